This is an optimization exercise on Yosys and OpenROAD, whose aim is small area and a short achievable clock period, not a production implementation.
RTL that was checked went through simulation tests only; none was proved equivalent to the original.
Runs are listed by start time; runs that overlapped did not see each other's results, and the first one shown may already differ from the original design.
The series may have gaps, and a smaller design here may also do less where the tests do not look.
No functional check of the RTL was part of runs 16 to 18 and 22 to 24.

$ cat flow/config.mk
export PLATFORM = sky130hd
export DESIGN_NAME = sidAudioPath
export DESIGN_NICKNAME = sidAudioPath
export VERILOG_FILES = /design/flow/design.v
export SDC_FILE = /design/flow/constraint.sdc
export NUM_CORES = 4
export LEC_CHECK = 0
export CAP_MARGIN = 20
export CORE_MARGIN = 2
export CORE_UTILIZATION = 40
export SLEW_MARGIN = 20
$ cat flow/constraint.sdc
create_clock -name core_clock -period 20.0 [get_ports {clk}]
set_input_delay 4.0000 -clock core_clock [delete_from_list [all_inputs] [get_ports {clk}]]
set_output_delay 4.0000 -clock core_clock [all_outputs]
set_load 0.01 [all_outputs]
$ cat flow/design.v
package sidPkg;
  typedef enum logic [1:0] {
    modeBypass   = 2'd0,   
    modeLowpass  = 2'd1,   
    modeHighpass = 2'd2    
  } filterMode_t;
  typedef logic signed [15:0] sample_t;   
  typedef logic signed [16:0] wide_t;     
  typedef logic signed [11:0] voice_t;    
  function automatic wide_t satWide(input logic signed [17:0] x);
    if (x[17] != x[16]) begin
      satWide = x[17] ? 17'h10000 : 17'h0ffff;   
    end else begin
      satWide = x[16:0];
    end
  endfunction
endpackage
`timescale 1ns/1ps
module clipper (
  input  sidPkg::wide_t   in,
  output sidPkg::sample_t out
);
  logic overflow;   
  assign overflow = in[16] ^ in[15];
  always_comb begin
    if (overflow) begin
      if (in[16]) begin
        out = 16'sh8000;   
      end else begin
        out = 16'sh7fff;   
      end
    end else begin
      out = in[15:0];   
    end
  end
endmodule
`timescale 1ns/1ps
module mult16x16 (
  input  sidPkg::wide_t   signal,
  input  logic [15:0]     coef,
  output sidPkg::sample_t out
);
  sidPkg::sample_t    clipped;   
  logic signed [32:0] product;   
  clipper clip0 (
    .in (signal),
    .out(clipped)
  );
  assign product = clipped * $signed({1'b0, coef});   
  assign out     = product[31:16];                    
endmodule
module mdac16x4 (
  input  logic            clk,
  input  sidPkg::sample_t voice,
  input  logic [3:0]      vol,
  output sidPkg::sample_t out
);
  logic signed [31:0] product;   
  assign product = voice * $signed({1'b0, vol});
  always_ff @(posedge clk) begin
    out <= product[19:4];   
  end
endmodule
module mdac12x8 (
  input  logic            clk,
  input  sidPkg::voice_t  voice,
  input  logic [7:0]      env,
  output sidPkg::sample_t out
);
  logic signed [15:0] voiceHigh;   
  logic signed [31:0] product;     
  assign voiceHigh = {voice, 4'b0000};
  assign product   = voiceHigh * $signed({1'b0, env});   
  always_ff @(posedge clk) begin
    out <= product[23:8];   
  end
endmodule
`timescale 1ns/1ps
module voiceMixer (
  input  logic                   clk,
  input  logic                   rst,
  input  logic                   sampleValid,
  input  sidPkg::voice_t         voice0,
  input  sidPkg::voice_t         voice1,
  input  sidPkg::voice_t         voice2,
  input  logic [7:0]             env0,
  input  logic [7:0]             env1,
  input  logic [7:0]             env2,
  input  logic [3-1:0] filterRoute,
  output sidPkg::wide_t          filtIn,
  output sidPkg::wide_t          directSum,
  output logic                   mixValid
);
  sidPkg::voice_t         voiceArr [3];   
  logic [7:0]             envArr   [3];
  sidPkg::sample_t        scaled   [3];   
  logic [3-1:0] routeReg;                 
  logic signed [17:0]     filtAcc;                  
  logic signed [17:0]     directAcc;
  assign voiceArr[0] = voice0;
  assign voiceArr[1] = voice1;
  assign voiceArr[2] = voice2;
  assign envArr[0]   = env0;
  assign envArr[1]   = env1;
  assign envArr[2]   = env2;
  for (genvar i = 0; i < 3; i++) begin : gMdac
    mdac12x8 mdac (
      .clk  (clk),
      .voice(voiceArr[i]),
      .env  (envArr[i]),
      .out  (scaled[i])
    );
  end
  always_ff @(posedge clk) begin
    routeReg <= filterRoute;   
    if (rst) begin
      mixValid <= 1'b0;
    end else begin
      mixValid <= sampleValid;
    end
  end
  always_comb begin
    filtAcc   = '0;
    directAcc = '0;
    for (int i = 0; i < 3; i++) begin
      if (routeReg[i]) begin
        filtAcc = filtAcc + 18'(scaled[i]);   
      end else begin
        directAcc = directAcc + 18'(scaled[i]);
      end
    end
  end
  assign filtIn    = sidPkg::satWide(filtAcc);
  assign directSum = sidPkg::satWide(directAcc);
endmodule
`timescale 1ns/1ps
module voiceFilter (
  input  logic                clk,
  input  logic                rst,
  input  logic                mixValid,
  input  sidPkg::wide_t       filtIn,
  input  sidPkg::wide_t       directSum,
  input  sidPkg::filterMode_t mode,
  input  logic [15:0]         coef,
  output sidPkg::sample_t     filtOut,
  output sidPkg::wide_t       directOut,
  output logic                filtValid
);
  sidPkg::sample_t    lp;         
  logic signed [17:0] diffFull;   
  sidPkg::wide_t      diffWide;   
  sidPkg::sample_t    diff;       
  sidPkg::sample_t    multOut;    
  sidPkg::wide_t      lpSum;      
  sidPkg::sample_t    lpNext;     
  sidPkg::sample_t    inClip;     
  sidPkg::sample_t    selOut;     
  assign diffFull = {filtIn[16], filtIn} - {{2{lp[15]}}, lp};
  assign diffWide = sidPkg::satWide(diffFull);
  clipper clipDiff (
    .in (diffWide),
    .out(diff)
  );
  mult16x16 mult0 (
    .signal(diffWide),   
    .coef  (coef),
    .out   (multOut)
  );
  assign lpSum = {lp[15], lp} + {multOut[15], multOut};
  clipper clipState (
    .in (lpSum),
    .out(lpNext)
  );
  clipper clipIn (
    .in (filtIn),
    .out(inClip)
  );
  always_comb begin
    case (mode)
      sidPkg::modeLowpass:  selOut = lpNext;
      sidPkg::modeHighpass: selOut = diff;
      default:              selOut = inClip;   
    endcase
  end
  always_ff @(posedge clk) begin
    if (rst) begin
      lp        <= '0;
      filtOut   <= '0;
      directOut <= '0;
      filtValid <= 1'b0;
    end else begin
      filtValid <= mixValid;
      if (mixValid) begin
        lp        <= lpNext;
        filtOut   <= selOut;
        directOut <= directSum;   
      end
    end
  end
endmodule
`timescale 1ns/1ps
module sidAudioPath (
  input  logic                   clk,
  input  logic                   rst,
  input  logic                   sampleValid,
  input  sidPkg::voice_t         voice0,
  input  sidPkg::voice_t         voice1,
  input  sidPkg::voice_t         voice2,
  input  logic [7:0]             env0,
  input  logic [7:0]             env1,
  input  logic [7:0]             env2,
  input  logic [3-1:0] filterRoute,
  input  sidPkg::filterMode_t    mode,
  input  logic [15:0]            coef,
  input  logic [3:0]             volume,
  output sidPkg::sample_t        audioOut,
  output logic                   audioValid
);
  sidPkg::wide_t      filtIn;      
  sidPkg::wide_t      directSum;
  logic               mixValid;
  sidPkg::sample_t    filtOut;     
  sidPkg::wide_t      directOut;
  logic               filtValid;
  logic signed [17:0] finalFull;   
  sidPkg::wide_t      finalWide;
  sidPkg::sample_t    finalMix;    
  voiceMixer mixer0 (
    .clk(clk), .rst(rst), .sampleValid(sampleValid),
    .voice0(voice0), .voice1(voice1), .voice2(voice2),
    .env0(env0), .env1(env1), .env2(env2), .filterRoute(filterRoute),
    .filtIn(filtIn), .directSum(directSum), .mixValid(mixValid)
  );
  voiceFilter filter0 (
    .clk(clk), .rst(rst), .mixValid(mixValid), .filtIn(filtIn),
    .directSum(directSum), .mode(mode), .coef(coef),
    .filtOut(filtOut), .directOut(directOut), .filtValid(filtValid)
  );
  assign finalFull = {{2{filtOut[15]}}, filtOut} + {directOut[16], directOut};
  assign finalWide = sidPkg::satWide(finalFull);
  clipper clipMix (
    .in (finalWide),
    .out(finalMix)
  );
  mdac16x4 volume0 (
    .clk  (clk),
    .voice(finalMix),
    .vol  (volume),
    .out  (audioOut)   
  );
  always_ff @(posedge clk) begin
    if (rst) begin
      audioValid <= 1'b0;
    end else begin
      audioValid <= filtValid;   
    end
  end
endmodule
$ cat flow/run.sh
#!/bin/bash
# synth_recipe.tcl (not shown) runs the flow's synth.tcl, then flattens the netlist and writes it again
# the make line also repeats each setting of config.mk as NAME=value (left out here)
make -C /OpenROAD-flow-scripts/flow DESIGN_CONFIG=/design/flow/config.mk WORK_HOME=/design/flow/orfs CLKGATE_MAP_FILE= SYNTH_SCRIPT=/design/flow/synth_recipe.tcl finish
==> reports/results.ini, run 1 <==
[timing]
drv_slew=0
hold_viol_final=0
period_share_pct=93.1
max_slew_margin_pct=25.2
worst_pin_slew_ns=1.11
setup_violations=0
skew_ns=0.0130
hold_ws_ns=0.463
fin_setup_tns_ns=0
min_period_ns=18.63
max_freq_mhz=53.7
rsz0062_at_grt=false

[yosys]
ys_seq_elements=119
syn-num-nets=4758
synth_edf_count=0
yosysSeqAreaShare_pct=7.52
synth.avg_cell_area_um2=8.26
ys.warnings.count=11
synthFlopType=dfxtp_1
yosysUniqueCellTypes=98
netlist_instances=3832
synth-async-reset-ratio_pct=0
synth_area_um2=31700

[floorplan]
chipHeight_um=285
core.rowCount=103
die_area_um2=81400
pin_count=105
initial_core_util_pct=40.2
fp.coreArea_um2=78700
die_x_um=285

[clock_network]
cts_tree=done
worstSkewPairLatency_ns=0.47
clkSinkCount=119
clk_pin_slew_worst_paths_ns=0.07
root_buffer=clkbuf_16
clk_path_buf_depth=2
ctsResizeCount=0
cts-buffers-inserted=17
h-tree-depth=4
post-cts-setup-buffers=0
cts_hold_buffers=0

[setup_path]
critPathMaxFanout=20
arrival_ns=18.96
required_ns=20.33
crit_top_cell=a21o_1
critPathLaunchType=flop
critPathSlowestCell=ha_2
worstSetupEndpointType=flop
r2r_end=filter0.filtOut[1]$_SDFFE_PP0P_
criticalPathCategory=flop to flop
reg2reg_from=mixer0.routeReg[0]$_DFF_P_
r2r_slack_ns=1.37
critPathMaxStageDelay_ns=0.55
r2r_cells=74

[grt]
grt_pass1_wl_um=134000
grt_util_all_layers_pct=20.3
antenna_found_initial=0
grt_max_degree=63
overflow=0
grt_pass1_vias=25900

[detailed_routing]
vias=25300
viasPerCell=5.13
drtIter0Drc=1296
drc=0
ant_nets=0
drt-pass1-iter-count=5
wirelength_um=80300
wire_per_inst_um=16.3

[layout]
multi_input_area_um2=26300
drive_gt1_share_pct=3.63
seq_area_um2=2380
layout.nets=4796
syn_to_final_growth_pct=9.10
n_fill_cell=7871

[hold_path]
hp-start=filter0.filtValid$_SDFF_PP0_
min_to=audioValid$_SDFF_PP0_
min_path_type=flop to flop
worstHoldPathCells=1

[place]
dp_hpwl_um=67300
port_buffers=104
place_congestion=0.951

[outcome]
status=complete, no violations

[job]
drv_cap=0

==> Yosys cell counts (18+ instances only) <==
master	number	area share (%)
inv_1	692	8.2
nor2_1	217	2.6
o21a_1	30	0.71
maj3_1	18	0.57
o21ai_1	18	0.28
and2_1	319	6.3
or2_2	19	0.38
a21o_1	66	1.6
nor3_1	37	0.58
and3_1	18	0.36
ha_1	379	15
fa_1	459	29
nand3_1	37	0.58
nor2b_1	78	1.5
a211oi_1	48	1.1
a31oi_1	24	0.47
or3_1	23	0.45
xor2_1	60	1.7
xnor2_1	111	3.1
nand2_1	392	4.6
nand2b_1	31	0.61
dfxtp_1	119	7.5
o21ai_0	118	1.9
a21oi_1	160	2.5
clkbuf_1	98	1.2
==> worst max-delay path, delay by kind of cell, from the launching register on <==
| family | cells | cell delay (ns) |
|---|---|---|
| fa+ha+maj | 14 | 5.68 |
| flops | 1 | 0.46 |
| compound gates | 30 | 6.99 |
| buf+inv | 9 | 1.05 |
| xor+xnor | 3 | 0.65 |
| simple gates | 18 | 3.71 |
==> sequential cells by signal, summed over array words and instances, names as in the netlist <==
| signal | flops |
|---|---|
| mixer0.gMdac.mdac.out | 48 |
| filter0.directOut | 17 |
| audioValid | 1 |
| filter0.filtValid | 1 |
| filter0.lp | 16 |
| filter0.filtOut | 16 |
| mixer0.routeReg | 3 |
| mixer0.mixValid | 1 |
| volume0.out | 16 |
==> layout make-up <==
cell class	instances	area share [%]
Timing Repair Buffer	131	3.59
Inverter	695	7.55
Clock buffer	17	1.23
Antenna cell	1	0.00724
Tap cell	1050	3.80
Sequential cell	119	6.90
Clock inverter	14	0.713
Multi-Input combinational cell	2906	76.2
==> metrics by stage <==
step                      area (um2)  util, %  worst slack [ns]  instances
after global routing           34500     43.9           0.00799       4932
after CTS                      34500     43.8             0.227       4932
after detailed placement       33800     42.9             0.310       4901
after global placement         33800     42.9             0.515       4901
after floorplan                31700        -              2.79       3832
final                          34500     43.9              1.37       4933
==> worst max path at each step <==
stage	to	slack, ns	cells past startpoint	startpoint
global placement	filter0.filtOut[7]$_SDFFE_PP0P_	0.51	75	mixer0.routeReg[0]$_DFF_P_
finish	filter0.filtOut[1]$_SDFFE_PP0P_	1.37	74	mixer0.routeReg[0]$_DFF_P_
floorplan	filter0.filtOut[7]$_SDFFE_PP0P_	2.79	81	mixer0.routeReg[0]$_DFF_P_
global route	filter0.filtOut[1]$_SDFFE_PP0P_	0.008	74	mixer0.routeReg[0]$_DFF_P_
detailed placement	filter0.filtOut[7]$_SDFFE_PP0P_	0.31	73	mixer0.routeReg[0]$_DFF_P_
CTS	filter0.filtOut[7]$_SDFFE_PP0P_	0.23	73	mixer0.routeReg[0]$_DFF_P_
==> kinds of logic (layout without fill, tap and decap cells) <==
| family | count (synthesis) | in the layout | synth area share (%) |
|---|---|---|---|
| adder cells (fa/ha/maj) | 856 | 856 | 44.6 |
| other | 0 | 1 | 0 |
| flip-flops | 119 | 119 | 7.52 |
| AND/OR/NAND/NOR | 1209 | 1209 | 19.0 |
| AO/OA/AOI/OAI | 644 | 644 | 13.6 |
| XOR/XNOR | 172 | 172 | 4.82 |
| multiplexers | 25 | 25 | 0.849 |
| buffers and inverters | 807 | 857 | 9.63 |
==> cell usage in the layout, fill, tap and decap left out, types with 13 or more instances in the layout <==
| cell | synthesis | layout |
|---|---|---|
| a211oi_1 | 48 | 47 |
| a21boi_0 | 15 | 15 |
| a21o_1 | 66 | 66 |
| a21oi_1 | 160 | 159 |
| a31oi_1 | 24 | 24 |
| and2_1 | 319 | 319 |
| and3_1 | 18 | 18 |
| buf_4 | 1 | 27 |
| clkbuf_16 | 0 | 17 |
| clkdlybuf4s50_1 | 0 | 103 |
| dfxtp_1 | 119 | 118 |
| fa_1 | 459 | 459 |
| ha_1 | 379 | 377 |
| inv_1 | 692 | 692 |
| maj3_1 | 18 | 18 |
| mux2i_1 | 13 | 13 |
| nand2_1 | 392 | 392 |
| nand2b_1 | 31 | 31 |
| nand3_1 | 37 | 37 |
| nor2_1 | 217 | 217 |
| nor2b_1 | 78 | 78 |
| nor3_1 | 37 | 37 |
| o211ai_1 | 16 | 16 |
| o21a_1 | 30 | 28 |
| o21ai_0 | 118 | 116 |
| o21ai_1 | 18 | 16 |
| o21bai_1 | 15 | 15 |
| o31ai_1 | 14 | 14 |
| or2_2 | 19 | 19 |
| or3_1 | 23 | 23 |
| xnor2_1 | 111 | 111 |
| xor2_1 | 60 | 60 |
==> per-layer routing <==
layer  up-vias  global-route usage, %  wire, um
met3        98                   1.88      2280
met5         -                      0         0
li1      12400                      -         -
met1     12400                   26.7     36700
met4         0                   6.57      2400
met2       436                   35.2     38900
Power of run 1 is not shown: default switching activity piles up to over one toggle a cycle in this logic, so the estimate is an artifact.
## Run 2: large edit since run 1, in outline
flow/design.v: 258 -> 1692 lines; modules unchanged: 0
  sidAudioPath: edited, 57 -> 1674 lines, shown in part
  removed: clipper, mult16x16, mdac16x4, mdac12x8, voiceMixer, voiceFilter
  code outside the modules changed too, not shown
==> module sidAudioPath, changes in run 2, first 46 of 1727 lines <==
@@ -1,57 +1,1674 @@
 module sidAudioPath (
-  input  logic                   clk,
-  input  logic                   rst,
-  input  logic                   sampleValid,
-  input  sidPkg::voice_t         voice0,
-  input  sidPkg::voice_t         voice1,
-  input  sidPkg::voice_t         voice2,
-  input  logic [7:0]             env0,
-  input  logic [7:0]             env1,
-  input  logic [7:0]             env2,
-  input  logic [3-1:0] filterRoute,
-  input  sidPkg::filterMode_t    mode,
-  input  logic [15:0]            coef,
-  input  logic [3:0]             volume,
-  output sidPkg::sample_t        audioOut,
-  output logic                   audioValid
+  input  logic               clk,
+  input  logic               rst,
+  input  logic               sampleValid,
+  input  logic signed [11:0] voice0,
+  input  logic signed [11:0] voice1,
+  input  logic signed [11:0] voice2,
+  input  logic [7:0]         env0,
+  input  logic [7:0]         env1,
+  input  logic [7:0]         env2,
+  input  logic [2:0]         filterRoute,
+  input  logic [1:0]         mode,
+  input  logic [15:0]        coef,
+  input  logic [3:0]         volume,
+  output logic signed [15:0] audioOut,
+  output logic               audioValid
 );
-  sidPkg::wide_t      filtIn;      
-  sidPkg::wide_t      directSum;
-  logic               mixValid;
-  sidPkg::sample_t    filtOut;     
-  sidPkg::wide_t      directOut;
-  logic               filtValid;
-  logic signed [17:0] finalFull;   
-  sidPkg::wide_t      finalWide;
-  sidPkg::sample_t    finalMix;    
-  voiceMixer mixer0 (
-    .clk(clk), .rst(rst), .sampleValid(sampleValid),
-    .voice0(voice0), .voice1(voice1), .voice2(voice2),
-    .env0(env0), .env1(env1), .env2(env2), .filterRoute(filterRoute),
==> reports/results.ini, run 2 <==
[outcome]
status=complete, no violations

[grt]
grt_util_all_layers_pct=20.8  ; +0.48 points
grt_max_degree=33  ; -48%
grt_pass1_vias=32000  ; +23%
antenna_found_initial=0  ; unchanged
grt_pass1_wl_um=180000  ; +34%
overflow=0  ; unchanged

[timing]
period_share_pct=39.6  ; -54 points
skew_ns=0.0275  ; +0.0145 ns
setup_violations=0  ; unchanged
worst_slack_ns=12.07  ; +10.70 ns
min_period_ns=7.93  ; -10.70 ns
drv_slew=0  ; unchanged
hold_viol_final=0  ; unchanged
rsz0062_at_grt=false
max_slew_margin_pct=27.7  ; +2.5 points
max_freq_mhz=126  ; +130%
fin_setup_tns_ns=0  ; unchanged
worst_pin_slew_ns=1.08  ; -0.0342 ns

[place]
dp_hpwl_um=87400  ; +30%
place_congestion=0.901  ; -5.3%
pre_cts_slack_ns=12.21  ; +11.90 ns
placed_area_um2=43600  ; +29%
port_buffers=104  ; unchanged

[layout]
fin_area_um2=45200  ; +31%
drive_gt1_share_pct=4.62  ; +0.99 points
seq_area_um2=7370  ; +210%
layout.nets=5553  ; +16%
final_cell_mix=inv_1, ha_1, xnor2_1
final_common_cell=inv_1
regMostFlops=X4
largest_reg_flops=33  ; -31%
multi_input_area_um2=30900  ; +17%
syn_to_final_growth_pct=8.85
n_fill_cell=10200  ; +29%
num_antenna_cells=0  ; -1

[detailed_routing]
drtIter0Drc=2296  ; +77%
viasPerCell=5.35  ; +4.3%
wirelength_um=112000  ; +39%
vias=32400  ; +28%
drt-pass1-iter-count=5  ; unchanged
ant_nets=0  ; unchanged
wire_per_inst_um=18.4  ; +13%
drc=0  ; unchanged

[floorplan]
initial_core_util_pct=40.2  ; about the same
pin_count=105  ; unchanged
die_area_um2=106000  ; +31%
chipHeight_um=326  ; +14%
core.rowCount=118  ; +15%
fp.coreArea_um2=103000  ; +31%
die_x_um=326  ; +14%

[yosys]
yosysUniqueCellTypes=101  ; +3.1%
synth.most_common_cell=inv_1
synth_top_area_share_pct=18.6  ; -10 points
netlist_instances=4719  ; +23%
syn-num-nets=5631  ; +18%
synth_area_leaders=fa_1, dfxtp_1, ha_1, xnor2_1, a22oi_1
synth_area_um2=41500  ; +31%
ys_seq_elements=368  ; +210%
yosysSeqAreaShare_pct=17.7  ; +10 points
synthFlopType=dfxtp_1
synth.avg_cell_area_um2=8.80  ; +6.5%
synth_top_area_cell=fa_1
ys.warnings.count=1  ; -10
yosys-top-cells-count=inv_1, ha_1, xnor2_1
synth_edf_count=0  ; unchanged
synth-async-reset-ratio_pct=0  ; unchanged

[clock_network]
clk_path_buf_depth=3  ; +1
clk_pin_slew_worst_paths_ns=0.07  ; about the same
cts_hold_buffers=0  ; unchanged
h-tree-depth=2  ; -2
worstSkewPairLatency_ns=0.60  ; +0.13 ns
root_buffer=clkbuf_16
cts-buffers-inserted=43  ; +26
cts_tree=done
clkSinkCount=368  ; +210%
ctsResizeCount=0  ; unchanged
post-cts-setup-buffers=0  ; unchanged

[hold_path]
min_path_type=flop to flop
hp-start=D4[15]$_DFF_P_

[setup_path]
required_ns=20.48  ; +0.15 ns
cp_cell_sequence=clkinv_1, xnor2_1, fa_1, fa_1, inv_1, fa_1, inv_1, fa_1, inv_1, ha_1, fa_1, a211oi_2, nor2_1, o311ai_4, nand3b_1, a2bb2oi_1, and2_1, nor2_1, or2_2, a221oi_1, o21ai_1, a21o_1
critical_path.top_delay_family=adder cells
critPathSlowestCell=a2bb2oi_1
crit_top_cell=fa_1
crit_start=kb_neg[2]$_DFF_P_
critPathLaunchType=flop
arrival_ns=8.40  ; -10.56 ns
reg2reg_from=kb_neg[2]$_DFF_P_
critPathMaxFanout=14  ; -30%
critPathBufInv=4  ; -5
critPathMaxStageDelay_ns=0.82  ; +0.27 ns
criticalPathCategory=flop to flop
worstSetupEndpointType=flop

[job]
drv_cap=0  ; unchanged

## run 2: changes by cell type in the layout (fill, tap and decap cells not counted), sizes merged, moves of 74 or more
cell,change
xor2,+128
xnor2,+297
and2,-195
inv,-116
dfxtp,+249
fa,-74
a22oi,+310
nand2,-141
## run 2: cell families (layout without fill, tap and decap cells)
kind of cell / Yosys count / count (layout) / share of synthesized area [%]
XOR/XNOR: 597 / 597 / 12.6
multiplexers: 16 / 16 / 0.407
buffers and inverters: 864 / 821 / 7.92
AND/OR/NAND/NOR: 966 / 966 / 11.6
adder cells (fa/ha/maj): 825 / 825 / 31.8
AO/OA/AOI/OAI: 1083 / 1083 / 18.0
flip-flops: 368 / 368 / 17.7
## run 2: final timing paths
kind              depth (start not counted)  slack, ns                    to
setup / recovery                         22      12.07  nlp[11]$_SDFFE_PP1P_
hold / removal                            0       0.33        D5[15]$_DFF_P_
setup reg to reg                         22      12.07  nlp[11]$_SDFFE_PP1P_
hold reg to reg                           0       0.33        D5[15]$_DFF_P_
## run 2: routing by layer
layer / GRT usage, % / vias up / routed length [um]
met1: 29.9 / 15600 / 52800
li1: - / 15700 / -
met2: 33.1 / 997 / 49600
met3: 2.53 / 160 / 6630
met4: 5.09 / 0 / 2440
met5: 0 / - / 0
## run 2: final cells by class
cell class	count	share of cell area, %
sequential	368	16.3
tap	1380	3.82
inverter	576	4.78
clock buffer	49	2.54
clock inverter	31	0.875
timing repair buffer	165	3.32
multi-input combinational	3487	68.4
## run 2: through the flow
step                hold WS (ns)  cells  util (%)
finish                     0.326   6056      43.8
global placement           0.311   5976      42.3
global route               0.331   6056      43.8
CTS                        0.327   6056      43.8
floorplan                  0.310   4719         -
detailed placement         0.312   5976      42.3
Power of run 2 is left out for the same reason.
==> run 3, diff against run 2 <==
==> flow/flow/run.sh (new file) <==
#!/bin/bash
# The standard layout, with the resizer's setup repair aimed at a shorter period than the
# 20 ns constraint (the SDC itself is unchanged): paths with less than MARGIN ns of slack
# are sized up and buffered.
set -euo pipefail
MARGIN=$(cat flow/margin.txt)
bash standard.sh SETUP_SLACK_MARGIN=$MARGIN finish > standard.log 2>&1
==> flow/flow/margin.txt (new file) <==
13
==> flow/standard.sh (new file) <==
#!/bin/bash
# synth_recipe.tcl (not shown) runs the flow's synth.tcl, then flattens the netlist and writes it again
# the make line also repeats each setting of config.mk as NAME=value (left out here)
make -C /OpenROAD-flow-scripts/flow DESIGN_CONFIG=/design/flow/config.mk WORK_HOME=/design/flow/orfs CLKGATE_MAP_FILE= SYNTH_SCRIPT=/design/flow/synth_recipe.tcl "${@:-finish}"
removed: flow/run.sh
==> reports/results.ini, run 3 <==
[outcome]
status=complete, no violations

[detailed_routing]
drtIter0Drc=2246  ; -2.2%
dr_wl_met3_um=6450  ; -2.7%
wirelength_um=113000  ; +0.89%
dr_wl_met2_um=50300  ; +1.4%
drt-pass1-iter-count=8  ; +3
viasPerCell=5.35  ; about the same
ant_nets=0  ; unchanged
wire_per_inst_um=18.5  ; +0.36%
vias=32600  ; +0.56%
wl_met1_um=53100  ; +0.63%
top_layer_used=met4
drc=0  ; unchanged

[yosys]
synth-async-reset-ratio_pct=0  ; unchanged
yosysSeqAreaShare_pct=17.7  ; unchanged
syn-num-nets=5631  ; unchanged
synth_edf_count=0  ; unchanged
synth_top_area_cell=fa_1
ys_seq_elements=368  ; unchanged
synth_area_leaders=fa_1, dfxtp_1, ha_1, xnor2_1, a22oi_1
yosysUniqueCellTypes=101  ; unchanged
synth.avg_cell_area_um2=8.80  ; unchanged
synth_area_um2=41500  ; unchanged
synthFlopType=dfxtp_1
synth_top_area_share_pct=18.6  ; unchanged
ys.warnings.count=1  ; unchanged
yosys-top-cells-count=inv_1, ha_1, xnor2_1
netlist_instances=4719  ; unchanged
synth.most_common_cell=inv_1

[grt]
grt_pass1_vias=32100  ; +0.55%
antenna_found_initial=0  ; unchanged
grt_max_degree=33  ; unchanged
overflow=0  ; unchanged
grt_pass1_wl_um=180000  ; +0.44%
grt_util_all_layers_pct=20.9  ; +0.092 points

[setup_path]
critPathLaunchType=flop
critPathSlowestCell=or4_4
cp.depth=22  ; unchanged
required_ns=20.47  ; about the same
criticalPathCategory=flop to flop
reg2reg_from=lp[8]$_SDFFE_PP0P_
arrival_ns=7.29  ; -1.11 ns
worstSetupEndpointType=flop
cp_cell_sequence=a22oi_1, xnor2_1, fa_2, fa_2, fa_1, inv_1, fa_1, fa_1, inv_1, ha_2, fa_2, a21o_1, a211oi_1, nor2_1, nand2_1, nor2_1, or4_4, a211oi_4, or2_4, o21ai_1, a221o_1, o211a_1
critPathBufInv=2  ; -2
r2r_end=nlp[6]$_SDFFE_PP1P_
r2r_cells=22  ; unchanged
critPathMaxStageDelay_ns=0.54  ; -0.28 ns
endpoint=nlp[6]$_SDFFE_PP1P_
critPathMaxFanout=11  ; -3
critical_path.top_delay_family=adder cells
r2r_slack_ns=13.19  ; +1.12 ns
crit_start=lp[8]$_SDFFE_PP0P_

[place]
pre_cts_slack_ns=12.21  ; unchanged
port_buffers=104  ; unchanged
dp_hpwl_um=87400  ; unchanged
placed_area_um2=43600  ; unchanged
place_congestion=0.901  ; unchanged

[layout]
n_fill_cell=10100  ; -0.42%
drive_gt1_share_pct=7.22  ; +2.6 points
layout.nets=5585  ; +0.58%
final_common_cell=inv_1
syn_to_final_growth_pct=10.6
final_cell_mix=inv_1, ha_1, xnor2_1
regMostFlops=X4
seq_area_um2=7470  ; +1.3%
largest_reg_flops=33  ; unchanged
multi_input_area_um2=31300  ; +1.2%
fin_area_um2=45900  ; +1.6%
num_antenna_cells=0  ; unchanged

[floorplan]
fp.coreArea_um2=103000  ; unchanged
chipHeight_um=326  ; unchanged
initial_core_util_pct=40.2  ; unchanged
die_x_um=326  ; unchanged
pin_count=105  ; unchanged
die_area_um2=106000  ; unchanged
core.rowCount=118  ; unchanged

[clock_network]
cts_tree=done
cts-buffers-inserted=43  ; unchanged
h-tree-depth=2  ; unchanged
root_buffer=clkbuf_16
clkSinkCount=368  ; unchanged
worstSkewPairLatency_ns=0.60  ; about the same
clk_pin_slew_worst_paths_ns=0.06  ; about the same
clk_path_buf_depth=3  ; unchanged

[hold_path]
min_path_type=flop to flop

[timing]
setup_violations=0  ; unchanged
min_period_ns=6.81  ; -1.12 ns
drv_slew=0  ; unchanged
rsz0062_at_grt=true
hold_viol_final=0  ; unchanged
worst_slack_ns=13.19  ; +1.12 ns
skew_ns=0.0285  ; +0.00107 ns
max_slew_margin_pct=25.6  ; -2.1 points
period_share_pct=34.1  ; -5.6 points
fin_setup_tns_ns=0  ; unchanged
max_freq_mhz=147  ; +16%
worst_pin_slew_ns=1.11  ; +0.0320 ns

[job]
drv_cap=0  ; unchanged

==> run 3: cell types whose count changed in the layout (fill, tap and decap cells not counted), moves of 4 or more <==
cell	before	now
ha_2	0	7
inv_1	560	556
dfxtp_4	0	21
clkinvlp_4	1	6
clkinv_1	9	4
nor3_1	71	67
ha_4	0	5
ha_1	439	427
buf_4	61	89
nor4_1	11	7
dfxtp_1	367	330
dfxtp_2	1	17
==> run 3: what timing repair did <==
action | CTS | global route
resized for setup | 65 | 74
endpoints found under the setup margin | 35 | 37
setup buffers | 8 | 22
hold endpoints to repair | 0 | 0
hold buffers | 0 | 0
pin swaps | 3 | 16
gates cloned | 1 | 1
==> run 3: how the worst min path moves through the flow <==
stage,end,depth (start not counted),startpoint
after floorplan,D4[0]$_DFF_P_,0,D3[0]$_DFF_P_
after global placement,D5[5]$_DFF_P_,0,D4[5]$_DFF_P_
after detailed placement,D4[6]$_DFF_P_,0,D3[6]$_DFF_P_
after CTS,rt_2[2]$_DFF_P_,0,rt_1[2]$_DFF_P_
after global routing,D5[13]$_DFF_P_,0,D4[13]$_DFF_P_
final,D5[15]$_DFF_P_,0,D4[15]$_DFF_P_
==> run 3: worst reg2reg max path: cells and delay by family (launching register included) <==
kind	cells	cell delay, ns
adders and majority gates	7	2.83
AOI/OAI and AO/OA	7	1.78
and+or+nand+nor	5	1.26
DFF	1	0.50
xor gates and xnor gates	1	0.22
buffers and inverters	2	0.11
==> run 3: final cells by class <==
| class | count | share of cell area, % |
|---|---|---|
| well taps | 1380 | 3.76 |
| inverters | 576 | 4.77 |
| flip-flops and latches | 368 | 16.3 |
| clock inverters | 31 | 0.861 |
| clock buffers | 49 | 2.50 |
| repair buffers | 195 | 3.79 |
| multi-input cells | 3489 | 68.1 |
==> run 3: cell families (layout without fill, tap and decap cells) <==
logic type	count (synthesis)	count (layout)	share of synthesized area (%)
simple gates	966	967	11.6
flops	368	368	17.7
mux	16	16	0.407
fa+ha+maj	825	825	31.8
buf+inv	864	851	7.92
xor+xnor	597	597	12.6
compound gates	1083	1084	18.0
==> run 3: metrics by stage <==
| step | hold slack [ns] | std cells | utilization, % |
|---|---|---|---|
| floorplan | 0.310 | 4719 | - |
| global placement | 0.311 | 5976 | 42.3 |
| detailed placement | 0.312 | 5976 | 42.3 |
| CTS | 0.327 | 6065 | 44.0 |
| global route | 0.331 | 6088 | 44.5 |
| finish | 0.326 | 6088 | 44.5 |
==> run 3: per-layer routing <==
metal | up-vias | GRT usage, %
met5 | - | 0
met4 | 0 | 5.19
met3 | 176 | 2.56
met2 | 991 | 33.3
met1 | 15700 | 30.0
li1 | 15700 | -
Power of run 3 is left out for the same reason.
==> run 4, diff against run 3 <==
==> flow/flow/margin.txt (replaced) <==
15
==> reports/results.ini, run 4 <==
[floorplan]
core.rowCount=118  ; unchanged
die_x_um=326  ; unchanged
chipHeight_um=326  ; unchanged
initial_core_util_pct=40.2  ; unchanged
die_area_um2=106000  ; unchanged
fp.coreArea_um2=103000  ; unchanged
pin_count=105  ; unchanged

[grt]
antenna_found_initial=2  ; +2
grt_util_all_layers_pct=21.9  ; +1.0 points
grt_pass1_wl_um=188000  ; +4.3%
grt_pass1_vias=33400  ; +4.0%
grt_max_degree=33  ; unchanged
overflow=0  ; unchanged

[clock_network]
cts-buffers-inserted=43  ; unchanged
clk_path_buf_depth=3  ; unchanged
clk_pin_slew_worst_paths_ns=0.07  ; about the same
cts_tree=done
clkSinkCount=368  ; unchanged
worstSkewPairLatency_ns=0.60  ; about the same
h-tree-depth=2  ; unchanged
root_buffer=clkbuf_16

[job]
drv_cap=0  ; unchanged

[timing]
skew_ns=0.0209  ; -0.00758 ns
max_slew_margin_pct=25.9  ; +0.34 points
rsz0062_at_grt=true
max_freq_mhz=151  ; +3.1%
setup_violations=0  ; unchanged
hold_viol_final=0  ; unchanged
worst_pin_slew_ns=1.11  ; -0.00504 ns
min_period_ns=6.61  ; -0.205 ns
period_share_pct=33.0  ; -1.0 points
hold_ws_ns=0.325  ; -0.00116 ns
fin_setup_tns_ns=0  ; unchanged
drv_slew=0  ; unchanged
worst_slack_ns=13.39  ; +0.205 ns

[setup_path]
critPathLaunchType=flop
reg2reg_from=kb_two[6]$_DFF_P_
r2r_slack_ns=13.39  ; +0.20 ns
crit_start=kb_two[6]$_DFF_P_
critPathMaxStageDelay_ns=0.54  ; about the same
critPathMaxFanout=7  ; -4
r2r_cells=27  ; +23%
critPathBufInv=7  ; +5
arrival_ns=7.09  ; -0.20 ns
cp.depth=27  ; +23%
critical_path.top_delay_family=adder cells
r2r_end=nlp[6]$_SDFFE_PP1P_
critPathSlowestCell=or4_4
required_ns=20.48  ; about the same
worstSetupEndpointType=flop
criticalPathCategory=flop to flop
endpoint=nlp[6]$_SDFFE_PP1P_

[detailed_routing]
wire_per_inst_um=18.9  ; +2.2%
wirelength_um=119000  ; +5.4%
ant_nets=0  ; unchanged
vias=33800  ; +3.8%
drt-pass1-iter-count=6  ; -2
viasPerCell=5.39  ; +0.67%
drtIter0Drc=2587  ; +15%
drc=0  ; unchanged

[place]
place_congestion=0.927  ; +2.9%
port_buffers=104  ; unchanged
dp_hpwl_um=87900  ; +0.54%
pre_cts_slack_ns=12.46  ; +0.245 ns

[yosys]
ys.warnings.count=1  ; unchanged
synth_area_leaders=fa_1, dfxtp_1, ha_1, xnor2_1, a22oi_1
synth.most_common_cell=inv_1
synth_top_area_cell=fa_1
synth_top_area_share_pct=18.6  ; unchanged
netlist_instances=4719  ; unchanged
synth_edf_count=0  ; unchanged
synthFlopType=dfxtp_1
synth.avg_cell_area_um2=8.80  ; unchanged
synth_area_um2=41500  ; unchanged
ys_seq_elements=368  ; unchanged
syn-num-nets=5631  ; unchanged
synth-async-reset-ratio_pct=0  ; unchanged
yosys-top-cells-count=inv_1, ha_1, xnor2_1
yosysUniqueCellTypes=101  ; unchanged
yosysSeqAreaShare_pct=17.7  ; unchanged

[layout]
final_common_cell=inv_1
drive_gt1_share_pct=16.8  ; +9.6 points
largest_reg_flops=33  ; unchanged
layout.nets=5776  ; +3.4%
regMostFlops=X4
final_cell_mix=inv_1, xnor2_1, ha_1
syn_to_final_growth_pct=18.9
num_antenna_cells=0  ; unchanged

[hold_path]
min_path_type=flop to flop

[outcome]
status=complete, no violations

run 4: changes by cell type in the layout (fill, tap and decap cells not counted), moves of 19 or more:
cell | previous run | this run
a21oi_1 | 196 | 177
a22oi_1 | 312 | 278
a22oi_2 | 2 | 36
buf_4 | 89 | 226
buf_6 | 1 | 52
dfxtp_1 | 330 | 287
dfxtp_2 | 17 | 37
dfxtp_4 | 21 | 44
fa_1 | 382 | 349
fa_2 | 3 | 36
ha_1 | 427 | 389
ha_4 | 5 | 46
inv_1 | 556 | 536
run 4: metal layers:
layer / GRT usage, % / share of wire, % / vias to the layer above
met5: 0 / 0.019 / -
met4: 5.73 / 2.7 / 4
met3: 3.12 / 6.3 / 204
met2: 35.2 / 45 / 1110
met1: 30.8 / 46 / 16400
li1: - / - / 16100
run 4: worst min-delay path by stage:
stage | startpoint | end | slack [ns] | cells past startpoint
3_3_place_gp | rt_1[2]$_DFF_P_ | rt_2[2]$_DFF_P_ | 0.31 | 0
2_1_floorplan | D3[0]$_DFF_P_ | D4[0]$_DFF_P_ | 0.31 | 0
3_5_place_dp | D4[7]$_DFF_P_ | D5[7]$_DFF_P_ | 0.31 | 0
6_report | D3[9]$_DFF_P_ | D4[9]$_DFF_P_ | 0.33 | 0
4_1_cts | D4[7]$_DFF_P_ | D5[7]$_DFF_P_ | 0.33 | 0
5_1_grt | D3[9]$_DFF_P_ | D4[9]$_DFF_P_ | 0.33 | 0
run 4: cells by family after synthesis:
| kind of cell | after synthesis | share of synthesized area, % |
|---|---|---|
| compound gates | 1083 | 18.0 |
| xor+xnor | 597 | 12.6 |
| fa+ha+maj | 825 | 31.8 |
| buf+inv | 864 | 7.92 |
| flops | 368 | 17.7 |
| mux | 16 | 0.407 |
| simple gates | 966 | 11.6 |
run 4: area by class of cell:
class / instances / area [um2]
inverter: 576 / 2270
clock buffer: 52 / 1170
timing repair buffer: 388 / 3480
tap: 1380 / 1730
multi-input combinational: 3487 / 32800
fill: 9721 / 53900
clock inverter: 28 / 369
sequential: 368 / 7580
run 4: what timing repair did:
action / 4_1_cts / 5_1_grt
pin swaps: 140 / 51
setup buffers: 182 / 44
hold buffers: 0 / 0
gates cloned: 0 / 1
setup endpoints to repair: 109 / 121
resized for setup: 435 / 101
run 4: per-stage QoR:
step | std cells | cell area [um2] | utilization (%)
finish | 6279 | 49400 | 47.8
global route | 6279 | 49400 | 47.8
CTS | 6234 | 48600 | 47.1
detailed placement | 5972 | 44200 | 42.8
global placement | 5972 | 44200 | 42.8
floorplan | 4719 | 42500 | -
run 4: worst reg2reg max path, delay by kind of cell, from the launching register on:
family          cells  cell delay, ns
buf+inv             7            0.84
xor+xnor            1            0.11
simple gates        3            0.80
compound gates      9            1.76
flops               1            0.34
fa+ha+maj           7            2.65
Power of run 4 is left out for the same reason.
==> run 5, diff against run 4 <==
==> flow/flow/margin.txt (replaced) <==
14
==> reports/results.ini, run 5 <==
[layout]
final_common_cell=inv_1
regMostFlops=X4
largest_reg_flops=33  ; unchanged
syn_to_final_growth_pct=14.6
n_fill_cell=9936  ; +2.2%
layout.nets=5692  ; -1.5%
drive_gt1_share_pct=11.6  ; -5.2 points
final_cell_mix=inv_1, ha_1, xnor2_1
utilization_pct=46.1  ; -1.7 points

[hold_path]
min_to=D5[12]$_DFF_P_
worstHoldPathCells=0  ; unchanged
hp-start=D4[12]$_DFF_P_
min_path_type=flop to flop

[setup_path]
reg2reg_from=kb_two[7]$_DFF_P_
critPathSlowestCell=fa_1
cp.depth=25  ; -7.4%
critPathLaunchType=flop
crit_top_cell=fa_1
r2r_slack_ns=13.54  ; +0.15 ns
critical_path.top_delay_family=adder cells
r2r_end=lp[4]$_SDFFE_PP0P_
r2r_cells=25  ; -7.4%
arrival_ns=6.93  ; -0.16 ns
criticalPathCategory=flop to flop
critPathMaxFanout=8  ; +1
required_ns=20.47  ; about the same
critPathBufInv=6  ; -1
critPathMaxStageDelay_ns=0.50  ; -0.04 ns
worstSetupEndpointType=flop

[yosys]
synthFlopType=dfxtp_1
synth_comb_area_leader=adder cells
synth-xor-area-share_pct=12.6  ; unchanged
synth_area_um2=41500  ; unchanged
synthSimpleGateAreaFrac_pct=11.6  ; unchanged
netlist_instances=4719  ; unchanged
synth_top_area_share_pct=18.6  ; unchanged
yosysSeqAreaShare_pct=17.7  ; unchanged
synth_area_leaders=fa_1, dfxtp_1, ha_1, xnor2_1, a22oi_1
synthMuxAreaShare_pct=0.407  ; unchanged
ys.warnings.count=1  ; unchanged
synth.avg_cell_area_um2=8.80  ; unchanged
yosysUniqueCellTypes=101  ; unchanged
synth-compound-area-share_pct=18.0  ; unchanged
syn-num-nets=5631  ; unchanged
synth_top_area_cell=fa_1
ys_seq_elements=368  ; unchanged
synth_edf_count=0  ; unchanged
synth_adder_area_share_pct=31.8  ; unchanged
synth-async-reset-ratio_pct=0  ; unchanged
synth.most_common_cell=inv_1
yosys-top-cells-count=inv_1, ha_1, xnor2_1

[timing]
drv_slew=0  ; unchanged
rsz0062_at_grt=true
min_period_ns=6.46  ; -0.151 ns
max_freq_mhz=155  ; +2.3%
worst_pin_slew_ns=1.07  ; -0.0404 ns
skew_ns=0.0231  ; +0.00213 ns
setup_violations=0  ; unchanged
max_slew_margin_pct=28.6  ; +2.7 points
hold_viol_final=0  ; unchanged
period_share_pct=32.3  ; -0.76 points
fin_setup_tns_ns=0  ; unchanged

[place]
port_buffers=104  ; unchanged
dp_hpwl_um=87700  ; -0.16%
place_congestion=0.923  ; -0.38%

[clock_network]
clkSinkCount=368  ; unchanged
cts_tree=done
root_buffer=clkbuf_16
clk_path_buf_depth=3  ; unchanged
cts-buffers-inserted=43  ; unchanged
worstSkewPairLatency_ns=0.60  ; about the same
h-tree-depth=2  ; unchanged
clk_pin_slew_worst_paths_ns=0.06  ; about the same
cts_hold_buffers=0  ; unchanged

[grt]
grt_pass1_wl_um=182000  ; -3.4%
antenna_found_initial=3  ; +1
grt_util_all_layers_pct=21.2  ; -0.76 points
overflow=0  ; unchanged
grt_pass1_vias=32400  ; -3.2%
grt_max_degree=33  ; unchanged

[detailed_routing]
drt-pass1-iter-count=7  ; +1
viasPerCell=5.35  ; -0.75%
drtIter0Drc=2327  ; -10%
vias=33100  ; -2.1%
drc=0  ; unchanged
ant_nets=0  ; unchanged
wirelength_um=115000  ; -3.1%
wire_per_inst_um=18.6  ; -1.7%

[job]
drv_cap=0  ; unchanged

[floorplan]
die_x_um=326  ; unchanged
pin_count=105  ; unchanged
die_area_um2=106000  ; unchanged
chipHeight_um=326  ; unchanged
fp.coreArea_um2=103000  ; unchanged
initial_core_util_pct=40.2  ; unchanged
core.rowCount=118  ; unchanged

[outcome]
status=complete, no violations

==> run 5: changes by cell type in the layout (fill, tap and decap cells not counted), moves of 19 or more <==
| cell | before | now |
|---|---|---|
| a22oi_1 | 278 | 299 |
| a22oi_2 | 36 | 15 |
| buf_4 | 226 | 176 |
| buf_6 | 52 | 16 |
| dfxtp_1 | 287 | 311 |
| dfxtp_2 | 37 | 16 |
| fa_1 | 349 | 368 |
| fa_2 | 36 | 17 |
| ha_1 | 389 | 421 |
| ha_4 | 46 | 17 |
==> run 5: worst reg2reg max path, delay by kind of cell, from the launching register on <==
family | cells | cell delay, ns
adders and majority gates | 6 | 2.47
AOI/OAI and AO/OA | 8 | 1.53
and+or+nand+nor | 3 | 0.97
xor gates and xnor gates | 2 | 0.24
buffers and inverters | 6 | 0.78
DFF | 1 | 0.36
==> run 5: layout make-up <==
class                      instances  area, um2  area share (%)
clock buffer                      54       1140            2.39
inverter                         576       2240            4.71
antenna                            1       2.50         0.00526
timing repair buffer             303       2670            5.61
multi-input combinational       3488      31900            67.1
tap                             1380       1730            3.63
clock inverter                    24        348           0.731
sequential                       368       7540            15.8
==> run 5: kinds of logic (layout without fill, tap and decap cells) <==
| family | count (synthesis) | in the layout |
|---|---|---|
| flops | 368 | 368 |
| buf+inv | 864 | 957 |
| xor+xnor | 597 | 597 |
| other cells | 0 | 1 |
| simple gates | 966 | 966 |
| fa+ha+maj | 825 | 825 |
| compound gates | 1083 | 1084 |
| mux | 16 | 16 |
==> run 5: metrics by stage <==
stage | instance area (um2) | std cells | hold WS (ns) | setup slack [ns]
2_1_floorplan | 41900 | 4719 | 0.310 | 13.78
3_3_place_gp | 43800 | 5979 | 0.312 | 12.66
3_5_place_dp | 43800 | 5979 | 0.312 | 12.48
4_1_cts | 46800 | 6141 | 0.323 | 13.58
5_1_grt | 47600 | 6193 | 0.329 | 13.32
6_report | 47600 | 6194 | 0.324 | 13.54
==> run 5: worst max-delay path by stage <==
stage / from / end / slack [ns]
final: kb_two[7]$_DFF_P_ / lp[4]$_SDFFE_PP0P_ / 13.54
after global routing: kb_one[4]$_DFF_P_ / lp[4]$_SDFFE_PP0P_ / 13.32
after CTS: kb_neg[3]$_DFF_P_ / nlp[9]$_SDFFE_PP1P_ / 13.58
after detailed placement: kb_one[7]$_DFF_P_ / nlp[7]$_SDFFE_PP1P_ / 12.48
after global placement: kb_one[6]$_DFF_P_ / nlp[11]$_SDFFE_PP1P_ / 12.66
after floorplan: kb_one[3]$_DFF_P_ / nlp[14]$_SDFFE_PP1P_ / 13.78
==> run 5: per-layer routing <==
metal  share of wire, %  global-route usage [%]
met5              0.022                       0
met4                2.7                    5.84
met3                6.0                    3.08
met2                 45                    34.2
met1                 46                    29.4
==> run 5: what timing repair did <==
item	in CTS	in global routing
gates resized for setup	220	91
setup endpoints to repair	47	39
setup buffers	84	50
gates cloned	0	2
pin swaps	47	41
hold endpoints to repair	0	0
Power of run 5 is left out for the same reason.
==> run 6: too many edits to list; what changed since run 5 <==
flow/design.v: 1692 -> 1960 lines; modules unchanged: 0
  sidAudioPath: edited, 1674 -> 1942 lines, shown in part
==> module sidAudioPath, changes in run 6, first 32 of 1061 lines <==
@@ -134,104 +134,104 @@
   wire m0p4_10_78 = (((m0one4_65 & v0_1[10]) | (m0two4_66 & v0_1[9])) ^ m0neg4_67);
   wire m0p4_11_79 = (((m0one4_65 & v0_1[11]) | (m0two4_66 & v0_1[10])) ^ m0neg4_67);
   wire m0p4_12_80 = (((m0one4_65 & v0_1[11]) | (m0two4_66 & v0_1[11])) ^ m0neg4_67);
-  wire m0s81 = m0neg1_19 ^ m0p0_2_6;
-  wire m0c81 = m0neg1_19 & m0p0_2_6;
-  wire m0s82 = m0p0_3_7 ^ m0p1_1_21;
-  wire m0c82 = m0p0_3_7 & m0p1_1_21;
-  wire m0s83 = m0neg2_35 ^ m0p0_4_8 ^ m0p1_2_22;
-  wire m0c83 = (m0neg2_35 & m0p0_4_8) | (m0neg2_35 & m0p1_2_22) | (m0p0_4_8 & m0p1_2_22);
-  wire m0s84 = m0p2_0_36 ^ m0c82;
-  wire m0c84 = m0p2_0_36 & m0c82;
-  wire m0s85 = m0p0_5_9 ^ m0p1_3_23 ^ m0p2_1_37;
-  wire m0c85 = (m0p0_5_9 & m0p1_3_23) | (m0p0_5_9 & m0p2_1_37) | (m0p1_3_23 & m0p2_1_37);
-  wire m0s86 = m0c83 ^ m0c84;
-  wire m0c86 = m0c83 & m0c84;
-  wire m0s87 = m0neg3_51 ^ m0p0_6_10 ^ m0p1_4_24;
-  wire m0c87 = (m0neg3_51 & m0p0_6_10) | (m0neg3_51 & m0p1_4_24) | (m0p0_6_10 & m0p1_4_24);
-  wire m0s88 = m0p2_2_38 ^ m0p3_0_52 ^ m0c85;
-  wire m0c88 = (m0p2_2_38 & m0p3_0_52) | (m0p2_2_38 & m0c85) | (m0p3_0_52 & m0c85);
-  wire m0s89 = m0s87 ^ m0c86;
-  wire m0c89 = m0s87 & m0c86;
-  wire m0s90 = m0p0_7_11 ^ m0p1_5_25 ^ m0p2_3_39;
-  wire m0c90 = (m0p0_7_11 & m0p1_5_25) | (m0p0_7_11 & m0p2_3_39) | (m0p1_5_25 & m0p2_3_39);
-  wire m0s91 = m0p3_1_53 ^ m0c87 ^ m0s90;
-  wire m0c91 = (m0p3_1_53 & m0c87) | (m0p3_1_53 & m0s90) | (m0c87 & m0s90);
-  wire m0s92 = m0c88 ^ m0c89;
-  wire m0c92 = m0c88 & m0c89;
-  wire m0s93 = m0neg4_67 ^ m0p0_8_12 ^ m0p1_6_26;
-  wire m0c93 = (m0neg4_67 & m0p0_8_12) | (m0neg4_67 & m0p1_6_26) | (m0p0_8_12 & m0p1_6_26);
-  wire m0s94 = m0p2_4_40 ^ m0p3_2_54 ^ m0p4_0_68;
-  wire m0c94 = (m0p2_4_40 & m0p3_2_54) | (m0p2_4_40 & m0p4_0_68) | (m0p3_2_54 & m0p4_0_68);
==> flow/flow/run.sh (replaced) <==
#!/bin/bash
# The standard layout with two changes in how it is made (the SDC is unchanged):
#  - after the standard synthesis, flow/invopt.py re-places the netlist's inverters around
#    its full adders (a full adder is self-dual, so each may compute the complements of its
#    outputs from complemented inputs); registers and all other cells are left as they are;
#  - the resizer's setup repair aims at a shorter period than the 20 ns constraint: paths
#    with less than MARGIN ns of slack are sized up and buffered.
set -euo pipefail
MARGIN=$(cat flow/margin.txt)
R=orfs/results/sky130hd/sidAudioPath/base
bash standard.sh synth > synth.log 2>&1
cp $R/1_2_yosys.v $R/1_2_yosys_std.v
python3 flow/invopt.py $R/1_2_yosys_std.v $R/1_2_yosys.v > invopt.log 2>&1
touch $R/1_2_yosys.v
bash standard.sh SETUP_SLACK_MARGIN=$MARGIN finish > standard.log 2>&1
==> flow/flow/invopt.py (new file) <==
#!/usr/bin/env python3
"""Re-place the inverters of a flat sky130 gate-level netlist around its full adders.
A full adder is self-dual: FA(~a, ~b, ~c) = (~cout, ~sum). Every inverter is taken out,
each full adder gets a polarity (1: it computes the complement of its original outputs
from complemented inputs), and one inverter is put back per net whose loads need the
other polarity. Polarities are chosen to need as few inverters as possible.
usage: invopt.py IN.v OUT.v"""
import re, sys, collections, random

src = open(sys.argv[1]).read()
m = re.search(r'^module .*?;\n', src, re.S | re.M)
endm = src.rindex('endmodule')
body = src[m.end():endm]
cell_re = re.compile(r'^\s*(sky130_fd_sc_hd__\w+)\s+(\S+)\s*\((.*?)\);\s*$', re.S | re.M)
pin_re = re.compile(r'\.(\w+)\(\s*(.*?)\s*\)(?=\s*,|\s*$)', re.S)
cells = []
last = 0
parts = []
for cm in cell_re.finditer(body):
    parts.append(body[last:cm.start()])
    last = cm.end()
    pins = {}
    for pm in pin_re.finditer(cm.group(3)):
        pins[pm.group(1)] = pm.group(2).strip()
    cells.append([cm.group(1), cm.group(2), pins])
rest = "".join(parts) + body[last:]
assert "assign" not in rest, "assign statements not handled"
decl_lines = [l for l in rest.split("\n") if l.strip()]

OUTPINS = {"X", "Y", "Q", "Q_N", "SUM", "COUT", "HI", "LO"}
def is_inv(c): return re.match(r'sky130_fd_sc_hd__(clk)?inv_\d+$', c[0]) is not None
def is_fa(c): return re.match(r'sky130_fd_sc_hd__fa_\d+$', c[0]) is not None

outports = set()
for l in decl_lines:
    mm = re.match(r'\s*output\s+(\[(\d+):(\d+)\]\s+)?(\S+);', l)
    if mm:
        if mm.group(1):
            for i in range(int(mm.group(3)), int(mm.group(2)) + 1):
                outports.add(f"{mm.group(4)}[{i}]")
        else:
            outports.add(mm.group(4))

driver = {}
for i, c in enumerate(cells):
    for p, n in c[2].items():
        if p in OUTPINS: driver[n] = (i, p)

def root(net):
    """(root net, parity) through inverter chains"""
    q = 0
    seen = 0
    while True:
        d = driver.get(net)
        if d is None or not is_inv(cells[d[0]]): return net, q
        net = cells[d[0]][2]["A"]; q ^= 1
        seen += 1
        assert seen < 100

# pins: (cell index or None for an output port, pin, root, parity)
pins = []
for i, c in enumerate(cells):
    if is_inv(c): continue
    for p, n in c[2].items():
        if p in OUTPINS: continue
        r, q = root(n)
        pins.append((i, p, r, q))
# output ports: the port net itself may be driven by an inverter
port_pins = []
for o in outports:
    r, q = root(o)
    if r != o:
        port_pins.append((o, r, q))

fa_idx = [i for i, c in enumerate(cells) if is_fa(c)]
pol = {i: 0 for i in fa_idx}
def rootpol(r):
    d = driver.get(r)
    if d is None: return 0
    return pol.get(d[0], 0)

# per root: list of (consumer fa or None, parity)
by_root = collections.defaultdict(list)
for (i, p, r, q) in pins:
    by_root[r].append((i if i in pol else None, q))
for (o, r, q) in port_pins:
    by_root[r].append((None, q))
roots_of_fa = collections.defaultdict(set)
for r, lst in by_root.items():
    d = driver.get(r)
    if d is not None and d[0] in pol: roots_of_fa[d[0]].add(r)
    for (f, q) in lst:
        if f is not None: roots_of_fa[f].add(r)

def root_cost(r):
    rp = rootpol(r)
    need = [q ^ (pol[f] if f is not None else 0) ^ rp for (f, q) in by_root[r]]
    return 1 if any(need) else 0

def total():
    return sum(root_cost(r) for r in by_root)

best = total()
start = best
random.seed(1)
cur = best
bestpol = dict(pol)
T = 1.0
for step in range(200000):
    f = random.choice(fa_idx)
    rs = roots_of_fa[f]
    before = sum(root_cost(r) for r in rs)
    pol[f] ^= 1
    after = sum(root_cost(r) for r in rs)
    d = after - before
    if d <= 0 or random.random() < pow(2.718, -d / T):
        cur += d
        if cur < best:
            best = cur; bestpol = dict(pol)
    else:
        pol[f] ^= 1
    T = max(0.05, 1.0 * (1 - step / 150000))
pol = bestpol
final = total()
print(f"inverters: {sum(1 for c in cells if is_inv(c))} -> {final} (root model {start} -> {final})", file=sys.stderr)

# rebuild: drop all inverters; flipped FAs keep their nets (which now carry complements)
out_cells = []
new_wires = []
inv_for = {}
def inv_net(r):
    if r not in inv_for:
        n = f"_invq{len(inv_for)}_"
        new_wires.append(n)
        inv_for[r] = n
        out_cells.append(["sky130_fd_sc_hd__inv_1", f"_invqc{len(inv_for)}_", {"A": r, "Y": n}])
    return inv_for[r]
for i, c in enumerate(cells):
    if is_inv(c): continue
    nc = [c[0], c[1], dict(c[2])]
    for p, n in c[2].items():
        if p in OUTPINS: continue
        r, q = root(n)
        need = q ^ (pol[i] if i in pol else 0) ^ rootpol(r)
        nc[2][p] = inv_net(r) if need else r
    out_cells.append(nc)
# output ports driven through inverters: drive them from an inverter or a buffer-free net
port_fix = []
for (o, r, q) in port_pins:
    need = q ^ rootpol(r)
    # the port net must carry r ^ q; build it from r
    if need:
        out_cells.append(["sky130_fd_sc_hd__inv_1", f"_invqp_{len(port_fix)}_", {"A": r, "Y": o}])
    else:
        out_cells.append(["sky130_fd_sc_hd__buf_1", f"_invqp_{len(port_fix)}_", {"A": r, "X": o}])
    port_fix.append(o)
# a root that is itself an output port of a flipped FA would change the port's value
for o in outports:
    d = driver.get(o)
    assert not (d and d[0] in pol and pol[d[0]]), "flipped FA drives an output port"

out = [src[:m.end()]]
out += decl_lines
out += [f"  wire {w};" for w in new_wires]
for c in out_cells:
    pl = ",\n".join(f"    .{p}({n}{' ' if n.startswith(chr(92)) else ''})" for p, n in c[2].items())
    out.append(f"  {c[0]} {c[1]} (\n{pl}\n  );")
out.append("endmodule\n")
open(sys.argv[2], "w").write("\n".join(out))
==> reports/results.ini, run 6 <==
[detailed_routing]
wirelength_um=108000  ; -6.0%
drtIter0Drc=2486  ; +6.8%
ant_nets=0  ; unchanged
wire_per_inst_um=18.6  ; +0.15%
drc=0  ; unchanged
viasPerCell=5.44  ; +1.6%
drt-pass1-iter-count=6  ; -1
vias=31600  ; -4.7%

[yosys]
ys.warnings.count=1  ; unchanged
synth_area_um2=40100  ; -3.4%
synth.avg_cell_area_um2=9.07  ; +3.1%
netlist_instances=4421  ; -6.3%
syn-num-nets=5296  ; -5.9%

[timing]
max_slew_margin_pct=27.9  ; -0.67 points
period_share_pct=30.2  ; -2.1 points
hold_viol_final=0  ; unchanged
rsz0062_at_grt=true
min_period_ns=6.03  ; -0.424 ns
fin_setup_tns_ns=0  ; unchanged
drv_slew=0  ; unchanged
max_freq_mhz=166  ; +7.0%
worst_pin_slew_ns=1.08  ; +0.0140 ns
skew_ns=0.0404  ; +0.0173 ns
worst_slack_ns=13.97  ; +0.424 ns
setup_violations=0  ; unchanged

[setup_path]
critPathBufInv=4  ; -2
cp_cell_sequence=buf_12, a22oi_2, xnor2_2, fa_2, inv_2, fa_2, fa_2, fa_1, fa_2, inv_2, ha_4, maj3_2, o211ai_1, a21o_1, a31oi_4, o32a_1, a21oi_2, nor2_4, clkbuf_4, a221oi_2, a211oi_1, a2111oi_2
crit_top_cell=fa_2
critPathMaxFanout=9  ; +1
critPathMaxStageDelay_ns=0.58  ; +0.08 ns
r2r_end=lp[11]$_SDFFE_PP0P_
reg2reg_from=lp[7]$_SDFFE_PP0P_
required_ns=20.49  ; +0.02 ns
arrival_ns=6.52  ; -0.41 ns
r2r_cells=22  ; -12%
worstSetupEndpointType=flop
critical_path.top_delay_family=adder cells
critPathSlowestCell=fa_2
critPathLaunchType=flop
criticalPathCategory=flop to flop
r2r_slack_ns=13.97  ; +0.42 ns

[grt]
grt_pass1_wl_um=172000  ; -5.5%
grt_max_degree=33  ; unchanged
grt_util_all_layers_pct=20.6  ; -0.51 points
overflow=0  ; unchanged
antenna_found_initial=2  ; -1
grt_pass1_vias=31400  ; -2.9%

[layout]
largest_reg_flops=33  ; unchanged
syn_to_final_growth_pct=14.3
instances_no_fill=5811  ; -6.2%
final_cell_mix=xnor2_1, ha_1, fa_1
regMostFlops=X4
final_common_cell=xnor2_1
drive_gt1_share_pct=11.5  ; -0.069 points
layout.nets=5353  ; -6.0%

[clock_network]
root_buffer=clkbuf_16
cts_hold_buffers=0  ; unchanged
cts_tree=done
h-tree-depth=2  ; unchanged
clkSinkCount=352  ; -4.3%
clk_pin_slew_worst_paths_ns=0.06  ; about the same
cts-buffers-inserted=44  ; +2.3%
clk_path_buf_depth=3  ; unchanged
worstSkewPairLatency_ns=0.63  ; +0.03 ns

[floorplan]
initial_core_util_pct=40.2  ; about the same
core.rowCount=116  ; -1.7%
die_x_um=321  ; -1.7%
chipHeight_um=321  ; -1.7%
pin_count=105  ; unchanged
die_area_um2=103000  ; -3.3%
fp.coreArea_um2=99700  ; -3.4%

[place]
pre_cts_slack_ns=12.99  ; +0.515 ns
place_congestion=0.902  ; -2.3%
port_buffers=104  ; unchanged
placed_cells=5598  ; -6.4%
dp_hpwl_um=81200  ; -7.4%

[hold_path]
worstHoldPathCells=0  ; unchanged
hp-start=D3[14]$_DFF_P_
min_to=D4[14]$_DFF_P_
min_path_type=flop to flop

[job]
drv_cap=0  ; unchanged

[outcome]
status=complete, no violations

[run 6: final cells by class]
class | instances | area [um2]
Multi-Input combinational cell | 3415 | 31300
Tap cell | 1298 | 1620
Antenna cell | 1 | 2.50
Fill cell | 9556 | 53900
Clock inverter | 28 | 417
Sequential cell | 352 | 7230
Clock buffer | 52 | 1160
Timing Repair Buffer | 289 | 2640
Inverter | 376 | 1470
[run 6: worst reg2reg max path, delay by kind of cell, from the launching register on]
family                     cells  cell delay (ns)
adders and majority gates      7             2.82
AOI/OAI and AO/OA              9             2.14
buffers and inverters          4             0.43
DFF                            1             0.35
xor gates and xnor gates       1             0.10
and+or+nand+nor                1             0.09
[run 6: worst max-delay path by stage]
stage	start	endpoint	slack (ns)	depth (start not counted)
after floorplan	kb_one[5]$_DFF_P_	lp[6]$_SDFFE_PP0P_	14.00	21
after global placement	lp[8]$_SDFFE_PP0P_	lp[6]$_SDFFE_PP0P_	13.15	20
after detailed placement	coef_r[0]$_DFF_P_	lp[4]$_SDFFE_PP0P_	12.99	27
after CTS	lp[7]$_SDFFE_PP0P_	lp[6]$_SDFFE_PP0P_	13.99	21
after global routing	lp[7]$_SDFFE_PP0P_	lp[5]$_SDFFE_PP0P_	13.77	21
final	lp[7]$_SDFFE_PP0P_	lp[11]$_SDFFE_PP0P_	13.97	22
[run 6: timing repair]
item	CTS	global route
setup endpoints to repair	35	26
gates resized for setup	191	113
pin swaps	28	53
setup buffers	73	56
hold endpoints to repair	0	0
cloned	2	1
[run 6: through the flow]
step	hold slack (ns)	area, um2	util [%]
2_1_floorplan	0.310	40200	-
3_3_place_gp	0.313	42100	42.3
3_5_place_dp	0.312	42100	42.3
4_1_cts	0.316	44900	45.1
5_1_grt	0.325	45900	46.0
6_report	0.323	45900	46.0
[run 6: per-layer routing]
layer	GRT usage (%)	wire length, um	share of wire (%)
met1	28.6	49200	46
met2	34.1	50700	47
met3	2.39	5740	5.3
met4	5.29	2260	2.1
met5	0	25	0.023
Power of run 6 is left out for the same reason.
==> run 7, diff against run 6 <==
==> flow/flow/margin.txt (replaced) <==
14.5
==> reports/results.ini, run 7 <==
[floorplan]
die_x_um=321  ; unchanged
initial_core_util_pct=40.2  ; unchanged
die_area_um2=103000  ; unchanged
fp.coreArea_um2=99700  ; unchanged
chipHeight_um=321  ; unchanged
pin_count=105  ; unchanged
core.rowCount=116  ; unchanged

[layout]
n_fill_cell=9330  ; -2.4%
num_antenna_cells=0  ; -1
largest_reg_flops=33  ; unchanged
regMostFlops=X4
instances_no_fill=5919  ; +1.9%
final_common_cell=xnor2_1
final_cell_mix=xnor2_1, ha_1, fa_1
syn_to_final_growth_pct=17.2
drive_gt1_share_pct=15.2  ; +3.7 points
layout.nets=5463  ; +2.1%

[setup_path]
endpoint=lp[1]$_SDFFE_PP0P_
critPathMaxFanout=8  ; -1
critPathLaunchType=flop
reg2reg_from=kb_neg[2]$_DFF_P_
required_ns=20.51  ; +0.02 ns
r2r_slack_ns=13.99  ; +0.02 ns
worstSetupEndpointType=flop
r2r_cells=20  ; -9.1%
r2r_end=lp[1]$_SDFFE_PP0P_
criticalPathCategory=flop to flop
crit_start=kb_neg[2]$_DFF_P_
arrival_ns=6.51  ; about the same

[outcome]
status=complete, no violations

[detailed_routing]
vias=32100  ; +1.5%
wirelength_um=111000  ; +3.1%
viasPerCell=5.42  ; -0.33%
drtIter0Drc=2594  ; +4.3%
drc=0  ; unchanged
drt-pass1-iter-count=6  ; unchanged
wire_per_inst_um=18.8  ; +1.2%
ant_nets=0  ; unchanged

[grt]
grt_max_degree=33  ; unchanged
grt_util_all_layers_pct=21.2  ; +0.60 points
grt_pass1_vias=31700  ; +0.98%
grt_pass1_wl_um=175000  ; +2.2%
overflow=0  ; unchanged
antenna_found_initial=1  ; -1

[clock_network]
cts_hold_buffers=0  ; unchanged
clk_pin_slew_worst_paths_ns=0.06  ; about the same
cts-buffers-inserted=43  ; -2.3%
clk_path_buf_depth=3  ; unchanged
worstSkewPairLatency_ns=0.62  ; about the same
h-tree-depth=2  ; unchanged
clkSinkCount=352  ; unchanged
cts_tree=done
root_buffer=clkbuf_16

[place]
pre_cts_slack_ns=13.18  ; +0.189 ns
placed_cells=5582  ; -0.29%
port_buffers=104  ; unchanged
place_congestion=0.890  ; -1.3%
dp_hpwl_um=81300  ; about the same

[yosys]
netlist_instances=4421  ; unchanged
syn-num-nets=5296  ; unchanged
ys.warnings.count=1  ; unchanged
synth_area_um2=40100  ; unchanged
synth.avg_cell_area_um2=9.07  ; unchanged

[job]
drv_cap=0  ; unchanged

[timing]
hold_ws_ns=0.316  ; -0.00650 ns
drv_slew=0  ; unchanged
worst_slack_ns=13.99  ; +0.0239 ns
max_freq_mhz=166  ; +0.40%
max_slew_margin_pct=28.7  ; +0.80 points
period_share_pct=30.0  ; -0.12 points
setup_violations=0  ; unchanged
min_period_ns=6.01  ; -0.0239 ns
rsz0062_at_grt=true
fin_setup_tns_ns=0  ; unchanged
skew_ns=0.0208  ; -0.0195 ns
hold_viol_final=0  ; unchanged
worst_pin_slew_ns=1.06  ; -0.0196 ns

[hold_path]
min_path_type=flop to flop

==> run 7: area by class of cell <==
class	count	area [um2]	share of cell area (%)
Inverter	376	1490	3.16
Sequential cell	352	7260	15.4
Clock buffer	51	1160	2.46
Timing Repair Buffer	400	3530	7.51
Tap cell	1298	1620	3.45
Clock inverter	27	288	0.612
Multi-Input combinational cell	3415	31700	67.4
==> run 7: worst min-delay path by stage <==
stage	start	to	cells after the start
3_3_place_gp	rt_1[2]$_DFF_P_	rt_2[2]$_DFF_P_	0
4_1_cts	D3[13]$_DFF_P_	D4[13]$_DFF_P_	0
5_1_grt	D3[13]$_DFF_P_	D4[13]$_DFF_P_	0
2_1_floorplan	D3[0]$_DFF_P_	D4[0]$_DFF_P_	0
6_report	D3[13]$_DFF_P_	D4[13]$_DFF_P_	0
3_5_place_dp	D3[14]$_DFF_P_	D4[14]$_DFF_P_	0
==> run 7: routing by layer <==
metal	part of all wire (%)	up-vias	GRT usage, %
li1	-	15400	-
met1	45	15500	28.9
met2	46	1030	34.8
met3	6.6	191	3.60
met4	2.3	2	5.53
met5	0.012	-	0
==> run 7: worst max-delay path, cell delays in order (launching register included) <==
cell and delay [ns]:
dfxtp_4 0.40, clkinvlp_4 0.21, buf_4 0.20, xnor2_1 0.26
fa_1 0.49, fa_1 0.45, fa_1 0.51, fa_1 0.55
inv_2 0.06, ha_4 0.15, maj3_2 0.34, o211ai_1 0.29
o211ai_1 0.22, and2_4 0.20, o41a_4 0.39, xor2_4 0.21
a21boi_4 0.37, buf_6 0.15, a211oi_2 0.03, a211o_1 0.26
a22o_1 0.17
==> run 7: repair_timing <==
| item | 4_1_cts | 5_1_grt |
|---|---|---|
| pin swaps | 58 | 73 |
| endpoints found under the setup margin | 44 | 39 |
| gates resized for setup | 228 | 110 |
| setup buffers | 185 | 71 |
| gates cloned | 1 | 2 |
==> run 7: metrics by stage <==
| stage | area, um2 | utilization (%) |
|---|---|---|
| 4_1_cts | 46000 | 46.1 |
| 2_1_floorplan | 40700 | - |
| 6_report | 47000 | 47.1 |
| 3_3_place_gp | 42300 | 42.4 |
| 3_5_place_dp | 42300 | 42.4 |
| 5_1_grt | 47000 | 47.1 |
Power of run 7 is left out for the same reason.
==> run 8, diff against run 7 <==
--- a/flow/flow/run.sh
+++ b/flow/flow/run.sh
@@ -12,4 +12,4 @@
 cp $R/1_2_yosys.v $R/1_2_yosys_std.v
 python3 flow/invopt.py $R/1_2_yosys_std.v $R/1_2_yosys.v > invopt.log 2>&1
 touch $R/1_2_yosys.v
-bash standard.sh SETUP_SLACK_MARGIN=$MARGIN finish > standard.log 2>&1
+bash standard.sh SETUP_SLACK_MARGIN=$MARGIN "BUFFER_PORTS_ARGS=-buffer_cell sky130_fd_sc_hd__buf_2" finish > standard.log 2>&1
==> flow/flow/margin.txt (replaced) <==
14
==> reports/results.ini, run 8 <==
[timing]
max_freq_mhz=166  ; -0.40%
rsz0062_at_grt=true
setup_violations=0  ; unchanged
skew_ns=0.0365  ; +0.0157 ns
min_period_ns=6.03  ; +0.0240 ns
max_slew_margin_pct=28.3  ; -0.44 points
drv_slew=0  ; unchanged
hold_viol_final=0  ; unchanged
fin_setup_tns_ns=0  ; unchanged
period_share_pct=30.2  ; +0.12 points
worst_pin_slew_ns=1.07  ; +0.00707 ns

[detailed_routing]
vias=31400  ; -2.1%
viasPerCell=5.39  ; -0.60%
drc=0  ; unchanged
drtIter0Drc=2343  ; -9.7%
wire_per_inst_um=18.5  ; -1.5%
drt-pass1-iter-count=6  ; unchanged
wirelength_um=108000  ; -3.0%
ant_nets=0  ; unchanged

[setup_path]
critPathLaunchType=flop
worstSetupEndpointType=flop
required_ns=20.50  ; about the same
crit_start=lp[12]$_SDFFE_PP0P_
critPathMaxFanout=10  ; +2
reg2reg_from=lp[12]$_SDFFE_PP0P_
arrival_ns=6.53  ; +0.02 ns
criticalPathCategory=flop to flop

[floorplan]
initial_core_util_pct=40.2  ; unchanged
fp.coreArea_um2=99700  ; unchanged
pin_count=105  ; unchanged
die_x_um=321  ; unchanged
die_area_um2=103000  ; unchanged
core.rowCount=116  ; unchanged
chipHeight_um=321  ; unchanged

[clock_network]
root_buffer=clkbuf_16
clk_path_buf_depth=3  ; unchanged
cts-buffers-inserted=44  ; +2.3%
worstSkewPairLatency_ns=0.64  ; +0.02 ns
clkSinkCount=352  ; unchanged
clk_pin_slew_worst_paths_ns=0.06  ; about the same
cts_tree=done
h-tree-depth=2  ; unchanged
cts_hold_buffers=0  ; unchanged

[grt]
grt_max_degree=33  ; unchanged
grt_pass1_vias=31200  ; -1.8%
overflow=0  ; unchanged
antenna_found_initial=5  ; +4
grt_pass1_wl_um=172000  ; -1.8%
grt_util_all_layers_pct=20.8  ; -0.42 points

[place]
dp_hpwl_um=81000  ; -0.36%
placed_cells=5592  ; +0.18%
port_buffers=104  ; unchanged
place_congestion=0.896  ; +0.70%

[layout]
regMostFlops=X4
syn_to_final_growth_pct=13.5
seq_area_um2=7220  ; -0.50%
final_common_cell=xnor2_1
layout.nets=5371  ; -1.7%
multi_input_area_um2=31300  ; -1.0%
largest_reg_flops=33  ; unchanged
utilization_pct=45.7  ; -1.5 points
drive_gt1_share_pct=14.2  ; -1.0 points
final_cell_mix=xnor2_1, ha_1, fa_1
instances_no_fill=5830  ; -1.5%
n_fill_cell=9538  ; +2.2%

[hold_path]
min_path_type=flop to flop
hp-start=D3[5]$_DFF_P_

[job]
drv_cap=0  ; unchanged

[outcome]
status=complete, no violations

[yosys]
syn-num-nets=5296  ; unchanged
synth_area_um2=40100  ; unchanged
synth.avg_cell_area_um2=9.07  ; unchanged
netlist_instances=4421  ; unchanged
ys.warnings.count=1  ; unchanged

==> run 8: metal layers <==
layer | part of all wire (%) | wire length (um) | GRT usage [%] | up-vias
met4 | 2.5 | 2670 | 5.14 | 4
met2 | 46 | 49600 | 33.7 | 875
met5 | 0.022 | 24 | 0 | -
li1 | - | - | - | 15200
met3 | 5.5 | 5950 | 2.80 | 163
met1 | 46 | 49700 | 29.3 | 15200
==> run 8: layout make-up <==
| class | count | share of cell area [%] |
|---|---|---|
| Multi-Input combinational cell | 3415 | 68.8 |
| Sequential cell | 352 | 15.9 |
| Timing Repair Buffer | 307 | 5.07 |
| Tap cell | 1298 | 3.57 |
| Inverter | 376 | 3.23 |
| Clock buffer | 57 | 2.68 |
| Clock inverter | 23 | 0.728 |
| Antenna cell | 2 | 0.0110 |
==> run 8: timing repair <==
item                                    4_1_cts  5_1_grt
endpoints found under the setup margin       35       29
gates resized for setup                     180      120
pin swaps                                    32       41
cloned                                        3        0
setup buffers                               105       48
==> run 8: final timing paths <==
check / endpoint / slack (ns) / cells past startpoint
max reg2reg: lp[3]$_SDFFE_PP0P_ / 13.97 / 22
min: D4[5]$_DFF_P_ / 0.32 / 0
max: lp[3]$_SDFFE_PP0P_ / 13.97 / 22
min reg2reg: D4[5]$_DFF_P_ / 0.32 / 0
==> run 8: critical path: stages (launching register included) <==
cell,delay (ns)
dfxtp_2,0.34
buf_12,0.15
a22oi_2,0.17
xnor2_1,0.10
fa_2,0.54
inv_1,0.06
fa_2,0.36
fa_2,0.42
fa_2,0.36
fa_1,0.59
inv_2,0.07
ha_4,0.17
maj3_2,0.33
o211ai_1,0.27
o211ai_1,0.21
and2_4,0.21
o41a_4,0.39
xor2_4,0.18
buf_6,0.18
a21boi_4,0.23
a211oi_1,0.09
a211o_1,0.32
a22o_1,0.20
==> run 8: stage by stage <==
stage	cell area (um2)	setup slack, ns	hold WS (ns)
3_3_place_gp	41600	13.16	0.312
5_1_grt	45500	13.81	0.332
3_5_place_dp	41600	13.04	0.312
2_1_floorplan	40200	14.00	0.310
6_report	45500	13.97	0.325
4_1_cts	44600	13.94	0.325
Power of run 8 is left out for the same reason.
==> run 9, diff against run 8 <==
--- a/flow/flow/run.sh
+++ b/flow/flow/run.sh
@@ -12,4 +12,4 @@
 cp $R/1_2_yosys.v $R/1_2_yosys_std.v
 python3 flow/invopt.py $R/1_2_yosys_std.v $R/1_2_yosys.v > invopt.log 2>&1
 touch $R/1_2_yosys.v
-bash standard.sh SETUP_SLACK_MARGIN=$MARGIN "BUFFER_PORTS_ARGS=-buffer_cell sky130_fd_sc_hd__buf_2" finish > standard.log 2>&1
+bash standard.sh SETUP_SLACK_MARGIN=$MARGIN finish > standard.log 2>&1
--- a/flow/config.mk
+++ b/flow/config.mk
@@ -5,6 +5,7 @@
 export SDC_FILE = /design/flow/constraint.sdc
 export NUM_CORES = 4
 export LEC_CHECK = 0
+export ABC_AREA = 1
 export CAP_MARGIN = 20
 export CORE_MARGIN = 2
 export CORE_UTILIZATION = 40
==> reports/results.ini, run 9 <==
[outcome]
status=complete, no violations

[clock_network]
worstSkewPairLatency_ns=0.63  ; about the same
root_buffer=clkbuf_16
clkSinkCount=352  ; unchanged
clk_pin_slew_worst_paths_ns=0.06  ; about the same
clk_path_buf_depth=3  ; unchanged
cts_tree=done
h-tree-depth=2  ; unchanged
cts_hold_buffers=0  ; unchanged
cts-buffers-inserted=44  ; unchanged

[hold_path]
min_path_type=flop to flop
min_to=D5[0]$_DFF_P_
hp-start=D4[0]$_DFF_P_
worstHoldPathCells=0  ; unchanged

[layout]
syn_to_final_growth_pct=13.5  ; about the same
final_common_cell=nand2_1
final_cell_mix=nand2_1, inv_1, xor2_1
seq_area_um2=7090  ; -1.9%
regMostFlops=X4
layout.nets=6305  ; +17%
multi_input_area_um2=30200  ; -3.8%
num_antenna_cells=0  ; -2
n_fill_cell=10200  ; +7.0%
largest_reg_flops=33  ; unchanged
drive_gt1_share_pct=8.25  ; -6.0 points

[place]
place_congestion=0.929  ; +3.6%
port_buffers=104  ; unchanged
dp_hpwl_um=92800  ; +15%

[detailed_routing]
wire_per_inst_um=17.7  ; -4.3%
viasPerCell=5.24  ; -2.7%
drtIter0Drc=2684  ; +15%
ant_nets=0  ; unchanged
vias=35800  ; +14%
drc=0  ; unchanged
drt-pass1-iter-count=8  ; +2
wirelength_um=121000  ; +12%

[floorplan]
chipHeight_um=325  ; +1.2%
die_x_um=325  ; +1.2%
core.rowCount=117  ; +0.86%
die_area_um2=105000  ; +2.4%
initial_core_util_pct=40.3  ; +0.11 points
pin_count=105  ; unchanged
fp.coreArea_um2=102000  ; +2.2%

[timing]
skew_ns=0.0429  ; +0.00636 ns
hold_viol_final=0  ; unchanged
rsz0062_at_grt=false
drv_slew=0  ; unchanged
fin_setup_tns_ns=0  ; unchanged
min_period_ns=5.76  ; -0.268 ns
setup_violations=0  ; unchanged
max_slew_margin_pct=34.6  ; +6.3 points
worst_pin_slew_ns=0.979  ; -0.0892 ns
max_freq_mhz=173  ; +4.7%
period_share_pct=28.8  ; -1.3 points

[yosys]
ys.warnings.count=1  ; unchanged
syn-num-nets=6150  ; +16%
synth_area_um2=41100  ; +2.5%
netlist_instances=5275  ; +19%
synth.avg_cell_area_um2=7.79  ; -14%

[setup_path]
required_ns=20.51  ; about the same
r2r_cells=21  ; -4.5%
critPathMaxFanout=22  ; +12
r2r_end=X4[32]$_DFF_P_
worstSetupEndpointType=flop
criticalPathCategory=flop to flop
r2r_slack_ns=14.24  ; +0.27 ns
arrival_ns=6.28  ; -0.25 ns
reg2reg_from=coef_r[15]$_DFF_P_
critPathLaunchType=flop

[job]
drv_cap=0  ; unchanged

[grt]
grt_pass1_vias=35600  ; +14%
grt_max_degree=33  ; unchanged
overflow=0  ; unchanged
grt_pass1_wl_um=192000  ; +11%
grt_util_all_layers_pct=22.4  ; +1.6 points
antenna_found_initial=0  ; -5

run 9: through the flow:
stage	std cells	setup slack (ns)	utilization [%]	hold WS, ns	instance area, um2
CTS	6724	13.96	44.5	0.275	45400
global placement	6585	13.31	42.5	0.310	43300
detailed placement	6585	13.24	42.5	0.312	43300
global route	6833	13.97	45.8	0.288	46600
finish	6833	14.24	45.8	0.293	46600
floorplan	5275	14.40	-	0.310	41100
run 9: layout make-up:
class,count,share of cell area (%)
multi-input cells,3852,64.7
repair buffers,298,5.67
flip-flops and latches,352,15.2
repair inverters,9,0.107
inverters,873,7.38
clock inverters,29,0.832
well taps,1368,3.67
clock buffers,52,2.49
run 9: worst max path at each step:
stage | from | end | cells after the start
2_1_floorplan | coef_r[5]$_DFF_P_ | X4[30]$_DFF_P_ | 21
3_3_place_gp | coef_r[1]$_DFF_P_ | X4[30]$_DFF_P_ | 21
3_5_place_dp | coef_r[1]$_DFF_P_ | X4[32]$_DFF_P_ | 21
4_1_cts | coef_r[0]$_DFF_P_ | lp[10]$_SDFFE_PP0P_ | 31
5_1_grt | coef_r[2]$_DFF_P_ | X4[30]$_DFF_P_ | 21
6_report | coef_r[15]$_DFF_P_ | X4[32]$_DFF_P_ | 21
run 9: routing by layer:
layer	up-vias	share of wire (%)	global-route usage, %
li1	17400	-	-
met1	16900	44	29.7
met2	1250	46	37.2
met3	266	7.1	3.65
met4	0	3.4	7.18
met5	-	0	0
run 9: what timing repair did:
item,in CTS,in global routing
resized for setup,27,111
pin swaps,0,8
setup endpoints to repair,33,28
setup buffers,55,101
gates cloned,3,7
run 9: critical path, cell delays in order, from the launching register on:
cell        delay, ns
dfxtp_1          0.33
buf_6            0.24
inv_1            0.17
nor2_1           0.14
buf_4            0.31
clkinvlp_4       0.26
xor2_1           0.23
fa_1             0.56
inv_1            0.07
fa_1             0.45
fa_1             0.46
fa_1             0.43
fa_1             0.46
ha_1             0.34
a21oi_1          0.17
inv_1            0.07
a21oi_1          0.16
o2111ai_1        0.19
nand2_1          0.11
nand2_1          0.08
a21oi_1          0.16
xor2_1           0.20
Power of run 9 is left out for the same reason.
==> run 10, diff against run 9 <==
==> flow/flow/margin.txt (replaced) <==
14.5
==> reports/results.ini, run 10 <==
[outcome]
status=complete, no violations

[detailed_routing]
ant_nets=0  ; unchanged
drc=0  ; unchanged
viasPerCell=5.29  ; +0.86%
vias=36500  ; +1.9%
drtIter0Drc=3303  ; +23%
wirelength_um=127000  ; +5.2%
wire_per_inst_um=18.4  ; +4.1%
drt-pass1-iter-count=6  ; -2

[layout]
utilization_pct=47.4  ; +1.6 points
num_antenna_cells=0  ; unchanged
regMostFlops=X4
final_common_cell=nand2_1
final_cell_mix=nand2_1, inv_1, xor2_1
layout.nets=6378  ; +1.2%
fin_area_um2=48300  ; +3.6%
drive_gt1_share_pct=12.6  ; +4.4 points
largest_reg_flops=33  ; unchanged
n_fill_cell=10100  ; -1.5%
syn_to_final_growth_pct=17.5

[setup_path]
criticalPathCategory=flop to output pin
critPathLaunchType=flop
worstSetupEndpointType=output pin
critPathMaxStageDelay_ns=0.53  ; -0.03 ns
critPathSlowestCell=clkdlybuf4s50_1
required_ns=16.00  ; -4.51 ns
critical_path.top_delay_family=buffers and inverters
r2r_slack_ns=14.62  ; +0.38 ns
critPathMaxFanout=1  ; -95%
critPathBufInv=1  ; -5
cp_cell_sequence=clkdlybuf4s50_1
arrival_ns=1.45  ; -4.83 ns

[clock_network]
clkSinkCount=352  ; unchanged
clk_path_buf_depth=3  ; unchanged
cts_hold_buffers=0  ; unchanged
cts-buffers-inserted=44  ; unchanged
cts_tree=done
clk_pin_slew_worst_paths_ns=0.07  ; about the same
worstSkewPairLatency_ns=0.63  ; about the same
root_buffer=clkbuf_16
h-tree-depth=2  ; unchanged

[grt]
grt_pass1_wl_um=198000  ; +3.2%
grt_pass1_vias=35900  ; +0.89%
antenna_found_initial=0  ; unchanged
grt_max_degree=33  ; unchanged
overflow=0  ; unchanged
grt_util_all_layers_pct=23.3  ; +0.90 points

[floorplan]
chipHeight_um=325  ; unchanged
die_area_um2=105000  ; unchanged
initial_core_util_pct=40.3  ; unchanged
pin_count=105  ; unchanged
core.rowCount=117  ; unchanged
die_x_um=325  ; unchanged
fp.coreArea_um2=102000  ; unchanged

[place]
port_buffers=104  ; unchanged
place_congestion=0.967  ; +4.2%
placed_area_um2=43300  ; about the same
dp_hpwl_um=95300  ; +2.6%
pre_cts_slack_ns=13.59  ; +0.350 ns

[hold_path]
min_path_type=flop to flop

[timing]
skew_ns=0.0463  ; +0.00344 ns
rsz0062_at_grt=true
max_slew_margin_pct=35.4  ; +0.81 points
max_freq_mhz=183  ; +5.8%
worst_slack_ns=14.55  ; +0.314 ns
fin_setup_tns_ns=0  ; unchanged
setup_violations=0  ; unchanged
worst_pin_slew_ns=0.965  ; -0.0144 ns
period_share_pct=27.2  ; -1.6 points
hold_viol_final=0  ; unchanged
drv_slew=0  ; unchanged
min_period_ns=5.45  ; -0.314 ns

[yosys]
synth.avg_cell_area_um2=7.79  ; unchanged
ys.warnings.count=1  ; unchanged
syn-num-nets=6150  ; unchanged
synth_area_um2=41100  ; unchanged
netlist_instances=5275  ; unchanged

[job]
drv_cap=0  ; unchanged

## run 10: area by class of cell
class	count	area, um2	area share, %
well taps	1368	1710	3.54
repair inverters	10	62.6	0.129
flip-flops and latches	352	7160	14.8
repair buffers	371	3480	7.21
clock inverters	25	274	0.567
clock buffers	55	1200	2.49
multi-input cells	3851	30900	64.0
inverters	873	3500	7.25
## run 10: layer usage
layer	global-route usage [%]	vias to the layer above	wire length [um]
met5	0	-	0
li1	-	17500	-
met3	3.83	330	9150
met1	30.9	17200	54700
met2	38.4	1423	58300
met4	7.84	0	5200
## run 10: timing repair
action | 4_1_cts | 5_1_grt
pin swaps | 10 | 83
resized for setup | 168 | 252
setup buffers | 147 | 76
setup endpoints to repair | 47 | 36
cloned | 7 | 7
## run 10: path summary, 6_finish.rpt
check | from | to | cells past startpoint
setup / recovery | audioValid$_DFF_P_ | audioValid | 1
hold / removal | D4[3]$_DFF_P_ | D5[3]$_DFF_P_ | 0
setup reg to reg | coef_r[5]$_DFF_P_ | X4[30]$_DFF_P_ | 22
hold reg to reg | D4[3]$_DFF_P_ | D5[3]$_DFF_P_ | 0
## run 10: metrics by stage
stage          std cells  hold WS, ns
2_1_floorplan       5275        0.310
3_3_place_gp        6585        0.310
3_5_place_dp        6588        0.312
4_1_cts             6822        0.323
5_1_grt             6905        0.328
6_report            6905        0.320
Power of run 10 is left out for the same reason.
## Run 11: large edit since run 10, in outline
flow/design.v: 1960 -> 3282 lines; modules unchanged: 0
  sidAudioPath: edited, 1942 -> 3264 lines, shown in part
==> module sidAudioPath, changes in run 11, first 32 of 4746 lines <==
@@ -27,32 +27,33 @@
     audioValid <= val6 & ~rst;
     rst_r      <= rst;
   end
-  logic [11:0] v0_1, v1_1, v2_1;
+  logic [11:0] nv0_1, nv1_1, nv2_1;   
+  wire  [11:0] v0_1 = ~nv0_1, v1_1 = ~nv1_1, v2_1 = ~nv2_1;
   logic [7:0]  e0_1, e1_1, e2_1;
   logic [2:0]  rt_1;
   logic [15:0] coef_r;
   logic [1:0]  mode_r;
   logic [3:0]  vol_r;
   always_ff @(posedge clk) begin
-    v0_1 <= voice0; v1_1 <= voice1; v2_1 <= voice2;
+    nv0_1 <= ~voice0; nv1_1 <= ~voice1; nv2_1 <= ~voice2;
     e0_1 <= env0;   e1_1 <= env1;   e2_1 <= env2;
     rt_1   <= filterRoute;
     coef_r <= coef;
     mode_r <= mode;
     vol_r  <= volume;
   end
-  logic [8:0] kb_one, kb_two, kb_neg;   
-  wire [16:0] Kc = 17'h10000 - {1'b0, coef_r};
+  logic [8:0] kb_none, kb_ntwo, kb_nneg;   
+  wire [8:0] kb_one = ~kb_none, kb_two = ~kb_ntwo, kb_neg = ~kb_nneg;
   always_ff @(posedge clk) begin
-    kb_one[0] <= Kc[0] ^ 1'b0; kb_two[0] <= (Kc[1] & ~Kc[0] & ~1'b0) | (~Kc[1] & Kc[0] & 1'b0); kb_neg[0] <= Kc[1] & ~(Kc[0] & 1'b0);
-    kb_one[1] <= Kc[2] ^ Kc[1]; kb_two[1] <= (Kc[3] & ~Kc[2] & ~Kc[1]) | (~Kc[3] & Kc[2] & Kc[1]); kb_neg[1] <= Kc[3] & ~(Kc[2] & Kc[1]);
-    kb_one[2] <= Kc[4] ^ Kc[3]; kb_two[2] <= (Kc[5] & ~Kc[4] & ~Kc[3]) | (~Kc[5] & Kc[4] & Kc[3]); kb_neg[2] <= Kc[5] & ~(Kc[4] & Kc[3]);
-    kb_one[3] <= Kc[6] ^ Kc[5]; kb_two[3] <= (Kc[7] & ~Kc[6] & ~Kc[5]) | (~Kc[7] & Kc[6] & Kc[5]); kb_neg[3] <= Kc[7] & ~(Kc[6] & Kc[5]);
-    kb_one[4] <= Kc[8] ^ Kc[7]; kb_two[4] <= (Kc[9] & ~Kc[8] & ~Kc[7]) | (~Kc[9] & Kc[8] & Kc[7]); kb_neg[4] <= Kc[9] & ~(Kc[8] & Kc[7]);
-    kb_one[5] <= Kc[10] ^ Kc[9]; kb_two[5] <= (Kc[11] & ~Kc[10] & ~Kc[9]) | (~Kc[11] & Kc[10] & Kc[9]); kb_neg[5] <= Kc[11] & ~(Kc[10] & Kc[9]);
--- a/flow/flow/invopt.py
+++ b/flow/flow/invopt.py
@@ -30,6 +30,7 @@
 OUTPINS = {"X", "Y", "Q", "Q_N", "SUM", "COUT", "HI", "LO"}
 def is_inv(c): return re.match(r'sky130_fd_sc_hd__(clk)?inv_\d+$', c[0]) is not None
 def is_fa(c): return re.match(r'sky130_fd_sc_hd__fa_\d+$', c[0]) is not None
+def is_xor(c): return re.match(r'sky130_fd_sc_hd__x(n)?or[23]_\d+$', c[0]) is not None
 
 outports = set()
 for l in decl_lines:
@@ -72,7 +73,7 @@
     if r != o:
         port_pins.append((o, r, q))
 
-fa_idx = [i for i, c in enumerate(cells) if is_fa(c)]
+fa_idx = [i for i, c in enumerate(cells) if is_fa(c) or is_xor(c)]
 pol = {i: 0 for i in fa_idx}
 def rootpol(r):
     d = driver.get(r)
@@ -82,6 +83,7 @@
 # per root: list of (consumer fa or None, parity)
 by_root = collections.defaultdict(list)
 for (i, p, r, q) in pins:
+    if is_xor(cells[i]): continue
     by_root[r].append((i if i in pol else None, q))
 for (o, r, q) in port_pins:
     by_root[r].append((None, q))
@@ -138,6 +140,25 @@
 for i, c in enumerate(cells):
     if is_inv(c): continue
     nc = [c[0], c[1], dict(c[2])]
+    if is_xor(c):
+        par = pol[i]
+        for p, n in c[2].items():
+            if p in OUTPINS: continue
+            r, q = root(n)
+            par ^= q ^ rootpol(r)
+            nc[2][p] = r
+        if par:
+            mx = re.match(r"sky130_fd_sc_hd__(x(n)?or)([23])_(\d+)$", c[0])
+            kind, k, size = mx.group(1), mx.group(3), mx.group(4)
+            newkind = "xor" if kind == "xnor" else "xnor"
+            nc[0] = f"sky130_fd_sc_hd__{newkind}{k}_{size}"
+            if k == "2":
+                # xor2 drives X, xnor2 drives Y
+                outp = "X" if "X" in nc[2] else "Y"
+                net = nc[2].pop(outp)
+                nc[2]["Y" if newkind == "xnor" else "X"] = net
+        out_cells.append(nc)
+        continue
     for p, n in c[2].items():
         if p in OUTPINS: continue
         r, q = root(n)
@@ -157,7 +178,7 @@
 # a root that is itself an output port of a flipped FA would change the port's value
 for o in outports:
     d = driver.get(o)
-    assert not (d and d[0] in pol and pol[d[0]]), "flipped FA drives an output port"
+    assert not (d and d[0] in pol and pol[d[0]]), "flipped cell drives an output port"
 
 out = [src[:m.end()]]
 out += decl_lines
==> reports/results.ini, run 11 <==
[outcome]
status=complete, no violations

[timing]
setup_violations=0  ; unchanged
hold_viol_final=0  ; unchanged
skew_ns=0.0432  ; -0.00314 ns
worst_pin_slew_ns=1.01  ; +0.0463 ns
hold_ws_ns=0.325  ; +0.00466 ns
max_slew_margin_pct=32.4  ; -3.0 points
period_share_pct=26.8  ; -0.45 points
rsz0062_at_grt=true
min_period_ns=5.36  ; -0.0909 ns
fin_setup_tns_ns=0  ; unchanged
max_freq_mhz=187  ; +1.7%
drv_slew=0  ; unchanged

[layout]
regMostFlops=X4a
syn_to_final_growth_pct=13.4
utilization_pct=45.5  ; -1.9 points
layout.nets=5091  ; -20%
top_regs=X4a (33), X4b (31)
final_cell_mix=nand2_1, inv_1, fa_1
largest_reg_flops=33  ; unchanged
multi_input_area_um2=27000  ; -13%
n_fill_cell=8931  ; -11%
drive_gt1_share_pct=8.64  ; -4.0 points
final_common_cell=nand2_1
seq_area_um2=7750  ; +8.2%

[floorplan]
chipHeight_um=309  ; -4.7%
fp.coreArea_um2=92900  ; -8.8%
die_x_um=309  ; -4.7%
initial_core_util_pct=40.2  ; -0.19 points
die_area_um2=95700  ; -9.1%
pin_count=105  ; unchanged
core.rowCount=112  ; -4.3%

[clock_network]
h-tree-depth=2  ; unchanged
cts_tree=done
clk_pin_slew_worst_paths_ns=0.06  ; about the same
clk_path_buf_depth=3  ; unchanged
worstSkewPairLatency_ns=0.64  ; about the same
clkSinkCount=382  ; +8.5%
root_buffer=clkbuf_16
cts-buffers-inserted=48  ; +9.1%

[yosys]
synth.avg_cell_area_um2=8.96  ; +15%
synth_area_um2=37300  ; -9.2%
ys.warnings.count=1  ; unchanged
netlist_instances=4165  ; -21%
syn-num-nets=5057  ; -18%

[setup_path]
critPathSlowestCell=fa_1
critPathMaxFanout=7  ; +6
critPathMaxStageDelay_ns=0.55  ; +0.02 ns
worstSetupEndpointType=flop
arrival_ns=5.85  ; +4.40 ns
required_ns=20.49  ; +4.49 ns
critPathLaunchType=flop
r2r_slack_ns=14.64  ; +0.02 ns
criticalPathCategory=flop to flop
crit_top_cell=nand2_2

[place]
port_buffers=104  ; unchanged
dp_hpwl_um=78900  ; -17%
place_congestion=0.923  ; -4.6%

[hold_path]
min_path_type=flop to flop

[detailed_routing]
wirelength_um=106000  ; -17%
drc=0  ; unchanged
wire_per_inst_um=19.3  ; +4.8%
ant_nets=0  ; unchanged
vias=29000  ; -21%
drtIter0Drc=2003  ; -39%
drt-pass1-iter-count=5  ; -1
viasPerCell=5.28  ; -0.12%

[grt]
grt_pass1_wl_um=164000  ; -17%
antenna_found_initial=2  ; +2
grt_pass1_vias=29100  ; -19%
grt_max_degree=39  ; +18%
overflow=0  ; unchanged
grt_util_all_layers_pct=21.7  ; -1.6 points

[job]
drv_cap=0  ; unchanged

## run 11: per-layer routing
layer / share of wire (%) / wire, um / track usage (%)
met1: 43 / 45600 / 29.3
met2: 46 / 49000 / 35.4
met3: 7.3 / 7750 / 3.73
met4: 3.6 / 3840 / 6.88
met5: 0.012 / 13 / 0
## run 11: final timing paths
check | start | to | cells past startpoint
min reg2reg | D3[7]$_DFF_P_ | D4[7]$_DFF_P_ | 0
max | kb_nneg[1]$_DFF_P_ | nlp[11]$_SDFFE_PP1P_ | 31
max reg2reg | kb_nneg[1]$_DFF_P_ | nlp[11]$_SDFFE_PP1P_ | 31
min | D3[7]$_DFF_P_ | D4[7]$_DFF_P_ | 0
## run 11: area by class of cell
| class | count | share of cell area (%) |
|---|---|---|
| Multi-Input combinational cell | 3020 | 64.0 |
| Tap cell | 1254 | 3.71 |
| Sequential cell | 382 | 18.3 |
| Clock inverter | 34 | 1.30 |
| Antenna cell | 1 | 0.00592 |
| Timing Repair Buffer | 209 | 4.98 |
| Clock buffer | 54 | 2.89 |
| Inverter | 538 | 4.83 |
## run 11: repair_timing
item | CTS | global route
endpoints found under the setup margin | 33 | 24
cloned | 0 | 10
hold buffers | 0 | 0
pin swaps | 2 | 53
setup buffers | 10 | 37
resized for setup | 55 | 124
## run 11: metrics by stage
stage	setup WS (ns)	area, um2	std cells
after global placement	13.54	39400	5346
after CTS	14.52	41400	5444
after floorplan	14.65	37300	4165
after detailed placement	13.38	39400	5346
after global routing	14.39	42300	5491
final	14.64	42300	5492
## run 11: worst max-delay path: cells and delay by family, from the launching register on
kind / cells / cell delay (ns)
compound gates: 1 / 0.25
flops: 1 / 0.33
simple gates: 18 / 1.29
buf+inv: 5 / 0.80
xor+xnor: 1 / 0.15
fa+ha+maj: 6 / 2.43
Power of run 11 is left out for the same reason.
==> run 12, diff against run 11 <==
--- a/flow/flow/invopt.py
+++ b/flow/flow/invopt.py
@@ -30,7 +30,6 @@
 OUTPINS = {"X", "Y", "Q", "Q_N", "SUM", "COUT", "HI", "LO"}
 def is_inv(c): return re.match(r'sky130_fd_sc_hd__(clk)?inv_\d+$', c[0]) is not None
 def is_fa(c): return re.match(r'sky130_fd_sc_hd__fa_\d+$', c[0]) is not None
-def is_xor(c): return re.match(r'sky130_fd_sc_hd__x(n)?or[23]_\d+$', c[0]) is not None
 
 outports = set()
 for l in decl_lines:
@@ -73,7 +72,7 @@
     if r != o:
         port_pins.append((o, r, q))
 
-fa_idx = [i for i, c in enumerate(cells) if is_fa(c) or is_xor(c)]
+fa_idx = [i for i, c in enumerate(cells) if is_fa(c)]
 pol = {i: 0 for i in fa_idx}
 def rootpol(r):
     d = driver.get(r)
@@ -83,7 +82,6 @@
 # per root: list of (consumer fa or None, parity)
 by_root = collections.defaultdict(list)
 for (i, p, r, q) in pins:
-    if is_xor(cells[i]): continue
     by_root[r].append((i if i in pol else None, q))
 for (o, r, q) in port_pins:
     by_root[r].append((None, q))
@@ -140,25 +138,6 @@
 for i, c in enumerate(cells):
     if is_inv(c): continue
     nc = [c[0], c[1], dict(c[2])]
-    if is_xor(c):
-        par = pol[i]
-        for p, n in c[2].items():
-            if p in OUTPINS: continue
-            r, q = root(n)
-            par ^= q ^ rootpol(r)
-            nc[2][p] = r
-        if par:
-            mx = re.match(r"sky130_fd_sc_hd__(x(n)?or)([23])_(\d+)$", c[0])
-            kind, k, size = mx.group(1), mx.group(3), mx.group(4)
-            newkind = "xor" if kind == "xnor" else "xnor"
-            nc[0] = f"sky130_fd_sc_hd__{newkind}{k}_{size}"
-            if k == "2":
-                # xor2 drives X, xnor2 drives Y
-                outp = "X" if "X" in nc[2] else "Y"
-                net = nc[2].pop(outp)
-                nc[2]["Y" if newkind == "xnor" else "X"] = net
-        out_cells.append(nc)
-        continue
     for p, n in c[2].items():
         if p in OUTPINS: continue
         r, q = root(n)
@@ -178,7 +157,7 @@
 # a root that is itself an output port of a flipped FA would change the port's value
 for o in outports:
     d = driver.get(o)
-    assert not (d and d[0] in pol and pol[d[0]]), "flipped cell drives an output port"
+    assert not (d and d[0] in pol and pol[d[0]]), "flipped FA drives an output port"
 
 out = [src[:m.end()]]
 out += decl_lines
==> reports/results.ini, run 12 <==
[outcome]
status=complete, no violations

[layout]
top_regs=X4a (33), X4b (31)
final_common_cell=inv_1
drive_gt1_share_pct=8.97  ; +0.33 points
layout.nets=5224  ; +2.6%
final_cell_mix=inv_1, nand2_1, fa_1
regMostFlops=X4a
syn_to_final_growth_pct=13.3  ; about the same
num_antenna_cells=0  ; -1
utilization_pct=45.8  ; +0.29 points
largest_reg_flops=33  ; unchanged

[detailed_routing]
wirelength_um=107000  ; +0.67%
drc=0  ; unchanged
wire_per_inst_um=19.0  ; -1.7%
ant_nets=0  ; unchanged
vias=29500  ; +1.7%
viasPerCell=5.24  ; -0.74%
drt-pass1-iter-count=6  ; +1
drtIter0Drc=2317  ; +16%

[timing]
rsz0062_at_grt=true
fin_setup_tns_ns=0  ; unchanged
worst_pin_slew_ns=0.946  ; -0.0647 ns
period_share_pct=27.1  ; +0.27 points
hold_viol_final=0  ; unchanged
drv_slew=0  ; unchanged
setup_violations=0  ; unchanged
max_freq_mhz=185  ; -1.0%
min_period_ns=5.41  ; +0.0539 ns
max_slew_margin_pct=36.8  ; +4.3 points
worst_slack_ns=14.59  ; -0.0539 ns
skew_ns=0.0257  ; -0.0175 ns

[floorplan]
pin_count=105  ; unchanged
core.rowCount=112  ; unchanged
die_area_um2=97000  ; +1.3%
chipHeight_um=311  ; +0.65%
fp.coreArea_um2=93500  ; +0.60%
die_x_um=311  ; +0.65%
initial_core_util_pct=40.4  ; +0.29 points

[grt]
grt_pass1_wl_um=167000  ; +1.9%
grt_max_degree=39  ; unchanged
antenna_found_initial=1  ; -1
overflow=0  ; unchanged
grt_util_all_layers_pct=21.7  ; about the same
grt_pass1_vias=29400  ; +0.99%

[place]
dp_hpwl_um=80900  ; +2.5%
pre_cts_slack_ns=13.45  ; +0.0640 ns
port_buffers=104  ; unchanged
place_congestion=0.921  ; -0.23%

[setup_path]
critPathLaunchType=flop
arrival_ns=5.94  ; +0.09 ns
critPathMaxFanout=21  ; +14
worstSetupEndpointType=flop
criticalPathCategory=flop to flop
required_ns=20.53  ; +0.04 ns

[yosys]
syn-num-nets=5189  ; +2.6%
synth_area_um2=37800  ; +1.3%
ys.warnings.count=1  ; unchanged
netlist_instances=4297  ; +3.2%
synth.avg_cell_area_um2=8.80  ; -1.8%

[clock_network]
h-tree-depth=2  ; unchanged
clk_path_buf_depth=3  ; unchanged
root_buffer=clkbuf_16
cts_tree=done
cts-buffers-inserted=49  ; +2.1%
clkSinkCount=382  ; unchanged
clk_pin_slew_worst_paths_ns=0.06  ; about the same
worstSkewPairLatency_ns=0.66  ; +0.02 ns
cts_hold_buffers=0  ; unchanged

[hold_path]
min_path_type=flop to flop

[job]
drv_cap=0  ; unchanged

==> run 12: path summary, 6_finish.rpt <==
kind	startpoint	endpoint	slack, ns	cells past startpoint
worst min register to register	D3[15]$_DFF_P_	D4[15]$_DFF_P_	0.32	0
worst max-delay path	nlp[9]$_SDFFE_PP1P_	nlp[7]$_SDFFE_PP1P_	14.59	26
worst min-delay path	D3[15]$_DFF_P_	D4[15]$_DFF_P_	0.32	0
worst max register to register	nlp[9]$_SDFFE_PP1P_	nlp[7]$_SDFFE_PP1P_	14.59	26
==> run 12: cell type report <==
class                   instances  area (um2)
multi-input cells            3020       27100
clock inverters                36         504
well taps                    1254        1570
inverters                     670        2560
flip-flops and latches        382        7750
clock buffers                  55        1300
fillers                      9039       50700
repair buffers                209        2020
==> run 12: metal layers <==
| metal | global-route usage (%) | vias up | share of wire [%] |
|---|---|---|---|
| li1 | - | 13700 | - |
| met1 | 29.5 | 14400 | 43 |
| met2 | 34.4 | 1141 | 45 |
| met3 | 3.73 | 230 | 7.5 |
| met4 | 8.25 | 2 | 4.0 |
| met5 | 0 | - | 0.010 |
==> run 12: repair_timing <==
item | CTS | global route
gates resized for setup | 61 | 144
setup buffers | 19 | 41
pin swaps | 2 | 60
setup endpoints to repair | 33 | 27
gates cloned | 0 | 5
==> run 12: per-stage QoR <==
step	cells	cell area, um2	hold WS [ns]
2_1_floorplan	4297	37800	0.310
3_3_place_gp	5470	39800	0.311
5_1_grt	5626	42800	0.330
4_1_cts	5580	41900	0.324
3_5_place_dp	5470	39800	0.312
6_report	5626	42800	0.324
==> run 12: critical path, stage by stage, from the launching register on <==
cell	delay, ns
dfxtp_1	0.32
buf_12	0.16
o22ai_2	0.20
xor2_1	0.22
fa_1	0.46
fa_1	0.53
fa_2	0.39
fa_1	0.49
fa_1	0.63
inv_2	0.08
nand2_4	0.09
nand2_4	0.08
nor2_4	0.18
nand2_8	0.08
nor3_4	0.26
nand2_2	0.11
nand4_1	0.09
nand2_2	0.09
a21oi_4	0.18
buf_6	0.16
nand2_2	0.05
nand2_1	0.07
nand2_1	0.07
nand2_1	0.11
nand2_1	0.05
nand2_1	0.06
nand2_1	0.08
Power of run 12 is left out for the same reason.
==> run 13, diff against run 12 <==
--- a/flow/flow/run.sh
+++ b/flow/flow/run.sh
@@ -1,8 +1,9 @@
 #!/bin/bash
 # The standard layout with two changes in how it is made (the SDC is unchanged):
 #  - after the standard synthesis, flow/invopt.py re-places the netlist's inverters around
-#    its full adders (a full adder is self-dual, so each may compute the complements of its
-#    outputs from complemented inputs); registers and all other cells are left as they are;
+#    its full adders and XOR gates (a full adder is self-dual, so each may compute the
+#    complements of its outputs from complemented inputs; an XOR gate absorbs an inverted
+#    input by becoming an XNOR); registers and all other cells are left as they are;
 #  - the resizer's setup repair aims at a shorter period than the 20 ns constraint: paths
 #    with less than MARGIN ns of slack are sized up and buffered.
 set -euo pipefail
--- a/flow/flow/invopt.py
+++ b/flow/flow/invopt.py
@@ -1,9 +1,12 @@
 #!/usr/bin/env python3
-"""Re-place the inverters of a flat sky130 gate-level netlist around its full adders.
-A full adder is self-dual: FA(~a, ~b, ~c) = (~cout, ~sum). Every inverter is taken out,
-each full adder gets a polarity (1: it computes the complement of its original outputs
-from complemented inputs), and one inverter is put back per net whose loads need the
-other polarity. Polarities are chosen to need as few inverters as possible.
+"""Re-place the inverters of a flat sky130 gate-level netlist around its full adders and
+XOR gates. A full adder is self-dual: FA(~a, ~b, ~c) = (~cout, ~sum); an XOR/XNOR gate
+absorbs an inverted input, or complements its output, by switching between XOR and XNOR.
+Every inverter is taken out, each full adder and XOR gate gets a polarity (1: it computes
+the complement of its original output), XOR gates take their inputs in whatever polarity
+they come and fold the parity into their type, and one inverter is put back per net whose
+other loads need the other polarity. Polarities are chosen to need as few inverters as
+possible.
 usage: invopt.py IN.v OUT.v"""
 import re, sys, collections, random
 
@@ -30,6 +33,7 @@
 OUTPINS = {"X", "Y", "Q", "Q_N", "SUM", "COUT", "HI", "LO"}
 def is_inv(c): return re.match(r'sky130_fd_sc_hd__(clk)?inv_\d+$', c[0]) is not None
 def is_fa(c): return re.match(r'sky130_fd_sc_hd__fa_\d+$', c[0]) is not None
+def is_xor(c): return re.match(r'sky130_fd_sc_hd__x(n)?or[23]_\d+$', c[0]) is not None
 
 outports = set()
 for l in decl_lines:
@@ -72,7 +76,7 @@
     if r != o:
         port_pins.append((o, r, q))
 
-fa_idx = [i for i, c in enumerate(cells) if is_fa(c)]
+fa_idx = [i for i, c in enumerate(cells) if is_fa(c) or is_xor(c)]
 pol = {i: 0 for i in fa_idx}
 def rootpol(r):
     d = driver.get(r)
@@ -82,6 +86,7 @@
 # per root: list of (consumer fa or None, parity)
 by_root = collections.defaultdict(list)
 for (i, p, r, q) in pins:
+    if is_xor(cells[i]): continue
     by_root[r].append((i if i in pol else None, q))
 for (o, r, q) in port_pins:
     by_root[r].append((None, q))
@@ -138,6 +143,25 @@
 for i, c in enumerate(cells):
     if is_inv(c): continue
     nc = [c[0], c[1], dict(c[2])]
+    if is_xor(c):
+        par = pol[i]
+        for p, n in c[2].items():
+            if p in OUTPINS: continue
+            r, q = root(n)
+            par ^= q ^ rootpol(r)
+            nc[2][p] = r
+        if par:
+            mx = re.match(r"sky130_fd_sc_hd__(x(n)?or)([23])_(\d+)$", c[0])
+            kind, k, size = mx.group(1), mx.group(3), mx.group(4)
+            newkind = "xor" if kind == "xnor" else "xnor"
+            nc[0] = f"sky130_fd_sc_hd__{newkind}{k}_{size}"
+            if k == "2":
+                # xor2 drives X, xnor2 drives Y
+                outp = "X" if "X" in nc[2] else "Y"
+                net = nc[2].pop(outp)
+                nc[2]["Y" if newkind == "xnor" else "X"] = net
+        out_cells.append(nc)
+        continue
     for p, n in c[2].items():
         if p in OUTPINS: continue
         r, q = root(n)
@@ -157,7 +181,7 @@
 # a root that is itself an output port of a flipped FA would change the port's value
 for o in outports:
     d = driver.get(o)
-    assert not (d and d[0] in pol and pol[d[0]]), "flipped FA drives an output port"
+    assert not (d and d[0] in pol and pol[d[0]]), "flipped cell drives an output port"
 
 out = [src[:m.end()]]
 out += decl_lines
==> flow/flow/margin.txt (replaced) <==
14.3
==> reports/results.ini, run 13 <==
[clock_network]
root_buffer=clkbuf_16
cts_tree=done
cts-buffers-inserted=48  ; -2.0%
h-tree-depth=2  ; unchanged
clk_pin_slew_worst_paths_ns=0.06  ; about the same
clk_path_buf_depth=3  ; unchanged
worstSkewPairLatency_ns=0.64  ; -0.02 ns
clkSinkCount=382  ; unchanged

[layout]
multi_input_area_um2=26900  ; -0.96%
final_cell_mix=nand2_1, inv_1, fa_1
final_common_cell=nand2_1
drive_gt1_share_pct=6.75  ; -2.2 points
seq_area_um2=7700  ; -0.65%
layout.nets=5061  ; -3.1%
num_antenna_cells=0  ; unchanged
largest_reg_flops=33  ; unchanged
top_regs=X4a (33), X4b (31)
syn_to_final_growth_pct=11.6
regMostFlops=X4a
n_fill_cell=8991  ; -0.53%

[detailed_routing]
top_layer_used=met5
viasPerCell=5.24  ; -0.13%
dr_wl_met2_um=47700  ; -0.89%
wire_per_inst_um=18.9  ; -0.61%
drt-pass1-iter-count=5  ; -1
wl_met1_um=44900  ; -3.2%
wirelength_um=103000  ; -3.5%
drc=0  ; unchanged
drtIter0Drc=1981  ; -15%
vias=28600  ; -3.1%
ant_nets=0  ; unchanged
dr_wl_met3_um=7190  ; -10%

[yosys]
syn-num-nets=5057  ; -2.5%
synth_area_um2=37300  ; -1.3%
ys.warnings.count=1  ; unchanged
netlist_instances=4165  ; -3.1%
synth.avg_cell_area_um2=8.96  ; +1.8%

[grt]
antenna_found_initial=2  ; +1
grt_util_all_layers_pct=21.7  ; -0.025 points
grt_pass1_wl_um=163000  ; -2.1%
grt_max_degree=39  ; unchanged
grt_pass1_vias=29000  ; -1.3%
overflow=0  ; unchanged

[setup_path]
critPathMaxStageDelay_ns=0.57  ; -0.06 ns
r2r_slack_ns=14.55  ; -0.04 ns
r2r_cells=28  ; +7.7%
critPathBufInv=1  ; -2
critical_path.top_delay_family=buffers and inverters
worstSetupEndpointType=output pin
criticalPathCategory=flop to output pin
critPathLaunchType=flop
reg2reg_from=nlp[15]$_SDFFE_PP1P_
r2r_end=nlp[10]$_SDFFE_PP1P_
cp_cell_sequence=clkdlybuf4s50_1
critPathMaxFanout=1  ; -95%
arrival_ns=1.52  ; -4.42 ns
critPathSlowestCell=clkdlybuf4s50_1
required_ns=16.00  ; -4.53 ns

[hold_path]
worstHoldPathCells=0  ; unchanged
min_path_type=flop to flop
hp-start=D3[7]$_DFF_P_
min_to=D4[7]$_DFF_P_

[timing]
min_period_ns=5.52  ; +0.105 ns
drv_slew=0  ; unchanged
rsz0062_at_grt=true
period_share_pct=27.6  ; +0.53 points
hold_viol_final=0  ; unchanged
max_freq_mhz=181  ; -1.9%
skew_ns=0.0448  ; +0.0191 ns
fin_setup_tns_ns=0  ; unchanged
setup_violations=0  ; unchanged
worst_pin_slew_ns=0.966  ; +0.0199 ns
worst_slack_ns=14.48  ; -0.105 ns
max_slew_margin_pct=35.4  ; -1.3 points

[job]
drv_cap=0  ; unchanged

[place]
place_congestion=0.923  ; +0.23%
port_buffers=104  ; unchanged
pre_cts_slack_ns=13.38  ; -0.0640 ns
dp_hpwl_um=78900  ; -2.4%

[floorplan]
chipHeight_um=309  ; -0.65%
fp.coreArea_um2=92900  ; -0.60%
die_x_um=309  ; -0.65%
pin_count=105  ; unchanged
core.rowCount=112  ; unchanged
initial_core_util_pct=40.2  ; -0.29 points
die_area_um2=95700  ; -1.3%

[outcome]
status=complete, no violations

run 13: metrics by stage:
stage          instances  hold slack, ns  instance area (um2)  util (%)
6_report            5461           0.325                41600      44.8
4_1_cts             5438           0.322                41200      44.4
2_1_floorplan       4165           0.310                37300         -
3_3_place_gp        5346           0.312                39400      42.4
5_1_grt             5461           0.326                41600      44.8
3_5_place_dp        5346           0.312                39400      42.4
run 13: layout make-up:
type,instances,share of cell area [%]
multi-input cells,3019,64.5
flip-flops and latches,382,18.5
inverters,538,4.89
repair buffers,180,4.12
well taps,1254,3.77
clock buffers,54,2.94
clock inverters,34,1.32
run 13: repair_timing:
action,CTS,global route
gates resized for setup,15,49
setup buffers,4,21
setup endpoints to repair,16,23
pin swaps,0,8
gates cloned,0,2
hold endpoints to repair,0,0
hold buffers,0,0
run 13: worst max-delay path by stage:
stage	cells after the start	from	slack [ns]	to
final	1	audioOut[0]$_DFF_P_	14.48	audioOut[0]
after global routing	22	coef_r[15]$_DFF_P_	14.27	nlp[5]$_SDFFE_PP1P_
after CTS	28	kb_nneg[1]$_DFF_P_	14.30	nlp[14]$_SDFFE_PP1P_
after detailed placement	21	coef_r[1]$_DFF_P_	13.38	nlp[5]$_SDFFE_PP1P_
after global placement	21	coef_r[1]$_DFF_P_	13.54	nlp[5]$_SDFFE_PP1P_
after floorplan	28	kb_nneg[2]$_DFF_P_	14.65	nlp[5]$_SDFFE_PP1P_
run 13: routing by layer:
metal | vias to the layer above | GRT usage, %
li1 | 13400 | -
met1 | 14000 | 29.3
met2 | 1022 | 35.3
met3 | 188 | 3.76
met4 | 2 | 6.81
met5 | - | 0
Power of run 13 is left out for the same reason.
==> run 14, diff against run 13 <==
==> flow/flow/margin.txt (replaced) <==
14.7
==> reports/results.ini, run 14 <==
[timing]
worst_pin_slew_ns=0.970  ; +0.00345 ns
period_share_pct=26.6  ; -0.98 points
hold_ws_ns=0.326  ; +0.00132 ns
max_slew_margin_pct=35.2  ; -0.23 points
fin_setup_tns_ns=0  ; unchanged
min_period_ns=5.32  ; -0.197 ns
setup_violations=0  ; unchanged
max_freq_mhz=188  ; +3.7%
rsz0062_at_grt=true
skew_ns=0.0305  ; -0.0143 ns
hold_viol_final=0  ; unchanged
drv_slew=0  ; unchanged

[setup_path]
r2r_cells=28  ; unchanged
worstSetupEndpointType=flop
critPathMaxFanout=7  ; +6
criticalPathCategory=flop to flop
r2r_end=nlp[6]$_SDFFE_PP1P_
required_ns=20.51  ; +4.51 ns
r2r_slack_ns=14.68  ; +0.13 ns
critPathSlowestCell=fa_1
crit_top_cell=nand2_1
critPathMaxStageDelay_ns=0.70  ; +0.13 ns
arrival_ns=5.83  ; +4.31 ns
reg2reg_from=nlp[14]$_SDFFE_PP1P_
critPathLaunchType=flop

[place]
placed_area_um2=39400  ; about the same
dp_hpwl_um=78200  ; -0.90%
port_buffers=104  ; unchanged
place_congestion=0.911  ; -1.3%
placed_cells=5346  ; unchanged

[hold_path]
min_to=D4[5]$_DFF_P_
hp-start=D3[5]$_DFF_P_
worstHoldPathCells=0  ; unchanged
min_path_type=flop to flop

[grt]
grt_max_degree=39  ; unchanged
use_met1_pct=29.0  ; -0.35 points
grtUsageMet2_pct=36.1  ; +0.82 points
grt_util_all_layers_pct=21.8  ; +0.14 points
grt_pass1_vias=29200  ; +0.79%
overflow=0  ; unchanged
antenna_found_initial=2  ; unchanged
grt_util_met3_pct=3.89  ; +0.14 points
busiest_layer=met2
grt_pass1_wl_um=164000  ; +0.19%

[layout]
instances_no_fill=5500  ; +0.71%
largest_reg_flops=33  ; unchanged
layout.nets=5100  ; +0.77%
seq_area_um2=7760  ; +0.78%
fin_area_um2=42500  ; +2.1%
final_cell_mix=nand2_1, inv_1, fa_1
drive_gt1_share_pct=9.42  ; +2.7 points
syn_to_final_growth_pct=14.0
regMostFlops=X4a
multi_input_area_um2=27200  ; +1.2%
n_fill_cell=8938  ; -0.59%
num_antenna_cells=0  ; unchanged
top_regs=X4a (33), X4b (31)
final_common_cell=nand2_1

[floorplan]
pin_count=105  ; unchanged
fp.coreArea_um2=92900  ; unchanged
core.rowCount=112  ; unchanged
chipHeight_um=309  ; unchanged
die_x_um=309  ; unchanged
die_area_um2=95700  ; unchanged
initial_core_util_pct=40.2  ; unchanged

[yosys]
netlist_instances=4165  ; unchanged
synth_area_um2=37300  ; unchanged
synth.avg_cell_area_um2=8.96  ; unchanged
ys.warnings.count=1  ; unchanged
syn-num-nets=5057  ; unchanged

[clock_network]
clk_pin_slew_worst_paths_ns=0.06  ; about the same
clkSinkCount=382  ; unchanged
clk_path_buf_depth=3  ; unchanged
root_buffer=clkbuf_16
h-tree-depth=2  ; unchanged
cts_tree=done
cts-buffers-inserted=47  ; -2.1%
cts_hold_buffers=0  ; unchanged
worstSkewPairLatency_ns=0.64  ; about the same

[job]
drv_cap=0  ; unchanged

[detailed_routing]
wirelength_um=106000  ; +2.7%
viasPerCell=5.28  ; +0.75%
drc=0  ; unchanged
drt-pass1-iter-count=6  ; +1
vias=29000  ; +1.5%
ant_nets=0  ; unchanged
drtIter0Drc=1927  ; -2.7%
wire_per_inst_um=19.2  ; +1.9%

[outcome]
status=complete, no violations

[run 14: per-layer routing]
| layer | vias up | share of wire (%) |
|---|---|---|
| li1 | 13500 | - |
| met1 | 14200 | 42 |
| met2 | 1077 | 47 |
| met3 | 238 | 7.5 |
| met4 | 0 | 3.7 |
| met5 | - | 0 |
[run 14: final cells by class]
class,count,area share [%]
Multi-Input combinational cell,3020,63.9
Tap cell,1254,3.69
Clock inverter,30,1.05
Inverter,538,4.81
Timing Repair Buffer,219,5.35
Sequential cell,382,18.2
Clock buffer,57,3.00
[run 14: timing repair]
action                     CTS  global route
pin swaps                    9            54
setup buffers               21            34
setup endpoints to repair   41            35
gates cloned                 3             9
gates resized for setup    101           121
[run 14: worst max-delay path, delay by kind of cell, from the launching register on]
| kind | cells | cell delay [ns] |
|---|---|---|
| compound gates | 2 | 0.43 |
| xor+xnor | 1 | 0.16 |
| fa+ha+maj | 4 | 2.14 |
| buf+inv | 4 | 0.57 |
| flops | 1 | 0.35 |
| simple gates | 17 | 1.55 |
[run 14: worst max path at each step]
stage                               startpoint                    to  slack [ns]  depth (start not counted)
final                     nlp[14]$_SDFFE_PP1P_   nlp[6]$_SDFFE_PP1P_       14.68                         28
after global routing       nlp[9]$_SDFFE_PP1P_   nlp[4]$_SDFFE_PP1P_       14.42                         27
after floorplan           nlp[10]$_SDFFE_PP1P_   nlp[5]$_SDFFE_PP1P_       14.72                         29
after detailed placement     coef_r[1]$_DFF_P_   nlp[5]$_SDFFE_PP1P_       13.36                         21
after global placement       coef_r[1]$_DFF_P_   nlp[5]$_SDFFE_PP1P_       13.56                         21
after CTS                 nlp[14]$_SDFFE_PP1P_  nlp[11]$_SDFFE_PP1P_       14.70                         29
[run 14: per-stage QoR]
| stage | worst slack, ns | utilization (%) |
|---|---|---|
| after CTS | 14.70 | 44.8 |
| after floorplan | 14.72 | - |
| after detailed placement | 13.36 | 42.4 |
| final | 14.68 | 45.8 |
| after global placement | 13.56 | 42.4 |
| after global routing | 14.42 | 45.8 |
Power of run 14 is left out for the same reason.
==> run 15, diff against run 14 <==
==> flow/flow/margin.txt (replaced) <==
14.5
==> reports/results.ini, run 15 <==
[setup_path]
r2r_slack_ns=14.64  ; -0.04 ns
critPathMaxStageDelay_ns=0.55  ; -0.15 ns
critical_path.top_delay_family=adder cells
critPathSlowestCell=fa_1
crit_top_cell=nand2_2
arrival_ns=5.85  ; +0.02 ns
critPathLaunchType=flop
required_ns=20.49  ; -0.02 ns
critPathMaxFanout=7  ; unchanged
critPathBufInv=5  ; +1
worstSetupEndpointType=flop
criticalPathCategory=flop to flop

[layout]
drive_gt1_share_pct=8.64  ; -0.78 points
syn_to_final_growth_pct=13.4
top_regs=X4a (33), X4b (31)
layout.nets=5091  ; -0.18%
n_fill_cell=8931  ; -0.078%
final_common_cell=nand2_1
regMostFlops=X4a
final_cell_mix=nand2_1, inv_1, fa_1
largest_reg_flops=33  ; unchanged

[timing]
worst_slack_ns=14.64  ; -0.0378 ns
rsz0062_at_grt=true
max_freq_mhz=187  ; -0.71%
hold_viol_final=0  ; unchanged
drv_slew=0  ; unchanged
min_period_ns=5.36  ; +0.0378 ns
worst_pin_slew_ns=1.01  ; +0.0413 ns
max_slew_margin_pct=32.4  ; -2.8 points
setup_violations=0  ; unchanged
period_share_pct=26.8  ; +0.19 points
fin_setup_tns_ns=0  ; unchanged
skew_ns=0.0432  ; +0.0127 ns

[floorplan]
chipHeight_um=309  ; unchanged
pin_count=105  ; unchanged
initial_core_util_pct=40.2  ; unchanged
fp.coreArea_um2=92900  ; unchanged
die_area_um2=95700  ; unchanged
core.rowCount=112  ; unchanged
die_x_um=309  ; unchanged

[clock_network]
root_buffer=clkbuf_16
cts_tree=done
clkSinkCount=382  ; unchanged
worstSkewPairLatency_ns=0.64  ; about the same
clk_path_buf_depth=3  ; unchanged
clk_pin_slew_worst_paths_ns=0.06  ; about the same
h-tree-depth=2  ; unchanged
cts-buffers-inserted=48  ; +2.1%
cts_hold_buffers=0  ; unchanged

[detailed_routing]
drc=0  ; unchanged
vias=29000  ; -0.017%
drtIter0Drc=2003  ; +3.9%
wire_per_inst_um=19.3  ; +0.44%
ant_nets=0  ; unchanged
drt-pass1-iter-count=5  ; -1
viasPerCell=5.28  ; +0.13%
wirelength_um=106000  ; +0.29%

[yosys]
syn-num-nets=5057  ; unchanged
synth_area_um2=37300  ; unchanged
synth.avg_cell_area_um2=8.96  ; unchanged
ys.warnings.count=1  ; unchanged
netlist_instances=4165  ; unchanged

[grt]
antenna_found_initial=2  ; unchanged
grt_pass1_wl_um=164000  ; about the same
overflow=0  ; unchanged
grt_max_degree=39  ; unchanged
grt_pass1_vias=29100  ; -0.43%
grt_util_all_layers_pct=21.7  ; -0.11 points

[place]
pre_cts_slack_ns=13.38  ; +0.0266 ns
dp_hpwl_um=78900  ; +0.91%
port_buffers=104  ; unchanged
place_congestion=0.923  ; +1.3%

[job]
drv_cap=0  ; unchanged

[outcome]
status=complete, no violations

[hold_path]
min_path_type=flop to flop

## run 15: layout make-up
cell class | instances | area [um2] | area share, %
clock buffer | 54 | 1220 | 2.89
multi-input combinational | 3020 | 27000 | 64.0
antenna | 1 | 2.50 | 0.00592
sequential | 382 | 7750 | 18.3
clock inverter | 34 | 548 | 1.30
inverter | 538 | 2040 | 4.83
tap | 1254 | 1570 | 3.71
timing repair buffer | 209 | 2100 | 4.98
## run 15: what timing repair did
action	CTS	global route
setup buffers	10	37
pin swaps	2	53
endpoints found under the setup margin	33	24
gates resized for setup	55	124
cloned	0	10
## run 15: worst paths after layout
check,from,end,cells past startpoint
min reg2reg,D3[7]$_DFF_P_,D4[7]$_DFF_P_,0
min,D3[7]$_DFF_P_,D4[7]$_DFF_P_,0
max reg2reg,kb_nneg[1]$_DFF_P_,nlp[11]$_SDFFE_PP1P_,31
max,kb_nneg[1]$_DFF_P_,nlp[11]$_SDFFE_PP1P_,31
## run 15: layer usage
metal | part of all wire, % | global-route usage, % | vias up
met4 | 3.6 | 6.88 | 2
met5 | 0.012 | 0 | -
li1 | - | - | 13500
met3 | 7.3 | 3.73 | 217
met1 | 43 | 29.3 | 14200
met2 | 46 | 35.4 | 1079
## run 15: metrics by stage
step	cells	hold slack (ns)	cell area, um2	util, %
3_3_place_gp	5346	0.312	39400	42.4
6_report	5492	0.325	42300	45.5
3_5_place_dp	5346	0.312	39400	42.4
2_1_floorplan	4165	0.310	37300	-
4_1_cts	5444	0.322	41400	44.5
5_1_grt	5491	0.326	42300	45.5
Power of run 15 is left out for the same reason.
==> run 16: too many edits to list; what changed since run 15 <==
flow/design.v: 3282 -> 3258 lines; modules unchanged: 0
  sidAudioPath: edited, 3264 -> 3240 lines, shown in part
==> module sidAudioPath, changes in run 16, first 16 of 1321 lines <==
@@ -44,16 +44,29 @@
   end
   logic [8:0] kb_none, kb_ntwo, kb_nneg;   
   wire [8:0] kb_one = ~kb_none, kb_two = ~kb_ntwo, kb_neg = ~kb_nneg;
+  logic [8:0] kb_oneB, kb_twoB, kb_negB;   
+  logic [14:0] Cp_r;   
+  wire cpCorr = (~coef_r[0] & (|coef_r)) | (coef_r[0] & coef_r[15]);
   always_ff @(posedge clk) begin
+    Cp_r <= coef_r[15:1] - {14'd0, cpCorr};
     kb_none[0] <= ~(coef_r[0] ^ 1'b0); kb_ntwo[0] <= ~((coef_r[1] & ~coef_r[0] & ~1'b0) | (~coef_r[1] & coef_r[0] & 1'b0)); kb_nneg[0] <= ~(~coef_r[1] & (coef_r[0] | 1'b0));
+    kb_oneB[0] <= coef_r[0] ^ 1'b0; kb_twoB[0] <= (coef_r[1] & ~coef_r[0] & ~1'b0) | (~coef_r[1] & coef_r[0] & 1'b0); kb_negB[0] <= ~coef_r[1] & (coef_r[0] | 1'b0);
     kb_none[1] <= ~(coef_r[2] ^ coef_r[1]); kb_ntwo[1] <= ~((coef_r[3] & ~coef_r[2] & ~coef_r[1]) | (~coef_r[3] & coef_r[2] & coef_r[1])); kb_nneg[1] <= ~(~coef_r[3] & (coef_r[2] | coef_r[1]));
+    kb_oneB[1] <= coef_r[2] ^ coef_r[1]; kb_twoB[1] <= (coef_r[3] & ~coef_r[2] & ~coef_r[1]) | (~coef_r[3] & coef_r[2] & coef_r[1]); kb_negB[1] <= ~coef_r[3] & (coef_r[2] | coef_r[1]);
     kb_none[2] <= ~(coef_r[4] ^ coef_r[3]); kb_ntwo[2] <= ~((coef_r[5] & ~coef_r[4] & ~coef_r[3]) | (~coef_r[5] & coef_r[4] & coef_r[3])); kb_nneg[2] <= ~(~coef_r[5] & (coef_r[4] | coef_r[3]));
+    kb_oneB[2] <= coef_r[4] ^ coef_r[3]; kb_twoB[2] <= (coef_r[5] & ~coef_r[4] & ~coef_r[3]) | (~coef_r[5] & coef_r[4] & coef_r[3]); kb_negB[2] <= ~coef_r[5] & (coef_r[4] | coef_r[3]);
     kb_none[3] <= ~(coef_r[6] ^ coef_r[5]); kb_ntwo[3] <= ~((coef_r[7] & ~coef_r[6] & ~coef_r[5]) | (~coef_r[7] & coef_r[6] & coef_r[5])); kb_nneg[3] <= ~(~coef_r[7] & (coef_r[6] | coef_r[5]));
==> reports/results.ini, run 16 <==
[outcome]
status=complete, no violations

[setup_path]
crit_top_cell=nand2_4
worstSetupEndpointType=flop
critPathMaxStageDelay_ns=0.56  ; about the same
reg2reg_from=nlp[15]$_SDFFE_PP1P_
arrival_ns=5.97  ; +0.12 ns
criticalPathCategory=flop to flop
r2r_cells=31  ; unchanged
critPathSlowestCell=fa_1
r2r_end=nlp[5]$_SDFFE_PP1P_
critPathMaxFanout=5  ; -2
required_ns=20.51  ; +0.02 ns
critPathLaunchType=flop
r2r_slack_ns=14.54  ; -0.10 ns

[layout]
top_regs=X4a (33), X4b (31)
layout.nets=5150  ; +1.2%
regMostFlops=X4a
drive_gt1_share_pct=7.40  ; -1.2 points
final_common_cell=nand2_1
syn_to_final_growth_pct=11.6
num_antenna_cells=0  ; -1
n_fill_cell=9208  ; +3.1%
largest_reg_flops=33  ; unchanged
instances_no_fill=5578  ; +1.6%
final_cell_mix=nand2_1, inv_1, fa_1

[job]
drv_cap=0  ; unchanged

[floorplan]
die_x_um=313  ; +1.2%
chipHeight_um=313  ; +1.2%
pin_count=105  ; unchanged
initial_core_util_pct=40.3  ; +0.13 points
fp.coreArea_um2=94900  ; +2.1%
die_area_um2=98000  ; +2.4%
core.rowCount=113  ; +0.89%

[detailed_routing]
viasPerCell=5.22  ; -1.3%
drt-pass1-iter-count=6  ; +1
wirelength_um=104000  ; -2.4%
wire_per_inst_um=18.6  ; -3.9%
vias=29100  ; +0.29%
drtIter0Drc=2568  ; +28%
ant_nets=0  ; unchanged
drc=0  ; unchanged

[clock_network]
clk_pin_slew_worst_paths_ns=0.06  ; about the same
cts-buffers-inserted=53  ; +10%
worstSkewPairLatency_ns=0.64  ; about the same
cts_hold_buffers=0  ; unchanged
root_buffer=clkbuf_16
h-tree-depth=2  ; unchanged
clk_path_buf_depth=3  ; unchanged
clkSinkCount=422  ; +10%
cts_tree=done

[yosys]
syn-num-nets=5130  ; +1.4%
netlist_instances=4252  ; +2.1%
synth.avg_cell_area_um2=8.99  ; +0.34%
synth_area_um2=38200  ; +2.4%
ys.warnings.count=1  ; unchanged

[timing]
drv_slew=0  ; unchanged
max_freq_mhz=183  ; -1.9%
worst_slack_ns=14.54  ; -0.104 ns
fin_setup_tns_ns=0  ; unchanged
rsz0062_at_grt=true
hold_viol_final=0  ; unchanged
setup_violations=0  ; unchanged
min_period_ns=5.46  ; +0.104 ns
skew_ns=0.0405  ; -0.00267 ns
worst_pin_slew_ns=0.939  ; -0.0718 ns
period_share_pct=27.3  ; +0.52 points
max_slew_margin_pct=37.3  ; +4.9 points

[place]
pre_cts_slack_ns=13.97  ; +0.582 ns
placed_cells=5456  ; +2.1%
port_buffers=104  ; unchanged
dp_hpwl_um=79800  ; +1.1%
place_congestion=0.928  ; +0.54%

[hold_path]
worstHoldPathCells=0  ; unchanged
min_to=D4[15]$_DFF_P_
hp-start=D3[15]$_DFF_P_
min_path_type=flop to flop

[grt]
grt_pass1_wl_um=163000  ; -0.38%
grt_util_all_layers_pct=21.0  ; -0.67 points
grt_pass1_vias=28900  ; -0.69%
grt_max_degree=41  ; +5.1%
antenna_found_initial=0  ; -2
overflow=0  ; unchanged

-- run 16: final cells by class --
cell class	count	area [um2]	area share, %
Multi-Input combinational cell	3045	27000	63.3
Sequential cell	422	8470	19.9
Inverter	575	2170	5.08
Timing Repair Buffer	175	1700	3.97
Tap cell	1265	1580	3.71
Clock buffer	70	1480	3.47
Clock inverter	26	251	0.590
-- run 16: per-layer routing --
metal | track usage [%] | share of wire (%) | up-vias
li1 | - | - | 13700
met5 | 0 | 0 | -
met1 | 29.8 | 45 | 14200
met2 | 33.3 | 45 | 1092
met4 | 5.71 | 2.8 | 0
met3 | 3.24 | 7.4 | 157
-- run 16: critical path: cells and delay by family (launching register included) --
kind	cells	cell delay, ns
xor+xnor	1	0.18
buf+inv	4	0.52
flops	1	0.35
simple gates	18	1.23
fa+ha+maj	6	2.66
compound gates	2	0.38
-- run 16: what timing repair did --
item,4_1_cts,5_1_grt
pin swaps,2,52
setup buffers,7,16
cloned,0,3
resized for setup,15,100
endpoints found under the setup margin,24,30
-- run 16: how the worst max path moves through the flow --
stage                              start                   to  slack [ns]  cells past startpoint
floorplan           nlp[10]$_SDFFE_PP1P_  nlp[9]$_SDFFE_PP1P_       14.73                     30
detailed placement  nlp[11]$_SDFFE_PP1P_  nlp[3]$_SDFFE_PP1P_       13.97                     24
CTS                  audioOut[8]$_DFF_P_          audioOut[8]       14.50                      1
finish              nlp[15]$_SDFFE_PP1P_  nlp[5]$_SDFFE_PP1P_       14.54                     31
global placement    nlp[11]$_SDFFE_PP1P_  nlp[9]$_SDFFE_PP1P_       14.07                     24
global route        nlp[15]$_SDFFE_PP1P_  nlp[3]$_SDFFE_PP1P_       14.33                     31
-- run 16: through the flow --
step / cell area (um2) / hold WS (ns) / util, %
floorplan: 38200 / 0.310 / -
global placement: 40300 / 0.311 / 42.5
detailed placement: 40300 / 0.312 / 42.5
CTS: 42100 / 0.326 / 44.4
global route: 42700 / 0.330 / 45.0
finish: 42700 / 0.326 / 45.0
Power of run 16 is left out for the same reason.
==> run 17, diff against run 16 <==
--- a/flow/config.mk
+++ b/flow/config.mk
@@ -8,5 +8,5 @@
 export ABC_AREA = 1
 export CAP_MARGIN = 20
 export CORE_MARGIN = 2
-export CORE_UTILIZATION = 40
+export CORE_UTILIZATION = 60
 export SLEW_MARGIN = 20
==> reports/results.ini, run 17 <==
[outcome]
status=complete, no violations

[clock_network]
worstSkewPairLatency_ns=0.63  ; about the same
cts-buffers-inserted=47  ; -11%
cts_tree=done
clk_path_buf_depth=3  ; unchanged
cts_hold_buffers=0  ; unchanged
h-tree-depth=2  ; unchanged
clk_pin_slew_worst_paths_ns=0.06  ; about the same
root_buffer=clkbuf_16
clkSinkCount=422  ; unchanged

[yosys]
synth.avg_cell_area_um2=8.99  ; unchanged
syn-num-nets=5130  ; unchanged
ys.warnings.count=1  ; unchanged
synth_area_um2=38200  ; unchanged
netlist_instances=4252  ; unchanged

[timing]
setup_violations=0  ; unchanged
worst_slack_ns=14.56  ; +0.0232 ns
drv_slew=0  ; unchanged
skew_ns=0.0459  ; +0.00534 ns
hold_viol_final=0  ; unchanged
worst_pin_slew_ns=0.946  ; +0.00670 ns
min_period_ns=5.44  ; -0.0232 ns
max_freq_mhz=184  ; +0.42%
period_share_pct=27.2  ; -0.12 points
fin_setup_tns_ns=0  ; unchanged
rsz0062_at_grt=false
max_slew_margin_pct=36.9  ; -0.45 points

[layout]
num_antenna_cells=0  ; unchanged
largest_reg_flops=33  ; unchanged
top_regs=X4a (33), X4b (31)
final_common_cell=nand2_1
layout.nets=5128  ; -0.43%
drive_gt1_share_pct=6.25  ; -1.1 points
syn_to_final_growth_pct=9.52
utilization_pct=66.5  ; +22 points
final_cell_mix=nand2_1, inv_1, fa_1
n_fill_cell=5285  ; -43%
regMostFlops=X4a

[detailed_routing]
viasPerCell=5.56  ; +6.7%
vias=28600  ; -1.8%
drt-pass1-iter-count=5  ; -1
drc=0  ; unchanged
wirelength_um=99400  ; -4.0%
ant_nets=0  ; unchanged
drtIter0Drc=2421  ; -5.7%
wire_per_inst_um=19.4  ; +4.3%

[floorplan]
pin_count=105  ; unchanged
initial_core_util_pct=60.7  ; +20 points
core.rowCount=92  ; -19%
fp.coreArea_um2=63000  ; -34%
die_area_um2=65700  ; -33%
chipHeight_um=256  ; -18%
die_x_um=256  ; -18%

[grt]
overflow=0  ; unchanged
grt_max_degree=41  ; unchanged
antenna_found_initial=2  ; +2
grt_pass1_vias=28600  ; -0.99%
grt_pass1_wl_um=158000  ; -3.2%
grt_util_all_layers_pct=30.5  ; +9.4 points

[setup_path]
criticalPathCategory=flop to output pin
critPathLaunchType=flop
cp_cell_sequence=clkdlybuf4s50_1
critPathMaxStageDelay_ns=0.53  ; -0.03 ns
critical_path.top_delay_family=buffers and inverters
critPathSlowestCell=clkdlybuf4s50_1
critPathBufInv=1  ; -3
arrival_ns=1.44  ; -4.53 ns
worstSetupEndpointType=output pin
required_ns=16.00  ; -4.51 ns
critPathMaxFanout=1  ; -4

[place]
place_congestion=0.928  ; about the same
port_buffers=104  ; unchanged
pre_cts_slack_ns=14.24  ; +0.275 ns
dp_hpwl_um=77300  ; -3.2%

[job]
drv_cap=0  ; unchanged

[hold_path]
min_path_type=flop to flop

-- run 17: changes by cell type in the layout (fill, tap and decap cells not counted), sizes merged, moves of 3 or more --
cell,delta
clkbuf,-17
buf,-14
clkdlybuf4s50,+10
bufinv,+9
dlygate4sd2,-7
dlymetal6s2s,-3
-- run 17: cell type report --
| class | count | area (um2) | share of cell area (%) |
|---|---|---|---|
| sequential | 422 | 8450 | 20.2 |
| timing repair buffer | 160 | 1550 | 3.69 |
| clock inverter | 34 | 538 | 1.29 |
| multi-input combinational | 3044 | 26800 | 64.1 |
| clock buffer | 54 | 1250 | 2.99 |
| tap | 846 | 1060 | 2.53 |
| inverter | 575 | 2170 | 5.18 |
-- run 17: per-layer routing --
metal | share of wire [%] | wire length, um | global-route usage, %
met3 | 7.0 | 6970 | 4.10
met1 | 42 | 42200 | 41.9
met2 | 47 | 46300 | 49.6
met4 | 3.9 | 3860 | 11.0
met5 | 0.031 | 31 | 0
-- run 17: worst paths after layout --
path                        start                    to  slack [ns]  cells past startpoint
max          audioOut[15]$_DFF_P_          audioOut[15]       14.56                      1
min                 D3[2]$_DFF_P_         D4[2]$_DFF_P_        0.32                      0
max reg2reg  nlp[15]$_SDFFE_PP1P_  nlp[14]$_SDFFE_PP1P_       14.75                     31
min reg2reg         D3[2]$_DFF_P_         D4[2]$_DFF_P_        0.32                      0
-- run 17: stage by stage --
| stage | hold slack (ns) | cells | instance area [um2] |
|---|---|---|---|
| floorplan | 0.310 | 4252 | 38200 |
| global placement | 0.310 | 5036 | 39800 |
| detailed placement | 0.312 | 5036 | 39800 |
| CTS | 0.325 | 5127 | 41600 |
| global route | 0.327 | 5135 | 41900 |
| finish | 0.324 | 5135 | 41900 |
-- run 17: repair_timing --
action                     CTS  global route
setup buffers                3             7
gates resized for setup      2            46
gates cloned                 0             1
pin swaps                    1             7
setup endpoints to repair   16            26
Power of run 17 is left out for the same reason.
==> run 18, diff against run 17 <==
--- a/flow/design.v
+++ b/flow/design.v
@@ -1780,6 +1780,7 @@
   end
   logic [15:0] nlp;              
   wire signed [15:0] lp = ~nlp;
+  logic [15:0] lpB;              
   wire lp0_0_1358 = (((kb_one[0] & lp[0]) | (kb_two[0] & 1'b0)) ^ kb_neg[0]);
   wire lp0_1_1359 = (((kb_one[0] & lp[1]) | (kb_two[0] & lp[0])) ^ kb_neg[0]);
   wire lp0_2_1360 = (((kb_one[0] & lp[2]) | (kb_two[0] & lp[1])) ^ kb_neg[0]);
@@ -1865,74 +1866,74 @@
   wire lp4_14_1440 = (((kb_oneB[4] & lp[14]) | (kb_twoB[4] & lp[13])) ^ kb_negB[4]);
   wire lp4_15_1441 = (((kb_oneB[4] & lp[15]) | (kb_twoB[4] & lp[14])) ^ kb_negB[4]);
   wire lp4_16_1442 = (((kb_oneB[4] & lp[15]) | (kb_twoB[4] & lp[15])) ^ kb_negB[4]);
-  wire lp5_0_1443 = (((kb_one[5] & lp[0]) | (kb_two[5] & 1'b0)) ^ kb_neg[5]);
-  wire lp5_1_1444 = (((kb_one[5] & lp[1]) | (kb_two[5] & lp[0])) ^ kb_neg[5]);
-  wire lp5_2_1445 = (((kb_one[5] & lp[2]) | (kb_two[5] & lp[1])) ^ kb_neg[5]);
-  wire lp5_3_1446 = (((kb_one[5] & lp[3]) | (kb_two[5] & lp[2])) ^ kb_neg[5]);
-  wire lp5_4_1447 = (((kb_one[5] & lp[4]) | (kb_two[5] & lp[3])) ^ kb_neg[5]);
-  wire lp5_5_1448 = (((kb_one[5] & lp[5]) | (kb_two[5] & lp[4])) ^ kb_neg[5]);
-  wire lp5_6_1449 = (((kb_one[5] & lp[6]) | (kb_two[5] & lp[5])) ^ kb_neg[5]);
-  wire lp5_7_1450 = (((kb_one[5] & lp[7]) | (kb_two[5] & lp[6])) ^ kb_neg[5]);
-  wire lp5_8_1451 = (((kb_one[5] & lp[8]) | (kb_two[5] & lp[7])) ^ kb_neg[5]);
-  wire lp5_9_1452 = (((kb_oneB[5] & lp[9]) | (kb_twoB[5] & lp[8])) ^ kb_negB[5]);
-  wire lp5_10_1453 = (((kb_oneB[5] & lp[10]) | (kb_twoB[5] & lp[9])) ^ kb_negB[5]);
-  wire lp5_11_1454 = (((kb_oneB[5] & lp[11]) | (kb_twoB[5] & lp[10])) ^ kb_negB[5]);
-  wire lp5_12_1455 = (((kb_oneB[5] & lp[12]) | (kb_twoB[5] & lp[11])) ^ kb_negB[5]);
-  wire lp5_13_1456 = (((kb_oneB[5] & lp[13]) | (kb_twoB[5] & lp[12])) ^ kb_negB[5]);
-  wire lp5_14_1457 = (((kb_oneB[5] & lp[14]) | (kb_twoB[5] & lp[13])) ^ kb_negB[5]);
-  wire lp5_15_1458 = (((kb_oneB[5] & lp[15]) | (kb_twoB[5] & lp[14])) ^ kb_negB[5]);
-  wire lp5_16_1459 = (((kb_oneB[5] & lp[15]) | (kb_twoB[5] & lp[15])) ^ kb_negB[5]);
-  wire lp6_0_1460 = (((kb_one[6] & lp[0]) | (kb_two[6] & 1'b0)) ^ kb_neg[6]);
-  wire lp6_1_1461 = (((kb_one[6] & lp[1]) | (kb_two[6] & lp[0])) ^ kb_neg[6]);
-  wire lp6_2_1462 = (((kb_one[6] & lp[2]) | (kb_two[6] & lp[1])) ^ kb_neg[6]);
-  wire lp6_3_1463 = (((kb_one[6] & lp[3]) | (kb_two[6] & lp[2])) ^ kb_neg[6]);
-  wire lp6_4_1464 = (((kb_one[6] & lp[4]) | (kb_two[6] & lp[3])) ^ kb_neg[6]);
-  wire lp6_5_1465 = (((kb_one[6] & lp[5]) | (kb_two[6] & lp[4])) ^ kb_neg[6]);
-  wire lp6_6_1466 = (((kb_one[6] & lp[6]) | (kb_two[6] & lp[5])) ^ kb_neg[6]);
-  wire lp6_7_1467 = (((kb_one[6] & lp[7]) | (kb_two[6] & lp[6])) ^ kb_neg[6]);
-  wire lp6_8_1468 = (((kb_one[6] & lp[8]) | (kb_two[6] & lp[7])) ^ kb_neg[6]);
-  wire lp6_9_1469 = (((kb_oneB[6] & lp[9]) | (kb_twoB[6] & lp[8])) ^ kb_negB[6]);
-  wire lp6_10_1470 = (((kb_oneB[6] & lp[10]) | (kb_twoB[6] & lp[9])) ^ kb_negB[6]);
-  wire lp6_11_1471 = (((kb_oneB[6] & lp[11]) | (kb_twoB[6] & lp[10])) ^ kb_negB[6]);
-  wire lp6_12_1472 = (((kb_oneB[6] & lp[12]) | (kb_twoB[6] & lp[11])) ^ kb_negB[6]);
-  wire lp6_13_1473 = (((kb_oneB[6] & lp[13]) | (kb_twoB[6] & lp[12])) ^ kb_negB[6]);
-  wire lp6_14_1474 = (((kb_oneB[6] & lp[14]) | (kb_twoB[6] & lp[13])) ^ kb_negB[6]);
-  wire lp6_15_1475 = (((kb_oneB[6] & lp[15]) | (kb_twoB[6] & lp[14])) ^ kb_negB[6]);
-  wire lp6_16_1476 = (((kb_oneB[6] & lp[15]) | (kb_twoB[6] & lp[15])) ^ kb_negB[6]);
-  wire lp7_0_1477 = (((kb_one[7] & lp[0]) | (kb_two[7] & 1'b0)) ^ kb_neg[7]);
-  wire lp7_1_1478 = (((kb_one[7] & lp[1]) | (kb_two[7] & lp[0])) ^ kb_neg[7]);
-  wire lp7_2_1479 = (((kb_one[7] & lp[2]) | (kb_two[7] & lp[1])) ^ kb_neg[7]);
-  wire lp7_3_1480 = (((kb_one[7] & lp[3]) | (kb_two[7] & lp[2])) ^ kb_neg[7]);
-  wire lp7_4_1481 = (((kb_one[7] & lp[4]) | (kb_two[7] & lp[3])) ^ kb_neg[7]);
-  wire lp7_5_1482 = (((kb_one[7] & lp[5]) | (kb_two[7] & lp[4])) ^ kb_neg[7]);
-  wire lp7_6_1483 = (((kb_one[7] & lp[6]) | (kb_two[7] & lp[5])) ^ kb_neg[7]);
-  wire lp7_7_1484 = (((kb_one[7] & lp[7]) | (kb_two[7] & lp[6])) ^ kb_neg[7]);
-  wire lp7_8_1485 = (((kb_one[7] & lp[8]) | (kb_two[7] & lp[7])) ^ kb_neg[7]);
-  wire lp7_9_1486 = (((kb_oneB[7] & lp[9]) | (kb_twoB[7] & lp[8])) ^ kb_negB[7]);
-  wire lp7_10_1487 = (((kb_oneB[7] & lp[10]) | (kb_twoB[7] & lp[9])) ^ kb_negB[7]);
-  wire lp7_11_1488 = (((kb_oneB[7] & lp[11]) | (kb_twoB[7] & lp[10])) ^ kb_negB[7]);
-  wire lp7_12_1489 = (((kb_oneB[7] & lp[12]) | (kb_twoB[7] & lp[11])) ^ kb_negB[7]);
-  wire lp7_13_1490 = (((kb_oneB[7] & lp[13]) | (kb_twoB[7] & lp[12])) ^ kb_negB[7]);
-  wire lp7_14_1491 = (((kb_oneB[7] & lp[14]) | (kb_twoB[7] & lp[13])) ^ kb_negB[7]);
-  wire lp7_15_1492 = (((kb_oneB[7] & lp[15]) | (kb_twoB[7] & lp[14])) ^ kb_negB[7]);
-  wire lp7_16_1493 = (((kb_oneB[7] & lp[15]) | (kb_twoB[7] & lp[15])) ^ kb_negB[7]);
-  wire lp8_0_1494 = (((kb_one[8] & lp[0]) | (kb_two[8] & 1'b0)) ^ kb_neg[8]);
-  wire lp8_1_1495 = (((kb_one[8] & lp[1]) | (kb_two[8] & lp[0])) ^ kb_neg[8]);
-  wire lp8_2_1496 = (((kb_one[8] & lp[2]) | (kb_two[8] & lp[1])) ^ kb_neg[8]);
-  wire lp8_3_1497 = (((kb_one[8] & lp[3]) | (kb_two[8] & lp[2])) ^ kb_neg[8]);
-  wire lp8_4_1498 = (((kb_one[8] & lp[4]) | (kb_two[8] & lp[3])) ^ kb_neg[8]);
-  wire lp8_5_1499 = (((kb_one[8] & lp[5]) | (kb_two[8] & lp[4])) ^ kb_neg[8]);
-  wire lp8_6_1500 = (((kb_one[8] & lp[6]) | (kb_two[8] & lp[5])) ^ kb_neg[8]);
-  wire lp8_7_1501 = (((kb_one[8] & lp[7]) | (kb_two[8] & lp[6])) ^ kb_neg[8]);
-  wire lp8_8_1502 = (((kb_one[8] & lp[8]) | (kb_two[8] & lp[7])) ^ kb_neg[8]);
-  wire lp8_9_1503 = (((kb_oneB[8] & lp[9]) | (kb_twoB[8] & lp[8])) ^ kb_negB[8]);
-  wire lp8_10_1504 = (((kb_oneB[8] & lp[10]) | (kb_twoB[8] & lp[9])) ^ kb_negB[8]);
-  wire lp8_11_1505 = (((kb_oneB[8] & lp[11]) | (kb_twoB[8] & lp[10])) ^ kb_negB[8]);
-  wire lp8_12_1506 = (((kb_oneB[8] & lp[12]) | (kb_twoB[8] & lp[11])) ^ kb_negB[8]);
-  wire lp8_13_1507 = (((kb_oneB[8] & lp[13]) | (kb_twoB[8] & lp[12])) ^ kb_negB[8]);
-  wire lp8_14_1508 = (((kb_oneB[8] & lp[14]) | (kb_twoB[8] & lp[13])) ^ kb_negB[8]);
-  wire lp8_15_1509 = (((kb_oneB[8] & lp[15]) | (kb_twoB[8] & lp[14])) ^ kb_negB[8]);
-  wire lp8_16_1510 = (((kb_oneB[8] & lp[15]) | (kb_twoB[8] & lp[15])) ^ kb_negB[8]);
+  wire lp5_0_1443 = (((kb_one[5] & lpB[0]) | (kb_two[5] & 1'b0)) ^ kb_neg[5]);
+  wire lp5_1_1444 = (((kb_one[5] & lpB[1]) | (kb_two[5] & lpB[0])) ^ kb_neg[5]);
+  wire lp5_2_1445 = (((kb_one[5] & lpB[2]) | (kb_two[5] & lpB[1])) ^ kb_neg[5]);
+  wire lp5_3_1446 = (((kb_one[5] & lpB[3]) | (kb_two[5] & lpB[2])) ^ kb_neg[5]);
+  wire lp5_4_1447 = (((kb_one[5] & lpB[4]) | (kb_two[5] & lpB[3])) ^ kb_neg[5]);
+  wire lp5_5_1448 = (((kb_one[5] & lpB[5]) | (kb_two[5] & lpB[4])) ^ kb_neg[5]);
+  wire lp5_6_1449 = (((kb_one[5] & lpB[6]) | (kb_two[5] & lpB[5])) ^ kb_neg[5]);
+  wire lp5_7_1450 = (((kb_one[5] & lpB[7]) | (kb_two[5] & lpB[6])) ^ kb_neg[5]);
+  wire lp5_8_1451 = (((kb_one[5] & lpB[8]) | (kb_two[5] & lpB[7])) ^ kb_neg[5]);
+  wire lp5_9_1452 = (((kb_oneB[5] & lpB[9]) | (kb_twoB[5] & lpB[8])) ^ kb_negB[5]);
+  wire lp5_10_1453 = (((kb_oneB[5] & lpB[10]) | (kb_twoB[5] & lpB[9])) ^ kb_negB[5]);
+  wire lp5_11_1454 = (((kb_oneB[5] & lpB[11]) | (kb_twoB[5] & lpB[10])) ^ kb_negB[5]);
+  wire lp5_12_1455 = (((kb_oneB[5] & lpB[12]) | (kb_twoB[5] & lpB[11])) ^ kb_negB[5]);
+  wire lp5_13_1456 = (((kb_oneB[5] & lpB[13]) | (kb_twoB[5] & lpB[12])) ^ kb_negB[5]);
+  wire lp5_14_1457 = (((kb_oneB[5] & lpB[14]) | (kb_twoB[5] & lpB[13])) ^ kb_negB[5]);
+  wire lp5_15_1458 = (((kb_oneB[5] & lpB[15]) | (kb_twoB[5] & lpB[14])) ^ kb_negB[5]);
+  wire lp5_16_1459 = (((kb_oneB[5] & lpB[15]) | (kb_twoB[5] & lpB[15])) ^ kb_negB[5]);
+  wire lp6_0_1460 = (((kb_one[6] & lpB[0]) | (kb_two[6] & 1'b0)) ^ kb_neg[6]);
+  wire lp6_1_1461 = (((kb_one[6] & lpB[1]) | (kb_two[6] & lpB[0])) ^ kb_neg[6]);
+  wire lp6_2_1462 = (((kb_one[6] & lpB[2]) | (kb_two[6] & lpB[1])) ^ kb_neg[6]);
+  wire lp6_3_1463 = (((kb_one[6] & lpB[3]) | (kb_two[6] & lpB[2])) ^ kb_neg[6]);
+  wire lp6_4_1464 = (((kb_one[6] & lpB[4]) | (kb_two[6] & lpB[3])) ^ kb_neg[6]);
+  wire lp6_5_1465 = (((kb_one[6] & lpB[5]) | (kb_two[6] & lpB[4])) ^ kb_neg[6]);
+  wire lp6_6_1466 = (((kb_one[6] & lpB[6]) | (kb_two[6] & lpB[5])) ^ kb_neg[6]);
+  wire lp6_7_1467 = (((kb_one[6] & lpB[7]) | (kb_two[6] & lpB[6])) ^ kb_neg[6]);
+  wire lp6_8_1468 = (((kb_one[6] & lpB[8]) | (kb_two[6] & lpB[7])) ^ kb_neg[6]);
+  wire lp6_9_1469 = (((kb_oneB[6] & lpB[9]) | (kb_twoB[6] & lpB[8])) ^ kb_negB[6]);
+  wire lp6_10_1470 = (((kb_oneB[6] & lpB[10]) | (kb_twoB[6] & lpB[9])) ^ kb_negB[6]);
+  wire lp6_11_1471 = (((kb_oneB[6] & lpB[11]) | (kb_twoB[6] & lpB[10])) ^ kb_negB[6]);
+  wire lp6_12_1472 = (((kb_oneB[6] & lpB[12]) | (kb_twoB[6] & lpB[11])) ^ kb_negB[6]);
+  wire lp6_13_1473 = (((kb_oneB[6] & lpB[13]) | (kb_twoB[6] & lpB[12])) ^ kb_negB[6]);
+  wire lp6_14_1474 = (((kb_oneB[6] & lpB[14]) | (kb_twoB[6] & lpB[13])) ^ kb_negB[6]);
+  wire lp6_15_1475 = (((kb_oneB[6] & lpB[15]) | (kb_twoB[6] & lpB[14])) ^ kb_negB[6]);
+  wire lp6_16_1476 = (((kb_oneB[6] & lpB[15]) | (kb_twoB[6] & lpB[15])) ^ kb_negB[6]);
+  wire lp7_0_1477 = (((kb_one[7] & lpB[0]) | (kb_two[7] & 1'b0)) ^ kb_neg[7]);
+  wire lp7_1_1478 = (((kb_one[7] & lpB[1]) | (kb_two[7] & lpB[0])) ^ kb_neg[7]);
+  wire lp7_2_1479 = (((kb_one[7] & lpB[2]) | (kb_two[7] & lpB[1])) ^ kb_neg[7]);
+  wire lp7_3_1480 = (((kb_one[7] & lpB[3]) | (kb_two[7] & lpB[2])) ^ kb_neg[7]);
+  wire lp7_4_1481 = (((kb_one[7] & lpB[4]) | (kb_two[7] & lpB[3])) ^ kb_neg[7]);
+  wire lp7_5_1482 = (((kb_one[7] & lpB[5]) | (kb_two[7] & lpB[4])) ^ kb_neg[7]);
+  wire lp7_6_1483 = (((kb_one[7] & lpB[6]) | (kb_two[7] & lpB[5])) ^ kb_neg[7]);
+  wire lp7_7_1484 = (((kb_one[7] & lpB[7]) | (kb_two[7] & lpB[6])) ^ kb_neg[7]);
+  wire lp7_8_1485 = (((kb_one[7] & lpB[8]) | (kb_two[7] & lpB[7])) ^ kb_neg[7]);
+  wire lp7_9_1486 = (((kb_oneB[7] & lpB[9]) | (kb_twoB[7] & lpB[8])) ^ kb_negB[7]);
+  wire lp7_10_1487 = (((kb_oneB[7] & lpB[10]) | (kb_twoB[7] & lpB[9])) ^ kb_negB[7]);
+  wire lp7_11_1488 = (((kb_oneB[7] & lpB[11]) | (kb_twoB[7] & lpB[10])) ^ kb_negB[7]);
+  wire lp7_12_1489 = (((kb_oneB[7] & lpB[12]) | (kb_twoB[7] & lpB[11])) ^ kb_negB[7]);
+  wire lp7_13_1490 = (((kb_oneB[7] & lpB[13]) | (kb_twoB[7] & lpB[12])) ^ kb_negB[7]);
+  wire lp7_14_1491 = (((kb_oneB[7] & lpB[14]) | (kb_twoB[7] & lpB[13])) ^ kb_negB[7]);
+  wire lp7_15_1492 = (((kb_oneB[7] & lpB[15]) | (kb_twoB[7] & lpB[14])) ^ kb_negB[7]);
+  wire lp7_16_1493 = (((kb_oneB[7] & lpB[15]) | (kb_twoB[7] & lpB[15])) ^ kb_negB[7]);
+  wire lp8_0_1494 = (((kb_one[8] & lpB[0]) | (kb_two[8] & 1'b0)) ^ kb_neg[8]);
+  wire lp8_1_1495 = (((kb_one[8] & lpB[1]) | (kb_two[8] & lpB[0])) ^ kb_neg[8]);
+  wire lp8_2_1496 = (((kb_one[8] & lpB[2]) | (kb_two[8] & lpB[1])) ^ kb_neg[8]);
+  wire lp8_3_1497 = (((kb_one[8] & lpB[3]) | (kb_two[8] & lpB[2])) ^ kb_neg[8]);
+  wire lp8_4_1498 = (((kb_one[8] & lpB[4]) | (kb_two[8] & lpB[3])) ^ kb_neg[8]);
+  wire lp8_5_1499 = (((kb_one[8] & lpB[5]) | (kb_two[8] & lpB[4])) ^ kb_neg[8]);
+  wire lp8_6_1500 = (((kb_one[8] & lpB[6]) | (kb_two[8] & lpB[5])) ^ kb_neg[8]);
+  wire lp8_7_1501 = (((kb_one[8] & lpB[7]) | (kb_two[8] & lpB[6])) ^ kb_neg[8]);
+  wire lp8_8_1502 = (((kb_one[8] & lpB[8]) | (kb_two[8] & lpB[7])) ^ kb_neg[8]);
+  wire lp8_9_1503 = (((kb_oneB[8] & lpB[9]) | (kb_twoB[8] & lpB[8])) ^ kb_negB[8]);
+  wire lp8_10_1504 = (((kb_oneB[8] & lpB[10]) | (kb_twoB[8] & lpB[9])) ^ kb_negB[8]);
+  wire lp8_11_1505 = (((kb_oneB[8] & lpB[11]) | (kb_twoB[8] & lpB[10])) ^ kb_negB[8]);
+  wire lp8_12_1506 = (((kb_oneB[8] & lpB[12]) | (kb_twoB[8] & lpB[11])) ^ kb_negB[8]);
+  wire lp8_13_1507 = (((kb_oneB[8] & lpB[13]) | (kb_twoB[8] & lpB[12])) ^ kb_negB[8]);
+  wire lp8_14_1508 = (((kb_oneB[8] & lpB[14]) | (kb_twoB[8] & lpB[13])) ^ kb_negB[8]);
+  wire lp8_15_1509 = (((kb_oneB[8] & lpB[15]) | (kb_twoB[8] & lpB[14])) ^ kb_negB[8]);
+  wire lp8_16_1510 = (((kb_oneB[8] & lpB[15]) | (kb_twoB[8] & lpB[15])) ^ kb_negB[8]);
   wire ls1511 = X4a[12] ^ X4b[12];
   wire lc1511 = X4a[12] & X4b[12];
   wire ls1512 = X4a[13] ^ X4b[13];
@@ -2938,8 +2939,10 @@
   always_ff @(posedge clk) begin
     if (rst_r) begin
       nlp <= 16'hffff;
+      lpB <= 16'h0000;
     end else if (val4) begin
       nlp <= ~lpNext;
+      lpB <= lpNext;
     end
     pre5 <= (mode_r == 2'd2) ? diff : fClip;
     D5   <= D4;
--- a/flow/config.mk
+++ b/flow/config.mk
@@ -8,5 +8,5 @@
 export ABC_AREA = 1
 export CAP_MARGIN = 20
 export CORE_MARGIN = 2
-export CORE_UTILIZATION = 60
+export CORE_UTILIZATION = 40
 export SLEW_MARGIN = 20
==> reports/results.ini, run 18 <==
[yosys]
synth.avg_cell_area_um2=8.99  ; about the same
syn-num-nets=5205  ; +1.5%
synth_area_um2=38900  ; +1.8%
netlist_instances=4327  ; +1.8%
ys.warnings.count=1  ; unchanged

[floorplan]
die_area_um2=99800  ; +52%
die_x_um=316  ; +23%
pin_count=105  ; unchanged
initial_core_util_pct=40.3  ; -20 points
chipHeight_um=316  ; +23%
fp.coreArea_um2=96600  ; +53%
core.rowCount=114  ; +24%

[hold_path]
min_to=D5[14]$_DFF_P_
min_path_type=flop to flop
worstHoldPathCells=0  ; unchanged
hp-start=D4[14]$_DFF_P_

[place]
placed_area_um2=41100  ; +3.4%
port_buffers=104  ; unchanged
dp_hpwl_um=83300  ; +7.8%
place_congestion=0.912  ; -1.7%

[job]
drv_cap=0  ; unchanged

[layout]
final_cell_mix=inv_1, nand2_1, fa_1
drive_gt1_share_pct=7.49  ; +1.2 points
largest_reg_flops=33  ; unchanged
final_common_cell=inv_1
layout.nets=5227  ; +1.9%
utilization_pct=44.9  ; -22 points
syn_to_final_growth_pct=11.5
regMostFlops=X4a
top_regs=X4a (33), X4b (31)
num_antenna_cells=0  ; unchanged
fin_area_um2=43400  ; +3.6%
n_fill_cell=9308  ; +76%

[detailed_routing]
drt-pass1-iter-count=6  ; +1
drc=0  ; unchanged
viasPerCell=5.19  ; -6.7%
wire_per_inst_um=18.8  ; -3.1%
ant_nets=0  ; unchanged
wirelength_um=106000  ; +6.9%
vias=29400  ; +3.0%
drtIter0Drc=2219  ; -8.3%

[setup_path]
criticalPathCategory=flop to output pin
cp_cell_sequence=dlygate4sd2_1
worstSetupEndpointType=output pin
r2r_cells=24  ; -23%
critPathMaxFanout=1  ; unchanged
critPathMaxStageDelay_ns=0.34  ; -0.19 ns
r2r_end=lpB[15]$_SDFFE_PP0P_
critical_path.top_delay_family=flip-flops
critPathBufInv=1  ; unchanged
required_ns=16.00  ; about the same
critPathSlowestCell=dfxtp_1
arrival_ns=1.25  ; -0.19 ns
critPathLaunchType=flop
reg2reg_from=nlp[14]$_SDFFE_PP1P_
r2r_slack_ns=14.76  ; about the same

[clock_network]
clk_path_buf_depth=3  ; unchanged
cts-buffers-inserted=51  ; +8.5%
h-tree-depth=2  ; unchanged
clkSinkCount=438  ; +3.8%
clk_pin_slew_worst_paths_ns=0.06  ; about the same
worstSkewPairLatency_ns=0.67  ; +0.04 ns
root_buffer=clkbuf_16
cts_tree=done
cts_hold_buffers=0  ; unchanged

[grt]
grt_util_all_layers_pct=21.5  ; -9.0 points
grt_pass1_wl_um=168000  ; +6.3%
antenna_found_initial=2  ; unchanged
grt_max_degree=35  ; -15%
overflow=0  ; unchanged
grt_pass1_vias=29600  ; +3.3%

[timing]
skew_ns=0.0651  ; +0.0192 ns
max_freq_mhz=191  ; +3.7%
min_period_ns=5.25  ; -0.192 ns
rsz0062_at_grt=false
setup_violations=0  ; unchanged
hold_viol_final=0  ; unchanged
worst_pin_slew_ns=0.965  ; +0.0187 ns
max_slew_margin_pct=35.6  ; -1.3 points
drv_slew=0  ; unchanged
fin_setup_tns_ns=0  ; unchanged
period_share_pct=26.2  ; -0.96 points

[outcome]
status=complete, no violations

run 18: cell count changes in the layout (fill, tap and decap cells not counted), sizes merged, moves of 16 or more:
cell / delta
clkdlybuf4s50: -16
dfxtp: +16
dlygate4sd2: +16
inv: +42
nand2: -57
nand3: +49
xnor2: -30
xor2: +39
run 18: final cells by class:
type	instances	area (um2)	share of cell area, %
inverter	619	2340	5.39
clock inverter	38	529	1.22
sequential	438	8820	20.3
multi-input combinational	3073	27200	62.8
timing repair buffer	166	1520	3.51
clock buffer	57	1340	3.09
tap	1276	1600	3.68
run 18: what timing repair did:
action | 4_1_cts | 5_1_grt
pin swaps | 0 | 21
setup buffers | 2 | 16
resized for setup | 37 | 72
setup endpoints to repair | 49 | 36
run 18: worst max-delay path by stage:
| stage | from | endpoint | cells past startpoint |
|---|---|---|---|
| after CTS | nlp[14]$_SDFFE_PP1P_ | lpB[2]$_SDFFE_PP0P_ | 29 |
| final | audioOut[14]$_DFF_P_ | audioOut[14] | 1 |
| after detailed placement | nlp[10]$_SDFFE_PP1P_ | lpB[14]$_SDFFE_PP0P_ | 27 |
| after global routing | kb_oneB[2]$_DFF_P_ | nlp[5]$_SDFFE_PP1P_ | 29 |
| after floorplan | nlp[15]$_SDFFE_PP1P_ | lpB[11]$_SDFFE_PP0P_ | 30 |
| after global placement | nlp[10]$_SDFFE_PP1P_ | lpB[14]$_SDFFE_PP0P_ | 27 |
run 18: through the flow:
step / worst slack (ns) / cells / hold WS [ns]
global placement: 13.91 / 5554 / 0.311
global route: 14.49 / 5667 / 0.329
CTS: 14.50 / 5651 / 0.325
detailed placement: 13.88 / 5554 / 0.312
floorplan: 14.78 / 4327 / 0.310
finish: 14.75 / 5667 / 0.325
run 18: routing by layer:
layer  track usage [%]  vias up  routed length, um
li1                  -    14000                  -
met1              30.3    14300              48300
met2              34.2      969              47500
met3              3.67      162               7650
met4              5.68        2               2860
met5                 0        -                 14
Power of run 18 is left out for the same reason.
==> run 19: too many edits to list; what changed since run 18 <==
flow/design.v: 3261 -> 3292 lines; modules unchanged: 0
  sidAudioPath: edited, 3243 -> 3274 lines, shown in part
==> module sidAudioPath, changes in run 19, first 26 of 1255 lines <==
@@ -45,10 +45,7 @@
   logic [8:0] kb_none, kb_ntwo, kb_nneg;   
   wire [8:0] kb_one = ~kb_none, kb_two = ~kb_ntwo, kb_neg = ~kb_nneg;
   logic [8:0] kb_oneB, kb_twoB, kb_negB;   
-  logic [14:0] Cp_r;   
-  wire cpCorr = (~coef_r[0] & (|coef_r)) | (coef_r[0] & coef_r[15]);
   always_ff @(posedge clk) begin
-    Cp_r <= coef_r[15:1] - {14'd0, cpCorr};
     kb_none[0] <= ~(coef_r[0] ^ 1'b0); kb_ntwo[0] <= ~((coef_r[1] & ~coef_r[0] & ~1'b0) | (~coef_r[1] & coef_r[0] & 1'b0)); kb_nneg[0] <= ~(~coef_r[1] & (coef_r[0] | 1'b0));
     kb_oneB[0] <= coef_r[0] ^ 1'b0; kb_twoB[0] <= (coef_r[1] & ~coef_r[0] & ~1'b0) | (~coef_r[1] & coef_r[0] & 1'b0); kb_negB[0] <= ~coef_r[1] & (coef_r[0] | 1'b0);
     kb_none[1] <= ~(coef_r[2] ^ coef_r[1]); kb_ntwo[1] <= ~((coef_r[3] & ~coef_r[2] & ~coef_r[1]) | (~coef_r[3] & coef_r[2] & coef_r[1])); kb_nneg[1] <= ~(~coef_r[3] & (coef_r[2] | coef_r[1]));
@@ -1762,7 +1759,6 @@
   end
   logic [15:0] nlp;              
   wire signed [15:0] lp = ~nlp;
-  logic [15:0] lpB;              
   wire lp0_0_1358 = (((kb_one[0] & lp[0]) | (kb_two[0] & 1'b0)) ^ kb_neg[0]);
   wire lp0_1_1359 = (((kb_one[0] & lp[1]) | (kb_two[0] & lp[0])) ^ kb_neg[0]);
   wire lp0_2_1360 = (((kb_one[0] & lp[2]) | (kb_two[0] & lp[1])) ^ kb_neg[0]);
@@ -1848,74 +1844,74 @@
   wire lp4_14_1440 = (((kb_oneB[4] & lp[14]) | (kb_twoB[4] & lp[13])) ^ kb_negB[4]);
   wire lp4_15_1441 = (((kb_oneB[4] & lp[15]) | (kb_twoB[4] & lp[14])) ^ kb_negB[4]);
   wire lp4_16_1442 = (((kb_oneB[4] & lp[15]) | (kb_twoB[4] & lp[15])) ^ kb_negB[4]);
-  wire lp5_0_1443 = (((kb_one[5] & lpB[0]) | (kb_two[5] & 1'b0)) ^ kb_neg[5]);
-  wire lp5_1_1444 = (((kb_one[5] & lpB[1]) | (kb_two[5] & lpB[0])) ^ kb_neg[5]);
-  wire lp5_2_1445 = (((kb_one[5] & lpB[2]) | (kb_two[5] & lpB[1])) ^ kb_neg[5]);
==> reports/results.ini, run 19 <==
[setup_path]
crit_top_cell=nand2_1
critPathMaxStageDelay_ns=0.49  ; +0.15 ns
r2r_cells=22  ; -8.3%
criticalPathCategory=flop to flop
critPathLaunchType=flop
arrival_ns=5.83  ; +4.58 ns
required_ns=20.59  ; +4.59 ns
cp_cell_sequence=buf_4, clkinvlp_4, nand4_1, or4_1, o21ai_0, inv_2, fa_1, fa_1, a21oi_1, o21bai_1, a221oi_4, o21ai_1, a31oi_1, inv_1, fa_1, xor2_1, ha_1, nor2_2, nand2_1, nand2_1, nand2_1, nand2_1
critPathMaxFanout=23  ; +22
worstSetupEndpointType=flop
critPathSlowestCell=or4_1

[clock_network]
worstSkewPairLatency_ns=0.66  ; about the same
cts-buffers-inserted=51  ; unchanged
cts_hold_buffers=0  ; unchanged
clkSinkCount=407  ; -7.1%
clk_pin_slew_worst_paths_ns=0.07  ; about the same
clk_path_buf_depth=3  ; unchanged
cts_tree=done
h-tree-depth=2  ; unchanged
root_buffer=clkbuf_16

[place]
placed_cells=5443  ; -2.0%
place_congestion=0.966  ; +5.9%
port_buffers=104  ; unchanged
dp_hpwl_um=82400  ; -1.1%

[layout]
final_common_cell=nand2_1
drive_gt1_share_pct=6.80  ; -0.69 points
instances_no_fill=5556  ; -2.0%
top_regs=X4a (33), X4b (31)
layout.nets=5140  ; -1.7%
num_antenna_cells=0  ; unchanged
regMostFlops=X4a
final_cell_mix=nand2_1, inv_1, fa_1
syn_to_final_growth_pct=11.1
largest_reg_flops=33  ; unchanged

[floorplan]
die_x_um=313  ; -0.98%
initial_core_util_pct=40.3  ; about the same
chipHeight_um=313  ; -0.98%
fp.coreArea_um2=94700  ; -1.9%
core.rowCount=113  ; -0.88%
pin_count=105  ; unchanged
die_area_um2=97800  ; -2.0%

[yosys]
netlist_instances=4245  ; -1.9%
ys.warnings.count=1  ; unchanged
synth_area_um2=38100  ; -2.0%
syn-num-nets=5137  ; -1.3%
synth.avg_cell_area_um2=8.98  ; about the same

[grt]
grt_max_degree=33  ; -5.7%
grt_pass1_vias=28900  ; -2.1%
grt_util_all_layers_pct=21.6  ; +0.064 points
grt_pass1_wl_um=166000  ; -0.88%
overflow=0  ; unchanged
antenna_found_initial=1  ; -1

[hold_path]
min_path_type=flop to flop
worstHoldPathCells=0  ; unchanged

[timing]
setup_violations=0  ; unchanged
fin_setup_tns_ns=0  ; unchanged
hold_ws_ns=0.324  ; -0.00170 ns
max_freq_mhz=191  ; about the same
max_slew_margin_pct=35.3  ; -0.31 points
rsz0062_at_grt=true
worst_pin_slew_ns=0.969  ; +0.00467 ns
hold_viol_final=0  ; unchanged
drv_slew=0  ; unchanged
skew_ns=0.0425  ; -0.0226 ns
min_period_ns=5.24  ; -0.00410 ns
period_share_pct=26.2  ; about the same

[detailed_routing]
wirelength_um=105000  ; -1.3%
drc=0  ; unchanged
drt-pass1-iter-count=7  ; +1
viasPerCell=5.19  ; about the same
ant_nets=0  ; unchanged
wire_per_inst_um=18.9  ; +0.71%
vias=28800  ; -2.0%
drtIter0Drc=2133  ; -3.9%

[job]
drv_cap=0  ; unchanged

[outcome]
status=complete, no violations

-- run 19: worst max-delay path, delay by kind of cell, from the launching register on --
family / cells / cell delay (ns)
XOR/XNOR: 1 / 0.17
AO/OA/AOI/OAI: 6 / 1.16
AND/OR/NAND/NOR: 7 / 1.21
flip-flops: 1 / 0.30
adder cells (fa/ha/maj): 4 / 1.71
buffers and inverters: 4 / 0.61
-- run 19: layout make-up --
type | count | area [um2]
clock buffers | 59 | 1370
inverters | 584 | 2210
multi-input cells | 3044 | 27100
clock inverters | 37 | 465
flip-flops and latches | 407 | 8170
well taps | 1265 | 1580
repair inverters | 1 | 5.00
fillers | 9271 | 52300
repair buffers | 159 | 1480
-- run 19: worst paths after layout --
check / from / end / slack [ns]
max: coef_r[15]$_DFF_P_ / nlp[8]$_SDFFE_PP1P_ / 14.76
min: D4[8]$_DFF_P_ / D5[8]$_DFF_P_ / 0.32
max reg2reg: coef_r[15]$_DFF_P_ / nlp[8]$_SDFFE_PP1P_ / 14.76
min reg2reg: D4[8]$_DFF_P_ / D5[8]$_DFF_P_ / 0.32
-- run 19: routing by layer --
metal | wire [um] | GRT usage, %
met1 | 46900 | 30.2
met2 | 48400 | 35.1
met3 | 6750 | 2.92
met4 | 2890 | 5.82
met5 | 0 | 0
-- run 19: through the flow --
stage / util [%] / area [um2] / setup WS (ns)
2_1_floorplan: - / 38100 / 14.69
3_3_place_gp: 42.5 / 40200 / 13.81
3_5_place_dp: 42.5 / 40200 / 13.61
4_1_cts: 44.5 / 42100 / 14.54
5_1_grt: 44.7 / 42400 / 14.46
6_report: 44.7 / 42400 / 14.76
-- run 19: repair_timing --
item                       in CTS  in global routing
pin swaps                       0                 10
gates resized for setup        34                 45
cloned                          0                  2
setup buffers                   3                 12
setup endpoints to repair      34                 24
Power of run 19 is left out for the same reason.
==> run 20, diff against run 19 <==
--- a/flow/config.mk
+++ b/flow/config.mk
@@ -9,4 +9,5 @@
 export CAP_MARGIN = 20
 export CORE_MARGIN = 2
 export CORE_UTILIZATION = 40
+export CTS_BUF_LIST = sky130_fd_sc_hd__clkbuf_4 sky130_fd_sc_hd__clkbuf_8
 export SLEW_MARGIN = 20
==> reports/results.ini, run 20 <==
[setup_path]
r2r_cells=26  ; +18%
cp_cell_sequence=dlygate4sd2_1
critPathMaxFanout=1  ; -96%
critPathMaxStageDelay_ns=0.30  ; -0.19 ns
r2r_end=nlp[7]$_SDFFE_PP1P_
arrival_ns=1.27  ; -4.56 ns
reg2reg_from=nlp[15]$_SDFFE_PP1P_
r2r_slack_ns=14.76  ; about the same
critical_path.top_delay_family=flip-flops
critPathLaunchType=flop
criticalPathCategory=flop to output pin
critPathSlowestCell=dfxtp_1
critPathBufInv=1  ; -3
worstSetupEndpointType=output pin
required_ns=16.00  ; -4.59 ns

[grt]
grt_max_degree=33  ; unchanged
overflow=0  ; unchanged
grt_pass1_wl_um=166000  ; about the same
grt_util_all_layers_pct=21.6  ; about the same
grt_pass1_vias=29200  ; +0.98%
antenna_found_initial=4  ; +3

[timing]
skew_ns=0.0364  ; -0.00605 ns
max_slew_margin_pct=35.1  ; -0.17 points
worst_pin_slew_ns=0.971  ; +0.00124 ns
max_freq_mhz=190  ; -0.52%
rsz0062_at_grt=true
setup_violations=0  ; unchanged
period_share_pct=26.4  ; +0.14 points
hold_viol_final=0  ; unchanged
drv_slew=0  ; unchanged
min_period_ns=5.27  ; +0.0273 ns
fin_setup_tns_ns=0  ; unchanged

[yosys]
ys.warnings.count=1  ; unchanged
syn-num-nets=5137  ; unchanged
netlist_instances=4245  ; unchanged
synth_area_um2=38100  ; unchanged
synth.avg_cell_area_um2=8.98  ; unchanged

[layout]
final_cell_mix=nand2_1, inv_1, fa_1
syn_to_final_growth_pct=10.8
top_regs=X4a (33), X4b (31)
layout.nets=5163  ; +0.45%
utilization_pct=44.6  ; -0.11 points
regMostFlops=X4a
final_common_cell=nand2_1
drive_gt1_share_pct=7.56  ; +0.75 points
largest_reg_flops=33  ; unchanged

[clock_network]
root_buffer=clkbuf_8
worstSkewPairLatency_ns=0.71  ; +0.05 ns
cts-buffers-inserted=76  ; +49%
clk_pin_slew_worst_paths_ns=0.08  ; about the same
clkSinkCount=407  ; unchanged
h-tree-depth=3  ; +1
cts_tree=done
clk_path_buf_depth=3  ; unchanged

[place]
port_buffers=104  ; unchanged
place_congestion=0.966  ; unchanged
dp_hpwl_um=82400  ; unchanged

[detailed_routing]
drtIter0Drc=2187  ; +2.5%
drt-pass1-iter-count=6  ; -1
viasPerCell=5.17  ; -0.38%
drc=0  ; unchanged
wire_per_inst_um=18.7  ; -1.0%
ant_nets=0  ; unchanged
wirelength_um=105000  ; -0.28%
vias=28900  ; +0.34%

[hold_path]
min_to=D4[14]$_DFF_P_
min_path_type=flop to flop
worstHoldPathCells=0  ; unchanged
hp-start=D3[14]$_DFF_P_

[job]
drv_cap=0  ; unchanged

[floorplan]
die_x_um=313  ; unchanged
die_area_um2=97800  ; unchanged
chipHeight_um=313  ; unchanged
fp.coreArea_um2=94700  ; unchanged
core.rowCount=113  ; unchanged
pin_count=105  ; unchanged
initial_core_util_pct=40.3  ; unchanged

[outcome]
status=complete, no violations

run 20: changes by cell type in the layout (fill, tap and decap cells not counted), sizes merged:
cell,change
buf,-2
clkbuf,+45
clkinvlp,-3
diode,+3
inv,-3
run 20: stage by stage:
step | std cells | hold slack (ns) | worst slack [ns] | instance area [um2]
floorplan | 4245 | 0.310 | 14.69 | 38100
detailed placement | 5443 | 0.312 | 13.61 | 40200
global route | 5596 | 0.334 | 14.45 | 42300
global placement | 5443 | 0.314 | 13.81 | 40200
finish | 5596 | 0.327 | 14.73 | 42300
CTS | 5581 | 0.327 | 14.53 | 42000
run 20: what timing repair did:
item / in CTS / in global routing
gates cloned: 0 / 2
setup endpoints to repair: 34 / 24
gates resized for setup: 34 / 39
setup buffers: 3 / 10
pin swaps: 0 / 8
hold buffers: 0 / 0
run 20: worst max-delay path by stage:
stage / startpoint / end / cells after the start
after floorplan: coef_r[1]$_DFF_P_ / nlp[7]$_SDFFE_PP1P_ / 23
after CTS: nlp[13]$_SDFFE_PP1P_ / nlp[3]$_SDFFE_PP1P_ / 25
after detailed placement: coef_r[1]$_DFF_P_ / nlp[7]$_SDFFE_PP1P_ / 22
final: audioValid$_DFF_P_ / audioValid / 1
after global routing: nlp[15]$_SDFFE_PP1P_ / nlp[3]$_SDFFE_PP1P_ / 29
after global placement: coef_r[1]$_DFF_P_ / nlp[7]$_SDFFE_PP1P_ / 22
run 20: layout make-up:
type                            instances  area, um2
Antenna cell                            3       7.51
Timing Repair inverter                  1       5.00
Tap cell                             1265       1580
Sequential cell                       407       8170
Inverter                              584       2210
Clock buffer                          104       1360
Timing Repair Buffer                  157       1460
Clock inverter                         31        394
Multi-Input combinational cell       3044      27100
Fill cell                            9299      52500
run 20: metal layers:
metal	part of all wire (%)	track usage [%]	up-vias
met5	0	0	-
met4	2.9	6.61	0
met3	6.4	3.04	170
met2	46	34.8	940
met1	45	30.0	14100
li1	-	-	13700
Power of run 20 is left out for the same reason.
==> run 21, diff against run 20 <==
--- a/flow/config.mk
+++ b/flow/config.mk
@@ -9,5 +9,5 @@
 export CAP_MARGIN = 20
 export CORE_MARGIN = 2
 export CORE_UTILIZATION = 40
-export CTS_BUF_LIST = sky130_fd_sc_hd__clkbuf_4 sky130_fd_sc_hd__clkbuf_8
+export CTS_BUF_LIST = sky130_fd_sc_hd__clkbuf_8
 export SLEW_MARGIN = 20
==> reports/results.ini, run 21 <==
[outcome]
status=complete, no violations

[clock_network]
clk_path_buf_depth=3  ; unchanged
clk_pin_slew_worst_paths_ns=0.07  ; about the same
cts-buffers-inserted=76  ; unchanged
cts_tree=done
root_buffer=clkbuf_8
h-tree-depth=3  ; unchanged
clkSinkCount=407  ; unchanged
worstSkewPairLatency_ns=0.71  ; about the same
cts_hold_buffers=0  ; unchanged

[floorplan]
die_x_um=313  ; unchanged
fp.coreArea_um2=94700  ; unchanged
core.rowCount=113  ; unchanged
chipHeight_um=313  ; unchanged
die_area_um2=97800  ; unchanged
initial_core_util_pct=40.3  ; unchanged
pin_count=105  ; unchanged

[detailed_routing]
wire_per_inst_um=18.7  ; about the same
viasPerCell=5.17  ; about the same
drtIter0Drc=2230  ; +2.0%
vias=28900  ; -0.0069%
wirelength_um=105000  ; about the same
drt-pass1-iter-count=5  ; -1
ant_nets=0  ; unchanged
drc=0  ; unchanged

[place]
place_congestion=0.966  ; unchanged
pre_cts_slack_ns=13.61  ; unchanged
port_buffers=104  ; unchanged
dp_hpwl_um=82400  ; unchanged

[timing]
drv_slew=0  ; unchanged
rsz0062_at_grt=true
max_slew_margin_pct=35.8  ; +0.66 points
min_period_ns=5.27  ; -0.00440 ns
period_share_pct=26.3  ; about the same
worst_slack_ns=14.73  ; +0.00440 ns
setup_violations=0  ; unchanged
max_freq_mhz=190  ; about the same
worst_pin_slew_ns=0.962  ; -0.00864 ns
hold_viol_final=0  ; unchanged
fin_setup_tns_ns=0  ; unchanged
skew_ns=0.0403  ; +0.00394 ns

[setup_path]
criticalPathCategory=flop to flop
reg2reg_from=nlp[13]$_SDFFE_PP1P_
endpoint=nlp[7]$_SDFFE_PP1P_
critPathMaxStageDelay_ns=0.57  ; +0.27 ns
critPathSlowestCell=dfxtp_4
required_ns=20.65  ; +4.65 ns
r2r_cells=27  ; +3.8%
critical_path.top_delay_family=adder cells
arrival_ns=5.92  ; +4.65 ns
critPathBufInv=3  ; +2
crit_start=nlp[13]$_SDFFE_PP1P_
crit_top_cell=nand2_1
cp.depth=27  ; +26
critPathLaunchType=flop
critPathMaxFanout=21  ; +20
r2r_end=nlp[7]$_SDFFE_PP1P_
worstSetupEndpointType=flop
r2r_slack_ns=14.73  ; -0.03 ns

[hold_path]
min_path_type=flop to flop

[layout]
final_common_cell=nand2_1
final_cell_mix=nand2_1, inv_1, fa_1
drive_gt1_share_pct=7.30  ; -0.25 points
regMostFlops=X4a
layout.nets=5163  ; unchanged
largest_reg_flops=33  ; unchanged
top_regs=X4a (33), X4b (31)
syn_to_final_growth_pct=10.7

[grt]
antenna_found_initial=3  ; -1
grt_pass1_wl_um=166000  ; about the same
overflow=0  ; unchanged
grt_pass1_vias=29200  ; -0.089%
grt_util_all_layers_pct=21.6  ; about the same
grt_max_degree=33  ; unchanged

[yosys]
synth.avg_cell_area_um2=8.98  ; unchanged
synth_area_um2=38100  ; unchanged
syn-num-nets=5137  ; unchanged
ys.warnings.count=1  ; unchanged
netlist_instances=4245  ; unchanged

[job]
drv_cap=0  ; unchanged

==> run 21: routing by layer <==
layer | GRT usage [%] | up-vias | routed length, um
li1 | - | 13700 | -
met4 | 6.60 | 0 | 2970
met1 | 30.0 | 14100 | 46900
met5 | 0 | - | 0
met3 | 3.05 | 161 | 6540
met2 | 34.7 | 965 | 48300
==> run 21: metrics by stage <==
stage	util, %	hold WS [ns]	area [um2]	std cells
final	44.6	0.327	42200	5595
after global routing	44.6	0.334	42200	5595
after CTS	44.3	0.327	42000	5581
after detailed placement	42.5	0.312	40200	5443
after global placement	42.5	0.314	40200	5443
after floorplan	-	0.310	38100	4245
==> run 21: final cells by class <==
cell class	count	area [um2]
well taps	1265	1580
fillers	9307	52500
repair inverters	1	5.00
clock inverters	42	435
repair buffers	157	1460
flip-flops and latches	407	8170
clock buffers	93	1280
diodes	2	5.00
multi-input cells	3044	27100
inverters	584	2210
==> run 21: how the worst min path moves through the flow <==
stage	cells past startpoint	slack [ns]	from	end
after floorplan	0	0.31	D3[0]$_DFF_P_	D4[0]$_DFF_P_
after global placement	0	0.31	rt_1[1]$_DFF_P_	rt_2[1]$_DFF_P_
after detailed placement	0	0.31	D3[8]$_DFF_P_	D4[8]$_DFF_P_
after CTS	0	0.33	D3[8]$_DFF_P_	D4[8]$_DFF_P_
after global routing	0	0.33	D3[16]$_DFF_P_	D4[16]$_DFF_P_
final	0	0.33	D3[4]$_DFF_P_	D4[4]$_DFF_P_
==> run 21: what timing repair did <==
item | 4_1_cts | 5_1_grt
resized for setup | 34 | 39
endpoints found under the setup margin | 34 | 24
pin swaps | 0 | 8
cloned | 0 | 2
setup buffers | 3 | 10
Power of run 21 is left out for the same reason.
==> run 22, diff against run 21 <==
--- a/flow/design.v
+++ b/flow/design.v
@@ -63,7 +63,10 @@
   logic [8:0] kb_none, kb_ntwo, kb_nneg;   
   wire [8:0] kb_one = ~kb_none, kb_two = ~kb_ntwo, kb_neg = ~kb_nneg;
   logic [8:0] kb_oneB, kb_twoB, kb_negB;   
+  logic [14:0] Cp_r;   
+  wire cpCorr = (~coef_r[0] & (|coef_r)) | (coef_r[0] & coef_r[15]);
   always_ff @(posedge clk) begin
+    Cp_r <= coef_r[15:1] - {14'd0, cpCorr};
     kb_none[0] <= ~(coef_r[0] ^ 1'b0); kb_ntwo[0] <= ~((coef_r[1] & ~coef_r[0] & ~1'b0) | (~coef_r[1] & coef_r[0] & 1'b0)); kb_nneg[0] <= ~(~coef_r[1] & (coef_r[0] | 1'b0));
     kb_oneB[0] <= coef_r[0] ^ 1'b0; kb_twoB[0] <= (coef_r[1] & ~coef_r[0] & ~1'b0) | (~coef_r[1] & coef_r[0] & 1'b0); kb_negB[0] <= ~coef_r[1] & (coef_r[0] | 1'b0);
     kb_none[1] <= ~(coef_r[2] ^ coef_r[1]); kb_ntwo[1] <= ~((coef_r[3] & ~coef_r[2] & ~coef_r[1]) | (~coef_r[3] & coef_r[2] & coef_r[1])); kb_nneg[1] <= ~(~coef_r[3] & (coef_r[2] | coef_r[1]));
@@ -2713,258 +2716,115 @@
   wire dfs_2094 = dfp_1999 ^ dfG_2050;
   wire dfs_2095 = dfp_2000 ^ dfG_2076;
   wire signed [17:0] dFull = {dfs_2095, dfs_2094, dfs_2093, dfs_2092, dfs_2091, dfs_2090, dfs_2089, dfs_2088, dfs_2087, dfs_2086, dfs_2085, dfs_2084, dfs_2083, dfs_2082, dfs_2081, dfs_2080, dfs_2079, dfs_2078};
-  wire cpCorr = (~coef_r[0] & (|coef_r)) | (coef_r[0] & coef_r[15]);
-  wire vhs2096 = coef_r[1] ^ cpCorr;
-  wire vhc2096 = coef_r[1] & cpCorr;
-  wire vhs2097 = coef_r[2] ^ cpCorr ^ lp[1];
-  wire vhc2097 = (coef_r[2] & cpCorr) | (coef_r[2] & lp[1]) | (cpCorr & lp[1]);
-  wire vhs2098 = coef_r[3] ^ cpCorr ^ lp[2];
-  wire vhc2098 = (coef_r[3] & cpCorr) | (coef_r[3] & lp[2]) | (cpCorr & lp[2]);
-  wire vhs2099 = coef_r[4] ^ cpCorr ^ lp[3];
-  wire vhc2099 = (coef_r[4] & cpCorr) | (coef_r[4] & lp[3]) | (cpCorr & lp[3]);
-  wire vhs2100 = coef_r[5] ^ cpCorr ^ lp[4];
-  wire vhc2100 = (coef_r[5] & cpCorr) | (coef_r[5] & lp[4]) | (cpCorr & lp[4]);
-  wire vhs2101 = coef_r[6] ^ cpCorr ^ lp[5];
-  wire vhc2101 = (coef_r[6] & cpCorr) | (coef_r[6] & lp[5]) | (cpCorr & lp[5]);
-  wire vhs2102 = coef_r[7] ^ cpCorr ^ lp[6];
-  wire vhc2102 = (coef_r[7] & cpCorr) | (coef_r[7] & lp[6]) | (cpCorr & lp[6]);
-  wire vhs2103 = coef_r[8] ^ cpCorr ^ lp[7];
-  wire vhc2103 = (coef_r[8] & cpCorr) | (coef_r[8] & lp[7]) | (cpCorr & lp[7]);
-  wire vhs2104 = coef_r[9] ^ cpCorr ^ lp[8];
-  wire vhc2104 = (coef_r[9] & cpCorr) | (coef_r[9] & lp[8]) | (cpCorr & lp[8]);
-  wire vhs2105 = coef_r[10] ^ cpCorr ^ lp[9];
-  wire vhc2105 = (coef_r[10] & cpCorr) | (coef_r[10] & lp[9]) | (cpCorr & lp[9]);
-  wire vhs2106 = coef_r[11] ^ cpCorr ^ lp[10];
-  wire vhc2106 = (coef_r[11] & cpCorr) | (coef_r[11] & lp[10]) | (cpCorr & lp[10]);
-  wire vhs2107 = coef_r[12] ^ cpCorr ^ lp[11];
-  wire vhc2107 = (coef_r[12] & cpCorr) | (coef_r[12] & lp[11]) | (cpCorr & lp[11]);
-  wire vhs2108 = coef_r[13] ^ cpCorr ^ lp[12];
-  wire vhc2108 = (coef_r[13] & cpCorr) | (coef_r[13] & lp[12]) | (cpCorr & lp[12]);
-  wire vhs2109 = coef_r[14] ^ cpCorr ^ lp[13];
-  wire vhc2109 = (coef_r[14] & cpCorr) | (coef_r[14] & lp[13]) | (cpCorr & lp[13]);
-  wire vhs2110 = coef_r[15] ^ cpCorr ^ lp[14];
-  wire vhc2110 = (coef_r[15] & cpCorr) | (coef_r[15] & lp[14]) | (cpCorr & lp[14]);
-  wire vhs2111 = 1'b0 ^ cpCorr ^ lp[15];
-  wire vhc2111 = (1'b0 & cpCorr) | (1'b0 & lp[15]) | (cpCorr & lp[15]);
-  wire vhs2112 = 1'b0 ^ cpCorr ^ lp[15];
-  wire vhc2112 = (1'b0 & cpCorr) | (1'b0 & lp[15]) | (cpCorr & lp[15]);
-  wire [16:0] vhA_2113 = {vhc2111, vhc2110, vhc2109, vhc2108, vhc2107, vhc2106, vhc2105, vhc2104, vhc2103, vhc2102, vhc2101, vhc2100, vhc2099, vhc2098, vhc2097, vhc2096, lp[0]};
-  wire [16:0] vhB_2114 = {vhs2112, vhs2111, vhs2110, vhs2109, vhs2108, vhs2107, vhs2106, vhs2105, vhs2104, vhs2103, vhs2102, vhs2101, vhs2100, vhs2099, vhs2098, vhs2097, vhs2096};
-  wire vhap_2115 = vhA_2113[0] ^ vhB_2114[0];
-  wire vhap_2116 = vhA_2113[1] ^ vhB_2114[1];
-  wire vhap_2117 = vhA_2113[2] ^ vhB_2114[2];
-  wire vhap_2118 = vhA_2113[3] ^ vhB_2114[3];
-  wire vhap_2119 = vhA_2113[4] ^ vhB_2114[4];
-  wire vhap_2120 = vhA_2113[5] ^ vhB_2114[5];
-  wire vhap_2121 = vhA_2113[6] ^ vhB_2114[6];
-  wire vhap_2122 = vhA_2113[7] ^ vhB_2114[7];
-  wire vhap_2123 = vhA_2113[8] ^ vhB_2114[8];
-  wire vhap_2124 = vhA_2113[9] ^ vhB_2114[9];
-  wire vhap_2125 = vhA_2113[10] ^ vhB_2114[10];
-  wire vhap_2126 = vhA_2113[11] ^ vhB_2114[11];
-  wire vhap_2127 = vhA_2113[12] ^ vhB_2114[12];
-  wire vhap_2128 = vhA_2113[13] ^ vhB_2114[13];
-  wire vhap_2129 = vhA_2113[14] ^ vhB_2114[14];
-  wire vhap_2130 = vhA_2113[15] ^ vhB_2114[15];
-  wire vhap_2131 = vhA_2113[16] ^ vhB_2114[16];
-  wire vhag_2132 = vhA_2113[0] & vhB_2114[0];
-  wire vhag_2133 = vhA_2113[1] & vhB_2114[1];
-  wire vhag_2134 = vhA_2113[2] & vhB_2114[2];
-  wire vhag_2135 = vhA_2113[3] & vhB_2114[3];
-  wire vhag_2136 = vhA_2113[4] & vhB_2114[4];
-  wire vhag_2137 = vhA_2113[5] & vhB_2114[5];
-  wire vhag_2138 = vhA_2113[6] & vhB_2114[6];
-  wire vhag_2139 = vhA_2113[7] & vhB_2114[7];
-  wire vhag_2140 = vhA_2113[8] & vhB_2114[8];
-  wire vhag_2141 = vhA_2113[9] & vhB_2114[9];
-  wire vhag_2142 = vhA_2113[10] & vhB_2114[10];
-  wire vhag_2143 = vhA_2113[11] & vhB_2114[11];
-  wire vhag_2144 = vhA_2113[12] & vhB_2114[12];
-  wire vhag_2145 = vhA_2113[13] & vhB_2114[13];
-  wire vhag_2146 = vhA_2113[14] & vhB_2114[14];
-  wire vhag_2147 = vhA_2113[15] & vhB_2114[15];
-  wire vhag_2148 = vhA_2113[16] & vhB_2114[16];
-  wire vhaG_2149 = vhag_2133 | (vhap_2116 & vhag_2132);
-  wire vhaP_2150 = vhap_2116 & vhap_2115;
-  wire vhaG_2151 = vhag_2135 | (vhap_2118 & vhag_2134);
-  wire vhaP_2152 = vhap_2118 & vhap_2117;
-  wire vhaG_2153 = vhag_2137 | (vhap_2120 & vhag_2136);
-  wire vhaP_2154 = vhap_2120 & vhap_2119;
-  wire vhaG_2155 = vhag_2139 | (vhap_2122 & vhag_2138);
-  wire vhaP_2156 = vhap_2122 & vhap_2121;
-  wire vhaG_2157 = vhag_2141 | (vhap_2124 & vhag_2140);
-  wire vhaP_2158 = vhap_2124 & vhap_2123;
-  wire vhaG_2159 = vhag_2143 | (vhap_2126 & vhag_2142);
-  wire vhaP_2160 = vhap_2126 & vhap_2125;
-  wire vhaG_2161 = vhag_2145 | (vhap_2128 & vhag_2144);
-  wire vhaP_2162 = vhap_2128 & vhap_2127;
-  wire vhaG_2163 = vhag_2147 | (vhap_2130 & vhag_2146);
-  wire vhaP_2164 = vhap_2130 & vhap_2129;
-  wire vhaG_2165 = vhaG_2151 | (vhaP_2152 & vhaG_2149);
-  wire vhaP_2166 = vhaP_2152 & vhaP_2150;
-  wire vhaG_2167 = vhaG_2155 | (vhaP_2156 & vhaG_2153);
-  wire vhaP_2168 = vhaP_2156 & vhaP_2154;
-  wire vhaG_2169 = vhaG_2159 | (vhaP_2160 & vhaG_2157);
-  wire vhaP_2170 = vhaP_2160 & vhaP_2158;
-  wire vhaG_2171 = vhaG_2163 | (vhaP_2164 & vhaG_2161);
-  wire vhaP_2172 = vhaP_2164 & vhaP_2162;
-  wire vhaG_2173 = vhaG_2167 | (vhaP_2168 & vhaG_2165);
-  wire vhaP_2174 = vhaP_2168 & vhaP_2166;
-  wire vhaG_2175 = vhaG_2171 | (vhaP_2172 & vhaG_2169);
-  wire vhaP_2176 = vhaP_2172 & vhaP_2170;
-  wire vhaG_2177 = vhaG_2175 | (vhaP_2176 & vhaG_2173);
-  wire vhaP_2178 = vhaP_2176 & vhaP_2174;
-  wire vhaG_2179 = vhaG_2169 | (vhaP_2170 & vhaG_2173);
-  wire vhaP_2180 = vhaP_2170 & vhaP_2174;
-  wire vhaG_2181 = vhaG_2153 | (vhaP_2154 & vhaG_2165);
-  wire vhaP_2182 = vhaP_2154 & vhaP_2166;
-  wire vhaG_2183 = vhaG_2157 | (vhaP_2158 & vhaG_2173);
-  wire vhaP_2184 = vhaP_2158 & vhaP_2174;
-  wire vhaG_2185 = vhaG_2161 | (vhaP_2162 & vhaG_2179);
-  wire vhaP_2186 = vhaP_2162 & vhaP_2180;
-  wire vhaG_2187 = vhag_2134 | (vhap_2117 & vhaG_2149);
-  wire vhaP_2188 = vhap_2117 & vhaP_2150;
-  wire vhaG_2189 = vhag_2136 | (vhap_2119 & vhaG_2165);
-  wire vhaP_2190 = vhap_2119 & vhaP_2166;
-  wire vhaG_2191 = vhag_2138 | (vhap_2121 & vhaG_2181);
-  wire vhaP_2192 = vhap_2121 & vhaP_2182;
-  wire vhaG_2193 = vhag_2140 | (vhap_2123 & vhaG_2173);
-  wire vhaP_2194 = vhap_2123 & vhaP_2174;
-  wire vhaG_2195 = vhag_2142 | (vhap_2125 & vhaG_2183);
-  wire vhaP_2196 = vhap_2125 & vhaP_2184;
-  wire vhaG_2197 = vhag_2144 | (vhap_2127 & vhaG_2179);
-  wire vhaP_2198 = vhap_2127 & vhaP_2180;
-  wire vhaG_2199 = vhag_2146 | (vhap_2129 & vhaG_2185);
-  wire vhaP_2200 = vhap_2129 & vhaP_2186;
-  wire vhaG_2201 = vhag_2148 | (vhap_2131 & vhaG_2177);
-  wire vhaP_2202 = vhap_2131 & vhaP_2178;
-  wire vhas_2203 = vhap_2116 ^ vhag_2132;
-  wire vhas_2204 = vhap_2117 ^ vhaG_2149;
-  wire vhas_2205 = vhap_2118 ^ vhaG_2187;
-  wire vhas_2206 = vhap_2119 ^ vhaG_2165;
-  wire vhas_2207 = vhap_2120 ^ vhaG_2189;
-  wire vhas_2208 = vhap_2121 ^ vhaG_2181;
-  wire vhas_2209 = vhap_2122 ^ vhaG_2191;
-  wire vhas_2210 = vhap_2123 ^ vhaG_2173;
-  wire vhas_2211 = vhap_2124 ^ vhaG_2193;
-  wire vhas_2212 = vhap_2125 ^ vhaG_2183;
-  wire vhas_2213 = vhap_2126 ^ vhaG_2195;
-  wire vhas_2214 = vhap_2127 ^ vhaG_2179;
-  wire vhas_2215 = vhap_2128 ^ vhaG_2197;
-  wire vhas_2216 = vhap_2129 ^ vhaG_2185;
-  wire vhas_2217 = vhap_2130 ^ vhaG_2199;
-  wire vhas_2218 = vhap_2131 ^ vhaG_2177;
-  wire [16:0] vH = {vhas_2218, vhas_2217, vhas_2216, vhas_2215, vhas_2214, vhas_2213, vhas_2212, vhas_2211, vhas_2210, vhas_2209, vhas_2208, vhas_2207, vhas_2206, vhas_2205, vhas_2204, vhas_2203, vhap_2115};
-  wire vlp_2219 = lp[0] ^ ~coef_r[1];
-  wire vlp_2220 = lp[1] ^ ~coef_r[2];
-  wire vlp_2221 = lp[2] ^ ~coef_r[3];
-  wire vlp_2222 = lp[3] ^ ~coef_r[4];
-  wire vlp_2223 = lp[4] ^ ~coef_r[5];
-  wire vlp_2224 = lp[5] ^ ~coef_r[6];
-  wire vlp_2225 = lp[6] ^ ~coef_r[7];
-  wire vlp_2226 = lp[7] ^ ~coef_r[8];
-  wire vlp_2227 = lp[8] ^ ~coef_r[9];
-  wire vlp_2228 = lp[9] ^ ~coef_r[10];
-  wire vlp_2229 = lp[10] ^ ~coef_r[11];
-  wire vlp_2230 = lp[11] ^ ~coef_r[12];
-  wire vlp_2231 = lp[12] ^ ~coef_r[13];
-  wire vlp_2232 = lp[13] ^ ~coef_r[14];
-  wire vlp_2233 = lp[14] ^ ~coef_r[15];
-  wire vlp_2234 = lp[15] ^ 1'b1;
-  wire vlp_2235 = lp[15] ^ 1'b1;
-  wire vlg_2236 = lp[0] & ~coef_r[1];
-  wire vlg_2237 = lp[1] & ~coef_r[2];
-  wire vlg_2238 = lp[2] & ~coef_r[3];
-  wire vlg_2239 = lp[3] & ~coef_r[4];
-  wire vlg_2240 = lp[4] & ~coef_r[5];
-  wire vlg_2241 = lp[5] & ~coef_r[6];
-  wire vlg_2242 = lp[6] & ~coef_r[7];
-  wire vlg_2243 = lp[7] & ~coef_r[8];
-  wire vlg_2244 = lp[8] & ~coef_r[9];
-  wire vlg_2245 = lp[9] & ~coef_r[10];
-  wire vlg_2246 = lp[10] & ~coef_r[11];
-  wire vlg_2247 = lp[11] & ~coef_r[12];
-  wire vlg_2248 = lp[12] & ~coef_r[13];
-  wire vlg_2249 = lp[13] & ~coef_r[14];
-  wire vlg_2250 = lp[14] & ~coef_r[15];
-  wire vlg_2251 = lp[15] & 1'b1;
-  wire vlg_2252 = lp[15] & 1'b1;
-  wire vlg_2253 = vlg_2236 | (vlp_2219 & ~coef_r[0]);
-  wire vlG_2254 = vlg_2237 | (vlp_2220 & vlg_2253);
-  wire vlP_2255 = vlp_2220 & vlp_2219;
-  wire vlG_2256 = vlg_2239 | (vlp_2222 & vlg_2238);
-  wire vlP_2257 = vlp_2222 & vlp_2221;
-  wire vlG_2258 = vlg_2241 | (vlp_2224 & vlg_2240);
-  wire vlP_2259 = vlp_2224 & vlp_2223;
-  wire vlG_2260 = vlg_2243 | (vlp_2226 & vlg_2242);
-  wire vlP_2261 = vlp_2226 & vlp_2225;
-  wire vlG_2262 = vlg_2245 | (vlp_2228 & vlg_2244);
-  wire vlP_2263 = vlp_2228 & vlp_2227;
-  wire vlG_2264 = vlg_2247 | (vlp_2230 & vlg_2246);
-  wire vlP_2265 = vlp_2230 & vlp_2229;
-  wire vlG_2266 = vlg_2249 | (vlp_2232 & vlg_2248);
-  wire vlP_2267 = vlp_2232 & vlp_2231;
-  wire vlG_2268 = vlg_2251 | (vlp_2234 & vlg_2250);
-  wire vlP_2269 = vlp_2234 & vlp_2233;
-  wire vlG_2270 = vlG_2256 | (vlP_2257 & vlG_2254);
-  wire vlP_2271 = vlP_2257 & vlP_2255;
-  wire vlG_2272 = vlG_2260 | (vlP_2261 & vlG_2258);
-  wire vlP_2273 = vlP_2261 & vlP_2259;
-  wire vlG_2274 = vlG_2264 | (vlP_2265 & vlG_2262);
-  wire vlP_2275 = vlP_2265 & vlP_2263;
-  wire vlG_2276 = vlG_2268 | (vlP_2269 & vlG_2266);
-  wire vlP_2277 = vlP_2269 & vlP_2267;
-  wire vlG_2278 = vlG_2272 | (vlP_2273 & vlG_2270);
-  wire vlP_2279 = vlP_2273 & vlP_2271;
-  wire vlG_2280 = vlG_2276 | (vlP_2277 & vlG_2274);
-  wire vlP_2281 = vlP_2277 & vlP_2275;
-  wire vlG_2282 = vlG_2280 | (vlP_2281 & vlG_2278);
-  wire vlP_2283 = vlP_2281 & vlP_2279;
-  wire vlG_2284 = vlG_2274 | (vlP_2275 & vlG_2278);
-  wire vlP_2285 = vlP_2275 & vlP_2279;
-  wire vlG_2286 = vlG_2258 | (vlP_2259 & vlG_2270);
-  wire vlP_2287 = vlP_2259 & vlP_2271;
-  wire vlG_2288 = vlG_2262 | (vlP_2263 & vlG_2278);
-  wire vlP_2289 = vlP_2263 & vlP_2279;
-  wire vlG_2290 = vlG_2266 | (vlP_2267 & vlG_2284);
-  wire vlP_2291 = vlP_2267 & vlP_2285;
-  wire vlG_2292 = vlg_2238 | (vlp_2221 & vlG_2254);
-  wire vlP_2293 = vlp_2221 & vlP_2255;
-  wire vlG_2294 = vlg_2240 | (vlp_2223 & vlG_2270);
-  wire vlP_2295 = vlp_2223 & vlP_2271;
-  wire vlG_2296 = vlg_2242 | (vlp_2225 & vlG_2286);
-  wire vlP_2297 = vlp_2225 & vlP_2287;
-  wire vlG_2298 = vlg_2244 | (vlp_2227 & vlG_2278);
-  wire vlP_2299 = vlp_2227 & vlP_2279;
-  wire vlG_2300 = vlg_2246 | (vlp_2229 & vlG_2288);
-  wire vlP_2301 = vlp_2229 & vlP_2289;
-  wire vlG_2302 = vlg_2248 | (vlp_2231 & vlG_2284);
-  wire vlP_2303 = vlp_2231 & vlP_2285;
-  wire vlG_2304 = vlg_2250 | (vlp_2233 & vlG_2290);
-  wire vlP_2305 = vlp_2233 & vlP_2291;
-  wire vlG_2306 = vlg_2252 | (vlp_2235 & vlG_2282);
-  wire vlP_2307 = vlp_2235 & vlP_2283;
-  wire vls_2308 = vlp_2219 ^ ~coef_r[0];
-  wire vls_2309 = vlp_2220 ^ vlg_2253;
-  wire vls_2310 = vlp_2221 ^ vlG_2254;
-  wire vls_2311 = vlp_2222 ^ vlG_2292;
-  wire vls_2312 = vlp_2223 ^ vlG_2270;
-  wire vls_2313 = vlp_2224 ^ vlG_2294;
-  wire vls_2314 = vlp_2225 ^ vlG_2286;
-  wire vls_2315 = vlp_2226 ^ vlG_2296;
-  wire vls_2316 = vlp_2227 ^ vlG_2278;
-  wire vls_2317 = vlp_2228 ^ vlG_2298;
-  wire vls_2318 = vlp_2229 ^ vlG_2288;
-  wire vls_2319 = vlp_2230 ^ vlG_2300;
-  wire vls_2320 = vlp_2231 ^ vlG_2284;
-  wire vls_2321 = vlp_2232 ^ vlG_2302;
-  wire vls_2322 = vlp_2233 ^ vlG_2290;
-  wire vls_2323 = vlp_2234 ^ vlG_2304;
-  wire vls_2324 = vlp_2235 ^ vlG_2282;
-  wire [16:0] vL = {vls_2324, vls_2323, vls_2322, vls_2321, vls_2320, vls_2319, vls_2318, vls_2317, vls_2316, vls_2315, vls_2314, vls_2313, vls_2312, vls_2311, vls_2310, vls_2309, vls_2308};
-  wire [15:0] lpH = (vH[16] != vH[15]) ? 16'h7fff : vH[15:0];
-  wire [15:0] lpL = (vL[16] != vL[15]) ? 16'h8000 : vL[15:0];
-  wire [15:0] lpNext = hiC ? lpH : (loC ? lpL : lpA);
+  wire vhlp_2096 = lp[0] ^ (F4[16] ? ~coef_r[1] : Cp_r[0]);
+  wire vhlp_2097 = lp[1] ^ (F4[16] ? ~coef_r[2] : Cp_r[1]);
+  wire vhlp_2098 = lp[2] ^ (F4[16] ? ~coef_r[3] : Cp_r[2]);
+  wire vhlp_2099 = lp[3] ^ (F4[16] ? ~coef_r[4] : Cp_r[3]);
+  wire vhlp_2100 = lp[4] ^ (F4[16] ? ~coef_r[5] : Cp_r[4]);
+  wire vhlp_2101 = lp[5] ^ (F4[16] ? ~coef_r[6] : Cp_r[5]);
+  wire vhlp_2102 = lp[6] ^ (F4[16] ? ~coef_r[7] : Cp_r[6]);
+  wire vhlp_2103 = lp[7] ^ (F4[16] ? ~coef_r[8] : Cp_r[7]);
+  wire vhlp_2104 = lp[8] ^ (F4[16] ? ~coef_r[9] : Cp_r[8]);
+  wire vhlp_2105 = lp[9] ^ (F4[16] ? ~coef_r[10] : Cp_r[9]);
+  wire vhlp_2106 = lp[10] ^ (F4[16] ? ~coef_r[11] : Cp_r[10]);
+  wire vhlp_2107 = lp[11] ^ (F4[16] ? ~coef_r[12] : Cp_r[11]);
+  wire vhlp_2108 = lp[12] ^ (F4[16] ? ~coef_r[13] : Cp_r[12]);
+  wire vhlp_2109 = lp[13] ^ (F4[16] ? ~coef_r[14] : Cp_r[13]);
+  wire vhlp_2110 = lp[14] ^ (F4[16] ? ~coef_r[15] : Cp_r[14]);
+  wire vhlp_2111 = lp[15] ^ F4[16];
+  wire vhlp_2112 = lp[15] ^ F4[16];
+  wire vhlg_2113 = lp[0] & (F4[16] ? ~coef_r[1] : Cp_r[0]);
+  wire vhlg_2114 = lp[1] & (F4[16] ? ~coef_r[2] : Cp_r[1]);
+  wire vhlg_2115 = lp[2] & (F4[16] ? ~coef_r[3] : Cp_r[2]);
+  wire vhlg_2116 = lp[3] & (F4[16] ? ~coef_r[4] : Cp_r[3]);
+  wire vhlg_2117 = lp[4] & (F4[16] ? ~coef_r[5] : Cp_r[4]);
+  wire vhlg_2118 = lp[5] & (F4[16] ? ~coef_r[6] : Cp_r[5]);
+  wire vhlg_2119 = lp[6] & (F4[16] ? ~coef_r[7] : Cp_r[6]);
+  wire vhlg_2120 = lp[7] & (F4[16] ? ~coef_r[8] : Cp_r[7]);
+  wire vhlg_2121 = lp[8] & (F4[16] ? ~coef_r[9] : Cp_r[8]);
+  wire vhlg_2122 = lp[9] & (F4[16] ? ~coef_r[10] : Cp_r[9]);
+  wire vhlg_2123 = lp[10] & (F4[16] ? ~coef_r[11] : Cp_r[10]);
+  wire vhlg_2124 = lp[11] & (F4[16] ? ~coef_r[12] : Cp_r[11]);
+  wire vhlg_2125 = lp[12] & (F4[16] ? ~coef_r[13] : Cp_r[12]);
+  wire vhlg_2126 = lp[13] & (F4[16] ? ~coef_r[14] : Cp_r[13]);
+  wire vhlg_2127 = lp[14] & (F4[16] ? ~coef_r[15] : Cp_r[14]);
+  wire vhlg_2128 = lp[15] & F4[16];
+  wire vhlg_2129 = lp[15] & F4[16];
+  wire vhlg_2130 = vhlg_2113 | (vhlp_2096 & (F4[16] & ~coef_r[0]));
+  wire vhlG_2131 = vhlg_2114 | (vhlp_2097 & vhlg_2130);
+  wire vhlP_2132 = vhlp_2097 & vhlp_2096;
+  wire vhlG_2133 = vhlg_2116 | (vhlp_2099 & vhlg_2115);
+  wire vhlP_2134 = vhlp_2099 & vhlp_2098;
+  wire vhlG_2135 = vhlg_2118 | (vhlp_2101 & vhlg_2117);
+  wire vhlP_2136 = vhlp_2101 & vhlp_2100;
+  wire vhlG_2137 = vhlg_2120 | (vhlp_2103 & vhlg_2119);
+  wire vhlP_2138 = vhlp_2103 & vhlp_2102;
+  wire vhlG_2139 = vhlg_2122 | (vhlp_2105 & vhlg_2121);
+  wire vhlP_2140 = vhlp_2105 & vhlp_2104;
+  wire vhlG_2141 = vhlg_2124 | (vhlp_2107 & vhlg_2123);
+  wire vhlP_2142 = vhlp_2107 & vhlp_2106;
+  wire vhlG_2143 = vhlg_2126 | (vhlp_2109 & vhlg_2125);
+  wire vhlP_2144 = vhlp_2109 & vhlp_2108;
+  wire vhlG_2145 = vhlg_2128 | (vhlp_2111 & vhlg_2127);
+  wire vhlP_2146 = vhlp_2111 & vhlp_2110;
+  wire vhlG_2147 = vhlG_2133 | (vhlP_2134 & vhlG_2131);
+  wire vhlP_2148 = vhlP_2134 & vhlP_2132;
+  wire vhlG_2149 = vhlG_2137 | (vhlP_2138 & vhlG_2135);
+  wire vhlP_2150 = vhlP_2138 & vhlP_2136;
+  wire vhlG_2151 = vhlG_2141 | (vhlP_2142 & vhlG_2139);
+  wire vhlP_2152 = vhlP_2142 & vhlP_2140;
+  wire vhlG_2153 = vhlG_2145 | (vhlP_2146 & vhlG_2143);
+  wire vhlP_2154 = vhlP_2146 & vhlP_2144;
+  wire vhlG_2155 = vhlG_2149 | (vhlP_2150 & vhlG_2147);
+  wire vhlP_2156 = vhlP_2150 & vhlP_2148;
+  wire vhlG_2157 = vhlG_2153 | (vhlP_2154 & vhlG_2151);
+  wire vhlP_2158 = vhlP_2154 & vhlP_2152;
+  wire vhlG_2159 = vhlG_2157 | (vhlP_2158 & vhlG_2155);
+  wire vhlP_2160 = vhlP_2158 & vhlP_2156;
+  wire vhlG_2161 = vhlG_2151 | (vhlP_2152 & vhlG_2155);
+  wire vhlP_2162 = vhlP_2152 & vhlP_2156;
+  wire vhlG_2163 = vhlG_2135 | (vhlP_2136 & vhlG_2147);
+  wire vhlP_2164 = vhlP_2136 & vhlP_2148;
+  wire vhlG_2165 = vhlG_2139 | (vhlP_2140 & vhlG_2155);
+  wire vhlP_2166 = vhlP_2140 & vhlP_2156;
+  wire vhlG_2167 = vhlG_2143 | (vhlP_2144 & vhlG_2161);
+  wire vhlP_2168 = vhlP_2144 & vhlP_2162;
+  wire vhlG_2169 = vhlg_2115 | (vhlp_2098 & vhlG_2131);
+  wire vhlP_2170 = vhlp_2098 & vhlP_2132;
+  wire vhlG_2171 = vhlg_2117 | (vhlp_2100 & vhlG_2147);
+  wire vhlP_2172 = vhlp_2100 & vhlP_2148;
+  wire vhlG_2173 = vhlg_2119 | (vhlp_2102 & vhlG_2163);
+  wire vhlP_2174 = vhlp_2102 & vhlP_2164;
+  wire vhlG_2175 = vhlg_2121 | (vhlp_2104 & vhlG_2155);
+  wire vhlP_2176 = vhlp_2104 & vhlP_2156;
+  wire vhlG_2177 = vhlg_2123 | (vhlp_2106 & vhlG_2165);
+  wire vhlP_2178 = vhlp_2106 & vhlP_2166;
+  wire vhlG_2179 = vhlg_2125 | (vhlp_2108 & vhlG_2161);
+  wire vhlP_2180 = vhlp_2108 & vhlP_2162;
+  wire vhlG_2181 = vhlg_2127 | (vhlp_2110 & vhlG_2167);
+  wire vhlP_2182 = vhlp_2110 & vhlP_2168;
+  wire vhlG_2183 = vhlg_2129 | (vhlp_2112 & vhlG_2159);
+  wire vhlP_2184 = vhlp_2112 & vhlP_2160;
+  wire vhls_2185 = vhlp_2096 ^ (F4[16] & ~coef_r[0]);
+  wire vhls_2186 = vhlp_2097 ^ vhlg_2130;
+  wire vhls_2187 = vhlp_2098 ^ vhlG_2131;
+  wire vhls_2188 = vhlp_2099 ^ vhlG_2169;
+  wire vhls_2189 = vhlp_2100 ^ vhlG_2147;
+  wire vhls_2190 = vhlp_2101 ^ vhlG_2171;
+  wire vhls_2191 = vhlp_2102 ^ vhlG_2163;
+  wire vhls_2192 = vhlp_2103 ^ vhlG_2173;
+  wire vhls_2193 = vhlp_2104 ^ vhlG_2155;
+  wire vhls_2194 = vhlp_2105 ^ vhlG_2175;
+  wire vhls_2195 = vhlp_2106 ^ vhlG_2165;
+  wire vhls_2196 = vhlp_2107 ^ vhlG_2177;
+  wire vhls_2197 = vhlp_2108 ^ vhlG_2161;
+  wire vhls_2198 = vhlp_2109 ^ vhlG_2179;
+  wire vhls_2199 = vhlp_2110 ^ vhlG_2167;
+  wire vhls_2200 = vhlp_2111 ^ vhlG_2181;
+  wire vhls_2201 = vhlp_2112 ^ vhlG_2159;
+  wire [16:0] vHL = {vhls_2201, vhls_2200, vhls_2199, vhls_2198, vhls_2197, vhls_2196, vhls_2195, vhls_2194, vhls_2193, vhls_2192, vhls_2191, vhls_2190, vhls_2189, vhls_2188, vhls_2187, vhls_2186, vhls_2185};
+  wire [15:0] lpHL = (vHL[16] != vHL[15]) ? (F4[16] ? 16'h8000 : 16'h7fff) : vHL[15:0];
+  wire [15:0] lpNext = (hiC | loC) ? lpHL : lpA;
   wire [15:0] diff   = hiC ? 16'h7fff : (loC ? 16'h8000 : dFull[15:0]);
   wire [15:0] fClip  = (F4[16] != F4[15]) ? (F4[16] ? 16'h8000 : 16'h7fff) : F4[15:0];
   logic [15:0]        pre5;   
@@ -2979,313 +2839,313 @@
     D5   <= D4;
   end
   wire [15:0] sel = (mode_r == 2'd1) ? lp : pre5;
-  wire mxp_2325 = sel[0] ^ D5[0];
-  wire mxp_2326 = sel[1] ^ D5[1];
-  wire mxp_2327 = sel[2] ^ D5[2];
-  wire mxp_2328 = sel[3] ^ D5[3];
-  wire mxp_2329 = sel[4] ^ D5[4];
-  wire mxp_2330 = sel[5] ^ D5[5];
-  wire mxp_2331 = sel[6] ^ D5[6];
-  wire mxp_2332 = sel[7] ^ D5[7];
-  wire mxp_2333 = sel[8] ^ D5[8];
-  wire mxp_2334 = sel[9] ^ D5[9];
-  wire mxp_2335 = sel[10] ^ D5[10];
-  wire mxp_2336 = sel[11] ^ D5[11];
-  wire mxp_2337 = sel[12] ^ D5[12];
-  wire mxp_2338 = sel[13] ^ D5[13];
-  wire mxp_2339 = sel[14] ^ D5[14];
-  wire mxp_2340 = sel[15] ^ D5[15];
-  wire mxp_2341 = sel[15] ^ D5[16];
-  wire mxp_2342 = sel[15] ^ D5[16];
-  wire mxg_2343 = sel[0] & D5[0];
-  wire mxg_2344 = sel[1] & D5[1];
-  wire mxg_2345 = sel[2] & D5[2];
-  wire mxg_2346 = sel[3] & D5[3];
-  wire mxg_2347 = sel[4] & D5[4];
-  wire mxg_2348 = sel[5] & D5[5];
-  wire mxg_2349 = sel[6] & D5[6];
-  wire mxg_2350 = sel[7] & D5[7];
-  wire mxg_2351 = sel[8] & D5[8];
-  wire mxg_2352 = sel[9] & D5[9];
-  wire mxg_2353 = sel[10] & D5[10];
-  wire mxg_2354 = sel[11] & D5[11];
-  wire mxg_2355 = sel[12] & D5[12];
-  wire mxg_2356 = sel[13] & D5[13];
-  wire mxg_2357 = sel[14] & D5[14];
-  wire mxg_2358 = sel[15] & D5[15];
-  wire mxg_2359 = sel[15] & D5[16];
-  wire mxg_2360 = sel[15] & D5[16];
-  wire mxG_2361 = mxg_2344 | (mxp_2326 & mxg_2343);
-  wire mxP_2362 = mxp_2326 & mxp_2325;
-  wire mxG_2363 = mxg_2346 | (mxp_2328 & mxg_2345);
-  wire mxP_2364 = mxp_2328 & mxp_2327;
-  wire mxG_2365 = mxg_2348 | (mxp_2330 & mxg_2347);
-  wire mxP_2366 = mxp_2330 & mxp_2329;
-  wire mxG_2367 = mxg_2350 | (mxp_2332 & mxg_2349);
-  wire mxP_2368 = mxp_2332 & mxp_2331;
-  wire mxG_2369 = mxg_2352 | (mxp_2334 & mxg_2351);
-  wire mxP_2370 = mxp_2334 & mxp_2333;
-  wire mxG_2371 = mxg_2354 | (mxp_2336 & mxg_2353);
-  wire mxP_2372 = mxp_2336 & mxp_2335;
-  wire mxG_2373 = mxg_2356 | (mxp_2338 & mxg_2355);
-  wire mxP_2374 = mxp_2338 & mxp_2337;
-  wire mxG_2375 = mxg_2358 | (mxp_2340 & mxg_2357);
-  wire mxP_2376 = mxp_2340 & mxp_2339;
-  wire mxG_2377 = mxg_2360 | (mxp_2342 & mxg_2359);
-  wire mxP_2378 = mxp_2342 & mxp_2341;
-  wire mxG_2379 = mxG_2363 | (mxP_2364 & mxG_2361);
-  wire mxP_2380 = mxP_2364 & mxP_2362;
-  wire mxG_2381 = mxG_2367 | (mxP_2368 & mxG_2365);
-  wire mxP_2382 = mxP_2368 & mxP_2366;
-  wire mxG_2383 = mxG_2371 | (mxP_2372 & mxG_2369);
-  wire mxP_2384 = mxP_2372 & mxP_2370;
-  wire mxG_2385 = mxG_2375 | (mxP_2376 & mxG_2373);
-  wire mxP_2386 = mxP_2376 & mxP_2374;
-  wire mxG_2387 = mxG_2381 | (mxP_2382 & mxG_2379);
-  wire mxP_2388 = mxP_2382 & mxP_2380;
-  wire mxG_2389 = mxG_2385 | (mxP_2386 & mxG_2383);
-  wire mxP_2390 = mxP_2386 & mxP_2384;
-  wire mxG_2391 = mxG_2389 | (mxP_2390 & mxG_2387);
-  wire mxP_2392 = mxP_2390 & mxP_2388;
-  wire mxG_2393 = mxG_2383 | (mxP_2384 & mxG_2387);
-  wire mxP_2394 = mxP_2384 & mxP_2388;
-  wire mxG_2395 = mxG_2365 | (mxP_2366 & mxG_2379);
-  wire mxP_2396 = mxP_2366 & mxP_2380;
-  wire mxG_2397 = mxG_2369 | (mxP_2370 & mxG_2387);
-  wire mxP_2398 = mxP_2370 & mxP_2388;
-  wire mxG_2399 = mxG_2373 | (mxP_2374 & mxG_2393);
-  wire mxP_2400 = mxP_2374 & mxP_2394;
-  wire mxG_2401 = mxG_2377 | (mxP_2378 & mxG_2391);
-  wire mxP_2402 = mxP_2378 & mxP_2392;
-  wire mxG_2403 = mxg_2345 | (mxp_2327 & mxG_2361);
-  wire mxP_2404 = mxp_2327 & mxP_2362;
-  wire mxG_2405 = mxg_2347 | (mxp_2329 & mxG_2379);
-  wire mxP_2406 = mxp_2329 & mxP_2380;
-  wire mxG_2407 = mxg_2349 | (mxp_2331 & mxG_2395);
-  wire mxP_2408 = mxp_2331 & mxP_2396;
-  wire mxG_2409 = mxg_2351 | (mxp_2333 & mxG_2387);
-  wire mxP_2410 = mxp_2333 & mxP_2388;
-  wire mxG_2411 = mxg_2353 | (mxp_2335 & mxG_2397);
-  wire mxP_2412 = mxp_2335 & mxP_2398;
-  wire mxG_2413 = mxg_2355 | (mxp_2337 & mxG_2393);
-  wire mxP_2414 = mxp_2337 & mxP_2394;
-  wire mxG_2415 = mxg_2357 | (mxp_2339 & mxG_2399);
-  wire mxP_2416 = mxp_2339 & mxP_2400;
-  wire mxG_2417 = mxg_2359 | (mxp_2341 & mxG_2391);
-  wire mxP_2418 = mxp_2341 & mxP_2392;
-  wire mxs_2419 = mxp_2326 ^ mxg_2343;
-  wire mxs_2420 = mxp_2327 ^ mxG_2361;
-  wire mxs_2421 = mxp_2328 ^ mxG_2403;
-  wire mxs_2422 = mxp_2329 ^ mxG_2379;
-  wire mxs_2423 = mxp_2330 ^ mxG_2405;
-  wire mxs_2424 = mxp_2331 ^ mxG_2395;
-  wire mxs_2425 = mxp_2332 ^ mxG_2407;
-  wire mxs_2426 = mxp_2333 ^ mxG_2387;
-  wire mxs_2427 = mxp_2334 ^ mxG_2409;
-  wire mxs_2428 = mxp_2335 ^ mxG_2397;
-  wire mxs_2429 = mxp_2336 ^ mxG_2411;
-  wire mxs_2430 = mxp_2337 ^ mxG_2393;
-  wire mxs_2431 = mxp_2338 ^ mxG_2413;
-  wire mxs_2432 = mxp_2339 ^ mxG_2399;
-  wire mxs_2433 = mxp_2340 ^ mxG_2415;
-  wire mxs_2434 = mxp_2341 ^ mxG_2391;
-  wire mxs_2435 = mxp_2342 ^ mxG_2417;
-  wire signed [17:0] mixFull = {mxs_2435, mxs_2434, mxs_2433, mxs_2432, mxs_2431, mxs_2430, mxs_2429, mxs_2428, mxs_2427, mxs_2426, mxs_2425, mxs_2424, mxs_2423, mxs_2422, mxs_2421, mxs_2420, mxs_2419, mxp_2325};
+  wire mxp_2202 = sel[0] ^ D5[0];
+  wire mxp_2203 = sel[1] ^ D5[1];
+  wire mxp_2204 = sel[2] ^ D5[2];
+  wire mxp_2205 = sel[3] ^ D5[3];
+  wire mxp_2206 = sel[4] ^ D5[4];
+  wire mxp_2207 = sel[5] ^ D5[5];
+  wire mxp_2208 = sel[6] ^ D5[6];
+  wire mxp_2209 = sel[7] ^ D5[7];
+  wire mxp_2210 = sel[8] ^ D5[8];
+  wire mxp_2211 = sel[9] ^ D5[9];
+  wire mxp_2212 = sel[10] ^ D5[10];
+  wire mxp_2213 = sel[11] ^ D5[11];
+  wire mxp_2214 = sel[12] ^ D5[12];
+  wire mxp_2215 = sel[13] ^ D5[13];
+  wire mxp_2216 = sel[14] ^ D5[14];
+  wire mxp_2217 = sel[15] ^ D5[15];
+  wire mxp_2218 = sel[15] ^ D5[16];
+  wire mxp_2219 = sel[15] ^ D5[16];
+  wire mxg_2220 = sel[0] & D5[0];
+  wire mxg_2221 = sel[1] & D5[1];
+  wire mxg_2222 = sel[2] & D5[2];
+  wire mxg_2223 = sel[3] & D5[3];
+  wire mxg_2224 = sel[4] & D5[4];
+  wire mxg_2225 = sel[5] & D5[5];
+  wire mxg_2226 = sel[6] & D5[6];
+  wire mxg_2227 = sel[7] & D5[7];
+  wire mxg_2228 = sel[8] & D5[8];
+  wire mxg_2229 = sel[9] & D5[9];
+  wire mxg_2230 = sel[10] & D5[10];
+  wire mxg_2231 = sel[11] & D5[11];
+  wire mxg_2232 = sel[12] & D5[12];
+  wire mxg_2233 = sel[13] & D5[13];
+  wire mxg_2234 = sel[14] & D5[14];
+  wire mxg_2235 = sel[15] & D5[15];
+  wire mxg_2236 = sel[15] & D5[16];
+  wire mxg_2237 = sel[15] & D5[16];
+  wire mxG_2238 = mxg_2221 | (mxp_2203 & mxg_2220);
+  wire mxP_2239 = mxp_2203 & mxp_2202;
+  wire mxG_2240 = mxg_2223 | (mxp_2205 & mxg_2222);
+  wire mxP_2241 = mxp_2205 & mxp_2204;
+  wire mxG_2242 = mxg_2225 | (mxp_2207 & mxg_2224);
+  wire mxP_2243 = mxp_2207 & mxp_2206;
+  wire mxG_2244 = mxg_2227 | (mxp_2209 & mxg_2226);
+  wire mxP_2245 = mxp_2209 & mxp_2208;
+  wire mxG_2246 = mxg_2229 | (mxp_2211 & mxg_2228);
+  wire mxP_2247 = mxp_2211 & mxp_2210;
+  wire mxG_2248 = mxg_2231 | (mxp_2213 & mxg_2230);
+  wire mxP_2249 = mxp_2213 & mxp_2212;
+  wire mxG_2250 = mxg_2233 | (mxp_2215 & mxg_2232);
+  wire mxP_2251 = mxp_2215 & mxp_2214;
+  wire mxG_2252 = mxg_2235 | (mxp_2217 & mxg_2234);
+  wire mxP_2253 = mxp_2217 & mxp_2216;
+  wire mxG_2254 = mxg_2237 | (mxp_2219 & mxg_2236);
+  wire mxP_2255 = mxp_2219 & mxp_2218;
+  wire mxG_2256 = mxG_2240 | (mxP_2241 & mxG_2238);
+  wire mxP_2257 = mxP_2241 & mxP_2239;
+  wire mxG_2258 = mxG_2244 | (mxP_2245 & mxG_2242);
+  wire mxP_2259 = mxP_2245 & mxP_2243;
+  wire mxG_2260 = mxG_2248 | (mxP_2249 & mxG_2246);
+  wire mxP_2261 = mxP_2249 & mxP_2247;
+  wire mxG_2262 = mxG_2252 | (mxP_2253 & mxG_2250);
+  wire mxP_2263 = mxP_2253 & mxP_2251;
+  wire mxG_2264 = mxG_2258 | (mxP_2259 & mxG_2256);
+  wire mxP_2265 = mxP_2259 & mxP_2257;
+  wire mxG_2266 = mxG_2262 | (mxP_2263 & mxG_2260);
+  wire mxP_2267 = mxP_2263 & mxP_2261;
+  wire mxG_2268 = mxG_2266 | (mxP_2267 & mxG_2264);
+  wire mxP_2269 = mxP_2267 & mxP_2265;
+  wire mxG_2270 = mxG_2260 | (mxP_2261 & mxG_2264);
+  wire mxP_2271 = mxP_2261 & mxP_2265;
+  wire mxG_2272 = mxG_2242 | (mxP_2243 & mxG_2256);
+  wire mxP_2273 = mxP_2243 & mxP_2257;
+  wire mxG_2274 = mxG_2246 | (mxP_2247 & mxG_2264);
+  wire mxP_2275 = mxP_2247 & mxP_2265;
+  wire mxG_2276 = mxG_2250 | (mxP_2251 & mxG_2270);
+  wire mxP_2277 = mxP_2251 & mxP_2271;
+  wire mxG_2278 = mxG_2254 | (mxP_2255 & mxG_2268);
+  wire mxP_2279 = mxP_2255 & mxP_2269;
+  wire mxG_2280 = mxg_2222 | (mxp_2204 & mxG_2238);
+  wire mxP_2281 = mxp_2204 & mxP_2239;
+  wire mxG_2282 = mxg_2224 | (mxp_2206 & mxG_2256);
+  wire mxP_2283 = mxp_2206 & mxP_2257;
+  wire mxG_2284 = mxg_2226 | (mxp_2208 & mxG_2272);
+  wire mxP_2285 = mxp_2208 & mxP_2273;
+  wire mxG_2286 = mxg_2228 | (mxp_2210 & mxG_2264);
+  wire mxP_2287 = mxp_2210 & mxP_2265;
+  wire mxG_2288 = mxg_2230 | (mxp_2212 & mxG_2274);
+  wire mxP_2289 = mxp_2212 & mxP_2275;
+  wire mxG_2290 = mxg_2232 | (mxp_2214 & mxG_2270);
+  wire mxP_2291 = mxp_2214 & mxP_2271;
+  wire mxG_2292 = mxg_2234 | (mxp_2216 & mxG_2276);
+  wire mxP_2293 = mxp_2216 & mxP_2277;
+  wire mxG_2294 = mxg_2236 | (mxp_2218 & mxG_2268);
+  wire mxP_2295 = mxp_2218 & mxP_2269;
+  wire mxs_2296 = mxp_2203 ^ mxg_2220;
+  wire mxs_2297 = mxp_2204 ^ mxG_2238;
+  wire mxs_2298 = mxp_2205 ^ mxG_2280;
+  wire mxs_2299 = mxp_2206 ^ mxG_2256;
+  wire mxs_2300 = mxp_2207 ^ mxG_2282;
+  wire mxs_2301 = mxp_2208 ^ mxG_2272;
+  wire mxs_2302 = mxp_2209 ^ mxG_2284;
+  wire mxs_2303 = mxp_2210 ^ mxG_2264;
+  wire mxs_2304 = mxp_2211 ^ mxG_2286;
+  wire mxs_2305 = mxp_2212 ^ mxG_2274;
+  wire mxs_2306 = mxp_2213 ^ mxG_2288;
+  wire mxs_2307 = mxp_2214 ^ mxG_2270;
+  wire mxs_2308 = mxp_2215 ^ mxG_2290;
+  wire mxs_2309 = mxp_2216 ^ mxG_2276;
+  wire mxs_2310 = mxp_2217 ^ mxG_2292;
+  wire mxs_2311 = mxp_2218 ^ mxG_2268;
+  wire mxs_2312 = mxp_2219 ^ mxG_2294;
+  wire signed [17:0] mixFull = {mxs_2312, mxs_2311, mxs_2310, mxs_2309, mxs_2308, mxs_2307, mxs_2306, mxs_2305, mxs_2304, mxs_2303, mxs_2302, mxs_2301, mxs_2300, mxs_2299, mxs_2298, mxs_2297, mxs_2296, mxp_2202};
   logic signed [15:0] mix6;
   always_ff @(posedge clk) begin
     mix6 <= (mixFull[17] != mixFull[16] || mixFull[16] != mixFull[15])
             ? (mixFull[17] ? 16'sh8000 : 16'sh7fff) : mixFull[15:0];
   end
-  wire vos2436 = 1'b1 ^ ~(vol_r[0] & mix6[15]);
-  wire voc2436 = 1'b1 & ~(vol_r[0] & mix6[15]);
-  wire vos2437 = (vol_r[0] & mix6[3]) ^ (vol_r[1] & mix6[2]);
-  wire voc2437 = (vol_r[0] & mix6[3]) & (vol_r[1] & mix6[2]);
-  wire vos2438 = (vol_r[0] & mix6[4]) ^ (vol_r[1] & mix6[3]) ^ (vol_r[2] & mix6[2]);
-  wire voc2438 = ((vol_r[0] & mix6[4]) & (vol_r[1] & mix6[3])) | ((vol_r[0] & mix6[4]) & (vol_r[2] & mix6[2])) | ((vol_r[1] & mix6[3]) & (vol_r[2] & mix6[2]));
-  wire vos2439 = (vol_r[0] & mix6[5]) ^ (vol_r[1] & mix6[4]) ^ (vol_r[2] & mix6[3]);
-  wire voc2439 = ((vol_r[0] & mix6[5]) & (vol_r[1] & mix6[4])) | ((vol_r[0] & mix6[5]) & (vol_r[2] & mix6[3])) | ((vol_r[1] & mix6[4]) & (vol_r[2] & mix6[3]));
-  wire vos2440 = (vol_r[0] & mix6[6]) ^ (vol_r[1] & mix6[5]) ^ (vol_r[2] & mix6[4]);
-  wire voc2440 = ((vol_r[0] & mix6[6]) & (vol_r[1] & mix6[5])) | ((vol_r[0] & mix6[6]) & (vol_r[2] & mix6[4])) | ((vol_r[1] & mix6[5]) & (vol_r[2] & mix6[4]));
-  wire vos2441 = (vol_r[0] & mix6[7]) ^ (vol_r[1] & mix6[6]) ^ (vol_r[2] & mix6[5]);
-  wire voc2441 = ((vol_r[0] & mix6[7]) & (vol_r[1] & mix6[6])) | ((vol_r[0] & mix6[7]) & (vol_r[2] & mix6[5])) | ((vol_r[1] & mix6[6]) & (vol_r[2] & mix6[5]));
-  wire vos2442 = (vol_r[0] & mix6[8]) ^ (vol_r[1] & mix6[7]) ^ (vol_r[2] & mix6[6]);
-  wire voc2442 = ((vol_r[0] & mix6[8]) & (vol_r[1] & mix6[7])) | ((vol_r[0] & mix6[8]) & (vol_r[2] & mix6[6])) | ((vol_r[1] & mix6[7]) & (vol_r[2] & mix6[6]));
-  wire vos2443 = (vol_r[0] & mix6[9]) ^ (vol_r[1] & mix6[8]) ^ (vol_r[2] & mix6[7]);
-  wire voc2443 = ((vol_r[0] & mix6[9]) & (vol_r[1] & mix6[8])) | ((vol_r[0] & mix6[9]) & (vol_r[2] & mix6[7])) | ((vol_r[1] & mix6[8]) & (vol_r[2] & mix6[7]));
-  wire vos2444 = (vol_r[0] & mix6[10]) ^ (vol_r[1] & mix6[9]) ^ (vol_r[2] & mix6[8]);
-  wire voc2444 = ((vol_r[0] & mix6[10]) & (vol_r[1] & mix6[9])) | ((vol_r[0] & mix6[10]) & (vol_r[2] & mix6[8])) | ((vol_r[1] & mix6[9]) & (vol_r[2] & mix6[8]));
-  wire vos2445 = (vol_r[0] & mix6[11]) ^ (vol_r[1] & mix6[10]) ^ (vol_r[2] & mix6[9]);
-  wire voc2445 = ((vol_r[0] & mix6[11]) & (vol_r[1] & mix6[10])) | ((vol_r[0] & mix6[11]) & (vol_r[2] & mix6[9])) | ((vol_r[1] & mix6[10]) & (vol_r[2] & mix6[9]));
-  wire vos2446 = (vol_r[0] & mix6[12]) ^ (vol_r[1] & mix6[11]) ^ (vol_r[2] & mix6[10]);
-  wire voc2446 = ((vol_r[0] & mix6[12]) & (vol_r[1] & mix6[11])) | ((vol_r[0] & mix6[12]) & (vol_r[2] & mix6[10])) | ((vol_r[1] & mix6[11]) & (vol_r[2] & mix6[10]));
-  wire vos2447 = (vol_r[0] & mix6[13]) ^ (vol_r[1] & mix6[12]) ^ (vol_r[2] & mix6[11]);
-  wire voc2447 = ((vol_r[0] & mix6[13]) & (vol_r[1] & mix6[12])) | ((vol_r[0] & mix6[13]) & (vol_r[2] & mix6[11])) | ((vol_r[1] & mix6[12]) & (vol_r[2] & mix6[11]));
-  wire vos2448 = (vol_r[0] & mix6[14]) ^ (vol_r[1] & mix6[13]) ^ (vol_r[2] & mix6[12]);
-  wire voc2448 = ((vol_r[0] & mix6[14]) & (vol_r[1] & mix6[13])) | ((vol_r[0] & mix6[14]) & (vol_r[2] & mix6[12])) | ((vol_r[1] & mix6[13]) & (vol_r[2] & mix6[12]));
-  wire vos2449 = (vol_r[1] & mix6[14]) ^ (vol_r[2] & mix6[13]) ^ (vol_r[3] & mix6[12]);
-  wire voc2449 = ((vol_r[1] & mix6[14]) & (vol_r[2] & mix6[13])) | ((vol_r[1] & mix6[14]) & (vol_r[3] & mix6[12])) | ((vol_r[2] & mix6[13]) & (vol_r[3] & mix6[12]));
-  wire vos2450 = ~(vol_r[1] & mix6[15]) ^ (vol_r[2] & mix6[14]) ^ (vol_r[3] & mix6[13]);
-  wire voc2450 = (~(vol_r[1] & mix6[15]) & (vol_r[2] & mix6[14])) | (~(vol_r[1] & mix6[15]) & (vol_r[3] & mix6[13])) | ((vol_r[2] & mix6[14]) & (vol_r[3] & mix6[13]));
-  wire vos2451 = (vol_r[0] & mix6[2]) ^ (vol_r[1] & mix6[1]);
-  wire voc2451 = (vol_r[0] & mix6[2]) & (vol_r[1] & mix6[1]);
-  wire vos2452 = (vol_r[2] & mix6[1]) ^ (vol_r[3] & mix6[0]) ^ vos2437;
-  wire voc2452 = ((vol_r[2] & mix6[1]) & (vol_r[3] & mix6[0])) | ((vol_r[2] & mix6[1]) & vos2437) | ((vol_r[3] & mix6[0]) & vos2437);
-  wire vos2453 = (vol_r[3] & mix6[1]) ^ voc2437 ^ vos2438;
-  wire voc2453 = ((vol_r[3] & mix6[1]) & voc2437) | ((vol_r[3] & mix6[1]) & vos2438) | (voc2437 & vos2438);
-  wire vos2454 = (vol_r[3] & mix6[2]) ^ voc2438 ^ vos2439;
-  wire voc2454 = ((vol_r[3] & mix6[2]) & voc2438) | ((vol_r[3] & mix6[2]) & vos2439) | (voc2438 & vos2439);
-  wire vos2455 = (vol_r[3] & mix6[3]) ^ voc2439 ^ vos2440;
-  wire voc2455 = ((vol_r[3] & mix6[3]) & voc2439) | ((vol_r[3] & mix6[3]) & vos2440) | (voc2439 & vos2440);
-  wire vos2456 = (vol_r[3] & mix6[4]) ^ voc2440 ^ vos2441;
-  wire voc2456 = ((vol_r[3] & mix6[4]) & voc2440) | ((vol_r[3] & mix6[4]) & vos2441) | (voc2440 & vos2441);
-  wire vos2457 = (vol_r[3] & mix6[5]) ^ voc2441 ^ vos2442;
-  wire voc2457 = ((vol_r[3] & mix6[5]) & voc2441) | ((vol_r[3] & mix6[5]) & vos2442) | (voc2441 & vos2442);
-  wire vos2458 = (vol_r[3] & mix6[6]) ^ voc2442 ^ vos2443;
-  wire voc2458 = ((vol_r[3] & mix6[6]) & voc2442) | ((vol_r[3] & mix6[6]) & vos2443) | (voc2442 & vos2443);
-  wire vos2459 = (vol_r[3] & mix6[7]) ^ voc2443 ^ vos2444;
-  wire voc2459 = ((vol_r[3] & mix6[7]) & voc2443) | ((vol_r[3] & mix6[7]) & vos2444) | (voc2443 & vos2444);
-  wire vos2460 = (vol_r[3] & mix6[8]) ^ voc2444 ^ vos2445;
-  wire voc2460 = ((vol_r[3] & mix6[8]) & voc2444) | ((vol_r[3] & mix6[8]) & vos2445) | (voc2444 & vos2445);
-  wire vos2461 = (vol_r[3] & mix6[9]) ^ voc2445 ^ vos2446;
-  wire voc2461 = ((vol_r[3] & mix6[9]) & voc2445) | ((vol_r[3] & mix6[9]) & vos2446) | (voc2445 & vos2446);
-  wire vos2462 = (vol_r[3] & mix6[10]) ^ voc2446 ^ vos2447;
-  wire voc2462 = ((vol_r[3] & mix6[10]) & voc2446) | ((vol_r[3] & mix6[10]) & vos2447) | (voc2446 & vos2447);
-  wire vos2463 = (vol_r[3] & mix6[11]) ^ voc2447 ^ vos2448;
-  wire voc2463 = ((vol_r[3] & mix6[11]) & voc2447) | ((vol_r[3] & mix6[11]) & vos2448) | (voc2447 & vos2448);
-  wire vos2464 = vos2436 ^ voc2448 ^ vos2449;
-  wire voc2464 = (vos2436 & voc2448) | (vos2436 & vos2449) | (voc2448 & vos2449);
-  wire vos2465 = voc2436 ^ voc2449 ^ vos2450;
-  wire voc2465 = (voc2436 & voc2449) | (voc2436 & vos2450) | (voc2449 & vos2450);
-  wire vos2466 = ~(vol_r[2] & mix6[15]) ^ (vol_r[3] & mix6[14]) ^ voc2450;
-  wire voc2466 = (~(vol_r[2] & mix6[15]) & (vol_r[3] & mix6[14])) | (~(vol_r[2] & mix6[15]) & voc2450) | ((vol_r[3] & mix6[14]) & voc2450);
-  wire [19:0] voA_2467 = {1'b1, ~(vol_r[3] & mix6[15]), voc2465, voc2464, voc2463, voc2462, voc2461, voc2460, voc2459, voc2458, voc2457, voc2456, voc2455, voc2454, voc2453, voc2452, voc2451, (vol_r[2] & mix6[0]), (vol_r[0] & mix6[1]), (vol_r[0] & mix6[0])};
-  wire [19:0] voB_2468 = {1'b0, voc2466, vos2466, vos2465, vos2464, vos2463, vos2462, vos2461, vos2460, vos2459, vos2458, vos2457, vos2456, vos2455, vos2454, vos2453, vos2452, vos2451, (vol_r[1] & mix6[0]), 1'b0};
-  wire voap_2469 = voA_2467[0] ^ voB_2468[0];
-  wire voap_2470 = voA_2467[1] ^ voB_2468[1];
-  wire voap_2471 = voA_2467[2] ^ voB_2468[2];
-  wire voap_2472 = voA_2467[3] ^ voB_2468[3];
-  wire voap_2473 = voA_2467[4] ^ voB_2468[4];
-  wire voap_2474 = voA_2467[5] ^ voB_2468[5];
-  wire voap_2475 = voA_2467[6] ^ voB_2468[6];
-  wire voap_2476 = voA_2467[7] ^ voB_2468[7];
-  wire voap_2477 = voA_2467[8] ^ voB_2468[8];
-  wire voap_2478 = voA_2467[9] ^ voB_2468[9];
-  wire voap_2479 = voA_2467[10] ^ voB_2468[10];
-  wire voap_2480 = voA_2467[11] ^ voB_2468[11];
-  wire voap_2481 = voA_2467[12] ^ voB_2468[12];
-  wire voap_2482 = voA_2467[13] ^ voB_2468[13];
-  wire voap_2483 = voA_2467[14] ^ voB_2468[14];
-  wire voap_2484 = voA_2467[15] ^ voB_2468[15];
-  wire voap_2485 = voA_2467[16] ^ voB_2468[16];
-  wire voap_2486 = voA_2467[17] ^ voB_2468[17];
-  wire voap_2487 = voA_2467[18] ^ voB_2468[18];
-  wire voap_2488 = voA_2467[19] ^ voB_2468[19];
-  wire voag_2489 = voA_2467[0] & voB_2468[0];
-  wire voag_2490 = voA_2467[1] & voB_2468[1];
-  wire voag_2491 = voA_2467[2] & voB_2468[2];
-  wire voag_2492 = voA_2467[3] & voB_2468[3];
-  wire voag_2493 = voA_2467[4] & voB_2468[4];
-  wire voag_2494 = voA_2467[5] & voB_2468[5];
-  wire voag_2495 = voA_2467[6] & voB_2468[6];
-  wire voag_2496 = voA_2467[7] & voB_2468[7];
-  wire voag_2497 = voA_2467[8] & voB_2468[8];
-  wire voag_2498 = voA_2467[9] & voB_2468[9];
-  wire voag_2499 = voA_2467[10] & voB_2468[10];
-  wire voag_2500 = voA_2467[11] & voB_2468[11];
-  wire voag_2501 = voA_2467[12] & voB_2468[12];
-  wire voag_2502 = voA_2467[13] & voB_2468[13];
-  wire voag_2503 = voA_2467[14] & voB_2468[14];
-  wire voag_2504 = voA_2467[15] & voB_2468[15];
-  wire voag_2505 = voA_2467[16] & voB_2468[16];
-  wire voag_2506 = voA_2467[17] & voB_2468[17];
-  wire voag_2507 = voA_2467[18] & voB_2468[18];
-  wire voag_2508 = voA_2467[19] & voB_2468[19];
-  wire voaG_2509 = voag_2490 | (voap_2470 & voag_2489);
-  wire voaP_2510 = voap_2470 & voap_2469;
-  wire voaG_2511 = voag_2492 | (voap_2472 & voag_2491);
-  wire voaP_2512 = voap_2472 & voap_2471;
-  wire voaG_2513 = voag_2494 | (voap_2474 & voag_2493);
-  wire voaP_2514 = voap_2474 & voap_2473;
-  wire voaG_2515 = voag_2496 | (voap_2476 & voag_2495);
-  wire voaP_2516 = voap_2476 & voap_2475;
-  wire voaG_2517 = voag_2498 | (voap_2478 & voag_2497);
-  wire voaP_2518 = voap_2478 & voap_2477;
-  wire voaG_2519 = voag_2500 | (voap_2480 & voag_2499);
-  wire voaP_2520 = voap_2480 & voap_2479;
-  wire voaG_2521 = voag_2502 | (voap_2482 & voag_2501);
-  wire voaP_2522 = voap_2482 & voap_2481;
-  wire voaG_2523 = voag_2504 | (voap_2484 & voag_2503);
-  wire voaP_2524 = voap_2484 & voap_2483;
-  wire voaG_2525 = voag_2506 | (voap_2486 & voag_2505);
-  wire voaP_2526 = voap_2486 & voap_2485;
-  wire voaG_2527 = voag_2508 | (voap_2488 & voag_2507);
-  wire voaP_2528 = voap_2488 & voap_2487;
-  wire voaG_2529 = voaG_2511 | (voaP_2512 & voaG_2509);
-  wire voaP_2530 = voaP_2512 & voaP_2510;
-  wire voaG_2531 = voaG_2515 | (voaP_2516 & voaG_2513);
-  wire voaP_2532 = voaP_2516 & voaP_2514;
-  wire voaG_2533 = voaG_2519 | (voaP_2520 & voaG_2517);
-  wire voaP_2534 = voaP_2520 & voaP_2518;
-  wire voaG_2535 = voaG_2523 | (voaP_2524 & voaG_2521);
-  wire voaP_2536 = voaP_2524 & voaP_2522;
-  wire voaG_2537 = voaG_2527 | (voaP_2528 & voaG_2525);
-  wire voaP_2538 = voaP_2528 & voaP_2526;
-  wire voaG_2539 = voaG_2531 | (voaP_2532 & voaG_2529);
-  wire voaP_2540 = voaP_2532 & voaP_2530;
-  wire voaG_2541 = voaG_2535 | (voaP_2536 & voaG_2533);
-  wire voaP_2542 = voaP_2536 & voaP_2534;
-  wire voaG_2543 = voaG_2541 | (voaP_2542 & voaG_2539);
-  wire voaP_2544 = voaP_2542 & voaP_2540;
-  wire voaG_2545 = voaG_2533 | (voaP_2534 & voaG_2539);
-  wire voaP_2546 = voaP_2534 & voaP_2540;
-  wire voaG_2547 = voaG_2537 | (voaP_2538 & voaG_2543);
-  wire voaP_2548 = voaP_2538 & voaP_2544;
-  wire voaG_2549 = voaG_2513 | (voaP_2514 & voaG_2529);
-  wire voaP_2550 = voaP_2514 & voaP_2530;
-  wire voaG_2551 = voaG_2517 | (voaP_2518 & voaG_2539);
-  wire voaP_2552 = voaP_2518 & voaP_2540;
-  wire voaG_2553 = voaG_2521 | (voaP_2522 & voaG_2545);
-  wire voaP_2554 = voaP_2522 & voaP_2546;
-  wire voaG_2555 = voaG_2525 | (voaP_2526 & voaG_2543);
-  wire voaP_2556 = voaP_2526 & voaP_2544;
-  wire voaG_2557 = voag_2491 | (voap_2471 & voaG_2509);
-  wire voaP_2558 = voap_2471 & voaP_2510;
-  wire voaG_2559 = voag_2493 | (voap_2473 & voaG_2529);
-  wire voaP_2560 = voap_2473 & voaP_2530;
-  wire voaG_2561 = voag_2495 | (voap_2475 & voaG_2549);
-  wire voaP_2562 = voap_2475 & voaP_2550;
-  wire voaG_2563 = voag_2497 | (voap_2477 & voaG_2539);
-  wire voaP_2564 = voap_2477 & voaP_2540;
-  wire voaG_2565 = voag_2499 | (voap_2479 & voaG_2551);
-  wire voaP_2566 = voap_2479 & voaP_2552;
-  wire voaG_2567 = voag_2501 | (voap_2481 & voaG_2545);
-  wire voaP_2568 = voap_2481 & voaP_2546;
-  wire voaG_2569 = voag_2503 | (voap_2483 & voaG_2553);
-  wire voaP_2570 = voap_2483 & voaP_2554;
-  wire voaG_2571 = voag_2505 | (voap_2485 & voaG_2543);
-  wire voaP_2572 = voap_2485 & voaP_2544;
-  wire voaG_2573 = voag_2507 | (voap_2487 & voaG_2555);
-  wire voaP_2574 = voap_2487 & voaP_2556;
-  wire voas_2575 = voap_2470 ^ voag_2489;
-  wire voas_2576 = voap_2471 ^ voaG_2509;
-  wire voas_2577 = voap_2472 ^ voaG_2557;
-  wire voas_2578 = voap_2473 ^ voaG_2529;
-  wire voas_2579 = voap_2474 ^ voaG_2559;
-  wire voas_2580 = voap_2475 ^ voaG_2549;
-  wire voas_2581 = voap_2476 ^ voaG_2561;
-  wire voas_2582 = voap_2477 ^ voaG_2539;
-  wire voas_2583 = voap_2478 ^ voaG_2563;
-  wire voas_2584 = voap_2479 ^ voaG_2551;
-  wire voas_2585 = voap_2480 ^ voaG_2565;
-  wire voas_2586 = voap_2481 ^ voaG_2545;
-  wire voas_2587 = voap_2482 ^ voaG_2567;
-  wire voas_2588 = voap_2483 ^ voaG_2553;
-  wire voas_2589 = voap_2484 ^ voaG_2569;
-  wire voas_2590 = voap_2485 ^ voaG_2543;
-  wire voas_2591 = voap_2486 ^ voaG_2571;
-  wire voas_2592 = voap_2487 ^ voaG_2555;
-  wire voas_2593 = voap_2488 ^ voaG_2573;
-  wire [19:0] prod = {voas_2593, voas_2592, voas_2591, voas_2590, voas_2589, voas_2588, voas_2587, voas_2586, voas_2585, voas_2584, voas_2583, voas_2582, voas_2581, voas_2580, voas_2579, voas_2578, voas_2577, voas_2576, voas_2575, voap_2469};
+  wire vos2313 = 1'b1 ^ ~(vol_r[0] & mix6[15]);
+  wire voc2313 = 1'b1 & ~(vol_r[0] & mix6[15]);
+  wire vos2314 = (vol_r[0] & mix6[3]) ^ (vol_r[1] & mix6[2]);
+  wire voc2314 = (vol_r[0] & mix6[3]) & (vol_r[1] & mix6[2]);
+  wire vos2315 = (vol_r[0] & mix6[4]) ^ (vol_r[1] & mix6[3]) ^ (vol_r[2] & mix6[2]);
+  wire voc2315 = ((vol_r[0] & mix6[4]) & (vol_r[1] & mix6[3])) | ((vol_r[0] & mix6[4]) & (vol_r[2] & mix6[2])) | ((vol_r[1] & mix6[3]) & (vol_r[2] & mix6[2]));
+  wire vos2316 = (vol_r[0] & mix6[5]) ^ (vol_r[1] & mix6[4]) ^ (vol_r[2] & mix6[3]);
+  wire voc2316 = ((vol_r[0] & mix6[5]) & (vol_r[1] & mix6[4])) | ((vol_r[0] & mix6[5]) & (vol_r[2] & mix6[3])) | ((vol_r[1] & mix6[4]) & (vol_r[2] & mix6[3]));
+  wire vos2317 = (vol_r[0] & mix6[6]) ^ (vol_r[1] & mix6[5]) ^ (vol_r[2] & mix6[4]);
+  wire voc2317 = ((vol_r[0] & mix6[6]) & (vol_r[1] & mix6[5])) | ((vol_r[0] & mix6[6]) & (vol_r[2] & mix6[4])) | ((vol_r[1] & mix6[5]) & (vol_r[2] & mix6[4]));
+  wire vos2318 = (vol_r[0] & mix6[7]) ^ (vol_r[1] & mix6[6]) ^ (vol_r[2] & mix6[5]);
+  wire voc2318 = ((vol_r[0] & mix6[7]) & (vol_r[1] & mix6[6])) | ((vol_r[0] & mix6[7]) & (vol_r[2] & mix6[5])) | ((vol_r[1] & mix6[6]) & (vol_r[2] & mix6[5]));
+  wire vos2319 = (vol_r[0] & mix6[8]) ^ (vol_r[1] & mix6[7]) ^ (vol_r[2] & mix6[6]);
+  wire voc2319 = ((vol_r[0] & mix6[8]) & (vol_r[1] & mix6[7])) | ((vol_r[0] & mix6[8]) & (vol_r[2] & mix6[6])) | ((vol_r[1] & mix6[7]) & (vol_r[2] & mix6[6]));
+  wire vos2320 = (vol_r[0] & mix6[9]) ^ (vol_r[1] & mix6[8]) ^ (vol_r[2] & mix6[7]);
+  wire voc2320 = ((vol_r[0] & mix6[9]) & (vol_r[1] & mix6[8])) | ((vol_r[0] & mix6[9]) & (vol_r[2] & mix6[7])) | ((vol_r[1] & mix6[8]) & (vol_r[2] & mix6[7]));
+  wire vos2321 = (vol_r[0] & mix6[10]) ^ (vol_r[1] & mix6[9]) ^ (vol_r[2] & mix6[8]);
+  wire voc2321 = ((vol_r[0] & mix6[10]) & (vol_r[1] & mix6[9])) | ((vol_r[0] & mix6[10]) & (vol_r[2] & mix6[8])) | ((vol_r[1] & mix6[9]) & (vol_r[2] & mix6[8]));
+  wire vos2322 = (vol_r[0] & mix6[11]) ^ (vol_r[1] & mix6[10]) ^ (vol_r[2] & mix6[9]);
+  wire voc2322 = ((vol_r[0] & mix6[11]) & (vol_r[1] & mix6[10])) | ((vol_r[0] & mix6[11]) & (vol_r[2] & mix6[9])) | ((vol_r[1] & mix6[10]) & (vol_r[2] & mix6[9]));
+  wire vos2323 = (vol_r[0] & mix6[12]) ^ (vol_r[1] & mix6[11]) ^ (vol_r[2] & mix6[10]);
+  wire voc2323 = ((vol_r[0] & mix6[12]) & (vol_r[1] & mix6[11])) | ((vol_r[0] & mix6[12]) & (vol_r[2] & mix6[10])) | ((vol_r[1] & mix6[11]) & (vol_r[2] & mix6[10]));
+  wire vos2324 = (vol_r[0] & mix6[13]) ^ (vol_r[1] & mix6[12]) ^ (vol_r[2] & mix6[11]);
+  wire voc2324 = ((vol_r[0] & mix6[13]) & (vol_r[1] & mix6[12])) | ((vol_r[0] & mix6[13]) & (vol_r[2] & mix6[11])) | ((vol_r[1] & mix6[12]) & (vol_r[2] & mix6[11]));
+  wire vos2325 = (vol_r[0] & mix6[14]) ^ (vol_r[1] & mix6[13]) ^ (vol_r[2] & mix6[12]);
+  wire voc2325 = ((vol_r[0] & mix6[14]) & (vol_r[1] & mix6[13])) | ((vol_r[0] & mix6[14]) & (vol_r[2] & mix6[12])) | ((vol_r[1] & mix6[13]) & (vol_r[2] & mix6[12]));
+  wire vos2326 = (vol_r[1] & mix6[14]) ^ (vol_r[2] & mix6[13]) ^ (vol_r[3] & mix6[12]);
+  wire voc2326 = ((vol_r[1] & mix6[14]) & (vol_r[2] & mix6[13])) | ((vol_r[1] & mix6[14]) & (vol_r[3] & mix6[12])) | ((vol_r[2] & mix6[13]) & (vol_r[3] & mix6[12]));
+  wire vos2327 = ~(vol_r[1] & mix6[15]) ^ (vol_r[2] & mix6[14]) ^ (vol_r[3] & mix6[13]);
+  wire voc2327 = (~(vol_r[1] & mix6[15]) & (vol_r[2] & mix6[14])) | (~(vol_r[1] & mix6[15]) & (vol_r[3] & mix6[13])) | ((vol_r[2] & mix6[14]) & (vol_r[3] & mix6[13]));
+  wire vos2328 = (vol_r[0] & mix6[2]) ^ (vol_r[1] & mix6[1]);
+  wire voc2328 = (vol_r[0] & mix6[2]) & (vol_r[1] & mix6[1]);
+  wire vos2329 = (vol_r[2] & mix6[1]) ^ (vol_r[3] & mix6[0]) ^ vos2314;
+  wire voc2329 = ((vol_r[2] & mix6[1]) & (vol_r[3] & mix6[0])) | ((vol_r[2] & mix6[1]) & vos2314) | ((vol_r[3] & mix6[0]) & vos2314);
+  wire vos2330 = (vol_r[3] & mix6[1]) ^ voc2314 ^ vos2315;
+  wire voc2330 = ((vol_r[3] & mix6[1]) & voc2314) | ((vol_r[3] & mix6[1]) & vos2315) | (voc2314 & vos2315);
+  wire vos2331 = (vol_r[3] & mix6[2]) ^ voc2315 ^ vos2316;
+  wire voc2331 = ((vol_r[3] & mix6[2]) & voc2315) | ((vol_r[3] & mix6[2]) & vos2316) | (voc2315 & vos2316);
+  wire vos2332 = (vol_r[3] & mix6[3]) ^ voc2316 ^ vos2317;
+  wire voc2332 = ((vol_r[3] & mix6[3]) & voc2316) | ((vol_r[3] & mix6[3]) & vos2317) | (voc2316 & vos2317);
+  wire vos2333 = (vol_r[3] & mix6[4]) ^ voc2317 ^ vos2318;
+  wire voc2333 = ((vol_r[3] & mix6[4]) & voc2317) | ((vol_r[3] & mix6[4]) & vos2318) | (voc2317 & vos2318);
+  wire vos2334 = (vol_r[3] & mix6[5]) ^ voc2318 ^ vos2319;
+  wire voc2334 = ((vol_r[3] & mix6[5]) & voc2318) | ((vol_r[3] & mix6[5]) & vos2319) | (voc2318 & vos2319);
+  wire vos2335 = (vol_r[3] & mix6[6]) ^ voc2319 ^ vos2320;
+  wire voc2335 = ((vol_r[3] & mix6[6]) & voc2319) | ((vol_r[3] & mix6[6]) & vos2320) | (voc2319 & vos2320);
+  wire vos2336 = (vol_r[3] & mix6[7]) ^ voc2320 ^ vos2321;
+  wire voc2336 = ((vol_r[3] & mix6[7]) & voc2320) | ((vol_r[3] & mix6[7]) & vos2321) | (voc2320 & vos2321);
+  wire vos2337 = (vol_r[3] & mix6[8]) ^ voc2321 ^ vos2322;
+  wire voc2337 = ((vol_r[3] & mix6[8]) & voc2321) | ((vol_r[3] & mix6[8]) & vos2322) | (voc2321 & vos2322);
+  wire vos2338 = (vol_r[3] & mix6[9]) ^ voc2322 ^ vos2323;
+  wire voc2338 = ((vol_r[3] & mix6[9]) & voc2322) | ((vol_r[3] & mix6[9]) & vos2323) | (voc2322 & vos2323);
+  wire vos2339 = (vol_r[3] & mix6[10]) ^ voc2323 ^ vos2324;
+  wire voc2339 = ((vol_r[3] & mix6[10]) & voc2323) | ((vol_r[3] & mix6[10]) & vos2324) | (voc2323 & vos2324);
+  wire vos2340 = (vol_r[3] & mix6[11]) ^ voc2324 ^ vos2325;
+  wire voc2340 = ((vol_r[3] & mix6[11]) & voc2324) | ((vol_r[3] & mix6[11]) & vos2325) | (voc2324 & vos2325);
+  wire vos2341 = vos2313 ^ voc2325 ^ vos2326;
+  wire voc2341 = (vos2313 & voc2325) | (vos2313 & vos2326) | (voc2325 & vos2326);
+  wire vos2342 = voc2313 ^ voc2326 ^ vos2327;
+  wire voc2342 = (voc2313 & voc2326) | (voc2313 & vos2327) | (voc2326 & vos2327);
+  wire vos2343 = ~(vol_r[2] & mix6[15]) ^ (vol_r[3] & mix6[14]) ^ voc2327;
+  wire voc2343 = (~(vol_r[2] & mix6[15]) & (vol_r[3] & mix6[14])) | (~(vol_r[2] & mix6[15]) & voc2327) | ((vol_r[3] & mix6[14]) & voc2327);
+  wire [19:0] voA_2344 = {1'b1, ~(vol_r[3] & mix6[15]), voc2342, voc2341, voc2340, voc2339, voc2338, voc2337, voc2336, voc2335, voc2334, voc2333, voc2332, voc2331, voc2330, voc2329, voc2328, (vol_r[2] & mix6[0]), (vol_r[0] & mix6[1]), (vol_r[0] & mix6[0])};
+  wire [19:0] voB_2345 = {1'b0, voc2343, vos2343, vos2342, vos2341, vos2340, vos2339, vos2338, vos2337, vos2336, vos2335, vos2334, vos2333, vos2332, vos2331, vos2330, vos2329, vos2328, (vol_r[1] & mix6[0]), 1'b0};
+  wire voap_2346 = voA_2344[0] ^ voB_2345[0];
+  wire voap_2347 = voA_2344[1] ^ voB_2345[1];
+  wire voap_2348 = voA_2344[2] ^ voB_2345[2];
+  wire voap_2349 = voA_2344[3] ^ voB_2345[3];
+  wire voap_2350 = voA_2344[4] ^ voB_2345[4];
+  wire voap_2351 = voA_2344[5] ^ voB_2345[5];
+  wire voap_2352 = voA_2344[6] ^ voB_2345[6];
+  wire voap_2353 = voA_2344[7] ^ voB_2345[7];
+  wire voap_2354 = voA_2344[8] ^ voB_2345[8];
+  wire voap_2355 = voA_2344[9] ^ voB_2345[9];
+  wire voap_2356 = voA_2344[10] ^ voB_2345[10];
+  wire voap_2357 = voA_2344[11] ^ voB_2345[11];
+  wire voap_2358 = voA_2344[12] ^ voB_2345[12];
+  wire voap_2359 = voA_2344[13] ^ voB_2345[13];
+  wire voap_2360 = voA_2344[14] ^ voB_2345[14];
+  wire voap_2361 = voA_2344[15] ^ voB_2345[15];
+  wire voap_2362 = voA_2344[16] ^ voB_2345[16];
+  wire voap_2363 = voA_2344[17] ^ voB_2345[17];
+  wire voap_2364 = voA_2344[18] ^ voB_2345[18];
+  wire voap_2365 = voA_2344[19] ^ voB_2345[19];
+  wire voag_2366 = voA_2344[0] & voB_2345[0];
+  wire voag_2367 = voA_2344[1] & voB_2345[1];
+  wire voag_2368 = voA_2344[2] & voB_2345[2];
+  wire voag_2369 = voA_2344[3] & voB_2345[3];
+  wire voag_2370 = voA_2344[4] & voB_2345[4];
+  wire voag_2371 = voA_2344[5] & voB_2345[5];
+  wire voag_2372 = voA_2344[6] & voB_2345[6];
+  wire voag_2373 = voA_2344[7] & voB_2345[7];
+  wire voag_2374 = voA_2344[8] & voB_2345[8];
+  wire voag_2375 = voA_2344[9] & voB_2345[9];
+  wire voag_2376 = voA_2344[10] & voB_2345[10];
+  wire voag_2377 = voA_2344[11] & voB_2345[11];
+  wire voag_2378 = voA_2344[12] & voB_2345[12];
+  wire voag_2379 = voA_2344[13] & voB_2345[13];
+  wire voag_2380 = voA_2344[14] & voB_2345[14];
+  wire voag_2381 = voA_2344[15] & voB_2345[15];
+  wire voag_2382 = voA_2344[16] & voB_2345[16];
+  wire voag_2383 = voA_2344[17] & voB_2345[17];
+  wire voag_2384 = voA_2344[18] & voB_2345[18];
+  wire voag_2385 = voA_2344[19] & voB_2345[19];
+  wire voaG_2386 = voag_2367 | (voap_2347 & voag_2366);
+  wire voaP_2387 = voap_2347 & voap_2346;
+  wire voaG_2388 = voag_2369 | (voap_2349 & voag_2368);
+  wire voaP_2389 = voap_2349 & voap_2348;
+  wire voaG_2390 = voag_2371 | (voap_2351 & voag_2370);
+  wire voaP_2391 = voap_2351 & voap_2350;
+  wire voaG_2392 = voag_2373 | (voap_2353 & voag_2372);
+  wire voaP_2393 = voap_2353 & voap_2352;
+  wire voaG_2394 = voag_2375 | (voap_2355 & voag_2374);
+  wire voaP_2395 = voap_2355 & voap_2354;
+  wire voaG_2396 = voag_2377 | (voap_2357 & voag_2376);
+  wire voaP_2397 = voap_2357 & voap_2356;
+  wire voaG_2398 = voag_2379 | (voap_2359 & voag_2378);
+  wire voaP_2399 = voap_2359 & voap_2358;
+  wire voaG_2400 = voag_2381 | (voap_2361 & voag_2380);
+  wire voaP_2401 = voap_2361 & voap_2360;
+  wire voaG_2402 = voag_2383 | (voap_2363 & voag_2382);
+  wire voaP_2403 = voap_2363 & voap_2362;
+  wire voaG_2404 = voag_2385 | (voap_2365 & voag_2384);
+  wire voaP_2405 = voap_2365 & voap_2364;
+  wire voaG_2406 = voaG_2388 | (voaP_2389 & voaG_2386);
+  wire voaP_2407 = voaP_2389 & voaP_2387;
+  wire voaG_2408 = voaG_2392 | (voaP_2393 & voaG_2390);
+  wire voaP_2409 = voaP_2393 & voaP_2391;
+  wire voaG_2410 = voaG_2396 | (voaP_2397 & voaG_2394);
+  wire voaP_2411 = voaP_2397 & voaP_2395;
+  wire voaG_2412 = voaG_2400 | (voaP_2401 & voaG_2398);
+  wire voaP_2413 = voaP_2401 & voaP_2399;
+  wire voaG_2414 = voaG_2404 | (voaP_2405 & voaG_2402);
+  wire voaP_2415 = voaP_2405 & voaP_2403;
+  wire voaG_2416 = voaG_2408 | (voaP_2409 & voaG_2406);
+  wire voaP_2417 = voaP_2409 & voaP_2407;
+  wire voaG_2418 = voaG_2412 | (voaP_2413 & voaG_2410);
+  wire voaP_2419 = voaP_2413 & voaP_2411;
+  wire voaG_2420 = voaG_2418 | (voaP_2419 & voaG_2416);
+  wire voaP_2421 = voaP_2419 & voaP_2417;
+  wire voaG_2422 = voaG_2410 | (voaP_2411 & voaG_2416);
+  wire voaP_2423 = voaP_2411 & voaP_2417;
+  wire voaG_2424 = voaG_2414 | (voaP_2415 & voaG_2420);
+  wire voaP_2425 = voaP_2415 & voaP_2421;
+  wire voaG_2426 = voaG_2390 | (voaP_2391 & voaG_2406);
+  wire voaP_2427 = voaP_2391 & voaP_2407;
+  wire voaG_2428 = voaG_2394 | (voaP_2395 & voaG_2416);
+  wire voaP_2429 = voaP_2395 & voaP_2417;
+  wire voaG_2430 = voaG_2398 | (voaP_2399 & voaG_2422);
+  wire voaP_2431 = voaP_2399 & voaP_2423;
+  wire voaG_2432 = voaG_2402 | (voaP_2403 & voaG_2420);
+  wire voaP_2433 = voaP_2403 & voaP_2421;
+  wire voaG_2434 = voag_2368 | (voap_2348 & voaG_2386);
+  wire voaP_2435 = voap_2348 & voaP_2387;
+  wire voaG_2436 = voag_2370 | (voap_2350 & voaG_2406);
+  wire voaP_2437 = voap_2350 & voaP_2407;
+  wire voaG_2438 = voag_2372 | (voap_2352 & voaG_2426);
+  wire voaP_2439 = voap_2352 & voaP_2427;
+  wire voaG_2440 = voag_2374 | (voap_2354 & voaG_2416);
+  wire voaP_2441 = voap_2354 & voaP_2417;
+  wire voaG_2442 = voag_2376 | (voap_2356 & voaG_2428);
+  wire voaP_2443 = voap_2356 & voaP_2429;
+  wire voaG_2444 = voag_2378 | (voap_2358 & voaG_2422);
+  wire voaP_2445 = voap_2358 & voaP_2423;
+  wire voaG_2446 = voag_2380 | (voap_2360 & voaG_2430);
+  wire voaP_2447 = voap_2360 & voaP_2431;
+  wire voaG_2448 = voag_2382 | (voap_2362 & voaG_2420);
+  wire voaP_2449 = voap_2362 & voaP_2421;
+  wire voaG_2450 = voag_2384 | (voap_2364 & voaG_2432);
+  wire voaP_2451 = voap_2364 & voaP_2433;
+  wire voas_2452 = voap_2347 ^ voag_2366;
+  wire voas_2453 = voap_2348 ^ voaG_2386;
+  wire voas_2454 = voap_2349 ^ voaG_2434;
+  wire voas_2455 = voap_2350 ^ voaG_2406;
+  wire voas_2456 = voap_2351 ^ voaG_2436;
+  wire voas_2457 = voap_2352 ^ voaG_2426;
+  wire voas_2458 = voap_2353 ^ voaG_2438;
+  wire voas_2459 = voap_2354 ^ voaG_2416;
+  wire voas_2460 = voap_2355 ^ voaG_2440;
+  wire voas_2461 = voap_2356 ^ voaG_2428;
+  wire voas_2462 = voap_2357 ^ voaG_2442;
+  wire voas_2463 = voap_2358 ^ voaG_2422;
+  wire voas_2464 = voap_2359 ^ voaG_2444;
+  wire voas_2465 = voap_2360 ^ voaG_2430;
+  wire voas_2466 = voap_2361 ^ voaG_2446;
+  wire voas_2467 = voap_2362 ^ voaG_2420;
+  wire voas_2468 = voap_2363 ^ voaG_2448;
+  wire voas_2469 = voap_2364 ^ voaG_2432;
+  wire voas_2470 = voap_2365 ^ voaG_2450;
+  wire [19:0] prod = {voas_2470, voas_2469, voas_2468, voas_2467, voas_2466, voas_2465, voas_2464, voas_2463, voas_2462, voas_2461, voas_2460, voas_2459, voas_2458, voas_2457, voas_2456, voas_2455, voas_2454, voas_2453, voas_2452, voap_2346};
   always_ff @(posedge clk) begin
     audioOut <= prod[19:4];
   end
--- a/flow/config.mk
+++ b/flow/config.mk
@@ -9,5 +9,4 @@
 export CAP_MARGIN = 20
 export CORE_MARGIN = 2
 export CORE_UTILIZATION = 40
-export CTS_BUF_LIST = sky130_fd_sc_hd__clkbuf_8
 export SLEW_MARGIN = 20
==> reports/results.ini, run 22 <==
[layout]
layout.nets=5052  ; -2.1%
regMostFlops=X4a
instances_no_fill=5493  ; -1.8%
drive_gt1_share_pct=5.83  ; -1.5 points
syn_to_final_growth_pct=10.8  ; about the same
final_common_cell=nand2_1
largest_reg_flops=33  ; unchanged
final_cell_mix=nand2_1, inv_1, fa_1
top_regs=X4a (33), X4b (31)
fin_area_um2=41800  ; -1.0%

[floorplan]
pin_count=105  ; unchanged
fp.coreArea_um2=93300  ; -1.5%
die_area_um2=96800  ; -1.1%
chipHeight_um=311  ; -0.54%
core.rowCount=112  ; -0.88%
initial_core_util_pct=40.4  ; +0.16 points
die_x_um=311  ; -0.54%

[clock_network]
clk_path_buf_depth=3  ; unchanged
h-tree-depth=2  ; -1
root_buffer=clkbuf_16
clkSinkCount=422  ; +3.7%
worstSkewPairLatency_ns=0.65  ; -0.06 ns
clk_pin_slew_worst_paths_ns=0.07  ; about the same
cts_hold_buffers=0  ; unchanged
cts_tree=done
cts-buffers-inserted=50  ; -34%

[detailed_routing]
viasPerCell=5.15  ; -0.39%
drc=0  ; unchanged
drt-pass1-iter-count=6  ; +1
wirelength_um=101000  ; -3.6%
ant_nets=0  ; unchanged
drtIter0Drc=2262  ; +1.4%
vias=28300  ; -2.2%
wire_per_inst_um=18.4  ; -1.8%

[yosys]
ys.warnings.count=1  ; unchanged
synth_area_um2=37700  ; -1.1%
synth.avg_cell_area_um2=8.98  ; about the same
syn-num-nets=5054  ; -1.6%
netlist_instances=4199  ; -1.1%

[timing]
drv_slew=0  ; unchanged
hold_viol_final=0  ; unchanged
worst_slack_ns=14.72  ; -0.0174 ns
fin_setup_tns_ns=0  ; unchanged
setup_violations=0  ; unchanged
period_share_pct=26.4  ; +0.087 points
max_freq_mhz=189  ; -0.33%
min_period_ns=5.28  ; +0.0174 ns
skew_ns=0.0719  ; +0.0316 ns
max_slew_margin_pct=37.0  ; +1.2 points
rsz0062_at_grt=false
worst_pin_slew_ns=0.944  ; -0.0177 ns

[grt]
antenna_found_initial=3  ; unchanged
grt_pass1_wl_um=161000  ; -3.0%
grt_util_all_layers_pct=20.9  ; -0.71 points
overflow=0  ; unchanged
grt_pass1_vias=28500  ; -2.3%
grt_max_degree=33  ; unchanged

[place]
placed_area_um2=39800  ; -1.0%
dp_hpwl_um=79400  ; -3.6%
place_congestion=0.914  ; -5.3%
placed_cells=5389  ; -0.99%
port_buffers=104  ; unchanged
pre_cts_slack_ns=14.01  ; +0.392 ns

[setup_path]
critPathLaunchType=flop
reg2reg_from=nlp[14]$_SDFFE_PP1P_
critPathBufInv=3  ; unchanged
r2r_end=nlp[11]$_SDFFE_PP1P_
required_ns=20.49  ; -0.16 ns
critPathSlowestCell=fa_1
worstSetupEndpointType=flop
crit_top_cell=nand2_1
critPathMaxFanout=13  ; -38%
arrival_ns=5.77  ; -0.15 ns
criticalPathCategory=flop to flop
critical_path.top_delay_family=adder cells
r2r_slack_ns=14.72  ; -0.02 ns
critPathMaxStageDelay_ns=0.50  ; -0.07 ns
r2r_cells=28  ; +3.7%

[hold_path]
min_to=D5[15]$_DFF_P_
hp-start=D4[15]$_DFF_P_
worstHoldPathCells=0  ; unchanged
min_path_type=flop to flop

[job]
drv_cap=0  ; unchanged

[outcome]
status=complete, no violations

run 22: repair_timing:
item | 4_1_cts | 5_1_grt
endpoints found under the setup margin | 33 | 16
setup buffers | 3 | 3
gates resized for setup | 20 | 28
pin swaps | 2 | 2
cloned | 0 | 2
run 22: layout make-up:
type	count	area [um2]
fill	9203	51500
multi-input combinational	3011	26400
sequential	422	8460
inverter	558	2110
tap	1254	1570
timing repair buffer	153	1470
clock buffer	62	1360
clock inverter	31	428
timing repair inverter	1	5.00
antenna	1	2.50
run 22: how the worst max path moves through the flow:
| stage | from | end | slack [ns] | depth (start not counted) |
|---|---|---|---|---|
| 2_1_floorplan | nlp[14]$_SDFFE_PP1P_ | nlp[2]$_SDFFE_PP1P_ | 14.84 | 26 |
| 3_3_place_gp | nlp[15]$_SDFFE_PP1P_ | nlp[8]$_SDFFE_PP1P_ | 14.14 | 25 |
| 3_5_place_dp | nlp[15]$_SDFFE_PP1P_ | nlp[8]$_SDFFE_PP1P_ | 14.01 | 25 |
| 4_1_cts | nlp[14]$_SDFFE_PP1P_ | nlp[11]$_SDFFE_PP1P_ | 14.50 | 27 |
| 5_1_grt | nlp[14]$_SDFFE_PP1P_ | nlp[11]$_SDFFE_PP1P_ | 14.48 | 28 |
| 6_report | nlp[14]$_SDFFE_PP1P_ | nlp[11]$_SDFFE_PP1P_ | 14.72 | 28 |
run 22: metal layers:
| layer | up-vias | track usage [%] | share of wire [%] |
|---|---|---|---|
| met1 | 13700 | 29.2 | 45 |
| met5 | - | 0 | 0.028 |
| met2 | 935 | 33.8 | 46 |
| li1 | 13500 | - | - |
| met3 | 147 | 3.33 | 6.5 |
| met4 | 4 | 4.89 | 2.2 |
run 22: through the flow:
step | utilization [%] | hold WS (ns)
after floorplan | - | 0.310
after global placement | 42.7 | 0.311
after detailed placement | 42.7 | 0.312
after CTS | 44.6 | 0.325
after global routing | 44.8 | 0.331
final | 44.8 | 0.323
Power of run 22 is left out for the same reason.
==> run 23, diff against run 22 <==
--- a/flow/design.v
+++ b/flow/design.v
@@ -998,12 +998,13 @@
   wire m2as_766 = m2ap_661 ^ m2aG_729;
   wire m2as_767 = m2ap_662 ^ m2aG_747;
   wire [19:0] m2sum_768 = {m2as_767, m2as_766, m2as_765, m2as_764, m2as_763, m2as_762, m2as_761, m2as_760, m2as_759, m2as_758, m2as_757, m2as_756, m2as_755, m2as_754, m2as_753, m2as_752, m2as_751, m2as_750, m2as_749, m2ap_643};
-  logic [15:0] s0_2, s1_2, s2_2;
+  logic [15:0] ns0_2, ns1_2, ns2_2;   
+  wire  [15:0] s0_2 = ~ns0_2, s1_2 = ~ns1_2, s2_2 = ~ns2_2;
   logic [2:0]  rt_2;
   always_ff @(posedge clk) begin
-    s0_2 <= m0sum_256[19:4];
-    s1_2 <= m1sum_512[19:4];
-    s2_2 <= m2sum_768[19:4];
+    ns0_2 <= ~m0sum_256[19:4];
+    ns1_2 <= ~m1sum_512[19:4];
+    ns2_2 <= ~m2sum_768[19:4];
     rt_2 <= rt_1;
   end
   wire fss769 = (rt_2[0] & s0_2[0]) ^ (rt_2[1] & s1_2[0]);
@@ -1302,9 +1303,11 @@
   wire dsas_1028 = dsap_935 ^ dsaG_985;
   wire dsas_1029 = dsap_936 ^ dsaG_1011;
   wire [17:0] dssum_1030 = {dsas_1029, dsas_1028, dsas_1027, dsas_1026, dsas_1025, dsas_1024, dsas_1023, dsas_1022, dsas_1021, dsas_1020, dsas_1019, dsas_1018, dsas_1017, dsas_1016, dsas_1015, dsas_1014, dsas_1013, dsap_919};
-  logic signed [16:0] F3, D3;
+  logic [16:0]        nF3;   
+  wire signed [16:0]  F3 = ~nF3;
+  logic signed [16:0] D3;
   always_ff @(posedge clk) begin
-    F3 <= (fssum_899[17] != fssum_899[16]) ? (fssum_899[17] ? -17'sd65536 : 17'sd65535) : fssum_899[16:0];
+    nF3 <= ~((fssum_899[17] != fssum_899[16]) ? (fssum_899[17] ? -17'sd65536 : 17'sd65535) : fssum_899[16:0]);
     D3 <= (dssum_1030[17] != dssum_1030[16]) ? (dssum_1030[17] ? -17'sd65536 : 17'sd65535) : dssum_1030[16:0];
   end
   wire xone0_1031 = coef_r[0] ^ 1'b0;
==> reports/results.ini, run 23 <==
[timing]
rsz0062_at_grt=true
period_share_pct=26.3  ; -0.073 points
max_slew_margin_pct=29.4  ; -7.5 points
fin_setup_tns_ns=0  ; unchanged
skew_ns=0.0655  ; -0.00637 ns
setup_violations=0  ; unchanged
max_freq_mhz=190  ; +0.28%
hold_viol_final=0  ; unchanged
drv_slew=0  ; unchanged
worst_pin_slew_ns=1.06  ; +0.111 ns
min_period_ns=5.27  ; -0.0146 ns

[layout]
largest_reg_flops=33  ; unchanged
fin_area_um2=41700  ; -0.17%
final_cell_mix=inv_1, nand2_1, fa_1
layout.nets=5003  ; -0.97%
drive_gt1_share_pct=6.49  ; +0.66 points
final_common_cell=inv_1
num_antenna_cells=0  ; -1
syn_to_final_growth_pct=10.9
n_fill_cell=9141  ; -0.67%
regMostFlops=X4a
top_regs=X4a (33), X4b (31)

[setup_path]
critPathLaunchType=flop
critPathMaxFanout=7  ; -6
critPathBufInv=3  ; unchanged
reg2reg_from=nlp[15]$_SDFFE_PP1P_
r2r_end=nlp[15]$_SDFFE_PP1P_
critical_path.top_delay_family=adder cells
criticalPathCategory=flop to flop
critPathSlowestCell=fa_1
r2r_cells=26  ; -7.1%
arrival_ns=5.84  ; +0.07 ns
critPathMaxStageDelay_ns=0.51  ; about the same
worstSetupEndpointType=flop
r2r_slack_ns=14.73  ; about the same
required_ns=20.57  ; +0.08 ns

[grt]
antenna_found_initial=0  ; -3
grt_pass1_wl_um=160000  ; -0.74%
grt_max_degree=33  ; unchanged
grt_util_all_layers_pct=20.8  ; -0.055 points
overflow=0  ; unchanged
grt_pass1_vias=28600  ; +0.29%

[detailed_routing]
ant_nets=0  ; unchanged
drc=0  ; unchanged
drt-pass1-iter-count=7  ; +1
viasPerCell=5.21  ; +1.2%
vias=28400  ; +0.24%
wirelength_um=101000  ; about the same
drtIter0Drc=2001  ; -12%
wire_per_inst_um=18.6  ; +1.0%

[clock_network]
clkSinkCount=422  ; unchanged
clk_pin_slew_worst_paths_ns=0.06  ; about the same
cts-buffers-inserted=51  ; +2.0%
worstSkewPairLatency_ns=0.68  ; +0.03 ns
root_buffer=clkbuf_16
cts_hold_buffers=0  ; unchanged
clk_path_buf_depth=3  ; unchanged
cts_tree=done
h-tree-depth=2  ; unchanged

[place]
placed_area_um2=39700  ; -0.35%
place_congestion=0.914  ; about the same
dp_hpwl_um=78400  ; -1.3%
port_buffers=104  ; unchanged

[floorplan]
chipHeight_um=311  ; -0.14%
die_x_um=311  ; -0.14%
initial_core_util_pct=40.3  ; -0.11 points
die_area_um2=96500  ; -0.27%
core.rowCount=112  ; unchanged
fp.coreArea_um2=93300  ; unchanged
pin_count=105  ; unchanged

[yosys]
syn-num-nets=5015  ; -0.77%
synth.avg_cell_area_um2=9.04  ; +0.66%
ys.warnings.count=1  ; unchanged
synth_area_um2=37600  ; -0.28%
netlist_instances=4160  ; -0.93%

[hold_path]
worstHoldPathCells=0  ; unchanged
min_to=D4[15]$_DFF_P_
hp-start=D3[15]$_DFF_P_
min_path_type=flop to flop

[outcome]
status=complete, no violations

[job]
drv_cap=0  ; unchanged

[run 23: through the flow]
stage	worst slack (ns)	hold slack (ns)	utilization [%]	cells
final	14.73	0.325	44.7	5443
after global routing	14.48	0.332	44.7	5443
after CTS	14.50	0.327	44.5	5435
after detailed placement	14.22	0.312	42.5	5335
after global placement	14.32	0.312	42.5	5335
after floorplan	14.83	0.310	-	4160
[run 23: layout make-up]
cell class	instances	area [um2]	share of cell area, %
Multi-Input combinational cell	2989	26400	63.3
Sequential cell	422	8460	20.3
Inverter	518	1950	4.68
Tap cell	1254	1570	3.76
Timing Repair Buffer	165	1530	3.66
Clock buffer	57	1340	3.21
Clock inverter	37	462	1.11
Timing Repair inverter	1	5.00	0.0120
[run 23: timing repair]
action	in CTS	in global routing
gates resized for setup	19	37
pin swaps	2	7
gates cloned	0	2
setup endpoints to repair	33	16
setup buffers	6	6
[run 23: how the worst max path moves through the flow]
stage	endpoint	cells past startpoint	startpoint
after CTS	nlp[8]$_SDFFE_PP1P_	25	nlp[15]$_SDFFE_PP1P_
after floorplan	nlp[0]$_SDFFE_PP1P_	26	nlp[14]$_SDFFE_PP1P_
after global placement	nlp[5]$_SDFFE_PP1P_	27	nlp[15]$_SDFFE_PP1P_
after detailed placement	nlp[8]$_SDFFE_PP1P_	27	nlp[15]$_SDFFE_PP1P_
after global routing	nlp[15]$_SDFFE_PP1P_	25	nlp[15]$_SDFFE_PP1P_
final	nlp[15]$_SDFFE_PP1P_	26	nlp[15]$_SDFFE_PP1P_
[run 23: worst register-to-register path, cell delays in order, from the launching register on]
cell     delay [ns]
dfxtp_1        0.32
buf_8          0.14
buf_4          0.14
o22ai_1        0.19
xor2_1         0.19
fa_1           0.48
fa_1           0.51
fa_1           0.41
fa_1           0.51
fa_2           0.47
ha_4           0.18
inv_1          0.04
nand2_1        0.07
nand2_2        0.09
nand3_1        0.08
nand2_2        0.11
nand2_2        0.08
nand2_4        0.09
nand2_2        0.06
nand2_2        0.08
nand2_1        0.07
nand2_1        0.10
nand2_4        0.10
o21ai_0        0.42
o21ai_1        0.10
nand2_1        0.07
nand2_1        0.05
[run 23: routing by layer]
| metal | part of all wire [%] | up-vias | track usage [%] |
|---|---|---|---|
| met5 | 0 | - | 0 |
| met4 | 2.6 | 0 | 5.86 |
| met3 | 5.9 | 156 | 3.15 |
| met2 | 47 | 863 | 34.8 |
| met1 | 44 | 14000 | 27.9 |
| li1 | - | 13400 | - |
Power of run 23 is left out for the same reason.
==> run 24, diff against run 23 <==
--- a/flow/config.mk
+++ b/flow/config.mk
@@ -9,4 +9,5 @@
 export CAP_MARGIN = 20
 export CORE_MARGIN = 2
 export CORE_UTILIZATION = 40
+export CTS_BUF_LIST = sky130_fd_sc_hd__clkbuf_4 sky130_fd_sc_hd__clkbuf_8
 export SLEW_MARGIN = 20
==> reports/results.ini, run 24 <==
[layout]
final_cell_mix=inv_1, nand2_1, fa_1
utilization_pct=45.0  ; +0.30 points
final_common_cell=inv_1
n_fill_cell=9110  ; -0.34%
syn_to_final_growth_pct=11.7
largest_reg_flops=33  ; unchanged
drive_gt1_share_pct=8.23  ; +1.7 points
regMostFlops=X4a
layout.nets=5037  ; +0.68%
top_regs=X4a (33), X4b (31)

[detailed_routing]
vias=28400  ; +0.30%
viasPerCell=5.17  ; -0.70%
wire_per_inst_um=18.4  ; -1.0%
drtIter0Drc=2217  ; +11%
drc=0  ; unchanged
wl_met1_um=44600  ; +0.30%
dr_wl_met3_um=6340  ; +5.8%
top_layer_used=met4
wirelength_um=101000  ; about the same
ant_nets=0  ; unchanged
drt-pass1-iter-count=6  ; -1
dr_wl_met2_um=47300  ; -1.3%

[floorplan]
initial_core_util_pct=40.3  ; unchanged
pin_count=105  ; unchanged
core.rowCount=112  ; unchanged
fp.coreArea_um2=93300  ; unchanged
die_x_um=311  ; unchanged
die_area_um2=96500  ; unchanged
chipHeight_um=311  ; unchanged

[setup_path]
critPathMaxStageDelay_ns=0.30  ; -0.21 ns
critPathSlowestCell=dfxtp_1
cp_cell_sequence=dlygate4sd2_1
arrival_ns=1.29  ; -4.55 ns
required_ns=16.00  ; -4.57 ns
worstSetupEndpointType=output pin
critPathLaunchType=flop
critical_path.top_delay_family=flip-flops
critPathMaxFanout=1  ; -6
critPathBufInv=1  ; -2
criticalPathCategory=flop to output pin

[place]
port_buffers=104  ; unchanged
dp_hpwl_um=78400  ; unchanged
place_congestion=0.914  ; unchanged

[clock_network]
cts_tree=done
h-tree-depth=3  ; +1
cts-buffers-inserted=80  ; +57%
clk_pin_slew_worst_paths_ns=0.06  ; about the same
clk_path_buf_depth=3  ; unchanged
worstSkewPairLatency_ns=0.74  ; +0.06 ns
root_buffer=clkbuf_8
clkSinkCount=422  ; unchanged

[yosys]
synth_area_um2=37600  ; unchanged
syn-num-nets=5015  ; unchanged
netlist_instances=4160  ; unchanged
synth.avg_cell_area_um2=9.04  ; unchanged
ys.warnings.count=1  ; unchanged

[timing]
fin_setup_tns_ns=0  ; unchanged
drv_slew=0  ; unchanged
skew_ns=0.0575  ; -0.00804 ns
setup_violations=0  ; unchanged
max_slew_margin_pct=32.2  ; +2.8 points
period_share_pct=26.4  ; +0.088 points
worst_pin_slew_ns=1.01  ; -0.0413 ns
hold_viol_final=0  ; unchanged
max_freq_mhz=189  ; -0.33%
min_period_ns=5.29  ; +0.0175 ns
rsz0062_at_grt=true
hold_ws_ns=0.320  ; -0.00567 ns

[grt]
overflow=0  ; unchanged
grt_util_all_layers_pct=20.9  ; +0.064 points
grt_max_degree=33  ; unchanged
antenna_found_initial=2  ; +2
grt_pass1_vias=28900  ; +1.1%
grt_pass1_wl_um=160000  ; +0.28%

[hold_path]
min_path_type=flop to flop

[job]
drv_cap=0  ; unchanged

[outcome]
status=complete, no violations

[run 24: stage by stage]
stage	worst slack [ns]	cell area, um2	instances
floorplan	14.83	37600	4160
global placement	14.32	39700	5335
detailed placement	14.22	39700	5335
CTS	14.50	41700	5482
global route	14.44	42000	5498
finish	14.71	42000	5498
[run 24: area by class of cell]
| cell class | count | area (um2) | share of cell area (%) |
|---|---|---|---|
| tap | 1254 | 1570 | 3.74 |
| inverter | 518 | 1950 | 4.65 |
| antenna | 3 | 7.51 | 0.0179 |
| clock buffer | 106 | 1390 | 3.31 |
| sequential | 422 | 8460 | 20.1 |
| multi-input combinational | 2988 | 26500 | 63.0 |
| timing repair inverter | 1 | 5.00 | 0.0119 |
| clock inverter | 35 | 539 | 1.28 |
| timing repair buffer | 171 | 1610 | 3.83 |
[run 24: worst paths after layout]
kind              cells after the start                  from  slack [ns]                    to
hold reg to reg                       0        D3[10]$_DFF_P_        0.32        D4[10]$_DFF_P_
hold / removal                        0        D3[10]$_DFF_P_        0.32        D4[10]$_DFF_P_
setup reg to reg                     24  nlp[15]$_SDFFE_PP1P_       14.74  nlp[11]$_SDFFE_PP1P_
setup / recovery                      1   audioOut[0]$_DFF_P_       14.71           audioOut[0]
[run 24: worst reg2reg max path, delay by kind of cell (launching register included)]
kind | cells | cell delay [ns]
AO/OA/AOI/OAI | 2 | 0.43
XOR/XNOR | 1 | 0.19
adder cells (fa/ha/maj) | 6 | 2.66
buffers and inverters | 4 | 0.55
flip-flops | 1 | 0.32
AND/OR/NAND/NOR | 11 | 0.98
[run 24: metal layers]
layer  vias to the layer above  GRT usage (%)
li1                      13500              -
met3                       179           3.47
met4                         0           6.39
met1                     13900           27.8
met2                       897           34.7
met5                         -              0
[run 24: repair_timing]
action,CTS,global route
gates cloned,0,2
endpoints found under the setup margin,33,16
setup buffers,6,11
pin swaps,2,9
resized for setup,19,64
hold buffers,0,0
Power of run 24 is left out for the same reason.
==> run 25, diff against run 24 <==
--- a/flow/design.v
+++ b/flow/design.v
@@ -62,29 +62,19 @@
   end
   logic [8:0] kb_none, kb_ntwo, kb_nneg;   
   wire [8:0] kb_one = ~kb_none, kb_two = ~kb_ntwo, kb_neg = ~kb_nneg;
-  logic [8:0] kb_oneB, kb_twoB, kb_negB;   
   logic [14:0] Cp_r;   
   wire cpCorr = (~coef_r[0] & (|coef_r)) | (coef_r[0] & coef_r[15]);
   always_ff @(posedge clk) begin
     Cp_r <= coef_r[15:1] - {14'd0, cpCorr};
     kb_none[0] <= ~(coef_r[0] ^ 1'b0); kb_ntwo[0] <= ~((coef_r[1] & ~coef_r[0] & ~1'b0) | (~coef_r[1] & coef_r[0] & 1'b0)); kb_nneg[0] <= ~(~coef_r[1] & (coef_r[0] | 1'b0));
-    kb_oneB[0] <= coef_r[0] ^ 1'b0; kb_twoB[0] <= (coef_r[1] & ~coef_r[0] & ~1'b0) | (~coef_r[1] & coef_r[0] & 1'b0); kb_negB[0] <= ~coef_r[1] & (coef_r[0] | 1'b0);
     kb_none[1] <= ~(coef_r[2] ^ coef_r[1]); kb_ntwo[1] <= ~((coef_r[3] & ~coef_r[2] & ~coef_r[1]) | (~coef_r[3] & coef_r[2] & coef_r[1])); kb_nneg[1] <= ~(~coef_r[3] & (coef_r[2] | coef_r[1]));
-    kb_oneB[1] <= coef_r[2] ^ coef_r[1]; kb_twoB[1] <= (coef_r[3] & ~coef_r[2] & ~coef_r[1]) | (~coef_r[3] & coef_r[2] & coef_r[1]); kb_negB[1] <= ~coef_r[3] & (coef_r[2] | coef_r[1]);
     kb_none[2] <= ~(coef_r[4] ^ coef_r[3]); kb_ntwo[2] <= ~((coef_r[5] & ~coef_r[4] & ~coef_r[3]) | (~coef_r[5] & coef_r[4] & coef_r[3])); kb_nneg[2] <= ~(~coef_r[5] & (coef_r[4] | coef_r[3]));
-    kb_oneB[2] <= coef_r[4] ^ coef_r[3]; kb_twoB[2] <= (coef_r[5] & ~coef_r[4] & ~coef_r[3]) | (~coef_r[5] & coef_r[4] & coef_r[3]); kb_negB[2] <= ~coef_r[5] & (coef_r[4] | coef_r[3]);
     kb_none[3] <= ~(coef_r[6] ^ coef_r[5]); kb_ntwo[3] <= ~((coef_r[7] & ~coef_r[6] & ~coef_r[5]) | (~coef_r[7] & coef_r[6] & coef_r[5])); kb_nneg[3] <= ~(~coef_r[7] & (coef_r[6] | coef_r[5]));
-    kb_oneB[3] <= coef_r[6] ^ coef_r[5]; kb_twoB[3] <= (coef_r[7] & ~coef_r[6] & ~coef_r[5]) | (~coef_r[7] & coef_r[6] & coef_r[5]); kb_negB[3] <= ~coef_r[7] & (coef_r[6] | coef_r[5]);
     kb_none[4] <= ~(coef_r[8] ^ coef_r[7]); kb_ntwo[4] <= ~((coef_r[9] & ~coef_r[8] & ~coef_r[7]) | (~coef_r[9] & coef_r[8] & coef_r[7])); kb_nneg[4] <= ~(~coef_r[9] & (coef_r[8] | coef_r[7]));
-    kb_oneB[4] <= coef_r[8] ^ coef_r[7]; kb_twoB[4] <= (coef_r[9] & ~coef_r[8] & ~coef_r[7]) | (~coef_r[9] & coef_r[8] & coef_r[7]); kb_negB[4] <= ~coef_r[9] & (coef_r[8] | coef_r[7]);
     kb_none[5] <= ~(coef_r[10] ^ coef_r[9]); kb_ntwo[5] <= ~((coef_r[11] & ~coef_r[10] & ~coef_r[9]) | (~coef_r[11] & coef_r[10] & coef_r[9])); kb_nneg[5] <= ~(~coef_r[11] & (coef_r[10] | coef_r[9]));
-    kb_oneB[5] <= coef_r[10] ^ coef_r[9]; kb_twoB[5] <= (coef_r[11] & ~coef_r[10] & ~coef_r[9]) | (~coef_r[11] & coef_r[10] & coef_r[9]); kb_negB[5] <= ~coef_r[11] & (coef_r[10] | coef_r[9]);
     kb_none[6] <= ~(coef_r[12] ^ coef_r[11]); kb_ntwo[6] <= ~((coef_r[13] & ~coef_r[12] & ~coef_r[11]) | (~coef_r[13] & coef_r[12] & coef_r[11])); kb_nneg[6] <= ~(~coef_r[13] & (coef_r[12] | coef_r[11]));
-    kb_oneB[6] <= coef_r[12] ^ coef_r[11]; kb_twoB[6] <= (coef_r[13] & ~coef_r[12] & ~coef_r[11]) | (~coef_r[13] & coef_r[12] & coef_r[11]); kb_negB[6] <= ~coef_r[13] & (coef_r[12] | coef_r[11]);
     kb_none[7] <= ~(coef_r[14] ^ coef_r[13]); kb_ntwo[7] <= ~((coef_r[15] & ~coef_r[14] & ~coef_r[13]) | (~coef_r[15] & coef_r[14] & coef_r[13])); kb_nneg[7] <= ~(~coef_r[15] & (coef_r[14] | coef_r[13]));
-    kb_oneB[7] <= coef_r[14] ^ coef_r[13]; kb_twoB[7] <= (coef_r[15] & ~coef_r[14] & ~coef_r[13]) | (~coef_r[15] & coef_r[14] & coef_r[13]); kb_negB[7] <= ~coef_r[15] & (coef_r[14] | coef_r[13]);
     kb_none[8] <= ~(~coef_r[15]); kb_ntwo[8] <= ~(1'b0); kb_nneg[8] <= ~(1'b0);
-    kb_oneB[8] <= ~coef_r[15]; kb_twoB[8] <= 1'b0; kb_negB[8] <= 1'b0;
   end
   wire m0one0_1 = e0_1[0] ^ 1'b0;
   wire m0two0_2 = (e0_1[1] & ~e0_1[0] & ~1'b0) | (~e0_1[1] & e0_1[0] & 1'b0);
@@ -1792,14 +1782,14 @@
   wire lp0_6_1364 = (((kb_one[0] & lp[6]) | (kb_two[0] & lp[5])) ^ kb_neg[0]);
   wire lp0_7_1365 = (((kb_one[0] & lp[7]) | (kb_two[0] & lp[6])) ^ kb_neg[0]);
   wire lp0_8_1366 = (((kb_one[0] & lp[8]) | (kb_two[0] & lp[7])) ^ kb_neg[0]);
-  wire lp0_9_1367 = (((kb_oneB[0] & lp[9]) | (kb_twoB[0] & lp[8])) ^ kb_negB[0]);
-  wire lp0_10_1368 = (((kb_oneB[0] & lp[10]) | (kb_twoB[0] & lp[9])) ^ kb_negB[0]);
-  wire lp0_11_1369 = (((kb_oneB[0] & lp[11]) | (kb_twoB[0] & lp[10])) ^ kb_negB[0]);
-  wire lp0_12_1370 = (((kb_oneB[0] & lp[12]) | (kb_twoB[0] & lp[11])) ^ kb_negB[0]);
-  wire lp0_13_1371 = (((kb_oneB[0] & lp[13]) | (kb_twoB[0] & lp[12])) ^ kb_negB[0]);
-  wire lp0_14_1372 = (((kb_oneB[0] & lp[14]) | (kb_twoB[0] & lp[13])) ^ kb_negB[0]);
-  wire lp0_15_1373 = (((kb_oneB[0] & lp[15]) | (kb_twoB[0] & lp[14])) ^ kb_negB[0]);
-  wire lp0_16_1374 = (((kb_oneB[0] & lp[15]) | (kb_twoB[0] & lp[15])) ^ kb_negB[0]);
+  wire lp0_9_1367 = (((kb_one[0] & lp[9]) | (kb_two[0] & lp[8])) ^ kb_neg[0]);
+  wire lp0_10_1368 = (((kb_one[0] & lp[10]) | (kb_two[0] & lp[9])) ^ kb_neg[0]);
+  wire lp0_11_1369 = (((kb_one[0] & lp[11]) | (kb_two[0] & lp[10])) ^ kb_neg[0]);
+  wire lp0_12_1370 = (((kb_one[0] & lp[12]) | (kb_two[0] & lp[11])) ^ kb_neg[0]);
+  wire lp0_13_1371 = (((kb_one[0] & lp[13]) | (kb_two[0] & lp[12])) ^ kb_neg[0]);
+  wire lp0_14_1372 = (((kb_one[0] & lp[14]) | (kb_two[0] & lp[13])) ^ kb_neg[0]);
+  wire lp0_15_1373 = (((kb_one[0] & lp[15]) | (kb_two[0] & lp[14])) ^ kb_neg[0]);
+  wire lp0_16_1374 = (((kb_one[0] & lp[15]) | (kb_two[0] & lp[15])) ^ kb_neg[0]);
   wire lp1_0_1375 = (((kb_one[1] & lp[0]) | (kb_two[1] & 1'b0)) ^ kb_neg[1]);
   wire lp1_1_1376 = (((kb_one[1] & lp[1]) | (kb_two[1] & lp[0])) ^ kb_neg[1]);
   wire lp1_2_1377 = (((kb_one[1] & lp[2]) | (kb_two[1] & lp[1])) ^ kb_neg[1]);
@@ -1809,14 +1799,14 @@
   wire lp1_6_1381 = (((kb_one[1] & lp[6]) | (kb_two[1] & lp[5])) ^ kb_neg[1]);
   wire lp1_7_1382 = (((kb_one[1] & lp[7]) | (kb_two[1] & lp[6])) ^ kb_neg[1]);
   wire lp1_8_1383 = (((kb_one[1] & lp[8]) | (kb_two[1] & lp[7])) ^ kb_neg[1]);
-  wire lp1_9_1384 = (((kb_oneB[1] & lp[9]) | (kb_twoB[1] & lp[8])) ^ kb_negB[1]);
-  wire lp1_10_1385 = (((kb_oneB[1] & lp[10]) | (kb_twoB[1] & lp[9])) ^ kb_negB[1]);
-  wire lp1_11_1386 = (((kb_oneB[1] & lp[11]) | (kb_twoB[1] & lp[10])) ^ kb_negB[1]);
-  wire lp1_12_1387 = (((kb_oneB[1] & lp[12]) | (kb_twoB[1] & lp[11])) ^ kb_negB[1]);
-  wire lp1_13_1388 = (((kb_oneB[1] & lp[13]) | (kb_twoB[1] & lp[12])) ^ kb_negB[1]);
-  wire lp1_14_1389 = (((kb_oneB[1] & lp[14]) | (kb_twoB[1] & lp[13])) ^ kb_negB[1]);
-  wire lp1_15_1390 = (((kb_oneB[1] & lp[15]) | (kb_twoB[1] & lp[14])) ^ kb_negB[1]);
-  wire lp1_16_1391 = (((kb_oneB[1] & lp[15]) | (kb_twoB[1] & lp[15])) ^ kb_negB[1]);
+  wire lp1_9_1384 = (((kb_one[1] & lp[9]) | (kb_two[1] & lp[8])) ^ kb_neg[1]);
+  wire lp1_10_1385 = (((kb_one[1] & lp[10]) | (kb_two[1] & lp[9])) ^ kb_neg[1]);
+  wire lp1_11_1386 = (((kb_one[1] & lp[11]) | (kb_two[1] & lp[10])) ^ kb_neg[1]);
+  wire lp1_12_1387 = (((kb_one[1] & lp[12]) | (kb_two[1] & lp[11])) ^ kb_neg[1]);
+  wire lp1_13_1388 = (((kb_one[1] & lp[13]) | (kb_two[1] & lp[12])) ^ kb_neg[1]);
+  wire lp1_14_1389 = (((kb_one[1] & lp[14]) | (kb_two[1] & lp[13])) ^ kb_neg[1]);
+  wire lp1_15_1390 = (((kb_one[1] & lp[15]) | (kb_two[1] & lp[14])) ^ kb_neg[1]);
+  wire lp1_16_1391 = (((kb_one[1] & lp[15]) | (kb_two[1] & lp[15])) ^ kb_neg[1]);
   wire lp2_0_1392 = (((kb_one[2] & lp[0]) | (kb_two[2] & 1'b0)) ^ kb_neg[2]);
   wire lp2_1_1393 = (((kb_one[2] & lp[1]) | (kb_two[2] & lp[0])) ^ kb_neg[2]);
   wire lp2_2_1394 = (((kb_one[2] & lp[2]) | (kb_two[2] & lp[1])) ^ kb_neg[2]);
@@ -1826,14 +1816,14 @@
   wire lp2_6_1398 = (((kb_one[2] & lp[6]) | (kb_two[2] & lp[5])) ^ kb_neg[2]);
   wire lp2_7_1399 = (((kb_one[2] & lp[7]) | (kb_two[2] & lp[6])) ^ kb_neg[2]);
   wire lp2_8_1400 = (((kb_one[2] & lp[8]) | (kb_two[2] & lp[7])) ^ kb_neg[2]);
-  wire lp2_9_1401 = (((kb_oneB[2] & lp[9]) | (kb_twoB[2] & lp[8])) ^ kb_negB[2]);
-  wire lp2_10_1402 = (((kb_oneB[2] & lp[10]) | (kb_twoB[2] & lp[9])) ^ kb_negB[2]);
-  wire lp2_11_1403 = (((kb_oneB[2] & lp[11]) | (kb_twoB[2] & lp[10])) ^ kb_negB[2]);
-  wire lp2_12_1404 = (((kb_oneB[2] & lp[12]) | (kb_twoB[2] & lp[11])) ^ kb_negB[2]);
-  wire lp2_13_1405 = (((kb_oneB[2] & lp[13]) | (kb_twoB[2] & lp[12])) ^ kb_negB[2]);
-  wire lp2_14_1406 = (((kb_oneB[2] & lp[14]) | (kb_twoB[2] & lp[13])) ^ kb_negB[2]);
-  wire lp2_15_1407 = (((kb_oneB[2] & lp[15]) | (kb_twoB[2] & lp[14])) ^ kb_negB[2]);
-  wire lp2_16_1408 = (((kb_oneB[2] & lp[15]) | (kb_twoB[2] & lp[15])) ^ kb_negB[2]);
+  wire lp2_9_1401 = (((kb_one[2] & lp[9]) | (kb_two[2] & lp[8])) ^ kb_neg[2]);
+  wire lp2_10_1402 = (((kb_one[2] & lp[10]) | (kb_two[2] & lp[9])) ^ kb_neg[2]);
+  wire lp2_11_1403 = (((kb_one[2] & lp[11]) | (kb_two[2] & lp[10])) ^ kb_neg[2]);
+  wire lp2_12_1404 = (((kb_one[2] & lp[12]) | (kb_two[2] & lp[11])) ^ kb_neg[2]);
+  wire lp2_13_1405 = (((kb_one[2] & lp[13]) | (kb_two[2] & lp[12])) ^ kb_neg[2]);
+  wire lp2_14_1406 = (((kb_one[2] & lp[14]) | (kb_two[2] & lp[13])) ^ kb_neg[2]);
+  wire lp2_15_1407 = (((kb_one[2] & lp[15]) | (kb_two[2] & lp[14])) ^ kb_neg[2]);
+  wire lp2_16_1408 = (((kb_one[2] & lp[15]) | (kb_two[2] & lp[15])) ^ kb_neg[2]);
   wire lp3_0_1409 = (((kb_one[3] & lp[0]) | (kb_two[3] & 1'b0)) ^ kb_neg[3]);
   wire lp3_1_1410 = (((kb_one[3] & lp[1]) | (kb_two[3] & lp[0])) ^ kb_neg[3]);
   wire lp3_2_1411 = (((kb_one[3] & lp[2]) | (kb_two[3] & lp[1])) ^ kb_neg[3]);
@@ -1843,14 +1833,14 @@
   wire lp3_6_1415 = (((kb_one[3] & lp[6]) | (kb_two[3] & lp[5])) ^ kb_neg[3]);
   wire lp3_7_1416 = (((kb_one[3] & lp[7]) | (kb_two[3] & lp[6])) ^ kb_neg[3]);
   wire lp3_8_1417 = (((kb_one[3] & lp[8]) | (kb_two[3] & lp[7])) ^ kb_neg[3]);
-  wire lp3_9_1418 = (((kb_oneB[3] & lp[9]) | (kb_twoB[3] & lp[8])) ^ kb_negB[3]);
-  wire lp3_10_1419 = (((kb_oneB[3] & lp[10]) | (kb_twoB[3] & lp[9])) ^ kb_negB[3]);
-  wire lp3_11_1420 = (((kb_oneB[3] & lp[11]) | (kb_twoB[3] & lp[10])) ^ kb_negB[3]);
-  wire lp3_12_1421 = (((kb_oneB[3] & lp[12]) | (kb_twoB[3] & lp[11])) ^ kb_negB[3]);
-  wire lp3_13_1422 = (((kb_oneB[3] & lp[13]) | (kb_twoB[3] & lp[12])) ^ kb_negB[3]);
-  wire lp3_14_1423 = (((kb_oneB[3] & lp[14]) | (kb_twoB[3] & lp[13])) ^ kb_negB[3]);
-  wire lp3_15_1424 = (((kb_oneB[3] & lp[15]) | (kb_twoB[3] & lp[14])) ^ kb_negB[3]);
-  wire lp3_16_1425 = (((kb_oneB[3] & lp[15]) | (kb_twoB[3] & lp[15])) ^ kb_negB[3]);
+  wire lp3_9_1418 = (((kb_one[3] & lp[9]) | (kb_two[3] & lp[8])) ^ kb_neg[3]);
+  wire lp3_10_1419 = (((kb_one[3] & lp[10]) | (kb_two[3] & lp[9])) ^ kb_neg[3]);
+  wire lp3_11_1420 = (((kb_one[3] & lp[11]) | (kb_two[3] & lp[10])) ^ kb_neg[3]);
+  wire lp3_12_1421 = (((kb_one[3] & lp[12]) | (kb_two[3] & lp[11])) ^ kb_neg[3]);
+  wire lp3_13_1422 = (((kb_one[3] & lp[13]) | (kb_two[3] & lp[12])) ^ kb_neg[3]);
+  wire lp3_14_1423 = (((kb_one[3] & lp[14]) | (kb_two[3] & lp[13])) ^ kb_neg[3]);
+  wire lp3_15_1424 = (((kb_one[3] & lp[15]) | (kb_two[3] & lp[14])) ^ kb_neg[3]);
+  wire lp3_16_1425 = (((kb_one[3] & lp[15]) | (kb_two[3] & lp[15])) ^ kb_neg[3]);
   wire lp4_0_1426 = (((kb_one[4] & lp[0]) | (kb_two[4] & 1'b0)) ^ kb_neg[4]);
   wire lp4_1_1427 = (((kb_one[4] & lp[1]) | (kb_two[4] & lp[0])) ^ kb_neg[4]);
   wire lp4_2_1428 = (((kb_one[4] & lp[2]) | (kb_two[4] & lp[1])) ^ kb_neg[4]);
@@ -1860,14 +1850,14 @@
   wire lp4_6_1432 = (((kb_one[4] & lp[6]) | (kb_two[4] & lp[5])) ^ kb_neg[4]);
   wire lp4_7_1433 = (((kb_one[4] & lp[7]) | (kb_two[4] & lp[6])) ^ kb_neg[4]);
   wire lp4_8_1434 = (((kb_one[4] & lp[8]) | (kb_two[4] & lp[7])) ^ kb_neg[4]);
-  wire lp4_9_1435 = (((kb_oneB[4] & lp[9]) | (kb_twoB[4] & lp[8])) ^ kb_negB[4]);
-  wire lp4_10_1436 = (((kb_oneB[4] & lp[10]) | (kb_twoB[4] & lp[9])) ^ kb_negB[4]);
-  wire lp4_11_1437 = (((kb_oneB[4] & lp[11]) | (kb_twoB[4] & lp[10])) ^ kb_negB[4]);
-  wire lp4_12_1438 = (((kb_oneB[4] & lp[12]) | (kb_twoB[4] & lp[11])) ^ kb_negB[4]);
-  wire lp4_13_1439 = (((kb_oneB[4] & lp[13]) | (kb_twoB[4] & lp[12])) ^ kb_negB[4]);
-  wire lp4_14_1440 = (((kb_oneB[4] & lp[14]) | (kb_twoB[4] & lp[13])) ^ kb_negB[4]);
-  wire lp4_15_1441 = (((kb_oneB[4] & lp[15]) | (kb_twoB[4] & lp[14])) ^ kb_negB[4]);
-  wire lp4_16_1442 = (((kb_oneB[4] & lp[15]) | (kb_twoB[4] & lp[15])) ^ kb_negB[4]);
+  wire lp4_9_1435 = (((kb_one[4] & lp[9]) | (kb_two[4] & lp[8])) ^ kb_neg[4]);
+  wire lp4_10_1436 = (((kb_one[4] & lp[10]) | (kb_two[4] & lp[9])) ^ kb_neg[4]);
+  wire lp4_11_1437 = (((kb_one[4] & lp[11]) | (kb_two[4] & lp[10])) ^ kb_neg[4]);
+  wire lp4_12_1438 = (((kb_one[4] & lp[12]) | (kb_two[4] & lp[11])) ^ kb_neg[4]);
+  wire lp4_13_1439 = (((kb_one[4] & lp[13]) | (kb_two[4] & lp[12])) ^ kb_neg[4]);
+  wire lp4_14_1440 = (((kb_one[4] & lp[14]) | (kb_two[4] & lp[13])) ^ kb_neg[4]);
+  wire lp4_15_1441 = (((kb_one[4] & lp[15]) | (kb_two[4] & lp[14])) ^ kb_neg[4]);
+  wire lp4_16_1442 = (((kb_one[4] & lp[15]) | (kb_two[4] & lp[15])) ^ kb_neg[4]);
   wire lp5_0_1443 = (((kb_one[5] & lp[0]) | (kb_two[5] & 1'b0)) ^ kb_neg[5]);
   wire lp5_1_1444 = (((kb_one[5] & lp[1]) | (kb_two[5] & lp[0])) ^ kb_neg[5]);
   wire lp5_2_1445 = (((kb_one[5] & lp[2]) | (kb_two[5] & lp[1])) ^ kb_neg[5]);
@@ -1877,14 +1867,14 @@
   wire lp5_6_1449 = (((kb_one[5] & lp[6]) | (kb_two[5] & lp[5])) ^ kb_neg[5]);
   wire lp5_7_1450 = (((kb_one[5] & lp[7]) | (kb_two[5] & lp[6])) ^ kb_neg[5]);
   wire lp5_8_1451 = (((kb_one[5] & lp[8]) | (kb_two[5] & lp[7])) ^ kb_neg[5]);
-  wire lp5_9_1452 = (((kb_oneB[5] & lp[9]) | (kb_twoB[5] & lp[8])) ^ kb_negB[5]);
-  wire lp5_10_1453 = (((kb_oneB[5] & lp[10]) | (kb_twoB[5] & lp[9])) ^ kb_negB[5]);
-  wire lp5_11_1454 = (((kb_oneB[5] & lp[11]) | (kb_twoB[5] & lp[10])) ^ kb_negB[5]);
-  wire lp5_12_1455 = (((kb_oneB[5] & lp[12]) | (kb_twoB[5] & lp[11])) ^ kb_negB[5]);
-  wire lp5_13_1456 = (((kb_oneB[5] & lp[13]) | (kb_twoB[5] & lp[12])) ^ kb_negB[5]);
-  wire lp5_14_1457 = (((kb_oneB[5] & lp[14]) | (kb_twoB[5] & lp[13])) ^ kb_negB[5]);
-  wire lp5_15_1458 = (((kb_oneB[5] & lp[15]) | (kb_twoB[5] & lp[14])) ^ kb_negB[5]);
-  wire lp5_16_1459 = (((kb_oneB[5] & lp[15]) | (kb_twoB[5] & lp[15])) ^ kb_negB[5]);
+  wire lp5_9_1452 = (((kb_one[5] & lp[9]) | (kb_two[5] & lp[8])) ^ kb_neg[5]);
+  wire lp5_10_1453 = (((kb_one[5] & lp[10]) | (kb_two[5] & lp[9])) ^ kb_neg[5]);
+  wire lp5_11_1454 = (((kb_one[5] & lp[11]) | (kb_two[5] & lp[10])) ^ kb_neg[5]);
+  wire lp5_12_1455 = (((kb_one[5] & lp[12]) | (kb_two[5] & lp[11])) ^ kb_neg[5]);
+  wire lp5_13_1456 = (((kb_one[5] & lp[13]) | (kb_two[5] & lp[12])) ^ kb_neg[5]);
+  wire lp5_14_1457 = (((kb_one[5] & lp[14]) | (kb_two[5] & lp[13])) ^ kb_neg[5]);
+  wire lp5_15_1458 = (((kb_one[5] & lp[15]) | (kb_two[5] & lp[14])) ^ kb_neg[5]);
+  wire lp5_16_1459 = (((kb_one[5] & lp[15]) | (kb_two[5] & lp[15])) ^ kb_neg[5]);
   wire lp6_0_1460 = (((kb_one[6] & lp[0]) | (kb_two[6] & 1'b0)) ^ kb_neg[6]);
   wire lp6_1_1461 = (((kb_one[6] & lp[1]) | (kb_two[6] & lp[0])) ^ kb_neg[6]);
   wire lp6_2_1462 = (((kb_one[6] & lp[2]) | (kb_two[6] & lp[1])) ^ kb_neg[6]);
@@ -1894,14 +1884,14 @@
   wire lp6_6_1466 = (((kb_one[6] & lp[6]) | (kb_two[6] & lp[5])) ^ kb_neg[6]);
   wire lp6_7_1467 = (((kb_one[6] & lp[7]) | (kb_two[6] & lp[6])) ^ kb_neg[6]);
   wire lp6_8_1468 = (((kb_one[6] & lp[8]) | (kb_two[6] & lp[7])) ^ kb_neg[6]);
-  wire lp6_9_1469 = (((kb_oneB[6] & lp[9]) | (kb_twoB[6] & lp[8])) ^ kb_negB[6]);
-  wire lp6_10_1470 = (((kb_oneB[6] & lp[10]) | (kb_twoB[6] & lp[9])) ^ kb_negB[6]);
-  wire lp6_11_1471 = (((kb_oneB[6] & lp[11]) | (kb_twoB[6] & lp[10])) ^ kb_negB[6]);
-  wire lp6_12_1472 = (((kb_oneB[6] & lp[12]) | (kb_twoB[6] & lp[11])) ^ kb_negB[6]);
-  wire lp6_13_1473 = (((kb_oneB[6] & lp[13]) | (kb_twoB[6] & lp[12])) ^ kb_negB[6]);
-  wire lp6_14_1474 = (((kb_oneB[6] & lp[14]) | (kb_twoB[6] & lp[13])) ^ kb_negB[6]);
-  wire lp6_15_1475 = (((kb_oneB[6] & lp[15]) | (kb_twoB[6] & lp[14])) ^ kb_negB[6]);
-  wire lp6_16_1476 = (((kb_oneB[6] & lp[15]) | (kb_twoB[6] & lp[15])) ^ kb_negB[6]);
+  wire lp6_9_1469 = (((kb_one[6] & lp[9]) | (kb_two[6] & lp[8])) ^ kb_neg[6]);
+  wire lp6_10_1470 = (((kb_one[6] & lp[10]) | (kb_two[6] & lp[9])) ^ kb_neg[6]);
+  wire lp6_11_1471 = (((kb_one[6] & lp[11]) | (kb_two[6] & lp[10])) ^ kb_neg[6]);
+  wire lp6_12_1472 = (((kb_one[6] & lp[12]) | (kb_two[6] & lp[11])) ^ kb_neg[6]);
+  wire lp6_13_1473 = (((kb_one[6] & lp[13]) | (kb_two[6] & lp[12])) ^ kb_neg[6]);
+  wire lp6_14_1474 = (((kb_one[6] & lp[14]) | (kb_two[6] & lp[13])) ^ kb_neg[6]);
+  wire lp6_15_1475 = (((kb_one[6] & lp[15]) | (kb_two[6] & lp[14])) ^ kb_neg[6]);
+  wire lp6_16_1476 = (((kb_one[6] & lp[15]) | (kb_two[6] & lp[15])) ^ kb_neg[6]);
   wire lp7_0_1477 = (((kb_one[7] & lp[0]) | (kb_two[7] & 1'b0)) ^ kb_neg[7]);
   wire lp7_1_1478 = (((kb_one[7] & lp[1]) | (kb_two[7] & lp[0])) ^ kb_neg[7]);
   wire lp7_2_1479 = (((kb_one[7] & lp[2]) | (kb_two[7] & lp[1])) ^ kb_neg[7]);
@@ -1911,14 +1901,14 @@
   wire lp7_6_1483 = (((kb_one[7] & lp[6]) | (kb_two[7] & lp[5])) ^ kb_neg[7]);
   wire lp7_7_1484 = (((kb_one[7] & lp[7]) | (kb_two[7] & lp[6])) ^ kb_neg[7]);
   wire lp7_8_1485 = (((kb_one[7] & lp[8]) | (kb_two[7] & lp[7])) ^ kb_neg[7]);
-  wire lp7_9_1486 = (((kb_oneB[7] & lp[9]) | (kb_twoB[7] & lp[8])) ^ kb_negB[7]);
-  wire lp7_10_1487 = (((kb_oneB[7] & lp[10]) | (kb_twoB[7] & lp[9])) ^ kb_negB[7]);
-  wire lp7_11_1488 = (((kb_oneB[7] & lp[11]) | (kb_twoB[7] & lp[10])) ^ kb_negB[7]);
-  wire lp7_12_1489 = (((kb_oneB[7] & lp[12]) | (kb_twoB[7] & lp[11])) ^ kb_negB[7]);
-  wire lp7_13_1490 = (((kb_oneB[7] & lp[13]) | (kb_twoB[7] & lp[12])) ^ kb_negB[7]);
-  wire lp7_14_1491 = (((kb_oneB[7] & lp[14]) | (kb_twoB[7] & lp[13])) ^ kb_negB[7]);
-  wire lp7_15_1492 = (((kb_oneB[7] & lp[15]) | (kb_twoB[7] & lp[14])) ^ kb_negB[7]);
-  wire lp7_16_1493 = (((kb_oneB[7] & lp[15]) | (kb_twoB[7] & lp[15])) ^ kb_negB[7]);
+  wire lp7_9_1486 = (((kb_one[7] & lp[9]) | (kb_two[7] & lp[8])) ^ kb_neg[7]);
+  wire lp7_10_1487 = (((kb_one[7] & lp[10]) | (kb_two[7] & lp[9])) ^ kb_neg[7]);
+  wire lp7_11_1488 = (((kb_one[7] & lp[11]) | (kb_two[7] & lp[10])) ^ kb_neg[7]);
+  wire lp7_12_1489 = (((kb_one[7] & lp[12]) | (kb_two[7] & lp[11])) ^ kb_neg[7]);
+  wire lp7_13_1490 = (((kb_one[7] & lp[13]) | (kb_two[7] & lp[12])) ^ kb_neg[7]);
+  wire lp7_14_1491 = (((kb_one[7] & lp[14]) | (kb_two[7] & lp[13])) ^ kb_neg[7]);
+  wire lp7_15_1492 = (((kb_one[7] & lp[15]) | (kb_two[7] & lp[14])) ^ kb_neg[7]);
+  wire lp7_16_1493 = (((kb_one[7] & lp[15]) | (kb_two[7] & lp[15])) ^ kb_neg[7]);
   wire lp8_0_1494 = (((kb_one[8] & lp[0]) | (kb_two[8] & 1'b0)) ^ kb_neg[8]);
   wire lp8_1_1495 = (((kb_one[8] & lp[1]) | (kb_two[8] & lp[0])) ^ kb_neg[8]);
   wire lp8_2_1496 = (((kb_one[8] & lp[2]) | (kb_two[8] & lp[1])) ^ kb_neg[8]);
@@ -1928,14 +1918,14 @@
   wire lp8_6_1500 = (((kb_one[8] & lp[6]) | (kb_two[8] & lp[5])) ^ kb_neg[8]);
   wire lp8_7_1501 = (((kb_one[8] & lp[7]) | (kb_two[8] & lp[6])) ^ kb_neg[8]);
   wire lp8_8_1502 = (((kb_one[8] & lp[8]) | (kb_two[8] & lp[7])) ^ kb_neg[8]);
-  wire lp8_9_1503 = (((kb_oneB[8] & lp[9]) | (kb_twoB[8] & lp[8])) ^ kb_negB[8]);
-  wire lp8_10_1504 = (((kb_oneB[8] & lp[10]) | (kb_twoB[8] & lp[9])) ^ kb_negB[8]);
-  wire lp8_11_1505 = (((kb_oneB[8] & lp[11]) | (kb_twoB[8] & lp[10])) ^ kb_negB[8]);
-  wire lp8_12_1506 = (((kb_oneB[8] & lp[12]) | (kb_twoB[8] & lp[11])) ^ kb_negB[8]);
-  wire lp8_13_1507 = (((kb_oneB[8] & lp[13]) | (kb_twoB[8] & lp[12])) ^ kb_negB[8]);
-  wire lp8_14_1508 = (((kb_oneB[8] & lp[14]) | (kb_twoB[8] & lp[13])) ^ kb_negB[8]);
-  wire lp8_15_1509 = (((kb_oneB[8] & lp[15]) | (kb_twoB[8] & lp[14])) ^ kb_negB[8]);
-  wire lp8_16_1510 = (((kb_oneB[8] & lp[15]) | (kb_twoB[8] & lp[15])) ^ kb_negB[8]);
+  wire lp8_9_1503 = (((kb_one[8] & lp[9]) | (kb_two[8] & lp[8])) ^ kb_neg[8]);
+  wire lp8_10_1504 = (((kb_one[8] & lp[10]) | (kb_two[8] & lp[9])) ^ kb_neg[8]);
+  wire lp8_11_1505 = (((kb_one[8] & lp[11]) | (kb_two[8] & lp[10])) ^ kb_neg[8]);
+  wire lp8_12_1506 = (((kb_one[8] & lp[12]) | (kb_two[8] & lp[11])) ^ kb_neg[8]);
+  wire lp8_13_1507 = (((kb_one[8] & lp[13]) | (kb_two[8] & lp[12])) ^ kb_neg[8]);
+  wire lp8_14_1508 = (((kb_one[8] & lp[14]) | (kb_two[8] & lp[13])) ^ kb_neg[8]);
+  wire lp8_15_1509 = (((kb_one[8] & lp[15]) | (kb_two[8] & lp[14])) ^ kb_neg[8]);
+  wire lp8_16_1510 = (((kb_one[8] & lp[15]) | (kb_two[8] & lp[15])) ^ kb_neg[8]);
   wire ls1511 = X4a[12] ^ X4b[12];
   wire lc1511 = X4a[12] & X4b[12];
   wire ls1512 = X4a[13] ^ X4b[13];
--- a/flow/config.mk
+++ b/flow/config.mk
@@ -9,5 +9,4 @@
 export CAP_MARGIN = 20
 export CORE_MARGIN = 2
 export CORE_UTILIZATION = 40
-export CTS_BUF_LIST = sky130_fd_sc_hd__clkbuf_4 sky130_fd_sc_hd__clkbuf_8
 export SLEW_MARGIN = 20
==> reports/results.ini, run 25 <==
[outcome]
status=complete, no violations

[setup_path]
cp_cell_sequence=dlygate4sd2_1
criticalPathCategory=flop to output pin
critPathLaunchType=flop
critPathMaxStageDelay_ns=0.30  ; about the same
critical_path.top_delay_family=flip-flops
required_ns=16.00  ; about the same
critPathSlowestCell=dfxtp_1
arrival_ns=1.25  ; -0.04 ns
worstSetupEndpointType=output pin
critPathMaxFanout=1  ; unchanged
critPathBufInv=1  ; unchanged

[timing]
worst_pin_slew_ns=0.961  ; -0.0533 ns
max_slew_margin_pct=35.8  ; +3.6 points
skew_ns=0.0574  ; -0.000105 ns
setup_violations=0  ; unchanged
min_period_ns=5.25  ; -0.0364 ns
rsz0062_at_grt=true
hold_viol_final=0  ; unchanged
max_freq_mhz=190  ; +0.69%
fin_setup_tns_ns=0  ; unchanged
period_share_pct=26.2  ; -0.18 points
drv_slew=0  ; unchanged

[clock_network]
h-tree-depth=2  ; -1
cts_tree=done
cts-buffers-inserted=47  ; -41%
worstSkewPairLatency_ns=0.66  ; -0.08 ns
clk_pin_slew_worst_paths_ns=0.06  ; about the same
clkSinkCount=397  ; -5.9%
cts_hold_buffers=0  ; unchanged
clk_path_buf_depth=3  ; unchanged
root_buffer=clkbuf_16

[layout]
regMostFlops=X4a
largest_reg_flops=33  ; unchanged
layout.nets=4977  ; -1.2%
final_cell_mix=nand2_1, inv_1, fa_1
top_regs=X4a (33), X4b (31)
drive_gt1_share_pct=6.66  ; -1.6 points
fin_area_um2=41300  ; -1.7%
n_fill_cell=8879  ; -2.5%
syn_to_final_growth_pct=11.2
final_common_cell=nand2_1
num_antenna_cells=0  ; -3

[grt]
antenna_found_initial=0  ; -2
overflow=0  ; unchanged
grtUsageMet2_pct=34.5  ; -0.13 points
grt_util_met3_pct=3.16  ; -0.31 points
grt_pass1_vias=28700  ; -0.61%
busiest_layer=met2
grt_util_all_layers_pct=21.4  ; +0.53 points
grt_pass1_wl_um=161000  ; +0.17%
grt_max_degree=33  ; unchanged
use_met1_pct=29.6  ; +1.8 points

[place]
placed_area_um2=39100  ; -1.5%
place_congestion=0.933  ; +2.1%
port_buffers=104  ; unchanged
dp_hpwl_um=76800  ; -2.0%

[detailed_routing]
wirelength_um=101000  ; -0.38%
drc=0  ; unchanged
vias=28100  ; -1.2%
viasPerCell=5.20  ; +0.57%
drtIter0Drc=2089  ; -5.8%
drt-pass1-iter-count=8  ; +2
ant_nets=0  ; unchanged
wire_per_inst_um=18.6  ; +1.4%

[floorplan]
die_x_um=309  ; -0.67%
die_area_um2=95200  ; -1.3%
pin_count=105  ; unchanged
initial_core_util_pct=40.4  ; +0.12 points
core.rowCount=111  ; -0.89%
fp.coreArea_um2=91800  ; -1.6%
chipHeight_um=309  ; -0.67%

[yosys]
ys.warnings.count=1  ; unchanged
synth_area_um2=37100  ; -1.4%
syn-num-nets=5008  ; -0.14%
netlist_instances=4153  ; -0.17%
synth.avg_cell_area_um2=8.94  ; -1.2%

[job]
drv_cap=0  ; unchanged

[hold_path]
min_path_type=flop to flop

==> run 25: area by class of cell <==
cell class	count	area, um2	area share [%]
clock buffer	55	1290	3.12
multi-input combinational	3007	26400	63.9
timing repair inverter	2	12.5	0.0303
sequential	397	8030	19.5
timing repair buffer	165	1590	3.84
inverter	502	1900	4.60
clock inverter	32	520	1.26
tap	1243	1560	3.77
==> run 25: layer usage <==
metal	up-vias	share of wire, %
li1	13300	-
met1	13700	45
met2	925	45
met3	167	6.7
met4	0	2.8
met5	-	0
==> run 25: metrics by stage <==
step                instances  util [%]  hold WS, ns  worst slack, ns
finish                   5403      45.0        0.325            14.75
global route             5403      45.0        0.329            14.48
CTS                      5390      44.6        0.326            14.50
detailed placement       5300      42.6        0.312            13.92
global placement         5300      42.6        0.310            14.02
floorplan                4153         -        0.310            14.75
==> run 25: worst paths after layout <==
path	slack (ns)	from	depth (start not counted)	end
max reg2reg	14.76	nlp[15]$_SDFFE_PP1P_	25	nlp[7]$_SDFFE_PP1P_
max	14.75	audioOut[6]$_DFF_P_	1	audioOut[6]
min reg2reg	0.32	D4[6]$_DFF_P_	0	D5[6]$_DFF_P_
min	0.32	D4[6]$_DFF_P_	0	D5[6]$_DFF_P_
==> run 25: worst register-to-register path: cells and delay by family, from the launching register on <==
family                   cells  cell delay, ns
XOR/XNOR                     1            0.23
AND/OR/NAND/NOR             17            1.53
buffers and inverters        1            0.15
flip-flops                   1            0.43
adder cells (fa/ha/maj)      5            2.60
AO/OA/AOI/OAI                1            0.19
==> run 25: what timing repair did <==
item | 4_1_cts | 5_1_grt
resized for setup | 40 | 57
pin swaps | 0 | 4
setup buffers | 2 | 11
gates cloned | 1 | 2
setup endpoints to repair | 32 | 33
Power of run 25 is left out for the same reason.
==> run 26, diff against run 25 <==
--- a/flow/config.mk
+++ b/flow/config.mk
@@ -10,3 +10,4 @@
 export CORE_MARGIN = 2
 export CORE_UTILIZATION = 40
 export SLEW_MARGIN = 20
+export TNS_END_PERCENT = 5
==> reports/results.ini, run 26 <==
[place]
dp_hpwl_um=76800  ; unchanged
pre_cts_slack_ns=13.92  ; unchanged
port_buffers=104  ; unchanged
placed_cells=5300  ; unchanged
place_congestion=0.933  ; unchanged

[layout]
top_regs=X4a (33), X4b (31)
regMostFlops=X4a
utilization_pct=44.9  ; -0.052 points
largest_reg_flops=33  ; unchanged
instances_no_fill=5399  ; -0.074%
final_common_cell=nand2_1
syn_to_final_growth_pct=11.1
final_cell_mix=nand2_1, inv_1, fa_1
num_antenna_cells=0  ; unchanged
layout.nets=4973  ; -0.080%
drive_gt1_share_pct=6.38  ; -0.28 points

[detailed_routing]
ant_nets=0  ; unchanged
vias=28000  ; -0.26%
drtIter0Drc=2074  ; -0.72%
drc=0  ; unchanged
viasPerCell=5.19  ; -0.18%
wire_per_inst_um=18.6  ; -0.24%
drt-pass1-iter-count=5  ; -3
wirelength_um=100000  ; -0.31%

[floorplan]
pin_count=105  ; unchanged
die_area_um2=95200  ; unchanged
die_x_um=309  ; unchanged
initial_core_util_pct=40.4  ; unchanged
chipHeight_um=309  ; unchanged
core.rowCount=111  ; unchanged
fp.coreArea_um2=91800  ; unchanged

[clock_network]
clk_path_buf_depth=3  ; unchanged
clk_pin_slew_worst_paths_ns=0.06  ; about the same
cts_tree=done
root_buffer=clkbuf_16
h-tree-depth=2  ; unchanged
cts-buffers-inserted=47  ; unchanged
worstSkewPairLatency_ns=0.66  ; about the same
clkSinkCount=397  ; unchanged

[timing]
drv_slew=0  ; unchanged
worst_pin_slew_ns=0.991  ; +0.0296 ns
setup_violations=0  ; unchanged
hold_viol_final=0  ; unchanged
min_period_ns=5.51  ; +0.258 ns
worst_slack_ns=14.49  ; -0.258 ns
skew_ns=0.0585  ; +0.00111 ns
period_share_pct=27.5  ; +1.3 points
fin_setup_tns_ns=0  ; unchanged
max_freq_mhz=182  ; -4.7%
rsz0062_at_grt=true
max_slew_margin_pct=33.9  ; -1.9 points

[job]
drv_cap=0  ; unchanged

[setup_path]
critPathLaunchType=flop
cp_cell_sequence=clkdlybuf4s50_1
endpoint=audioOut[8]
r2r_cells=25  ; unchanged
required_ns=16.00  ; about the same
arrival_ns=1.51  ; +0.26 ns
critPathMaxFanout=1  ; unchanged
criticalPathCategory=flop to output pin
r2r_end=nlp[0]$_SDFFE_PP1P_
critPathMaxStageDelay_ns=0.54  ; +0.24 ns
crit_start=audioOut[8]$_DFF_P_
r2r_slack_ns=14.67  ; -0.09 ns
reg2reg_from=nlp[0]$_SDFFE_PP1P_
critPathSlowestCell=clkdlybuf4s50_1
cp.depth=1  ; unchanged
worstSetupEndpointType=output pin
critical_path.top_delay_family=buffers and inverters
critPathBufInv=1  ; unchanged

[yosys]
syn-num-nets=5008  ; unchanged
ys.warnings.count=1  ; unchanged
synth_area_um2=37100  ; unchanged
netlist_instances=4153  ; unchanged
synth.avg_cell_area_um2=8.94  ; unchanged

[grt]
grt_max_degree=33  ; unchanged
overflow=0  ; unchanged
grt_util_all_layers_pct=21.4  ; about the same
antenna_found_initial=0  ; unchanged
grt_pass1_vias=28700  ; -0.045%
grt_pass1_wl_um=161000  ; about the same

[outcome]
status=complete, no violations

[hold_path]
worstHoldPathCells=0  ; unchanged
min_path_type=flop to flop
hp-start=D4[6]$_DFF_P_

==> run 26: worst min-delay path by stage <==
stage                          to  slack [ns]
CTS                 D5[1]$_DFF_P_        0.33
floorplan           D4[0]$_DFF_P_        0.31
global route        D4[7]$_DFF_P_        0.33
global placement    D4[0]$_DFF_P_        0.31
detailed placement  D4[3]$_DFF_P_        0.31
finish              D5[6]$_DFF_P_        0.32
==> run 26: worst reg2reg max path: cells and delay by family, from the launching register on <==
kind | cells | cell delay (ns)
AO/OA/AOI/OAI | 3 | 0.73
flip-flops | 1 | 0.29
AND/OR/NAND/NOR | 10 | 1.59
XOR/XNOR | 1 | 0.19
adder cells (fa/ha/maj) | 3 | 0.99
buffers and inverters | 8 | 1.49
==> run 26: area by class of cell <==
cell class | count | area [um2]
fill | 8885 | 50600
clock buffer | 55 | 1290
clock inverter | 32 | 520
inverter | 502 | 1900
tap | 1243 | 1560
sequential | 397 | 8020
multi-input combinational | 3007 | 26400
timing repair inverter | 1 | 7.51
timing repair buffer | 162 | 1570
==> run 26: metal layers <==
layer  global-route usage, %  share of wire [%]
met1                    29.6                 45
met2                    34.5                 46
met3                    3.16                6.3
met4                    6.61                2.7
met5                       0                  0
==> run 26: per-stage QoR <==
stage	hold WS [ns]	area, um2
finish	0.325	41200
global placement	0.310	39100
detailed placement	0.312	39100
CTS	0.326	41000
global route	0.329	41200
floorplan	0.310	37100
==> run 26: repair_timing <==
item	4_1_cts	5_1_grt
pin swaps	0	4
hold buffers	0	0
setup buffers	2	9
gates resized for setup	17	53
setup endpoints to repair	32	49
gates cloned	1	0
Power of run 26 is left out for the same reason.
==> run 27, diff against run 26 <==
--- a/flow/config.mk
+++ b/flow/config.mk
@@ -10,4 +10,4 @@
 export CORE_MARGIN = 2
 export CORE_UTILIZATION = 40
 export SLEW_MARGIN = 20
-export TNS_END_PERCENT = 5
+export TNS_END_PERCENT = 30
==> reports/results.ini, run 27 <==
[outcome]
status=complete, no violations

[detailed_routing]
wirelength_um=101000  ; +0.40%
drt-pass1-iter-count=5  ; unchanged
drtIter0Drc=2107  ; +1.6%
viasPerCell=5.20  ; about the same
drc=0  ; unchanged
wire_per_inst_um=18.7  ; +0.32%
vias=28100  ; +0.14%
ant_nets=0  ; unchanged

[setup_path]
criticalPathCategory=flop to output pin
r2r_cells=26  ; +4.0%
worstSetupEndpointType=output pin
r2r_slack_ns=14.76  ; +0.09 ns
crit_start=audioOut[8]$_DFF_P_
critPathBufInv=1  ; unchanged
r2r_end=nlp[11]$_SDFFE_PP1P_
cp_cell_sequence=clkdlybuf4s50_1
reg2reg_from=nlp[15]$_SDFFE_PP1P_
arrival_ns=1.51  ; about the same
critPathLaunchType=flop
critPathMaxStageDelay_ns=0.54  ; about the same
cp.depth=1  ; unchanged
critical_path.top_delay_family=buffers and inverters
required_ns=16.00  ; about the same
critPathMaxFanout=1  ; unchanged
endpoint=audioOut[8]
critPathSlowestCell=clkdlybuf4s50_1

[timing]
rsz0062_at_grt=true
min_period_ns=5.51  ; -0.000300 ns
worst_slack_ns=14.49  ; +0.000300 ns
worst_pin_slew_ns=0.991  ; +0.000134 ns
max_slew_margin_pct=33.8  ; -0.079 points
max_freq_mhz=182  ; about the same
period_share_pct=27.5  ; about the same
fin_setup_tns_ns=0  ; unchanged
hold_ws_ns=0.325  ; -0.000188 ns
drv_slew=0  ; unchanged
skew_ns=0.0579  ; -0.000583 ns
setup_violations=0  ; unchanged
hold_viol_final=0  ; unchanged

[layout]
layout.nets=4977  ; +0.080%
num_antenna_cells=0  ; unchanged
fin_area_um2=41300  ; +0.17%
regMostFlops=X4a
final_common_cell=nand2_1
drive_gt1_share_pct=6.63  ; +0.26 points
top_regs=X4a (33), X4b (31)
final_cell_mix=nand2_1, inv_1, fa_1
multi_input_area_um2=26400  ; about the same
largest_reg_flops=33  ; unchanged
n_fill_cell=8881  ; -0.045%
seq_area_um2=8030  ; about the same
syn_to_final_growth_pct=11.3

[grt]
grt_util_all_layers_pct=21.4  ; unchanged
grt_max_degree=33  ; unchanged
grt_pass1_wl_um=161000  ; unchanged
busiest_layer=met2
grt_util_met3_pct=3.16  ; unchanged
grt_pass1_vias=28700  ; unchanged
grtUsageMet2_pct=34.5  ; unchanged
antenna_found_initial=0  ; unchanged
overflow=0  ; unchanged
use_met1_pct=29.6  ; unchanged

[floorplan]
pin_count=105  ; unchanged
core.rowCount=111  ; unchanged
chipHeight_um=309  ; unchanged
die_area_um2=95200  ; unchanged
initial_core_util_pct=40.4  ; unchanged
die_x_um=309  ; unchanged
fp.coreArea_um2=91800  ; unchanged

[clock_network]
clk_pin_slew_worst_paths_ns=0.06  ; about the same
root_buffer=clkbuf_16
clkSinkCount=397  ; unchanged
cts_hold_buffers=0  ; unchanged
h-tree-depth=2  ; unchanged
clk_path_buf_depth=3  ; unchanged
worstSkewPairLatency_ns=0.66  ; about the same
cts_tree=done
cts-buffers-inserted=47  ; unchanged

[yosys]
syn-num-nets=5008  ; unchanged
synth_area_um2=37100  ; unchanged
synth.avg_cell_area_um2=8.94  ; unchanged
ys.warnings.count=1  ; unchanged
netlist_instances=4153  ; unchanged

[place]
pre_cts_slack_ns=13.92  ; unchanged
placed_area_um2=39100  ; unchanged
place_congestion=0.933  ; unchanged
dp_hpwl_um=76800  ; unchanged
port_buffers=104  ; unchanged

[hold_path]
min_path_type=flop to flop

[job]
drv_cap=0  ; unchanged

run 27: metal layers:
metal / vias to the layer above / wire length [um]
met3: 161 / 6790
met2: 967 / 45700
met4: 0 / 2860
met1: 13600 / 45400
li1: 13300 / -
met5: - / 0
run 27: worst min-delay path by stage:
stage	end	slack (ns)	startpoint	cells past startpoint
2_1_floorplan	D4[0]$_DFF_P_	0.31	D3[0]$_DFF_P_	0
3_3_place_gp	D4[0]$_DFF_P_	0.31	D3[0]$_DFF_P_	0
3_5_place_dp	D4[3]$_DFF_P_	0.31	D3[3]$_DFF_P_	0
4_1_cts	D5[1]$_DFF_P_	0.33	D4[1]$_DFF_P_	0
5_1_grt	D4[7]$_DFF_P_	0.33	D3[7]$_DFF_P_	0
6_report	D5[6]$_DFF_P_	0.32	D4[6]$_DFF_P_	0
run 27: repair_timing:
action / in CTS / in global routing
endpoints found under the hold margin: 0 / 0
endpoints found under the setup margin: 32 / 49
gates resized for setup: 24 / 56
setup buffers: 2 / 11
pin swaps: 0 / 5
gates cloned: 1 / 2
run 27: final cells by class:
type	count	share of cell area, %
clock inverters	32	1.26
repair buffers	165	3.89
multi-input cells	3007	63.9
flip-flops and latches	397	19.4
clock buffers	55	3.12
repair inverters	2	0.0303
inverters	502	4.60
well taps	1243	3.77
run 27: worst register-to-register path, stage by stage (launching register included):
cell and delay (ns):
dfxtp_4 0.43, a21oi_1 0.18, xor2_1 0.23, fa_1 0.49, fa_1 0.53, fa_1 0.47
fa_1 0.58, fa_1 0.47, nand2_1 0.11, inv_1 0.07, nor2_4 0.14, nand2_1 0.13
nor2_1 0.13, nand2_2 0.08, nand2_4 0.10, nand2_4 0.07, nand2_4 0.07, nand3_1 0.11
nand2_4 0.14, nor2_4 0.05, nor2_4 0.12, buf_12 0.15, nand2_1 0.07, nand2_1 0.07
nand2_1 0.05, nand2_1 0.05, nand2_1 0.06
run 27: through the flow:
| stage | std cells | util [%] |
|---|---|---|
| after floorplan | 4153 | - |
| after global placement | 5300 | 42.6 |
| after detailed placement | 5300 | 42.6 |
| after CTS | 5390 | 44.6 |
| after global routing | 5403 | 45.0 |
| final | 5403 | 45.0 |
Power of run 27 is left out for the same reason.
==> run 28, diff against run 27 <==
--- a/flow/design.v
+++ b/flow/design.v
@@ -62,10 +62,10 @@
   end
   logic [8:0] kb_none, kb_ntwo, kb_nneg;   
   wire [8:0] kb_one = ~kb_none, kb_two = ~kb_ntwo, kb_neg = ~kb_nneg;
-  logic [14:0] Cp_r;   
+  wire [14:0] Cp_r;   
   wire cpCorr = (~coef_r[0] & (|coef_r)) | (coef_r[0] & coef_r[15]);
+  assign Cp_r = coef_r[15:1] - {14'd0, cpCorr};
   always_ff @(posedge clk) begin
-    Cp_r <= coef_r[15:1] - {14'd0, cpCorr};
     kb_none[0] <= ~(coef_r[0] ^ 1'b0); kb_ntwo[0] <= ~((coef_r[1] & ~coef_r[0] & ~1'b0) | (~coef_r[1] & coef_r[0] & 1'b0)); kb_nneg[0] <= ~(~coef_r[1] & (coef_r[0] | 1'b0));
     kb_none[1] <= ~(coef_r[2] ^ coef_r[1]); kb_ntwo[1] <= ~((coef_r[3] & ~coef_r[2] & ~coef_r[1]) | (~coef_r[3] & coef_r[2] & coef_r[1])); kb_nneg[1] <= ~(~coef_r[3] & (coef_r[2] | coef_r[1]));
     kb_none[2] <= ~(coef_r[4] ^ coef_r[3]); kb_ntwo[2] <= ~((coef_r[5] & ~coef_r[4] & ~coef_r[3]) | (~coef_r[5] & coef_r[4] & coef_r[3])); kb_nneg[2] <= ~(~coef_r[5] & (coef_r[4] | coef_r[3]));
--- a/flow/config.mk
+++ b/flow/config.mk
@@ -10,4 +10,3 @@
 export CORE_MARGIN = 2
 export CORE_UTILIZATION = 40
 export SLEW_MARGIN = 20
-export TNS_END_PERCENT = 30
==> reports/results.ini, run 28 <==
[layout]
largest_reg_flops=33  ; unchanged
drive_gt1_share_pct=7.36  ; +0.72 points
regMostFlops=X4a
syn_to_final_growth_pct=10.9
num_antenna_cells=0  ; unchanged
layout.nets=4897  ; -1.6%
final_common_cell=nand2_1
fin_area_um2=40600  ; -1.6%
top_regs=X4a (33), X4b (31)
final_cell_mix=nand2_1, fa_1, inv_1

[timing]
drv_slew=0  ; unchanged
setup_violations=0  ; unchanged
max_slew_margin_pct=34.1  ; +0.35 points
period_share_pct=27.2  ; -0.34 points
worst_pin_slew_ns=0.986  ; -0.00517 ns
fin_setup_tns_ns=0  ; unchanged
min_period_ns=5.44  ; -0.0683 ns
rsz0062_at_grt=true
skew_ns=0.0176  ; -0.0403 ns
max_freq_mhz=184  ; +1.3%
hold_viol_final=0  ; unchanged

[yosys]
syn-num-nets=4922  ; -1.7%
netlist_instances=4068  ; -2.0%
synth_area_um2=36600  ; -1.3%
synth.avg_cell_area_um2=9.01  ; +0.81%
ys.warnings.count=1  ; unchanged

[hold_path]
hp-start=D4[2]$_DFF_P_
min_to=D5[2]$_DFF_P_
min_path_type=flop to flop
worstHoldPathCells=0  ; unchanged

[clock_network]
clk_pin_slew_worst_paths_ns=0.06  ; about the same
cts_tree=done
cts-buffers-inserted=44  ; -6.4%
root_buffer=clkbuf_16
h-tree-depth=2  ; unchanged
worstSkewPairLatency_ns=0.60  ; -0.06 ns
cts_hold_buffers=0  ; unchanged
clk_path_buf_depth=3  ; unchanged
clkSinkCount=382  ; -3.8%

[floorplan]
initial_core_util_pct=40.2  ; -0.26 points
die_area_um2=94000  ; -1.2%
chipHeight_um=307  ; -0.62%
core.rowCount=111  ; unchanged
fp.coreArea_um2=91200  ; -0.61%
die_x_um=307  ; -0.62%
pin_count=105  ; unchanged

[setup_path]
reg2reg_from=kb_ntwo[7]$_DFF_P_
criticalPathCategory=flop to output pin
r2r_slack_ns=14.81  ; +0.05 ns
critPathSlowestCell=clkdlybuf4s50_1
arrival_ns=1.44  ; -0.07 ns
critPathMaxFanout=1  ; unchanged
r2r_end=nlp[1]$_SDFFE_PP1P_
critPathBufInv=1  ; unchanged
r2r_cells=25  ; -3.8%
cp_cell_sequence=clkdlybuf4s50_1
critPathLaunchType=flop
worstSetupEndpointType=output pin
critPathMaxStageDelay_ns=0.54  ; about the same
required_ns=16.00  ; about the same
critical_path.top_delay_family=buffers and inverters

[detailed_routing]
drc=0  ; unchanged
viasPerCell=5.26  ; +1.1%
wirelength_um=98600  ; -2.1%
drtIter0Drc=1962  ; -6.9%
drt-pass1-iter-count=7  ; +2
wire_per_inst_um=18.7  ; +0.44%
ant_nets=0  ; unchanged
vias=27700  ; -1.5%

[job]
drv_cap=0  ; unchanged

[place]
placed_area_um2=38600  ; -1.3%
dp_hpwl_um=76200  ; -0.84%
place_congestion=0.924  ; -1.0%
port_buffers=104  ; unchanged

[grt]
grt_util_all_layers_pct=20.9  ; -0.47 points
overflow=0  ; unchanged
grt_pass1_vias=27700  ; -3.4%
grt_pass1_wl_um=156000  ; -3.0%
antenna_found_initial=2  ; +2
grt_max_degree=33  ; unchanged

[outcome]
status=complete, no violations

## run 28: cell count changes in the layout (fill, tap and decap cells not counted), sizes merged, moves of 15 or more
cell	previous run	this run
xnor2	191	215
nor2	316	284
xor2	333	316
dfxtp	397	382
o21ai	142	111
inv	507	489
## run 28: routing by layer
metal	vias up	track usage (%)	part of all wire, %
met5	-	0	0.013
met4	2	5.24	2.1
met1	13600	28.8	45
met3	134	3.50	6.9
met2	899	34.2	46
li1	13100	-	-
## run 28: worst max-delay path by stage
stage | from | to | slack (ns) | cells after the start
finish | audioValid$_DFF_P_ | audioValid | 14.56 | 1
global route | coef_r[13]$_DFF_P_ | nlp[10]$_SDFFE_PP1P_ | 14.43 | 26
CTS | kb_none[1]$_DFF_P_ | nlp[12]$_SDFFE_PP1P_ | 14.50 | 23
detailed placement | nlp[9]$_SDFFE_PP1P_ | nlp[10]$_SDFFE_PP1P_ | 14.14 | 20
global placement | nlp[9]$_SDFFE_PP1P_ | nlp[10]$_SDFFE_PP1P_ | 14.26 | 20
floorplan | nlp[10]$_SDFFE_PP1P_ | nlp[2]$_SDFFE_PP1P_ | 14.72 | 28
## run 28: cell type report
type | count | area [um2]
Fill cell | 8763 | 50600
Tap cell | 1186 | 1480
Clock inverter | 25 | 347
Multi-Input combinational cell | 2958 | 26400
Clock buffer | 56 | 1220
Timing Repair Buffer | 172 | 1670
Sequential cell | 382 | 7730
Inverter | 485 | 1840
## run 28: stage by stage
stage               util, %  hold WS [ns]  instances  worst slack (ns)
floorplan                 -         0.310       4068             14.72
detailed placement     42.3         0.312       5165             14.14
global route           44.5         0.333       5264             14.43
CTS                    44.1         0.327       5252             14.50
finish                 44.5         0.326       5264             14.56
global placement       42.3         0.312       5165             14.26
## run 28: repair_timing
action | 4_1_cts | 5_1_grt
endpoints found under the setup margin | 27 | 34
setup buffers | 6 | 10
resized for setup | 33 | 83
gates cloned | 0 | 2
pin swaps | 0 | 15
Power of run 28 is left out for the same reason.
==> run 29, diff against run 28 <==
==> flow/flow/margin.txt (replaced) <==
14.7
==> reports/results.ini, run 29 <==
[place]
port_buffers=104  ; unchanged
dp_hpwl_um=76200  ; unchanged
placed_area_um2=38600  ; unchanged
place_congestion=0.924  ; unchanged

[job]
drv_cap=0  ; unchanged

[clock_network]
h-tree-depth=2  ; unchanged
clk_pin_slew_worst_paths_ns=0.07  ; about the same
worstSkewPairLatency_ns=0.61  ; about the same
clkSinkCount=382  ; unchanged
clk_path_buf_depth=3  ; unchanged
root_buffer=clkbuf_16
cts_hold_buffers=0  ; unchanged
cts-buffers-inserted=44  ; unchanged
cts_tree=done

[timing]
max_freq_mhz=191  ; +4.1%
skew_ns=0.0182  ; +0.000567 ns
hold_viol_final=0  ; unchanged
worst_pin_slew_ns=0.981  ; -0.00428 ns
period_share_pct=26.1  ; -1.1 points
drv_slew=0  ; unchanged
max_slew_margin_pct=34.4  ; +0.29 points
fin_setup_tns_ns=0  ; unchanged
rsz0062_at_grt=true
setup_violations=0  ; unchanged
min_period_ns=5.23  ; -0.214 ns

[layout]
final_common_cell=nand2_1
drive_gt1_share_pct=8.55  ; +1.2 points
largest_reg_flops=33  ; unchanged
num_antenna_cells=0  ; unchanged
n_fill_cell=8749  ; -0.16%
fin_area_um2=41000  ; +0.91%
regMostFlops=X4a
multi_input_area_um2=26500  ; +0.60%
syn_to_final_growth_pct=11.9
seq_area_um2=7750  ; +0.37%
final_cell_mix=nand2_1, fa_1, inv_1
top_regs=X4a (33), X4b (31)
layout.nets=4914  ; +0.35%

[grt]
overflow=0  ; unchanged
grt_util_all_layers_pct=20.9  ; +0.023 points
grt_pass1_wl_um=156000  ; +0.15%
antenna_found_initial=2  ; unchanged
grt_max_degree=33  ; unchanged
grt_pass1_vias=27800  ; +0.35%

[floorplan]
die_x_um=307  ; unchanged
die_area_um2=94000  ; unchanged
chipHeight_um=307  ; unchanged
initial_core_util_pct=40.2  ; unchanged
core.rowCount=111  ; unchanged
pin_count=105  ; unchanged
fp.coreArea_um2=91200  ; unchanged

[setup_path]
critPathMaxFanout=1  ; unchanged
worstSetupEndpointType=output pin
critPathMaxStageDelay_ns=0.35  ; -0.19 ns
critPathBufInv=1  ; unchanged
cp_cell_sequence=dlygate4sd2_1
critPathLaunchType=flop
critical_path.top_delay_family=flip-flops
required_ns=16.00  ; about the same
critPathSlowestCell=dfxtp_1
criticalPathCategory=flop to output pin
arrival_ns=1.23  ; -0.21 ns

[yosys]
ys.warnings.count=1  ; unchanged
netlist_instances=4068  ; unchanged
syn-num-nets=4922  ; unchanged
synth.avg_cell_area_um2=9.01  ; unchanged
synth_area_um2=36600  ; unchanged

[detailed_routing]
drc=0  ; unchanged
drtIter0Drc=2065  ; +5.2%
drt-pass1-iter-count=5  ; -2
vias=27700  ; +0.20%
viasPerCell=5.25  ; -0.13%
wirelength_um=100000  ; +1.5%
ant_nets=0  ; unchanged
wire_per_inst_um=18.9  ; +1.1%

[outcome]
status=complete, no violations

[hold_path]
min_path_type=flop to flop

==> run 29: stage by stage <==
stage / utilization (%) / hold slack [ns] / std cells / setup slack (ns)
after floorplan: - / 0.310 / 4068 / 14.72
after global placement: 42.3 / 0.312 / 5165 / 14.26
after detailed placement: 42.3 / 0.312 / 5165 / 14.14
after CTS: 44.2 / 0.327 / 5254 / 14.70
after global routing: 45.0 / 0.333 / 5281 / 14.65
final: 45.0 / 0.326 / 5281 / 14.77
==> run 29: final cells by class <==
type                            instances  share of cell area [%]
Inverter                              485                    4.47
Clock buffer                           56                    2.97
Sequential cell                       382                    18.9
Clock inverter                         25                   0.845
Timing Repair Buffer                  188                    4.51
Tap cell                             1186                    3.62
Multi-Input combinational cell       2959                    64.7
==> run 29: per-layer routing <==
metal	routed length (um)	vias up	track usage (%)
li1	-	13100	-
met1	44600	13500	28.8
met2	46300	941	34.2
met3	6860	152	3.51
met4	2330	2	5.31
met5	13	-	0
==> run 29: timing repair <==
item	4_1_cts	5_1_grt
pin swaps	1	32
gates cloned	0	7
setup buffers	8	20
endpoints found under the setup margin	35	36
gates resized for setup	66	117
==> run 29: worst paths after layout <==
| kind | startpoint | end | slack, ns | cells after the start |
|---|---|---|---|---|
| max | audioOut[2]$_DFF_P_ | audioOut[2] | 14.77 | 1 |
| min | D4[2]$_DFF_P_ | D5[2]$_DFF_P_ | 0.33 | 0 |
| max reg2reg | nlp[10]$_SDFFE_PP1P_ | nlp[0]$_SDFFE_PP1P_ | 14.87 | 24 |
| min reg2reg | D4[2]$_DFF_P_ | D5[2]$_DFF_P_ | 0.33 | 0 |
Power of run 29 is left out for the same reason.
==> run 30, diff against run 29 <==
--- a/flow/design.v
+++ b/flow/design.v
@@ -62,10 +62,10 @@
   end
   logic [8:0] kb_none, kb_ntwo, kb_nneg;   
   wire [8:0] kb_one = ~kb_none, kb_two = ~kb_ntwo, kb_neg = ~kb_nneg;
-  wire [14:0] Cp_r;   
+  logic [14:0] Cp_r;   
   wire cpCorr = (~coef_r[0] & (|coef_r)) | (coef_r[0] & coef_r[15]);
-  assign Cp_r = coef_r[15:1] - {14'd0, cpCorr};
   always_ff @(posedge clk) begin
+    Cp_r <= coef_r[15:1] - {14'd0, cpCorr};
     kb_none[0] <= ~(coef_r[0] ^ 1'b0); kb_ntwo[0] <= ~((coef_r[1] & ~coef_r[0] & ~1'b0) | (~coef_r[1] & coef_r[0] & 1'b0)); kb_nneg[0] <= ~(~coef_r[1] & (coef_r[0] | 1'b0));
     kb_none[1] <= ~(coef_r[2] ^ coef_r[1]); kb_ntwo[1] <= ~((coef_r[3] & ~coef_r[2] & ~coef_r[1]) | (~coef_r[3] & coef_r[2] & coef_r[1])); kb_nneg[1] <= ~(~coef_r[3] & (coef_r[2] | coef_r[1]));
     kb_none[2] <= ~(coef_r[4] ^ coef_r[3]); kb_ntwo[2] <= ~((coef_r[5] & ~coef_r[4] & ~coef_r[3]) | (~coef_r[5] & coef_r[4] & coef_r[3])); kb_nneg[2] <= ~(~coef_r[5] & (coef_r[4] | coef_r[3]));
==> flow/flow/margin.txt (replaced) <==
14.8
==> reports/results.ini, run 30 <==
[detailed_routing]
drtIter0Drc=2148  ; +4.0%
viasPerCell=5.23  ; -0.36%
ant_nets=0  ; unchanged
drt-pass1-iter-count=7  ; +2
vias=28500  ; +2.9%
wirelength_um=104000  ; +3.7%
drc=0  ; unchanged
wire_per_inst_um=19.0  ; +0.42%

[layout]
final_cell_mix=inv_1, nand2_1, fa_1
drive_gt1_share_pct=10.1  ; +1.5 points
n_fill_cell=8815  ; +0.75%
syn_to_final_growth_pct=13.2
regMostFlops=X4a
largest_reg_flops=33  ; unchanged
final_common_cell=inv_1
layout.nets=5030  ; +2.4%
top_regs=X4a (33), X4b (31)
num_antenna_cells=0  ; unchanged

[timing]
hold_viol_final=0  ; unchanged
period_share_pct=26.0  ; -0.15 points
fin_setup_tns_ns=0  ; unchanged
min_period_ns=5.19  ; -0.0309 ns
skew_ns=0.0329  ; +0.0147 ns
setup_violations=0  ; unchanged
max_slew_margin_pct=35.6  ; +1.1 points
max_freq_mhz=193  ; +0.59%
worst_pin_slew_ns=0.964  ; -0.0172 ns
rsz0062_at_grt=true
drv_slew=0  ; unchanged

[grt]
antenna_found_initial=0  ; -2
grt_max_degree=33  ; unchanged
grt_util_all_layers_pct=21.4  ; +0.49 points
grt_pass1_vias=28600  ; +2.6%
grt_pass1_wl_um=161000  ; +3.0%
overflow=0  ; unchanged

[yosys]
synth_area_um2=37100  ; +1.3%
synth.avg_cell_area_um2=8.94  ; -0.80%
netlist_instances=4153  ; +2.1%
ys.warnings.count=1  ; unchanged
syn-num-nets=5008  ; +1.7%

[setup_path]
critPathBufInv=1  ; unchanged
critPathLaunchType=flop
crit_top_cell=nand2_1
criticalPathCategory=flop to flop
arrival_ns=5.78  ; +4.55 ns
critPathMaxFanout=11  ; +10
critPathSlowestCell=fa_1
cp_cell_sequence=o22ai_4, xnor2_2, fa_1, fa_1, fa_2, fa_1, fa_2, ha_4, nand2_2, nor2_2, nand2_2, buf_4, nor2_1, nor2_1, xor2_1, nand2_1, nand2_4, nand2_2, nand2_1, nand2_1, nand2_1
critical_path.top_delay_family=adder cells
required_ns=20.59  ; +4.59 ns
worstSetupEndpointType=flop
critPathMaxStageDelay_ns=0.55  ; +0.20 ns

[floorplan]
core.rowCount=111  ; unchanged
die_x_um=309  ; +0.62%
pin_count=105  ; unchanged
initial_core_util_pct=40.4  ; +0.26 points
die_area_um2=95200  ; +1.3%
fp.coreArea_um2=91800  ; +0.61%
chipHeight_um=309  ; +0.62%

[clock_network]
h-tree-depth=2  ; unchanged
root_buffer=clkbuf_16
worstSkewPairLatency_ns=0.66  ; +0.05 ns
cts-buffers-inserted=47  ; +6.8%
clk_pin_slew_worst_paths_ns=0.07  ; about the same
clkSinkCount=397  ; +3.9%
cts_tree=done
cts_hold_buffers=0  ; unchanged
clk_path_buf_depth=3  ; unchanged

[outcome]
status=complete, no violations

[place]
port_buffers=104  ; unchanged
dp_hpwl_um=77100  ; +1.2%
place_congestion=0.927  ; +0.41%

[job]
drv_cap=0  ; unchanged

[hold_path]
min_path_type=flop to flop

[run 30: final cells by class]
class	instances	area [um2]	share of cell area [%]
repair buffers	218	2040	4.86
clock inverters	31	428	1.02
flip-flops and latches	397	8060	19.2
repair inverters	2	12.5	0.0298
inverters	502	1900	4.52
multi-input cells	3007	26800	63.7
clock buffers	55	1250	2.97
well taps	1243	1560	3.70
[run 30: timing repair]
action | CTS | global route
gates cloned | 1 | 7
setup endpoints to repair | 35 | 55
resized for setup | 121 | 146
setup buffers | 4 | 60
pin swaps | 2 | 58
[run 30: routing by layer]
metal	share of wire (%)	GRT usage, %	vias up
met1	44	29.9	13900
li1	-	-	13400
met5	0	0	-
met2	46	34.2	1011
met3	6.5	2.95	177
met4	3.4	7.27	0
[run 30: final timing paths]
kind                                           start                  end  slack, ns  depth (start not counted)
worst max-delay path            nlp[15]$_SDFFE_PP1P_  nlp[6]$_SDFFE_PP1P_      14.81                         21
worst min register to register         D3[4]$_DFF_P_        D4[4]$_DFF_P_       0.32                          0
worst max register to register  nlp[15]$_SDFFE_PP1P_  nlp[6]$_SDFFE_PP1P_      14.81                         21
worst min-delay path                   D3[4]$_DFF_P_        D4[4]$_DFF_P_       0.32                          0
[run 30: metrics by stage]
step                util [%]  setup WS [ns]  instances  instance area [um2]  hold slack [ns]
floorplan                  -          14.80       4153                37100            0.310
global placement        42.6          14.02       5297                39100            0.312
detailed placement      42.6          13.94       5297                39100            0.312
CTS                     44.5          14.79       5388                40900            0.324
global route            45.8          14.61       5455                42000            0.331
finish                  45.8          14.81       5455                42000            0.324
Power of run 30 is left out for the same reason.
==> run 31, diff against run 30 <==
--- a/flow/design.v
+++ b/flow/design.v
@@ -62,10 +62,10 @@
   end
   logic [8:0] kb_none, kb_ntwo, kb_nneg;   
   wire [8:0] kb_one = ~kb_none, kb_two = ~kb_ntwo, kb_neg = ~kb_nneg;
-  logic [14:0] Cp_r;   
+  wire [14:0] Cp_r;   
   wire cpCorr = (~coef_r[0] & (|coef_r)) | (coef_r[0] & coef_r[15]);
+  assign Cp_r = coef_r[15:1] - {14'd0, cpCorr};
   always_ff @(posedge clk) begin
-    Cp_r <= coef_r[15:1] - {14'd0, cpCorr};
     kb_none[0] <= ~(coef_r[0] ^ 1'b0); kb_ntwo[0] <= ~((coef_r[1] & ~coef_r[0] & ~1'b0) | (~coef_r[1] & coef_r[0] & 1'b0)); kb_nneg[0] <= ~(~coef_r[1] & (coef_r[0] | 1'b0));
     kb_none[1] <= ~(coef_r[2] ^ coef_r[1]); kb_ntwo[1] <= ~((coef_r[3] & ~coef_r[2] & ~coef_r[1]) | (~coef_r[3] & coef_r[2] & coef_r[1])); kb_nneg[1] <= ~(~coef_r[3] & (coef_r[2] | coef_r[1]));
     kb_none[2] <= ~(coef_r[4] ^ coef_r[3]); kb_ntwo[2] <= ~((coef_r[5] & ~coef_r[4] & ~coef_r[3]) | (~coef_r[5] & coef_r[4] & coef_r[3])); kb_nneg[2] <= ~(~coef_r[5] & (coef_r[4] | coef_r[3]));
==> flow/flow/margin.txt (replaced) <==
15.0
==> reports/results.ini, run 31 <==
[timing]
max_freq_mhz=198  ; +2.6%
setup_violations=0  ; unchanged
hold_viol_final=0  ; unchanged
hold_ws_ns=0.325  ; +0.00170 ns
rsz0062_at_grt=true
skew_ns=0.0272  ; -0.00573 ns
max_slew_margin_pct=33.3  ; -2.2 points
min_period_ns=5.06  ; -0.132 ns
period_share_pct=25.3  ; -0.66 points
worst_pin_slew_ns=0.990  ; +0.0256 ns
fin_setup_tns_ns=0  ; unchanged
drv_slew=0  ; unchanged

[grt]
antenna_found_initial=0  ; unchanged
grt_pass1_wl_um=157000  ; -2.5%
grt_max_degree=33  ; unchanged
grt_util_all_layers_pct=21.0  ; -0.43 points
overflow=0  ; unchanged
grt_pass1_vias=28100  ; -1.4%

[layout]
final_common_cell=nand2_1
largest_reg_flops=33  ; unchanged
multi_input_area_um2=26900  ; +0.67%
final_cell_mix=nand2_1, inv_1, fa_1
layout.nets=4973  ; -1.1%
n_fill_cell=8662  ; -1.7%
num_antenna_cells=0  ; unchanged
drive_gt1_share_pct=12.9  ; +2.8 points
regMostFlops=X4a
seq_area_um2=7790  ; -3.4%
syn_to_final_growth_pct=14.5
top_regs=X4a (33), X4b (31)

[floorplan]
pin_count=105  ; unchanged
core.rowCount=111  ; unchanged
die_x_um=307  ; -0.62%
initial_core_util_pct=40.2  ; -0.26 points
die_area_um2=94000  ; -1.2%
chipHeight_um=307  ; -0.62%
fp.coreArea_um2=91200  ; -0.61%

[yosys]
synth_area_um2=36600  ; -1.3%
netlist_instances=4068  ; -2.0%
ys.warnings.count=1  ; unchanged
synth.avg_cell_area_um2=9.01  ; +0.81%
syn-num-nets=4922  ; -1.7%

[clock_network]
root_buffer=clkbuf_16
clk_pin_slew_worst_paths_ns=0.07  ; about the same
cts-buffers-inserted=44  ; -6.4%
clk_path_buf_depth=3  ; unchanged
h-tree-depth=2  ; unchanged
worstSkewPairLatency_ns=0.61  ; -0.05 ns
cts_hold_buffers=0  ; unchanged
cts_tree=done
clkSinkCount=382  ; -3.8%

[detailed_routing]
wirelength_um=101000  ; -3.1%
viasPerCell=5.28  ; +1.0%
vias=28200  ; -1.1%
drt-pass1-iter-count=6  ; -1
drc=0  ; unchanged
ant_nets=0  ; unchanged
drtIter0Drc=1987  ; -7.5%
wire_per_inst_um=18.8  ; -0.96%

[setup_path]
criticalPathCategory=flop to output pin
critPathBufInv=1  ; unchanged
critPathMaxFanout=1  ; -10
critPathMaxStageDelay_ns=0.33  ; -0.22 ns
r2r_cells=24  ; +14%
arrival_ns=1.06  ; -4.72 ns
cp_cell_sequence=buf_6
required_ns=16.00  ; -4.59 ns
cp.depth=1  ; -95%
critical_path.top_delay_family=flip-flops
worstSetupEndpointType=output pin
critPathSlowestCell=dfxtp_2
critPathLaunchType=flop

[outcome]
status=complete, no violations

[hold_path]
worstHoldPathCells=0  ; unchanged
min_path_type=flop to flop

[place]
dp_hpwl_um=75200  ; -2.4%
place_congestion=0.946  ; +2.1%
port_buffers=104  ; unchanged

[job]
drv_cap=0  ; unchanged

==> run 31: changes by cell type in the layout (fill, tap and decap cells not counted), moves of 20 or more <==
cell,previous run,this run
o21ai_0,136,91
xnor2_1,188,208
dfxtp_1,359,330
nor2_1,278,245
inv_1,495,465
buf_4,94,115
==> run 31: per-layer routing <==
layer / vias up / wire length [um] / GRT usage (%)
met5: - / 0 / 0
li1: 13200 / - / -
met2: 1005 / 45800 / 33.7
met4: 0 / 3320 / 6.51
met1: 13800 / 44400 / 29.2
met3: 184 / 7010 / 3.21
==> run 31: path summary, 6_finish.rpt <==
kind | start | slack, ns | end
hold / removal | D4[1]$_DFF_P_ | 0.33 | D5[1]$_DFF_P_
setup / recovery | audioOut[1]$_DFF_P_ | 14.94 | audioOut[1]
hold reg to reg | D4[1]$_DFF_P_ | 0.33 | D5[1]$_DFF_P_
setup reg to reg | nlp[11]$_SDFFE_PP1P_ | 14.99 | nlp[14]$_SDFFE_PP1P_
==> run 31: through the flow <==
step                      instances  setup slack [ns]  instance area [um2]  util [%]
after global placement         5161             14.31                38600      42.3
final                          5339             14.94                41900      46.0
after global routing           5339             14.80                41900      46.0
after detailed placement       5161             14.21                38600      42.3
after CTS                      5270             14.88                40700      44.6
after floorplan                4068             15.00                36700         -
==> run 31: repair_timing <==
item,in CTS,in global routing
hold endpoints to repair,0,0
setup buffers,28,63
cloned,1,6
resized for setup,191,195
pin swaps,22,64
setup endpoints to repair,56,56
==> run 31: cell type report <==
cell class                 count  area share [%]
multi-input combinational   2960            64.2
sequential                   382            18.6
timing repair buffer         245            5.55
inverter                     485            4.43
tap                         1186            3.54
clock buffer                  48            2.73
clock inverter                32           0.943
timing repair inverter         1          0.0179
Power of run 31 is left out for the same reason.
==> run 32, diff against run 31 <==
==> flow/flow/margin.txt (replaced) <==
14.8
==> reports/results.ini, run 32 <==
[setup_path]
critPathSlowestCell=dfxtp_1
critical_path.top_delay_family=flip-flops
cp_cell_sequence=clkdlybuf4s15_2
critPathLaunchType=flop
criticalPathCategory=flop to output pin
worstSetupEndpointType=output pin
arrival_ns=1.14  ; +0.08 ns
critPathMaxFanout=1  ; unchanged
critPathMaxStageDelay_ns=0.30  ; -0.03 ns
required_ns=16.00  ; about the same
critPathBufInv=1  ; unchanged

[timing]
worst_pin_slew_ns=1.02  ; +0.0300 ns
hold_viol_final=0  ; unchanged
max_slew_margin_pct=31.8  ; -1.5 points
setup_violations=0  ; unchanged
fin_setup_tns_ns=0  ; unchanged
rsz0062_at_grt=true
min_period_ns=5.14  ; +0.0802 ns
drv_slew=0  ; unchanged
max_freq_mhz=194  ; -1.6%
period_share_pct=25.7  ; +0.40 points
skew_ns=0.0419  ; +0.0147 ns

[yosys]
synth_area_um2=36600  ; unchanged
synth.avg_cell_area_um2=9.01  ; unchanged
netlist_instances=4068  ; unchanged
ys.warnings.count=1  ; unchanged
syn-num-nets=4922  ; unchanged

[layout]
largest_reg_flops=33  ; unchanged
drive_gt1_share_pct=10.7  ; -2.2 points
final_cell_mix=nand2_1, inv_1, fa_1
regMostFlops=X4a
num_antenna_cells=0  ; unchanged
layout.nets=4943  ; -0.60%
seq_area_um2=7770  ; -0.27%
syn_to_final_growth_pct=13.1
fin_area_um2=41400  ; -1.2%
n_fill_cell=8710  ; +0.55%
top_regs=X4a (33), X4b (31)
final_common_cell=nand2_1
multi_input_area_um2=26700  ; -0.92%

[hold_path]
min_path_type=flop to flop

[grt]
overflow=0  ; unchanged
grt_max_degree=33  ; unchanged
grt_pass1_wl_um=157000  ; +0.34%
antenna_found_initial=0  ; unchanged
grt_util_all_layers_pct=21.1  ; +0.093 points
grt_pass1_vias=27900  ; -0.98%

[detailed_routing]
ant_nets=0  ; unchanged
drt-pass1-iter-count=8  ; +2
wirelength_um=101000  ; about the same
drc=0  ; unchanged
drtIter0Drc=2205  ; +11%
viasPerCell=5.27  ; -0.25%
vias=28000  ; -0.79%
wire_per_inst_um=19.0  ; +0.61%

[place]
dp_hpwl_um=76400  ; +1.5%
port_buffers=104  ; unchanged
place_congestion=0.943  ; -0.40%
placed_area_um2=38600  ; about the same

[clock_network]
h-tree-depth=2  ; unchanged
worstSkewPairLatency_ns=0.63  ; +0.02 ns
root_buffer=clkbuf_16
clk_pin_slew_worst_paths_ns=0.06  ; about the same
cts_tree=done
clk_path_buf_depth=3  ; unchanged
cts-buffers-inserted=45  ; +2.3%
clkSinkCount=382  ; unchanged
cts_hold_buffers=0  ; unchanged

[floorplan]
chipHeight_um=307  ; unchanged
pin_count=105  ; unchanged
fp.coreArea_um2=91200  ; unchanged
initial_core_util_pct=40.2  ; unchanged
die_area_um2=94000  ; unchanged
die_x_um=307  ; unchanged
core.rowCount=111  ; unchanged

[job]
drv_cap=0  ; unchanged

[outcome]
status=complete, no violations

-- run 32: path summary, 6_finish.rpt --
path	startpoint	end	slack (ns)	cells after the start
max	audioOut[10]$_DFF_P_	audioOut[10]	14.86	1
min	D3[3]$_DFF_P_	D4[3]$_DFF_P_	0.32	0
max reg2reg	nlp[14]$_SDFFE_PP1P_	nlp[7]$_SDFFE_PP1P_	14.91	25
min reg2reg	D3[3]$_DFF_P_	D4[3]$_DFF_P_	0.32	0
-- run 32: repair_timing --
item,CTS,global route
gates resized for setup,136,159
setup buffers,12,44
pin swaps,9,56
setup endpoints to repair,44,41
cloned,2,6
-- run 32: final cells by class --
type	count	share of cell area, %
multi-input cells	2958	64.4
flip-flops and latches	382	18.8
repair buffers	217	5.10
inverters	485	4.44
well taps	1186	3.58
clock buffers	51	2.80
clock inverters	31	0.912
-- run 32: per-stage QoR --
stage          hold slack (ns)  std cells  util [%]  worst slack [ns]
2_1_floorplan            0.310       4068         -             14.82
3_3_place_gp             0.312       5164      42.3             14.18
6_report                 0.324       5310      45.4             14.86
5_1_grt                  0.327       5310      45.4             14.66
4_1_cts                  0.327       5260      44.3             14.79
3_5_place_dp             0.312       5164      42.3             14.15
-- run 32: per-layer routing --
| layer | vias up | wire length, um | track usage [%] | part of all wire [%] |
|---|---|---|---|---|
| met1 | 13700 | 45300 | 29.5 | 45 |
| met4 | 0 | 2970 | 5.35 | 2.9 |
| li1 | 13200 | - | - | - |
| met5 | - | 0 | 0 | 0 |
| met3 | 157 | 6690 | 3.14 | 6.6 |
| met2 | 986 | 45700 | 34.2 | 45 |
Power of run 32 is left out for the same reason.
==> run 33, diff against run 32 <==
--- a/flow/config.mk
+++ b/flow/config.mk
@@ -9,4 +9,6 @@
 export CAP_MARGIN = 20
 export CORE_MARGIN = 2
 export CORE_UTILIZATION = 40
+export CTS_CLUSTER_DIAMETER = 60
+export CTS_CLUSTER_SIZE = 25
 export SLEW_MARGIN = 20
==> reports/results.ini, run 33 <==
[outcome]
status=complete, no violations

[layout]
n_fill_cell=8718  ; +0.092%
final_common_cell=nand2_1
seq_area_um2=7770  ; about the same
layout.nets=4925  ; -0.36%
regMostFlops=X4a
drive_gt1_share_pct=10.0  ; -0.73 points
top_regs=X4a (33), X4b (31)
fin_area_um2=41200  ; -0.49%
multi_input_area_um2=26700  ; +0.22%
syn_to_final_growth_pct=12.5
largest_reg_flops=33  ; unchanged
instances_no_fill=5282  ; -0.53%
num_antenna_cells=0  ; unchanged
final_cell_mix=nand2_1, fa_1, inv_1

[setup_path]
critPathMaxStageDelay_ns=0.31  ; about the same
worstSetupEndpointType=output pin
critPathLaunchType=flop
critPathSlowestCell=dfxtp_1
cp_cell_sequence=clkdlybuf4s15_2
arrival_ns=1.15  ; about the same
critical_path.top_delay_family=flip-flops
criticalPathCategory=flop to output pin
required_ns=16.00  ; about the same
critPathMaxFanout=1  ; unchanged
critPathBufInv=1  ; unchanged

[clock_network]
cts_tree=done
clk_path_buf_depth=3  ; unchanged
root_buffer=clkbuf_16
cts-buffers-inserted=35  ; -22%
clkSinkCount=382  ; unchanged
clk_pin_slew_worst_paths_ns=0.08  ; +0.02 ns
h-tree-depth=2  ; unchanged
worstSkewPairLatency_ns=0.60  ; -0.03 ns
cts_hold_buffers=0  ; unchanged

[yosys]
ys.warnings.count=1  ; unchanged
syn-num-nets=4922  ; unchanged
netlist_instances=4068  ; unchanged
synth_area_um2=36600  ; unchanged
synth.avg_cell_area_um2=9.01  ; unchanged

[place]
dp_hpwl_um=76400  ; unchanged
port_buffers=104  ; unchanged
placed_cells=5164  ; unchanged
placed_area_um2=38600  ; unchanged
place_congestion=0.943  ; unchanged

[floorplan]
die_area_um2=94000  ; unchanged
core.rowCount=111  ; unchanged
chipHeight_um=307  ; unchanged
fp.coreArea_um2=91200  ; unchanged
die_x_um=307  ; unchanged
initial_core_util_pct=40.2  ; unchanged
pin_count=105  ; unchanged

[timing]
hold_viol_final=0  ; unchanged
worst_pin_slew_ns=1.05  ; +0.0279 ns
setup_violations=0  ; unchanged
drv_slew=0  ; unchanged
min_period_ns=5.15  ; +0.00850 ns
skew_ns=0.0214  ; -0.0204 ns
max_slew_margin_pct=30.0  ; -1.9 points
fin_setup_tns_ns=0  ; unchanged
max_freq_mhz=194  ; -0.17%
rsz0062_at_grt=true
hold_ws_ns=0.321  ; -0.00288 ns
period_share_pct=25.8  ; +0.042 points

[grt]
grt_pass1_wl_um=157000  ; -0.16%
grt_max_degree=33  ; unchanged
grt_util_all_layers_pct=21.1  ; -0.031 points
overflow=0  ; unchanged
antenna_found_initial=0  ; unchanged
grt_pass1_vias=27900  ; unchanged

[detailed_routing]
drc=0  ; unchanged
ant_nets=0  ; unchanged
drtIter0Drc=1965  ; -11%
vias=27800  ; -0.60%
drt-pass1-iter-count=5  ; -3
viasPerCell=5.27  ; about the same
wire_per_inst_um=19.0  ; +0.17%
wirelength_um=100000  ; -0.36%

[job]
drv_cap=0  ; unchanged

[hold_path]
min_path_type=flop to flop

## run 33: layout make-up
cell class / instances / share of cell area [%]
Clock buffer: 35 / 2.12
Clock inverter: 27 / 0.983
Inverter: 485 / 4.46
Multi-Input combinational cell: 2959 / 64.9
Sequential cell: 382 / 18.8
Tap cell: 1186 / 3.60
Timing Repair Buffer: 208 / 5.12
## run 33: routing by layer
layer  part of all wire, %  wire [um]  track usage [%]
met1                    44      44600             29.3
met2                    46      45900             34.1
met3                   6.8       6860             3.23
met4                   2.9       2890             5.70
met5                     0          0                0
## run 33: per-stage QoR
stage               util [%]  setup slack [ns]
finish                  45.2             14.85
global route            45.2             14.59
CTS                     44.1             14.80
detailed placement      42.3             14.15
global placement        42.3             14.18
floorplan                  -             14.82
## run 33: path summary, 6_finish.rpt
kind,start,to,slack (ns),cells after the start
worst min-delay path,D3[7]$_DFF_P_,D4[7]$_DFF_P_,0.32,0
worst min register to register,D3[7]$_DFF_P_,D4[7]$_DFF_P_,0.32,0
worst max-delay path,audioOut[1]$_DFF_P_,audioOut[1],14.85,1
worst max register to register,nlp[14]$_SDFFE_PP1P_,nlp[14]$_SDFFE_PP1P_,14.89,24
## run 33: timing repair
| action | 4_1_cts | 5_1_grt |
|---|---|---|
| cloned | 2 | 6 |
| gates resized for setup | 119 | 155 |
| pin swaps | 10 | 57 |
| setup buffers | 12 | 36 |
| endpoints found under the setup margin | 44 | 43 |
Power of run 33 is left out for the same reason.
==> run 34, diff against run 33 <==
--- a/flow/config.mk
+++ b/flow/config.mk
@@ -9,6 +9,6 @@
 export CAP_MARGIN = 20
 export CORE_MARGIN = 2
 export CORE_UTILIZATION = 40
-export CTS_CLUSTER_DIAMETER = 60
-export CTS_CLUSTER_SIZE = 25
+export CTS_CLUSTER_DIAMETER = 100
+export CTS_CLUSTER_SIZE = 30
 export SLEW_MARGIN = 20
==> reports/results.ini, run 34 <==
[grt]
overflow=0  ; unchanged
grt_util_all_layers_pct=20.9  ; -0.13 points
grt_util_met3_pct=2.60  ; -0.63 points
grt_max_degree=33  ; unchanged
grt_pass1_vias=27700  ; -0.52%
antenna_found_initial=0  ; unchanged
grt_pass1_wl_um=157000  ; -0.16%
use_met1_pct=29.5  ; +0.16 points
grtUsageMet2_pct=34.3  ; +0.22 points
busiest_layer=met2

[detailed_routing]
drtIter0Drc=2074  ; +5.5%
wire_per_inst_um=19.0  ; about the same
vias=27600  ; -0.64%
viasPerCell=5.25  ; -0.25%
drc=0  ; unchanged
ant_nets=0  ; unchanged
wirelength_um=100000  ; -0.31%
drt-pass1-iter-count=5  ; unchanged

[layout]
final_common_cell=nand2_1
layout.nets=4917  ; -0.16%
n_fill_cell=8772  ; +0.62%
drive_gt1_share_pct=9.57  ; -0.44 points
num_antenna_cells=0  ; unchanged
top_regs=X4a (33), X4b (31)
final_cell_mix=nand2_1, inv_1, fa_1
regMostFlops=X4a
syn_to_final_growth_pct=10.9
fin_area_um2=40600  ; -1.4%
largest_reg_flops=33  ; unchanged

[setup_path]
arrival_ns=5.69  ; +4.54 ns
required_ns=20.55  ; +4.55 ns
critPathMaxStageDelay_ns=0.54  ; +0.23 ns
critPathMaxFanout=7  ; +6
critPathLaunchType=flop
crit_top_cell=nand2_1
critPathSlowestCell=fa_1
worstSetupEndpointType=flop
criticalPathCategory=flop to flop

[timing]
hold_ws_ns=0.329  ; +0.00757 ns
min_period_ns=5.14  ; -0.0112 ns
hold_viol_final=0  ; unchanged
setup_violations=0  ; unchanged
period_share_pct=25.7  ; -0.056 points
drv_slew=0  ; unchanged
fin_setup_tns_ns=0  ; unchanged
max_freq_mhz=195  ; +0.22%
max_slew_margin_pct=32.3  ; +2.3 points
skew_ns=0.0300  ; +0.00856 ns
rsz0062_at_grt=true
worst_pin_slew_ns=1.01  ; -0.0339 ns

[clock_network]
clkSinkCount=382  ; unchanged
cts-buffers-inserted=22  ; -37%
clk_pin_slew_worst_paths_ns=0.11  ; +0.03 ns
cts_hold_buffers=0  ; unchanged
clk_path_buf_depth=3  ; unchanged
root_buffer=clkbuf_16
cts_tree=done
worstSkewPairLatency_ns=0.62  ; +0.02 ns
h-tree-depth=1  ; -1

[yosys]
syn-num-nets=4922  ; unchanged
synth_area_um2=36600  ; unchanged
ys.warnings.count=1  ; unchanged
synth.avg_cell_area_um2=9.01  ; unchanged
netlist_instances=4068  ; unchanged

[place]
placed_area_um2=38600  ; unchanged
port_buffers=104  ; unchanged
dp_hpwl_um=76400  ; unchanged
place_congestion=0.943  ; unchanged

[floorplan]
chipHeight_um=307  ; unchanged
pin_count=105  ; unchanged
core.rowCount=111  ; unchanged
fp.coreArea_um2=91200  ; unchanged
initial_core_util_pct=40.2  ; unchanged
die_area_um2=94000  ; unchanged
die_x_um=307  ; unchanged

[job]
drv_cap=0  ; unchanged

[hold_path]
min_path_type=flop to flop

[outcome]
status=complete, no violations

run 34: through the flow:
step / util (%) / setup slack [ns] / std cells
floorplan: - / 14.82 / 4068
global placement: 42.3 / 14.18 / 5164
detailed placement: 42.3 / 14.15 / 5164
CTS: 43.5 / 14.79 / 5209
global route: 44.5 / 14.62 / 5261
finish: 44.5 / 14.86 / 5261
run 34: final timing paths:
kind / startpoint / to / slack, ns / cells after the start
setup reg to reg: nlp[14]$_SDFFE_PP1P_ / nlp[7]$_SDFFE_PP1P_ / 14.86 / 25
setup / recovery: nlp[14]$_SDFFE_PP1P_ / nlp[7]$_SDFFE_PP1P_ / 14.86 / 25
hold / removal: D3[1]$_DFF_P_ / D4[1]$_DFF_P_ / 0.33 / 0
hold reg to reg: D3[1]$_DFF_P_ / D4[1]$_DFF_P_ / 0.33 / 0
run 34: final cells by class:
type	instances	area, um2	share of cell area (%)
clock buffer	23	554	1.36
clock inverter	13	256	0.631
inverter	485	1830	4.51
multi-input combinational	2958	26700	65.6
sequential	382	7770	19.1
tap	1186	1480	3.65
timing repair buffer	214	2100	5.16
run 34: per-layer routing:
| layer | up-vias | part of all wire, % |
|---|---|---|
| met4 | 0 | 2.3 |
| met5 | - | 0 |
| met1 | 13500 | 45 |
| met2 | 944 | 46 |
| met3 | 129 | 6.6 |
| li1 | 13100 | - |
run 34: critical path, delay by kind of cell, from the launching register on:
| kind | cells | cell delay [ns] |
|---|---|---|
| flops | 1 | 0.37 |
| buf+inv | 3 | 0.35 |
| simple gates | 14 | 1.30 |
| xor+xnor | 1 | 0.15 |
| fa+ha+maj | 6 | 2.73 |
| compound gates | 1 | 0.16 |
run 34: timing repair:
item | CTS | global route
gates resized for setup | 150 | 131
pin swaps | 6 | 40
endpoints found under the setup margin | 47 | 40
gates cloned | 2 | 6
setup buffers | 7 | 46
Power of run 34 is left out for the same reason.
==> run 35, diff against run 34 <==
==> flow/flow/margin.txt (replaced) <==
15.0
==> reports/results.ini, run 35 <==
[clock_network]
clk_path_buf_depth=3  ; unchanged
worstSkewPairLatency_ns=0.62  ; about the same
clk_pin_slew_worst_paths_ns=0.11  ; about the same
root_buffer=clkbuf_16
cts-buffers-inserted=22  ; unchanged
cts_hold_buffers=0  ; unchanged
cts_tree=done
clkSinkCount=382  ; unchanged
h-tree-depth=1  ; unchanged

[yosys]
netlist_instances=4068  ; unchanged
synth.avg_cell_area_um2=9.01  ; unchanged
ys.warnings.count=1  ; unchanged
synth_area_um2=36600  ; unchanged
syn-num-nets=4922  ; unchanged

[timing]
max_freq_mhz=197  ; +1.2%
skew_ns=0.0305  ; +0.000541 ns
fin_setup_tns_ns=0  ; unchanged
setup_violations=0  ; unchanged
min_period_ns=5.08  ; -0.0629 ns
period_share_pct=25.4  ; -0.31 points
max_slew_margin_pct=32.8  ; +0.54 points
worst_pin_slew_ns=0.997  ; -0.0162 ns
drv_slew=0  ; unchanged
rsz0062_at_grt=true
hold_viol_final=0  ; unchanged

[grt]
busiest_layer=met2
grt_util_met3_pct=2.58  ; -0.014 points
use_met1_pct=29.3  ; -0.15 points
grt_pass1_wl_um=156000  ; -0.58%
antenna_found_initial=0  ; unchanged
overflow=0  ; unchanged
grt_util_all_layers_pct=20.8  ; -0.10 points
grtUsageMet2_pct=34.1  ; -0.22 points
grt_max_degree=33  ; unchanged
grt_pass1_vias=27800  ; +0.24%

[floorplan]
chipHeight_um=307  ; unchanged
pin_count=105  ; unchanged
die_area_um2=94000  ; unchanged
core.rowCount=111  ; unchanged
fp.coreArea_um2=91200  ; unchanged
initial_core_util_pct=40.2  ; unchanged
die_x_um=307  ; unchanged

[setup_path]
critPathBufInv=1  ; -2
r2r_slack_ns=14.99  ; +0.13 ns
criticalPathCategory=flop to output pin
critical_path.top_delay_family=flip-flops
worstSetupEndpointType=output pin
critPathLaunchType=flop
endpoint=audioOut[1]
required_ns=16.00  ; -4.55 ns
r2r_cells=24  ; -4.0%
cp_cell_sequence=buf_6
critPathMaxFanout=1  ; -6
critPathSlowestCell=dfxtp_2
arrival_ns=1.08  ; -4.61 ns
critPathMaxStageDelay_ns=0.34  ; -0.20 ns
cp.depth=1  ; -96%
crit_start=audioOut[1]$_DFF_P_
r2r_end=nlp[14]$_SDFFE_PP1P_
reg2reg_from=nlp[9]$_SDFFE_PP1P_

[layout]
drive_gt1_share_pct=12.1  ; +2.6 points
final_common_cell=nand2_1
syn_to_final_growth_pct=12.5
top_regs=X4a (33), X4b (31)
utilization_pct=45.2  ; +0.65 points
final_cell_mix=nand2_1, inv_1, fa_1
num_antenna_cells=0  ; unchanged
largest_reg_flops=33  ; unchanged
regMostFlops=X4a
layout.nets=4946  ; +0.59%
fin_area_um2=41200  ; +1.5%

[detailed_routing]
wire_per_inst_um=18.9  ; -0.55%
viasPerCell=5.29  ; +0.63%
ant_nets=0  ; unchanged
drt-pass1-iter-count=6  ; +1
wirelength_um=100000  ; about the same
drtIter0Drc=2030  ; -2.1%
vias=28000  ; +1.2%
drc=0  ; unchanged

[place]
port_buffers=104  ; unchanged
dp_hpwl_um=75200  ; -1.5%
place_congestion=0.946  ; +0.40%
placed_area_um2=38600  ; about the same

[outcome]
status=complete, no violations

[job]
drv_cap=0  ; unchanged

[hold_path]
min_path_type=flop to flop

-- run 35: area by class of cell --
| type | count | area [um2] |
|---|---|---|
| Clock buffer | 22 | 551 |
| Clock inverter | 15 | 249 |
| Fill cell | 8737 | 50000 |
| Inverter | 485 | 1860 |
| Multi-Input combinational cell | 2959 | 26900 |
| Sequential cell | 382 | 7800 |
| Tap cell | 1186 | 1480 |
| Timing Repair Buffer | 241 | 2350 |
| Timing Repair inverter | 1 | 5.00 |
-- run 35: how the worst min path moves through the flow --
stage	from	to	slack [ns]	depth (start not counted)
global route	D3[1]$_DFF_P_	D4[1]$_DFF_P_	0.34	0
global placement	D3[0]$_DFF_P_	D4[0]$_DFF_P_	0.31	0
detailed placement	D4[9]$_DFF_P_	D5[9]$_DFF_P_	0.31	0
finish	D4[1]$_DFF_P_	D5[1]$_DFF_P_	0.32	0
floorplan	D3[0]$_DFF_P_	D4[0]$_DFF_P_	0.31	0
CTS	D4[0]$_DFF_P_	D5[0]$_DFF_P_	0.33	0
-- run 35: what timing repair did --
| item | in CTS | in global routing |
|---|---|---|
| gates resized for setup | 199 | 196 |
| pin swaps | 19 | 55 |
| setup endpoints to repair | 54 | 56 |
| setup buffers | 28 | 58 |
| cloned | 2 | 5 |
-- run 35: routing by layer --
layer / wire [um] / vias to the layer above / share of wire [%]
met4: 2620 / 0 / 2.6
met3: 6640 / 154 / 6.6
met2: 46100 / 981 / 46
li1: - / 13100 / -
met1: 44600 / 13700 / 45
met5: 0 / - / 0
-- run 35: stage by stage --
step,hold slack (ns),std cells,setup WS (ns)
2_1_floorplan,0.310,4068,15.00
3_3_place_gp,0.311,5161,14.31
3_5_place_dp,0.312,5161,14.21
4_1_cts,0.334,5228,14.86
5_1_grt,0.344,5291,14.80
6_report,0.325,5291,14.92
Power of run 35 is left out for the same reason.

-- what the ideal ports hide --
How much do the figures lean on ideal ports? The routed layouts below were timed once more, with nothing changed but the port constraints. Step 1 assumes that a clkbuf_16 drives the clock port and a buf_2 every other input. Step 2 moves the port delays by t, midway between the first and last clock arrival at a register: inputs arrive t later, outputs are due t later. That takes back most of the time a late clock gives input paths. Slacks: ideal / step 1 / step 2; pairs: ideal / step 1.
| run | t, ns | slack for setup (ns) | worst hold slack (ns) | cell pins on the clock port's net |
|---|---|---|---|---|
| run 1 | 0.518 | 1.372 / 1.372 / 1.372 | 0.463 / 0.463 / 0.463 | 1 |
| run 2 | 0.651 | 12.072 / 12.072 / 12.072 | 0.326 / 0.326 / 0.326 | 1 |
| run 3 | 0.651 | 13.188 / 13.188 / 13.188 | 0.326 / 0.326 / 0.326 | 1 |
| run 4 | 0.661 | 13.393 / 13.393 / 13.393 | 0.325 / 0.325 / 0.325 | 1 |
| run 5 | 0.657 | 13.544 / 13.544 / 13.544 | 0.324 / 0.324 / 0.324 | 1 |
| run 6 | 0.676 | 13.968 / 13.968 / 13.968 | 0.323 / 0.323 / 0.323 | 1 |
| run 7 | 0.672 | 13.991 / 13.991 / 13.991 | 0.316 / 0.316 / 0.316 | 1 |
| run 8 | 0.684 | 13.968 / 13.968 / 13.968 | 0.325 / 0.325 / 0.325 | 1 |
| run 9 | 0.682 | 14.236 / 14.236 / 14.236 | 0.293 / 0.293 / 0.293 | 1 |
| run 10 | 0.679 | 14.550 / 14.477 / 14.618 | 0.320 / 0.320 / 0.320 | 1 |
| run 11 | 0.688 | 14.641 / 14.641 / 14.641 | 0.325 / 0.325 / 0.325 | 1 |
| run 12 | 0.718 | 14.587 / 14.587 / 14.587 | 0.324 / 0.324 / 0.324 | 1 |
| run 13 | 0.688 | 14.482 / 14.413 / 14.553 | 0.325 / 0.325 / 0.325 | 1 |
| run 14 | 0.696 | 14.679 / 14.679 / 14.679 | 0.326 / 0.326 / 0.326 | 1 |
| run 15 | 0.688 | 14.641 / 14.641 / 14.641 | 0.325 / 0.325 / 0.325 | 1 |
| run 16 | 0.693 | 14.538 / 14.484 / 14.538 | 0.326 / 0.326 / 0.326 | 1 |
| run 17 | 0.671 | 14.561 / 14.493 / 14.750 | 0.324 / 0.324 / 0.324 | 1 |
| run 18 | 0.703 | 14.753 / 14.687 / 14.764 | 0.325 / 0.325 / 0.325 | 1 |
| run 19 | 0.709 | 14.757 / 14.698 / 14.757 | 0.324 / 0.324 / 0.324 | 1 |
| run 20 | 0.757 | 14.730 / 14.666 / 14.757 | 0.327 / 0.327 / 0.327 | 1 |
| run 21 | 0.756 | 14.734 / 14.677 / 14.734 | 0.327 / 0.327 / 0.327 | 1 |
| run 22 | 0.679 | 14.717 / 14.669 / 14.717 | 0.323 / 0.323 / 0.323 | 1 |
| run 23 | 0.718 | 14.731 / 14.683 / 14.731 | 0.325 / 0.325 / 0.325 | 1 |
| run 24 | 0.778 | 14.714 / 14.649 / 14.738 | 0.320 / 0.320 / 0.320 | 1 |
| run 25 | 0.707 | 14.750 / 14.678 / 14.760 | 0.325 / 0.325 / 0.325 | 1 |
| run 26 | 0.705 | 14.492 / 14.421 / 14.672 | 0.325 / 0.325 / 0.325 | 1 |
| run 27 | 0.706 | 14.492 / 14.421 / 14.759 | 0.325 / 0.325 / 0.325 | 1 |
| run 28 | 0.665 | 14.560 / 14.492 / 14.807 | 0.326 / 0.326 / 0.326 | 1 |
| run 29 | 0.663 | 14.775 / 14.710 / 14.873 | 0.326 / 0.326 / 0.326 | 1 |
| run 30 | 0.706 | 14.806 / 14.792 / 14.806 | 0.324 / 0.324 / 0.324 | 1 |
| run 31 | 0.665 | 14.938 / 14.872 / 14.988 | 0.325 / 0.325 / 0.325 | 1 |
| run 32 | 0.668 | 14.858 / 14.795 / 14.914 | 0.324 / 0.324 / 0.324 | 1 |
| run 33 | 0.651 | 14.849 / 14.783 / 14.886 | 0.321 / 0.321 / 0.321 | 1 |
| run 34 | 0.673 | 14.861 / 14.858 / 14.861 | 0.329 / 0.329 / 0.329 | 1 |
| run 35 | 0.669 | 14.923 / 14.861 / 14.994 | 0.325 / 0.325 / 0.325 | 1 |
After both steps setup and hold are still met in every run listed.
